What follows belongs to an exercise in optimizing a design on an open flow for small area, a short achievable clock period and few clock cycles per item; a production flow would make more cautious choices.
At most, simulation tests tie the RTL to the original design; equivalence was not proved.
Runs are listed by start time; runs that overlapped did not see each other's results, and the first one shown may already differ from the original design.
Some runs may be left out. An edit can pass the tests and still lose a function that they never use.
Only the layout flow was run in runs 4 to 6; the RTL was not checked for function there.
Power figures rest on the tool's default switching activity, not on a simulated workload.

### flow/config.mk
export PLATFORM = sky130hd
export DESIGN_NAME = lms_weight_update
export DESIGN_NICKNAME = lms_weight_update
export VERILOG_FILES = /design/flow/design.v
export SDC_FILE = /design/flow/constraint.sdc
export NUM_CORES = 4
export LEC_CHECK = 0
export CAP_MARGIN = 20
export CORE_MARGIN = 2
export CORE_UTILIZATION = 40
export SLEW_MARGIN = 20
### flow/constraint.sdc
create_clock -name core_clock -period 9.0 [get_ports {clk}]
set_input_delay 1.8000 -clock core_clock [delete_from_list [all_inputs] [get_ports {clk}]]
set_output_delay 1.8000 -clock core_clock [all_outputs]
set_load 0.01 [all_outputs]
### flow/design.v
`timescale 1ns/1ns
`default_nettype none
package lms_pkg;
    localparam int NUM_TAPS  = 16;                  
    localparam int TAP_IDX_W = 4;                   
    localparam int ERR_W     = 11;                  
    localparam int REF_W     = 14;                  
    localparam int PROD_W    = ERR_W + REF_W;       
    localparam int WEIGHT_W  = 32;                  
    localparam int REFS_W    = NUM_TAPS * REF_W;
    localparam int BANK_W    = NUM_TAPS * WEIGHT_W;
    localparam logic [1:0] SEQ_IDLE  = 2'd0;        
    localparam logic [1:0] SEQ_ISSUE = 2'd1;        
    localparam logic [1:0] SEQ_DRAIN = 2'd2;        
endpackage
`default_nettype wire
`timescale 1ns/1ns
`default_nettype none
module lms_seq
(
    input  logic clk,
    input  logic rstn,
    input  logic start,          
    output logic accept,         
    output logic busy,           
    output logic done            
);
    assign busy   = 1'b0;
    assign accept = start;                          
    always_ff @(posedge clk or negedge rstn)
    begin
        if (!rstn)
            done <= 1'b0;
        else
            done <= accept;
    end
endmodule
`default_nettype wire
`timescale 1ns/1ns
`default_nettype none
module lms_mac
(
    input  logic [lms_pkg::ERR_W-1:0]    e,           
    input  logic [lms_pkg::REF_W-1:0]    ref_i,       
    input  logic [lms_pkg::WEIGHT_W-1:0] old_w,
    output logic [lms_pkg::WEIGHT_W-1:0] new_w
);
    assign new_w = old_w + {{(lms_pkg::WEIGHT_W - lms_pkg::ERR_W){1'b0}}, e}
                         * {{(lms_pkg::WEIGHT_W - lms_pkg::REF_W){1'b0}}, ref_i};
endmodule
`default_nettype wire
`timescale 1ns/1ns
`default_nettype none
module weight_bank
(
    input  logic                          clk,
    input  logic                          rstn,
    input  logic [lms_pkg::BANK_W-1:0]    new_w,
    output logic [lms_pkg::BANK_W-1:0]    weights
);
    always_ff @(posedge clk or negedge rstn)
    begin
        if (!rstn)
            weights <= '0;
        else
            weights <= new_w;
    end
endmodule
`default_nettype wire
`timescale 1ns/1ns
`default_nettype none
module lms_weight_update
(
    input  logic                       clk,
    input  logic                       rstn,
    input  logic                       start,      
    input  logic [lms_pkg::ERR_W-1:0]  err,        
    input  logic [lms_pkg::REFS_W-1:0] refs,       
    output logic                       busy,       
    output logic                       done,       
    output logic [lms_pkg::BANK_W-1:0] weights     
);
    logic                          accept;
    logic [lms_pkg::ERR_W-1:0]     e_g;             
    logic [lms_pkg::BANK_W-1:0]    new_w;
    lms_seq u_seq (
        .clk    (clk),
        .rstn   (rstn),
        .start  (start),
        .accept (accept),
        .busy   (busy),
        .done   (done)
    );
    assign e_g = err & {lms_pkg::ERR_W{accept}};
    for (genvar i = 0; i < lms_pkg::NUM_TAPS; i++)
    begin : g_tap
        lms_mac u_mac (
            .e     (e_g),
            .ref_i (refs[i * lms_pkg::REF_W +: lms_pkg::REF_W]),
            .old_w (weights[i * lms_pkg::WEIGHT_W +: lms_pkg::WEIGHT_W]),
            .new_w (new_w[i * lms_pkg::WEIGHT_W +: lms_pkg::WEIGHT_W])
        );
    end
    weight_bank u_bank (
        .clk     (clk),
        .rstn    (rstn),
        .new_w   (new_w),
        .weights (weights)
    );
endmodule
`default_nettype wire
### flow/run.sh
#!/bin/bash
# synth_recipe.tcl (not shown) runs the flow's synth.tcl, then flattens the netlist and writes it again
# the make line also repeats each setting of config.mk as NAME=value (left out here)
make -C /OpenROAD-flow-scripts/flow DESIGN_CONFIG=/design/flow/config.mk WORK_HOME=/design/flow/orfs CLKGATE_MAP_FILE= SYNTH_SCRIPT=/design/flow/synth_recipe.tcl finish
==> impl_results.md, run 1 <==
* Minimum clock period at 8480 ps
* Ranking of synthesized cells by area: fa_1 (30%), ha_1 (16%), dfrtp_1 (11%)
* PostCTS Resize Cnt at 0
* Die X at 540 microns
* Port buffer count at 750
* Max-slew violations at 0
* Req. time, crit path at 9730 ps
* Layout Skew at 60.7 ps
* Vias in the first global route at 96700
* Post-CTS repair timing setup buffer count at 0
* Most frequent cells in the layout: inv_1 (2213), fa_1 (1728), nand2_1 (1604)
* WHS at 464 ps
* Setup TNS at 0 ps
* Routed len/inst at 19.6 microns
* Placed cells at 18000
* Max_cap viols at 0
* Leak pwr at 72.1 nW
* Largest net degree at the start of global routing at 124
* IO Count at 752
* RSZ-0062 raised after global routing: false
* Clock transition at the registers of the reported paths at 60 ps
* Routed WL at 356 mm
* Synth warn at 2
* Chip height at 540 microns
* Cell Rows at 196
* Sequential fraction of the synthesis area at 0.112
* Prevailing post-synth register cell: dfrtp_1
* Post-synth EDFFs at 0
* Worst Tran Pin Value at 829 ps
* GRT Resource Usage Total at 0.245
* Critical Path Max Stage Delay at 580 ps
* Synth top area share at 0.301
* Worst Path Max Fanout at 18
* Most common cell after layout, fill and taps aside: inv_1
* Crit Path Class: in -> reg
* Routability cong. at 0.901
* Clock root buffer: clkbuf_16
* Syn-to-layout area delta at 18.1%
* Routed Antenna Nets at 0
* Max_slew headroom at 0.447
* Fin cells at 18200
* Fin crit share at 0.942
* Area after DPL at 133000 sq um
* WL met3 at 21.7 mm
* Pwr Density at 342 nW/um^2
* Crit path top cell by count: fa_1
* Routed length on met1 at 159 mm
* Endpoints failing hold at 0
* Cells after Synth at 13200
* Clk Latency, worst-skew pair at 820 ps
* 1st-pass router iterations at 7
* Critical path startpoint category: input pin
* Core area at 285000 sq um
* Hpwl dp at 290 mm
* Congestion Overflow GR at 0
* VDD IR-drop max at 0.478 mV
* Worst hold path type: reg -> reg
* Initial Util at 0.402
* Top routing layer used: met5
* Avg Cell Area, Syn at 8.71 sq um
* Nets@finish at 17700
* Fraction of registers with async set/reset at 1.00
* DR vias at 95700
* First-pass GRT wire length at 562 mm
* Via density per instance at 5.27
* Post-synth top area cell: fa_1
* Final Instance Area at 136000 sq um
* Initial DRC Count at 5815
* Pwr Total at 46.3 mW
* CP endpoint kind: flop
* TritonCTS Buffers at 78
* Met2 WL post-DR at 164 mm
* Die ar. at 291000 sq um
* Fmax at 0.118 GHz
* DRC at 0
* Number of H-tree levels at 3
* CTS Buffer Depth at 4
* Post-Syn Area at 115000 sq um
* Status: finished clean
* Final setup vio count at 0
* Flops & latches, synth at 513
* WP data arrival at 9210 ps
* Library cells used by synthesis at 87
* CTS Sinks at 513
* Share of layout cells above drive strength 1 at 0.0829
* Hold Buf Count CTS at 0
* TritonCTS clock tree: done
* Initial antenna violation count at 79
* Highest-delay cell along the critical path: fa_1
## path summary, 6_finish.rpt
| kind | start | to | slack [ps] | cells after the start |
|---|---|---|---|---|
| setup / recovery | err[4] | u_bank.weights[282] | 520 | 33 |
| hold / removal | u_bank.weights[319] | u_bank.weights[319] | 460 | 1 |
| setup reg to reg | u_bank.weights[33] | u_bank.weights[63] | 5300 | 11 |
| hold reg to reg | u_bank.weights[319] | u_bank.weights[319] | 460 | 1 |
| max in group asynchronous | rstn | u_bank.weights[33] | 6290 | 3 |
| min in group asynchronous | rstn | u_bank.weights[125] | 1060 | 1 |
## registers in the layout (all words and copies together), names as in the netlist
register        count
u_bank.weights    512
u_seq.done          1
## worst max-delay path: cells and delay by family
family | cells | cell delay, ps
buffers and inverters | 7 | 940
xor gates and xnor gates | 1 | 110
and+or+nand+nor | 6 | 820
adders and majority gates | 7 | 3160
AOI/OAI and AO/OA | 12 | 2350
## layout make-up
type / instances / area, sq um
fill: 27600 / 150000
multi-input combinational: 9772 / 91100
timing repair buffer: 1727 / 15900
sequential: 513 / 12800
inverter: 2214 / 8310
tap: 3762 / 4710
clock buffer: 97 / 2190
clock inverter: 39 / 492
antenna: 38 / 95.1
## power breakdown
part           switching (mW)  internal, mW
sequential               1.12          3.89
combinational            20.0          18.1
clock                    1.31          1.99
total                    22.4          23.9
## layer usage
metal / track usage / vias to the layer above
met5: 0 / -
met4: 0.0691 / 34
met3: 0.0367 / 433
met2: 0.400 / 2610
met1: 0.336 / 47400
li1: - / 45200
## kinds of logic after synthesis
group                    after synthesis  share of synthesized area
adder cells (fa/ha/maj)             3184                      0.460
buffers and inverters               2892                     0.0946
flip-flops                           513                      0.112
AO/OA/AOI/OAI                       1892                      0.107
AND/OR/NAND/NOR                     3950                      0.170
other                                  1                  0.0000327
multiplexers                           6                   0.000523
XOR/XNOR                             739                     0.0564
## synth_stat cells, types with 83 or more instances
library cell,instances
fa_1,1728
and3_1,1267
o21ai_0,312
o21a_1,96
xnor2_1,509
nor2_1,398
a21oi_1,585
nand3_1,146
nand2_1,1604
xor2_1,230
clkbuf_1,660
ha_1,1456
inv_1,2213
o21bai_1,111
a211oi_1,83
nor3_1,143
dfrtp_1,513
a21o_1,287
## metrics by stage
| step | worst slack [ps] | utilization |
|---|---|---|
| global placement | -282 | 0.466 |
| finish | 519 | 0.476 |
| floorplan | 15.6 | - |
| CTS | 524 | 0.475 |
| global route | 50.8 | 0.475 |
| detailed placement | -282 | 0.466 |
Testbench counts, summed over its fixed seeds: cycles 960, sweeps 960.
==> inputs of run 2 (changes only) <==
--- a/flow/design.v
+++ b/flow/design.v
@@ -41,11 +41,1292 @@
 module lms_mac
 (
-    input  logic [lms_pkg::ERR_W-1:0]    e,           
-    input  logic [lms_pkg::REF_W-1:0]    ref_i,       
+    input  logic [lms_pkg::ERR_W-1:0]    e,
+    input  logic [lms_pkg::REF_W-1:0]    ref_i,
     input  logic [lms_pkg::WEIGHT_W-1:0] old_w,
     output logic [lms_pkg::WEIGHT_W-1:0] new_w
 );
-    assign new_w = old_w + {{(lms_pkg::WEIGHT_W - lms_pkg::ERR_W){1'b0}}, e}
-                         * {{(lms_pkg::WEIGHT_W - lms_pkg::REF_W){1'b0}}, ref_i};
+    logic pp_0_0;
+    logic pp_0_1;
+    logic pp_0_2;
+    logic pp_0_3;
+    logic pp_0_4;
+    logic pp_0_5;
+    logic pp_0_6;
+    logic pp_0_7;
+    logic pp_0_8;
+    logic pp_0_9;
+    logic pp_0_10;
+    logic pp_0_11;
+    logic pp_0_12;
+    logic pp_0_13;
+    logic pp_1_0;
+    logic pp_1_1;
+    logic pp_1_2;
+    logic pp_1_3;
+    logic pp_1_4;
+    logic pp_1_5;
+    logic pp_1_6;
+    logic pp_1_7;
+    logic pp_1_8;
+    logic pp_1_9;
+    logic pp_1_10;
+    logic pp_1_11;
+    logic pp_1_12;
+    logic pp_1_13;
+    logic pp_2_0;
+    logic pp_2_1;
+    logic pp_2_2;
+    logic pp_2_3;
+    logic pp_2_4;
+    logic pp_2_5;
+    logic pp_2_6;
+    logic pp_2_7;
+    logic pp_2_8;
+    logic pp_2_9;
+    logic pp_2_10;
+    logic pp_2_11;
+    logic pp_2_12;
+    logic pp_2_13;
+    logic pp_3_0;
+    logic pp_3_1;
+    logic pp_3_2;
+    logic pp_3_3;
+    logic pp_3_4;
+    logic pp_3_5;
+    logic pp_3_6;
+    logic pp_3_7;
+    logic pp_3_8;
+    logic pp_3_9;
+    logic pp_3_10;
+    logic pp_3_11;
+    logic pp_3_12;
+    logic pp_3_13;
+    logic pp_4_0;
+    logic pp_4_1;
+    logic pp_4_2;
+    logic pp_4_3;
+    logic pp_4_4;
+    logic pp_4_5;
+    logic pp_4_6;
+    logic pp_4_7;
+    logic pp_4_8;
+    logic pp_4_9;
+    logic pp_4_10;
+    logic pp_4_11;
+    logic pp_4_12;
+    logic pp_4_13;
+    logic pp_5_0;
+    logic pp_5_1;
+    logic pp_5_2;
+    logic pp_5_3;
+    logic pp_5_4;
+    logic pp_5_5;
+    logic pp_5_6;
+    logic pp_5_7;
+    logic pp_5_8;
+    logic pp_5_9;
+    logic pp_5_10;
+    logic pp_5_11;
+    logic pp_5_12;
+    logic pp_5_13;
+    logic pp_6_0;
+    logic pp_6_1;
+    logic pp_6_2;
+    logic pp_6_3;
+    logic pp_6_4;
+    logic pp_6_5;
+    logic pp_6_6;
+    logic pp_6_7;
+    logic pp_6_8;
+    logic pp_6_9;
+    logic pp_6_10;
+    logic pp_6_11;
+    logic pp_6_12;
+    logic pp_6_13;
+    logic pp_7_0;
+    logic pp_7_1;
+    logic pp_7_2;
+    logic pp_7_3;
+    logic pp_7_4;
+    logic pp_7_5;
+    logic pp_7_6;
+    logic pp_7_7;
+    logic pp_7_8;
+    logic pp_7_9;
+    logic pp_7_10;
+    logic pp_7_11;
+    logic pp_7_12;
+    logic pp_7_13;
+    logic pp_8_0;
+    logic pp_8_1;
+    logic pp_8_2;
+    logic pp_8_3;
+    logic pp_8_4;
+    logic pp_8_5;
+    logic pp_8_6;
+    logic pp_8_7;
+    logic pp_8_8;
+    logic pp_8_9;
+    logic pp_8_10;
+    logic pp_8_11;
+    logic pp_8_12;
+    logic pp_8_13;
+    logic pp_9_0;
+    logic pp_9_1;
+    logic pp_9_2;
+    logic pp_9_3;
+    logic pp_9_4;
+    logic pp_9_5;
+    logic pp_9_6;
+    logic pp_9_7;
+    logic pp_9_8;
+    logic pp_9_9;
+    logic pp_9_10;
+    logic pp_9_11;
+    logic pp_9_12;
+    logic pp_9_13;
+    logic pp_10_0;
+    logic pp_10_1;
+    logic pp_10_2;
+    logic pp_10_3;
+    logic pp_10_4;
+    logic pp_10_5;
+    logic pp_10_6;
+    logic pp_10_7;
+    logic pp_10_8;
+    logic pp_10_9;
+    logic pp_10_10;
+    logic pp_10_11;
+    logic pp_10_12;
+    logic pp_10_13;
+    logic wn_0;
+    logic wn_1;
+    logic wn_2;
+    logic wn_3;
+    logic wn_4;
+    logic wn_5;
+    logic wn_6;
+    logic wn_7;
+    logic wn_8;
+    logic wn_9;
+    logic wn_10;
+    logic wn_11;
+    logic wn_12;
+    logic wn_13;
+    logic wn_14;
+    logic wn_15;
+    logic wn_16;
+    logic wn_17;
+    logic wn_18;
+    logic wn_19;
+    logic wn_20;
+    logic wn_21;
+    logic wn_22;
+    logic wn_23;
+    logic wn_24;
+    logic wn_25;
+    logic wn_26;
+    logic wn_27;
+    logic wn_28;
+    logic wn_29;
+    logic wn_30;
+    logic wn_31;
+    logic hs_0;
+    logic hc_0;
+    logic fs_0;
+    logic fc_0;
+    logic hs_1;
+    logic hc_1;
+    logic fs_1;
+    logic fc_1;
+    logic fs_2;
+    logic fc_2;
+    logic hs_2;
+    logic hc_2;
+    logic fs_3;
+    logic fc_3;
+    logic fs_4;
+    logic fc_4;
+    logic fs_5;
+    logic fc_5;
+    logic fs_6;
+    logic fc_6;
+    logic fs_7;
+    logic fc_7;
+    logic fs_8;
+    logic fc_8;
+    logic fs_9;
+    logic fc_9;
+    logic fs_10;
+    logic fc_10;
+    logic fs_11;
+    logic fc_11;
+    logic fs_12;
+    logic fc_12;
+    logic fs_13;
+    logic fc_13;
+    logic hs_3;
+    logic hc_3;
+    logic fs_14;
+    logic fc_14;
+    logic fs_15;
+    logic fc_15;
+    logic fs_16;
+    logic fc_16;
+    logic hs_4;
+    logic hc_4;
+    logic fs_17;
+    logic fc_17;
+    logic hs_5;
+    logic hc_5;
+    logic fs_18;
+    logic fc_18;
+    logic fs_19;
+    logic fc_19;
+    logic hs_6;
+    logic hc_6;
+    logic fs_20;
+    logic fc_20;
+    logic fs_21;
+    logic fc_21;
+    logic fs_22;
+    logic fc_22;
+    logic fs_23;
+    logic fc_23;
+    logic fs_24;
+    logic fc_24;
+    logic fs_25;
+    logic fc_25;
+    logic fs_26;
+    logic fc_26;
+    logic fs_27;
+    logic fc_27;
+    logic fs_28;
+    logic fc_28;
+    logic fs_29;
+    logic fc_29;
+    logic fs_30;
+    logic fc_30;
+    logic fs_31;
+    logic fc_31;
+    logic fs_32;
+    logic fc_32;
+    logic fs_33;
+    logic fc_33;
+    logic fs_34;
+    logic fc_34;
+    logic fs_35;
+    logic fc_35;
+    logic fs_36;
+    logic fc_36;
+    logic fs_37;
+    logic fc_37;
+    logic fs_38;
+    logic fc_38;
+    logic fs_39;
+    logic fc_39;
+    logic fs_40;
+    logic fc_40;
+    logic fs_41;
+    logic fc_41;
+    logic fs_42;
+    logic fc_42;
+    logic fs_43;
+    logic fc_43;
+    logic fs_44;
+    logic fc_44;
+    logic fs_45;
+    logic fc_45;
+    logic fs_46;
+    logic fc_46;
+    logic fs_47;
+    logic fc_47;
+    logic fs_48;
+    logic fc_48;
+    logic fs_49;
+    logic fc_49;
+    logic fs_50;
+    logic fc_50;
+    logic fs_51;
+    logic fc_51;
+    logic fs_52;
+    logic fc_52;
+    logic hs_7;
+    logic hc_7;
+    logic fs_53;
+    logic fc_53;
+    logic hs_8;
+    logic hc_8;
+    logic fs_54;
+    logic fc_54;
+    logic fs_55;
+    logic fc_55;
+    logic fs_56;
+    logic fc_56;
+    logic fs_57;
+    logic fc_57;
+    logic fs_58;
+    logic fc_58;
+    logic fs_59;
+    logic fc_59;
+    logic fs_60;
+    logic fc_60;
+    logic fs_61;
+    logic fc_61;
+    logic fs_62;
+    logic fc_62;
+    logic fs_63;
+    logic fc_63;
+    logic fs_64;
+    logic fc_64;
+    logic fs_65;
+    logic fc_65;
+    logic fs_66;
+    logic fc_66;
+    logic fs_67;
+    logic fc_67;
+    logic fs_68;
+    logic fc_68;
+    logic fs_69;
+    logic fc_69;
+    logic fs_70;
+    logic fc_70;
+    logic fs_71;
+    logic fc_71;
+    logic fs_72;
+    logic fc_72;
+    logic fs_73;
+    logic fc_73;
+    logic fs_74;
+    logic fc_74;
+    logic fs_75;
+    logic fc_75;
+    logic fs_76;
+    logic fc_76;
+    logic fs_77;
+    logic fc_77;
+    logic fs_78;
+    logic fc_78;
+    logic fs_79;
+    logic fc_79;
+    logic fs_80;
+    logic fc_80;
+    logic fs_81;
+    logic fc_81;
+    logic fs_82;
+    logic fc_82;
+    logic fs_83;
+    logic fc_83;
+    logic fs_84;
+    logic fc_84;
+    logic fs_85;
+    logic fc_85;
+    logic fs_86;
+    logic fc_86;
+    logic hs_9;
+    logic hc_9;
+    logic fs_87;
+    logic fc_87;
+    logic fs_88;
+    logic fc_88;
+    logic fs_89;
+    logic fc_89;
+    logic fs_90;
+    logic fc_90;
+    logic fs_91;
+    logic fc_91;
+    logic fs_92;
+    logic fc_92;
+    logic fs_93;
+    logic fc_93;
+    logic fs_94;
+    logic fc_94;
+    logic fs_95;
+    logic fc_95;
+    logic fs_96;
+    logic fc_96;
+    logic fs_97;
+    logic fc_97;
+    logic fs_98;
+    logic fc_98;
+    logic fs_99;
+    logic fc_99;
+    logic fs_100;
+    logic fc_100;
+    logic fs_101;
+    logic fc_101;
+    logic fs_102;
+    logic fc_102;
+    logic fs_103;
+    logic fc_103;
+    logic fs_104;
+    logic fc_104;
+    logic fs_105;
+    logic fc_105;
+    logic fs_106;
+    logic fc_106;
+    logic hs_10;
+    logic hc_10;
+    logic fs_107;
+    logic fc_107;
+    logic fs_108;
+    logic fc_108;
+    logic fs_109;
+    logic fc_109;
+    logic fs_110;
+    logic fc_110;
+    logic fs_111;
+    logic fc_111;
+    logic fs_112;
+    logic fc_112;
+    logic fs_113;
+    logic fc_113;
+    logic fs_114;
+    logic fc_114;
+    logic fs_115;
+    logic fc_115;
+    logic fs_116;
+    logic fc_116;
+    logic fs_117;
+    logic fc_117;
+    logic fs_118;
+    logic fc_118;
+    logic fs_119;
+    logic fc_119;
+    logic fs_120;
+    logic fc_120;
+    logic fs_121;
+    logic fc_121;
+    logic fs_122;
+    logic fc_122;
+    logic fs_123;
+    logic fc_123;
+    logic fs_124;
+    logic fc_124;
+    logic fs_125;
+    logic fc_125;
+    logic fs_126;
+    logic fc_126;
+    logic fs_127;
+    logic fc_127;
+    logic fs_128;
+    logic fc_128;
+    logic p_0;
+    logic g_0;
+    logic p_1;
+    logic g_1;
+    logic p_2;
+    logic g_2;
+    logic p_3;
+    logic g_3;
+    logic p_4;
+    logic g_4;
+    logic p_5;
+    logic g_5;
+    logic p_6;
+    logic g_6;
+    logic p_7;
+    logic g_7;
+    logic p_8;
+    logic g_8;
+    logic p_9;
+    logic g_9;
+    logic p_10;
+    logic g_10;
+    logic p_11;
+    logic g_11;
+    logic p_12;
+    logic g_12;
+    logic p_13;
+    logic g_13;
+    logic p_14;
+    logic g_14;
+    logic p_15;
+    logic g_15;
+    logic p_16;
+    logic g_16;
+    logic p_17;
+    logic g_17;
+    logic p_18;
+    logic g_18;
+    logic p_19;
+    logic g_19;
+    logic p_20;
+    logic g_20;
+    logic p_21;
+    logic g_21;
+    logic p_22;
+    logic g_22;
+    logic p_23;
+    logic g_23;
+    logic p_24;
+    logic g_24;
+    logic p_25;
+    logic g_25;
+    logic p_26;
+    logic g_26;
+    logic p_27;
+    logic g_27;
+    logic p_28;
+    logic g_28;
+    logic p_29;
+    logic g_29;
+    logic p_30;
+    logic g_30;
+    logic p_31;
+    logic g_31;
+    logic G0_1;
+    logic P0_1;
+    logic G0_3;
+    logic P0_3;
+    logic G0_5;
+    logic P0_5;
+    logic G0_7;
+    logic P0_7;
+    logic G0_9;
+    logic P0_9;
+    logic G0_11;
+    logic P0_11;
+    logic G0_13;
+    logic P0_13;
+    logic G0_15;
+    logic P0_15;
+    logic G0_17;
+    logic P0_17;
+    logic G0_19;
+    logic P0_19;
+    logic G0_21;
+    logic P0_21;
+    logic G0_23;
+    logic P0_23;
+    logic G0_25;
+    logic P0_25;
+    logic G0_27;
+    logic P0_27;
+    logic G0_29;
+    logic P0_29;
+    logic G0_31;
+    logic P0_31;
+    logic G1_2;
+    logic P1_2;
+    logic G1_3;
+    logic P1_3;
+    logic G1_6;
+    logic P1_6;
+    logic G1_7;
+    logic P1_7;
+    logic G1_10;
+    logic P1_10;
+    logic G1_11;
+    logic P1_11;
+    logic G1_14;
+    logic P1_14;
+    logic G1_15;
+    logic P1_15;
+    logic G1_18;
+    logic P1_18;
+    logic G1_19;
+    logic P1_19;
+    logic G1_22;
+    logic P1_22;
+    logic G1_23;
+    logic P1_23;
+    logic G1_26;
+    logic P1_26;
+    logic G1_27;
+    logic P1_27;
+    logic G1_30;
+    logic P1_30;
+    logic G1_31;
+    logic P1_31;
+    logic G2_4;
+    logic P2_4;
+    logic G2_5;
+    logic P2_5;
+    logic G2_6;
+    logic P2_6;
+    logic G2_7;
+    logic P2_7;
+    logic G2_12;
+    logic P2_12;
+    logic G2_13;
+    logic P2_13;
+    logic G2_14;
+    logic P2_14;
+    logic G2_15;
+    logic P2_15;
+    logic G2_20;
+    logic P2_20;
+    logic G2_21;
+    logic P2_21;
+    logic G2_22;
+    logic P2_22;
+    logic G2_23;
+    logic P2_23;
+    logic G2_28;
+    logic P2_28;
+    logic G2_29;
+    logic P2_29;
+    logic G2_30;
+    logic P2_30;
+    logic G2_31;
+    logic P2_31;
+    logic G3_8;
+    logic P3_8;
+    logic G3_9;
+    logic P3_9;
+    logic G3_10;
+    logic P3_10;
+    logic G3_11;
+    logic P3_11;
+    logic G3_12;
+    logic P3_12;
+    logic G3_13;
+    logic P3_13;
+    logic G3_14;
+    logic P3_14;
+    logic G3_15;
+    logic P3_15;
+    logic G3_24;
+    logic P3_24;
+    logic G3_25;
+    logic P3_25;
+    logic G3_26;
+    logic P3_26;
+    logic G3_27;
+    logic P3_27;
+    logic G3_28;
+    logic P3_28;
+    logic G3_29;
+    logic P3_29;
+    logic G3_30;
+    logic P3_30;
+    logic G3_31;
+    logic P3_31;
+    logic G4_16;
+    logic P4_16;
+    logic G4_17;
+    logic P4_17;
+    logic G4_18;
+    logic P4_18;
+    logic G4_19;
+    logic P4_19;
+    logic G4_20;
+    logic P4_20;
+    logic G4_21;
+    logic P4_21;
+    logic G4_22;
+    logic P4_22;
+    logic G4_23;
+    logic P4_23;
+    logic G4_24;
+    logic P4_24;
+    logic G4_25;
+    logic P4_25;
+    logic G4_26;
+    logic P4_26;
+    logic G4_27;
+    logic P4_27;
+    logic G4_28;
+    logic P4_28;
+    logic G4_29;
+    logic P4_29;
+    logic G4_30;
+    logic P4_30;
+    logic G4_31;
+    logic P4_31;
+    assign pp_0_0 = ~(e[0] & ref_i[0]);
+    assign pp_0_1 = ~(e[0] & ref_i[1]);
+    assign pp_0_2 = ~(e[0] & ref_i[2]);
+    assign pp_0_3 = ~(e[0] & ref_i[3]);
+    assign pp_0_4 = ~(e[0] & ref_i[4]);
+    assign pp_0_5 = ~(e[0] & ref_i[5]);
+    assign pp_0_6 = ~(e[0] & ref_i[6]);
+    assign pp_0_7 = ~(e[0] & ref_i[7]);
+    assign pp_0_8 = ~(e[0] & ref_i[8]);
+    assign pp_0_9 = ~(e[0] & ref_i[9]);
+    assign pp_0_10 = ~(e[0] & ref_i[10]);
+    assign pp_0_11 = ~(e[0] & ref_i[11]);
+    assign pp_0_12 = ~(e[0] & ref_i[12]);
+    assign pp_0_13 = ~(e[0] & ref_i[13]);
+    assign pp_1_0 = ~(e[1] & ref_i[0]);
+    assign pp_1_1 = ~(e[1] & ref_i[1]);
+    assign pp_1_2 = ~(e[1] & ref_i[2]);
+    assign pp_1_3 = ~(e[1] & ref_i[3]);
+    assign pp_1_4 = ~(e[1] & ref_i[4]);
+    assign pp_1_5 = ~(e[1] & ref_i[5]);
+    assign pp_1_6 = ~(e[1] & ref_i[6]);
+    assign pp_1_7 = ~(e[1] & ref_i[7]);
+    assign pp_1_8 = ~(e[1] & ref_i[8]);
+    assign pp_1_9 = ~(e[1] & ref_i[9]);
+    assign pp_1_10 = ~(e[1] & ref_i[10]);
+    assign pp_1_11 = ~(e[1] & ref_i[11]);
+    assign pp_1_12 = ~(e[1] & ref_i[12]);
+    assign pp_1_13 = ~(e[1] & ref_i[13]);
+    assign pp_2_0 = ~(e[2] & ref_i[0]);
+    assign pp_2_1 = ~(e[2] & ref_i[1]);
+    assign pp_2_2 = ~(e[2] & ref_i[2]);
+    assign pp_2_3 = ~(e[2] & ref_i[3]);
+    assign pp_2_4 = ~(e[2] & ref_i[4]);
+    assign pp_2_5 = ~(e[2] & ref_i[5]);
+    assign pp_2_6 = ~(e[2] & ref_i[6]);
+    assign pp_2_7 = ~(e[2] & ref_i[7]);
+    assign pp_2_8 = ~(e[2] & ref_i[8]);
+    assign pp_2_9 = ~(e[2] & ref_i[9]);
+    assign pp_2_10 = ~(e[2] & ref_i[10]);
+    assign pp_2_11 = ~(e[2] & ref_i[11]);
+    assign pp_2_12 = ~(e[2] & ref_i[12]);
+    assign pp_2_13 = ~(e[2] & ref_i[13]);
+    assign pp_3_0 = ~(e[3] & ref_i[0]);
+    assign pp_3_1 = ~(e[3] & ref_i[1]);
+    assign pp_3_2 = ~(e[3] & ref_i[2]);
+    assign pp_3_3 = ~(e[3] & ref_i[3]);
+    assign pp_3_4 = ~(e[3] & ref_i[4]);
+    assign pp_3_5 = ~(e[3] & ref_i[5]);
+    assign pp_3_6 = ~(e[3] & ref_i[6]);
+    assign pp_3_7 = ~(e[3] & ref_i[7]);
+    assign pp_3_8 = ~(e[3] & ref_i[8]);
+    assign pp_3_9 = ~(e[3] & ref_i[9]);
+    assign pp_3_10 = ~(e[3] & ref_i[10]);
+    assign pp_3_11 = ~(e[3] & ref_i[11]);
+    assign pp_3_12 = ~(e[3] & ref_i[12]);
+    assign pp_3_13 = ~(e[3] & ref_i[13]);
+    assign pp_4_0 = ~(e[4] & ref_i[0]);
+    assign pp_4_1 = ~(e[4] & ref_i[1]);
+    assign pp_4_2 = ~(e[4] & ref_i[2]);
+    assign pp_4_3 = ~(e[4] & ref_i[3]);
+    assign pp_4_4 = ~(e[4] & ref_i[4]);
+    assign pp_4_5 = ~(e[4] & ref_i[5]);
+    assign pp_4_6 = ~(e[4] & ref_i[6]);
+    assign pp_4_7 = ~(e[4] & ref_i[7]);
+    assign pp_4_8 = ~(e[4] & ref_i[8]);
+    assign pp_4_9 = ~(e[4] & ref_i[9]);
+    assign pp_4_10 = ~(e[4] & ref_i[10]);
+    assign pp_4_11 = ~(e[4] & ref_i[11]);
+    assign pp_4_12 = ~(e[4] & ref_i[12]);
+    assign pp_4_13 = ~(e[4] & ref_i[13]);
+    assign pp_5_0 = ~(e[5] & ref_i[0]);
+    assign pp_5_1 = ~(e[5] & ref_i[1]);
+    assign pp_5_2 = ~(e[5] & ref_i[2]);
+    assign pp_5_3 = ~(e[5] & ref_i[3]);
+    assign pp_5_4 = ~(e[5] & ref_i[4]);
+    assign pp_5_5 = ~(e[5] & ref_i[5]);
+    assign pp_5_6 = ~(e[5] & ref_i[6]);
+    assign pp_5_7 = ~(e[5] & ref_i[7]);
+    assign pp_5_8 = ~(e[5] & ref_i[8]);
+    assign pp_5_9 = ~(e[5] & ref_i[9]);
+    assign pp_5_10 = ~(e[5] & ref_i[10]);
+    assign pp_5_11 = ~(e[5] & ref_i[11]);
+    assign pp_5_12 = ~(e[5] & ref_i[12]);
+    assign pp_5_13 = ~(e[5] & ref_i[13]);
+    assign pp_6_0 = ~(e[6] & ref_i[0]);
+    assign pp_6_1 = ~(e[6] & ref_i[1]);
+    assign pp_6_2 = ~(e[6] & ref_i[2]);
+    assign pp_6_3 = ~(e[6] & ref_i[3]);
+    assign pp_6_4 = ~(e[6] & ref_i[4]);
+    assign pp_6_5 = ~(e[6] & ref_i[5]);
+    assign pp_6_6 = ~(e[6] & ref_i[6]);
+    assign pp_6_7 = ~(e[6] & ref_i[7]);
+    assign pp_6_8 = ~(e[6] & ref_i[8]);
+    assign pp_6_9 = ~(e[6] & ref_i[9]);
+    assign pp_6_10 = ~(e[6] & ref_i[10]);
+    assign pp_6_11 = ~(e[6] & ref_i[11]);
+    assign pp_6_12 = ~(e[6] & ref_i[12]);
+    assign pp_6_13 = ~(e[6] & ref_i[13]);
+    assign pp_7_0 = ~(e[7] & ref_i[0]);
+    assign pp_7_1 = ~(e[7] & ref_i[1]);
+    assign pp_7_2 = ~(e[7] & ref_i[2]);
+    assign pp_7_3 = ~(e[7] & ref_i[3]);
+    assign pp_7_4 = ~(e[7] & ref_i[4]);
+    assign pp_7_5 = ~(e[7] & ref_i[5]);
+    assign pp_7_6 = ~(e[7] & ref_i[6]);
+    assign pp_7_7 = ~(e[7] & ref_i[7]);
+    assign pp_7_8 = ~(e[7] & ref_i[8]);
+    assign pp_7_9 = ~(e[7] & ref_i[9]);
+    assign pp_7_10 = ~(e[7] & ref_i[10]);
+    assign pp_7_11 = ~(e[7] & ref_i[11]);
+    assign pp_7_12 = ~(e[7] & ref_i[12]);
+    assign pp_7_13 = ~(e[7] & ref_i[13]);
+    assign pp_8_0 = ~(e[8] & ref_i[0]);
+    assign pp_8_1 = ~(e[8] & ref_i[1]);
+    assign pp_8_2 = ~(e[8] & ref_i[2]);
+    assign pp_8_3 = ~(e[8] & ref_i[3]);
+    assign pp_8_4 = ~(e[8] & ref_i[4]);
+    assign pp_8_5 = ~(e[8] & ref_i[5]);
+    assign pp_8_6 = ~(e[8] & ref_i[6]);
+    assign pp_8_7 = ~(e[8] & ref_i[7]);
+    assign pp_8_8 = ~(e[8] & ref_i[8]);
+    assign pp_8_9 = ~(e[8] & ref_i[9]);
+    assign pp_8_10 = ~(e[8] & ref_i[10]);
+    assign pp_8_11 = ~(e[8] & ref_i[11]);
+    assign pp_8_12 = ~(e[8] & ref_i[12]);
+    assign pp_8_13 = ~(e[8] & ref_i[13]);
+    assign pp_9_0 = ~(e[9] & ref_i[0]);
+    assign pp_9_1 = ~(e[9] & ref_i[1]);
+    assign pp_9_2 = ~(e[9] & ref_i[2]);
+    assign pp_9_3 = ~(e[9] & ref_i[3]);
+    assign pp_9_4 = ~(e[9] & ref_i[4]);
+    assign pp_9_5 = ~(e[9] & ref_i[5]);
+    assign pp_9_6 = ~(e[9] & ref_i[6]);
+    assign pp_9_7 = ~(e[9] & ref_i[7]);
+    assign pp_9_8 = ~(e[9] & ref_i[8]);
+    assign pp_9_9 = ~(e[9] & ref_i[9]);
+    assign pp_9_10 = ~(e[9] & ref_i[10]);
+    assign pp_9_11 = ~(e[9] & ref_i[11]);
+    assign pp_9_12 = ~(e[9] & ref_i[12]);
+    assign pp_9_13 = ~(e[9] & ref_i[13]);
+    assign pp_10_0 = ~(e[10] & ref_i[0]);
+    assign pp_10_1 = ~(e[10] & ref_i[1]);
+    assign pp_10_2 = ~(e[10] & ref_i[2]);
+    assign pp_10_3 = ~(e[10] & ref_i[3]);
+    assign pp_10_4 = ~(e[10] & ref_i[4]);
+    assign pp_10_5 = ~(e[10] & ref_i[5]);
+    assign pp_10_6 = ~(e[10] & ref_i[6]);
+    assign pp_10_7 = ~(e[10] & ref_i[7]);
+    assign pp_10_8 = ~(e[10] & ref_i[8]);
+    assign pp_10_9 = ~(e[10] & ref_i[9]);
+    assign pp_10_10 = ~(e[10] & ref_i[10]);
+    assign pp_10_11 = ~(e[10] & ref_i[11]);
+    assign pp_10_12 = ~(e[10] & ref_i[12]);
+    assign pp_10_13 = ~(e[10] & ref_i[13]);
+    assign wn_0 = ~old_w[0];
+    assign wn_1 = ~old_w[1];
+    assign wn_2 = ~old_w[2];
+    assign wn_3 = ~old_w[3];
+    assign wn_4 = ~old_w[4];
+    assign wn_5 = ~old_w[5];
+    assign wn_6 = ~old_w[6];
+    assign wn_7 = ~old_w[7];
+    assign wn_8 = ~old_w[8];
+    assign wn_9 = ~old_w[9];
+    assign wn_10 = ~old_w[10];
+    assign wn_11 = ~old_w[11];
+    assign wn_12 = ~old_w[12];
+    assign wn_13 = ~old_w[13];
+    assign wn_14 = ~old_w[14];
+    assign wn_15 = ~old_w[15];
+    assign wn_16 = ~old_w[16];
+    assign wn_17 = ~old_w[17];
+    assign wn_18 = ~old_w[18];
+    assign wn_19 = ~old_w[19];
+    assign wn_20 = ~old_w[20];
+    assign wn_21 = ~old_w[21];
+    assign wn_22 = ~old_w[22];
+    assign wn_23 = ~old_w[23];
+    assign wn_24 = ~old_w[24];
+    assign wn_25 = ~old_w[25];
+    assign wn_26 = ~old_w[26];
+    assign wn_27 = ~old_w[27];
+    assign wn_28 = ~old_w[28];
+    assign wn_29 = ~old_w[29];
+    assign wn_30 = ~old_w[30];
+    assign wn_31 = ~old_w[31];
+    lms_fa u_ha_0 (.a(wn_8), .b(pp_0_8), .c(1'b1), .s(hs_0), .co(hc_0));
+    lms_fa u_fa_0 (.a(wn_9), .b(pp_0_9), .c(pp_1_8), .s(fs_0), .co(fc_0));
+    lms_fa u_ha_1 (.a(pp_2_7), .b(pp_3_6), .c(1'b1), .s(hs_1), .co(hc_1));
+    lms_fa u_fa_1 (.a(wn_10), .b(pp_0_10), .c(pp_1_9), .s(fs_1), .co(fc_1));
+    lms_fa u_fa_2 (.a(pp_2_8), .b(pp_3_7), .c(pp_4_6), .s(fs_2), .co(fc_2));
+    lms_fa u_ha_2 (.a(pp_5_5), .b(pp_6_4), .c(1'b1), .s(hs_2), .co(hc_2));
+    lms_fa u_fa_3 (.a(wn_11), .b(pp_0_11), .c(pp_1_10), .s(fs_3), .co(fc_3));
+    lms_fa u_fa_4 (.a(pp_2_9), .b(pp_3_8), .c(pp_4_7), .s(fs_4), .co(fc_4));
+    lms_fa u_fa_5 (.a(pp_5_6), .b(pp_6_5), .c(pp_7_4), .s(fs_5), .co(fc_5));
+    lms_fa u_fa_6 (.a(wn_12), .b(pp_0_12), .c(pp_1_11), .s(fs_6), .co(fc_6));
+    lms_fa u_fa_7 (.a(pp_2_10), .b(pp_3_9), .c(pp_4_8), .s(fs_7), .co(fc_7));
+    lms_fa u_fa_8 (.a(pp_5_7), .b(pp_6_6), .c(pp_7_5), .s(fs_8), .co(fc_8));
+    lms_fa u_fa_9 (.a(wn_13), .b(pp_0_13), .c(pp_1_12), .s(fs_9), .co(fc_9));
+    lms_fa u_fa_10 (.a(pp_2_11), .b(pp_3_10), .c(pp_4_9), .s(fs_10), .co(fc_10));
+    lms_fa u_fa_11 (.a(pp_5_8), .b(pp_6_7), .c(pp_7_6), .s(fs_11), .co(fc_11));
+    lms_fa u_fa_12 (.a(wn_14), .b(pp_1_13), .c(pp_2_12), .s(fs_12), .co(fc_12));
+    lms_fa u_fa_13 (.a(pp_3_11), .b(pp_4_10), .c(pp_5_9), .s(fs_13), .co(fc_13));
+    lms_fa u_ha_3 (.a(pp_6_8), .b(pp_7_7), .c(1'b1), .s(hs_3), .co(hc_3));
+    lms_fa u_fa_14 (.a(wn_15), .b(pp_2_13), .c(pp_3_12), .s(fs_14), .co(fc_14));
+    lms_fa u_fa_15 (.a(pp_4_11), .b(pp_5_10), .c(pp_6_9), .s(fs_15), .co(fc_15));
+    lms_fa u_fa_16 (.a(wn_16), .b(pp_3_13), .c(pp_4_12), .s(fs_16), .co(fc_16));
+    lms_fa u_ha_4 (.a(wn_5), .b(pp_0_5), .c(1'b1), .s(hs_4), .co(hc_4));
+    lms_fa u_fa_17 (.a(wn_6), .b(pp_0_6), .c(pp_1_5), .s(fs_17), .co(fc_17));
+    lms_fa u_ha_5 (.a(pp_2_4), .b(pp_3_3), .c(1'b1), .s(hs_5), .co(hc_5));
+    lms_fa u_fa_18 (.a(wn_7), .b(pp_0_7), .c(pp_1_6), .s(fs_18), .co(fc_18));
+    lms_fa u_fa_19 (.a(pp_2_5), .b(pp_3_4), .c(pp_4_3), .s(fs_19), .co(fc_19));
+    lms_fa u_ha_6 (.a(pp_5_2), .b(pp_6_1), .c(1'b1), .s(hs_6), .co(hc_6));
+    lms_fa u_fa_20 (.a(pp_1_7), .b(pp_2_6), .c(pp_3_5), .s(fs_20), .co(fc_20));
+    lms_fa u_fa_21 (.a(pp_4_4), .b(pp_5_3), .c(pp_6_2), .s(fs_21), .co(fc_21));
+    lms_fa u_fa_22 (.a(pp_7_1), .b(pp_8_0), .c(hs_0), .s(fs_22), .co(fc_22));
+    lms_fa u_fa_23 (.a(pp_4_5), .b(pp_5_4), .c(pp_6_3), .s(fs_23), .co(fc_23));
+    lms_fa u_fa_24 (.a(pp_7_2), .b(pp_8_1), .c(pp_9_0), .s(fs_24), .co(fc_24));
+    lms_fa u_fa_25 (.a(hc_0), .b(hs_1), .c(fs_0), .s(fs_25), .co(fc_25));
+    lms_fa u_fa_26 (.a(pp_7_3), .b(pp_8_2), .c(pp_9_1), .s(fs_26), .co(fc_26));
+    lms_fa u_fa_27 (.a(pp_10_0), .b(hc_1), .c(hs_2), .s(fs_27), .co(fc_27));
+    lms_fa u_fa_28 (.a(fc_0), .b(fs_1), .c(fs_2), .s(fs_28), .co(fc_28));
+    lms_fa u_fa_29 (.a(pp_8_3), .b(pp_9_2), .c(pp_10_1), .s(fs_29), .co(fc_29));
+    lms_fa u_fa_30 (.a(hc_2), .b(fc_1), .c(fc_2), .s(fs_30), .co(fc_30));
+    lms_fa u_fa_31 (.a(fs_3), .b(fs_4), .c(fs_5), .s(fs_31), .co(fc_31));
+    lms_fa u_fa_32 (.a(pp_8_4), .b(pp_9_3), .c(pp_10_2), .s(fs_32), .co(fc_32));
+    lms_fa u_fa_33 (.a(fc_3), .b(fc_4), .c(fc_5), .s(fs_33), .co(fc_33));
+    lms_fa u_fa_34 (.a(fs_6), .b(fs_7), .c(fs_8), .s(fs_34), .co(fc_34));
+    lms_fa u_fa_35 (.a(pp_8_5), .b(pp_9_4), .c(pp_10_3), .s(fs_35), .co(fc_35));
+    lms_fa u_fa_36 (.a(fc_6), .b(fc_7), .c(fc_8), .s(fs_36), .co(fc_36));
+    lms_fa u_fa_37 (.a(fs_9), .b(fs_10), .c(fs_11), .s(fs_37), .co(fc_37));
+    lms_fa u_fa_38 (.a(pp_8_6), .b(pp_9_5), .c(pp_10_4), .s(fs_38), .co(fc_38));
+    lms_fa u_fa_39 (.a(hs_3), .b(fc_9), .c(fc_10), .s(fs_39), .co(fc_39));
+    lms_fa u_fa_40 (.a(fc_11), .b(fs_12), .c(fs_13), .s(fs_40), .co(fc_40));
+    lms_fa u_fa_41 (.a(pp_7_8), .b(pp_8_7), .c(pp_9_6), .s(fs_41), .co(fc_41));
+    lms_fa u_fa_42 (.a(pp_10_5), .b(hc_3), .c(fc_12), .s(fs_42), .co(fc_42));
+    lms_fa u_fa_43 (.a(fc_13), .b(fs_14), .c(fs_15), .s(fs_43), .co(fc_43));
+    lms_fa u_fa_44 (.a(pp_5_11), .b(pp_6_10), .c(pp_7_9), .s(fs_44), .co(fc_44));
+    lms_fa u_fa_45 (.a(pp_8_8), .b(pp_9_7), .c(pp_10_6), .s(fs_45), .co(fc_45));
+    lms_fa u_fa_46 (.a(fc_14), .b(fc_15), .c(fs_16), .s(fs_46), .co(fc_46));
+    lms_fa u_fa_47 (.a(wn_17), .b(pp_4_13), .c(pp_5_12), .s(fs_47), .co(fc_47));
+    lms_fa u_fa_48 (.a(pp_6_11), .b(pp_7_10), .c(pp_8_9), .s(fs_48), .co(fc_48));
+    lms_fa u_fa_49 (.a(pp_9_8), .b(pp_10_7), .c(fc_16), .s(fs_49), .co(fc_49));
+    lms_fa u_fa_50 (.a(wn_18), .b(pp_5_13), .c(pp_6_12), .s(fs_50), .co(fc_50));
+    lms_fa u_fa_51 (.a(pp_7_11), .b(pp_8_10), .c(pp_9_9), .s(fs_51), .co(fc_51));
+    lms_fa u_fa_52 (.a(wn_19), .b(pp_6_13), .c(pp_7_12), .s(fs_52), .co(fc_52));
+    lms_fa u_ha_7 (.a(wn_3), .b(pp_0_3), .c(1'b1), .s(hs_7), .co(hc_7));
+    lms_fa u_fa_53 (.a(wn_4), .b(pp_0_4), .c(pp_1_3), .s(fs_53), .co(fc_53));
+    lms_fa u_ha_8 (.a(pp_2_2), .b(pp_3_1), .c(1'b1), .s(hs_8), .co(hc_8));
+    lms_fa u_fa_54 (.a(pp_1_4), .b(pp_2_3), .c(pp_3_2), .s(fs_54), .co(fc_54));
+    lms_fa u_fa_55 (.a(pp_4_1), .b(pp_5_0), .c(hs_4), .s(fs_55), .co(fc_55));
+    lms_fa u_fa_56 (.a(pp_4_2), .b(pp_5_1), .c(pp_6_0), .s(fs_56), .co(fc_56));
+    lms_fa u_fa_57 (.a(hc_4), .b(hs_5), .c(fs_17), .s(fs_57), .co(fc_57));
+    lms_fa u_fa_58 (.a(pp_7_0), .b(hc_5), .c(hs_6), .s(fs_58), .co(fc_58));
+    lms_fa u_fa_59 (.a(fc_17), .b(fs_18), .c(fs_19), .s(fs_59), .co(fc_59));
+    lms_fa u_fa_60 (.a(hc_6), .b(fc_18), .c(fc_19), .s(fs_60), .co(fc_60));
+    lms_fa u_fa_61 (.a(fs_20), .b(fs_21), .c(fs_22), .s(fs_61), .co(fc_61));
+    lms_fa u_fa_62 (.a(fc_20), .b(fc_21), .c(fs_23), .s(fs_62), .co(fc_62));
+    lms_fa u_fa_63 (.a(fs_24), .b(fc_22), .c(fs_25), .s(fs_63), .co(fc_63));
+    lms_fa u_fa_64 (.a(fc_23), .b(fc_24), .c(fs_26), .s(fs_64), .co(fc_64));
+    lms_fa u_fa_65 (.a(fs_27), .b(fc_25), .c(fs_28), .s(fs_65), .co(fc_65));
+    lms_fa u_fa_66 (.a(fc_26), .b(fs_29), .c(fc_27), .s(fs_66), .co(fc_66));
+    lms_fa u_fa_67 (.a(fc_28), .b(fs_30), .c(fs_31), .s(fs_67), .co(fc_67));
+    lms_fa u_fa_68 (.a(fc_29), .b(fs_32), .c(fc_30), .s(fs_68), .co(fc_68));
+    lms_fa u_fa_69 (.a(fc_31), .b(fs_33), .c(fs_34), .s(fs_69), .co(fc_69));
+    lms_fa u_fa_70 (.a(fc_32), .b(fs_35), .c(fc_33), .s(fs_70), .co(fc_70));
+    lms_fa u_fa_71 (.a(fc_34), .b(fs_36), .c(fs_37), .s(fs_71), .co(fc_71));
+    lms_fa u_fa_72 (.a(fc_35), .b(fs_38), .c(fc_36), .s(fs_72), .co(fc_72));
+    lms_fa u_fa_73 (.a(fc_37), .b(fs_39), .c(fs_40), .s(fs_73), .co(fc_73));
+    lms_fa u_fa_74 (.a(fc_38), .b(fs_41), .c(fc_39), .s(fs_74), .co(fc_74));
+    lms_fa u_fa_75 (.a(fc_40), .b(fs_42), .c(fs_43), .s(fs_75), .co(fc_75));
+    lms_fa u_fa_76 (.a(fc_41), .b(fs_44), .c(fs_45), .s(fs_76), .co(fc_76));
+    lms_fa u_fa_77 (.a(fc_42), .b(fc_43), .c(fs_46), .s(fs_77), .co(fc_77));
+    lms_fa u_fa_78 (.a(fc_44), .b(fc_45), .c(fs_47), .s(fs_78), .co(fc_78));
+    lms_fa u_fa_79 (.a(fs_48), .b(fc_46), .c(fs_49), .s(fs_79), .co(fc_79));
+    lms_fa u_fa_80 (.a(pp_10_8), .b(fc_47), .c(fc_48), .s(fs_80), .co(fc_80));
+    lms_fa u_fa_81 (.a(fs_50), .b(fs_51), .c(fc_49), .s(fs_81), .co(fc_81));
+    lms_fa u_fa_82 (.a(pp_8_11), .b(pp_9_10), .c(pp_10_9), .s(fs_82), .co(fc_82));
+    lms_fa u_fa_83 (.a(fc_50), .b(fc_51), .c(fs_52), .s(fs_83), .co(fc_83));
+    lms_fa u_fa_84 (.a(wn_20), .b(pp_7_13), .c(pp_8_12), .s(fs_84), .co(fc_84));
+    lms_fa u_fa_85 (.a(pp_9_11), .b(pp_10_10), .c(fc_52), .s(fs_85), .co(fc_85));
+    lms_fa u_fa_86 (.a(wn_21), .b(pp_8_13), .c(pp_9_12), .s(fs_86), .co(fc_86));
+    lms_fa u_ha_9 (.a(wn_2), .b(pp_0_2), .c(1'b1), .s(hs_9), .co(hc_9));
+    lms_fa u_fa_87 (.a(pp_1_2), .b(pp_2_1), .c(pp_3_0), .s(fs_87), .co(fc_87));
+    lms_fa u_fa_88 (.a(pp_4_0), .b(hc_7), .c(hs_8), .s(fs_88), .co(fc_88));
+    lms_fa u_fa_89 (.a(hc_8), .b(fc_53), .c(fs_54), .s(fs_89), .co(fc_89));
+    lms_fa u_fa_90 (.a(fc_54), .b(fs_56), .c(fc_55), .s(fs_90), .co(fc_90));
+    lms_fa u_fa_91 (.a(fc_56), .b(fs_58), .c(fc_57), .s(fs_91), .co(fc_91));
+    lms_fa u_fa_92 (.a(fc_58), .b(fc_59), .c(fs_60), .s(fs_92), .co(fc_92));
+    lms_fa u_fa_93 (.a(fc_60), .b(fs_62), .c(fc_61), .s(fs_93), .co(fc_93));
+    lms_fa u_fa_94 (.a(fc_62), .b(fs_64), .c(fc_63), .s(fs_94), .co(fc_94));
+    lms_fa u_fa_95 (.a(fc_64), .b(fs_66), .c(fc_65), .s(fs_95), .co(fc_95));
+    lms_fa u_fa_96 (.a(fc_66), .b(fs_68), .c(fc_67), .s(fs_96), .co(fc_96));
+    lms_fa u_fa_97 (.a(fc_68), .b(fs_70), .c(fc_69), .s(fs_97), .co(fc_97));
+    lms_fa u_fa_98 (.a(fc_70), .b(fs_72), .c(fc_71), .s(fs_98), .co(fc_98));
+    lms_fa u_fa_99 (.a(fc_72), .b(fs_74), .c(fc_73), .s(fs_99), .co(fc_99));
+    lms_fa u_fa_100 (.a(fs_76), .b(fc_74), .c(fc_75), .s(fs_100), .co(fc_100));
+    lms_fa u_fa_101 (.a(fc_76), .b(fs_78), .c(fc_77), .s(fs_101), .co(fc_101));
+    lms_fa u_fa_102 (.a(fc_78), .b(fs_80), .c(fc_79), .s(fs_102), .co(fc_102));
+    lms_fa u_fa_103 (.a(fs_82), .b(fc_80), .c(fs_83), .s(fs_103), .co(fc_103));
+    lms_fa u_fa_104 (.a(fc_82), .b(fs_84), .c(fc_83), .s(fs_104), .co(fc_104));
+    lms_fa u_fa_105 (.a(pp_10_11), .b(fc_84), .c(fs_86), .s(fs_105), .co(fc_105));
+    lms_fa u_fa_106 (.a(wn_22), .b(pp_9_13), .c(pp_10_12), .s(fs_106), .co(fc_106));
+    lms_fa u_ha_10 (.a(wn_1), .b(pp_0_1), .c(1'b1), .s(hs_10), .co(hc_10));
+    lms_fa u_fa_107 (.a(pp_1_1), .b(pp_2_0), .c(hs_9), .s(fs_107), .co(fc_107));
+    lms_fa u_fa_108 (.a(hc_9), .b(hs_7), .c(fs_87), .s(fs_108), .co(fc_108));
+    lms_fa u_fa_109 (.a(fc_87), .b(fs_53), .c(fs_88), .s(fs_109), .co(fc_109));
+    lms_fa u_fa_110 (.a(fc_88), .b(fs_55), .c(fs_89), .s(fs_110), .co(fc_110));
+    lms_fa u_fa_111 (.a(fc_89), .b(fs_57), .c(fs_90), .s(fs_111), .co(fc_111));
+    lms_fa u_fa_112 (.a(fs_59), .b(fc_90), .c(fs_91), .s(fs_112), .co(fc_112));
+    lms_fa u_fa_113 (.a(fs_61), .b(fc_91), .c(fs_92), .s(fs_113), .co(fc_113));
+    lms_fa u_fa_114 (.a(fc_92), .b(fs_63), .c(fs_93), .s(fs_114), .co(fc_114));
+    lms_fa u_fa_115 (.a(fs_65), .b(fc_93), .c(fs_94), .s(fs_115), .co(fc_115));
+    lms_fa u_fa_116 (.a(fs_67), .b(fc_94), .c(fs_95), .s(fs_116), .co(fc_116));
+    lms_fa u_fa_117 (.a(fs_69), .b(fc_95), .c(fs_96), .s(fs_117), .co(fc_117));
+    lms_fa u_fa_118 (.a(fs_71), .b(fc_96), .c(fs_97), .s(fs_118), .co(fc_118));
+    lms_fa u_fa_119 (.a(fs_73), .b(fc_97), .c(fs_98), .s(fs_119), .co(fc_119));
+    lms_fa u_fa_120 (.a(fs_75), .b(fc_98), .c(fs_99), .s(fs_120), .co(fc_120));
+    lms_fa u_fa_121 (.a(fs_77), .b(fc_99), .c(fs_100), .s(fs_121), .co(fc_121));
+    lms_fa u_fa_122 (.a(fs_79), .b(fc_100), .c(fs_101), .s(fs_122), .co(fc_122));
+    lms_fa u_fa_123 (.a(fs_81), .b(fc_101), .c(fs_102), .s(fs_123), .co(fc_123));
+    lms_fa u_fa_124 (.a(fc_81), .b(fs_103), .c(fc_102), .s(fs_124), .co(fc_124));
+    lms_fa u_fa_125 (.a(fs_85), .b(fc_103), .c(fs_104), .s(fs_125), .co(fc_125));
+    lms_fa u_fa_126 (.a(fc_85), .b(fs_105), .c(fc_104), .s(fs_126), .co(fc_126));
+    lms_fa u_fa_127 (.a(fc_86), .b(fs_106), .c(fc_105), .s(fs_127), .co(fc_127));
+    lms_fa u_fa_128 (.a(wn_23), .b(pp_10_13), .c(fc_106), .s(fs_128), .co(fc_128));
+    assign p_0 = wn_0 ^ pp_0_0;
+    assign g_0 = wn_0 & pp_0_0;
+    assign p_1 = pp_1_0 ^ hs_10;
+    assign g_1 = pp_1_0 & hs_10;
+    assign p_2 = hc_10 ^ fs_107;
+    assign g_2 = hc_10 & fs_107;
+    assign p_3 = fc_107 ^ fs_108;
+    assign g_3 = fc_107 & fs_108;
+    assign p_4 = fc_108 ^ fs_109;
+    assign g_4 = fc_108 & fs_109;
+    assign p_5 = fc_109 ^ fs_110;
+    assign g_5 = fc_109 & fs_110;
+    assign p_6 = fc_110 ^ fs_111;
+    assign g_6 = fc_110 & fs_111;
+    assign p_7 = fc_111 ^ fs_112;
+    assign g_7 = fc_111 & fs_112;
+    assign p_8 = fc_112 ^ fs_113;
+    assign g_8 = fc_112 & fs_113;
+    assign p_9 = fc_113 ^ fs_114;
+    assign g_9 = fc_113 & fs_114;
+    assign p_10 = fc_114 ^ fs_115;
+    assign g_10 = fc_114 & fs_115;
+    assign p_11 = fc_115 ^ fs_116;
+    assign g_11 = fc_115 & fs_116;
+    assign p_12 = fc_116 ^ fs_117;
+    assign g_12 = fc_116 & fs_117;
+    assign p_13 = fc_117 ^ fs_118;
+    assign g_13 = fc_117 & fs_118;
+    assign p_14 = fc_118 ^ fs_119;
+    assign g_14 = fc_118 & fs_119;
+    assign p_15 = fc_119 ^ fs_120;
+    assign g_15 = fc_119 & fs_120;
+    assign p_16 = fc_120 ^ fs_121;
+    assign g_16 = fc_120 & fs_121;
+    assign p_17 = fc_121 ^ fs_122;
+    assign g_17 = fc_121 & fs_122;
+    assign p_18 = fc_122 ^ fs_123;
+    assign g_18 = fc_122 & fs_123;
+    assign p_19 = fc_123 ^ fs_124;
+    assign g_19 = fc_123 & fs_124;
+    assign p_20 = fs_125 ^ fc_124;
+    assign g_20 = fs_125 & fc_124;
+    assign p_21 = fc_125 ^ fs_126;
+    assign g_21 = fc_125 & fs_126;
+    assign p_22 = fs_127 ^ fc_126;
+    assign g_22 = fs_127 & fc_126;
+    assign p_23 = fs_128 ^ fc_127;
+    assign g_23 = fs_128 & fc_127;
+    assign p_24 = wn_24 ^ fc_128;
+    assign g_24 = wn_24 & fc_128;
+    assign p_25 = wn_25 ^ 1'b1;
+    assign g_25 = wn_25 & 1'b1;
+    assign p_26 = wn_26 ^ 1'b1;
+    assign g_26 = wn_26 & 1'b1;
+    assign p_27 = wn_27 ^ 1'b1;
+    assign g_27 = wn_27 & 1'b1;
+    assign p_28 = wn_28 ^ 1'b1;
+    assign g_28 = wn_28 & 1'b1;
+    assign p_29 = wn_29 ^ 1'b1;
+    assign g_29 = wn_29 & 1'b1;
+    assign p_30 = wn_30 ^ 1'b1;
+    assign g_30 = wn_30 & 1'b1;
+    assign p_31 = wn_31 ^ 1'b1;
+    assign g_31 = wn_31 & 1'b1;
+    assign G0_1 = g_1 | (p_1 & g_0);
+    assign P0_1 = p_1 & p_0;
+    assign G0_3 = g_3 | (p_3 & g_2);
+    assign P0_3 = p_3 & p_2;
+    assign G0_5 = g_5 | (p_5 & g_4);
+    assign P0_5 = p_5 & p_4;
+    assign G0_7 = g_7 | (p_7 & g_6);
+    assign P0_7 = p_7 & p_6;
+    assign G0_9 = g_9 | (p_9 & g_8);
+    assign P0_9 = p_9 & p_8;
+    assign G0_11 = g_11 | (p_11 & g_10);
+    assign P0_11 = p_11 & p_10;
+    assign G0_13 = g_13 | (p_13 & g_12);
+    assign P0_13 = p_13 & p_12;
+    assign G0_15 = g_15 | (p_15 & g_14);
+    assign P0_15 = p_15 & p_14;
+    assign G0_17 = g_17 | (p_17 & g_16);
+    assign P0_17 = p_17 & p_16;
+    assign G0_19 = g_19 | (p_19 & g_18);
+    assign P0_19 = p_19 & p_18;
+    assign G0_21 = g_21 | (p_21 & g_20);
+    assign P0_21 = p_21 & p_20;
+    assign G0_23 = g_23 | (p_23 & g_22);
+    assign P0_23 = p_23 & p_22;
+    assign G0_25 = g_25 | (p_25 & g_24);
+    assign P0_25 = p_25 & p_24;
+    assign G0_27 = g_27 | (p_27 & g_26);
+    assign P0_27 = p_27 & p_26;
+    assign G0_29 = g_29 | (p_29 & g_28);
+    assign P0_29 = p_29 & p_28;
+    assign G0_31 = g_31 | (p_31 & g_30);
+    assign P0_31 = p_31 & p_30;
+    assign G1_2 = g_2 | (p_2 & G0_1);
+    assign P1_2 = p_2 & P0_1;
+    assign G1_3 = G0_3 | (P0_3 & G0_1);
+    assign P1_3 = P0_3 & P0_1;
+    assign G1_6 = g_6 | (p_6 & G0_5);
+    assign P1_6 = p_6 & P0_5;
+    assign G1_7 = G0_7 | (P0_7 & G0_5);
+    assign P1_7 = P0_7 & P0_5;
+    assign G1_10 = g_10 | (p_10 & G0_9);
+    assign P1_10 = p_10 & P0_9;
+    assign G1_11 = G0_11 | (P0_11 & G0_9);
+    assign P1_11 = P0_11 & P0_9;
+    assign G1_14 = g_14 | (p_14 & G0_13);
+    assign P1_14 = p_14 & P0_13;
+    assign G1_15 = G0_15 | (P0_15 & G0_13);
+    assign P1_15 = P0_15 & P0_13;
+    assign G1_18 = g_18 | (p_18 & G0_17);
+    assign P1_18 = p_18 & P0_17;
+    assign G1_19 = G0_19 | (P0_19 & G0_17);
+    assign P1_19 = P0_19 & P0_17;
+    assign G1_22 = g_22 | (p_22 & G0_21);
+    assign P1_22 = p_22 & P0_21;
+    assign G1_23 = G0_23 | (P0_23 & G0_21);
+    assign P1_23 = P0_23 & P0_21;
+    assign G1_26 = g_26 | (p_26 & G0_25);
+    assign P1_26 = p_26 & P0_25;
+    assign G1_27 = G0_27 | (P0_27 & G0_25);
+    assign P1_27 = P0_27 & P0_25;
+    assign G1_30 = g_30 | (p_30 & G0_29);
+    assign P1_30 = p_30 & P0_29;
+    assign G1_31 = G0_31 | (P0_31 & G0_29);
+    assign P1_31 = P0_31 & P0_29;
+    assign G2_4 = g_4 | (p_4 & G1_3);
+    assign P2_4 = p_4 & P1_3;
+    assign G2_5 = G0_5 | (P0_5 & G1_3);
+    assign P2_5 = P0_5 & P1_3;
+    assign G2_6 = G1_6 | (P1_6 & G1_3);
+    assign P2_6 = P1_6 & P1_3;
+    assign G2_7 = G1_7 | (P1_7 & G1_3);
+    assign P2_7 = P1_7 & P1_3;
+    assign G2_12 = g_12 | (p_12 & G1_11);
+    assign P2_12 = p_12 & P1_11;
+    assign G2_13 = G0_13 | (P0_13 & G1_11);
+    assign P2_13 = P0_13 & P1_11;
+    assign G2_14 = G1_14 | (P1_14 & G1_11);
+    assign P2_14 = P1_14 & P1_11;
+    assign G2_15 = G1_15 | (P1_15 & G1_11);
+    assign P2_15 = P1_15 & P1_11;
+    assign G2_20 = g_20 | (p_20 & G1_19);
+    assign P2_20 = p_20 & P1_19;
+    assign G2_21 = G0_21 | (P0_21 & G1_19);
+    assign P2_21 = P0_21 & P1_19;
+    assign G2_22 = G1_22 | (P1_22 & G1_19);
+    assign P2_22 = P1_22 & P1_19;
+    assign G2_23 = G1_23 | (P1_23 & G1_19);
+    assign P2_23 = P1_23 & P1_19;
+    assign G2_28 = g_28 | (p_28 & G1_27);
+    assign P2_28 = p_28 & P1_27;
+    assign G2_29 = G0_29 | (P0_29 & G1_27);
+    assign P2_29 = P0_29 & P1_27;
+    assign G2_30 = G1_30 | (P1_30 & G1_27);
+    assign P2_30 = P1_30 & P1_27;
+    assign G2_31 = G1_31 | (P1_31 & G1_27);
+    assign P2_31 = P1_31 & P1_27;
+    assign G3_8 = g_8 | (p_8 & G2_7);
+    assign P3_8 = p_8 & P2_7;
+    assign G3_9 = G0_9 | (P0_9 & G2_7);
+    assign P3_9 = P0_9 & P2_7;
+    assign G3_10 = G1_10 | (P1_10 & G2_7);
+    assign P3_10 = P1_10 & P2_7;
+    assign G3_11 = G1_11 | (P1_11 & G2_7);
+    assign P3_11 = P1_11 & P2_7;
+    assign G3_12 = G2_12 | (P2_12 & G2_7);
+    assign P3_12 = P2_12 & P2_7;
+    assign G3_13 = G2_13 | (P2_13 & G2_7);
+    assign P3_13 = P2_13 & P2_7;
+    assign G3_14 = G2_14 | (P2_14 & G2_7);
+    assign P3_14 = P2_14 & P2_7;
+    assign G3_15 = G2_15 | (P2_15 & G2_7);
+    assign P3_15 = P2_15 & P2_7;
+    assign G3_24 = g_24 | (p_24 & G2_23);
+    assign P3_24 = p_24 & P2_23;
+    assign G3_25 = G0_25 | (P0_25 & G2_23);
+    assign P3_25 = P0_25 & P2_23;
+    assign G3_26 = G1_26 | (P1_26 & G2_23);
+    assign P3_26 = P1_26 & P2_23;
+    assign G3_27 = G1_27 | (P1_27 & G2_23);
+    assign P3_27 = P1_27 & P2_23;
+    assign G3_28 = G2_28 | (P2_28 & G2_23);
+    assign P3_28 = P2_28 & P2_23;
+    assign G3_29 = G2_29 | (P2_29 & G2_23);
+    assign P3_29 = P2_29 & P2_23;
+    assign G3_30 = G2_30 | (P2_30 & G2_23);
+    assign P3_30 = P2_30 & P2_23;
+    assign G3_31 = G2_31 | (P2_31 & G2_23);
+    assign P3_31 = P2_31 & P2_23;
+    assign G4_16 = g_16 | (p_16 & G3_15);
+    assign P4_16 = p_16 & P3_15;
+    assign G4_17 = G0_17 | (P0_17 & G3_15);
+    assign P4_17 = P0_17 & P3_15;
+    assign G4_18 = G1_18 | (P1_18 & G3_15);
+    assign P4_18 = P1_18 & P3_15;
+    assign G4_19 = G1_19 | (P1_19 & G3_15);
+    assign P4_19 = P1_19 & P3_15;
+    assign G4_20 = G2_20 | (P2_20 & G3_15);
+    assign P4_20 = P2_20 & P3_15;
+    assign G4_21 = G2_21 | (P2_21 & G3_15);
+    assign P4_21 = P2_21 & P3_15;
+    assign G4_22 = G2_22 | (P2_22 & G3_15);
+    assign P4_22 = P2_22 & P3_15;
+    assign G4_23 = G2_23 | (P2_23 & G3_15);
+    assign P4_23 = P2_23 & P3_15;
+    assign G4_24 = G3_24 | (P3_24 & G3_15);
+    assign P4_24 = P3_24 & P3_15;
+    assign G4_25 = G3_25 | (P3_25 & G3_15);
+    assign P4_25 = P3_25 & P3_15;
+    assign G4_26 = G3_26 | (P3_26 & G3_15);
+    assign P4_26 = P3_26 & P3_15;
+    assign G4_27 = G3_27 | (P3_27 & G3_15);
+    assign P4_27 = P3_27 & P3_15;
+    assign G4_28 = G3_28 | (P3_28 & G3_15);
+    assign P4_28 = P3_28 & P3_15;
+    assign G4_29 = G3_29 | (P3_29 & G3_15);
+    assign P4_29 = P3_29 & P3_15;
+    assign G4_30 = G3_30 | (P3_30 & G3_15);
+    assign P4_30 = P3_30 & P3_15;
+    assign G4_31 = G3_31 | (P3_31 & G3_15);
+    assign P4_31 = P3_31 & P3_15;
+    assign new_w[0] = p_0;
+    assign new_w[1] = ~(p_1 ^ (g_0 | p_0));
+    assign new_w[2] = ~(p_2 ^ (G0_1 | P0_1));
+    assign new_w[3] = ~(p_3 ^ (G1_2 | P1_2));
+    assign new_w[4] = ~(p_4 ^ (G1_3 | P1_3));
+    assign new_w[5] = ~(p_5 ^ (G2_4 | P2_4));
+    assign new_w[6] = ~(p_6 ^ (G2_5 | P2_5));
+    assign new_w[7] = ~(p_7 ^ (G2_6 | P2_6));
+    assign new_w[8] = ~(p_8 ^ (G2_7 | P2_7));
+    assign new_w[9] = ~(p_9 ^ (G3_8 | P3_8));
+    assign new_w[10] = ~(p_10 ^ (G3_9 | P3_9));
+    assign new_w[11] = ~(p_11 ^ (G3_10 | P3_10));
+    assign new_w[12] = ~(p_12 ^ (G3_11 | P3_11));
+    assign new_w[13] = ~(p_13 ^ (G3_12 | P3_12));
+    assign new_w[14] = ~(p_14 ^ (G3_13 | P3_13));
+    assign new_w[15] = ~(p_15 ^ (G3_14 | P3_14));
+    assign new_w[16] = ~(p_16 ^ (G3_15 | P3_15));
+    assign new_w[17] = ~(p_17 ^ (G4_16 | P4_16));
+    assign new_w[18] = ~(p_18 ^ (G4_17 | P4_17));
+    assign new_w[19] = ~(p_19 ^ (G4_18 | P4_18));
+    assign new_w[20] = ~(p_20 ^ (G4_19 | P4_19));
+    assign new_w[21] = ~(p_21 ^ (G4_20 | P4_20));
+    assign new_w[22] = ~(p_22 ^ (G4_21 | P4_21));
+    assign new_w[23] = ~(p_23 ^ (G4_22 | P4_22));
+    assign new_w[24] = ~(p_24 ^ (G4_23 | P4_23));
+    assign new_w[25] = ~(p_25 ^ (G4_24 | P4_24));
+    assign new_w[26] = ~(p_26 ^ (G4_25 | P4_25));
+    assign new_w[27] = ~(p_27 ^ (G4_26 | P4_26));
+    assign new_w[28] = ~(p_28 ^ (G4_27 | P4_27));
+    assign new_w[29] = ~(p_29 ^ (G4_28 | P4_28));
+    assign new_w[30] = ~(p_30 ^ (G4_29 | P4_29));
+    assign new_w[31] = ~(p_31 ^ (G4_30 | P4_30));
+endmodule
+module lms_fa
+(
+    input  logic a,
+    input  logic b,
+    input  logic c,
+    output logic s,
+    output logic co
+);
+    assign s  = a ^ b ^ c;
+    assign co = (a & b) | (a & c) | (b & c);
 endmodule
 `default_nettype wire
--- a/flow/config.mk
+++ b/flow/config.mk
@@ -10,2 +10,4 @@
 export CORE_UTILIZATION = 40
 export SLEW_MARGIN = 20
+export SYNTH_HIERARCHICAL = 1
+export SYNTH_MINIMUM_KEEP_SIZE = 0
==> impl_results.md, run 2 <==
* Sequential fraction of the synthesis area at 0.146 (+0.0337)
* Clock root buffer: clkbuf_16
* Fillcell total at 20200 (-27%)
* 1st-pass router iterations at 5 (-2)
* First-pass GRT wire length at 431 mm (-23%)
* Largest register by flop count: u_bank.weights
* Routed len/inst at 22.5 microns (+15%)
* Initial antenna violation count at 32 (-59%)
* Most frequent cell after synthesis: nand2_1
* Chip height at 474 microns (-12%)
* Prevailing post-synth register cell: dfrtp_1
* Worst Tran Pin Value at 871 ps (+42.2 ps)
* Crit. Startpoint: start
* Max reg flops at 512 (unchanged)
* CTS Sinks at 513 (unchanged)
* Worst hold path type: reg -> reg
* Minimum clock period at 7730 ps (-752 ps)
* Core area at 220000 sq um (-23%)
* Nets@finish at 12000 (-32%)
* IO Count at 752 (unchanged)
* Max_cap viols at 0 (unchanged)
* TritonCTS Buffers at 80 (+2.6%)
* Critical path startpoint category: input pin
* Synth warn at 8 (+6)
* WP data arrival at 8330 ps (-880 ps)
* Die ar. at 224000 sq um (-23%)
* TritonCTS clock tree: done
* Largest net degree at the start of global routing at 120 (-3.2%)
* Max-slew violations at 0 (unchanged)
* Setup ws final at 1270 ps (+752 ps)
* Reg2Reg Launch Point: u_bank.weights[267]
* Setup TNS at 0 ps (unchanged)
* Post-synth EDFFs at 0 (unchanged)
* Initial Util at 0.402 (-0.000559)
* Largest registers: u_bank.weights: 512 flops, u_seq.done: 1 flops
* Routed WL at 270 mm (-24%)
* Clk Latency, worst-skew pair at 740 ps (-80 ps)
* Ranking of synthesized cells by area: fa_1 (51%), dfrtp_1 (15%), nand2_1 (11%)
* Layout Skew at 31.1 ps (-29.6 ps)
* Synth top area share at 0.508 (+0.207)
* PostCTS Resize Cnt at 0 (unchanged)
* Port buffer count at 750 (unchanged)
* RSZ-0062 raised after global routing: false
* Post-synth top area cell: fa_1
* Worst hold start: u_bank.weights[159]
* GRT Resource Usage Total at 0.250 (+0.00487)
* Max_slew headroom at 0.417 (-0.0300)
* DR vias at 64200 (-33%)
* Number of H-tree levels at 3 (unchanged)
* Cells after Synth at 8368 (-36%)
* Library cells used by synthesis at 43 (-51%)
* Fraction of registers with async set/reset at 1.00 (unchanged)
* Endpoints failing hold at 0 (unchanged)
* Clock transition at the registers of the reported paths at 60 ps (about the same)
* DRC at 0 (unchanged)
* Via density per instance at 5.34 (+1.3%)
* Vias in the first global route at 73500 (-24%)
* Fin crit share at 0.859 (-0.0835)
* Initial DRC Count at 3898 (-33%)
* Hold Buf Count CTS at 0 (unchanged)
* Post-CTS repair timing setup buffer count at 0 (unchanged)
* CP endpoint kind: flop
* Post-layout util at 0.468 (-0.00778)
* Die X at 474 microns (-12%)
* Flops & latches, synth at 513 (unchanged)
* CTS Buffer Depth at 3 (-1)
* Syn-to-layout area delta at 16.4%
* Final setup vio count at 0 (unchanged)
* Hpwl dp at 214 mm (-26%)
* Crit Path Class: in -> reg
* Congestion Overflow GR at 0 (unchanged)
* Post-Syn Area at 88200 sq um (-23%)
* Post-Place Setup Slack at 582 ps (+864 ps)
* Most frequent cells in the layout: nand2_1 (2576), fa_1 (2240), clkdlybuf4s50_1 (749)
* Most common cell after layout, fill and taps aside: nand2_1
* Share of layout cells above drive strength 1 at 0.0589 (-0.0241)
* Avg Cell Area, Syn at 10.5 sq um (+21%)
* Worst Path Max Fanout at 23 (+5)
* Fmax at 0.129 GHz (+9.7%)
* Req. time, crit path at 9600 ps (-130 ps)
* Post-synth top cells: nand2_1 (2576), fa_1 (2240), dfrtp_1 (513), inv_1 (480), ha_1 (416)
* Routed Antenna Nets at 0 (unchanged)
* Status: finished clean
* Routability cong. at 0.904 (+0.37%)
* Cell Rows at 172 (-12%)
[run 2: cell count changes in the layout (fill, tap and decap cells not counted), sizes merged, moves of 224 or more]
| cell | previous run | this run |
|---|---|---|
| fa | 1728 | 2240 |
| nand2 | 1604 | 2576 |
| buf | 990 | 138 |
| inv | 2220 | 484 |
| xnor2 | 509 | 224 |
| o21ai | 320 | 96 |
| a21o | 287 | 32 |
| a21oi | 588 | 192 |
| and3 | 1267 | 48 |
| ha | 1456 | 416 |
[run 2: path summary, 6_finish.rpt]
kind | endpoint | slack, ps | cells after the start
max | u_bank.weights[124] | 1270 | 18
min | u_bank.weights[159] | 480 | 1
max reg2reg | u_bank.weights[285] | 3640 | 15
min reg2reg | u_bank.weights[159] | 480 | 1
max in group asynchronous | u_bank.weights[283] | 6170 | 3
min in group asynchronous | u_bank.weights[39] | 1030 | 1
[run 2: area by class of cell]
cell class	count	area [sq um]	area share
Timing Repair Buffer	887	9140	0.0890
Multi-Input combinational cell	7116	72600	0.707
Clock inverter	41	440	0.00429
Tap cell	2871	3590	0.0350
Inverter	480	1800	0.0175
Sequential cell	513	12800	0.125
Clock buffer	103	2230	0.0217
Antenna cell	23	57.6	0.000561
[run 2: kinds of logic after synthesis]
kind of cell    Yosys count  share of synthesized area
simple gates           3243                      0.153
other cells              17                   0.000723
xor+xnor                432                     0.0429
buf+inv                 899                     0.0391
flops                   513                      0.146
fa+ha+maj              2656                      0.567
compound gates          608                     0.0520
[run 2: worst max-delay path: stages]
cell and delay (ps):
clkdlybuf4s50_1 740, and2_4 710, buf_4 370, nand2_1 120
fa_1 610, fa_1 450, fa_1 420, fa_1 510
fa_1 410, ha_1 360, a21o_1 210, a21oi_2 150
a2bb2oi_2 190, a31oi_2 190, a2111o_1 460, a31oi_4 320
nand4_2 150, xnor2_1 140
[run 2: layer usage]
metal | global-route usage | part of all wire
met4 | 0.120 | 0.052
met2 | 0.414 | 0.49
met5 | 0 | 0.00026
met1 | 0.317 | 0.39
met3 | 0.0456 | 0.067
[run 2: Yosys stat by module (local to each module, per instance)]
module,times used,cells,flip-flops and latches
lms_mac,16,350,0
weight_bank,1,512,512
lms_weight_update,1,12,0
lms_fa,2240,1,0
lms_seq,1,4,1
[run 2: per-stage QoR]
step	area [sq um]	std cells	hold WS (ps)
floorplan	88800	8528	507
global placement	99900	11900	461
detailed placement	99900	11900	462
CTS	103000	12000	478
global route	103000	12000	492
finish	103000	12000	476
Testbench counts for the RTL of run 2, summed over its fixed seeds: cycles 960, sweeps 960.
Power of run 2 is not shown: the default activity estimate is doubtful for this run.
## Run 3: large edit since run 2, in outline
flow/design.v: 1392 -> 1415 lines; modules unchanged: 2
  lms_mac: edited, 1280 -> 913 lines, shown in part
  lms_cpa: new, 395 lines
  weight_bank: edited, 15 -> 19 lines
  lms_weight_update: edited, 39 -> 30 lines
==> module lms_mac, changes in run 3, first 82 of 1110 lines <==
@@ -1,9 +1,12 @@
 module lms_mac
 (
-    input  logic [lms_pkg::ERR_W-1:0]    e,
-    input  logic [lms_pkg::REF_W-1:0]    ref_i,
-    input  logic [lms_pkg::WEIGHT_W-1:0] old_w,
-    output logic [lms_pkg::WEIGHT_W-1:0] new_w
+    input  logic                          clk,
+    input  logic                          rstn,
+    input  logic [lms_pkg::ERR_W-1:0]     e,           
+    input  logic [lms_pkg::REF_W-1:0]     ref_i,
+    output logic [lms_pkg::WEIGHT_W-1:0]  w            
 );
+    logic [lms_pkg::WEIGHT_W-1:0] q0, q1;       
+    logic [lms_pkg::WEIGHT_W-1:0] d0, d1;       
     logic pp_0_0;
     logic pp_0_1;
@@ -160,36 +163,4 @@
     logic pp_10_12;
     logic pp_10_13;
-    logic wn_0;
-    logic wn_1;
-    logic wn_2;
-    logic wn_3;
-    logic wn_4;
-    logic wn_5;
-    logic wn_6;
-    logic wn_7;
-    logic wn_8;
-    logic wn_9;
-    logic wn_10;
-    logic wn_11;
-    logic wn_12;
-    logic wn_13;
-    logic wn_14;
-    logic wn_15;
-    logic wn_16;
-    logic wn_17;
-    logic wn_18;
-    logic wn_19;
-    logic wn_20;
-    logic wn_21;
-    logic wn_22;
-    logic wn_23;
-    logic wn_24;
-    logic wn_25;
-    logic wn_26;
-    logic wn_27;
-    logic wn_28;
-    logic wn_29;
-    logic wn_30;
-    logic wn_31;
     logic hs_0;
     logic hc_0;
@@ -210,4 +181,6 @@
     logic fs_5;
     logic fc_5;
+    logic hs_3;
+    logic hc_3;
     logic fs_6;
     logic fc_6;
@@ -226,6 +199,4 @@
     logic fs_13;
     logic fc_13;
-    logic hs_3;
-    logic hc_3;
     logic fs_14;
     logic fc_14;
@@ -234,18 +205,14 @@
     logic fs_16;
     logic fc_16;
-    logic hs_4;
-    logic hc_4;
     logic fs_17;
     logic fc_17;
-    logic hs_5;
-    logic hc_5;
     logic fs_18;
     logic fc_18;
     logic fs_19;
     logic fc_19;
-    logic hs_6;
==> module lms_cpa as of run 3 <==
module lms_cpa
(
    input  logic [lms_pkg::WEIGHT_W-1:0] a,
    input  logic [lms_pkg::WEIGHT_W-1:0] b,
    output logic [lms_pkg::WEIGHT_W-1:0] w
);
    logic p_0;
    logic g_0;
    logic p_1;
    logic g_1;
    logic p_2;
    logic g_2;
    logic p_3;
    logic g_3;
    logic p_4;
    logic g_4;
    logic p_5;
    logic g_5;
    logic p_6;
    logic g_6;
    logic p_7;
    logic g_7;
    logic p_8;
    logic g_8;
    logic p_9;
    logic g_9;
    logic p_10;
    logic g_10;
    logic p_11;
    logic g_11;
    logic p_12;
    logic g_12;
    logic p_13;
    logic g_13;
    logic p_14;
    logic g_14;
    logic p_15;
    logic g_15;
    logic p_16;
    logic g_16;
    logic p_17;
    logic g_17;
    logic p_18;
    logic g_18;
    logic p_19;
    logic g_19;
    logic p_20;
    logic g_20;
    logic p_21;
    logic g_21;
    logic p_22;
    logic g_22;
    logic p_23;
    logic g_23;
    logic p_24;
    logic g_24;
    logic p_25;
    logic g_25;
    logic p_26;
    logic g_26;
    logic p_27;
    logic g_27;
    logic p_28;
    logic g_28;
    logic p_29;
    logic g_29;
    logic p_30;
    logic g_30;
    logic p_31;
    logic g_31;
    logic G0_1;
    logic P0_1;
    logic G0_3;
    logic P0_3;
    logic G0_5;
    logic P0_5;
    logic G0_7;
    logic P0_7;
    logic G0_9;
    logic P0_9;
    logic G0_11;
    logic P0_11;
    logic G0_13;
    logic P0_13;
    logic G0_15;
    logic P0_15;
    logic G0_17;
    logic P0_17;
    logic G0_19;
    logic P0_19;
    logic G0_21;
    logic P0_21;
    logic G0_23;
    logic P0_23;
    logic G0_25;
    logic P0_25;
    logic G0_27;
    logic P0_27;
    logic G0_29;
    logic P0_29;
    logic G0_31;
    logic P0_31;
    logic G1_3;
    logic P1_3;
    logic G1_7;
    logic P1_7;
    logic G1_11;
    logic P1_11;
    logic G1_15;
    logic P1_15;
    logic G1_19;
    logic P1_19;
    logic G1_23;
    logic P1_23;
    logic G1_27;
    logic P1_27;
    logic G1_31;
    logic P1_31;
    logic G2_7;
    logic P2_7;
    logic G2_15;
    logic P2_15;
    logic G2_23;
    logic P2_23;
    logic G2_31;
    logic P2_31;
    logic G3_15;
    logic P3_15;
    logic G3_31;
    logic P3_31;
    logic G4_31;
    logic P4_31;
    logic G5_23;
    logic P5_23;
    logic G6_11;
    logic P6_11;
    logic G6_19;
    logic P6_19;
    logic G6_27;
    logic P6_27;
    logic G7_5;
    logic P7_5;
    logic G7_9;
    logic P7_9;
    logic G7_13;
    logic P7_13;
    logic G7_17;
    logic P7_17;
    logic G7_21;
    logic P7_21;
    logic G7_25;
    logic P7_25;
    logic G7_29;
    logic P7_29;
    logic G8_2;
    logic P8_2;
    logic G8_4;
    logic P8_4;
    logic G8_6;
    logic P8_6;
    logic G8_8;
    logic P8_8;
    logic G8_10;
    logic P8_10;
    logic G8_12;
    logic P8_12;
    logic G8_14;
    logic P8_14;
    logic G8_16;
    logic P8_16;
    logic G8_18;
    logic P8_18;
    logic G8_20;
    logic P8_20;
    logic G8_22;
    logic P8_22;
    logic G8_24;
    logic P8_24;
    logic G8_26;
    logic P8_26;
    logic G8_28;
    logic P8_28;
    logic G8_30;
    logic P8_30;
    assign p_0 = a[0] ^ b[0];
    assign g_0 = a[0] & b[0];
    assign p_1 = a[1] ^ b[1];
    assign g_1 = a[1] & b[1];
    assign p_2 = a[2] ^ b[2];
    assign g_2 = a[2] & b[2];
    assign p_3 = a[3] ^ b[3];
    assign g_3 = a[3] & b[3];
    assign p_4 = a[4] ^ b[4];
    assign g_4 = a[4] & b[4];
    assign p_5 = a[5] ^ b[5];
    assign g_5 = a[5] & b[5];
    assign p_6 = a[6] ^ b[6];
    assign g_6 = a[6] & b[6];
    assign p_7 = a[7] ^ b[7];
    assign g_7 = a[7] & b[7];
    assign p_8 = a[8] ^ b[8];
    assign g_8 = a[8] & b[8];
    assign p_9 = a[9] ^ b[9];
    assign g_9 = a[9] & b[9];
    assign p_10 = a[10] ^ b[10];
    assign g_10 = a[10] & b[10];
    assign p_11 = a[11] ^ b[11];
    assign g_11 = a[11] & b[11];
    assign p_12 = a[12] ^ b[12];
    assign g_12 = a[12] & b[12];
    assign p_13 = a[13] ^ b[13];
    assign g_13 = a[13] & b[13];
    assign p_14 = a[14] ^ b[14];
    assign g_14 = a[14] & b[14];
    assign p_15 = a[15] ^ b[15];
    assign g_15 = a[15] & b[15];
    assign p_16 = a[16] ^ b[16];
    assign g_16 = a[16] & b[16];
    assign p_17 = a[17] ^ b[17];
    assign g_17 = a[17] & b[17];
    assign p_18 = a[18] ^ b[18];
    assign g_18 = a[18] & b[18];
    assign p_19 = a[19] ^ b[19];
    assign g_19 = a[19] & b[19];
    assign p_20 = a[20] ^ b[20];
    assign g_20 = a[20] & b[20];
    assign p_21 = a[21] ^ b[21];
    assign g_21 = a[21] & b[21];
    assign p_22 = a[22] ^ b[22];
    assign g_22 = a[22] & b[22];
    assign p_23 = a[23] ^ b[23];
    assign g_23 = a[23] & b[23];
    assign p_24 = a[24] ^ b[24];
    assign g_24 = a[24] & b[24];
    assign p_25 = a[25] ^ b[25];
    assign g_25 = a[25] & b[25];
    assign p_26 = a[26] ^ b[26];
    assign g_26 = a[26] & b[26];
    assign p_27 = a[27] ^ b[27];
    assign g_27 = a[27] & b[27];
    assign p_28 = a[28] ^ b[28];
    assign g_28 = a[28] & b[28];
    assign p_29 = a[29] ^ b[29];
    assign g_29 = a[29] & b[29];
    assign p_30 = a[30] ^ b[30];
    assign g_30 = a[30] & b[30];
    assign p_31 = a[31] ^ b[31];
    assign g_31 = a[31] & b[31];
    assign G0_1 = g_1 | (p_1 & g_0);
    assign P0_1 = p_1 & p_0;
    assign G0_3 = g_3 | (p_3 & g_2);
    assign P0_3 = p_3 & p_2;
    assign G0_5 = g_5 | (p_5 & g_4);
    assign P0_5 = p_5 & p_4;
    assign G0_7 = g_7 | (p_7 & g_6);
    assign P0_7 = p_7 & p_6;
    assign G0_9 = g_9 | (p_9 & g_8);
    assign P0_9 = p_9 & p_8;
    assign G0_11 = g_11 | (p_11 & g_10);
    assign P0_11 = p_11 & p_10;
    assign G0_13 = g_13 | (p_13 & g_12);
    assign P0_13 = p_13 & p_12;
    assign G0_15 = g_15 | (p_15 & g_14);
    assign P0_15 = p_15 & p_14;
    assign G0_17 = g_17 | (p_17 & g_16);
    assign P0_17 = p_17 & p_16;
    assign G0_19 = g_19 | (p_19 & g_18);
    assign P0_19 = p_19 & p_18;
    assign G0_21 = g_21 | (p_21 & g_20);
    assign P0_21 = p_21 & p_20;
    assign G0_23 = g_23 | (p_23 & g_22);
    assign P0_23 = p_23 & p_22;
    assign G0_25 = g_25 | (p_25 & g_24);
    assign P0_25 = p_25 & p_24;
    assign G0_27 = g_27 | (p_27 & g_26);
    assign P0_27 = p_27 & p_26;
    assign G0_29 = g_29 | (p_29 & g_28);
    assign P0_29 = p_29 & p_28;
    assign G0_31 = g_31 | (p_31 & g_30);
    assign P0_31 = p_31 & p_30;
    assign G1_3 = G0_3 | (P0_3 & G0_1);
    assign P1_3 = P0_3 & P0_1;
    assign G1_7 = G0_7 | (P0_7 & G0_5);
    assign P1_7 = P0_7 & P0_5;
    assign G1_11 = G0_11 | (P0_11 & G0_9);
    assign P1_11 = P0_11 & P0_9;
    assign G1_15 = G0_15 | (P0_15 & G0_13);
    assign P1_15 = P0_15 & P0_13;
    assign G1_19 = G0_19 | (P0_19 & G0_17);
    assign P1_19 = P0_19 & P0_17;
    assign G1_23 = G0_23 | (P0_23 & G0_21);
    assign P1_23 = P0_23 & P0_21;
    assign G1_27 = G0_27 | (P0_27 & G0_25);
    assign P1_27 = P0_27 & P0_25;
    assign G1_31 = G0_31 | (P0_31 & G0_29);
    assign P1_31 = P0_31 & P0_29;
    assign G2_7 = G1_7 | (P1_7 & G1_3);
    assign P2_7 = P1_7 & P1_3;
    assign G2_15 = G1_15 | (P1_15 & G1_11);
    assign P2_15 = P1_15 & P1_11;
    assign G2_23 = G1_23 | (P1_23 & G1_19);
    assign P2_23 = P1_23 & P1_19;
    assign G2_31 = G1_31 | (P1_31 & G1_27);
    assign P2_31 = P1_31 & P1_27;
    assign G3_15 = G2_15 | (P2_15 & G2_7);
    assign P3_15 = P2_15 & P2_7;
    assign G3_31 = G2_31 | (P2_31 & G2_23);
    assign P3_31 = P2_31 & P2_23;
    assign G4_31 = G3_31 | (P3_31 & G3_15);
    assign P4_31 = P3_31 & P3_15;
    assign G5_23 = G2_23 | (P2_23 & G3_15);
    assign P5_23 = P2_23 & P3_15;
    assign G6_11 = G1_11 | (P1_11 & G2_7);
    assign P6_11 = P1_11 & P2_7;
    assign G6_19 = G1_19 | (P1_19 & G3_15);
    assign P6_19 = P1_19 & P3_15;
    assign G6_27 = G1_27 | (P1_27 & G5_23);
    assign P6_27 = P1_27 & P5_23;
    assign G7_5 = G0_5 | (P0_5 & G1_3);
    assign P7_5 = P0_5 & P1_3;
    assign G7_9 = G0_9 | (P0_9 & G2_7);
    assign P7_9 = P0_9 & P2_7;
    assign G7_13 = G0_13 | (P0_13 & G6_11);
    assign P7_13 = P0_13 & P6_11;
    assign G7_17 = G0_17 | (P0_17 & G3_15);
    assign P7_17 = P0_17 & P3_15;
    assign G7_21 = G0_21 | (P0_21 & G6_19);
    assign P7_21 = P0_21 & P6_19;
    assign G7_25 = G0_25 | (P0_25 & G5_23);
    assign P7_25 = P0_25 & P5_23;
    assign G7_29 = G0_29 | (P0_29 & G6_27);
    assign P7_29 = P0_29 & P6_27;
    assign G8_2 = g_2 | (p_2 & G0_1);
    assign P8_2 = p_2 & P0_1;
    assign G8_4 = g_4 | (p_4 & G1_3);
    assign P8_4 = p_4 & P1_3;
    assign G8_6 = g_6 | (p_6 & G7_5);
    assign P8_6 = p_6 & P7_5;
    assign G8_8 = g_8 | (p_8 & G2_7);
    assign P8_8 = p_8 & P2_7;
    assign G8_10 = g_10 | (p_10 & G7_9);
    assign P8_10 = p_10 & P7_9;
    assign G8_12 = g_12 | (p_12 & G6_11);
    assign P8_12 = p_12 & P6_11;
    assign G8_14 = g_14 | (p_14 & G7_13);
    assign P8_14 = p_14 & P7_13;
    assign G8_16 = g_16 | (p_16 & G3_15);
    assign P8_16 = p_16 & P3_15;
    assign G8_18 = g_18 | (p_18 & G7_17);
    assign P8_18 = p_18 & P7_17;
    assign G8_20 = g_20 | (p_20 & G6_19);
    assign P8_20 = p_20 & P6_19;
    assign G8_22 = g_22 | (p_22 & G7_21);
    assign P8_22 = p_22 & P7_21;
    assign G8_24 = g_24 | (p_24 & G5_23);
    assign P8_24 = p_24 & P5_23;
    assign G8_26 = g_26 | (p_26 & G7_25);
    assign P8_26 = p_26 & P7_25;
    assign G8_28 = g_28 | (p_28 & G6_27);
    assign P8_28 = p_28 & P6_27;
    assign G8_30 = g_30 | (p_30 & G7_29);
    assign P8_30 = p_30 & P7_29;
    assign w[0] = p_0;
    assign w[1] = ~(p_1 ^ (g_0 | p_0));
    assign w[2] = ~(p_2 ^ (G0_1 | P0_1));
    assign w[3] = ~(p_3 ^ (G8_2 | P8_2));
    assign w[4] = ~(p_4 ^ (G1_3 | P1_3));
    assign w[5] = ~(p_5 ^ (G8_4 | P8_4));
    assign w[6] = ~(p_6 ^ (G7_5 | P7_5));
    assign w[7] = ~(p_7 ^ (G8_6 | P8_6));
    assign w[8] = ~(p_8 ^ (G2_7 | P2_7));
    assign w[9] = ~(p_9 ^ (G8_8 | P8_8));
    assign w[10] = ~(p_10 ^ (G7_9 | P7_9));
    assign w[11] = ~(p_11 ^ (G8_10 | P8_10));
    assign w[12] = ~(p_12 ^ (G6_11 | P6_11));
    assign w[13] = ~(p_13 ^ (G8_12 | P8_12));
    assign w[14] = ~(p_14 ^ (G7_13 | P7_13));
    assign w[15] = ~(p_15 ^ (G8_14 | P8_14));
    assign w[16] = ~(p_16 ^ (G3_15 | P3_15));
    assign w[17] = ~(p_17 ^ (G8_16 | P8_16));
    assign w[18] = ~(p_18 ^ (G7_17 | P7_17));
    assign w[19] = ~(p_19 ^ (G8_18 | P8_18));
    assign w[20] = ~(p_20 ^ (G6_19 | P6_19));
    assign w[21] = ~(p_21 ^ (G8_20 | P8_20));
    assign w[22] = ~(p_22 ^ (G7_21 | P7_21));
    assign w[23] = ~(p_23 ^ (G8_22 | P8_22));
    assign w[24] = ~(p_24 ^ (G5_23 | P5_23));
    assign w[25] = ~(p_25 ^ (G8_24 | P8_24));
    assign w[26] = ~(p_26 ^ (G7_25 | P7_25));
    assign w[27] = ~(p_27 ^ (G8_26 | P8_26));
    assign w[28] = ~(p_28 ^ (G6_27 | P6_27));
    assign w[29] = ~(p_29 ^ (G8_28 | P8_28));
    assign w[30] = ~(p_30 ^ (G7_29 | P7_29));
    assign w[31] = ~(p_31 ^ (G8_30 | P8_30));
endmodule
==> module weight_bank as of run 3 <==
module weight_bank
(
    input  logic                          clk,
    input  logic                          rstn,
    input  logic [lms_pkg::ERR_W-1:0]     e,           
    input  logic [lms_pkg::REFS_W-1:0]    refs,
    output logic [lms_pkg::BANK_W-1:0]    weights      
);
    for (genvar i = 0; i < lms_pkg::NUM_TAPS; i++)
    begin : g_tap
        lms_mac u_mac (
            .clk   (clk),
            .rstn  (rstn),
            .e     (e),
            .ref_i (refs[i * lms_pkg::REF_W +: lms_pkg::REF_W]),
            .w     (weights[i * lms_pkg::WEIGHT_W +: lms_pkg::WEIGHT_W])
        );
    end
endmodule
==> module lms_weight_update as of run 3 <==
module lms_weight_update
(
    input  logic                       clk,
    input  logic                       rstn,
    input  logic                       start,      
    input  logic [lms_pkg::ERR_W-1:0]  err,        
    input  logic [lms_pkg::REFS_W-1:0] refs,       
    output logic                       busy,       
    output logic                       done,       
    output logic [lms_pkg::BANK_W-1:0] weights     
);
    logic                          accept;
    logic [lms_pkg::ERR_W-1:0]     e_g;             
    lms_seq u_seq (
        .clk    (clk),
        .rstn   (rstn),
        .start  (start),
        .accept (accept),
        .busy   (busy),
        .done   (done)
    );
    assign e_g = err & {lms_pkg::ERR_W{accept}};
    weight_bank u_bank (
        .clk     (clk),
        .rstn    (rstn),
        .e       (e_g),
        .refs    (refs),
        .weights (weights)
    );
endmodule
==> impl_results.md, run 3 <==
* Status: finished clean
* Max_slew headroom at 0.330 (-0.0871)
* Most frequent cells in the layout: fa_1 (2752), nand2_1 (2640), dfstp_2 (1024)
* CTS Buffer Depth at 4 (+1)
* Port buffer count at 750 (unchanged)
* DR vias at 74800 (+16%)
* Via density per instance at 5.32 (-0.25%)
* Worst Path Max Fanout at 6 (-74%)
* Area of the multi-input gates at 85200 sq um (+17%)
* Routed Antenna Nets at 0 (unchanged)
* Most common cell after layout, fill and taps aside: fa_1
* TritonCTS Buffers at 144 (+80%)
* Core area at 285000 sq um (+30%)
* Worst Tran Pin Value at 1000 ps (+133 ps)
* Routed len/inst at 23.5 microns (+4.4%)
* Hpwl dp at 250 mm (+17%)
* Fin crit share at 0.780 (-0.0791)
* CP Capture Point: weights[316]
* IO Count at 752 (unchanged)
* Clock transition at the registers of the reported paths at 60 ps (about the same)
* Congestion Overflow GR at 0 (unchanged)
* RSZ-0062 raised after global routing: false
* Die X at 540 microns (+14%)
* Vias in the first global route at 87800 (+19%)
* PostCTS Resize Cnt at 0 (unchanged)
* 1st-pass router iterations at 6 (+1)
* Ranking of synthesized cells by area: fa_1 (48%), dfstp_2 (23%), nand2_1 (8.6%)
* Worst hold path type: reg -> reg
* Clock root buffer: clkbuf_16
* Cells after Synth at 9296 (+11%)
* Setup TNS at 0 ps (unchanged)
* CP endpoint kind: primary output
* Chip height at 540 microns (+14%)
* Placed cells at 13800 (+16%)
* R2r worst-path depth at 5 (-10)
* Req. time, crit path at 7200 ps (-2400 ps)
* Fraction of registers with async set/reset at 1.00 (unchanged)
* WP data arrival at 5220 ps (-3110 ps)
* Clk Latency, worst-skew pair at 860 ps (+120 ps)
* Largest registers: u_bank.g_tap.u_mac.q0: 512 flops, u_bank.g_tap.u_mac.q1: 512 flops, u_seq.done: 1 flops
* Library cells used by synthesis at 43 (unchanged)
* Cell Rows at 196 (+14%)
* Final setup vio count at 0 (unchanged)
* Synth top area share at 0.480 (-0.0280)
* Crit Path Class: reg -> out
* Die ar. at 291000 sq um (+30%)
* CTS Sinks at 1025 (+100%)
* Avg Cell Area, Syn at 12.3 sq um (+17%)
* Syn-to-layout area delta at 14.0%
* Minimum clock period at 7020 ps (-712 ps)
* Post-Syn Area at 115000 sq um (+30%)
* Number of H-tree levels at 4 (+1)
* Reg2Reg Launch Point: u_bank.g_tap[3].u_mac.q1[7]
* Nets@finish at 13700 (+14%)
* Routed WL at 330 mm (+22%)
* Initial Util at 0.402 (about the same)
* Fin cells at 14000 (+17%)
* R2R setup slack at 5800 ps (+2160 ps)
* Synth warn at 8 (unchanged)
* Sequential fraction of the synthesis area at 0.235 (+0.0893)
* Prevailing post-synth register cell: dfstp_2
* Endpoints failing hold at 0 (unchanged)
* First-pass GRT wire length at 523 mm (+21%)
* Register Area at 26900 sq um (+110%)
* Routability cong. at 0.887 (-1.9%)
* Share of layout cells above drive strength 1 at 0.148 (+0.0890)
* Most frequent cell after synthesis: fa_1
* Max-slew violations at 0 (unchanged)
* Flops & latches, synth at 1025 (+100%)
* Max_cap viols at 0 (unchanged)
* Post-synth top cells: fa_1 (2752), nand2_1 (2640), dfstp_2 (1024), ha_1 (512)
* Fillcell total at 25700 (+27%)
* Hold Buf Count CTS at 0 (unchanged)
* Crit Reg-Reg Endpoint: u_bank.g_tap[3].u_mac.q1[8]
* DRC at 0 (unchanged)
* Crit. Startpoint: u_bank.g_tap[9].u_mac.q0[2]
* Post-synth EDFFs at 0 (unchanged)
* Critical path startpoint category: flop
* Layout Skew at 47.1 ps (+16.0 ps)
* Fmax at 0.143 GHz (+10%)
* Initial antenna violation count at 45 (+41%)
* Largest net degree at the start of global routing at 137 (+14%)
* Post-synth top area cell: fa_1
* GRT Resource Usage Total at 0.233 (-0.0167)
* TritonCTS clock tree: done
* Post-CTS repair timing setup buffer count at 0 (unchanged)
* Initial DRC Count at 4809 (+23%)
==> run 3: cell types whose count changed in the layout (fill, tap and decap cells not counted), sizes merged, moves of 95 or more <==
cell	previous run	this run
dfstp	0	1024
dfrtp	513	1
fa	2240	2752
inv	484	134
conb	177	305
nor2	208	96
a21o	32	128
ha	416	512
clkbuf	103	198
==> run 3: layout make-up <==
type | count | share of cell area
Clock inverter | 48 | 0.00522
Multi-Input combinational cell | 8012 | 0.651
Antenna cell | 30 | 0.000574
Clock buffer | 198 | 0.0320
Sequential cell | 1025 | 0.206
Inverter | 128 | 0.00367
Timing Repair Buffer | 842 | 0.0655
Tap cell | 3762 | 0.0360
==> run 3: per-module statistics from Yosys (local to each module, per instance), excerpt <==
module | flip-flops and latches | cells inside
lms_mac | 64 | 244
lms_weight_update | 0 | 12
lms_seq | 1 | 4
lms_cpa | 0 | 164
lms_fa | 0 | 1
==> run 3: critical path: stages, from the launching register on <==
cell and delay, ps:
dfstp_2 550, ha_1 260, or3_2 480, o221a_2 190, a22o_2 290, a2111o_1 540
a22o_2 350, a31oi_4 200, o21bai_1 100, xnor2_1 700, clkdlybuf4s50_1 710
==> run 3: routing by layer <==
layer / track usage / vias up / wire (microns)
met4: 0.108 / 26 / 15900
met1: 0.297 / 40300 / 129000
met3: 0.0512 / 686 / 24400
li1: - / 31000 / -
met2: 0.380 / 2858 / 160000
met5: 0 / - / 173
==> run 3: cells by family (layout without fill, tap and decap cells) <==
| family | Yosys count | after routing | share of synthesized area |
|---|---|---|---|
| simple gates | 3243 | 3243 | 0.117 |
| flops | 1025 | 1025 | 0.235 |
| other cells | 17 | 335 | 0.000556 |
| buf+inv | 547 | 1216 | 0.0325 |
| compound gates | 752 | 752 | 0.0447 |
| xor+xnor | 448 | 448 | 0.0342 |
| fa+ha+maj | 3264 | 3264 | 0.536 |
==> run 3: metrics by stage <==
step / instance area (sq um) / worst slack (ps) / hold WS (ps) / util
3_3_place_gp: 126000 / 2460 / 716 / 0.441
3_5_place_dp: 126000 / 2380 / 719 / 0.441
2_1_floorplan: 116000 / 2640 / 705 / -
4_1_cts: 131000 / 1730 / 707 / 0.458
6_report: 131000 / 1980 / 708 / 0.459
5_1_grt: 131000 / 1740 / 718 / 0.459
==> run 3: how the worst min path moves through the flow <==
stage / startpoint / to / slack [ps] / depth (start not counted)
floorplan: u_bank.g_tap[0].u_mac.q1[24] / u_bank.g_tap[0].u_mac.q0[24] / 700 / 1
global placement: u_bank.g_tap[7].u_mac.q1[25] / u_bank.g_tap[7].u_mac.q0[25] / 720 / 1
detailed placement: u_bank.g_tap[10].u_mac.q1[28] / u_bank.g_tap[10].u_mac.q1[28] / 720 / 1
CTS: u_bank.g_tap[10].u_mac.q1[26] / u_bank.g_tap[10].u_mac.q0[27] / 710 / 1
global route: u_bank.g_tap[10].u_mac.q0[29] / u_bank.g_tap[10].u_mac.q0[30] / 720 / 1
finish: u_bank.g_tap[10].u_mac.q1[26] / u_bank.g_tap[10].u_mac.q0[27] / 710 / 1
Testbench counts for the RTL of run 3, summed over its fixed seeds: cycles 960, sweeps 960.
Power of run 3 is not shown: the default activity estimate is doubtful for this run.
==> inputs of run 4 (changes only) <==
==> flow/design.v (replaced) <==
`timescale 1ns/1ns
`default_nettype none
package lms_pkg;
    localparam int NUM_TAPS  = 16;                  
    localparam int TAP_IDX_W = 4;                   
    localparam int ERR_W     = 11;                  
    localparam int REF_W     = 14;                  
    localparam int PROD_W    = ERR_W + REF_W;       
    localparam int WEIGHT_W  = 32;                  
    localparam int REFS_W    = NUM_TAPS * REF_W;
    localparam int BANK_W    = NUM_TAPS * WEIGHT_W;
    localparam logic [1:0] SEQ_IDLE  = 2'd0;        
    localparam logic [1:0] SEQ_ISSUE = 2'd1;        
    localparam logic [1:0] SEQ_DRAIN = 2'd2;        
endpackage
`default_nettype wire
`timescale 1ns/1ns
`default_nettype none
module lms_seq
(
    input  logic clk,
    input  logic rstn,
    input  logic start,          
    output logic accept,         
    output logic busy,           
    output logic done            
);
    assign busy   = 1'b0;
    assign accept = start;                          
    always_ff @(posedge clk or negedge rstn)
    begin
        if (!rstn)
            done <= 1'b0;
        else
            done <= accept;
    end
endmodule
`default_nettype wire
`timescale 1ns/1ns
`default_nettype none
module lms_mac
(
    input  logic                          clk,
    input  logic                          rstn,
    input  logic [lms_pkg::ERR_W-1:0]     err,
    input  logic                          accept,      
    input  logic [lms_pkg::REF_W-1:0]     ref_i,
    output logic [lms_pkg::WEIGHT_W-1:0]  w            
);
    logic [lms_pkg::WEIGHT_W-1:0] qw, dw;       
    logic [7:1]                 qk, dk;       
    logic [lms_pkg::WEIGHT_W-1:0] kv;           
    logic pp_0_0;
    logic pp_0_1;
    logic pp_0_2;
    logic pp_0_3;
    logic pp_0_4;
    logic pp_0_5;
    logic pp_0_6;
    logic pp_0_7;
    logic pp_0_8;
    logic pp_0_9;
    logic pp_0_10;
    logic pp_0_11;
    logic pp_0_12;
    logic pp_0_13;
    logic pp_1_0;
    logic pp_1_1;
    logic pp_1_2;
    logic pp_1_3;
    logic pp_1_4;
    logic pp_1_5;
    logic pp_1_6;
    logic pp_1_7;
    logic pp_1_8;
    logic pp_1_9;
    logic pp_1_10;
    logic pp_1_11;
    logic pp_1_12;
    logic pp_1_13;
    logic pp_2_0;
    logic pp_2_1;
    logic pp_2_2;
    logic pp_2_3;
    logic pp_2_4;
    logic pp_2_5;
    logic pp_2_6;
    logic pp_2_7;
    logic pp_2_8;
    logic pp_2_9;
    logic pp_2_10;
    logic pp_2_11;
    logic pp_2_12;
    logic pp_2_13;
    logic pp_3_0;
    logic pp_3_1;
    logic pp_3_2;
    logic pp_3_3;
    logic pp_3_4;
    logic pp_3_5;
    logic pp_3_6;
    logic pp_3_7;
    logic pp_3_8;
    logic pp_3_9;
    logic pp_3_10;
    logic pp_3_11;
    logic pp_3_12;
    logic pp_3_13;
    logic pp_4_0;
    logic pp_4_1;
    logic pp_4_2;
    logic pp_4_3;
    logic pp_4_4;
    logic pp_4_5;
    logic pp_4_6;
    logic pp_4_7;
    logic pp_4_8;
    logic pp_4_9;
    logic pp_4_10;
    logic pp_4_11;
    logic pp_4_12;
    logic pp_4_13;
    logic pp_5_0;
    logic pp_5_1;
    logic pp_5_2;
    logic pp_5_3;
    logic pp_5_4;
    logic pp_5_5;
    logic pp_5_6;
    logic pp_5_7;
    logic pp_5_8;
    logic pp_5_9;
    logic pp_5_10;
    logic pp_5_11;
    logic pp_5_12;
    logic pp_5_13;
    logic pp_6_0;
    logic pp_6_1;
    logic pp_6_2;
    logic pp_6_3;
    logic pp_6_4;
    logic pp_6_5;
    logic pp_6_6;
    logic pp_6_7;
    logic pp_6_8;
    logic pp_6_9;
    logic pp_6_10;
    logic pp_6_11;
    logic pp_6_12;
    logic pp_6_13;
    logic pp_7_0;
    logic pp_7_1;
    logic pp_7_2;
    logic pp_7_3;
    logic pp_7_4;
    logic pp_7_5;
    logic pp_7_6;
    logic pp_7_7;
    logic pp_7_8;
    logic pp_7_9;
    logic pp_7_10;
    logic pp_7_11;
    logic pp_7_12;
    logic pp_7_13;
    logic pp_8_0;
    logic pp_8_1;
    logic pp_8_2;
    logic pp_8_3;
    logic pp_8_4;
    logic pp_8_5;
    logic pp_8_6;
    logic pp_8_7;
    logic pp_8_8;
    logic pp_8_9;
    logic pp_8_10;
    logic pp_8_11;
    logic pp_8_12;
    logic pp_8_13;
    logic pp_9_0;
    logic pp_9_1;
    logic pp_9_2;
    logic pp_9_3;
    logic pp_9_4;
    logic pp_9_5;
    logic pp_9_6;
    logic pp_9_7;
    logic pp_9_8;
    logic pp_9_9;
    logic pp_9_10;
    logic pp_9_11;
    logic pp_9_12;
    logic pp_9_13;
    logic pp_10_0;
    logic pp_10_1;
    logic pp_10_2;
    logic pp_10_3;
    logic pp_10_4;
    logic pp_10_5;
    logic pp_10_6;
    logic pp_10_7;
    logic pp_10_8;
    logic pp_10_9;
    logic pp_10_10;
    logic pp_10_11;
    logic pp_10_12;
    logic pp_10_13;
    logic fs_0;
    logic fc_0;
    logic fs_1;
    logic fc_1;
    logic hs_0;
    logic hc_0;
    logic fs_2;
    logic fc_2;
    logic fs_3;
    logic fc_3;
    logic hs_1;
    logic hc_1;
    logic fs_4;
    logic fc_4;
    logic fs_5;
    logic fc_5;
    logic fs_6;
    logic fc_6;
    logic fs_7;
    logic fc_7;
    logic fs_8;
    logic fc_8;
    logic fs_9;
    logic fc_9;
    logic hs_2;
    logic hc_2;
    logic fs_10;
    logic fc_10;
    logic fs_11;
    logic fc_11;
    logic fs_12;
    logic fc_12;
    logic hs_3;
    logic hc_3;
    logic fs_13;
    logic fc_13;
    logic fs_14;
    logic fc_14;
    logic fs_15;
    logic fc_15;
    logic fs_16;
    logic fc_16;
    logic fs_17;
    logic fc_17;
    logic fs_18;
    logic fc_18;
    logic hs_4;
    logic hc_4;
    logic hs_5;
    logic hc_5;
    logic hs_6;
    logic hc_6;
    logic fs_19;
    logic fc_19;
    logic fs_20;
    logic fc_20;
    logic hs_7;
    logic hc_7;
    logic fs_21;
    logic fc_21;
    logic fs_22;
    logic fc_22;
    logic hs_8;
    logic hc_8;
    logic fs_23;
    logic fc_23;
    logic fs_24;
    logic fc_24;
    logic fs_25;
    logic fc_25;
    logic fs_26;
    logic fc_26;
    logic fs_27;
    logic fc_27;
    logic fs_28;
    logic fc_28;
    logic fs_29;
    logic fc_29;
    logic fs_30;
    logic fc_30;
    logic fs_31;
    logic fc_31;
    logic fs_32;
    logic fc_32;
    logic fs_33;
    logic fc_33;
    logic fs_34;
    logic fc_34;
    logic fs_35;
    logic fc_35;
    logic fs_36;
    logic fc_36;
    logic fs_37;
    logic fc_37;
    logic fs_38;
    logic fc_38;
    logic fs_39;
    logic fc_39;
    logic fs_40;
    logic fc_40;
    logic fs_41;
    logic fc_41;
    logic fs_42;
    logic fc_42;
    logic fs_43;
    logic fc_43;
    logic fs_44;
    logic fc_44;
    logic fs_45;
    logic fc_45;
    logic fs_46;
    logic fc_46;
    logic fs_47;
    logic fc_47;
    logic fs_48;
    logic fc_48;
    logic fs_49;
    logic fc_49;
    logic fs_50;
    logic fc_50;
    logic fs_51;
    logic fc_51;
    logic fs_52;
    logic fc_52;
    logic fs_53;
    logic fc_53;
    logic fs_54;
    logic fc_54;
    logic hs_9;
    logic hc_9;
    logic fs_55;
    logic fc_55;
    logic hs_10;
    logic hc_10;
    logic fs_56;
    logic fc_56;
    logic hs_11;
    logic hc_11;
    logic fs_57;
    logic fc_57;
    logic hs_12;
    logic hc_12;
    logic fs_58;
    logic fc_58;
    logic fs_59;
    logic fc_59;
    logic fs_60;
    logic fc_60;
    logic fs_61;
    logic fc_61;
    logic fs_62;
    logic fc_62;
    logic fs_63;
    logic fc_63;
    logic fs_64;
    logic fc_64;
    logic fs_65;
    logic fc_65;
    logic fs_66;
    logic fc_66;
    logic fs_67;
    logic fc_67;
    logic fs_68;
    logic fc_68;
    logic fs_69;
    logic fc_69;
    logic fs_70;
    logic fc_70;
    logic fs_71;
    logic fc_71;
    logic fs_72;
    logic fc_72;
    logic fs_73;
    logic fc_73;
    logic fs_74;
    logic fc_74;
    logic fs_75;
    logic fc_75;
    logic fs_76;
    logic fc_76;
    logic fs_77;
    logic fc_77;
    logic fs_78;
    logic fc_78;
    logic fs_79;
    logic fc_79;
    logic fs_80;
    logic fc_80;
    logic fs_81;
    logic fc_81;
    logic fs_82;
    logic fc_82;
    logic fs_83;
    logic fc_83;
    logic fs_84;
    logic fc_84;
    logic fs_85;
    logic fc_85;
    logic fs_86;
    logic fc_86;
    logic fs_87;
    logic fc_87;
    logic fs_88;
    logic fc_88;
    logic fs_89;
    logic fc_89;
    logic fs_90;
    logic fc_90;
    logic hs_13;
    logic hc_13;
    logic hs_14;
    logic hc_14;
    logic hs_15;
    logic hc_15;
    logic fs_91;
    logic fc_91;
    logic fs_92;
    logic fc_92;
    logic fs_93;
    logic fc_93;
    logic fs_94;
    logic fc_94;
    logic fs_95;
    logic fc_95;
    logic fs_96;
    logic fc_96;
    logic fs_97;
    logic fc_97;
    logic fs_98;
    logic fc_98;
    logic fs_99;
    logic fc_99;
    logic fs_100;
    logic fc_100;
    logic fs_101;
    logic fc_101;
    logic fs_102;
    logic fc_102;
    logic fs_103;
    logic fc_103;
    logic fs_104;
    logic fc_104;
    logic fs_105;
    logic fc_105;
    logic fs_106;
    logic fc_106;
    logic fs_107;
    logic fc_107;
    logic fs_108;
    logic fc_108;
    logic fs_109;
    logic fc_109;
    logic fs_110;
    logic fc_110;
    logic hs_16;
    logic hc_16;
    logic hs_17;
    logic hc_17;
    logic fs_111;
    logic fc_111;
    logic fs_112;
    logic fc_112;
    logic fs_113;
    logic fc_113;
    logic fs_114;
    logic fc_114;
    logic fs_115;
    logic fc_115;
    logic fs_116;
    logic fc_116;
    logic fs_117;
    logic fc_117;
    logic fs_118;
    logic fc_118;
    logic fs_119;
    logic fc_119;
    logic fs_120;
    logic fc_120;
    logic fs_121;
    logic fc_121;
    logic fs_122;
    logic fc_122;
    logic fs_123;
    logic fc_123;
    logic fs_124;
    logic fc_124;
    logic fs_125;
    logic fc_125;
    logic fs_126;
    logic fc_126;
    logic fs_127;
    logic fc_127;
    logic fs_128;
    logic fc_128;
    logic fs_129;
    logic fc_129;
    logic fs_130;
    logic fc_130;
    logic fs_131;
    logic fc_131;
    logic fs_132;
    logic fc_132;
    logic fs_133;
    logic fc_133;
    logic p_0;
    logic g_0;
    logic p_1;
    logic g_1;
    logic p_2;
    logic g_2;
    logic p_3;
    logic g_3;
    logic gi_0;
    logic G0_1;
    logic P0_1;
    logic G0_3;
    logic P0_3;
    logic G1_2;
    logic P1_2;
    logic G1_3;
    logic P1_3;
    logic p_4;
    logic g_4;
    logic p_5;
    logic g_5;
    logic p_6;
    logic g_6;
    logic p_7;
    logic g_7;
    logic gi_4;
    logic G0_5;
    logic P0_5;
    logic G0_7;
    logic P0_7;
    logic G1_6;
    logic P1_6;
    logic G1_7;
    logic P1_7;
    logic p_8;
    logic g_8;
    logic p_9;
    logic g_9;
    logic p_10;
    logic g_10;
    logic p_11;
    logic g_11;
    logic gi_8;
    logic G0_9;
    logic P0_9;
    logic G0_11;
    logic P0_11;
    logic G1_10;
    logic P1_10;
    logic G1_11;
    logic P1_11;
    logic p_12;
    logic g_12;
    logic p_13;
    logic g_13;
    logic p_14;
    logic g_14;
    logic p_15;
    logic g_15;
    logic gi_12;
    logic G0_13;
    logic P0_13;
    logic G0_15;
    logic P0_15;
    logic G1_14;
    logic P1_14;
    logic G1_15;
    logic P1_15;
    logic p_16;
    logic g_16;
    logic p_17;
    logic g_17;
    logic p_18;
    logic g_18;
    logic p_19;
    logic g_19;
    logic gi_16;
    logic G0_17;
    logic P0_17;
    logic G0_19;
    logic P0_19;
    logic G1_18;
    logic P1_18;
    logic G1_19;
    logic P1_19;
    logic p_20;
    logic g_20;
    logic p_21;
    logic g_21;
    logic p_22;
    logic g_22;
    logic p_23;
    logic g_23;
    logic gi_20;
    logic G0_21;
    logic P0_21;
    logic G0_23;
    logic P0_23;
    logic G1_22;
    logic P1_22;
    logic G1_23;
    logic P1_23;
    logic p_24;
    logic g_24;
    logic p_25;
    logic g_25;
    logic p_26;
    logic g_26;
    logic p_27;
    logic g_27;
    logic gi_24;
    logic G0_25;
    logic P0_25;
    logic G0_27;
    logic P0_27;
    logic G1_26;
    logic P1_26;
    logic G1_27;
    logic P1_27;
    logic p_28;
    logic g_28;
    logic p_29;
    logic g_29;
    logic p_30;
    logic g_30;
    logic p_31;
    logic g_31;
    logic gi_28;
    logic G0_29;
    logic P0_29;
    logic G0_31;
    logic P0_31;
    logic G1_30;
    logic P1_30;
    logic G1_31;
    logic P1_31;
    logic [lms_pkg::ERR_W-1:0] e;
    assign e = err & {lms_pkg::ERR_W{accept}};
    assign pp_0_0 = ~(e[0] & ref_i[0]);
    assign pp_0_1 = ~(e[0] & ref_i[1]);
    assign pp_0_2 = ~(e[0] & ref_i[2]);
    assign pp_0_3 = ~(e[0] & ref_i[3]);
    assign pp_0_4 = ~(e[0] & ref_i[4]);
    assign pp_0_5 = ~(e[0] & ref_i[5]);
    assign pp_0_6 = ~(e[0] & ref_i[6]);
    assign pp_0_7 = ~(e[0] & ref_i[7]);
    assign pp_0_8 = ~(e[0] & ref_i[8]);
    assign pp_0_9 = ~(e[0] & ref_i[9]);
    assign pp_0_10 = ~(e[0] & ref_i[10]);
    assign pp_0_11 = ~(e[0] & ref_i[11]);
    assign pp_0_12 = ~(e[0] & ref_i[12]);
    assign pp_0_13 = ~(e[0] & ref_i[13]);
    assign pp_1_0 = ~(e[1] & ref_i[0]);
    assign pp_1_1 = ~(e[1] & ref_i[1]);
    assign pp_1_2 = ~(e[1] & ref_i[2]);
    assign pp_1_3 = ~(e[1] & ref_i[3]);
    assign pp_1_4 = ~(e[1] & ref_i[4]);
    assign pp_1_5 = ~(e[1] & ref_i[5]);
    assign pp_1_6 = ~(e[1] & ref_i[6]);
    assign pp_1_7 = ~(e[1] & ref_i[7]);
    assign pp_1_8 = ~(e[1] & ref_i[8]);
    assign pp_1_9 = ~(e[1] & ref_i[9]);
    assign pp_1_10 = ~(e[1] & ref_i[10]);
    assign pp_1_11 = ~(e[1] & ref_i[11]);
    assign pp_1_12 = ~(e[1] & ref_i[12]);
    assign pp_1_13 = ~(e[1] & ref_i[13]);
    assign pp_2_0 = ~(e[2] & ref_i[0]);
    assign pp_2_1 = ~(e[2] & ref_i[1]);
    assign pp_2_2 = ~(e[2] & ref_i[2]);
    assign pp_2_3 = ~(e[2] & ref_i[3]);
    assign pp_2_4 = ~(e[2] & ref_i[4]);
    assign pp_2_5 = ~(e[2] & ref_i[5]);
    assign pp_2_6 = ~(e[2] & ref_i[6]);
    assign pp_2_7 = ~(e[2] & ref_i[7]);
    assign pp_2_8 = ~(e[2] & ref_i[8]);
    assign pp_2_9 = ~(e[2] & ref_i[9]);
    assign pp_2_10 = ~(e[2] & ref_i[10]);
    assign pp_2_11 = ~(e[2] & ref_i[11]);
    assign pp_2_12 = ~(e[2] & ref_i[12]);
    assign pp_2_13 = ~(e[2] & ref_i[13]);
    assign pp_3_0 = ~(e[3] & ref_i[0]);
    assign pp_3_1 = ~(e[3] & ref_i[1]);
    assign pp_3_2 = ~(e[3] & ref_i[2]);
    assign pp_3_3 = ~(e[3] & ref_i[3]);
    assign pp_3_4 = ~(e[3] & ref_i[4]);
    assign pp_3_5 = ~(e[3] & ref_i[5]);
    assign pp_3_6 = ~(e[3] & ref_i[6]);
    assign pp_3_7 = ~(e[3] & ref_i[7]);
    assign pp_3_8 = ~(e[3] & ref_i[8]);
    assign pp_3_9 = ~(e[3] & ref_i[9]);
    assign pp_3_10 = ~(e[3] & ref_i[10]);
    assign pp_3_11 = ~(e[3] & ref_i[11]);
    assign pp_3_12 = ~(e[3] & ref_i[12]);
    assign pp_3_13 = ~(e[3] & ref_i[13]);
    assign pp_4_0 = ~(e[4] & ref_i[0]);
    assign pp_4_1 = ~(e[4] & ref_i[1]);
    assign pp_4_2 = ~(e[4] & ref_i[2]);
    assign pp_4_3 = ~(e[4] & ref_i[3]);
    assign pp_4_4 = ~(e[4] & ref_i[4]);
    assign pp_4_5 = ~(e[4] & ref_i[5]);
    assign pp_4_6 = ~(e[4] & ref_i[6]);
    assign pp_4_7 = ~(e[4] & ref_i[7]);
    assign pp_4_8 = ~(e[4] & ref_i[8]);
    assign pp_4_9 = ~(e[4] & ref_i[9]);
    assign pp_4_10 = ~(e[4] & ref_i[10]);
    assign pp_4_11 = ~(e[4] & ref_i[11]);
    assign pp_4_12 = ~(e[4] & ref_i[12]);
    assign pp_4_13 = ~(e[4] & ref_i[13]);
    assign pp_5_0 = ~(e[5] & ref_i[0]);
    assign pp_5_1 = ~(e[5] & ref_i[1]);
    assign pp_5_2 = ~(e[5] & ref_i[2]);
    assign pp_5_3 = ~(e[5] & ref_i[3]);
    assign pp_5_4 = ~(e[5] & ref_i[4]);
    assign pp_5_5 = ~(e[5] & ref_i[5]);
    assign pp_5_6 = ~(e[5] & ref_i[6]);
    assign pp_5_7 = ~(e[5] & ref_i[7]);
    assign pp_5_8 = ~(e[5] & ref_i[8]);
    assign pp_5_9 = ~(e[5] & ref_i[9]);
    assign pp_5_10 = ~(e[5] & ref_i[10]);
    assign pp_5_11 = ~(e[5] & ref_i[11]);
    assign pp_5_12 = ~(e[5] & ref_i[12]);
    assign pp_5_13 = ~(e[5] & ref_i[13]);
    assign pp_6_0 = ~(e[6] & ref_i[0]);
    assign pp_6_1 = ~(e[6] & ref_i[1]);
    assign pp_6_2 = ~(e[6] & ref_i[2]);
    assign pp_6_3 = ~(e[6] & ref_i[3]);
    assign pp_6_4 = ~(e[6] & ref_i[4]);
    assign pp_6_5 = ~(e[6] & ref_i[5]);
    assign pp_6_6 = ~(e[6] & ref_i[6]);
    assign pp_6_7 = ~(e[6] & ref_i[7]);
    assign pp_6_8 = ~(e[6] & ref_i[8]);
    assign pp_6_9 = ~(e[6] & ref_i[9]);
    assign pp_6_10 = ~(e[6] & ref_i[10]);
    assign pp_6_11 = ~(e[6] & ref_i[11]);
    assign pp_6_12 = ~(e[6] & ref_i[12]);
    assign pp_6_13 = ~(e[6] & ref_i[13]);
    assign pp_7_0 = ~(e[7] & ref_i[0]);
    assign pp_7_1 = ~(e[7] & ref_i[1]);
    assign pp_7_2 = ~(e[7] & ref_i[2]);
    assign pp_7_3 = ~(e[7] & ref_i[3]);
    assign pp_7_4 = ~(e[7] & ref_i[4]);
    assign pp_7_5 = ~(e[7] & ref_i[5]);
    assign pp_7_6 = ~(e[7] & ref_i[6]);
    assign pp_7_7 = ~(e[7] & ref_i[7]);
    assign pp_7_8 = ~(e[7] & ref_i[8]);
    assign pp_7_9 = ~(e[7] & ref_i[9]);
    assign pp_7_10 = ~(e[7] & ref_i[10]);
    assign pp_7_11 = ~(e[7] & ref_i[11]);
    assign pp_7_12 = ~(e[7] & ref_i[12]);
    assign pp_7_13 = ~(e[7] & ref_i[13]);
    assign pp_8_0 = ~(e[8] & ref_i[0]);
    assign pp_8_1 = ~(e[8] & ref_i[1]);
    assign pp_8_2 = ~(e[8] & ref_i[2]);
    assign pp_8_3 = ~(e[8] & ref_i[3]);
    assign pp_8_4 = ~(e[8] & ref_i[4]);
    assign pp_8_5 = ~(e[8] & ref_i[5]);
    assign pp_8_6 = ~(e[8] & ref_i[6]);
    assign pp_8_7 = ~(e[8] & ref_i[7]);
    assign pp_8_8 = ~(e[8] & ref_i[8]);
    assign pp_8_9 = ~(e[8] & ref_i[9]);
    assign pp_8_10 = ~(e[8] & ref_i[10]);
    assign pp_8_11 = ~(e[8] & ref_i[11]);
    assign pp_8_12 = ~(e[8] & ref_i[12]);
    assign pp_8_13 = ~(e[8] & ref_i[13]);
    assign pp_9_0 = ~(e[9] & ref_i[0]);
    assign pp_9_1 = ~(e[9] & ref_i[1]);
    assign pp_9_2 = ~(e[9] & ref_i[2]);
    assign pp_9_3 = ~(e[9] & ref_i[3]);
    assign pp_9_4 = ~(e[9] & ref_i[4]);
    assign pp_9_5 = ~(e[9] & ref_i[5]);
    assign pp_9_6 = ~(e[9] & ref_i[6]);
    assign pp_9_7 = ~(e[9] & ref_i[7]);
    assign pp_9_8 = ~(e[9] & ref_i[8]);
    assign pp_9_9 = ~(e[9] & ref_i[9]);
    assign pp_9_10 = ~(e[9] & ref_i[10]);
    assign pp_9_11 = ~(e[9] & ref_i[11]);
    assign pp_9_12 = ~(e[9] & ref_i[12]);
    assign pp_9_13 = ~(e[9] & ref_i[13]);
    assign pp_10_0 = ~(e[10] & ref_i[0]);
    assign pp_10_1 = ~(e[10] & ref_i[1]);
    assign pp_10_2 = ~(e[10] & ref_i[2]);
    assign pp_10_3 = ~(e[10] & ref_i[3]);
    assign pp_10_4 = ~(e[10] & ref_i[4]);
    assign pp_10_5 = ~(e[10] & ref_i[5]);
    assign pp_10_6 = ~(e[10] & ref_i[6]);
    assign pp_10_7 = ~(e[10] & ref_i[7]);
    assign pp_10_8 = ~(e[10] & ref_i[8]);
    assign pp_10_9 = ~(e[10] & ref_i[9]);
    assign pp_10_10 = ~(e[10] & ref_i[10]);
    assign pp_10_11 = ~(e[10] & ref_i[11]);
    assign pp_10_12 = ~(e[10] & ref_i[12]);
    assign pp_10_13 = ~(e[10] & ref_i[13]);
    lms_fa u_fa_0 (.a(qw[8]), .b(qk[2]), .c(pp_0_8), .s(fs_0), .co(fc_0));
    lms_fa u_fa_1 (.a(qw[9]), .b(pp_0_9), .c(pp_1_8), .s(fs_1), .co(fc_1));
    lms_fa u_ha_0 (.a(pp_2_7), .b(pp_3_6), .c(1'b1), .s(hs_0), .co(hc_0));
    lms_fa u_fa_2 (.a(qw[10]), .b(pp_0_10), .c(pp_1_9), .s(fs_2), .co(fc_2));
    lms_fa u_fa_3 (.a(pp_2_8), .b(pp_3_7), .c(pp_4_6), .s(fs_3), .co(fc_3));
    lms_fa u_ha_1 (.a(pp_5_5), .b(pp_6_4), .c(1'b1), .s(hs_1), .co(hc_1));
    lms_fa u_fa_4 (.a(qw[11]), .b(pp_0_11), .c(pp_1_10), .s(fs_4), .co(fc_4));
    lms_fa u_fa_5 (.a(pp_2_9), .b(pp_3_8), .c(pp_4_7), .s(fs_5), .co(fc_5));
    lms_fa u_fa_6 (.a(pp_5_6), .b(pp_6_5), .c(pp_7_4), .s(fs_6), .co(fc_6));
    lms_fa u_fa_7 (.a(qw[12]), .b(qk[3]), .c(pp_0_12), .s(fs_7), .co(fc_7));
    lms_fa u_fa_8 (.a(pp_1_11), .b(pp_2_10), .c(pp_3_9), .s(fs_8), .co(fc_8));
    lms_fa u_fa_9 (.a(pp_4_8), .b(pp_5_7), .c(pp_6_6), .s(fs_9), .co(fc_9));
    lms_fa u_ha_2 (.a(pp_7_5), .b(pp_8_4), .c(1'b1), .s(hs_2), .co(hc_2));
    lms_fa u_fa_10 (.a(qw[13]), .b(pp_0_13), .c(pp_1_12), .s(fs_10), .co(fc_10));
    lms_fa u_fa_11 (.a(pp_2_11), .b(pp_3_10), .c(pp_4_9), .s(fs_11), .co(fc_11));
    lms_fa u_fa_12 (.a(pp_5_8), .b(pp_6_7), .c(pp_7_6), .s(fs_12), .co(fc_12));
    lms_fa u_ha_3 (.a(pp_8_5), .b(pp_9_4), .c(1'b1), .s(hs_3), .co(hc_3));
    lms_fa u_fa_13 (.a(qw[14]), .b(pp_1_13), .c(pp_2_12), .s(fs_13), .co(fc_13));
    lms_fa u_fa_14 (.a(pp_3_11), .b(pp_4_10), .c(pp_5_9), .s(fs_14), .co(fc_14));
    lms_fa u_fa_15 (.a(pp_6_8), .b(pp_7_7), .c(pp_8_6), .s(fs_15), .co(fc_15));
    lms_fa u_fa_16 (.a(qw[15]), .b(pp_2_13), .c(pp_3_12), .s(fs_16), .co(fc_16));
    lms_fa u_fa_17 (.a(pp_4_11), .b(pp_5_10), .c(pp_6_9), .s(fs_17), .co(fc_17));
    lms_fa u_fa_18 (.a(qw[16]), .b(qk[4]), .c(pp_3_13), .s(fs_18), .co(fc_18));
    lms_fa u_ha_4 (.a(pp_4_12), .b(pp_5_11), .c(1'b1), .s(hs_4), .co(hc_4));
    lms_fa u_ha_5 (.a(qw[17]), .b(pp_4_13), .c(1'b1), .s(hs_5), .co(hc_5));
    lms_fa u_ha_6 (.a(qw[4]), .b(qk[1]), .c(1'b1), .s(hs_6), .co(hc_6));
    lms_fa u_fa_19 (.a(qw[5]), .b(pp_0_5), .c(pp_1_4), .s(fs_19), .co(fc_19));
    lms_fa u_fa_20 (.a(qw[6]), .b(pp_0_6), .c(pp_1_5), .s(fs_20), .co(fc_20));
    lms_fa u_ha_7 (.a(pp_2_4), .b(pp_3_3), .c(1'b1), .s(hs_7), .co(hc_7));
    lms_fa u_fa_21 (.a(qw[7]), .b(pp_0_7), .c(pp_1_6), .s(fs_21), .co(fc_21));
    lms_fa u_fa_22 (.a(pp_2_5), .b(pp_3_4), .c(pp_4_3), .s(fs_22), .co(fc_22));
    lms_fa u_ha_8 (.a(pp_5_2), .b(pp_6_1), .c(1'b1), .s(hs_8), .co(hc_8));
    lms_fa u_fa_23 (.a(pp_1_7), .b(pp_2_6), .c(pp_3_5), .s(fs_23), .co(fc_23));
    lms_fa u_fa_24 (.a(pp_4_4), .b(pp_5_3), .c(pp_6_2), .s(fs_24), .co(fc_24));
    lms_fa u_fa_25 (.a(pp_7_1), .b(pp_8_0), .c(fs_0), .s(fs_25), .co(fc_25));
    lms_fa u_fa_26 (.a(pp_4_5), .b(pp_5_4), .c(pp_6_3), .s(fs_26), .co(fc_26));
    lms_fa u_fa_27 (.a(pp_7_2), .b(pp_8_1), .c(pp_9_0), .s(fs_27), .co(fc_27));
    lms_fa u_fa_28 (.a(fc_0), .b(fs_1), .c(hs_0), .s(fs_28), .co(fc_28));
    lms_fa u_fa_29 (.a(pp_7_3), .b(pp_8_2), .c(pp_9_1), .s(fs_29), .co(fc_29));
    lms_fa u_fa_30 (.a(pp_10_0), .b(fc_1), .c(hc_0), .s(fs_30), .co(fc_30));
    lms_fa u_fa_31 (.a(fs_2), .b(fs_3), .c(hs_1), .s(fs_31), .co(fc_31));
    lms_fa u_fa_32 (.a(pp_8_3), .b(pp_9_2), .c(pp_10_1), .s(fs_32), .co(fc_32));
    lms_fa u_fa_33 (.a(fc_2), .b(fc_3), .c(hc_1), .s(fs_33), .co(fc_33));
    lms_fa u_fa_34 (.a(fs_4), .b(fs_5), .c(fs_6), .s(fs_34), .co(fc_34));
    lms_fa u_fa_35 (.a(pp_9_3), .b(pp_10_2), .c(fc_4), .s(fs_35), .co(fc_35));
    lms_fa u_fa_36 (.a(fc_5), .b(fc_6), .c(fs_7), .s(fs_36), .co(fc_36));
    lms_fa u_fa_37 (.a(fs_8), .b(fs_9), .c(hs_2), .s(fs_37), .co(fc_37));
    lms_fa u_fa_38 (.a(pp_10_3), .b(fc_7), .c(fc_8), .s(fs_38), .co(fc_38));
    lms_fa u_fa_39 (.a(fc_9), .b(hc_2), .c(fs_10), .s(fs_39), .co(fc_39));
    lms_fa u_fa_40 (.a(fs_11), .b(fs_12), .c(hs_3), .s(fs_40), .co(fc_40));
    lms_fa u_fa_41 (.a(pp_9_5), .b(pp_10_4), .c(fc_10), .s(fs_41), .co(fc_41));
    lms_fa u_fa_42 (.a(fc_11), .b(fc_12), .c(hc_3), .s(fs_42), .co(fc_42));
    lms_fa u_fa_43 (.a(fs_13), .b(fs_14), .c(fs_15), .s(fs_43), .co(fc_43));
    lms_fa u_fa_44 (.a(pp_7_8), .b(pp_8_7), .c(pp_9_6), .s(fs_44), .co(fc_44));
    lms_fa u_fa_45 (.a(pp_10_5), .b(fc_13), .c(fc_14), .s(fs_45), .co(fc_45));
    lms_fa u_fa_46 (.a(fc_15), .b(fs_16), .c(fs_17), .s(fs_46), .co(fc_46));
    lms_fa u_fa_47 (.a(pp_6_10), .b(pp_7_9), .c(pp_8_8), .s(fs_47), .co(fc_47));
    lms_fa u_fa_48 (.a(pp_9_7), .b(pp_10_6), .c(fc_16), .s(fs_48), .co(fc_48));
    lms_fa u_fa_49 (.a(fc_17), .b(fs_18), .c(hs_4), .s(fs_49), .co(fc_49));
    lms_fa u_fa_50 (.a(pp_5_12), .b(pp_6_11), .c(pp_7_10), .s(fs_50), .co(fc_50));
    lms_fa u_fa_51 (.a(pp_8_9), .b(pp_9_8), .c(pp_10_7), .s(fs_51), .co(fc_51));
    lms_fa u_fa_52 (.a(fc_18), .b(hc_4), .c(hs_5), .s(fs_52), .co(fc_52));
    lms_fa u_fa_53 (.a(qw[18]), .b(pp_5_13), .c(pp_6_12), .s(fs_53), .co(fc_53));
    lms_fa u_fa_54 (.a(pp_7_11), .b(pp_8_10), .c(pp_9_9), .s(fs_54), .co(fc_54));
    lms_fa u_ha_9 (.a(pp_10_8), .b(hc_5), .c(1'b1), .s(hs_9), .co(hc_9));
    lms_fa u_fa_55 (.a(qw[19]), .b(pp_6_13), .c(pp_7_12), .s(fs_55), .co(fc_55));
    lms_fa u_ha_10 (.a(pp_8_11), .b(pp_9_10), .c(1'b1), .s(hs_10), .co(hc_10));
    lms_fa u_fa_56 (.a(qw[20]), .b(qk[5]), .c(pp_7_13), .s(fs_56), .co(fc_56));
    lms_fa u_ha_11 (.a(qw[3]), .b(pp_0_3), .c(1'b1), .s(hs_11), .co(hc_11));
    lms_fa u_fa_57 (.a(hs_6), .b(pp_0_4), .c(pp_1_3), .s(fs_57), .co(fc_57));
    lms_fa u_ha_12 (.a(pp_2_2), .b(pp_3_1), .c(1'b1), .s(hs_12), .co(hc_12));
    lms_fa u_fa_58 (.a(hc_6), .b(pp_2_3), .c(pp_3_2), .s(fs_58), .co(fc_58));
    lms_fa u_fa_59 (.a(pp_4_1), .b(pp_5_0), .c(fs_19), .s(fs_59), .co(fc_59));
    lms_fa u_fa_60 (.a(pp_4_2), .b(pp_5_1), .c(pp_6_0), .s(fs_60), .co(fc_60));
    lms_fa u_fa_61 (.a(fc_19), .b(fs_20), .c(hs_7), .s(fs_61), .co(fc_61));
    lms_fa u_fa_62 (.a(pp_7_0), .b(fc_20), .c(hc_7), .s(fs_62), .co(fc_62));
    lms_fa u_fa_63 (.a(fs_21), .b(fs_22), .c(hs_8), .s(fs_63), .co(fc_63));
    lms_fa u_fa_64 (.a(fc_21), .b(fc_22), .c(hc_8), .s(fs_64), .co(fc_64));
    lms_fa u_fa_65 (.a(fs_23), .b(fs_24), .c(fs_25), .s(fs_65), .co(fc_65));
    lms_fa u_fa_66 (.a(fc_23), .b(fc_24), .c(fs_26), .s(fs_66), .co(fc_66));
    lms_fa u_fa_67 (.a(fs_27), .b(fc_25), .c(fs_28), .s(fs_67), .co(fc_67));
    lms_fa u_fa_68 (.a(fc_26), .b(fc_27), .c(fs_29), .s(fs_68), .co(fc_68));
    lms_fa u_fa_69 (.a(fc_28), .b(fs_30), .c(fs_31), .s(fs_69), .co(fc_69));
    lms_fa u_fa_70 (.a(fc_29), .b(fs_32), .c(fc_30), .s(fs_70), .co(fc_70));
    lms_fa u_fa_71 (.a(fc_31), .b(fs_33), .c(fs_34), .s(fs_71), .co(fc_71));
    lms_fa u_fa_72 (.a(fc_32), .b(fc_33), .c(fc_34), .s(fs_72), .co(fc_72));
    lms_fa u_fa_73 (.a(fs_35), .b(fs_36), .c(fs_37), .s(fs_73), .co(fc_73));
    lms_fa u_fa_74 (.a(fc_35), .b(fc_36), .c(fc_37), .s(fs_74), .co(fc_74));
    lms_fa u_fa_75 (.a(fs_38), .b(fs_39), .c(fs_40), .s(fs_75), .co(fc_75));
    lms_fa u_fa_76 (.a(fc_38), .b(fc_39), .c(fc_40), .s(fs_76), .co(fc_76));
    lms_fa u_fa_77 (.a(fs_41), .b(fs_42), .c(fs_43), .s(fs_77), .co(fc_77));
    lms_fa u_fa_78 (.a(fs_44), .b(fc_41), .c(fc_42), .s(fs_78), .co(fc_78));
    lms_fa u_fa_79 (.a(fc_43), .b(fs_45), .c(fs_46), .s(fs_79), .co(fc_79));
    lms_fa u_fa_80 (.a(fc_44), .b(fs_47), .c(fc_45), .s(fs_80), .co(fc_80));
    lms_fa u_fa_81 (.a(fc_46), .b(fs_48), .c(fs_49), .s(fs_81), .co(fc_81));
    lms_fa u_fa_82 (.a(fc_47), .b(fs_50), .c(fs_51), .s(fs_82), .co(fc_82));
    lms_fa u_fa_83 (.a(fc_48), .b(fc_49), .c(fs_52), .s(fs_83), .co(fc_83));
    lms_fa u_fa_84 (.a(fc_50), .b(fc_51), .c(fs_53), .s(fs_84), .co(fc_84));
    lms_fa u_fa_85 (.a(fs_54), .b(fc_52), .c(hs_9), .s(fs_85), .co(fc_85));
    lms_fa u_fa_86 (.a(pp_10_9), .b(fc_53), .c(fc_54), .s(fs_86), .co(fc_86));
    lms_fa u_fa_87 (.a(fs_55), .b(hs_10), .c(hc_9), .s(fs_87), .co(fc_87));
    lms_fa u_fa_88 (.a(pp_8_12), .b(pp_9_11), .c(pp_10_10), .s(fs_88), .co(fc_88));
    lms_fa u_fa_89 (.a(fc_55), .b(hc_10), .c(fs_56), .s(fs_89), .co(fc_89));
    lms_fa u_fa_90 (.a(qw[21]), .b(pp_8_13), .c(pp_9_12), .s(fs_90), .co(fc_90));
    lms_fa u_ha_13 (.a(pp_10_11), .b(fc_56), .c(1'b1), .s(hs_13), .co(hc_13));
    lms_fa u_ha_14 (.a(qw[22]), .b(pp_9_13), .c(1'b1), .s(hs_14), .co(hc_14));
    lms_fa u_ha_15 (.a(qw[2]), .b(pp_0_2), .c(1'b1), .s(hs_15), .co(hc_15));
    lms_fa u_fa_91 (.a(pp_1_2), .b(pp_2_1), .c(pp_3_0), .s(fs_91), .co(fc_91));
    lms_fa u_fa_92 (.a(pp_4_0), .b(hc_11), .c(fs_57), .s(fs_92), .co(fc_92));
    lms_fa u_fa_93 (.a(fc_57), .b(hc_12), .c(fs_58), .s(fs_93), .co(fc_93));
    lms_fa u_fa_94 (.a(fc_58), .b(fs_60), .c(fc_59), .s(fs_94), .co(fc_94));
    lms_fa u_fa_95 (.a(fc_60), .b(fc_61), .c(fs_62), .s(fs_95), .co(fc_95));
    lms_fa u_fa_96 (.a(fc_62), .b(fc_63), .c(fs_64), .s(fs_96), .co(fc_96));
    lms_fa u_fa_97 (.a(fc_64), .b(fs_66), .c(fc_65), .s(fs_97), .co(fc_97));
    lms_fa u_fa_98 (.a(fc_66), .b(fs_68), .c(fc_67), .s(fs_98), .co(fc_98));
    lms_fa u_fa_99 (.a(fc_68), .b(fs_70), .c(fc_69), .s(fs_99), .co(fc_99));
    lms_fa u_fa_100 (.a(fc_70), .b(fc_71), .c(fs_72), .s(fs_100), .co(fc_100));
    lms_fa u_fa_101 (.a(fc_72), .b(fc_73), .c(fs_74), .s(fs_101), .co(fc_101));
    lms_fa u_fa_102 (.a(fc_74), .b(fc_75), .c(fs_76), .s(fs_102), .co(fc_102));
    lms_fa u_fa_103 (.a(fc_76), .b(fs_78), .c(fc_77), .s(fs_103), .co(fc_103));
    lms_fa u_fa_104 (.a(fc_78), .b(fs_80), .c(fc_79), .s(fs_104), .co(fc_104));
    lms_fa u_fa_105 (.a(fs_82), .b(fc_80), .c(fc_81), .s(fs_105), .co(fc_105));
    lms_fa u_fa_106 (.a(fc_82), .b(fs_84), .c(fc_83), .s(fs_106), .co(fc_106));
    lms_fa u_fa_107 (.a(fc_84), .b(fs_86), .c(fc_85), .s(fs_107), .co(fc_107));
    lms_fa u_fa_108 (.a(fs_88), .b(fc_86), .c(fs_89), .s(fs_108), .co(fc_108));
    lms_fa u_fa_109 (.a(fc_88), .b(fs_90), .c(fc_89), .s(fs_109), .co(fc_109));
    lms_fa u_fa_110 (.a(pp_10_12), .b(fc_90), .c(hs_14), .s(fs_110), .co(fc_110));
    lms_fa u_ha_16 (.a(qw[23]), .b(pp_10_13), .c(1'b1), .s(hs_16), .co(hc_16));
    lms_fa u_ha_17 (.a(qw[1]), .b(pp_0_1), .c(1'b1), .s(hs_17), .co(hc_17));
    lms_fa u_fa_111 (.a(pp_1_1), .b(pp_2_0), .c(hs_15), .s(fs_111), .co(fc_111));
    lms_fa u_fa_112 (.a(hc_15), .b(fs_91), .c(hs_11), .s(fs_112), .co(fc_112));
    lms_fa u_fa_113 (.a(fc_91), .b(hs_12), .c(fs_92), .s(fs_113), .co(fc_113));
    lms_fa u_fa_114 (.a(fc_92), .b(fs_93), .c(fs_59), .s(fs_114), .co(fc_114));
    lms_fa u_fa_115 (.a(fc_93), .b(fs_61), .c(fs_94), .s(fs_115), .co(fc_115));
    lms_fa u_fa_116 (.a(fs_63), .b(fc_94), .c(fs_95), .s(fs_116), .co(fc_116));
    lms_fa u_fa_117 (.a(fc_95), .b(fs_96), .c(fs_65), .s(fs_117), .co(fc_117));
    lms_fa u_fa_118 (.a(fc_96), .b(fs_67), .c(fs_97), .s(fs_118), .co(fc_118));
    lms_fa u_fa_119 (.a(fs_69), .b(fc_97), .c(fs_98), .s(fs_119), .co(fc_119));
    lms_fa u_fa_120 (.a(fs_71), .b(fc_98), .c(fs_99), .s(fs_120), .co(fc_120));
    lms_fa u_fa_121 (.a(fs_73), .b(fc_99), .c(fs_100), .s(fs_121), .co(fc_121));
    lms_fa u_fa_122 (.a(fs_75), .b(fc_100), .c(fs_101), .s(fs_122), .co(fc_122));
    lms_fa u_fa_123 (.a(fs_77), .b(fc_101), .c(fs_102), .s(fs_123), .co(fc_123));
    lms_fa u_fa_124 (.a(fs_79), .b(fc_102), .c(fs_103), .s(fs_124), .co(fc_124));
    lms_fa u_fa_125 (.a(fs_81), .b(fc_103), .c(fs_104), .s(fs_125), .co(fc_125));
    lms_fa u_fa_126 (.a(fs_83), .b(fc_104), .c(fs_105), .s(fs_126), .co(fc_126));
    lms_fa u_fa_127 (.a(fs_85), .b(fc_105), .c(fs_106), .s(fs_127), .co(fc_127));
    lms_fa u_fa_128 (.a(fs_87), .b(fc_106), .c(fs_107), .s(fs_128), .co(fc_128));
    lms_fa u_fa_129 (.a(fc_87), .b(fs_108), .c(fc_107), .s(fs_129), .co(fc_129));
    lms_fa u_fa_130 (.a(hs_13), .b(fc_108), .c(fs_109), .s(fs_130), .co(fc_130));
    lms_fa u_fa_131 (.a(hc_13), .b(fs_110), .c(fc_109), .s(fs_131), .co(fc_131));
    lms_fa u_fa_132 (.a(hc_14), .b(hs_16), .c(fc_110), .s(fs_132), .co(fc_132));
    lms_fa u_fa_133 (.a(qw[24]), .b(qk[6]), .c(hc_16), .s(fs_133), .co(fc_133));
    assign p_0 = qw[0] ^ pp_0_0;
    assign g_0 = qw[0] & pp_0_0;
    assign p_1 = pp_1_0 ^ hs_17;
    assign g_1 = pp_1_0 & hs_17;
    assign p_2 = hc_17 ^ fs_111;
    assign g_2 = hc_17 & fs_111;
    assign p_3 = fc_111 ^ fs_112;
    assign g_3 = fc_111 & fs_112;
    assign gi_0 = g_0 | p_0;
    assign G0_1 = g_1 | (p_1 & gi_0);
    assign P0_1 = p_1 & p_0;
    assign G0_3 = g_3 | (p_3 & g_2);
    assign P0_3 = p_3 & p_2;
    assign G1_2 = g_2 | (p_2 & G0_1);
    assign P1_2 = p_2 & P0_1;
    assign G1_3 = G0_3 | (P0_3 & G0_1);
    assign P1_3 = P0_3 & P0_1;
    assign dw[0] = ~p_0;
    assign dw[1] = p_1 ^ gi_0;
    assign dw[2] = p_2 ^ G0_1;
    assign dw[3] = p_3 ^ G1_2;
    assign dk[1] = G1_3;
    assign p_4 = fc_112 ^ fs_113;
    assign g_4 = fc_112 & fs_113;
    assign p_5 = fc_113 ^ fs_114;
    assign g_5 = fc_113 & fs_114;
    assign p_6 = fc_114 ^ fs_115;
    assign g_6 = fc_114 & fs_115;
    assign p_7 = fc_115 ^ fs_116;
    assign g_7 = fc_115 & fs_116;
    assign gi_4 = g_4 | p_4;
    assign G0_5 = g_5 | (p_5 & gi_4);
    assign P0_5 = p_5 & p_4;
    assign G0_7 = g_7 | (p_7 & g_6);
    assign P0_7 = p_7 & p_6;
    assign G1_6 = g_6 | (p_6 & G0_5);
    assign P1_6 = p_6 & P0_5;
    assign G1_7 = G0_7 | (P0_7 & G0_5);
    assign P1_7 = P0_7 & P0_5;
    assign dw[4] = ~p_4;
    assign dw[5] = p_5 ^ gi_4;
    assign dw[6] = p_6 ^ G0_5;
    assign dw[7] = p_7 ^ G1_6;
    assign dk[2] = G1_7;
    assign p_8 = fc_116 ^ fs_117;
    assign g_8 = fc_116 & fs_117;
    assign p_9 = fc_117 ^ fs_118;
    assign g_9 = fc_117 & fs_118;
    assign p_10 = fc_118 ^ fs_119;
    assign g_10 = fc_118 & fs_119;
    assign p_11 = fc_119 ^ fs_120;
    assign g_11 = fc_119 & fs_120;
    assign gi_8 = g_8 | p_8;
    assign G0_9 = g_9 | (p_9 & gi_8);
    assign P0_9 = p_9 & p_8;
    assign G0_11 = g_11 | (p_11 & g_10);
    assign P0_11 = p_11 & p_10;
    assign G1_10 = g_10 | (p_10 & G0_9);
    assign P1_10 = p_10 & P0_9;
    assign G1_11 = G0_11 | (P0_11 & G0_9);
    assign P1_11 = P0_11 & P0_9;
    assign dw[8] = ~p_8;
    assign dw[9] = p_9 ^ gi_8;
    assign dw[10] = p_10 ^ G0_9;
    assign dw[11] = p_11 ^ G1_10;
    assign dk[3] = G1_11;
    assign p_12 = fc_120 ^ fs_121;
    assign g_12 = fc_120 & fs_121;
    assign p_13 = fc_121 ^ fs_122;
    assign g_13 = fc_121 & fs_122;
    assign p_14 = fc_122 ^ fs_123;
    assign g_14 = fc_122 & fs_123;
    assign p_15 = fc_123 ^ fs_124;
    assign g_15 = fc_123 & fs_124;
    assign gi_12 = g_12 | p_12;
    assign G0_13 = g_13 | (p_13 & gi_12);
    assign P0_13 = p_13 & p_12;
    assign G0_15 = g_15 | (p_15 & g_14);
    assign P0_15 = p_15 & p_14;
    assign G1_14 = g_14 | (p_14 & G0_13);
    assign P1_14 = p_14 & P0_13;
    assign G1_15 = G0_15 | (P0_15 & G0_13);
    assign P1_15 = P0_15 & P0_13;
    assign dw[12] = ~p_12;
    assign dw[13] = p_13 ^ gi_12;
    assign dw[14] = p_14 ^ G0_13;
    assign dw[15] = p_15 ^ G1_14;
    assign dk[4] = G1_15;
    assign p_16 = fc_124 ^ fs_125;
    assign g_16 = fc_124 & fs_125;
    assign p_17 = fc_125 ^ fs_126;
    assign g_17 = fc_125 & fs_126;
    assign p_18 = fc_126 ^ fs_127;
    assign g_18 = fc_126 & fs_127;
    assign p_19 = fc_127 ^ fs_128;
    assign g_19 = fc_127 & fs_128;
    assign gi_16 = g_16 | p_16;
    assign G0_17 = g_17 | (p_17 & gi_16);
    assign P0_17 = p_17 & p_16;
    assign G0_19 = g_19 | (p_19 & g_18);
    assign P0_19 = p_19 & p_18;
    assign G1_18 = g_18 | (p_18 & G0_17);
    assign P1_18 = p_18 & P0_17;
    assign G1_19 = G0_19 | (P0_19 & G0_17);
    assign P1_19 = P0_19 & P0_17;
    assign dw[16] = ~p_16;
    assign dw[17] = p_17 ^ gi_16;
    assign dw[18] = p_18 ^ G0_17;
    assign dw[19] = p_19 ^ G1_18;
    assign dk[5] = G1_19;
    assign p_20 = fc_128 ^ fs_129;
    assign g_20 = fc_128 & fs_129;
    assign p_21 = fs_130 ^ fc_129;
    assign g_21 = fs_130 & fc_129;
    assign p_22 = fc_130 ^ fs_131;
    assign g_22 = fc_130 & fs_131;
    assign p_23 = fs_132 ^ fc_131;
    assign g_23 = fs_132 & fc_131;
    assign gi_20 = g_20 | p_20;
    assign G0_21 = g_21 | (p_21 & gi_20);
    assign P0_21 = p_21 & p_20;
    assign G0_23 = g_23 | (p_23 & g_22);
    assign P0_23 = p_23 & p_22;
    assign G1_22 = g_22 | (p_22 & G0_21);
    assign P1_22 = p_22 & P0_21;
    assign G1_23 = G0_23 | (P0_23 & G0_21);
    assign P1_23 = P0_23 & P0_21;
    assign dw[20] = ~p_20;
    assign dw[21] = p_21 ^ gi_20;
    assign dw[22] = p_22 ^ G0_21;
    assign dw[23] = p_23 ^ G1_22;
    assign dk[6] = G1_23;
    assign p_24 = fs_133 ^ fc_132;
    assign g_24 = fs_133 & fc_132;
    assign p_25 = qw[25] ^ fc_133;
    assign g_25 = qw[25] & fc_133;
    assign p_26 = qw[26] ^ 1'b1;
    assign g_26 = qw[26] & 1'b1;
    assign p_27 = qw[27] ^ 1'b1;
    assign g_27 = qw[27] & 1'b1;
    assign gi_24 = g_24 | p_24;
    assign G0_25 = g_25 | (p_25 & gi_24);
    assign P0_25 = p_25 & p_24;
    assign G0_27 = g_27 | (p_27 & g_26);
    assign P0_27 = p_27 & p_26;
    assign G1_26 = g_26 | (p_26 & G0_25);
    assign P1_26 = p_26 & P0_25;
    assign G1_27 = G0_27 | (P0_27 & G0_25);
    assign P1_27 = P0_27 & P0_25;
    assign dw[24] = ~p_24;
    assign dw[25] = p_25 ^ gi_24;
    assign dw[26] = p_26 ^ G0_25;
    assign dw[27] = p_27 ^ G1_26;
    assign dk[7] = G1_27;
    assign p_28 = qw[28] ^ qk[7];
    assign g_28 = qw[28] & qk[7];
    assign p_29 = qw[29] ^ 1'b1;
    assign g_29 = qw[29] & 1'b1;
    assign p_30 = qw[30] ^ 1'b1;
    assign g_30 = qw[30] & 1'b1;
    assign p_31 = qw[31] ^ 1'b1;
    assign g_31 = qw[31] & 1'b1;
    assign gi_28 = g_28 | p_28;
    assign G0_29 = g_29 | (p_29 & gi_28);
    assign P0_29 = p_29 & p_28;
    assign G0_31 = g_31 | (p_31 & g_30);
    assign P0_31 = p_31 & p_30;
    assign G1_30 = g_30 | (p_30 & G0_29);
    assign P1_30 = p_30 & P0_29;
    assign G1_31 = G0_31 | (P0_31 & G0_29);
    assign P1_31 = P0_31 & P0_29;
    assign dw[28] = ~p_28;
    assign dw[29] = p_29 ^ gi_28;
    assign dw[30] = p_30 ^ G0_29;
    assign dw[31] = p_31 ^ G1_30;
    always_ff @(posedge clk or negedge rstn)
    begin
        if (!rstn)
        begin
            qw <= '1;
            qk <= '1;
        end
        else
        begin
            qw <= dw;
            qk <= dk;
        end
    end
    assign kv = {1'b0, 1'b0, 1'b0, ~qk[7], 1'b0, 1'b0, 1'b0, ~qk[6], 1'b0, 1'b0, 1'b0, ~qk[5], 1'b0, 1'b0, 1'b0, ~qk[4], 1'b0, 1'b0, 1'b0, ~qk[3], 1'b0, 1'b0, 1'b0, ~qk[2], 1'b0, 1'b0, 1'b0, ~qk[1], 1'b0, 1'b0, 1'b0, 1'b0};
    assign w  = ~qw + kv;
endmodule
module lms_fa
(
    input  logic a,
    input  logic b,
    input  logic c,
    output logic s,
    output logic co
);
    assign s  = a ^ b ^ c;
    assign co = (a & b) | (a & c) | (b & c);
endmodule
`default_nettype wire
`timescale 1ns/1ns
`default_nettype none
module weight_bank
(
    input  logic                          clk,
    input  logic                          rstn,
    input  logic [lms_pkg::ERR_W-1:0]     err,
    input  logic                          accept,
    input  logic [lms_pkg::REFS_W-1:0]    refs,
    output logic [lms_pkg::BANK_W-1:0]    weights      
);
    for (genvar i = 0; i < lms_pkg::NUM_TAPS; i++)
    begin : g_tap
        lms_mac u_mac (
            .clk    (clk),
            .rstn   (rstn),
            .err    (err),
            .accept (accept),
            .ref_i  (refs[i * lms_pkg::REF_W +: lms_pkg::REF_W]),
            .w      (weights[i * lms_pkg::WEIGHT_W +: lms_pkg::WEIGHT_W])
        );
    end
endmodule
`default_nettype wire
`timescale 1ns/1ns
`default_nettype none
module lms_weight_update
(
    input  logic                       clk,
    input  logic                       rstn,
    input  logic                       start,      
    input  logic [lms_pkg::ERR_W-1:0]  err,        
    input  logic [lms_pkg::REFS_W-1:0] refs,       
    output logic                       busy,       
    output logic                       done,       
    output logic [lms_pkg::BANK_W-1:0] weights     
);
    logic accept;
    lms_seq u_seq (
        .clk    (clk),
        .rstn   (rstn),
        .start  (start),
        .accept (accept),
        .busy   (busy),
        .done   (done)
    );
    weight_bank u_bank (
        .clk     (clk),
        .rstn    (rstn),
        .err     (err),
        .accept  (accept),
        .refs    (refs),
        .weights (weights)
    );
endmodule
`default_nettype wire
==> flow/flow/run.sh (new file) <==
#!/bin/bash
# Standard layout, with plain buffers on the ports instead of the delay
# buffers buffer_ports picks by default.
set -euo pipefail
export BUFFER_PORTS_ARGS="-buffer_cell sky130_fd_sc_hd__buf_2"
bash standard.sh finish > standard_flow.log 2>&1
==> flow/standard.sh (new file) <==
#!/bin/bash
# synth_recipe.tcl (not shown) runs the flow's synth.tcl, then flattens the netlist and writes it again
# the make line also repeats each setting of config.mk as NAME=value (left out here)
make -C /OpenROAD-flow-scripts/flow DESIGN_CONFIG=/design/flow/config.mk WORK_HOME=/design/flow/orfs CLKGATE_MAP_FILE= SYNTH_SCRIPT=/design/flow/synth_recipe.tcl "${@:-finish}"
removed: flow/run.sh
==> impl_results.md, run 4 <==
* Status: finished clean
* Congestion Overflow GR at 0 (unchanged)
* Chip height at 514 microns (-4.7%)
* Crit. Startpoint: start
* Req. time, crit path at 9660 ps (+2460 ps)
* Flops & latches, synth at 625 (-39%)
* Setup TNS at 0 ps (unchanged)
* Most frequent cells in the layout: fa_1 (2640), nand2_1 (2576), inv_1 (896)
* Critical Path Max Stage Delay at 910 ps (+200 ps)
* CP endpoint kind: flop
* Hold Buf Count CTS at 0 (unchanged)
* Synth warn at 8 (unchanged)
* Layout Skew at 22.8 ps (-24.3 ps)
* RSZ-0062 raised after global routing: false
* Clock transition at the registers of the reported paths at 60 ps (about the same)
* Post-synth EDFFs at 0 (unchanged)
* TritonCTS clock tree: done
* Initial DRC Count at 4777 (-0.67%)
* Cells after Synth at 9556 (+2.8%)
* Most frequent cell after synthesis: fa_1
* CTS Buffer Depth at 3 (-1)
* PostCTS Resize Cnt at 0 (unchanged)
* Core area at 259000 sq um (-9.1%)
* Largest registers: u_bank.g_tap.u_mac.qw: 512 flops, u_bank.g_tap.u_mac.qk: 112 flops, u_seq.done: 1 flops
* CP cell instances: clkbuf_8, buf_12, and2_0, nand2_1, fa_1, fa_1, fa_1, fa_1, fa_1, inv_1, ha_1, inv_1, fa_1, fa_1, xor2_1
* Post-synth top cells: fa_1 (2640), nand2_1 (2576), inv_1 (896), dfstp_2 (624), ha_1 (496)
* Post-Syn Area at 104000 sq um (-9.3%)
* Sequential fraction of the synthesis area at 0.158 (-0.0770)
* Routed WL at 309 mm (-6.4%)
* Minimum clock period at 6960 ps (-61.7 ps)
* Avg Cell Area, Syn at 10.9 sq um (-12%)
* Final setup vio count at 0 (unchanged)
* Largest net degree at the start of global routing at 124 (-9.5%)
* Max_cap viols at 0 (unchanged)
* Library cells used by synthesis at 42 (-2.3%)
* Max-slew violations at 0 (unchanged)
* Number of H-tree levels at 3 (-1)
* Highest-delay cell along the critical path: and2_0
* Die X at 514 microns (-4.7%)
* Initial Util at 0.401 (-0.000721)
* Prevailing post-synth register cell: dfstp_2
* Routability cong. at 0.905 (+2.0%)
* IO Count at 752 (unchanged)
* Initial antenna violation count at 92 (+100%)
* 1st-pass router iterations at 8 (+2)
* DRC at 0 (unchanged)
* Register Area at 16400 sq um (-39%)
* CTS Sinks at 625 (-39%)
* Hpwl dp at 242 mm (-3.2%)
* Post-synth top area cell: fa_1
* Synth top area share at 0.508 (+0.0275)
* Area of the multi-input gates at 83700 sq um (-1.7%)
* Vias in the first global route at 83100 (-5.3%)
* WP data arrival at 7620 ps (+2400 ps)
* Endpoints failing hold at 0 (unchanged)
* Crit path top cell by count: fa_1
* TritonCTS Buffers at 93 (-35%)
* Crit Path Class: in -> reg
* Clock root buffer: clkbuf_16
* Setup ws final at 2040 ps (+61.7 ps)
* Fmax at 0.144 GHz (+0.89%)
* Ranking of synthesized cells by area: fa_1 (51%), dfstp_2 (16%), nand2_1 (9.3%)
* Worst Path Max Fanout at 85 (+79)
* Worst Tran Pin Value at 1150 ps (+145 ps)
* Via density per instance at 5.26 (-1.3%)
* Cell Rows at 187 (-4.6%)
* DR vias at 72900 (-2.5%)
* Share of layout cells above drive strength 1 at 0.170 (+0.0222)
* Nets@finish at 13700 (+0.31%)
* Routed len/inst at 22.2 microns (-5.2%)
* Routed Antenna Nets at 0 (unchanged)
* Syn-to-layout area delta at 11.1%
* Clk Latency, worst-skew pair at 760 ps (-100 ps)
* Fin crit share at 0.773 (-0.00686)
* Die ar. at 264000 sq um (-9.2%)
* Critical path startpoint category: input pin
* Port buffer count at 750 (unchanged)
* Most common cell after layout, fill and taps aside: fa_1
* Fraction of registers with async set/reset at 1.00 (unchanged)
* Max reg flops at 512
* Reg2Reg Launch Point: u_bank.g_tap[7].u_mac.qw[10]
* Worst hold path type: reg -> reg
* Max_slew headroom at 0.233 (-0.0972)
* Fillcell total at 24200 (-5.7%)
* Largest register by flop count: u_bank.g_tap.u_mac.qw
* GRT Resource Usage Total at 0.239 (+0.00593)
* Post-CTS repair timing setup buffer count at 0 (unchanged)
* Worst hold start: u_bank.g_tap[8].u_mac.qw[31]
* Post-Place Setup Slack at 1370 ps (-1010 ps)
* First-pass GRT wire length at 487 mm (-7.0%)
[run 4: changes by cell type in the layout (fill, tap and decap cells not counted), sizes merged, moves of 80 or more]
cell,change
clkdlybuf4s50,-749
buf,+740
a21o,+112
fa,-112
dfstp,-400
or3,-80
a21oi,-176
nand3,-80
inv,+763
o21ai,-96
nor3,+96
nor4b,+80
and2,+149
nor2,+160
[run 4: layout make-up]
| type | count | area share |
|---|---|---|
| multi-input cells | 7873 | 0.723 |
| clock buffers | 135 | 0.0233 |
| inverters | 896 | 0.0291 |
| diodes | 74 | 0.00160 |
| repair buffers | 834 | 0.0389 |
| clock inverters | 37 | 0.00495 |
| flip-flops and latches | 625 | 0.142 |
| well taps | 3402 | 0.0368 |
[run 4: cells by family (layout without fill, tap and decap cells)]
logic type	count (synthesis)	in the layout	synth area share
other	17	363	0.000613
AND/OR/NAND/NOR	3472	3472	0.148
XOR/XNOR	496	496	0.0429
flip-flops	625	625	0.158
buffers and inverters	1330	1902	0.0480
AO/OA/AOI/OAI	480	480	0.0354
adder cells (fa/ha/maj)	3136	3136	0.567
[run 4: routing by layer]
layer	vias to the layer above	GRT usage	share of wire	routed length [microns]
met5	-	0	0.0014	439
met3	614	0.0574	0.083	25500
met2	2989	0.392	0.49	150000
met4	68	0.0995	0.042	12900
li1	30600	-	-	-
met1	38600	0.303	0.39	120000
[run 4: final timing paths]
| kind | end | slack [ps] | cells after the start |
|---|---|---|---|
| max in group asynchronous | u_bank.g_tap[8].u_mac.qw[28] | 6170 | 3 |
| min | u_bank.g_tap[8].u_mac.qw[31] | 530 | 1 |
| max | u_bank.g_tap[3].u_mac.qw[15] | 2040 | 15 |
| min in group asynchronous | u_bank.g_tap[13].u_mac.qw[23] | 1380 | 1 |
| min reg2reg | u_bank.g_tap[8].u_mac.qw[31] | 530 | 1 |
| max reg2reg | u_bank.g_tap[7].u_mac.qw[15] | 4690 | 11 |
[run 4: critical path, delay by kind of cell]
family        cells  cell delay, ps
xor+xnor          1             190
fa+ha+maj         8            3330
buf+inv           4            1090
simple gates      2            1100
[run 4: per-module statistics from Yosys, one instance, submodules excluded, excerpt]
| module | cells | flip-flops and latches | copies in the design | area, sq um |
|---|---|---|---|---|
| lms_mac | 445 | 39 | 16 | 3460 |
| lms_seq | 4 | 1 | 1 | 43.8 |
| lms_fa | 1 | 0 | 2432 | 20.0 |
[run 4: metrics by stage]
stage               std cells   util  hold slack (ps)  cell area [sq um]
CTS                     13800  0.445              529             115000
finish                  13900  0.446              528             116000
detailed placement      13600  0.433              521             112000
floorplan                9828      -              512             105000
global route            13800  0.446              536             116000
global placement        13600  0.433              518             112000
Power of run 4 is not shown: the default activity estimate is doubtful for this run.
==> run 5: too many edits to list; what changed since run 4 <==
flow/design.v: 1213 -> 1419 lines; modules unchanged: 4
  lms_mac: edited, 1105 -> 916 lines, shown in part
  lms_cpa: new, 395 lines
==> module lms_mac, changes in run 5, first 91 of 939 lines <==
@@ -8,7 +8,6 @@
     output logic [lms_pkg::WEIGHT_W-1:0]  w            
 );
-    logic [lms_pkg::WEIGHT_W-1:0] qw, dw;       
-    logic [7:1]                 qk, dk;       
-    logic [lms_pkg::WEIGHT_W-1:0] kv;           
+    logic [lms_pkg::WEIGHT_W-1:0] q0, q1;       
+    logic [lms_pkg::WEIGHT_W-1:0] d0, d1;       
     logic pp_0_0;
     logic pp_0_1;
@@ -165,20 +164,24 @@
     logic pp_10_12;
     logic pp_10_13;
+    logic hs_0;
+    logic hc_0;
     logic fs_0;
     logic fc_0;
+    logic hs_1;
+    logic hc_1;
     logic fs_1;
     logic fc_1;
-    logic hs_0;
-    logic hc_0;
     logic fs_2;
     logic fc_2;
+    logic hs_2;
+    logic hc_2;
     logic fs_3;
     logic fc_3;
-    logic hs_1;
-    logic hc_1;
     logic fs_4;
     logic fc_4;
     logic fs_5;
     logic fc_5;
+    logic hs_3;
+    logic hc_3;
     logic fs_6;
     logic fc_6;
@@ -189,6 +192,4 @@
     logic fs_9;
     logic fc_9;
-    logic hs_2;
-    logic hc_2;
     logic fs_10;
     logic fc_10;
@@ -197,6 +198,4 @@
     logic fs_12;
     logic fc_12;
-    logic hs_3;
-    logic hc_3;
     logic fs_13;
     logic fc_13;
@@ -211,22 +210,14 @@
     logic fs_18;
     logic fc_18;
-    logic hs_4;
-    logic hc_4;
-    logic hs_5;
-    logic hc_5;
-    logic hs_6;
-    logic hc_6;
     logic fs_19;
     logic fc_19;
     logic fs_20;
     logic fc_20;
-    logic hs_7;
-    logic hc_7;
+    logic hs_4;
+    logic hc_4;
     logic fs_21;
     logic fc_21;
     logic fs_22;
     logic fc_22;
-    logic hs_8;
-    logic hc_8;
     logic fs_23;
     logic fc_23;
@@ -237,10 +228,16 @@
     logic fs_26;
     logic fc_26;
+    logic hs_5;
+    logic hc_5;
     logic fs_27;
     logic fc_27;
+    logic hs_6;
+    logic hc_6;
     logic fs_28;
     logic fc_28;
     logic fs_29;
     logic fc_29;
==> module lms_cpa as of run 5 <==
module lms_cpa
(
    input  logic [lms_pkg::WEIGHT_W-1:0] a,
    input  logic [lms_pkg::WEIGHT_W-1:0] b,
    output logic [lms_pkg::WEIGHT_W-1:0] w
);
    logic p_0;
    logic g_0;
    logic p_1;
    logic g_1;
    logic p_2;
    logic g_2;
    logic p_3;
    logic g_3;
    logic p_4;
    logic g_4;
    logic p_5;
    logic g_5;
    logic p_6;
    logic g_6;
    logic p_7;
    logic g_7;
    logic p_8;
    logic g_8;
    logic p_9;
    logic g_9;
    logic p_10;
    logic g_10;
    logic p_11;
    logic g_11;
    logic p_12;
    logic g_12;
    logic p_13;
    logic g_13;
    logic p_14;
    logic g_14;
    logic p_15;
    logic g_15;
    logic p_16;
    logic g_16;
    logic p_17;
    logic g_17;
    logic p_18;
    logic g_18;
    logic p_19;
    logic g_19;
    logic p_20;
    logic g_20;
    logic p_21;
    logic g_21;
    logic p_22;
    logic g_22;
    logic p_23;
    logic g_23;
    logic p_24;
    logic g_24;
    logic p_25;
    logic g_25;
    logic p_26;
    logic g_26;
    logic p_27;
    logic g_27;
    logic p_28;
    logic g_28;
    logic p_29;
    logic g_29;
    logic p_30;
    logic g_30;
    logic p_31;
    logic g_31;
    logic G0_1;
    logic P0_1;
    logic G0_3;
    logic P0_3;
    logic G0_5;
    logic P0_5;
    logic G0_7;
    logic P0_7;
    logic G0_9;
    logic P0_9;
    logic G0_11;
    logic P0_11;
    logic G0_13;
    logic P0_13;
    logic G0_15;
    logic P0_15;
    logic G0_17;
    logic P0_17;
    logic G0_19;
    logic P0_19;
    logic G0_21;
    logic P0_21;
    logic G0_23;
    logic P0_23;
    logic G0_25;
    logic P0_25;
    logic G0_27;
    logic P0_27;
    logic G0_29;
    logic P0_29;
    logic G0_31;
    logic P0_31;
    logic G1_3;
    logic P1_3;
    logic G1_7;
    logic P1_7;
    logic G1_11;
    logic P1_11;
    logic G1_15;
    logic P1_15;
    logic G1_19;
    logic P1_19;
    logic G1_23;
    logic P1_23;
    logic G1_27;
    logic P1_27;
    logic G1_31;
    logic P1_31;
    logic G2_7;
    logic P2_7;
    logic G2_15;
    logic P2_15;
    logic G2_23;
    logic P2_23;
    logic G2_31;
    logic P2_31;
    logic G3_15;
    logic P3_15;
    logic G3_31;
    logic P3_31;
    logic G4_31;
    logic P4_31;
    logic G5_23;
    logic P5_23;
    logic G6_11;
    logic P6_11;
    logic G6_19;
    logic P6_19;
    logic G6_27;
    logic P6_27;
    logic G7_5;
    logic P7_5;
    logic G7_9;
    logic P7_9;
    logic G7_13;
    logic P7_13;
    logic G7_17;
    logic P7_17;
    logic G7_21;
    logic P7_21;
    logic G7_25;
    logic P7_25;
    logic G7_29;
    logic P7_29;
    logic G8_2;
    logic P8_2;
    logic G8_4;
    logic P8_4;
    logic G8_6;
    logic P8_6;
    logic G8_8;
    logic P8_8;
    logic G8_10;
    logic P8_10;
    logic G8_12;
    logic P8_12;
    logic G8_14;
    logic P8_14;
    logic G8_16;
    logic P8_16;
    logic G8_18;
    logic P8_18;
    logic G8_20;
    logic P8_20;
    logic G8_22;
    logic P8_22;
    logic G8_24;
    logic P8_24;
    logic G8_26;
    logic P8_26;
    logic G8_28;
    logic P8_28;
    logic G8_30;
    logic P8_30;
    assign p_0 = a[0] ^ b[0];
    assign g_0 = a[0] & b[0];
    assign p_1 = a[1] ^ b[1];
    assign g_1 = a[1] & b[1];
    assign p_2 = a[2] ^ b[2];
    assign g_2 = a[2] & b[2];
    assign p_3 = a[3] ^ b[3];
    assign g_3 = a[3] & b[3];
    assign p_4 = a[4] ^ b[4];
    assign g_4 = a[4] & b[4];
    assign p_5 = a[5] ^ b[5];
    assign g_5 = a[5] & b[5];
    assign p_6 = a[6] ^ b[6];
    assign g_6 = a[6] & b[6];
    assign p_7 = a[7] ^ b[7];
    assign g_7 = a[7] & b[7];
    assign p_8 = a[8] ^ b[8];
    assign g_8 = a[8] & b[8];
    assign p_9 = a[9] ^ b[9];
    assign g_9 = a[9] & b[9];
    assign p_10 = a[10] ^ b[10];
    assign g_10 = a[10] & b[10];
    assign p_11 = a[11] ^ b[11];
    assign g_11 = a[11] & b[11];
    assign p_12 = a[12] ^ b[12];
    assign g_12 = a[12] & b[12];
    assign p_13 = a[13] ^ b[13];
    assign g_13 = a[13] & b[13];
    assign p_14 = a[14] ^ b[14];
    assign g_14 = a[14] & b[14];
    assign p_15 = a[15] ^ b[15];
    assign g_15 = a[15] & b[15];
    assign p_16 = a[16] ^ b[16];
    assign g_16 = a[16] & b[16];
    assign p_17 = a[17] ^ b[17];
    assign g_17 = a[17] & b[17];
    assign p_18 = a[18] ^ b[18];
    assign g_18 = a[18] & b[18];
    assign p_19 = a[19] ^ b[19];
    assign g_19 = a[19] & b[19];
    assign p_20 = a[20] ^ b[20];
    assign g_20 = a[20] & b[20];
    assign p_21 = a[21] ^ b[21];
    assign g_21 = a[21] & b[21];
    assign p_22 = a[22] ^ b[22];
    assign g_22 = a[22] & b[22];
    assign p_23 = a[23] ^ b[23];
    assign g_23 = a[23] & b[23];
    assign p_24 = a[24] ^ b[24];
    assign g_24 = a[24] & b[24];
    assign p_25 = a[25] ^ b[25];
    assign g_25 = a[25] & b[25];
    assign p_26 = a[26] ^ b[26];
    assign g_26 = a[26] & b[26];
    assign p_27 = a[27] ^ b[27];
    assign g_27 = a[27] & b[27];
    assign p_28 = a[28] ^ b[28];
    assign g_28 = a[28] & b[28];
    assign p_29 = a[29] ^ b[29];
    assign g_29 = a[29] & b[29];
    assign p_30 = a[30] ^ b[30];
    assign g_30 = a[30] & b[30];
    assign p_31 = a[31] ^ b[31];
    assign g_31 = a[31] & b[31];
    assign G0_1 = g_1 | (p_1 & g_0);
    assign P0_1 = p_1 & p_0;
    assign G0_3 = g_3 | (p_3 & g_2);
    assign P0_3 = p_3 & p_2;
    assign G0_5 = g_5 | (p_5 & g_4);
    assign P0_5 = p_5 & p_4;
    assign G0_7 = g_7 | (p_7 & g_6);
    assign P0_7 = p_7 & p_6;
    assign G0_9 = g_9 | (p_9 & g_8);
    assign P0_9 = p_9 & p_8;
    assign G0_11 = g_11 | (p_11 & g_10);
    assign P0_11 = p_11 & p_10;
    assign G0_13 = g_13 | (p_13 & g_12);
    assign P0_13 = p_13 & p_12;
    assign G0_15 = g_15 | (p_15 & g_14);
    assign P0_15 = p_15 & p_14;
    assign G0_17 = g_17 | (p_17 & g_16);
    assign P0_17 = p_17 & p_16;
    assign G0_19 = g_19 | (p_19 & g_18);
    assign P0_19 = p_19 & p_18;
    assign G0_21 = g_21 | (p_21 & g_20);
    assign P0_21 = p_21 & p_20;
    assign G0_23 = g_23 | (p_23 & g_22);
    assign P0_23 = p_23 & p_22;
    assign G0_25 = g_25 | (p_25 & g_24);
    assign P0_25 = p_25 & p_24;
    assign G0_27 = g_27 | (p_27 & g_26);
    assign P0_27 = p_27 & p_26;
    assign G0_29 = g_29 | (p_29 & g_28);
    assign P0_29 = p_29 & p_28;
    assign G0_31 = g_31 | (p_31 & g_30);
    assign P0_31 = p_31 & p_30;
    assign G1_3 = G0_3 | (P0_3 & G0_1);
    assign P1_3 = P0_3 & P0_1;
    assign G1_7 = G0_7 | (P0_7 & G0_5);
    assign P1_7 = P0_7 & P0_5;
    assign G1_11 = G0_11 | (P0_11 & G0_9);
    assign P1_11 = P0_11 & P0_9;
    assign G1_15 = G0_15 | (P0_15 & G0_13);
    assign P1_15 = P0_15 & P0_13;
    assign G1_19 = G0_19 | (P0_19 & G0_17);
    assign P1_19 = P0_19 & P0_17;
    assign G1_23 = G0_23 | (P0_23 & G0_21);
    assign P1_23 = P0_23 & P0_21;
    assign G1_27 = G0_27 | (P0_27 & G0_25);
    assign P1_27 = P0_27 & P0_25;
    assign G1_31 = G0_31 | (P0_31 & G0_29);
    assign P1_31 = P0_31 & P0_29;
    assign G2_7 = G1_7 | (P1_7 & G1_3);
    assign P2_7 = P1_7 & P1_3;
    assign G2_15 = G1_15 | (P1_15 & G1_11);
    assign P2_15 = P1_15 & P1_11;
    assign G2_23 = G1_23 | (P1_23 & G1_19);
    assign P2_23 = P1_23 & P1_19;
    assign G2_31 = G1_31 | (P1_31 & G1_27);
    assign P2_31 = P1_31 & P1_27;
    assign G3_15 = G2_15 | (P2_15 & G2_7);
    assign P3_15 = P2_15 & P2_7;
    assign G3_31 = G2_31 | (P2_31 & G2_23);
    assign P3_31 = P2_31 & P2_23;
    assign G4_31 = G3_31 | (P3_31 & G3_15);
    assign P4_31 = P3_31 & P3_15;
    assign G5_23 = G2_23 | (P2_23 & G3_15);
    assign P5_23 = P2_23 & P3_15;
    assign G6_11 = G1_11 | (P1_11 & G2_7);
    assign P6_11 = P1_11 & P2_7;
    assign G6_19 = G1_19 | (P1_19 & G3_15);
    assign P6_19 = P1_19 & P3_15;
    assign G6_27 = G1_27 | (P1_27 & G5_23);
    assign P6_27 = P1_27 & P5_23;
    assign G7_5 = G0_5 | (P0_5 & G1_3);
    assign P7_5 = P0_5 & P1_3;
    assign G7_9 = G0_9 | (P0_9 & G2_7);
    assign P7_9 = P0_9 & P2_7;
    assign G7_13 = G0_13 | (P0_13 & G6_11);
    assign P7_13 = P0_13 & P6_11;
    assign G7_17 = G0_17 | (P0_17 & G3_15);
    assign P7_17 = P0_17 & P3_15;
    assign G7_21 = G0_21 | (P0_21 & G6_19);
    assign P7_21 = P0_21 & P6_19;
    assign G7_25 = G0_25 | (P0_25 & G5_23);
    assign P7_25 = P0_25 & P5_23;
    assign G7_29 = G0_29 | (P0_29 & G6_27);
    assign P7_29 = P0_29 & P6_27;
    assign G8_2 = g_2 | (p_2 & G0_1);
    assign P8_2 = p_2 & P0_1;
    assign G8_4 = g_4 | (p_4 & G1_3);
    assign P8_4 = p_4 & P1_3;
    assign G8_6 = g_6 | (p_6 & G7_5);
    assign P8_6 = p_6 & P7_5;
    assign G8_8 = g_8 | (p_8 & G2_7);
    assign P8_8 = p_8 & P2_7;
    assign G8_10 = g_10 | (p_10 & G7_9);
    assign P8_10 = p_10 & P7_9;
    assign G8_12 = g_12 | (p_12 & G6_11);
    assign P8_12 = p_12 & P6_11;
    assign G8_14 = g_14 | (p_14 & G7_13);
    assign P8_14 = p_14 & P7_13;
    assign G8_16 = g_16 | (p_16 & G3_15);
    assign P8_16 = p_16 & P3_15;
    assign G8_18 = g_18 | (p_18 & G7_17);
    assign P8_18 = p_18 & P7_17;
    assign G8_20 = g_20 | (p_20 & G6_19);
    assign P8_20 = p_20 & P6_19;
    assign G8_22 = g_22 | (p_22 & G7_21);
    assign P8_22 = p_22 & P7_21;
    assign G8_24 = g_24 | (p_24 & G5_23);
    assign P8_24 = p_24 & P5_23;
    assign G8_26 = g_26 | (p_26 & G7_25);
    assign P8_26 = p_26 & P7_25;
    assign G8_28 = g_28 | (p_28 & G6_27);
    assign P8_28 = p_28 & P6_27;
    assign G8_30 = g_30 | (p_30 & G7_29);
    assign P8_30 = p_30 & P7_29;
    assign w[0] = p_0;
    assign w[1] = ~(p_1 ^ (g_0 | p_0));
    assign w[2] = ~(p_2 ^ (G0_1 | P0_1));
    assign w[3] = ~(p_3 ^ (G8_2 | P8_2));
    assign w[4] = ~(p_4 ^ (G1_3 | P1_3));
    assign w[5] = ~(p_5 ^ (G8_4 | P8_4));
    assign w[6] = ~(p_6 ^ (G7_5 | P7_5));
    assign w[7] = ~(p_7 ^ (G8_6 | P8_6));
    assign w[8] = ~(p_8 ^ (G2_7 | P2_7));
    assign w[9] = ~(p_9 ^ (G8_8 | P8_8));
    assign w[10] = ~(p_10 ^ (G7_9 | P7_9));
    assign w[11] = ~(p_11 ^ (G8_10 | P8_10));
    assign w[12] = ~(p_12 ^ (G6_11 | P6_11));
    assign w[13] = ~(p_13 ^ (G8_12 | P8_12));
    assign w[14] = ~(p_14 ^ (G7_13 | P7_13));
    assign w[15] = ~(p_15 ^ (G8_14 | P8_14));
    assign w[16] = ~(p_16 ^ (G3_15 | P3_15));
    assign w[17] = ~(p_17 ^ (G8_16 | P8_16));
    assign w[18] = ~(p_18 ^ (G7_17 | P7_17));
    assign w[19] = ~(p_19 ^ (G8_18 | P8_18));
    assign w[20] = ~(p_20 ^ (G6_19 | P6_19));
    assign w[21] = ~(p_21 ^ (G8_20 | P8_20));
    assign w[22] = ~(p_22 ^ (G7_21 | P7_21));
    assign w[23] = ~(p_23 ^ (G8_22 | P8_22));
    assign w[24] = ~(p_24 ^ (G5_23 | P5_23));
    assign w[25] = ~(p_25 ^ (G8_24 | P8_24));
    assign w[26] = ~(p_26 ^ (G7_25 | P7_25));
    assign w[27] = ~(p_27 ^ (G8_26 | P8_26));
    assign w[28] = ~(p_28 ^ (G6_27 | P6_27));
    assign w[29] = ~(p_29 ^ (G8_28 | P8_28));
    assign w[30] = ~(p_30 ^ (G7_29 | P7_29));
    assign w[31] = ~(p_31 ^ (G8_30 | P8_30));
endmodule
==> impl_results.md, run 5 <==
* Chip height at 548 microns (+6.6%)
* Endpoints failing hold at 0 (unchanged)
* Worst hold path type: reg -> reg
* Post-synth top cells: fa_1 (2752), nand3_1 (2560), dfstp_2 (1024), ha_1 (512), clkbuf_1 (288)
* Highest-delay cell along the critical path: xnor2_1
* Clk Latency, worst-skew pair at 850 ps (+90 ps)
* CP endpoint kind: primary output
* DR vias at 81600 (+12%)
* Clock transition at the registers of the reported paths at 60 ps (about the same)
* 1st-pass router iterations at 8 (unchanged)
* Post-synth top area cell: fa_1
* RSZ-0062 raised after global routing: false
* DRC at 0 (unchanged)
* Clock root buffer: clkbuf_16
* Max-slew violations at 0 (unchanged)
* Initial DRC Count at 6843 (+43%)
* First-pass GRT wire length at 549 mm (+13%)
* Fmax at 0.151 GHz (+4.7%)
* PostCTS Resize Cnt at 0 (unchanged)
* Core area at 294000 sq um (+13%)
* Ranking of synthesized cells by area: fa_1 (47%), dfstp_2 (23%), nand3_1 (11%)
* CP cell instances: inv_1, ha_1, o21a_1, o221a_2, a22o_2, a2111o_1, a22o_2, nor2_1, o21ai_1, xnor2_1, buf_2
* Critical path startpoint category: flop
* Post-CTS repair timing setup buffer count at 0 (unchanged)
* Cell Rows at 199 (+6.4%)
* Initial Util at 0.402 (+0.00101)
* Port buffer count at 750 (unchanged)
* Status: finished clean
* Max_slew headroom at 0.311 (+0.0779)
* Post-Syn Area at 118000 sq um (+14%)
* Via density per instance at 5.75 (+9.4%)
* Die X at 548 microns (+6.6%)
* Library cells used by synthesis at 44 (+4.8%)
* Fin crit share at 0.738 (-0.0347)
* GRT Resource Usage Total at 0.236 (-0.00308)
* CTS Sinks at 1025 (+64%)
* Max_cap viols at 0 (unchanged)
* Most frequent cells in the layout: fa_1 (2752), nand3_1 (2560), dfstp_2 (1024)
* Req. time, crit path at 7200 ps (-2460 ps)
* Worst Tran Pin Value at 1030 ps (-120 ps)
* Share of layout cells above drive strength 1 at 0.220 (+0.0498)
* Fraction of registers with async set/reset at 1.00 (unchanged)
* Critical Path Max Stage Delay at 690 ps (-220 ps)
* Most frequent cell after synthesis: fa_1
* Nets@finish at 13600 (-0.47%)
* CTS Buffer Depth at 4 (+1)
* Hold Buf Count CTS at 0 (unchanged)
* Layout Skew at 51.9 ps (+29.1 ps)
* Most common cell after layout, fill and taps aside: fa_1
* Synth top area share at 0.465 (-0.0423)
* Cells after Synth at 9556 (unchanged)
* Largest net degree at the start of global routing at 192 (+55%)
* Die ar. at 300000 sq um (+14%)
* Congestion Overflow GR at 0 (unchanged)
* Routability cong. at 0.867 (-4.2%)
* Crit path top cell by count: a22o_2
* TritonCTS clock tree: done
* Hpwl dp at 249 mm (+3.1%)
* Routed Antenna Nets at 0 (unchanged)
* Number of H-tree levels at 4 (+1)
* Initial antenna violation count at 61 (-34%)
* Syn-to-layout area delta at 10.3%
* Vias in the first global route at 92300 (+11%)
* Minimum clock period at 6640 ps (-312 ps)
* Routed WL at 350 mm (+13%)
* Crit Path Class: reg -> out
* IO Count at 752 (unchanged)
* WP data arrival at 4840 ps (-2780 ps)
* Worst Path Max Fanout at 6 (-93%)
* Post-synth EDFFs at 0 (unchanged)
* Final setup vio count at 0 (unchanged)
* Routed len/inst at 24.6 microns (+11%)
* Post-layout util at 0.444 (-0.00233)
* Flops & latches, synth at 1025 (+64%)
* Setup TNS at 0 ps (unchanged)
* TritonCTS Buffers at 148 (+59%)
* Synth warn at 8 (unchanged)
* Largest registers: u_bank.g_tap.u_mac.q0: 512 flops, u_bank.g_tap.u_mac.q1: 512 flops, u_seq.done: 1 flops
* Sequential fraction of the synthesis area at 0.228 (+0.0698)
* Avg Cell Area, Syn at 12.4 sq um (+14%)
* Prevailing post-synth register cell: dfstp_2
==> run 5: cell types whose count changed after synthesis, moves of 144 or more <==
cell and change:
inv_1 -768, nand3_1 +2544, and2_0 -144, nand2_1 -2400, dfstp_2 +400, a21oi_1 +176
nor2_1 -160, clkbuf_1 -144, buf_2 +256
==> run 5: worst max-delay path, delay by kind of cell, from the launching register on <==
| kind | cells | cell delay [ps] |
|---|---|---|
| DFF | 1 | 560 |
| xor gates and xnor gates | 1 | 690 |
| and+or+nand+nor | 1 | 170 |
| adders and majority gates | 1 | 380 |
| AOI/OAI and AO/OA | 6 | 1880 |
| buffers and inverters | 2 | 340 |
==> run 5: per-layer routing <==
layer	track usage	wire, microns	vias up
met5	0	267	-
met4	0.0976	14300	44
met3	0.0513	29100	700
met2	0.378	167000	3800
met1	0.312	139000	43700
li1	-	-	33400
==> run 5: worst paths after layout <==
path	cells after the start	slack (ps)	endpoint	from
hold / removal	1	710	u_bank.g_tap[5].u_mac.q1[26]	u_bank.g_tap[5].u_mac.q0[26]
setup reg to reg	5	5860	u_bank.g_tap[12].u_mac.q1[8]	u_bank.g_tap[12].u_mac.q1[7]
max in group asynchronous	3	6260	u_bank.g_tap[7].u_mac.q1[30]	rstn
setup / recovery	11	2360	weights[343]	u_bank.g_tap[10].u_mac.q0[0]
hold reg to reg	1	710	u_bank.g_tap[5].u_mac.q1[26]	u_bank.g_tap[5].u_mac.q0[26]
min in group asynchronous	1	1230	u_bank.g_tap[1].u_mac.q1[11]	rstn
==> run 5: per-stage QoR <==
step	hold WS (ps)	setup WS (ps)	cell area, sq um	std cells
after floorplan	705	4100	119000	9844
after global placement	716	3070	125000	13900
final	705	2360	131000	14200
after CTS	708	2350	130000	14200
after global routing	728	2200	131000	14200
after detailed placement	718	2990	125000	13900
==> run 5: logic make-up (layout without fill, tap and decap cells) <==
| kind of cell | count (synthesis) | after routing | synth area share |
|---|---|---|---|
| AO/OA/AOI/OAI | 752 | 752 | 0.0433 |
| XOR/XNOR | 448 | 448 | 0.0332 |
| adder cells (fa/ha/maj) | 3264 | 3264 | 0.520 |
| buffers and inverters | 818 | 1216 | 0.0368 |
| flip-flops | 1025 | 1025 | 0.228 |
| other | 17 | 341 | 0.000539 |
| AND/OR/NAND/NOR | 3232 | 3232 | 0.139 |
==> run 5: area by class of cell <==
type	count	area [sq um]
Multi-Input combinational cell	8001	88100
Clock inverter	52	656
Inverter	128	480
Fill cell	26800	164000
Sequential cell	1025	26900
Tap cell	3919	4900
Timing Repair Buffer	826	4930
Clock buffer	210	4390
Antenna cell	36	90.1
==> run 5: Yosys stat by module (local to each module, per instance), excerpt <==
module   flip-flops and latches  times used  cell area [sq um]  cells
lms_cpa                       0          16               1260    164
lms_seq                       1           1               43.8      4
lms_fa                        0        2752               20.0      1
lms_mac                      64          16               2690    261
Power of run 5 is not shown: the default activity estimate is doubtful for this run.
==> inputs of run 6 (changes only) <==
==> flow/design.v (replaced) <==
`timescale 1ns/1ns
`default_nettype none
package lms_pkg;
    localparam int NUM_TAPS  = 16;                  
    localparam int TAP_IDX_W = 4;                   
    localparam int ERR_W     = 11;                  
    localparam int REF_W     = 14;                  
    localparam int PROD_W    = ERR_W + REF_W;       
    localparam int WEIGHT_W  = 32;                  
    localparam int REFS_W    = NUM_TAPS * REF_W;
    localparam int BANK_W    = NUM_TAPS * WEIGHT_W;
    localparam logic [1:0] SEQ_IDLE  = 2'd0;        
    localparam logic [1:0] SEQ_ISSUE = 2'd1;        
    localparam logic [1:0] SEQ_DRAIN = 2'd2;        
endpackage
`default_nettype wire
`timescale 1ns/1ns
`default_nettype none
module lms_seq
(
    input  logic clk,
    input  logic rstn,
    input  logic start,          
    output logic accept,         
    output logic busy,           
    output logic done            
);
    assign busy   = 1'b0;
    assign accept = start;                          
    always_ff @(posedge clk or negedge rstn)
    begin
        if (!rstn)
            done <= 1'b0;
        else
            done <= accept;
    end
endmodule
`default_nettype wire
`timescale 1ns/1ns
`default_nettype none
module lms_mac
(
    input  logic                          clk,
    input  logic                          rstn,
    input  logic [lms_pkg::ERR_W-1:0]     err,
    input  logic                          accept,      
    input  logic [lms_pkg::REF_W-1:0]     ref_i,
    output logic [lms_pkg::WEIGHT_W-1:0]  w            
);
    logic [lms_pkg::WEIGHT_W-1:0] qw, dw;       
    logic [7:1]                 qk, dk;       
    logic [lms_pkg::WEIGHT_W-1:0] kv;           
    logic pp_0_0;
    logic pp_0_1;
    logic pp_0_2;
    logic pp_0_3;
    logic pp_0_4;
    logic pp_0_5;
    logic pp_0_6;
    logic pp_0_7;
    logic pp_0_8;
    logic pp_0_9;
    logic pp_0_10;
    logic pp_0_11;
    logic pp_0_12;
    logic pp_0_13;
    logic pp_1_0;
    logic pp_1_1;
    logic pp_1_2;
    logic pp_1_3;
    logic pp_1_4;
    logic pp_1_5;
    logic pp_1_6;
    logic pp_1_7;
    logic pp_1_8;
    logic pp_1_9;
    logic pp_1_10;
    logic pp_1_11;
    logic pp_1_12;
    logic pp_1_13;
    logic pp_2_0;
    logic pp_2_1;
    logic pp_2_2;
    logic pp_2_3;
    logic pp_2_4;
    logic pp_2_5;
    logic pp_2_6;
    logic pp_2_7;
    logic pp_2_8;
    logic pp_2_9;
    logic pp_2_10;
    logic pp_2_11;
    logic pp_2_12;
    logic pp_2_13;
    logic pp_3_0;
    logic pp_3_1;
    logic pp_3_2;
    logic pp_3_3;
    logic pp_3_4;
    logic pp_3_5;
    logic pp_3_6;
    logic pp_3_7;
    logic pp_3_8;
    logic pp_3_9;
    logic pp_3_10;
    logic pp_3_11;
    logic pp_3_12;
    logic pp_3_13;
    logic pp_4_0;
    logic pp_4_1;
    logic pp_4_2;
    logic pp_4_3;
    logic pp_4_4;
    logic pp_4_5;
    logic pp_4_6;
    logic pp_4_7;
    logic pp_4_8;
    logic pp_4_9;
    logic pp_4_10;
    logic pp_4_11;
    logic pp_4_12;
    logic pp_4_13;
    logic pp_5_0;
    logic pp_5_1;
    logic pp_5_2;
    logic pp_5_3;
    logic pp_5_4;
    logic pp_5_5;
    logic pp_5_6;
    logic pp_5_7;
    logic pp_5_8;
    logic pp_5_9;
    logic pp_5_10;
    logic pp_5_11;
    logic pp_5_12;
    logic pp_5_13;
    logic pp_6_0;
    logic pp_6_1;
    logic pp_6_2;
    logic pp_6_3;
    logic pp_6_4;
    logic pp_6_5;
    logic pp_6_6;
    logic pp_6_7;
    logic pp_6_8;
    logic pp_6_9;
    logic pp_6_10;
    logic pp_6_11;
    logic pp_6_12;
    logic pp_6_13;
    logic pp_7_0;
    logic pp_7_1;
    logic pp_7_2;
    logic pp_7_3;
    logic pp_7_4;
    logic pp_7_5;
    logic pp_7_6;
    logic pp_7_7;
    logic pp_7_8;
    logic pp_7_9;
    logic pp_7_10;
    logic pp_7_11;
    logic pp_7_12;
    logic pp_7_13;
    logic pp_8_0;
    logic pp_8_1;
    logic pp_8_2;
    logic pp_8_3;
    logic pp_8_4;
    logic pp_8_5;
    logic pp_8_6;
    logic pp_8_7;
    logic pp_8_8;
    logic pp_8_9;
    logic pp_8_10;
    logic pp_8_11;
    logic pp_8_12;
    logic pp_8_13;
    logic pp_9_0;
    logic pp_9_1;
    logic pp_9_2;
    logic pp_9_3;
    logic pp_9_4;
    logic pp_9_5;
    logic pp_9_6;
    logic pp_9_7;
    logic pp_9_8;
    logic pp_9_9;
    logic pp_9_10;
    logic pp_9_11;
    logic pp_9_12;
    logic pp_9_13;
    logic pp_10_0;
    logic pp_10_1;
    logic pp_10_2;
    logic pp_10_3;
    logic pp_10_4;
    logic pp_10_5;
    logic pp_10_6;
    logic pp_10_7;
    logic pp_10_8;
    logic pp_10_9;
    logic pp_10_10;
    logic pp_10_11;
    logic pp_10_12;
    logic pp_10_13;
    logic fs_0;
    logic fc_0;
    logic fs_1;
    logic fc_1;
    logic hs_0;
    logic hc_0;
    logic fs_2;
    logic fc_2;
    logic fs_3;
    logic fc_3;
    logic hs_1;
    logic hc_1;
    logic fs_4;
    logic fc_4;
    logic fs_5;
    logic fc_5;
    logic fs_6;
    logic fc_6;
    logic fs_7;
    logic fc_7;
    logic fs_8;
    logic fc_8;
    logic fs_9;
    logic fc_9;
    logic hs_2;
    logic hc_2;
    logic fs_10;
    logic fc_10;
    logic fs_11;
    logic fc_11;
    logic fs_12;
    logic fc_12;
    logic hs_3;
    logic hc_3;
    logic fs_13;
    logic fc_13;
    logic fs_14;
    logic fc_14;
    logic fs_15;
    logic fc_15;
    logic fs_16;
    logic fc_16;
    logic fs_17;
    logic fc_17;
    logic fs_18;
    logic fc_18;
    logic hs_4;
    logic hc_4;
    logic hs_5;
    logic hc_5;
    logic hs_6;
    logic hc_6;
    logic fs_19;
    logic fc_19;
    logic fs_20;
    logic fc_20;
    logic hs_7;
    logic hc_7;
    logic fs_21;
    logic fc_21;
    logic fs_22;
    logic fc_22;
    logic hs_8;
    logic hc_8;
    logic fs_23;
    logic fc_23;
    logic fs_24;
    logic fc_24;
    logic fs_25;
    logic fc_25;
    logic fs_26;
    logic fc_26;
    logic fs_27;
    logic fc_27;
    logic fs_28;
    logic fc_28;
    logic fs_29;
    logic fc_29;
    logic fs_30;
    logic fc_30;
    logic fs_31;
    logic fc_31;
    logic fs_32;
    logic fc_32;
    logic fs_33;
    logic fc_33;
    logic fs_34;
    logic fc_34;
    logic fs_35;
    logic fc_35;
    logic fs_36;
    logic fc_36;
    logic fs_37;
    logic fc_37;
    logic fs_38;
    logic fc_38;
    logic fs_39;
    logic fc_39;
    logic fs_40;
    logic fc_40;
    logic fs_41;
    logic fc_41;
    logic fs_42;
    logic fc_42;
    logic fs_43;
    logic fc_43;
    logic fs_44;
    logic fc_44;
    logic fs_45;
    logic fc_45;
    logic fs_46;
    logic fc_46;
    logic fs_47;
    logic fc_47;
    logic fs_48;
    logic fc_48;
    logic fs_49;
    logic fc_49;
    logic fs_50;
    logic fc_50;
    logic fs_51;
    logic fc_51;
    logic fs_52;
    logic fc_52;
    logic fs_53;
    logic fc_53;
    logic fs_54;
    logic fc_54;
    logic hs_9;
    logic hc_9;
    logic fs_55;
    logic fc_55;
    logic hs_10;
    logic hc_10;
    logic fs_56;
    logic fc_56;
    logic hs_11;
    logic hc_11;
    logic fs_57;
    logic fc_57;
    logic hs_12;
    logic hc_12;
    logic fs_58;
    logic fc_58;
    logic fs_59;
    logic fc_59;
    logic fs_60;
    logic fc_60;
    logic fs_61;
    logic fc_61;
    logic fs_62;
    logic fc_62;
    logic fs_63;
    logic fc_63;
    logic fs_64;
    logic fc_64;
    logic fs_65;
    logic fc_65;
    logic fs_66;
    logic fc_66;
    logic fs_67;
    logic fc_67;
    logic fs_68;
    logic fc_68;
    logic fs_69;
    logic fc_69;
    logic fs_70;
    logic fc_70;
    logic fs_71;
    logic fc_71;
    logic fs_72;
    logic fc_72;
    logic fs_73;
    logic fc_73;
    logic fs_74;
    logic fc_74;
    logic fs_75;
    logic fc_75;
    logic fs_76;
    logic fc_76;
    logic fs_77;
    logic fc_77;
    logic fs_78;
    logic fc_78;
    logic fs_79;
    logic fc_79;
    logic fs_80;
    logic fc_80;
    logic fs_81;
    logic fc_81;
    logic fs_82;
    logic fc_82;
    logic fs_83;
    logic fc_83;
    logic fs_84;
    logic fc_84;
    logic fs_85;
    logic fc_85;
    logic fs_86;
    logic fc_86;
    logic fs_87;
    logic fc_87;
    logic fs_88;
    logic fc_88;
    logic fs_89;
    logic fc_89;
    logic fs_90;
    logic fc_90;
    logic hs_13;
    logic hc_13;
    logic hs_14;
    logic hc_14;
    logic hs_15;
    logic hc_15;
    logic fs_91;
    logic fc_91;
    logic fs_92;
    logic fc_92;
    logic fs_93;
    logic fc_93;
    logic fs_94;
    logic fc_94;
    logic fs_95;
    logic fc_95;
    logic fs_96;
    logic fc_96;
    logic fs_97;
    logic fc_97;
    logic fs_98;
    logic fc_98;
    logic fs_99;
    logic fc_99;
    logic fs_100;
    logic fc_100;
    logic fs_101;
    logic fc_101;
    logic fs_102;
    logic fc_102;
    logic fs_103;
    logic fc_103;
    logic fs_104;
    logic fc_104;
    logic fs_105;
    logic fc_105;
    logic fs_106;
    logic fc_106;
    logic fs_107;
    logic fc_107;
    logic fs_108;
    logic fc_108;
    logic fs_109;
    logic fc_109;
    logic fs_110;
    logic fc_110;
    logic hs_16;
    logic hc_16;
    logic hs_17;
    logic hc_17;
    logic fs_111;
    logic fc_111;
    logic fs_112;
    logic fc_112;
    logic fs_113;
    logic fc_113;
    logic fs_114;
    logic fc_114;
    logic fs_115;
    logic fc_115;
    logic fs_116;
    logic fc_116;
    logic fs_117;
    logic fc_117;
    logic fs_118;
    logic fc_118;
    logic fs_119;
    logic fc_119;
    logic fs_120;
    logic fc_120;
    logic fs_121;
    logic fc_121;
    logic fs_122;
    logic fc_122;
    logic fs_123;
    logic fc_123;
    logic fs_124;
    logic fc_124;
    logic fs_125;
    logic fc_125;
    logic fs_126;
    logic fc_126;
    logic fs_127;
    logic fc_127;
    logic fs_128;
    logic fc_128;
    logic fs_129;
    logic fc_129;
    logic fs_130;
    logic fc_130;
    logic fs_131;
    logic fc_131;
    logic fs_132;
    logic fc_132;
    logic fs_133;
    logic fc_133;
    logic p_0;
    logic g_0;
    logic p_1;
    logic g_1;
    logic p_2;
    logic g_2;
    logic p_3;
    logic g_3;
    logic gi_0;
    logic G0_1;
    logic P0_1;
    logic G0_3;
    logic P0_3;
    logic G1_2;
    logic P1_2;
    logic G1_3;
    logic P1_3;
    logic p_4;
    logic g_4;
    logic p_5;
    logic g_5;
    logic p_6;
    logic g_6;
    logic p_7;
    logic g_7;
    logic gi_4;
    logic G0_5;
    logic P0_5;
    logic G0_7;
    logic P0_7;
    logic G1_6;
    logic P1_6;
    logic G1_7;
    logic P1_7;
    logic p_8;
    logic g_8;
    logic p_9;
    logic g_9;
    logic p_10;
    logic g_10;
    logic p_11;
    logic g_11;
    logic gi_8;
    logic G0_9;
    logic P0_9;
    logic G0_11;
    logic P0_11;
    logic G1_10;
    logic P1_10;
    logic G1_11;
    logic P1_11;
    logic p_12;
    logic g_12;
    logic p_13;
    logic g_13;
    logic p_14;
    logic g_14;
    logic p_15;
    logic g_15;
    logic gi_12;
    logic G0_13;
    logic P0_13;
    logic G0_15;
    logic P0_15;
    logic G1_14;
    logic P1_14;
    logic G1_15;
    logic P1_15;
    logic p_16;
    logic g_16;
    logic p_17;
    logic g_17;
    logic p_18;
    logic g_18;
    logic p_19;
    logic g_19;
    logic gi_16;
    logic G0_17;
    logic P0_17;
    logic G0_19;
    logic P0_19;
    logic G1_18;
    logic P1_18;
    logic G1_19;
    logic P1_19;
    logic p_20;
    logic g_20;
    logic p_21;
    logic g_21;
    logic p_22;
    logic g_22;
    logic p_23;
    logic g_23;
    logic gi_20;
    logic G0_21;
    logic P0_21;
    logic G0_23;
    logic P0_23;
    logic G1_22;
    logic P1_22;
    logic G1_23;
    logic P1_23;
    logic p_24;
    logic g_24;
    logic p_25;
    logic g_25;
    logic p_26;
    logic g_26;
    logic p_27;
    logic g_27;
    logic gi_24;
    logic G0_25;
    logic P0_25;
    logic G0_27;
    logic P0_27;
    logic G1_26;
    logic P1_26;
    logic G1_27;
    logic P1_27;
    logic p_28;
    logic g_28;
    logic p_29;
    logic g_29;
    logic p_30;
    logic g_30;
    logic p_31;
    logic g_31;
    logic gi_28;
    logic G0_29;
    logic P0_29;
    logic G0_31;
    logic P0_31;
    logic G1_30;
    logic P1_30;
    logic G1_31;
    logic P1_31;
    logic [lms_pkg::ERR_W-1:0] e;
    assign e = err & {lms_pkg::ERR_W{accept}};
    assign pp_0_0 = ~(e[0] & ref_i[0]);
    assign pp_0_1 = ~(e[0] & ref_i[1]);
    assign pp_0_2 = ~(e[0] & ref_i[2]);
    assign pp_0_3 = ~(e[0] & ref_i[3]);
    assign pp_0_4 = ~(e[0] & ref_i[4]);
    assign pp_0_5 = ~(e[0] & ref_i[5]);
    assign pp_0_6 = ~(e[0] & ref_i[6]);
    assign pp_0_7 = ~(e[0] & ref_i[7]);
    assign pp_0_8 = ~(e[0] & ref_i[8]);
    assign pp_0_9 = ~(e[0] & ref_i[9]);
    assign pp_0_10 = ~(e[0] & ref_i[10]);
    assign pp_0_11 = ~(e[0] & ref_i[11]);
    assign pp_0_12 = ~(e[0] & ref_i[12]);
    assign pp_0_13 = ~(e[0] & ref_i[13]);
    assign pp_1_0 = ~(e[1] & ref_i[0]);
    assign pp_1_1 = ~(e[1] & ref_i[1]);
    assign pp_1_2 = ~(e[1] & ref_i[2]);
    assign pp_1_3 = ~(e[1] & ref_i[3]);
    assign pp_1_4 = ~(e[1] & ref_i[4]);
    assign pp_1_5 = ~(e[1] & ref_i[5]);
    assign pp_1_6 = ~(e[1] & ref_i[6]);
    assign pp_1_7 = ~(e[1] & ref_i[7]);
    assign pp_1_8 = ~(e[1] & ref_i[8]);
    assign pp_1_9 = ~(e[1] & ref_i[9]);
    assign pp_1_10 = ~(e[1] & ref_i[10]);
    assign pp_1_11 = ~(e[1] & ref_i[11]);
    assign pp_1_12 = ~(e[1] & ref_i[12]);
    assign pp_1_13 = ~(e[1] & ref_i[13]);
    assign pp_2_0 = ~(e[2] & ref_i[0]);
    assign pp_2_1 = ~(e[2] & ref_i[1]);
    assign pp_2_2 = ~(e[2] & ref_i[2]);
    assign pp_2_3 = ~(e[2] & ref_i[3]);
    assign pp_2_4 = ~(e[2] & ref_i[4]);
    assign pp_2_5 = ~(e[2] & ref_i[5]);
    assign pp_2_6 = ~(e[2] & ref_i[6]);
    assign pp_2_7 = ~(e[2] & ref_i[7]);
    assign pp_2_8 = ~(e[2] & ref_i[8]);
    assign pp_2_9 = ~(e[2] & ref_i[9]);
    assign pp_2_10 = ~(e[2] & ref_i[10]);
    assign pp_2_11 = ~(e[2] & ref_i[11]);
    assign pp_2_12 = ~(e[2] & ref_i[12]);
    assign pp_2_13 = ~(e[2] & ref_i[13]);
    assign pp_3_0 = ~(e[3] & ref_i[0]);
    assign pp_3_1 = ~(e[3] & ref_i[1]);
    assign pp_3_2 = ~(e[3] & ref_i[2]);
    assign pp_3_3 = ~(e[3] & ref_i[3]);
    assign pp_3_4 = ~(e[3] & ref_i[4]);
    assign pp_3_5 = ~(e[3] & ref_i[5]);
    assign pp_3_6 = ~(e[3] & ref_i[6]);
    assign pp_3_7 = ~(e[3] & ref_i[7]);
    assign pp_3_8 = ~(e[3] & ref_i[8]);
    assign pp_3_9 = ~(e[3] & ref_i[9]);
    assign pp_3_10 = ~(e[3] & ref_i[10]);
    assign pp_3_11 = ~(e[3] & ref_i[11]);
    assign pp_3_12 = ~(e[3] & ref_i[12]);
    assign pp_3_13 = ~(e[3] & ref_i[13]);
    assign pp_4_0 = ~(e[4] & ref_i[0]);
    assign pp_4_1 = ~(e[4] & ref_i[1]);
    assign pp_4_2 = ~(e[4] & ref_i[2]);
    assign pp_4_3 = ~(e[4] & ref_i[3]);
    assign pp_4_4 = ~(e[4] & ref_i[4]);
    assign pp_4_5 = ~(e[4] & ref_i[5]);
    assign pp_4_6 = ~(e[4] & ref_i[6]);
    assign pp_4_7 = ~(e[4] & ref_i[7]);
    assign pp_4_8 = ~(e[4] & ref_i[8]);
    assign pp_4_9 = ~(e[4] & ref_i[9]);
    assign pp_4_10 = ~(e[4] & ref_i[10]);
    assign pp_4_11 = ~(e[4] & ref_i[11]);
    assign pp_4_12 = ~(e[4] & ref_i[12]);
    assign pp_4_13 = ~(e[4] & ref_i[13]);
    assign pp_5_0 = ~(e[5] & ref_i[0]);
    assign pp_5_1 = ~(e[5] & ref_i[1]);
    assign pp_5_2 = ~(e[5] & ref_i[2]);
    assign pp_5_3 = ~(e[5] & ref_i[3]);
    assign pp_5_4 = ~(e[5] & ref_i[4]);
    assign pp_5_5 = ~(e[5] & ref_i[5]);
    assign pp_5_6 = ~(e[5] & ref_i[6]);
    assign pp_5_7 = ~(e[5] & ref_i[7]);
    assign pp_5_8 = ~(e[5] & ref_i[8]);
    assign pp_5_9 = ~(e[5] & ref_i[9]);
    assign pp_5_10 = ~(e[5] & ref_i[10]);
    assign pp_5_11 = ~(e[5] & ref_i[11]);
    assign pp_5_12 = ~(e[5] & ref_i[12]);
    assign pp_5_13 = ~(e[5] & ref_i[13]);
    assign pp_6_0 = ~(e[6] & ref_i[0]);
    assign pp_6_1 = ~(e[6] & ref_i[1]);
    assign pp_6_2 = ~(e[6] & ref_i[2]);
    assign pp_6_3 = ~(e[6] & ref_i[3]);
    assign pp_6_4 = ~(e[6] & ref_i[4]);
    assign pp_6_5 = ~(e[6] & ref_i[5]);
    assign pp_6_6 = ~(e[6] & ref_i[6]);
    assign pp_6_7 = ~(e[6] & ref_i[7]);
    assign pp_6_8 = ~(e[6] & ref_i[8]);
    assign pp_6_9 = ~(e[6] & ref_i[9]);
    assign pp_6_10 = ~(e[6] & ref_i[10]);
    assign pp_6_11 = ~(e[6] & ref_i[11]);
    assign pp_6_12 = ~(e[6] & ref_i[12]);
    assign pp_6_13 = ~(e[6] & ref_i[13]);
    assign pp_7_0 = ~(e[7] & ref_i[0]);
    assign pp_7_1 = ~(e[7] & ref_i[1]);
    assign pp_7_2 = ~(e[7] & ref_i[2]);
    assign pp_7_3 = ~(e[7] & ref_i[3]);
    assign pp_7_4 = ~(e[7] & ref_i[4]);
    assign pp_7_5 = ~(e[7] & ref_i[5]);
    assign pp_7_6 = ~(e[7] & ref_i[6]);
    assign pp_7_7 = ~(e[7] & ref_i[7]);
    assign pp_7_8 = ~(e[7] & ref_i[8]);
    assign pp_7_9 = ~(e[7] & ref_i[9]);
    assign pp_7_10 = ~(e[7] & ref_i[10]);
    assign pp_7_11 = ~(e[7] & ref_i[11]);
    assign pp_7_12 = ~(e[7] & ref_i[12]);
    assign pp_7_13 = ~(e[7] & ref_i[13]);
    assign pp_8_0 = ~(e[8] & ref_i[0]);
    assign pp_8_1 = ~(e[8] & ref_i[1]);
    assign pp_8_2 = ~(e[8] & ref_i[2]);
    assign pp_8_3 = ~(e[8] & ref_i[3]);
    assign pp_8_4 = ~(e[8] & ref_i[4]);
    assign pp_8_5 = ~(e[8] & ref_i[5]);
    assign pp_8_6 = ~(e[8] & ref_i[6]);
    assign pp_8_7 = ~(e[8] & ref_i[7]);
    assign pp_8_8 = ~(e[8] & ref_i[8]);
    assign pp_8_9 = ~(e[8] & ref_i[9]);
    assign pp_8_10 = ~(e[8] & ref_i[10]);
    assign pp_8_11 = ~(e[8] & ref_i[11]);
    assign pp_8_12 = ~(e[8] & ref_i[12]);
    assign pp_8_13 = ~(e[8] & ref_i[13]);
    assign pp_9_0 = ~(e[9] & ref_i[0]);
    assign pp_9_1 = ~(e[9] & ref_i[1]);
    assign pp_9_2 = ~(e[9] & ref_i[2]);
    assign pp_9_3 = ~(e[9] & ref_i[3]);
    assign pp_9_4 = ~(e[9] & ref_i[4]);
    assign pp_9_5 = ~(e[9] & ref_i[5]);
    assign pp_9_6 = ~(e[9] & ref_i[6]);
    assign pp_9_7 = ~(e[9] & ref_i[7]);
    assign pp_9_8 = ~(e[9] & ref_i[8]);
    assign pp_9_9 = ~(e[9] & ref_i[9]);
    assign pp_9_10 = ~(e[9] & ref_i[10]);
    assign pp_9_11 = ~(e[9] & ref_i[11]);
    assign pp_9_12 = ~(e[9] & ref_i[12]);
    assign pp_9_13 = ~(e[9] & ref_i[13]);
    assign pp_10_0 = ~(e[10] & ref_i[0]);
    assign pp_10_1 = ~(e[10] & ref_i[1]);
    assign pp_10_2 = ~(e[10] & ref_i[2]);
    assign pp_10_3 = ~(e[10] & ref_i[3]);
    assign pp_10_4 = ~(e[10] & ref_i[4]);
    assign pp_10_5 = ~(e[10] & ref_i[5]);
    assign pp_10_6 = ~(e[10] & ref_i[6]);
    assign pp_10_7 = ~(e[10] & ref_i[7]);
    assign pp_10_8 = ~(e[10] & ref_i[8]);
    assign pp_10_9 = ~(e[10] & ref_i[9]);
    assign pp_10_10 = ~(e[10] & ref_i[10]);
    assign pp_10_11 = ~(e[10] & ref_i[11]);
    assign pp_10_12 = ~(e[10] & ref_i[12]);
    assign pp_10_13 = ~(e[10] & ref_i[13]);
    lms_fa u_fa_0 (.a(qw[8]), .b(qk[2]), .c(pp_0_8), .s(fs_0), .co(fc_0));
    lms_fa u_fa_1 (.a(qw[9]), .b(pp_0_9), .c(pp_1_8), .s(fs_1), .co(fc_1));
    lms_fa u_ha_0 (.a(pp_2_7), .b(pp_3_6), .c(1'b1), .s(hs_0), .co(hc_0));
    lms_fa u_fa_2 (.a(qw[10]), .b(pp_0_10), .c(pp_1_9), .s(fs_2), .co(fc_2));
    lms_fa u_fa_3 (.a(pp_2_8), .b(pp_3_7), .c(pp_4_6), .s(fs_3), .co(fc_3));
    lms_fa u_ha_1 (.a(pp_5_5), .b(pp_6_4), .c(1'b1), .s(hs_1), .co(hc_1));
    lms_fa u_fa_4 (.a(qw[11]), .b(pp_0_11), .c(pp_1_10), .s(fs_4), .co(fc_4));
    lms_fa u_fa_5 (.a(pp_2_9), .b(pp_3_8), .c(pp_4_7), .s(fs_5), .co(fc_5));
    lms_fa u_fa_6 (.a(pp_5_6), .b(pp_6_5), .c(pp_7_4), .s(fs_6), .co(fc_6));
    lms_fa u_fa_7 (.a(qw[12]), .b(qk[3]), .c(pp_0_12), .s(fs_7), .co(fc_7));
    lms_fa u_fa_8 (.a(pp_1_11), .b(pp_2_10), .c(pp_3_9), .s(fs_8), .co(fc_8));
    lms_fa u_fa_9 (.a(pp_4_8), .b(pp_5_7), .c(pp_6_6), .s(fs_9), .co(fc_9));
    lms_fa u_ha_2 (.a(pp_7_5), .b(pp_8_4), .c(1'b1), .s(hs_2), .co(hc_2));
    lms_fa u_fa_10 (.a(qw[13]), .b(pp_0_13), .c(pp_1_12), .s(fs_10), .co(fc_10));
    lms_fa u_fa_11 (.a(pp_2_11), .b(pp_3_10), .c(pp_4_9), .s(fs_11), .co(fc_11));
    lms_fa u_fa_12 (.a(pp_5_8), .b(pp_6_7), .c(pp_7_6), .s(fs_12), .co(fc_12));
    lms_fa u_ha_3 (.a(pp_8_5), .b(pp_9_4), .c(1'b1), .s(hs_3), .co(hc_3));
    lms_fa u_fa_13 (.a(qw[14]), .b(pp_1_13), .c(pp_2_12), .s(fs_13), .co(fc_13));
    lms_fa u_fa_14 (.a(pp_3_11), .b(pp_4_10), .c(pp_5_9), .s(fs_14), .co(fc_14));
    lms_fa u_fa_15 (.a(pp_6_8), .b(pp_7_7), .c(pp_8_6), .s(fs_15), .co(fc_15));
    lms_fa u_fa_16 (.a(qw[15]), .b(pp_2_13), .c(pp_3_12), .s(fs_16), .co(fc_16));
    lms_fa u_fa_17 (.a(pp_4_11), .b(pp_5_10), .c(pp_6_9), .s(fs_17), .co(fc_17));
    lms_fa u_fa_18 (.a(qw[16]), .b(qk[4]), .c(pp_3_13), .s(fs_18), .co(fc_18));
    lms_fa u_ha_4 (.a(pp_4_12), .b(pp_5_11), .c(1'b1), .s(hs_4), .co(hc_4));
    lms_fa u_ha_5 (.a(qw[17]), .b(pp_4_13), .c(1'b1), .s(hs_5), .co(hc_5));
    lms_fa u_ha_6 (.a(qw[4]), .b(qk[1]), .c(1'b1), .s(hs_6), .co(hc_6));
    lms_fa u_fa_19 (.a(qw[5]), .b(pp_0_5), .c(pp_1_4), .s(fs_19), .co(fc_19));
    lms_fa u_fa_20 (.a(qw[6]), .b(pp_0_6), .c(pp_1_5), .s(fs_20), .co(fc_20));
    lms_fa u_ha_7 (.a(pp_2_4), .b(pp_3_3), .c(1'b1), .s(hs_7), .co(hc_7));
    lms_fa u_fa_21 (.a(qw[7]), .b(pp_0_7), .c(pp_1_6), .s(fs_21), .co(fc_21));
    lms_fa u_fa_22 (.a(pp_2_5), .b(pp_3_4), .c(pp_4_3), .s(fs_22), .co(fc_22));
    lms_fa u_ha_8 (.a(pp_5_2), .b(pp_6_1), .c(1'b1), .s(hs_8), .co(hc_8));
    lms_fa u_fa_23 (.a(pp_1_7), .b(pp_2_6), .c(pp_3_5), .s(fs_23), .co(fc_23));
    lms_fa u_fa_24 (.a(pp_4_4), .b(pp_5_3), .c(pp_6_2), .s(fs_24), .co(fc_24));
    lms_fa u_fa_25 (.a(pp_7_1), .b(pp_8_0), .c(fs_0), .s(fs_25), .co(fc_25));
    lms_fa u_fa_26 (.a(pp_4_5), .b(pp_5_4), .c(pp_6_3), .s(fs_26), .co(fc_26));
    lms_fa u_fa_27 (.a(pp_7_2), .b(pp_8_1), .c(pp_9_0), .s(fs_27), .co(fc_27));
    lms_fa u_fa_28 (.a(fc_0), .b(fs_1), .c(hs_0), .s(fs_28), .co(fc_28));
    lms_fa u_fa_29 (.a(pp_7_3), .b(pp_8_2), .c(pp_9_1), .s(fs_29), .co(fc_29));
    lms_fa u_fa_30 (.a(pp_10_0), .b(fc_1), .c(hc_0), .s(fs_30), .co(fc_30));
    lms_fa u_fa_31 (.a(fs_2), .b(fs_3), .c(hs_1), .s(fs_31), .co(fc_31));
    lms_fa u_fa_32 (.a(pp_8_3), .b(pp_9_2), .c(pp_10_1), .s(fs_32), .co(fc_32));
    lms_fa u_fa_33 (.a(fc_2), .b(fc_3), .c(hc_1), .s(fs_33), .co(fc_33));
    lms_fa u_fa_34 (.a(fs_4), .b(fs_5), .c(fs_6), .s(fs_34), .co(fc_34));
    lms_fa u_fa_35 (.a(pp_9_3), .b(pp_10_2), .c(fc_4), .s(fs_35), .co(fc_35));
    lms_fa u_fa_36 (.a(fc_5), .b(fc_6), .c(fs_7), .s(fs_36), .co(fc_36));
    lms_fa u_fa_37 (.a(fs_8), .b(fs_9), .c(hs_2), .s(fs_37), .co(fc_37));
    lms_fa u_fa_38 (.a(pp_10_3), .b(fc_7), .c(fc_8), .s(fs_38), .co(fc_38));
    lms_fa u_fa_39 (.a(fc_9), .b(hc_2), .c(fs_10), .s(fs_39), .co(fc_39));
    lms_fa u_fa_40 (.a(fs_11), .b(fs_12), .c(hs_3), .s(fs_40), .co(fc_40));
    lms_fa u_fa_41 (.a(pp_9_5), .b(pp_10_4), .c(fc_10), .s(fs_41), .co(fc_41));
    lms_fa u_fa_42 (.a(fc_11), .b(fc_12), .c(hc_3), .s(fs_42), .co(fc_42));
    lms_fa u_fa_43 (.a(fs_13), .b(fs_14), .c(fs_15), .s(fs_43), .co(fc_43));
    lms_fa u_fa_44 (.a(pp_7_8), .b(pp_8_7), .c(pp_9_6), .s(fs_44), .co(fc_44));
    lms_fa u_fa_45 (.a(pp_10_5), .b(fc_13), .c(fc_14), .s(fs_45), .co(fc_45));
    lms_fa u_fa_46 (.a(fc_15), .b(fs_16), .c(fs_17), .s(fs_46), .co(fc_46));
    lms_fa u_fa_47 (.a(pp_6_10), .b(pp_7_9), .c(pp_8_8), .s(fs_47), .co(fc_47));
    lms_fa u_fa_48 (.a(pp_9_7), .b(pp_10_6), .c(fc_16), .s(fs_48), .co(fc_48));
    lms_fa u_fa_49 (.a(fc_17), .b(fs_18), .c(hs_4), .s(fs_49), .co(fc_49));
    lms_fa u_fa_50 (.a(pp_5_12), .b(pp_6_11), .c(pp_7_10), .s(fs_50), .co(fc_50));
    lms_fa u_fa_51 (.a(pp_8_9), .b(pp_9_8), .c(pp_10_7), .s(fs_51), .co(fc_51));
    lms_fa u_fa_52 (.a(fc_18), .b(hc_4), .c(hs_5), .s(fs_52), .co(fc_52));
    lms_fa u_fa_53 (.a(qw[18]), .b(pp_5_13), .c(pp_6_12), .s(fs_53), .co(fc_53));
    lms_fa u_fa_54 (.a(pp_7_11), .b(pp_8_10), .c(pp_9_9), .s(fs_54), .co(fc_54));
    lms_fa u_ha_9 (.a(pp_10_8), .b(hc_5), .c(1'b1), .s(hs_9), .co(hc_9));
    lms_fa u_fa_55 (.a(qw[19]), .b(pp_6_13), .c(pp_7_12), .s(fs_55), .co(fc_55));
    lms_fa u_ha_10 (.a(pp_8_11), .b(pp_9_10), .c(1'b1), .s(hs_10), .co(hc_10));
    lms_fa u_fa_56 (.a(qw[20]), .b(qk[5]), .c(pp_7_13), .s(fs_56), .co(fc_56));
    lms_fa u_ha_11 (.a(qw[3]), .b(pp_0_3), .c(1'b1), .s(hs_11), .co(hc_11));
    lms_fa u_fa_57 (.a(hs_6), .b(pp_0_4), .c(pp_1_3), .s(fs_57), .co(fc_57));
    lms_fa u_ha_12 (.a(pp_2_2), .b(pp_3_1), .c(1'b1), .s(hs_12), .co(hc_12));
    lms_fa u_fa_58 (.a(hc_6), .b(pp_2_3), .c(pp_3_2), .s(fs_58), .co(fc_58));
    lms_fa u_fa_59 (.a(pp_4_1), .b(pp_5_0), .c(fs_19), .s(fs_59), .co(fc_59));
    lms_fa u_fa_60 (.a(pp_4_2), .b(pp_5_1), .c(pp_6_0), .s(fs_60), .co(fc_60));
    lms_fa u_fa_61 (.a(fc_19), .b(fs_20), .c(hs_7), .s(fs_61), .co(fc_61));
    lms_fa u_fa_62 (.a(pp_7_0), .b(fc_20), .c(hc_7), .s(fs_62), .co(fc_62));
    lms_fa u_fa_63 (.a(fs_21), .b(fs_22), .c(hs_8), .s(fs_63), .co(fc_63));
    lms_fa u_fa_64 (.a(fc_21), .b(fc_22), .c(hc_8), .s(fs_64), .co(fc_64));
    lms_fa u_fa_65 (.a(fs_23), .b(fs_24), .c(fs_25), .s(fs_65), .co(fc_65));
    lms_fa u_fa_66 (.a(fc_23), .b(fc_24), .c(fs_26), .s(fs_66), .co(fc_66));
    lms_fa u_fa_67 (.a(fs_27), .b(fc_25), .c(fs_28), .s(fs_67), .co(fc_67));
    lms_fa u_fa_68 (.a(fc_26), .b(fc_27), .c(fs_29), .s(fs_68), .co(fc_68));
    lms_fa u_fa_69 (.a(fc_28), .b(fs_30), .c(fs_31), .s(fs_69), .co(fc_69));
    lms_fa u_fa_70 (.a(fc_29), .b(fs_32), .c(fc_30), .s(fs_70), .co(fc_70));
    lms_fa u_fa_71 (.a(fc_31), .b(fs_33), .c(fs_34), .s(fs_71), .co(fc_71));
    lms_fa u_fa_72 (.a(fc_32), .b(fc_33), .c(fc_34), .s(fs_72), .co(fc_72));
    lms_fa u_fa_73 (.a(fs_35), .b(fs_36), .c(fs_37), .s(fs_73), .co(fc_73));
    lms_fa u_fa_74 (.a(fc_35), .b(fc_36), .c(fc_37), .s(fs_74), .co(fc_74));
    lms_fa u_fa_75 (.a(fs_38), .b(fs_39), .c(fs_40), .s(fs_75), .co(fc_75));
    lms_fa u_fa_76 (.a(fc_38), .b(fc_39), .c(fc_40), .s(fs_76), .co(fc_76));
    lms_fa u_fa_77 (.a(fs_41), .b(fs_42), .c(fs_43), .s(fs_77), .co(fc_77));
    lms_fa u_fa_78 (.a(fs_44), .b(fc_41), .c(fc_42), .s(fs_78), .co(fc_78));
    lms_fa u_fa_79 (.a(fc_43), .b(fs_45), .c(fs_46), .s(fs_79), .co(fc_79));
    lms_fa u_fa_80 (.a(fc_44), .b(fs_47), .c(fc_45), .s(fs_80), .co(fc_80));
    lms_fa u_fa_81 (.a(fc_46), .b(fs_48), .c(fs_49), .s(fs_81), .co(fc_81));
    lms_fa u_fa_82 (.a(fc_47), .b(fs_50), .c(fs_51), .s(fs_82), .co(fc_82));
    lms_fa u_fa_83 (.a(fc_48), .b(fc_49), .c(fs_52), .s(fs_83), .co(fc_83));
    lms_fa u_fa_84 (.a(fc_50), .b(fc_51), .c(fs_53), .s(fs_84), .co(fc_84));
    lms_fa u_fa_85 (.a(fs_54), .b(fc_52), .c(hs_9), .s(fs_85), .co(fc_85));
    lms_fa u_fa_86 (.a(pp_10_9), .b(fc_53), .c(fc_54), .s(fs_86), .co(fc_86));
    lms_fa u_fa_87 (.a(fs_55), .b(hs_10), .c(hc_9), .s(fs_87), .co(fc_87));
    lms_fa u_fa_88 (.a(pp_8_12), .b(pp_9_11), .c(pp_10_10), .s(fs_88), .co(fc_88));
    lms_fa u_fa_89 (.a(fc_55), .b(hc_10), .c(fs_56), .s(fs_89), .co(fc_89));
    lms_fa u_fa_90 (.a(qw[21]), .b(pp_8_13), .c(pp_9_12), .s(fs_90), .co(fc_90));
    lms_fa u_ha_13 (.a(pp_10_11), .b(fc_56), .c(1'b1), .s(hs_13), .co(hc_13));
    lms_fa u_ha_14 (.a(qw[22]), .b(pp_9_13), .c(1'b1), .s(hs_14), .co(hc_14));
    lms_fa u_ha_15 (.a(qw[2]), .b(pp_0_2), .c(1'b1), .s(hs_15), .co(hc_15));
    lms_fa u_fa_91 (.a(pp_1_2), .b(pp_2_1), .c(pp_3_0), .s(fs_91), .co(fc_91));
    lms_fa u_fa_92 (.a(pp_4_0), .b(hc_11), .c(fs_57), .s(fs_92), .co(fc_92));
    lms_fa u_fa_93 (.a(fc_57), .b(hc_12), .c(fs_58), .s(fs_93), .co(fc_93));
    lms_fa u_fa_94 (.a(fc_58), .b(fs_60), .c(fc_59), .s(fs_94), .co(fc_94));
    lms_fa u_fa_95 (.a(fc_60), .b(fc_61), .c(fs_62), .s(fs_95), .co(fc_95));
    lms_fa u_fa_96 (.a(fc_62), .b(fc_63), .c(fs_64), .s(fs_96), .co(fc_96));
    lms_fa u_fa_97 (.a(fc_64), .b(fs_66), .c(fc_65), .s(fs_97), .co(fc_97));
    lms_fa u_fa_98 (.a(fc_66), .b(fs_68), .c(fc_67), .s(fs_98), .co(fc_98));
    lms_fa u_fa_99 (.a(fc_68), .b(fs_70), .c(fc_69), .s(fs_99), .co(fc_99));
    lms_fa u_fa_100 (.a(fc_70), .b(fc_71), .c(fs_72), .s(fs_100), .co(fc_100));
    lms_fa u_fa_101 (.a(fc_72), .b(fc_73), .c(fs_74), .s(fs_101), .co(fc_101));
    lms_fa u_fa_102 (.a(fc_74), .b(fc_75), .c(fs_76), .s(fs_102), .co(fc_102));
    lms_fa u_fa_103 (.a(fc_76), .b(fs_78), .c(fc_77), .s(fs_103), .co(fc_103));
    lms_fa u_fa_104 (.a(fc_78), .b(fs_80), .c(fc_79), .s(fs_104), .co(fc_104));
    lms_fa u_fa_105 (.a(fs_82), .b(fc_80), .c(fc_81), .s(fs_105), .co(fc_105));
    lms_fa u_fa_106 (.a(fc_82), .b(fs_84), .c(fc_83), .s(fs_106), .co(fc_106));
    lms_fa u_fa_107 (.a(fc_84), .b(fs_86), .c(fc_85), .s(fs_107), .co(fc_107));
    lms_fa u_fa_108 (.a(fs_88), .b(fc_86), .c(fs_89), .s(fs_108), .co(fc_108));
    lms_fa u_fa_109 (.a(fc_88), .b(fs_90), .c(fc_89), .s(fs_109), .co(fc_109));
    lms_fa u_fa_110 (.a(pp_10_12), .b(fc_90), .c(hs_14), .s(fs_110), .co(fc_110));
    lms_fa u_ha_16 (.a(qw[23]), .b(pp_10_13), .c(1'b1), .s(hs_16), .co(hc_16));
    lms_fa u_ha_17 (.a(qw[1]), .b(pp_0_1), .c(1'b1), .s(hs_17), .co(hc_17));
    lms_fa u_fa_111 (.a(pp_1_1), .b(pp_2_0), .c(hs_15), .s(fs_111), .co(fc_111));
    lms_fa u_fa_112 (.a(hc_15), .b(fs_91), .c(hs_11), .s(fs_112), .co(fc_112));
    lms_fa u_fa_113 (.a(fc_91), .b(hs_12), .c(fs_92), .s(fs_113), .co(fc_113));
    lms_fa u_fa_114 (.a(fc_92), .b(fs_93), .c(fs_59), .s(fs_114), .co(fc_114));
    lms_fa u_fa_115 (.a(fc_93), .b(fs_61), .c(fs_94), .s(fs_115), .co(fc_115));
    lms_fa u_fa_116 (.a(fs_63), .b(fc_94), .c(fs_95), .s(fs_116), .co(fc_116));
    lms_fa u_fa_117 (.a(fc_95), .b(fs_96), .c(fs_65), .s(fs_117), .co(fc_117));
    lms_fa u_fa_118 (.a(fc_96), .b(fs_67), .c(fs_97), .s(fs_118), .co(fc_118));
    lms_fa u_fa_119 (.a(fs_69), .b(fc_97), .c(fs_98), .s(fs_119), .co(fc_119));
    lms_fa u_fa_120 (.a(fs_71), .b(fc_98), .c(fs_99), .s(fs_120), .co(fc_120));
    lms_fa u_fa_121 (.a(fs_73), .b(fc_99), .c(fs_100), .s(fs_121), .co(fc_121));
    lms_fa u_fa_122 (.a(fs_75), .b(fc_100), .c(fs_101), .s(fs_122), .co(fc_122));
    lms_fa u_fa_123 (.a(fs_77), .b(fc_101), .c(fs_102), .s(fs_123), .co(fc_123));
    lms_fa u_fa_124 (.a(fs_79), .b(fc_102), .c(fs_103), .s(fs_124), .co(fc_124));
    lms_fa u_fa_125 (.a(fs_81), .b(fc_103), .c(fs_104), .s(fs_125), .co(fc_125));
    lms_fa u_fa_126 (.a(fs_83), .b(fc_104), .c(fs_105), .s(fs_126), .co(fc_126));
    lms_fa u_fa_127 (.a(fs_85), .b(fc_105), .c(fs_106), .s(fs_127), .co(fc_127));
    lms_fa u_fa_128 (.a(fs_87), .b(fc_106), .c(fs_107), .s(fs_128), .co(fc_128));
    lms_fa u_fa_129 (.a(fc_87), .b(fs_108), .c(fc_107), .s(fs_129), .co(fc_129));
    lms_fa u_fa_130 (.a(hs_13), .b(fc_108), .c(fs_109), .s(fs_130), .co(fc_130));
    lms_fa u_fa_131 (.a(hc_13), .b(fs_110), .c(fc_109), .s(fs_131), .co(fc_131));
    lms_fa u_fa_132 (.a(hc_14), .b(hs_16), .c(fc_110), .s(fs_132), .co(fc_132));
    lms_fa u_fa_133 (.a(qw[24]), .b(qk[6]), .c(hc_16), .s(fs_133), .co(fc_133));
    assign p_0 = qw[0] ^ pp_0_0;
    assign g_0 = qw[0] & pp_0_0;
    assign p_1 = pp_1_0 ^ hs_17;
    assign g_1 = pp_1_0 & hs_17;
    assign p_2 = hc_17 ^ fs_111;
    assign g_2 = hc_17 & fs_111;
    assign p_3 = fc_111 ^ fs_112;
    assign g_3 = fc_111 & fs_112;
    assign gi_0 = g_0 | p_0;
    lms_gp u_gp_0_1 (.gh(g_1), .ph(p_1), .gl(gi_0), .pl(p_0), .g(G0_1), .p(P0_1));
    lms_gp u_gp_0_3 (.gh(g_3), .ph(p_3), .gl(g_2), .pl(p_2), .g(G0_3), .p(P0_3));
    lms_gp u_gp_1_2 (.gh(g_2), .ph(p_2), .gl(G0_1), .pl(P0_1), .g(G1_2), .p(P1_2));
    lms_gp u_gp_1_3 (.gh(G0_3), .ph(P0_3), .gl(G0_1), .pl(P0_1), .g(G1_3), .p(P1_3));
    assign dw[0] = ~p_0;
    assign dw[1] = p_1 ^ gi_0;
    assign dw[2] = p_2 ^ G0_1;
    assign dw[3] = p_3 ^ G1_2;
    assign dk[1] = G1_3;
    assign p_4 = fc_112 ^ fs_113;
    assign g_4 = fc_112 & fs_113;
    assign p_5 = fc_113 ^ fs_114;
    assign g_5 = fc_113 & fs_114;
    assign p_6 = fc_114 ^ fs_115;
    assign g_6 = fc_114 & fs_115;
    assign p_7 = fc_115 ^ fs_116;
    assign g_7 = fc_115 & fs_116;
    assign gi_4 = g_4 | p_4;
    lms_gp u_gp_0_5 (.gh(g_5), .ph(p_5), .gl(gi_4), .pl(p_4), .g(G0_5), .p(P0_5));
    lms_gp u_gp_0_7 (.gh(g_7), .ph(p_7), .gl(g_6), .pl(p_6), .g(G0_7), .p(P0_7));
    lms_gp u_gp_1_6 (.gh(g_6), .ph(p_6), .gl(G0_5), .pl(P0_5), .g(G1_6), .p(P1_6));
    lms_gp u_gp_1_7 (.gh(G0_7), .ph(P0_7), .gl(G0_5), .pl(P0_5), .g(G1_7), .p(P1_7));
    assign dw[4] = ~p_4;
    assign dw[5] = p_5 ^ gi_4;
    assign dw[6] = p_6 ^ G0_5;
    assign dw[7] = p_7 ^ G1_6;
    assign dk[2] = G1_7;
    assign p_8 = fc_116 ^ fs_117;
    assign g_8 = fc_116 & fs_117;
    assign p_9 = fc_117 ^ fs_118;
    assign g_9 = fc_117 & fs_118;
    assign p_10 = fc_118 ^ fs_119;
    assign g_10 = fc_118 & fs_119;
    assign p_11 = fc_119 ^ fs_120;
    assign g_11 = fc_119 & fs_120;
    assign gi_8 = g_8 | p_8;
    lms_gp u_gp_0_9 (.gh(g_9), .ph(p_9), .gl(gi_8), .pl(p_8), .g(G0_9), .p(P0_9));
    lms_gp u_gp_0_11 (.gh(g_11), .ph(p_11), .gl(g_10), .pl(p_10), .g(G0_11), .p(P0_11));
    lms_gp u_gp_1_10 (.gh(g_10), .ph(p_10), .gl(G0_9), .pl(P0_9), .g(G1_10), .p(P1_10));
    lms_gp u_gp_1_11 (.gh(G0_11), .ph(P0_11), .gl(G0_9), .pl(P0_9), .g(G1_11), .p(P1_11));
    assign dw[8] = ~p_8;
    assign dw[9] = p_9 ^ gi_8;
    assign dw[10] = p_10 ^ G0_9;
    assign dw[11] = p_11 ^ G1_10;
    assign dk[3] = G1_11;
    assign p_12 = fc_120 ^ fs_121;
    assign g_12 = fc_120 & fs_121;
    assign p_13 = fc_121 ^ fs_122;
    assign g_13 = fc_121 & fs_122;
    assign p_14 = fc_122 ^ fs_123;
    assign g_14 = fc_122 & fs_123;
    assign p_15 = fc_123 ^ fs_124;
    assign g_15 = fc_123 & fs_124;
    assign gi_12 = g_12 | p_12;
    lms_gp u_gp_0_13 (.gh(g_13), .ph(p_13), .gl(gi_12), .pl(p_12), .g(G0_13), .p(P0_13));
    lms_gp u_gp_0_15 (.gh(g_15), .ph(p_15), .gl(g_14), .pl(p_14), .g(G0_15), .p(P0_15));
    lms_gp u_gp_1_14 (.gh(g_14), .ph(p_14), .gl(G0_13), .pl(P0_13), .g(G1_14), .p(P1_14));
    lms_gp u_gp_1_15 (.gh(G0_15), .ph(P0_15), .gl(G0_13), .pl(P0_13), .g(G1_15), .p(P1_15));
    assign dw[12] = ~p_12;
    assign dw[13] = p_13 ^ gi_12;
    assign dw[14] = p_14 ^ G0_13;
    assign dw[15] = p_15 ^ G1_14;
    assign dk[4] = G1_15;
    assign p_16 = fc_124 ^ fs_125;
    assign g_16 = fc_124 & fs_125;
    assign p_17 = fc_125 ^ fs_126;
    assign g_17 = fc_125 & fs_126;
    assign p_18 = fc_126 ^ fs_127;
    assign g_18 = fc_126 & fs_127;
    assign p_19 = fc_127 ^ fs_128;
    assign g_19 = fc_127 & fs_128;
    assign gi_16 = g_16 | p_16;
    lms_gp u_gp_0_17 (.gh(g_17), .ph(p_17), .gl(gi_16), .pl(p_16), .g(G0_17), .p(P0_17));
    lms_gp u_gp_0_19 (.gh(g_19), .ph(p_19), .gl(g_18), .pl(p_18), .g(G0_19), .p(P0_19));
    lms_gp u_gp_1_18 (.gh(g_18), .ph(p_18), .gl(G0_17), .pl(P0_17), .g(G1_18), .p(P1_18));
    lms_gp u_gp_1_19 (.gh(G0_19), .ph(P0_19), .gl(G0_17), .pl(P0_17), .g(G1_19), .p(P1_19));
    assign dw[16] = ~p_16;
    assign dw[17] = p_17 ^ gi_16;
    assign dw[18] = p_18 ^ G0_17;
    assign dw[19] = p_19 ^ G1_18;
    assign dk[5] = G1_19;
    assign p_20 = fc_128 ^ fs_129;
    assign g_20 = fc_128 & fs_129;
    assign p_21 = fs_130 ^ fc_129;
    assign g_21 = fs_130 & fc_129;
    assign p_22 = fc_130 ^ fs_131;
    assign g_22 = fc_130 & fs_131;
    assign p_23 = fs_132 ^ fc_131;
    assign g_23 = fs_132 & fc_131;
    assign gi_20 = g_20 | p_20;
    lms_gp u_gp_0_21 (.gh(g_21), .ph(p_21), .gl(gi_20), .pl(p_20), .g(G0_21), .p(P0_21));
    lms_gp u_gp_0_23 (.gh(g_23), .ph(p_23), .gl(g_22), .pl(p_22), .g(G0_23), .p(P0_23));
    lms_gp u_gp_1_22 (.gh(g_22), .ph(p_22), .gl(G0_21), .pl(P0_21), .g(G1_22), .p(P1_22));
    lms_gp u_gp_1_23 (.gh(G0_23), .ph(P0_23), .gl(G0_21), .pl(P0_21), .g(G1_23), .p(P1_23));
    assign dw[20] = ~p_20;
    assign dw[21] = p_21 ^ gi_20;
    assign dw[22] = p_22 ^ G0_21;
    assign dw[23] = p_23 ^ G1_22;
    assign dk[6] = G1_23;
    assign p_24 = fs_133 ^ fc_132;
    assign g_24 = fs_133 & fc_132;
    assign p_25 = qw[25] ^ fc_133;
    assign g_25 = qw[25] & fc_133;
    assign p_26 = qw[26] ^ 1'b1;
    assign g_26 = qw[26] & 1'b1;
    assign p_27 = qw[27] ^ 1'b1;
    assign g_27 = qw[27] & 1'b1;
    assign gi_24 = g_24 | p_24;
    lms_gp u_gp_0_25 (.gh(g_25), .ph(p_25), .gl(gi_24), .pl(p_24), .g(G0_25), .p(P0_25));
    lms_gp u_gp_0_27 (.gh(g_27), .ph(p_27), .gl(g_26), .pl(p_26), .g(G0_27), .p(P0_27));
    lms_gp u_gp_1_26 (.gh(g_26), .ph(p_26), .gl(G0_25), .pl(P0_25), .g(G1_26), .p(P1_26));
    lms_gp u_gp_1_27 (.gh(G0_27), .ph(P0_27), .gl(G0_25), .pl(P0_25), .g(G1_27), .p(P1_27));
    assign dw[24] = ~p_24;
    assign dw[25] = p_25 ^ gi_24;
    assign dw[26] = p_26 ^ G0_25;
    assign dw[27] = p_27 ^ G1_26;
    assign dk[7] = G1_27;
    assign p_28 = qw[28] ^ qk[7];
    assign g_28 = qw[28] & qk[7];
    assign p_29 = qw[29] ^ 1'b1;
    assign g_29 = qw[29] & 1'b1;
    assign p_30 = qw[30] ^ 1'b1;
    assign g_30 = qw[30] & 1'b1;
    assign p_31 = qw[31] ^ 1'b1;
    assign g_31 = qw[31] & 1'b1;
    assign gi_28 = g_28 | p_28;
    lms_gp u_gp_0_29 (.gh(g_29), .ph(p_29), .gl(gi_28), .pl(p_28), .g(G0_29), .p(P0_29));
    lms_gp u_gp_0_31 (.gh(g_31), .ph(p_31), .gl(g_30), .pl(p_30), .g(G0_31), .p(P0_31));
    lms_gp u_gp_1_30 (.gh(g_30), .ph(p_30), .gl(G0_29), .pl(P0_29), .g(G1_30), .p(P1_30));
    lms_gp u_gp_1_31 (.gh(G0_31), .ph(P0_31), .gl(G0_29), .pl(P0_29), .g(G1_31), .p(P1_31));
    assign dw[28] = ~p_28;
    assign dw[29] = p_29 ^ gi_28;
    assign dw[30] = p_30 ^ G0_29;
    assign dw[31] = p_31 ^ G1_30;
    always_ff @(posedge clk or negedge rstn)
    begin
        if (!rstn)
        begin
            qw <= '1;
            qk <= '1;
        end
        else
        begin
            qw <= dw;
            qk <= dk;
        end
    end
    assign kv = {1'b0, 1'b0, 1'b0, ~qk[7], 1'b0, 1'b0, 1'b0, ~qk[6], 1'b0, 1'b0, 1'b0, ~qk[5], 1'b0, 1'b0, 1'b0, ~qk[4], 1'b0, 1'b0, 1'b0, ~qk[3], 1'b0, 1'b0, 1'b0, ~qk[2], 1'b0, 1'b0, 1'b0, ~qk[1], 1'b0, 1'b0, 1'b0, 1'b0};
    assign w  = ~qw + kv;
endmodule
module lms_gp
(
    input  logic gh,
    input  logic ph,
    input  logic gl,
    input  logic pl,
    output logic g,
    output logic p
);
    assign g = gh | (ph & gl);
    assign p = ph & pl;
endmodule
module lms_fa
(
    input  logic a,
    input  logic b,
    input  logic c,
    output logic s,
    output logic co
);
    assign s  = a ^ b ^ c;
    assign co = (a & b) | (a & c) | (b & c);
endmodule
`default_nettype wire
`timescale 1ns/1ns
`default_nettype none
module weight_bank
(
    input  logic                          clk,
    input  logic                          rstn,
    input  logic [lms_pkg::ERR_W-1:0]     err,
    input  logic                          accept,
    input  logic [lms_pkg::REFS_W-1:0]    refs,
    output logic [lms_pkg::BANK_W-1:0]    weights      
);
    for (genvar i = 0; i < lms_pkg::NUM_TAPS; i++)
    begin : g_tap
        lms_mac u_mac (
            .clk    (clk),
            .rstn   (rstn),
            .err    (err),
            .accept (accept),
            .ref_i  (refs[i * lms_pkg::REF_W +: lms_pkg::REF_W]),
            .w      (weights[i * lms_pkg::WEIGHT_W +: lms_pkg::WEIGHT_W])
        );
    end
endmodule
`default_nettype wire
`timescale 1ns/1ns
`default_nettype none
module lms_weight_update
(
    input  logic                       clk,
    input  logic                       rstn,
    input  logic                       start,      
    input  logic [lms_pkg::ERR_W-1:0]  err,        
    input  logic [lms_pkg::REFS_W-1:0] refs,       
    output logic                       busy,       
    output logic                       done,       
    output logic [lms_pkg::BANK_W-1:0] weights     
);
    logic accept;
    lms_seq u_seq (
        .clk    (clk),
        .rstn   (rstn),
        .start  (start),
        .accept (accept),
        .busy   (busy),
        .done   (done)
    );
    weight_bank u_bank (
        .clk     (clk),
        .rstn    (rstn),
        .err     (err),
        .accept  (accept),
        .refs    (refs),
        .weights (weights)
    );
endmodule
`default_nettype wire
--- a/flow/config.mk
+++ b/flow/config.mk
@@ -8,5 +8,6 @@
 export CAP_MARGIN = 20
 export CORE_MARGIN = 2
-export CORE_UTILIZATION = 40
+export CORE_UTILIZATION = 55
+export SETUP_SLACK_MARGIN = 4.0
 export SLEW_MARGIN = 20
 export SYNTH_HIERARCHICAL = 1
==> impl_results.md, run 6 <==
* Status: finished clean
* Most common cell after layout, fill and taps aside: nand2_1
* Highest-delay cell along the critical path: fa_1
* Core area at 195000 sq um (-34%)
* Fmax at 0.191 GHz (+27%)
* Via density per instance at 5.67 (-1.4%)
* Nets@finish at 14900 (+9.5%)
* Largest register by flop count: u_bank.g_tap.u_mac.qw
* Die ar. at 199000 sq um (-34%)
* Max_cap viols at 0 (unchanged)
* Worst Tran Pin Value at 1000 ps (-30.2 ps)
* Syn-to-layout area delta at 21.7%
* R2r worst-path depth at 11 (+6)
* TritonCTS Buffers at 94 (-36%)
* Crit Reg-Reg Endpoint: u_bank.g_tap[11].u_mac.qw[15]
* Worst hold stages at 1 (unchanged)
* Max reg flops at 512
* Req. time, crit path at 9660 ps (+2460 ps)
* Clock transition at the registers of the reported paths at 60 ps (about the same)
* Layout Skew at 19.4 ps (-32.6 ps)
* Chip height at 447 microns (-18%)
* Crit Path Class: in -> reg
* Setup TNS at 0 ps (unchanged)
* Final setup vio count at 0 (unchanged)
* First-pass GRT wire length at 522 mm (-5.0%)
* DR vias at 81900 (+0.35%)
* Clock root buffer: clkbuf_16
* Vias in the first global route at 89900 (-2.6%)
* R2R setup slack at 4940 ps (-920 ps)
* Max-slew violations at 0 (unchanged)
* Worst hold start: u_bank.g_tap[8].u_mac.qw[31]
* Hpwl dp at 245 mm (-1.6%)
* Routed len/inst at 23.7 microns (-3.7%)
* WHS at 492 ps (-213 ps)
* Minimum clock period at 5230 ps (-1420 ps)
* Critical Path Max Stage Delay at 600 ps (-90 ps)
* CP cell instances: clkbuf_16, buf_6, buf_6, buf_16, and2_4, nand2_1, fa_1, fa_2, fa_2, fa_1, fa_1, ha_4, a21o_1, a21o_1, xor2_1
* Crit path top cell by count: fa_1
* IO Count at 752 (unchanged)
* Most frequent cells in the layout: nand2_1 (2465), fa_1 (1704), inv_1 (848)
* 1st-pass router iterations at 7 (-1)
* GRT Resource Usage Total at 0.344 (+0.108)
* Congestion Overflow GR at 0 (unchanged)
* WP data arrival at 5890 ps (+1050 ps)
* Hold Buf Count CTS at 0 (unchanged)
* CTS Buffer Depth at 3 (-1)
* Clk Latency, worst-skew pair at 750 ps (-100 ps)
* Synth warn at 8 (unchanged)
* Post-layout util at 0.673 (+0.229)
* Max_slew headroom at 0.333 (+0.0225)
* Min-Delay Endpoint: u_bank.g_tap[8].u_mac.qw[31]
* Largest registers: u_bank.g_tap.u_mac.qw: 512 flops, u_bank.g_tap.u_mac.qk: 112 flops, u_seq.done: 1 flops
* Fin crit share at 0.581 (-0.157)
* Number of H-tree levels at 3 (-1)
* Worst hold path type: reg -> reg
* CTS Sinks at 625 (-39%)
* Routability cong. at 0.917 (+5.7%)
* Port buffer count at 750 (unchanged)
* RSZ-0062 raised after global routing: true
* Cell Rows at 162 (-19%)
* Share of layout cells above drive strength 1 at 0.333 (+0.114)
* Initial DRC Count at 5149 (-25%)
* Reg2Reg Launch Point: u_bank.g_tap[11].u_mac.qk[3]
* Largest net degree at the start of global routing at 159 (-17%)
* Die X at 447 microns (-18%)
* Initial antenna violation count at 80 (+31%)
* TritonCTS clock tree: done
* Avg Cell Area, Syn at 10.4 sq um (-16%)
* DRC at 0 (unchanged)
* Cells after Synth at 10300 (+8.2%)
* Routed Antenna Nets at 0 (unchanged)
* Endpoints failing hold at 0 (unchanged)
* Initial Util at 0.553 (+0.151)
* CP endpoint kind: flop
* Critical path startpoint category: input pin
* Worst Path Max Fanout at 7 (+1)
* Routed WL at 343 mm (-2.0%)
* Post-Syn Area at 108000 sq um (-9.0%)
-- run 6: how the worst max path moves through the flow --
stage | cells past startpoint | from | slack [ps] | to
5_1_grt | 15 | start | 3730 | u_bank.g_tap[15].u_mac.qw[15]
4_1_cts | 8 | u_bank.g_tap[13].u_mac.qk[3] | 3740 | weights[440]
3_3_place_gp | 13 | start | 2140 | u_bank.g_tap[12].u_mac.qw[15]
3_5_place_dp | 13 | start | 2040 | u_bank.g_tap[0].u_mac.qw[15]
2_1_floorplan | 14 | start | 3350 | u_bank.g_tap[0].u_mac.qw[15]
6_report | 15 | start | 3770 | u_bank.g_tap[15].u_mac.qw[15]
-- run 6: repair_timing --
| item | 4_1_cts | 5_1_grt |
|---|---|---|
| setup buffers | 468 | 147 |
| endpoints found under the hold margin | 0 | 0 |
| setup endpoints to repair | 498 | 271 |
| gates cloned | 57 | 14 |
| pin swaps | 301 | 427 |
| resized for setup | 516 | 492 |
-- run 6: area by class of cell --
| class | count | area, sq um |
|---|---|---|
| Fill cell | 15200 | 63700 |
| Clock buffer | 128 | 2710 |
| Tap cell | 2624 | 3280 |
| Antenna cell | 53 | 133 |
| Sequential cell | 625 | 16400 |
| Timing Repair Buffer | 1411 | 10500 |
| Inverter | 896 | 3360 |
| Multi-Input combinational cell | 8668 | 94000 |
| Clock inverter | 46 | 627 |
-- run 6: per-layer routing --
metal  routed length (microns)  global-route usage
met1                    127000               0.424
met3                     23900              0.0619
met4                     23800               0.208
met5                       174                   0
met2                    168000               0.566
-- run 6: stage by stage --
| step | setup WS, ps | cells | cell area (sq um) |
|---|---|---|---|
| after floorplan | 3350 | 10600 | 113000 |
| after global placement | 2140 | 13500 | 117000 |
| after detailed placement | 2040 | 13500 | 117000 |
| after CTS | 3740 | 14200 | 127000 |
| after global routing | 3730 | 14400 | 131000 |
| final | 3770 | 14500 | 131000 |
-- run 6: worst max-delay path, delay by kind of cell --
family | cells | cell delay [ps]
XOR/XNOR | 1 | 170
AO/OA/AOI/OAI | 2 | 410
AND/OR/NAND/NOR | 2 | 270
buffers and inverters | 4 | 560
adder cells (fa/ha/maj) | 6 | 2640
Power of run 6 is not shown: the default activity estimate is doubtful for this run.
==> inputs of run 7 (changes only) <==
==> flow/design.v: back to that of run 2 <==
--- a/flow/config.mk
+++ b/flow/config.mk
@@ -9,5 +9,5 @@
 export CORE_MARGIN = 2
 export CORE_UTILIZATION = 55
-export SETUP_SLACK_MARGIN = 4.0
+export SETUP_SLACK_MARGIN = 3.0
 export SLEW_MARGIN = 20
 export SYNTH_HIERARCHICAL = 1
==> impl_results.md, run 7 <==
* Status: finished clean
* Setup TNS at 0 ps (unchanged)
* GRT Resource Usage Total at 0.376 (+0.0324)
* Via density per instance at 5.85 (+3.2%)
* Synth warn at 8 (unchanged)
* Core area at 159000 sq um (-18%)
* Sequential fraction of the synthesis area at 0.146
* Stages on worst setup path at 23 (+8)
* Top delay family on crit path: adder cells
* Critical path startpoint category: input pin
* 1st-pass router iterations at 6 (-1)
* Worst Path Max Fanout at 8 (+1)
* Hpwl dp at 201 mm (-18%)
* Crit path top cell by count: fa_1
* Endpoints failing hold at 0 (unchanged)
* Die ar. at 164000 sq um (-18%)
* CP cell instances: buf_16, and2_4, buf_12, buf_8, buf_16, buf_6, buf_6, nand2_4, fa_1, fa_1, fa_2, fa_1, fa_1, ha_4, and4_4, nor2b_4, nand4_1, a31oi_4, a2111o_1, a31oi_4, buf_12, buf_6, xor2_2
* Largest register by flop count: u_bank.weights
* Max_slew headroom at 0.416 (+0.0825)
* Clk Latency, worst-skew pair at 750 ps (about the same)
* Nets@finish at 12500 (-16%)
* R2r worst-path depth at 16 (+5)
* RSZ-0062 raised after global routing: true
* Prevailing post-synth register cell: dfrtp_1
* Post-synth EDFFs at 0
* Worst hold path type: reg -> reg
* Fin crit share at 0.731 (+0.150)
* Vias in the first global route at 75700 (-16%)
* Ranking of synthesized cells by area: fa_1 (51%), dfrtp_1 (15%), nand2_1 (11%)
* Fillcell total at 11900 (-22%)
* Worst Path Buf+Inv at 8 (+4)
* Port buffer count at 750 (unchanged)
* Highest-delay cell along the critical path: fa_1
* Most common cell after layout, fill and taps aside: nand2_1
* Share of layout cells above drive strength 1 at 0.265 (-0.0689)
* Cells after Synth at 8368 (-19%)
* Cell Rows at 146 (-9.9%)
* IO Count at 752 (unchanged)
* WP data arrival at 7170 ps (+1280 ps)
* TritonCTS clock tree: done
* Initial DRC Count at 4945 (-4.0%)
* Syn-to-layout area delta at 24.9%
* DRC at 0 (unchanged)
* Congestion Overflow GR at 0 (unchanged)
* Die X at 405 microns (-9.4%)
* Routed len/inst at 25.6 microns (+8.1%)
* Critical Path Max Stage Delay at 520 ps (-80 ps)
* Chip height at 405 microns (-9.4%)
* Layout Skew at 50.9 ps (+31.5 ps)
* Flops & latches, synth at 513
* Avg Cell Area, Syn at 10.5 sq um (+1.2%)
* Area of the multi-input gates at 77600 sq um (-17%)
* Post-Syn Area at 88200 sq um (-18%)
* Worst hold stages at 1 (unchanged)
* Library cells used by synthesis at 43
* Max-slew violations at 0 (unchanged)
* CP endpoint kind: flop
* Routed WL at 302 mm (-12%)
* Register Area at 12800 sq um (-22%)
* Fmax at 0.152 GHz (-21%)
* Largest registers: u_bank.weights: 512 flops, u_seq.done: 1 flops
* Number of H-tree levels at 3 (unchanged)
* TritonCTS Buffers at 74 (-21%)
* DR vias at 68800 (-16%)
* CTS Buffer Depth at 3 (unchanged)
* First-pass GRT wire length at 460 mm (-12%)
* CTS Sinks at 513 (-18%)
* Post-synth top area cell: fa_1
* Max_cap viols at 0 (unchanged)
* Fraction of registers with async set/reset at 1.00
* Minimum clock period at 6580 ps (+1350 ps)
* Req. time, crit path at 9590 ps (-70 ps)
* Most frequent cells in the layout: nand2_1 (2455), fa_1 (1950), buf_2 (741)
* Clock transition at the registers of the reported paths at 60 ps (about the same)
* Largest net degree at the start of global routing at 130 (-18%)
* Hold Buf Count CTS at 0 (unchanged)
* Worst Tran Pin Value at 876 ps (-124 ps)
* Final setup vio count at 0 (unchanged)
* Most frequent cell after synthesis: nand2_1
* Clock root buffer: clkbuf_16
* Routed Antenna Nets at 0 (unchanged)
* Max reg flops at 512 (unchanged)
* Routability cong. at 0.893 (-2.5%)
* Synth top area share at 0.508
* Post-synth top cells: nand2_1 (2576), fa_1 (2240), dfrtp_1 (513), inv_1 (480), ha_1 (416)
* Initial antenna violation count at 59 (-26%)
* Initial Util at 0.555 (+0.00200)
* Crit Path Class: in -> reg
## run 7: metal layers
metal  wire (microns)  GRT usage  vias to the layer above  part of all wire
met5              250          0                        -           0.00083
met4            20100      0.205                       38             0.067
met3            28700     0.0953                      866             0.095
li1                 -          -                    28400                 -
met1           110000      0.475                    36300              0.36
met2           143000      0.598                     3218              0.47
## run 7: worst paths after layout
path                                     startpoint                   to  slack (ps)
max in group asynchronous                      rstn   u_bank.weights[12]        6240
worst min-delay path            u_bank.weights[127]  u_bank.weights[127]         470
min in group asynchronous                      rstn  u_bank.weights[100]        1060
worst min register to register  u_bank.weights[127]  u_bank.weights[127]         470
worst max-delay path                          start  u_bank.weights[313]        2420
worst max register to register  u_bank.weights[428]  u_bank.weights[444]        3850
## run 7: repair_timing
| item | CTS | global route |
|---|---|---|
| gates resized for setup | 825 | 443 |
| pin swaps | 373 | 350 |
| cloned | 76 | 7 |
| endpoints found under the setup margin | 353 | 295 |
| setup buffers | 340 | 124 |
## run 7: kinds of logic (layout without fill, tap and decap cells)
family | count (synthesis) | in the layout | share of synthesized area
flip-flops | 513 | 513 | 0.146
AND/OR/NAND/NOR | 3243 | 3258 | 0.153
AO/OA/AOI/OAI | 608 | 608 | 0.0520
other | 17 | 211 | 0.000723
adder cells (fa/ha/maj) | 2656 | 2656 | 0.567
XOR/XNOR | 432 | 432 | 0.0429
buffers and inverters | 899 | 2014 | 0.0391
## run 7: per-module statistics from Yosys, one instance, submodules excluded
module	flip-flops and latches	area, sq um
lms_mac	0	1900
lms_weight_update	0	80.1
lms_seq	1	43.8
weight_bank	512	12800
lms_fa	0	20.0
## run 7: worst reg2reg max path, stage by stage, from the launching register on
cell,delay (ps)
dfrtp_1,410
inv_1,110
fa_1,520
fa_1,470
fa_2,400
fa_1,510
fa_1,600
ha_4,230
and4_4,170
nor2b_4,140
a21oi_4,180
a31oi_4,140
a2111o_1,490
a31oi_4,200
buf_12,160
nand4_4,120
xnor2_2,180
## run 7: through the flow
step / instance area [sq um] / hold slack [ps] / cells / util / setup slack, ps
2_1_floorplan: 89200 / 499 / 8528 / - / 1850
3_3_place_gp: 95200 / 451 / 11100 / 0.599 / 1130
3_5_place_dp: 95200 / 451 / 11100 / 0.599 / 1070
4_1_cts: 107000 / 462 / 11600 / 0.672 / 2570
5_1_grt: 110000 / 485 / 11800 / 0.693 / 2340
6_report: 110000 / 467 / 11800 / 0.693 / 2420
## run 7: cell type report
cell class / count / area share
multi-input cells: 7131 / 0.704
flip-flops and latches: 513 / 0.117
repair buffers: 1402 / 0.116
well taps: 2072 / 0.0235
clock buffers: 96 / 0.0191
inverters: 480 / 0.0164
clock inverters: 36 / 0.00374
diodes: 34 / 0.000772
Testbench counts for the RTL of run 7, summed over its fixed seeds: cycles 960, sweeps 960.
Power of run 7 is left out: the tool's default activity adds up to more than one toggle a clock period on the data nets, which glitch-free logic cannot reach.
## Run 8: large edit since run 7, in outline
flow/design.v: 1392 -> 1202 lines; modules unchanged: 2
  lms_mac: edited, 1280 -> 1082 lines, shown in part
  lms_gp: new, 12 lines
  weight_bank: edited, 15 -> 21 lines
  lms_weight_update: edited, 39 -> 29 lines
==> module lms_mac, changes in run 8, first 79 of 1210 lines <==
@@ -1,9 +1,14 @@
 module lms_mac
 (
-    input  logic [lms_pkg::ERR_W-1:0]    e,
-    input  logic [lms_pkg::REF_W-1:0]    ref_i,
-    input  logic [lms_pkg::WEIGHT_W-1:0] old_w,
-    output logic [lms_pkg::WEIGHT_W-1:0] new_w
+    input  logic                          clk,
+    input  logic                          rstn,
+    input  logic [lms_pkg::ERR_W-1:0]     err,
+    input  logic                          accept,      
+    input  logic [lms_pkg::REF_W-1:0]     ref_i,
+    output logic [lms_pkg::WEIGHT_W-1:0]  w            
 );
+    logic [lms_pkg::WEIGHT_W-1:0] qw, dw;       
+    logic [9:1]                 qk, dk;       
+    logic [lms_pkg::WEIGHT_W-1:0] kv;           
     logic pp_0_0;
     logic pp_0_1;
@@ -160,48 +165,10 @@
     logic pp_10_12;
     logic pp_10_13;
-    logic wn_0;
-    logic wn_1;
-    logic wn_2;
-    logic wn_3;
-    logic wn_4;
-    logic wn_5;
-    logic wn_6;
-    logic wn_7;
-    logic wn_8;
-    logic wn_9;
-    logic wn_10;
-    logic wn_11;
-    logic wn_12;
-    logic wn_13;
-    logic wn_14;
-    logic wn_15;
-    logic wn_16;
-    logic wn_17;
-    logic wn_18;
-    logic wn_19;
-    logic wn_20;
-    logic wn_21;
-    logic wn_22;
-    logic wn_23;
-    logic wn_24;
-    logic wn_25;
-    logic wn_26;
-    logic wn_27;
-    logic wn_28;
-    logic wn_29;
-    logic wn_30;
-    logic wn_31;
-    logic hs_0;
-    logic hc_0;
     logic fs_0;
     logic fc_0;
-    logic hs_1;
-    logic hc_1;
     logic fs_1;
     logic fc_1;
     logic fs_2;
     logic fc_2;
-    logic hs_2;
-    logic hc_2;
     logic fs_3;
     logic fc_3;
@@ -226,6 +193,4 @@
     logic fs_13;
     logic fc_13;
-    logic hs_3;
-    logic hc_3;
     logic fs_14;
     logic fc_14;
@@ -234,16 +199,10 @@
     logic fs_16;
     logic fc_16;
-    logic hs_4;
==> module lms_gp as of run 8 <==
module lms_gp
(
    input  logic gh,
    input  logic ph,
    input  logic gl,
    input  logic pl,
    output logic g,
    output logic p
);
    assign g = gh | (ph & gl);
    assign p = ph & pl;
endmodule
==> module weight_bank as of run 8 <==
module weight_bank
(
    input  logic                          clk,
    input  logic                          rstn,
    input  logic [lms_pkg::ERR_W-1:0]     err,
    input  logic                          accept,
    input  logic [lms_pkg::REFS_W-1:0]    refs,
    output logic [lms_pkg::BANK_W-1:0]    weights      
);
    for (genvar i = 0; i < lms_pkg::NUM_TAPS; i++)
    begin : g_tap
        lms_mac u_mac (
            .clk    (clk),
            .rstn   (rstn),
            .err    (err),
            .accept (accept),
            .ref_i  (refs[i * lms_pkg::REF_W +: lms_pkg::REF_W]),
            .w      (weights[i * lms_pkg::WEIGHT_W +: lms_pkg::WEIGHT_W])
        );
    end
endmodule
==> module lms_weight_update as of run 8 <==
module lms_weight_update
(
    input  logic                       clk,
    input  logic                       rstn,
    input  logic                       start,      
    input  logic [lms_pkg::ERR_W-1:0]  err,        
    input  logic [lms_pkg::REFS_W-1:0] refs,       
    output logic                       busy,       
    output logic                       done,       
    output logic [lms_pkg::BANK_W-1:0] weights     
);
    logic accept;
    lms_seq u_seq (
        .clk    (clk),
        .rstn   (rstn),
        .start  (start),
        .accept (accept),
        .busy   (busy),
        .done   (done)
    );
    weight_bank u_bank (
        .clk     (clk),
        .rstn    (rstn),
        .err     (err),
        .accept  (accept),
        .refs    (refs),
        .weights (weights)
    );
endmodule
--- a/flow/config.mk
+++ b/flow/config.mk
@@ -9,5 +9,5 @@
 export CORE_MARGIN = 2
 export CORE_UTILIZATION = 55
-export SETUP_SLACK_MARGIN = 3.0
+export SETUP_SLACK_MARGIN = 3.5
 export SLEW_MARGIN = 20
 export SYNTH_HIERARCHICAL = 1
==> impl_results.md, run 8 <==
* Endpoints failing hold at 0 (unchanged)
* Crit Path Class: in -> reg
* Critical path startpoint category: input pin
* Via density per instance at 5.56 (-5.0%)
* Largest register by flop count: u_bank.g_tap.u_mac.qw
* Worst Path Buf+Inv at 2 (-6)
* Crit. Startpoint: err[10]
* Core area at 197000 sq um (+24%)
* Max-slew violations at 0 (unchanged)
* DRC at 0 (unchanged)
* Clk Latency, worst-skew pair at 750 ps (about the same)
* Stages on worst setup path at 11 (-52%)
* Synth warn at 8 (unchanged)
* Setup TNS at 0 ps (unchanged)
* Final Instance Area at 119000 sq um (+8.4%)
* Cell Rows at 163 (+12%)
* Worst Path Max Fanout at 14 (+6)
* Clock root buffer: clkbuf_16
* Max reg flops at 512 (unchanged)
* First-pass GRT wire length at 497 mm (+8.0%)
* Worst hold start: u_bank.g_tap[7].u_mac.qw[31]
* CP cell instances: buf_4, buf_4, and2_1, nand2_1, fa_1, fa_1, fa_1, fa_1, fa_1, ha_1, xnor2_1
* Status: finished clean
* Port buffer count at 750 (unchanged)
* Routability cong. at 0.910 (+1.9%)
* Fin crit share at 0.602 (-0.129)
* CP Capture Point: u_bank.g_tap[11].u_mac.qw[15]
* Syn-to-layout area delta at 9.36%
* DR vias at 77500 (+13%)
* Share of layout cells above drive strength 1 at 0.171 (-0.0938)
* Avg Cell Area, Syn at 10.4 sq um (-1.2%)
* Cells after Synth at 10500 (+25%)
* Fmax at 0.184 GHz (+21%)
* Most frequent cells in the layout: nand2_1 (2528), fa_1 (2448), inv_1 (1216)
* TritonCTS clock tree: done
* CP endpoint kind: flop
* Congestion Overflow GR at 0 (unchanged)
* Most common cell after layout, fill and taps aside: nand2_1
* R2R setup slack at 5420 ps (+1570 ps)
* Layout Skew at 25.1 ps (-25.8 ps)
* Worst hold path type: reg -> reg
* Nets@finish at 14400 (+15%)
* Initial antenna violation count at 84 (+42%)
* Chip height at 450 microns (+11%)
* R2r worst-path depth at 7 (-9)
* Req. time, crit path at 9670 ps (+80 ps)
* TritonCTS Buffers at 92 (+24%)
* CTS Sinks at 657 (+28%)
* Initial Util at 0.553 (-0.00187)
* Crit Reg-Reg Endpoint: u_bank.g_tap[3].u_mac.qk[4]
* Crit path top cell by count: fa_1
* GRT Resource Usage Total at 0.317 (-0.0595)
* Highest-delay cell along the critical path: and2_1
* RSZ-0062 raised after global routing: true
* Setup ws final at 3580 ps (+1160 ps)
* Post-Syn Area at 109000 sq um (+24%)
* Vias in the first global route at 86300 (+14%)
* Worst Tran Pin Value at 908 ps (+31.8 ps)
* Largest net degree at the start of global routing at 136 (+4.6%)
* Die X at 450 microns (+11%)
* Max_slew headroom at 0.395 (-0.0212)
* Top delay family on crit path: adder cells
* Routed len/inst at 22.2 microns (-13%)
* Critical Path Max Stage Delay at 580 ps (+60 ps)
* Post-Place Setup Slack at 1940 ps (+876 ps)
* WP data arrival at 6090 ps (-1080 ps)
* Initial DRC Count at 4690 (-5.2%)
* Largest registers: u_bank.g_tap.u_mac.qw: 512 flops, u_bank.g_tap.u_mac.qk: 144 flops, u_seq.done: 1 flops
* Routed Antenna Nets at 0 (unchanged)
* CTS Buffer Depth at 3 (unchanged)
* Post-CTS repair timing setup buffer count at 0 (-100%)
* Final setup vio count at 0 (unchanged)
* Hpwl dp at 242 mm (+20%)
* Max_cap viols at 0 (unchanged)
* Routed WL at 310 mm (+2.7%)
* Reg2Reg Launch Point: u_bank.g_tap[3].u_mac.qw[11]
* Area after DPL at 116000 sq um (+22%)
* IO Count at 752 (unchanged)
* Die ar. at 202000 sq um (+24%)
* 1st-pass router iterations at 5 (-1)
* Clock transition at the registers of the reported paths at 60 ps (about the same)
* Post-layout util at 0.605 (-0.0882)
* Number of H-tree levels at 3 (unchanged)
* Minimum clock period at 5420 ps (-1160 ps)
[run 8: cell count changes in the layout (fill, tap and decap cells not counted), moves of 117 or more]
cell / previous run / this run
buf_4: 321 / 27
and2_1: 16 / 182
ha_1: 293 / 560
dfstp_2: 0 / 656
and2_2: 4 / 125
dfrtp_1: 513 / 1
ha_4: 118 / 0
fa_1: 1950 / 2448
fa_2: 290 / 0
buf_12: 122 / 5
a21o_1: 32 / 496
xnor2_1: 205 / 396
inv_1: 480 / 1216
[run 8: how the worst min path moves through the flow]
stage                                    end  slack (ps)  cells past startpoint
6_report        u_bank.g_tap[7].u_mac.qw[31]         490                      1
5_1_grt        u_bank.g_tap[11].u_mac.qw[31]         510                      1
4_1_cts        u_bank.g_tap[12].u_mac.qw[31]         490                      1
3_5_place_dp    u_bank.g_tap[5].u_mac.qw[31]         490                      1
3_3_place_gp    u_bank.g_tap[7].u_mac.qw[31]         480                      1
2_1_floorplan   u_bank.g_tap[0].u_mac.qw[31]         480                      1
[run 8: through the flow]
step | hold slack [ps] | cells
CTS | 494 | 13900
detailed placement | 486 | 13700
global route | 506 | 13900
finish | 493 | 13900
floorplan | 475 | 10700
global placement | 483 | 13700
[run 8: timing repair]
action / 4_1_cts / 5_1_grt
gates cloned: 0 / 0
hold buffers: 0 / 0
gates resized for setup: 169 / 92
endpoints found under the setup margin: 370 / 199
[run 8: layout make-up]
class,instances,area [sq um]
Tap cell,2640,3300
Timing Repair Buffer,782,4120
Multi-Input combinational cell,8417,86900
Sequential cell,657,17300
Inverter,1216,4560
Clock buffer,122,2600
Antenna cell,53,133
Clock inverter,47,543
Fill cell,16900,78000
[run 8: metal layers]
layer	vias to the layer above	GRT usage	part of all wire
li1	33700	-	-
met1	40400	0.407	0.39
met2	2763	0.505	0.48
met3	612	0.0629	0.068
met4	40	0.179	0.062
met5	-	0	0.00075
Testbench counts for the RTL of run 8, summed over its fixed seeds: cycles 960, sweeps 960.
Power of run 8 is not shown: the default activity estimate is doubtful for this run.
==> inputs of run 9 (changes only) <==
==> flow/design.v (replaced) <==
`timescale 1ns/1ns
`default_nettype none
package lms_pkg;
    localparam int NUM_TAPS  = 16;                  
    localparam int TAP_IDX_W = 4;                   
    localparam int ERR_W     = 11;                  
    localparam int REF_W     = 14;                  
    localparam int PROD_W    = ERR_W + REF_W;       
    localparam int WEIGHT_W  = 32;                  
    localparam int REFS_W    = NUM_TAPS * REF_W;
    localparam int BANK_W    = NUM_TAPS * WEIGHT_W;
    localparam logic [1:0] SEQ_IDLE  = 2'd0;        
    localparam logic [1:0] SEQ_ISSUE = 2'd1;        
    localparam logic [1:0] SEQ_DRAIN = 2'd2;        
endpackage
`default_nettype wire
`timescale 1ns/1ns
`default_nettype none
module lms_seq
(
    input  logic clk,
    input  logic rstn,
    input  logic start,          
    output logic accept,         
    output logic busy,           
    output logic done            
);
    assign busy   = 1'b0;
    assign accept = start;                          
    always_ff @(posedge clk or negedge rstn)
    begin
        if (!rstn)
            done <= 1'b0;
        else
            done <= accept;
    end
endmodule
`default_nettype wire
`timescale 1ns/1ns
`default_nettype none
module lms_mac
(
    input  logic                          clk,
    input  logic                          rstn,
    input  logic [lms_pkg::ERR_W-1:0]     err,
    input  logic                          accept,      
    input  logic [lms_pkg::REF_W-1:0]     ref_i,
    output logic [lms_pkg::WEIGHT_W-1:0]  w            
);
    logic [lms_pkg::WEIGHT_W-1:0] qw, dw;       
    logic [7:1]                 qk, dk;       
    logic [lms_pkg::WEIGHT_W-1:0] kv;           
    logic pp_0_0;
    logic pp_0_1;
    logic pp_0_2;
    logic pp_0_3;
    logic pp_0_4;
    logic pp_0_5;
    logic pp_0_6;
    logic pp_0_7;
    logic pp_0_8;
    logic pp_0_9;
    logic pp_0_10;
    logic pp_0_11;
    logic pp_0_12;
    logic pp_0_13;
    logic pp_1_0;
    logic pp_1_1;
    logic pp_1_2;
    logic pp_1_3;
    logic pp_1_4;
    logic pp_1_5;
    logic pp_1_6;
    logic pp_1_7;
    logic pp_1_8;
    logic pp_1_9;
    logic pp_1_10;
    logic pp_1_11;
    logic pp_1_12;
    logic pp_1_13;
    logic pp_2_0;
    logic pp_2_1;
    logic pp_2_2;
    logic pp_2_3;
    logic pp_2_4;
    logic pp_2_5;
    logic pp_2_6;
    logic pp_2_7;
    logic pp_2_8;
    logic pp_2_9;
    logic pp_2_10;
    logic pp_2_11;
    logic pp_2_12;
    logic pp_2_13;
    logic pp_3_0;
    logic pp_3_1;
    logic pp_3_2;
    logic pp_3_3;
    logic pp_3_4;
    logic pp_3_5;
    logic pp_3_6;
    logic pp_3_7;
    logic pp_3_8;
    logic pp_3_9;
    logic pp_3_10;
    logic pp_3_11;
    logic pp_3_12;
    logic pp_3_13;
    logic pp_4_0;
    logic pp_4_1;
    logic pp_4_2;
    logic pp_4_3;
    logic pp_4_4;
    logic pp_4_5;
    logic pp_4_6;
    logic pp_4_7;
    logic pp_4_8;
    logic pp_4_9;
    logic pp_4_10;
    logic pp_4_11;
    logic pp_4_12;
    logic pp_4_13;
    logic pp_5_0;
    logic pp_5_1;
    logic pp_5_2;
    logic pp_5_3;
    logic pp_5_4;
    logic pp_5_5;
    logic pp_5_6;
    logic pp_5_7;
    logic pp_5_8;
    logic pp_5_9;
    logic pp_5_10;
    logic pp_5_11;
    logic pp_5_12;
    logic pp_5_13;
    logic pp_6_0;
    logic pp_6_1;
    logic pp_6_2;
    logic pp_6_3;
    logic pp_6_4;
    logic pp_6_5;
    logic pp_6_6;
    logic pp_6_7;
    logic pp_6_8;
    logic pp_6_9;
    logic pp_6_10;
    logic pp_6_11;
    logic pp_6_12;
    logic pp_6_13;
    logic pp_7_0;
    logic pp_7_1;
    logic pp_7_2;
    logic pp_7_3;
    logic pp_7_4;
    logic pp_7_5;
    logic pp_7_6;
    logic pp_7_7;
    logic pp_7_8;
    logic pp_7_9;
    logic pp_7_10;
    logic pp_7_11;
    logic pp_7_12;
    logic pp_7_13;
    logic pp_8_0;
    logic pp_8_1;
    logic pp_8_2;
    logic pp_8_3;
    logic pp_8_4;
    logic pp_8_5;
    logic pp_8_6;
    logic pp_8_7;
    logic pp_8_8;
    logic pp_8_9;
    logic pp_8_10;
    logic pp_8_11;
    logic pp_8_12;
    logic pp_8_13;
    logic pp_9_0;
    logic pp_9_1;
    logic pp_9_2;
    logic pp_9_3;
    logic pp_9_4;
    logic pp_9_5;
    logic pp_9_6;
    logic pp_9_7;
    logic pp_9_8;
    logic pp_9_9;
    logic pp_9_10;
    logic pp_9_11;
    logic pp_9_12;
    logic pp_9_13;
    logic pp_10_0;
    logic pp_10_1;
    logic pp_10_2;
    logic pp_10_3;
    logic pp_10_4;
    logic pp_10_5;
    logic pp_10_6;
    logic pp_10_7;
    logic pp_10_8;
    logic pp_10_9;
    logic pp_10_10;
    logic pp_10_11;
    logic pp_10_12;
    logic pp_10_13;
    logic fs_0;
    logic fc_0;
    logic fs_1;
    logic fc_1;
    logic fs_2;
    logic fc_2;
    logic fs_3;
    logic fc_3;
    logic fs_4;
    logic fc_4;
    logic fs_5;
    logic fc_5;
    logic fs_6;
    logic fc_6;
    logic fs_7;
    logic fc_7;
    logic fs_8;
    logic fc_8;
    logic fs_9;
    logic fc_9;
    logic fs_10;
    logic fc_10;
    logic fs_11;
    logic fc_11;
    logic fs_12;
    logic fc_12;
    logic fs_13;
    logic fc_13;
    logic fs_14;
    logic fc_14;
    logic fs_15;
    logic fc_15;
    logic fs_16;
    logic fc_16;
    logic fs_17;
    logic fc_17;
    logic fs_18;
    logic fc_18;
    logic fs_19;
    logic fc_19;
    logic fs_20;
    logic fc_20;
    logic fs_21;
    logic fc_21;
    logic fs_22;
    logic fc_22;
    logic fs_23;
    logic fc_23;
    logic fs_24;
    logic fc_24;
    logic fs_25;
    logic fc_25;
    logic fs_26;
    logic fc_26;
    logic fs_27;
    logic fc_27;
    logic fs_28;
    logic fc_28;
    logic fs_29;
    logic fc_29;
    logic fs_30;
    logic fc_30;
    logic fs_31;
    logic fc_31;
    logic fs_32;
    logic fc_32;
    logic fs_33;
    logic fc_33;
    logic fs_34;
    logic fc_34;
    logic fs_35;
    logic fc_35;
    logic fs_36;
    logic fc_36;
    logic hs_0;
    logic hc_0;
    logic fs_37;
    logic fc_37;
    logic fs_38;
    logic fc_38;
    logic hs_1;
    logic hc_1;
    logic fs_39;
    logic fc_39;
    logic fs_40;
    logic fc_40;
    logic fs_41;
    logic fc_41;
    logic fs_42;
    logic fc_42;
    logic fs_43;
    logic fc_43;
    logic hs_2;
    logic hc_2;
    logic fs_44;
    logic fc_44;
    logic fs_45;
    logic fc_45;
    logic hs_3;
    logic hc_3;
    logic fs_46;
    logic fc_46;
    logic fs_47;
    logic fc_47;
    logic fs_48;
    logic fc_48;
    logic fs_49;
    logic fc_49;
    logic fs_50;
    logic fc_50;
    logic fs_51;
    logic fc_51;
    logic fs_52;
    logic fc_52;
    logic fs_53;
    logic fc_53;
    logic hs_4;
    logic hc_4;
    logic fs_54;
    logic fc_54;
    logic fs_55;
    logic fc_55;
    logic hs_5;
    logic hc_5;
    logic fs_56;
    logic fc_56;
    logic fs_57;
    logic fc_57;
    logic hs_6;
    logic hc_6;
    logic fs_58;
    logic fc_58;
    logic fs_59;
    logic fc_59;
    logic fs_60;
    logic fc_60;
    logic fs_61;
    logic fc_61;
    logic fs_62;
    logic fc_62;
    logic fs_63;
    logic fc_63;
    logic fs_64;
    logic fc_64;
    logic fs_65;
    logic fc_65;
    logic hs_7;
    logic hc_7;
    logic fs_66;
    logic fc_66;
    logic hs_8;
    logic hc_8;
    logic fs_67;
    logic fc_67;
    logic fs_68;
    logic fc_68;
    logic fs_69;
    logic fc_69;
    logic fs_70;
    logic fc_70;
    logic fs_71;
    logic fc_71;
    logic fs_72;
    logic fc_72;
    logic fs_73;
    logic fc_73;
    logic fs_74;
    logic fc_74;
    logic fs_75;
    logic fc_75;
    logic fs_76;
    logic fc_76;
    logic fs_77;
    logic fc_77;
    logic fs_78;
    logic fc_78;
    logic fs_79;
    logic fc_79;
    logic fs_80;
    logic fc_80;
    logic fs_81;
    logic fc_81;
    logic fs_82;
    logic fc_82;
    logic fs_83;
    logic fc_83;
    logic fs_84;
    logic fc_84;
    logic fs_85;
    logic fc_85;
    logic fs_86;
    logic fc_86;
    logic fs_87;
    logic fc_87;
    logic fs_88;
    logic fc_88;
    logic fs_89;
    logic fc_89;
    logic hs_9;
    logic hc_9;
    logic fs_90;
    logic fc_90;
    logic fs_91;
    logic fc_91;
    logic fs_92;
    logic fc_92;
    logic hs_10;
    logic hc_10;
    logic fs_93;
    logic fc_93;
    logic fs_94;
    logic fc_94;
    logic fs_95;
    logic fc_95;
    logic fs_96;
    logic fc_96;
    logic fs_97;
    logic fc_97;
    logic fs_98;
    logic fc_98;
    logic fs_99;
    logic fc_99;
    logic fs_100;
    logic fc_100;
    logic fs_101;
    logic fc_101;
    logic fs_102;
    logic fc_102;
    logic fs_103;
    logic fc_103;
    logic fs_104;
    logic fc_104;
    logic fs_105;
    logic fc_105;
    logic fs_106;
    logic fc_106;
    logic fs_107;
    logic fc_107;
    logic fs_108;
    logic fc_108;
    logic fs_109;
    logic fc_109;
    logic fs_110;
    logic fc_110;
    logic fs_111;
    logic fc_111;
    logic fs_112;
    logic fc_112;
    logic fs_113;
    logic fc_113;
    logic fs_114;
    logic fc_114;
    logic fs_115;
    logic fc_115;
    logic fs_116;
    logic fc_116;
    logic hs_11;
    logic hc_11;
    logic hs_12;
    logic hc_12;
    logic fs_117;
    logic fc_117;
    logic hs_13;
    logic hc_13;
    logic fs_118;
    logic fc_118;
    logic fs_119;
    logic fc_119;
    logic fs_120;
    logic fc_120;
    logic fs_121;
    logic fc_121;
    logic fs_122;
    logic fc_122;
    logic fs_123;
    logic fc_123;
    logic fs_124;
    logic fc_124;
    logic fs_125;
    logic fc_125;
    logic fs_126;
    logic fc_126;
    logic fs_127;
    logic fc_127;
    logic fs_128;
    logic fc_128;
    logic fs_129;
    logic fc_129;
    logic fs_130;
    logic fc_130;
    logic fs_131;
    logic fc_131;
    logic fs_132;
    logic fc_132;
    logic fs_133;
    logic fc_133;
    logic hs_14;
    logic hc_14;
    logic hs_15;
    logic hc_15;
    logic fs_134;
    logic fc_134;
    logic p_0;
    logic g_0;
    logic p_1;
    logic g_1;
    logic p_2;
    logic g_2;
    logic p_3;
    logic g_3;
    logic gi_0;
    logic G0_1;
    logic P0_1;
    logic G0_3;
    logic P0_3;
    logic G1_2;
    logic P1_2;
    logic G1_3;
    logic P1_3;
    logic p_4;
    logic g_4;
    logic p_5;
    logic g_5;
    logic p_6;
    logic g_6;
    logic p_7;
    logic g_7;
    logic gi_4;
    logic G0_5;
    logic P0_5;
    logic G0_7;
    logic P0_7;
    logic G1_6;
    logic P1_6;
    logic G1_7;
    logic P1_7;
    logic p_8;
    logic g_8;
    logic p_9;
    logic g_9;
    logic p_10;
    logic g_10;
    logic p_11;
    logic g_11;
    logic gi_8;
    logic G0_9;
    logic P0_9;
    logic G0_11;
    logic P0_11;
    logic G1_10;
    logic P1_10;
    logic G1_11;
    logic P1_11;
    logic p_12;
    logic g_12;
    logic p_13;
    logic g_13;
    logic p_14;
    logic g_14;
    logic p_15;
    logic g_15;
    logic gi_12;
    logic G0_13;
    logic P0_13;
    logic G0_15;
    logic P0_15;
    logic G1_14;
    logic P1_14;
    logic G1_15;
    logic P1_15;
    logic p_16;
    logic g_16;
    logic p_17;
    logic g_17;
    logic p_18;
    logic g_18;
    logic p_19;
    logic g_19;
    logic gi_16;
    logic G0_17;
    logic P0_17;
    logic G0_19;
    logic P0_19;
    logic G1_18;
    logic P1_18;
    logic G1_19;
    logic P1_19;
    logic p_20;
    logic g_20;
    logic p_21;
    logic g_21;
    logic p_22;
    logic g_22;
    logic p_23;
    logic g_23;
    logic gi_20;
    logic G0_21;
    logic P0_21;
    logic G0_23;
    logic P0_23;
    logic G1_22;
    logic P1_22;
    logic G1_23;
    logic P1_23;
    logic p_24;
    logic g_24;
    logic p_25;
    logic g_25;
    logic p_26;
    logic g_26;
    logic p_27;
    logic g_27;
    logic gi_24;
    logic G0_25;
    logic P0_25;
    logic G0_27;
    logic P0_27;
    logic G1_26;
    logic P1_26;
    logic G1_27;
    logic P1_27;
    logic p_28;
    logic g_28;
    logic p_29;
    logic g_29;
    logic p_30;
    logic g_30;
    logic p_31;
    logic g_31;
    logic gi_28;
    logic G0_29;
    logic P0_29;
    logic G0_31;
    logic P0_31;
    logic G1_30;
    logic P1_30;
    logic G1_31;
    logic P1_31;
    logic [lms_pkg::ERR_W-1:0] e;
    assign e = err & {lms_pkg::ERR_W{accept}};
    assign pp_0_0 = ~(e[0] & ref_i[0]);
    assign pp_0_1 = ~(e[0] & ref_i[1]);
    assign pp_0_2 = ~(e[0] & ref_i[2]);
    assign pp_0_3 = ~(e[0] & ref_i[3]);
    assign pp_0_4 = ~(e[0] & ref_i[4]);
    assign pp_0_5 = ~(e[0] & ref_i[5]);
    assign pp_0_6 = ~(e[0] & ref_i[6]);
    assign pp_0_7 = ~(e[0] & ref_i[7]);
    assign pp_0_8 = ~(e[0] & ref_i[8]);
    assign pp_0_9 = ~(e[0] & ref_i[9]);
    assign pp_0_10 = ~(e[0] & ref_i[10]);
    assign pp_0_11 = ~(e[0] & ref_i[11]);
    assign pp_0_12 = ~(e[0] & ref_i[12]);
    assign pp_0_13 = ~(e[0] & ref_i[13]);
    assign pp_1_0 = ~(e[1] & ref_i[0]);
    assign pp_1_1 = ~(e[1] & ref_i[1]);
    assign pp_1_2 = ~(e[1] & ref_i[2]);
    assign pp_1_3 = ~(e[1] & ref_i[3]);
    assign pp_1_4 = ~(e[1] & ref_i[4]);
    assign pp_1_5 = ~(e[1] & ref_i[5]);
    assign pp_1_6 = ~(e[1] & ref_i[6]);
    assign pp_1_7 = ~(e[1] & ref_i[7]);
    assign pp_1_8 = ~(e[1] & ref_i[8]);
    assign pp_1_9 = ~(e[1] & ref_i[9]);
    assign pp_1_10 = ~(e[1] & ref_i[10]);
    assign pp_1_11 = ~(e[1] & ref_i[11]);
    assign pp_1_12 = ~(e[1] & ref_i[12]);
    assign pp_1_13 = ~(e[1] & ref_i[13]);
    assign pp_2_0 = ~(e[2] & ref_i[0]);
    assign pp_2_1 = ~(e[2] & ref_i[1]);
    assign pp_2_2 = ~(e[2] & ref_i[2]);
    assign pp_2_3 = ~(e[2] & ref_i[3]);
    assign pp_2_4 = ~(e[2] & ref_i[4]);
    assign pp_2_5 = ~(e[2] & ref_i[5]);
    assign pp_2_6 = ~(e[2] & ref_i[6]);
    assign pp_2_7 = ~(e[2] & ref_i[7]);
    assign pp_2_8 = ~(e[2] & ref_i[8]);
    assign pp_2_9 = ~(e[2] & ref_i[9]);
    assign pp_2_10 = ~(e[2] & ref_i[10]);
    assign pp_2_11 = ~(e[2] & ref_i[11]);
    assign pp_2_12 = ~(e[2] & ref_i[12]);
    assign pp_2_13 = ~(e[2] & ref_i[13]);
    assign pp_3_0 = ~(e[3] & ref_i[0]);
    assign pp_3_1 = ~(e[3] & ref_i[1]);
    assign pp_3_2 = ~(e[3] & ref_i[2]);
    assign pp_3_3 = ~(e[3] & ref_i[3]);
    assign pp_3_4 = ~(e[3] & ref_i[4]);
    assign pp_3_5 = ~(e[3] & ref_i[5]);
    assign pp_3_6 = ~(e[3] & ref_i[6]);
    assign pp_3_7 = ~(e[3] & ref_i[7]);
    assign pp_3_8 = ~(e[3] & ref_i[8]);
    assign pp_3_9 = ~(e[3] & ref_i[9]);
    assign pp_3_10 = ~(e[3] & ref_i[10]);
    assign pp_3_11 = ~(e[3] & ref_i[11]);
    assign pp_3_12 = ~(e[3] & ref_i[12]);
    assign pp_3_13 = ~(e[3] & ref_i[13]);
    assign pp_4_0 = ~(e[4] & ref_i[0]);
    assign pp_4_1 = ~(e[4] & ref_i[1]);
    assign pp_4_2 = ~(e[4] & ref_i[2]);
    assign pp_4_3 = ~(e[4] & ref_i[3]);
    assign pp_4_4 = ~(e[4] & ref_i[4]);
    assign pp_4_5 = ~(e[4] & ref_i[5]);
    assign pp_4_6 = ~(e[4] & ref_i[6]);
    assign pp_4_7 = ~(e[4] & ref_i[7]);
    assign pp_4_8 = ~(e[4] & ref_i[8]);
    assign pp_4_9 = ~(e[4] & ref_i[9]);
    assign pp_4_10 = ~(e[4] & ref_i[10]);
    assign pp_4_11 = ~(e[4] & ref_i[11]);
    assign pp_4_12 = ~(e[4] & ref_i[12]);
    assign pp_4_13 = ~(e[4] & ref_i[13]);
    assign pp_5_0 = ~(e[5] & ref_i[0]);
    assign pp_5_1 = ~(e[5] & ref_i[1]);
    assign pp_5_2 = ~(e[5] & ref_i[2]);
    assign pp_5_3 = ~(e[5] & ref_i[3]);
    assign pp_5_4 = ~(e[5] & ref_i[4]);
    assign pp_5_5 = ~(e[5] & ref_i[5]);
    assign pp_5_6 = ~(e[5] & ref_i[6]);
    assign pp_5_7 = ~(e[5] & ref_i[7]);
    assign pp_5_8 = ~(e[5] & ref_i[8]);
    assign pp_5_9 = ~(e[5] & ref_i[9]);
    assign pp_5_10 = ~(e[5] & ref_i[10]);
    assign pp_5_11 = ~(e[5] & ref_i[11]);
    assign pp_5_12 = ~(e[5] & ref_i[12]);
    assign pp_5_13 = ~(e[5] & ref_i[13]);
    assign pp_6_0 = ~(e[6] & ref_i[0]);
    assign pp_6_1 = ~(e[6] & ref_i[1]);
    assign pp_6_2 = ~(e[6] & ref_i[2]);
    assign pp_6_3 = ~(e[6] & ref_i[3]);
    assign pp_6_4 = ~(e[6] & ref_i[4]);
    assign pp_6_5 = ~(e[6] & ref_i[5]);
    assign pp_6_6 = ~(e[6] & ref_i[6]);
    assign pp_6_7 = ~(e[6] & ref_i[7]);
    assign pp_6_8 = ~(e[6] & ref_i[8]);
    assign pp_6_9 = ~(e[6] & ref_i[9]);
    assign pp_6_10 = ~(e[6] & ref_i[10]);
    assign pp_6_11 = ~(e[6] & ref_i[11]);
    assign pp_6_12 = ~(e[6] & ref_i[12]);
    assign pp_6_13 = ~(e[6] & ref_i[13]);
    assign pp_7_0 = ~(e[7] & ref_i[0]);
    assign pp_7_1 = ~(e[7] & ref_i[1]);
    assign pp_7_2 = ~(e[7] & ref_i[2]);
    assign pp_7_3 = ~(e[7] & ref_i[3]);
    assign pp_7_4 = ~(e[7] & ref_i[4]);
    assign pp_7_5 = ~(e[7] & ref_i[5]);
    assign pp_7_6 = ~(e[7] & ref_i[6]);
    assign pp_7_7 = ~(e[7] & ref_i[7]);
    assign pp_7_8 = ~(e[7] & ref_i[8]);
    assign pp_7_9 = ~(e[7] & ref_i[9]);
    assign pp_7_10 = ~(e[7] & ref_i[10]);
    assign pp_7_11 = ~(e[7] & ref_i[11]);
    assign pp_7_12 = ~(e[7] & ref_i[12]);
    assign pp_7_13 = ~(e[7] & ref_i[13]);
    assign pp_8_0 = ~(e[8] & ref_i[0]);
    assign pp_8_1 = ~(e[8] & ref_i[1]);
    assign pp_8_2 = ~(e[8] & ref_i[2]);
    assign pp_8_3 = ~(e[8] & ref_i[3]);
    assign pp_8_4 = ~(e[8] & ref_i[4]);
    assign pp_8_5 = ~(e[8] & ref_i[5]);
    assign pp_8_6 = ~(e[8] & ref_i[6]);
    assign pp_8_7 = ~(e[8] & ref_i[7]);
    assign pp_8_8 = ~(e[8] & ref_i[8]);
    assign pp_8_9 = ~(e[8] & ref_i[9]);
    assign pp_8_10 = ~(e[8] & ref_i[10]);
    assign pp_8_11 = ~(e[8] & ref_i[11]);
    assign pp_8_12 = ~(e[8] & ref_i[12]);
    assign pp_8_13 = ~(e[8] & ref_i[13]);
    assign pp_9_0 = ~(e[9] & ref_i[0]);
    assign pp_9_1 = ~(e[9] & ref_i[1]);
    assign pp_9_2 = ~(e[9] & ref_i[2]);
    assign pp_9_3 = ~(e[9] & ref_i[3]);
    assign pp_9_4 = ~(e[9] & ref_i[4]);
    assign pp_9_5 = ~(e[9] & ref_i[5]);
    assign pp_9_6 = ~(e[9] & ref_i[6]);
    assign pp_9_7 = ~(e[9] & ref_i[7]);
    assign pp_9_8 = ~(e[9] & ref_i[8]);
    assign pp_9_9 = ~(e[9] & ref_i[9]);
    assign pp_9_10 = ~(e[9] & ref_i[10]);
    assign pp_9_11 = ~(e[9] & ref_i[11]);
    assign pp_9_12 = ~(e[9] & ref_i[12]);
    assign pp_9_13 = ~(e[9] & ref_i[13]);
    assign pp_10_0 = ~(e[10] & ref_i[0]);
    assign pp_10_1 = ~(e[10] & ref_i[1]);
    assign pp_10_2 = ~(e[10] & ref_i[2]);
    assign pp_10_3 = ~(e[10] & ref_i[3]);
    assign pp_10_4 = ~(e[10] & ref_i[4]);
    assign pp_10_5 = ~(e[10] & ref_i[5]);
    assign pp_10_6 = ~(e[10] & ref_i[6]);
    assign pp_10_7 = ~(e[10] & ref_i[7]);
    assign pp_10_8 = ~(e[10] & ref_i[8]);
    assign pp_10_9 = ~(e[10] & ref_i[9]);
    assign pp_10_10 = ~(e[10] & ref_i[10]);
    assign pp_10_11 = ~(e[10] & ref_i[11]);
    assign pp_10_12 = ~(e[10] & ref_i[12]);
    assign pp_10_13 = ~(e[10] & ref_i[13]);
    lms_fa u_fa_0 (.a(qw[8]), .b(qk[2]), .c(pp_0_8), .s(fs_0), .co(fc_0));
    lms_fa u_fa_1 (.a(qw[9]), .b(pp_0_9), .c(pp_1_8), .s(fs_1), .co(fc_1));
    lms_fa u_fa_2 (.a(pp_2_7), .b(pp_3_6), .c(pp_4_5), .s(fs_2), .co(fc_2));
    lms_fa u_fa_3 (.a(qw[10]), .b(pp_0_10), .c(pp_1_9), .s(fs_3), .co(fc_3));
    lms_fa u_fa_4 (.a(pp_2_8), .b(pp_3_7), .c(pp_4_6), .s(fs_4), .co(fc_4));
    lms_fa u_fa_5 (.a(pp_5_5), .b(pp_6_4), .c(pp_7_3), .s(fs_5), .co(fc_5));
    lms_fa u_fa_6 (.a(qw[11]), .b(pp_0_11), .c(pp_1_10), .s(fs_6), .co(fc_6));
    lms_fa u_fa_7 (.a(pp_2_9), .b(pp_3_8), .c(pp_4_7), .s(fs_7), .co(fc_7));
    lms_fa u_fa_8 (.a(pp_5_6), .b(pp_6_5), .c(pp_7_4), .s(fs_8), .co(fc_8));
    lms_fa u_fa_9 (.a(qw[12]), .b(qk[3]), .c(pp_0_12), .s(fs_9), .co(fc_9));
    lms_fa u_fa_10 (.a(pp_1_11), .b(pp_2_10), .c(pp_3_9), .s(fs_10), .co(fc_10));
    lms_fa u_fa_11 (.a(pp_4_8), .b(pp_5_7), .c(pp_6_6), .s(fs_11), .co(fc_11));
    lms_fa u_fa_12 (.a(pp_7_5), .b(pp_8_4), .c(pp_9_3), .s(fs_12), .co(fc_12));
    lms_fa u_fa_13 (.a(qw[13]), .b(pp_0_13), .c(pp_1_12), .s(fs_13), .co(fc_13));
    lms_fa u_fa_14 (.a(pp_2_11), .b(pp_3_10), .c(pp_4_9), .s(fs_14), .co(fc_14));
    lms_fa u_fa_15 (.a(pp_5_8), .b(pp_6_7), .c(pp_7_6), .s(fs_15), .co(fc_15));
    lms_fa u_fa_16 (.a(pp_8_5), .b(pp_9_4), .c(pp_10_3), .s(fs_16), .co(fc_16));
    lms_fa u_fa_17 (.a(qw[14]), .b(pp_1_13), .c(pp_2_12), .s(fs_17), .co(fc_17));
    lms_fa u_fa_18 (.a(pp_3_11), .b(pp_4_10), .c(pp_5_9), .s(fs_18), .co(fc_18));
    lms_fa u_fa_19 (.a(pp_6_8), .b(pp_7_7), .c(pp_8_6), .s(fs_19), .co(fc_19));
    lms_fa u_fa_20 (.a(qw[15]), .b(pp_2_13), .c(pp_3_12), .s(fs_20), .co(fc_20));
    lms_fa u_fa_21 (.a(pp_4_11), .b(pp_5_10), .c(pp_6_9), .s(fs_21), .co(fc_21));
    lms_fa u_fa_22 (.a(qw[16]), .b(qk[4]), .c(pp_3_13), .s(fs_22), .co(fc_22));
    lms_fa u_fa_23 (.a(pp_4_12), .b(pp_5_11), .c(pp_6_10), .s(fs_23), .co(fc_23));
    lms_fa u_fa_24 (.a(qw[17]), .b(pp_4_13), .c(pp_5_12), .s(fs_24), .co(fc_24));
    lms_fa u_fa_25 (.a(qw[4]), .b(qk[1]), .c(pp_0_4), .s(fs_25), .co(fc_25));
    lms_fa u_fa_26 (.a(qw[5]), .b(pp_0_5), .c(pp_1_4), .s(fs_26), .co(fc_26));
    lms_fa u_fa_27 (.a(qw[6]), .b(pp_0_6), .c(pp_1_5), .s(fs_27), .co(fc_27));
    lms_fa u_fa_28 (.a(pp_2_4), .b(pp_3_3), .c(pp_4_2), .s(fs_28), .co(fc_28));
    lms_fa u_fa_29 (.a(qw[7]), .b(pp_0_7), .c(pp_1_6), .s(fs_29), .co(fc_29));
    lms_fa u_fa_30 (.a(pp_2_5), .b(pp_3_4), .c(pp_4_3), .s(fs_30), .co(fc_30));
    lms_fa u_fa_31 (.a(pp_5_2), .b(pp_6_1), .c(pp_7_0), .s(fs_31), .co(fc_31));
    lms_fa u_fa_32 (.a(pp_1_7), .b(pp_2_6), .c(pp_3_5), .s(fs_32), .co(fc_32));
    lms_fa u_fa_33 (.a(pp_4_4), .b(pp_5_3), .c(pp_6_2), .s(fs_33), .co(fc_33));
    lms_fa u_fa_34 (.a(pp_7_1), .b(pp_8_0), .c(fs_0), .s(fs_34), .co(fc_34));
    lms_fa u_fa_35 (.a(pp_5_4), .b(pp_6_3), .c(pp_7_2), .s(fs_35), .co(fc_35));
    lms_fa u_fa_36 (.a(pp_8_1), .b(pp_9_0), .c(fc_0), .s(fs_36), .co(fc_36));
    lms_fa u_ha_0 (.a(fs_1), .b(fs_2), .c(1'b1), .s(hs_0), .co(hc_0));
    lms_fa u_fa_37 (.a(pp_8_2), .b(pp_9_1), .c(pp_10_0), .s(fs_37), .co(fc_37));
    lms_fa u_fa_38 (.a(fc_1), .b(fc_2), .c(fs_3), .s(fs_38), .co(fc_38));
    lms_fa u_ha_1 (.a(fs_4), .b(fs_5), .c(1'b1), .s(hs_1), .co(hc_1));
    lms_fa u_fa_39 (.a(pp_8_3), .b(pp_9_2), .c(pp_10_1), .s(fs_39), .co(fc_39));
    lms_fa u_fa_40 (.a(fc_3), .b(fc_4), .c(fc_5), .s(fs_40), .co(fc_40));
    lms_fa u_fa_41 (.a(fs_6), .b(fs_7), .c(fs_8), .s(fs_41), .co(fc_41));
    lms_fa u_fa_42 (.a(pp_10_2), .b(fc_6), .c(fc_7), .s(fs_42), .co(fc_42));
    lms_fa u_fa_43 (.a(fc_8), .b(fs_9), .c(fs_10), .s(fs_43), .co(fc_43));
    lms_fa u_ha_2 (.a(fs_11), .b(fs_12), .c(1'b1), .s(hs_2), .co(hc_2));
    lms_fa u_fa_44 (.a(fc_9), .b(fc_10), .c(fc_11), .s(fs_44), .co(fc_44));
    lms_fa u_fa_45 (.a(fc_12), .b(fs_13), .c(fs_14), .s(fs_45), .co(fc_45));
    lms_fa u_ha_3 (.a(fs_15), .b(fs_16), .c(1'b1), .s(hs_3), .co(hc_3));
    lms_fa u_fa_46 (.a(pp_9_5), .b(pp_10_4), .c(fc_13), .s(fs_46), .co(fc_46));
    lms_fa u_fa_47 (.a(fc_14), .b(fc_15), .c(fc_16), .s(fs_47), .co(fc_47));
    lms_fa u_fa_48 (.a(fs_17), .b(fs_18), .c(fs_19), .s(fs_48), .co(fc_48));
    lms_fa u_fa_49 (.a(pp_7_8), .b(pp_8_7), .c(pp_9_6), .s(fs_49), .co(fc_49));
    lms_fa u_fa_50 (.a(pp_10_5), .b(fc_17), .c(fc_18), .s(fs_50), .co(fc_50));
    lms_fa u_fa_51 (.a(fc_19), .b(fs_20), .c(fs_21), .s(fs_51), .co(fc_51));
    lms_fa u_fa_52 (.a(pp_7_9), .b(pp_8_8), .c(pp_9_7), .s(fs_52), .co(fc_52));
    lms_fa u_fa_53 (.a(pp_10_6), .b(fc_20), .c(fc_21), .s(fs_53), .co(fc_53));
    lms_fa u_ha_4 (.a(fs_22), .b(fs_23), .c(1'b1), .s(hs_4), .co(hc_4));
    lms_fa u_fa_54 (.a(pp_6_11), .b(pp_7_10), .c(pp_8_9), .s(fs_54), .co(fc_54));
    lms_fa u_fa_55 (.a(pp_9_8), .b(pp_10_7), .c(fc_22), .s(fs_55), .co(fc_55));
    lms_fa u_ha_5 (.a(fc_23), .b(fs_24), .c(1'b1), .s(hs_5), .co(hc_5));
    lms_fa u_fa_56 (.a(qw[18]), .b(pp_5_13), .c(pp_6_12), .s(fs_56), .co(fc_56));
    lms_fa u_fa_57 (.a(pp_7_11), .b(pp_8_10), .c(pp_9_9), .s(fs_57), .co(fc_57));
    lms_fa u_ha_6 (.a(pp_10_8), .b(fc_24), .c(1'b1), .s(hs_6), .co(hc_6));
    lms_fa u_fa_58 (.a(qw[19]), .b(pp_6_13), .c(pp_7_12), .s(fs_58), .co(fc_58));
    lms_fa u_fa_59 (.a(pp_8_11), .b(pp_9_10), .c(pp_10_9), .s(fs_59), .co(fc_59));
    lms_fa u_fa_60 (.a(qw[20]), .b(qk[5]), .c(pp_7_13), .s(fs_60), .co(fc_60));
    lms_fa u_fa_61 (.a(qw[3]), .b(pp_0_3), .c(pp_1_2), .s(fs_61), .co(fc_61));
    lms_fa u_fa_62 (.a(pp_1_3), .b(pp_2_2), .c(pp_3_1), .s(fs_62), .co(fc_62));
    lms_fa u_fa_63 (.a(pp_2_3), .b(pp_3_2), .c(pp_4_1), .s(fs_63), .co(fc_63));
    lms_fa u_fa_64 (.a(pp_5_0), .b(fc_25), .c(fs_26), .s(fs_64), .co(fc_64));
    lms_fa u_fa_65 (.a(pp_5_1), .b(pp_6_0), .c(fc_26), .s(fs_65), .co(fc_65));
    lms_fa u_ha_7 (.a(fs_27), .b(fs_28), .c(1'b1), .s(hs_7), .co(hc_7));
    lms_fa u_fa_66 (.a(fc_27), .b(fc_28), .c(fs_29), .s(fs_66), .co(fc_66));
    lms_fa u_ha_8 (.a(fs_30), .b(fs_31), .c(1'b1), .s(hs_8), .co(hc_8));
    lms_fa u_fa_67 (.a(fc_29), .b(fc_30), .c(fc_31), .s(fs_67), .co(fc_67));
    lms_fa u_fa_68 (.a(fs_32), .b(fs_33), .c(fs_34), .s(fs_68), .co(fc_68));
    lms_fa u_fa_69 (.a(fc_32), .b(fc_33), .c(fs_35), .s(fs_69), .co(fc_69));
    lms_fa u_fa_70 (.a(fc_34), .b(fs_36), .c(hs_0), .s(fs_70), .co(fc_70));
    lms_fa u_fa_71 (.a(fc_35), .b(fs_37), .c(fc_36), .s(fs_71), .co(fc_71));
    lms_fa u_fa_72 (.a(hc_0), .b(fs_38), .c(hs_1), .s(fs_72), .co(fc_72));
    lms_fa u_fa_73 (.a(fc_37), .b(fs_39), .c(fc_38), .s(fs_73), .co(fc_73));
    lms_fa u_fa_74 (.a(hc_1), .b(fs_40), .c(fs_41), .s(fs_74), .co(fc_74));
    lms_fa u_fa_75 (.a(fc_39), .b(fc_40), .c(fc_41), .s(fs_75), .co(fc_75));
    lms_fa u_fa_76 (.a(fs_42), .b(fs_43), .c(hs_2), .s(fs_76), .co(fc_76));
    lms_fa u_fa_77 (.a(fc_42), .b(fc_43), .c(hc_2), .s(fs_77), .co(fc_77));
    lms_fa u_fa_78 (.a(fs_44), .b(fs_45), .c(hs_3), .s(fs_78), .co(fc_78));
    lms_fa u_fa_79 (.a(fc_44), .b(fc_45), .c(hc_3), .s(fs_79), .co(fc_79));
    lms_fa u_fa_80 (.a(fs_46), .b(fs_47), .c(fs_48), .s(fs_80), .co(fc_80));
    lms_fa u_fa_81 (.a(fs_49), .b(fc_46), .c(fc_47), .s(fs_81), .co(fc_81));
    lms_fa u_fa_82 (.a(fc_48), .b(fs_50), .c(fs_51), .s(fs_82), .co(fc_82));
    lms_fa u_fa_83 (.a(fc_49), .b(fs_52), .c(fc_50), .s(fs_83), .co(fc_83));
    lms_fa u_fa_84 (.a(fc_51), .b(fs_53), .c(hs_4), .s(fs_84), .co(fc_84));
    lms_fa u_fa_85 (.a(fc_52), .b(fs_54), .c(fc_53), .s(fs_85), .co(fc_85));
    lms_fa u_fa_86 (.a(hc_4), .b(fs_55), .c(hs_5), .s(fs_86), .co(fc_86));
    lms_fa u_fa_87 (.a(fc_54), .b(fs_56), .c(fs_57), .s(fs_87), .co(fc_87));
    lms_fa u_fa_88 (.a(fc_55), .b(hc_5), .c(hs_6), .s(fs_88), .co(fc_88));
    lms_fa u_fa_89 (.a(fc_56), .b(fc_57), .c(fs_58), .s(fs_89), .co(fc_89));
    lms_fa u_ha_9 (.a(fs_59), .b(hc_6), .c(1'b1), .s(hs_9), .co(hc_9));
    lms_fa u_fa_90 (.a(pp_8_12), .b(pp_9_11), .c(pp_10_10), .s(fs_90), .co(fc_90));
    lms_fa u_fa_91 (.a(fc_58), .b(fc_59), .c(fs_60), .s(fs_91), .co(fc_91));
    lms_fa u_fa_92 (.a(qw[21]), .b(pp_8_13), .c(pp_9_12), .s(fs_92), .co(fc_92));
    lms_fa u_ha_10 (.a(pp_10_11), .b(fc_60), .c(1'b1), .s(hs_10), .co(hc_10));
    lms_fa u_fa_93 (.a(qw[22]), .b(pp_9_13), .c(pp_10_12), .s(fs_93), .co(fc_93));
    lms_fa u_fa_94 (.a(qw[2]), .b(pp_0_2), .c(pp_1_1), .s(fs_94), .co(fc_94));
    lms_fa u_fa_95 (.a(pp_2_1), .b(pp_3_0), .c(fs_61), .s(fs_95), .co(fc_95));
    lms_fa u_fa_96 (.a(pp_4_0), .b(fc_61), .c(fs_62), .s(fs_96), .co(fc_96));
    lms_fa u_fa_97 (.a(fc_62), .b(fs_63), .c(fs_64), .s(fs_97), .co(fc_97));
    lms_fa u_fa_98 (.a(fc_63), .b(fc_64), .c(fs_65), .s(fs_98), .co(fc_98));
    lms_fa u_fa_99 (.a(fc_65), .b(hc_7), .c(fs_66), .s(fs_99), .co(fc_99));
    lms_fa u_fa_100 (.a(fc_66), .b(hc_8), .c(fs_67), .s(fs_100), .co(fc_100));
    lms_fa u_fa_101 (.a(fc_67), .b(fs_69), .c(fc_68), .s(fs_101), .co(fc_101));
    lms_fa u_fa_102 (.a(fc_69), .b(fs_71), .c(fc_70), .s(fs_102), .co(fc_102));
    lms_fa u_fa_103 (.a(fc_71), .b(fc_72), .c(fs_73), .s(fs_103), .co(fc_103));
    lms_fa u_fa_104 (.a(fc_73), .b(fc_74), .c(fs_75), .s(fs_104), .co(fc_104));
    lms_fa u_fa_105 (.a(fc_75), .b(fc_76), .c(fs_77), .s(fs_105), .co(fc_105));
    lms_fa u_fa_106 (.a(fc_77), .b(fc_78), .c(fs_79), .s(fs_106), .co(fc_106));
    lms_fa u_fa_107 (.a(fc_79), .b(fs_81), .c(fc_80), .s(fs_107), .co(fc_107));
    lms_fa u_fa_108 (.a(fc_81), .b(fs_83), .c(fc_82), .s(fs_108), .co(fc_108));
    lms_fa u_fa_109 (.a(fc_83), .b(fs_85), .c(fc_84), .s(fs_109), .co(fc_109));
    lms_fa u_fa_110 (.a(fs_87), .b(fc_85), .c(fc_86), .s(fs_110), .co(fc_110));
    lms_fa u_fa_111 (.a(fc_87), .b(fs_89), .c(fc_88), .s(fs_111), .co(fc_111));
    lms_fa u_fa_112 (.a(fs_90), .b(fc_89), .c(fs_91), .s(fs_112), .co(fc_112));
    lms_fa u_fa_113 (.a(fc_90), .b(fs_92), .c(fc_91), .s(fs_113), .co(fc_113));
    lms_fa u_fa_114 (.a(fc_92), .b(fs_93), .c(hc_10), .s(fs_114), .co(fc_114));
    lms_fa u_fa_115 (.a(qw[23]), .b(pp_10_13), .c(fc_93), .s(fs_115), .co(fc_115));
    lms_fa u_fa_116 (.a(qw[1]), .b(pp_0_1), .c(pp_1_0), .s(fs_116), .co(fc_116));
    lms_fa u_ha_11 (.a(pp_2_0), .b(fs_94), .c(1'b1), .s(hs_11), .co(hc_11));
    lms_fa u_ha_12 (.a(fc_94), .b(fs_95), .c(1'b1), .s(hs_12), .co(hc_12));
    lms_fa u_fa_117 (.a(fs_25), .b(fc_95), .c(fs_96), .s(fs_117), .co(fc_117));
    lms_fa u_ha_13 (.a(fc_96), .b(fs_97), .c(1'b1), .s(hs_13), .co(hc_13));
    lms_fa u_fa_118 (.a(hs_7), .b(fc_97), .c(fs_98), .s(fs_118), .co(fc_118));
    lms_fa u_fa_119 (.a(hs_8), .b(fc_98), .c(fs_99), .s(fs_119), .co(fc_119));
    lms_fa u_fa_120 (.a(fc_99), .b(fs_100), .c(fs_68), .s(fs_120), .co(fc_120));
    lms_fa u_fa_121 (.a(fc_100), .b(fs_70), .c(fs_101), .s(fs_121), .co(fc_121));
    lms_fa u_fa_122 (.a(fs_72), .b(fc_101), .c(fs_102), .s(fs_122), .co(fc_122));
    lms_fa u_fa_123 (.a(fs_74), .b(fc_102), .c(fs_103), .s(fs_123), .co(fc_123));
    lms_fa u_fa_124 (.a(fs_76), .b(fc_103), .c(fs_104), .s(fs_124), .co(fc_124));
    lms_fa u_fa_125 (.a(fs_78), .b(fc_104), .c(fs_105), .s(fs_125), .co(fc_125));
    lms_fa u_fa_126 (.a(fs_80), .b(fc_105), .c(fs_106), .s(fs_126), .co(fc_126));
    lms_fa u_fa_127 (.a(fs_82), .b(fc_106), .c(fs_107), .s(fs_127), .co(fc_127));
    lms_fa u_fa_128 (.a(fs_84), .b(fc_107), .c(fs_108), .s(fs_128), .co(fc_128));
    lms_fa u_fa_129 (.a(fs_86), .b(fc_108), .c(fs_109), .s(fs_129), .co(fc_129));
    lms_fa u_fa_130 (.a(fs_88), .b(fc_109), .c(fs_110), .s(fs_130), .co(fc_130));
    lms_fa u_fa_131 (.a(hs_9), .b(fc_110), .c(fs_111), .s(fs_131), .co(fc_131));
    lms_fa u_fa_132 (.a(hc_9), .b(fs_112), .c(fc_111), .s(fs_132), .co(fc_132));
    lms_fa u_fa_133 (.a(hs_10), .b(fc_112), .c(fs_113), .s(fs_133), .co(fc_133));
    lms_fa u_ha_14 (.a(fc_113), .b(fs_114), .c(1'b1), .s(hs_14), .co(hc_14));
    lms_fa u_ha_15 (.a(fs_115), .b(fc_114), .c(1'b1), .s(hs_15), .co(hc_15));
    lms_fa u_fa_134 (.a(qw[24]), .b(qk[6]), .c(fc_115), .s(fs_134), .co(fc_134));
    assign p_0 = qw[0] ^ pp_0_0;
    assign g_0 = qw[0] & pp_0_0;
    assign p_1 = fs_116 ^ 1'b1;
    assign g_1 = fs_116 & 1'b1;
    assign p_2 = fc_116 ^ hs_11;
    assign g_2 = fc_116 & hs_11;
    assign p_3 = hc_11 ^ hs_12;
    assign g_3 = hc_11 & hs_12;
    assign gi_0 = g_0 | p_0;
    lms_gp u_gp_0_1 (.gh(g_1), .ph(p_1), .gl(gi_0), .pl(p_0), .g(G0_1), .p(P0_1));
    lms_gp u_gp_0_3 (.gh(g_3), .ph(p_3), .gl(g_2), .pl(p_2), .g(G0_3), .p(P0_3));
    lms_gp u_gp_1_2 (.gh(g_2), .ph(p_2), .gl(G0_1), .pl(P0_1), .g(G1_2), .p(P1_2));
    lms_gp u_gp_1_3 (.gh(G0_3), .ph(P0_3), .gl(G0_1), .pl(P0_1), .g(G1_3), .p(P1_3));
    assign dw[0] = ~p_0;
    assign dw[1] = p_1 ^ gi_0;
    assign dw[2] = p_2 ^ G0_1;
    assign dw[3] = p_3 ^ G1_2;
    assign dk[1] = G1_3;
    assign p_4 = hc_12 ^ fs_117;
    assign g_4 = hc_12 & fs_117;
    assign p_5 = fc_117 ^ hs_13;
    assign g_5 = fc_117 & hs_13;
    assign p_6 = hc_13 ^ fs_118;
    assign g_6 = hc_13 & fs_118;
    assign p_7 = fc_118 ^ fs_119;
    assign g_7 = fc_118 & fs_119;
    assign gi_4 = g_4 | p_4;
    lms_gp u_gp_0_5 (.gh(g_5), .ph(p_5), .gl(gi_4), .pl(p_4), .g(G0_5), .p(P0_5));
    lms_gp u_gp_0_7 (.gh(g_7), .ph(p_7), .gl(g_6), .pl(p_6), .g(G0_7), .p(P0_7));
    lms_gp u_gp_1_6 (.gh(g_6), .ph(p_6), .gl(G0_5), .pl(P0_5), .g(G1_6), .p(P1_6));
    lms_gp u_gp_1_7 (.gh(G0_7), .ph(P0_7), .gl(G0_5), .pl(P0_5), .g(G1_7), .p(P1_7));
    assign dw[4] = ~p_4;
    assign dw[5] = p_5 ^ gi_4;
    assign dw[6] = p_6 ^ G0_5;
    assign dw[7] = p_7 ^ G1_6;
    assign dk[2] = G1_7;
    assign p_8 = fc_119 ^ fs_120;
    assign g_8 = fc_119 & fs_120;
    assign p_9 = fc_120 ^ fs_121;
    assign g_9 = fc_120 & fs_121;
    assign p_10 = fc_121 ^ fs_122;
    assign g_10 = fc_121 & fs_122;
    assign p_11 = fc_122 ^ fs_123;
    assign g_11 = fc_122 & fs_123;
    assign gi_8 = g_8 | p_8;
    lms_gp u_gp_0_9 (.gh(g_9), .ph(p_9), .gl(gi_8), .pl(p_8), .g(G0_9), .p(P0_9));
    lms_gp u_gp_0_11 (.gh(g_11), .ph(p_11), .gl(g_10), .pl(p_10), .g(G0_11), .p(P0_11));
    lms_gp u_gp_1_10 (.gh(g_10), .ph(p_10), .gl(G0_9), .pl(P0_9), .g(G1_10), .p(P1_10));
    lms_gp u_gp_1_11 (.gh(G0_11), .ph(P0_11), .gl(G0_9), .pl(P0_9), .g(G1_11), .p(P1_11));
    assign dw[8] = ~p_8;
    assign dw[9] = p_9 ^ gi_8;
    assign dw[10] = p_10 ^ G0_9;
    assign dw[11] = p_11 ^ G1_10;
    assign dk[3] = G1_11;
    assign p_12 = fc_123 ^ fs_124;
    assign g_12 = fc_123 & fs_124;
    assign p_13 = fc_124 ^ fs_125;
    assign g_13 = fc_124 & fs_125;
    assign p_14 = fc_125 ^ fs_126;
    assign g_14 = fc_125 & fs_126;
    assign p_15 = fc_126 ^ fs_127;
    assign g_15 = fc_126 & fs_127;
    assign gi_12 = g_12 | p_12;
    lms_gp u_gp_0_13 (.gh(g_13), .ph(p_13), .gl(gi_12), .pl(p_12), .g(G0_13), .p(P0_13));
    lms_gp u_gp_0_15 (.gh(g_15), .ph(p_15), .gl(g_14), .pl(p_14), .g(G0_15), .p(P0_15));
    lms_gp u_gp_1_14 (.gh(g_14), .ph(p_14), .gl(G0_13), .pl(P0_13), .g(G1_14), .p(P1_14));
    lms_gp u_gp_1_15 (.gh(G0_15), .ph(P0_15), .gl(G0_13), .pl(P0_13), .g(G1_15), .p(P1_15));
    assign dw[12] = ~p_12;
    assign dw[13] = p_13 ^ gi_12;
    assign dw[14] = p_14 ^ G0_13;
    assign dw[15] = p_15 ^ G1_14;
    assign dk[4] = G1_15;
    assign p_16 = fc_127 ^ fs_128;
    assign g_16 = fc_127 & fs_128;
    assign p_17 = fc_128 ^ fs_129;
    assign g_17 = fc_128 & fs_129;
    assign p_18 = fc_129 ^ fs_130;
    assign g_18 = fc_129 & fs_130;
    assign p_19 = fc_130 ^ fs_131;
    assign g_19 = fc_130 & fs_131;
    assign gi_16 = g_16 | p_16;
    lms_gp u_gp_0_17 (.gh(g_17), .ph(p_17), .gl(gi_16), .pl(p_16), .g(G0_17), .p(P0_17));
    lms_gp u_gp_0_19 (.gh(g_19), .ph(p_19), .gl(g_18), .pl(p_18), .g(G0_19), .p(P0_19));
    lms_gp u_gp_1_18 (.gh(g_18), .ph(p_18), .gl(G0_17), .pl(P0_17), .g(G1_18), .p(P1_18));
    lms_gp u_gp_1_19 (.gh(G0_19), .ph(P0_19), .gl(G0_17), .pl(P0_17), .g(G1_19), .p(P1_19));
    assign dw[16] = ~p_16;
    assign dw[17] = p_17 ^ gi_16;
    assign dw[18] = p_18 ^ G0_17;
    assign dw[19] = p_19 ^ G1_18;
    assign dk[5] = G1_19;
    assign p_20 = fc_131 ^ fs_132;
    assign g_20 = fc_131 & fs_132;
    assign p_21 = fs_133 ^ fc_132;
    assign g_21 = fs_133 & fc_132;
    assign p_22 = fc_133 ^ hs_14;
    assign g_22 = fc_133 & hs_14;
    assign p_23 = hc_14 ^ hs_15;
    assign g_23 = hc_14 & hs_15;
    assign gi_20 = g_20 | p_20;
    lms_gp u_gp_0_21 (.gh(g_21), .ph(p_21), .gl(gi_20), .pl(p_20), .g(G0_21), .p(P0_21));
    lms_gp u_gp_0_23 (.gh(g_23), .ph(p_23), .gl(g_22), .pl(p_22), .g(G0_23), .p(P0_23));
    lms_gp u_gp_1_22 (.gh(g_22), .ph(p_22), .gl(G0_21), .pl(P0_21), .g(G1_22), .p(P1_22));
    lms_gp u_gp_1_23 (.gh(G0_23), .ph(P0_23), .gl(G0_21), .pl(P0_21), .g(G1_23), .p(P1_23));
    assign dw[20] = ~p_20;
    assign dw[21] = p_21 ^ gi_20;
    assign dw[22] = p_22 ^ G0_21;
    assign dw[23] = p_23 ^ G1_22;
    assign dk[6] = G1_23;
    assign p_24 = fs_134 ^ hc_15;
    assign g_24 = fs_134 & hc_15;
    assign p_25 = qw[25] ^ fc_134;
    assign g_25 = qw[25] & fc_134;
    assign p_26 = qw[26] ^ 1'b1;
    assign g_26 = qw[26] & 1'b1;
    assign p_27 = qw[27] ^ 1'b1;
    assign g_27 = qw[27] & 1'b1;
    assign gi_24 = g_24 | p_24;
    lms_gp u_gp_0_25 (.gh(g_25), .ph(p_25), .gl(gi_24), .pl(p_24), .g(G0_25), .p(P0_25));
    lms_gp u_gp_0_27 (.gh(g_27), .ph(p_27), .gl(g_26), .pl(p_26), .g(G0_27), .p(P0_27));
    lms_gp u_gp_1_26 (.gh(g_26), .ph(p_26), .gl(G0_25), .pl(P0_25), .g(G1_26), .p(P1_26));
    lms_gp u_gp_1_27 (.gh(G0_27), .ph(P0_27), .gl(G0_25), .pl(P0_25), .g(G1_27), .p(P1_27));
    assign dw[24] = ~p_24;
    assign dw[25] = p_25 ^ gi_24;
    assign dw[26] = p_26 ^ G0_25;
    assign dw[27] = p_27 ^ G1_26;
    assign dk[7] = G1_27;
    assign p_28 = qw[28] ^ qk[7];
    assign g_28 = qw[28] & qk[7];
    assign p_29 = qw[29] ^ 1'b1;
    assign g_29 = qw[29] & 1'b1;
    assign p_30 = qw[30] ^ 1'b1;
    assign g_30 = qw[30] & 1'b1;
    assign p_31 = qw[31] ^ 1'b1;
    assign g_31 = qw[31] & 1'b1;
    assign gi_28 = g_28 | p_28;
    lms_gp u_gp_0_29 (.gh(g_29), .ph(p_29), .gl(gi_28), .pl(p_28), .g(G0_29), .p(P0_29));
    lms_gp u_gp_0_31 (.gh(g_31), .ph(p_31), .gl(g_30), .pl(p_30), .g(G0_31), .p(P0_31));
    lms_gp u_gp_1_30 (.gh(g_30), .ph(p_30), .gl(G0_29), .pl(P0_29), .g(G1_30), .p(P1_30));
    lms_gp u_gp_1_31 (.gh(G0_31), .ph(P0_31), .gl(G0_29), .pl(P0_29), .g(G1_31), .p(P1_31));
    assign dw[28] = ~p_28;
    assign dw[29] = p_29 ^ gi_28;
    assign dw[30] = p_30 ^ G0_29;
    assign dw[31] = p_31 ^ G1_30;
    always_ff @(posedge clk or negedge rstn)
    begin
        if (!rstn)
        begin
            qw <= '1;
            qk <= '1;
        end
        else
        begin
            qw <= dw;
            qk <= dk;
        end
    end
    assign kv = {1'b0, 1'b0, 1'b0, ~qk[7], 1'b0, 1'b0, 1'b0, ~qk[6], 1'b0, 1'b0, 1'b0, ~qk[5], 1'b0, 1'b0, 1'b0, ~qk[4], 1'b0, 1'b0, 1'b0, ~qk[3], 1'b0, 1'b0, 1'b0, ~qk[2], 1'b0, 1'b0, 1'b0, ~qk[1], 1'b0, 1'b0, 1'b0, 1'b0};
    assign w  = ~qw + kv;
endmodule
module lms_gp
(
    input  logic gh,
    input  logic ph,
    input  logic gl,
    input  logic pl,
    output logic g,
    output logic p
);
    assign g = gh | (ph & gl);
    assign p = ph & pl;
endmodule
module lms_fa
(
    input  logic a,
    input  logic b,
    input  logic c,
    output logic s,
    output logic co
);
    assign s  = a ^ b ^ c;
    assign co = (a & b) | (a & c) | (b & c);
endmodule
`default_nettype wire
`timescale 1ns/1ns
`default_nettype none
module weight_bank
(
    input  logic                          clk,
    input  logic                          rstn,
    input  logic [lms_pkg::ERR_W-1:0]     err,
    input  logic                          accept,
    input  logic [lms_pkg::REFS_W-1:0]    refs,
    output logic [lms_pkg::BANK_W-1:0]    weights      
);
    for (genvar i = 0; i < lms_pkg::NUM_TAPS; i++)
    begin : g_tap
        lms_mac u_mac (
            .clk    (clk),
            .rstn   (rstn),
            .err    (err),
            .accept (accept),
            .ref_i  (refs[i * lms_pkg::REF_W +: lms_pkg::REF_W]),
            .w      (weights[i * lms_pkg::WEIGHT_W +: lms_pkg::WEIGHT_W])
        );
    end
endmodule
`default_nettype wire
`timescale 1ns/1ns
`default_nettype none
module lms_weight_update
(
    input  logic                       clk,
    input  logic                       rstn,
    input  logic                       start,      
    input  logic [lms_pkg::ERR_W-1:0]  err,        
    input  logic [lms_pkg::REFS_W-1:0] refs,       
    output logic                       busy,       
    output logic                       done,       
    output logic [lms_pkg::BANK_W-1:0] weights     
);
    logic accept;
    lms_seq u_seq (
        .clk    (clk),
        .rstn   (rstn),
        .start  (start),
        .accept (accept),
        .busy   (busy),
        .done   (done)
    );
    weight_bank u_bank (
        .clk     (clk),
        .rstn    (rstn),
        .err     (err),
        .accept  (accept),
        .refs    (refs),
        .weights (weights)
    );
endmodule
`default_nettype wire
==> impl_results.md, run 9 <==
* Met2 GRT Util at 0.521 (+0.0159)
* Cell Rows at 161 (-1.2%)
* Initial DRC Count at 4764 (+1.6%)
* Routed len/inst at 22.8 microns (+2.7%)
* WHS at 493 ps (+0.328 ps)
* Congestion Overflow GR at 0 (unchanged)
* Fin crit share at 0.605 (+0.00220)
* Avg Cell Area, Syn at 10.5 sq um (+0.92%)
* TritonCTS Buffers at 89 (-3.3%)
* 1st-pass router iterations at 8 (+3)
* Critical path startpoint category: flop
* Setup TNS at 0 ps (unchanged)
* Initial antenna violation count at 88 (+4.8%)
* M3 GR Usage at 0.0594 (-0.00346)
* Worst Tran Pin Value at 859 ps (-49.5 ps)
* Max reg flops at 512 (unchanged)
* First-pass GRT wire length at 483 mm (-2.7%)
* Critical Path Max Stage Delay at 620 ps (+40 ps)
* Chip height at 443 microns (-1.5%)
* Post-Place Setup Slack at 2030 ps (+86.8 ps)
* Nets@finish at 14000 (-2.9%)
* WP data arrival at 3640 ps (-2450 ps)
* M1 GR Usage at 0.408 (+0.00183)
* Top delay family on crit path: compound AO/OA/AOI/OAI gates
* Number of H-tree levels at 3 (unchanged)
* CP endpoint kind: primary output
* Minimum clock period at 5440 ps (+19.8 ps)
* Port buffer count at 750 (unchanged)
* Max-slew violations at 0 (unchanged)
* Die ar. at 196000 sq um (-2.9%)
* Routed Antenna Nets at 0 (unchanged)
* Largest register by flop count: u_bank.g_tap.u_mac.qw
* Status: finished clean
* Worst hold path type: reg -> reg
* Die X at 443 microns (-1.5%)
* Post-Syn Area at 106000 sq um (-2.9%)
* Clock transition at the registers of the reported paths at 50 ps (about the same)
* Req. time, crit path at 7200 ps (-2470 ps)
* Share of layout cells above drive strength 1 at 0.220 (+0.0491)
* Highest-delay cell along the critical path: xor2_1
* Core area at 192000 sq um (-2.8%)
* Routed WL at 307 mm (-1.0%)
* Endpoints failing hold at 0 (unchanged)
* Fmax at 0.184 GHz (-0.36%)
* RSZ-0062 raised after global routing: false
* Largest registers: u_bank.g_tap.u_mac.qw: 512 flops, u_bank.g_tap.u_mac.qk: 112 flops, u_seq.done: 1 flops
* Layout Skew at 34.4 ps (+9.35 ps)
* Cells after Synth at 10100 (-3.8%)
* Largest net degree at the start of global routing at 133 (-2.2%)
* Synth warn at 8 (unchanged)
* GRT Resource Usage Total at 0.320 (+0.00323)
* CTS Sinks at 625 (-4.9%)
* Most common cell after layout, fill and taps aside: nand2_1
* Worst Path Buf+Inv at 2 (unchanged)
* CTS Buffer Depth at 3 (unchanged)
* Final setup vio count at 0 (unchanged)
* Clk Latency, worst-skew pair at 740 ps (about the same)
* Worst Path Max Fanout at 4 (-10)
* CP cell instances: inv_1, ha_1, nor2b_1, a31oi_1, o21ai_1, a31o_1, a21oi_1, xor2_1, buf_2
* Initial Util at 0.552 (-0.000995)
* R2r worst-path depth at 11 (+4)
* Worst hold stages at 1 (unchanged)
* Via density per instance at 5.60 (+0.73%)
* DRC at 0 (unchanged)
* Crit Path Class: reg -> out
* Gr busiest metal: met2
* Clock root buffer: clkbuf_16
* IO Count at 752 (unchanged)
* Max_slew headroom at 0.424 (+0.0289)
* Max_cap viols at 0 (unchanged)
* Most frequent cells in the layout: nand2_1 (2560), fa_1 (2094), inv_1 (864)
* Stages on worst setup path at 9 (-2)
* Hpwl dp at 238 mm (-1.5%)
* Routability cong. at 0.910 (about the same)
* DR vias at 75200 (-2.9%)
* Setup ws final at 3560 ps (-19.8 ps)
* Syn-to-layout area delta at 11.3%
* TritonCTS clock tree: done
* Vias in the first global route at 83300 (-3.5%)
## run 9: path summary, 6_finish.rpt
kind,endpoint,from,slack (ps)
worst min register to register,u_bank.g_tap[8].u_mac.qw[31],u_bank.g_tap[8].u_mac.qw[31],490
worst min-delay path,u_bank.g_tap[8].u_mac.qw[31],u_bank.g_tap[8].u_mac.qw[31],490
worst max register to register,u_bank.g_tap[12].u_mac.qw[15],u_bank.g_tap[12].u_mac.qw[11],5090
min in group asynchronous,u_bank.g_tap[14].u_mac.qw[9],rstn,1360
worst max-delay path,weights[281],u_bank.g_tap[8].u_mac.qw[4],3560
max in group asynchronous,u_bank.g_tap[3].u_mac.qw[6],rstn,6070
## run 9: layout make-up
cell class | count | area [sq um]
diodes | 41 | 103
fillers | 16100 | 74000
well taps | 2526 | 3160
clock inverters | 43 | 661
multi-input cells | 8402 | 87400
flip-flops and latches | 625 | 16400
repair buffers | 809 | 4470
clock buffers | 122 | 2570
inverters | 864 | 3240
## run 9: worst reg2reg max path, cell delays in order, from the launching register on
cell and delay, ps:
dfstp_2 660, fa_1 470, fa_1 450, fa_2 540
fa_1 420, fa_1 430, inv_1 70, ha_1 190
inv_1 60, a21o_1 210, a21o_1 200, xor2_1 140
## run 9: per-stage QoR
step           area [sq um]   util  instances
3_5_place_dp         114000  0.594      13200
5_1_grt              118000  0.615      13400
2_1_floorplan        110000      -      10300
3_3_place_gp         114000  0.594      13200
6_report             118000  0.615      13400
4_1_cts              118000  0.612      13400
## run 9: routing by layer
layer	up-vias	share of wire
met5	-	0.00071
met4	36	0.062
met3	724	0.067
met2	2820	0.49
met1	39200	0.39
li1	32400	-
## run 9: what timing repair did
action,CTS,global route
setup endpoints to repair,180,46
gates cloned,2,4
hold buffers,0,0
gates resized for setup,67,25
setup buffers,0,26
Testbench counts for the RTL of run 9, summed over its fixed seeds: cycles 960, sweeps 960.
Power of run 9 is not shown: the default activity estimate is doubtful for this run.
==> inputs of run 10 (changes only) <==
--- a/flow/config.mk
+++ b/flow/config.mk
@@ -9,5 +9,5 @@
 export CORE_MARGIN = 2
 export CORE_UTILIZATION = 55
-export SETUP_SLACK_MARGIN = 3.5
+export SETUP_SLACK_MARGIN = 3.8
 export SLEW_MARGIN = 20
 export SYNTH_HIERARCHICAL = 1
==> impl_results.md, run 10 <==
* DR vias at 77800 (+3.5%)
* Cells after Synth at 10100 (unchanged)
* 1st-pass router iterations at 6 (-2)
* Clock root buffer: clkbuf_16
* Reg2Reg Launch Point: u_bank.g_tap[8].u_mac.qw[10]
* Max-slew violations at 0 (unchanged)
* DRC at 0 (unchanged)
* M1 GR Usage at 0.413 (+0.00445)
* Top delay family on crit path: adder cells
* First-pass GRT wire length at 489 mm (+1.2%)
* CTS Sinks at 625 (unchanged)
* Via density per instance at 5.61 (+0.22%)
* TritonCTS Buffers at 88 (-1.1%)
* Max reg flops at 512 (unchanged)
* Final setup vio count at 0 (unchanged)
* Syn-to-layout area delta at 16.7%
* Crit path top cell by count: fa_2
* Congestion Overflow GR at 0 (unchanged)
* Die ar. at 196000 sq um (unchanged)
* Worst Path Buf+Inv at 4 (+2)
* CTS Buffer Depth at 3 (unchanged)
* Synth warn at 8 (unchanged)
* Max_cap viols at 0 (unchanged)
* Largest registers: u_bank.g_tap.u_mac.qw: 512 flops, u_bank.g_tap.u_mac.qk: 112 flops, u_seq.done: 1 flops
* GRT Resource Usage Total at 0.325 (+0.00533)
* Core area at 192000 sq um (unchanged)
* Post-Syn Area at 106000 sq um (unchanged)
* RSZ-0062 raised after global routing: true
* Largest net degree at the start of global routing at 148 (+11%)
* IO Count at 752 (unchanged)
* Initial DRC Count at 5391 (+13%)
* Worst hold start: u_bank.g_tap[14].u_mac.qw[31]
* Setup TNS at 0 ps (unchanged)
* Status: finished clean
* Max_slew headroom at 0.345 (-0.0780)
* Critical Path Max Stage Delay at 580 ps (-40 ps)
* Hpwl dp at 241 mm (+1.2%)
* Initial Util at 0.552 (unchanged)
* Cell Rows at 161 (unchanged)
* Crit. Startpoint: start
* Worst Path Max Fanout at 9 (+5)
* Endpoints failing hold at 0 (unchanged)
* Crit Path Class: in -> reg
* Routed Antenna Nets at 0 (unchanged)
* Layout Skew at 52.3 ps (+17.9 ps)
* Routability cong. at 0.925 (+1.6%)
* Hold Buf Count CTS at 0 (unchanged)
* Gr busiest metal: met2
* Die X at 443 microns (unchanged)
* Worst hold path type: reg -> reg
* Most common cell after layout, fill and taps aside: nand2_1
* Met2 GRT Util at 0.526 (+0.00467)
* CP endpoint kind: flop
* Share of layout cells above drive strength 1 at 0.286 (+0.0664)
* CP cell instances: clkbuf_16, buf_12, buf_16, buf_8, and2_4, nand2_1, fa_2, fa_2, fa_2, fa_1, fa_1, ha_4, a21o_1, a21o_1, xor2_1
* Fmax at 0.189 GHz (+2.9%)
* TritonCTS clock tree: done
* Number of H-tree levels at 3 (unchanged)
* Highest-delay cell along the critical path: fa_2
* Clock transition at the registers of the reported paths at 60 ps (about the same)
* Avg Cell Area, Syn at 10.5 sq um (unchanged)
* Chip height at 443 microns (unchanged)
* Nets@finish at 14400 (+3.0%)
* Routed len/inst at 23.4 microns (+2.3%)
* Clk Latency, worst-skew pair at 750 ps (about the same)
* Critical path startpoint category: input pin
* Worst hold stages at 1 (unchanged)
* Largest register by flop count: u_bank.g_tap.u_mac.qw
* Fin crit share at 0.588 (-0.0168)
* Vias in the first global route at 83700 (+0.51%)
* Stages on worst setup path at 15 (+6)
* Initial antenna violation count at 87 (-1.1%)
* Routed WL at 324 mm (+5.6%)
* Req. time, crit path at 9650 ps (+2450 ps)
* M3 GR Usage at 0.0596 (+0.000131)
* Worst Tran Pin Value at 982 ps (+123 ps)
* R2r worst-path depth at 11 (unchanged)
* Fillcell total at 15700 (-2.5%)
* WP data arrival at 5940 ps (+2300 ps)
* Port buffer count at 750 (unchanged)
* Most frequent cells in the layout: nand2_1 (2526), fa_1 (1820), inv_1 (864)
* Minimum clock period at 5290 ps (-151 ps)
-- run 10: cell count changes in the layout (fill, tap and decap cells not counted), moves of 26 or more --
cell,delta
and2_2,+28
buf_4,+337
ha_1,-57
nand2_1,-34
fa_1,-274
ha_2,+26
fa_2,+274
ha_4,+31
buf_12,+32
-- run 10: final timing paths --
path / to / slack [ps]
min in group asynchronous: u_bank.g_tap[14].u_mac.qw[2] / 1400
hold / removal: u_bank.g_tap[14].u_mac.qw[31] / 490
setup reg to reg: u_bank.g_tap[8].u_mac.qw[15] / 5060
setup / recovery: u_bank.g_tap[12].u_mac.qw[19] / 3710
hold reg to reg: u_bank.g_tap[14].u_mac.qw[31] / 490
max in group asynchronous: u_bank.g_tap[0].u_mac.qw[11] / 6150
-- run 10: layout make-up --
type,instances,area (sq um),area share
Tap cell,2526,3160,0.0256
Clock buffer,112,2430,0.0197
Clock inverter,50,692,0.00559
Multi-Input combinational cell,8444,89400,0.723
Timing Repair Buffer,1193,8170,0.0661
Sequential cell,625,16400,0.133
Antenna cell,51,128,0.00103
Inverter,864,3240,0.0262
-- run 10: layer usage --
| layer | vias to the layer above | share of wire |
|---|---|---|
| li1 | 33400 | - |
| met1 | 40500 | 0.38 |
| met2 | 3168 | 0.48 |
| met3 | 795 | 0.073 |
| met4 | 40 | 0.065 |
| met5 | - | 0.00079 |
-- run 10: metrics by stage --
| step | setup slack (ps) | hold slack, ps | instances | util | area, sq um |
|---|---|---|---|---|---|
| after global placement | 2170 | 482 | 13200 | 0.599 | 115000 |
| after global routing | 3650 | 507 | 13900 | 0.644 | 124000 |
| after CTS | 3690 | 495 | 13500 | 0.625 | 120000 |
| after detailed placement | 2060 | 486 | 13200 | 0.599 | 115000 |
| final | 3710 | 493 | 13900 | 0.644 | 124000 |
| after floorplan | 3350 | 476 | 10300 | - | 111000 |
-- run 10: what timing repair did --
item / in CTS / in global routing
pin swaps: 26 / 108
resized for setup: 146 / 197
cloned: 11 / 52
setup buffers: 134 / 269
setup endpoints to repair: 347 / 130
Power of run 10 is not shown: the default activity estimate is doubtful for this run.
==> inputs of run 11 (changes only) <==
==> flow/flow/run.sh (replaced) <==
#!/bin/bash
# Standard layout, with plain buffers on the ports instead of the delay
# buffers buffer_ports picks by default.
set -euo pipefail
export BUFFER_PORTS_ARGS="-buffer_cell sky130_fd_sc_hd__buf_1"
bash standard.sh finish > standard_flow.log 2>&1
--- a/flow/config.mk
+++ b/flow/config.mk
@@ -9,5 +9,5 @@
 export CORE_MARGIN = 2
 export CORE_UTILIZATION = 55
-export SETUP_SLACK_MARGIN = 3.8
+export SETUP_SLACK_MARGIN = 3.3
 export SLEW_MARGIN = 20
 export SYNTH_HIERARCHICAL = 1
==> impl_results.md, run 11 <==
* Status: finished clean
* Cells after Synth at 10100 (unchanged)
* Most frequent cells in the layout: nand2_1 (2576), fa_1 (2398), inv_1 (864)
* Nets@finish at 14000 (-3.1%)
* Fmax at 0.177 GHz (-6.3%)
* Worst Path Buf+Inv at 4 (unchanged)
* Crit Path Class: in -> reg
* Routed len/inst at 22.4 microns (-3.9%)
* Area of the multi-input gates at 85900 sq um (-4.0%)
* Minimum clock period at 5640 ps (+353 ps)
* CTS Sinks at 625 (unchanged)
* Top delay family on crit path: adder cells
* Initial DRC Count at 4488 (-17%)
* Worst hold stages at 1 (unchanged)
* Post-Syn Area at 106000 sq um (unchanged)
* Critical path startpoint category: input pin
* Chip height at 443 microns (unchanged)
* Clock transition at the registers of the reported paths at 60 ps (about the same)
* Worst Path Max Fanout at 14 (+5)
* Routed WL at 301 mm (-7.1%)
* Max_cap viols at 0 (unchanged)
* Syn-to-layout area delta at 8.81%
* Worst Tran Pin Value at 988 ps (+5.92 ps)
* Vias in the first global route at 83300 (-0.46%)
* Port buffer count at 750 (unchanged)
* Max-slew violations at 0 (unchanged)
* Largest net degree at the start of global routing at 140 (-5.4%)
* WP data arrival at 6290 ps (+350 ps)
* TritonCTS clock tree: done
* Avg Cell Area, Syn at 10.5 sq um (unchanged)
* Fin crit share at 0.627 (+0.0393)
* CP endpoint kind: flop
* DR vias at 74900 (-3.7%)
* Hold Buf Count CTS at 0 (unchanged)
* Worst hold path type: reg -> reg
* Final setup vio count at 0 (unchanged)
* Clk Latency, worst-skew pair at 750 ps (about the same)
* R2r worst-path depth at 11 (unchanged)
* Crit path top cell by count: fa_1
* Max reg flops at 512 (unchanged)
* Clock root buffer: clkbuf_16
* Largest register by flop count: u_bank.g_tap.u_mac.qw
* Initial Util at 0.552 (unchanged)
* Req. time, crit path at 9650 ps (about the same)
* Critical Path Max Stage Delay at 550 ps (-30 ps)
* 1st-pass router iterations at 6 (unchanged)
* Endpoints failing hold at 0 (unchanged)
* GRT Resource Usage Total at 0.316 (-0.00972)
* Routability cong. at 0.901 (-2.6%)
* Largest registers: u_bank.g_tap.u_mac.qw: 512 flops, u_bank.g_tap.u_mac.qk: 112 flops, u_seq.done: 1 flops
* First-pass GRT wire length at 478 mm (-2.1%)
* CP cell instances: clkbuf_4, buf_6, and2_2, nand2_1, fa_1, fa_1, fa_1, fa_1, fa_1, inv_1, ha_1, inv_1, a21o_1, a21o_1, xor2_1
* Layout Skew at 43.5 ps (-8.86 ps)
* Share of layout cells above drive strength 1 at 0.115 (-0.171)
* Cell Rows at 161 (unchanged)
* Number of H-tree levels at 3 (unchanged)
* Hpwl dp at 235 mm (-2.6%)
* DRC at 0 (unchanged)
* CTS Buffer Depth at 3 (unchanged)
* Initial antenna violation count at 69 (-21%)
* Max_slew headroom at 0.342 (-0.00395)
* Routed Antenna Nets at 0 (unchanged)
* Register Area at 16400 sq um (unchanged)
* Synth warn at 8 (unchanged)
* Most common cell after layout, fill and taps aside: nand2_1
* TritonCTS Buffers at 91 (+3.4%)
* Setup TNS at 0 ps (unchanged)
* Die X at 443 microns (unchanged)
* Core area at 192000 sq um (unchanged)
* Highest-delay cell along the critical path: fa_1
* Stages on worst setup path at 15 (unchanged)
* RSZ-0062 raised after global routing: true
* Fillcell total at 16600 (+5.2%)
* Die ar. at 196000 sq um (unchanged)
* IO Count at 752 (unchanged)
* Via density per instance at 5.59 (-0.43%)
* Congestion Overflow GR at 0 (unchanged)
-- run 11: layer usage --
layer | global-route usage | vias to the layer above | share of wire
met4 | 0.170 | 28 | 0.061
met3 | 0.0527 | 707 | 0.063
met5 | 0 | - | 0.00062
met1 | 0.408 | 39000 | 0.39
li1 | - | 32400 | -
met2 | 0.512 | 2786 | 0.49
-- run 11: area by class of cell --
| type | instances | share of cell area |
|---|---|---|
| tap | 2526 | 0.0274 |
| clock buffer | 112 | 0.0217 |
| clock inverter | 58 | 0.00734 |
| timing repair buffer | 781 | 0.0280 |
| multi-input combinational | 8401 | 0.744 |
| inverter | 864 | 0.0281 |
| sequential | 625 | 0.142 |
| antenna | 41 | 0.000889 |
-- run 11: worst paths after layout --
| check | startpoint | endpoint | slack (ps) |
|---|---|---|---|
| min in group asynchronous | rstn | u_bank.g_tap[14].u_mac.qw[21] | 1460 |
| max in group asynchronous | rstn | u_bank.g_tap[7].u_mac.qw[5] | 6100 |
| worst max register to register | u_bank.g_tap[11].u_mac.qw[11] | u_bank.g_tap[11].u_mac.qw[15] | 5030 |
| worst min register to register | u_bank.g_tap[12].u_mac.qw[31] | u_bank.g_tap[12].u_mac.qw[31] | 490 |
| worst max-delay path | err[1] | u_bank.g_tap[11].u_mac.qw[15] | 3360 |
| worst min-delay path | u_bank.g_tap[12].u_mac.qw[31] | u_bank.g_tap[12].u_mac.qw[31] | 490 |
-- run 11: through the flow --
step / hold slack [ps] / setup WS [ps] / cells / utilization / area [sq um]
after floorplan: 476 / 3300 / 10300 / - / 108000
after global placement: 481 / 1920 / 13200 / 0.582 / 112000
after detailed placement: 488 / 1890 / 13200 / 0.582 / 112000
after CTS: 496 / 3330 / 13400 / 0.600 / 115000
after global routing: 500 / 3270 / 13400 / 0.601 / 115000
final: 494 / 3360 / 13400 / 0.601 / 115000
-- run 11: worst register-to-register path, stage by stage (launching register included) --
cell and delay [ps]:
dfstp_2 650, fa_1 470, fa_1 510, fa_1 410, fa_1 550, fa_1 420
inv_1 70, ha_1 210, inv_1 60, a21o_1 200, a21o_1 190, xor2_1 140
-- run 11: what timing repair did --
action | in CTS | in global routing
setup buffers | 0 | 0
gates cloned | 0 | 2
gates resized for setup | 60 | 32
setup endpoints to repair | 218 | 48
Power of run 11 is not shown: the default activity estimate is doubtful for this run.
==> inputs of run 12 (changes only) <==
==> flow/design.v: back to that of run 8 <==
--- a/flow/config.mk
+++ b/flow/config.mk
@@ -9,5 +9,5 @@
 export CORE_MARGIN = 2
 export CORE_UTILIZATION = 55
-export SETUP_SLACK_MARGIN = 3.3
+export SETUP_SLACK_MARGIN = 4.0
 export SLEW_MARGIN = 20
 export SYNTH_HIERARCHICAL = 1
==> impl_results.md, run 12 <==
* Routability cong. at 0.915 (+1.5%)
* Routed WL at 336 mm (+12%)
* Avg Cell Area, Syn at 10.4 sq um (-0.91%)
* R2r worst-path depth at 9 (-2)
* Clk Latency, worst-skew pair at 770 ps (+20 ps)
* Crit path top cell by count: o211ai_1
* WP data arrival at 3310 ps (-2980 ps)
* Worst Path Buf+Inv at 3 (-1)
* Highest-delay cell along the critical path: dfstp_2
* CTS Buffer Depth at 3 (unchanged)
* Req. time, crit path at 7200 ps (-2450 ps)
* Fmax at 0.196 GHz (+10%)
* Max_cap viols at 0 (unchanged)
* Hpwl dp at 247 mm (+5.0%)
* Core area at 197000 sq um (+2.8%)
* Max_slew headroom at 0.338 (-0.00326)
* Die ar. at 202000 sq um (+3.0%)
* Synth warn at 8 (unchanged)
* Congestion Overflow GR at 0 (unchanged)
* Top delay family on crit path: compound AO/OA/AOI/OAI gates
* Status: finished clean
* Nets@finish at 15000 (+7.4%)
* Minimum clock period at 5110 ps (-532 ps)
* CP cell instances: inv_2, ha_4, and4bb_2, o211ai_1, a311oi_2, buf_4, o211ai_1, xor2_2, buf_2
* Post-Syn Area at 109000 sq um (+3.0%)
* Most common cell after layout, fill and taps aside: nand2_1
* DRC at 0 (unchanged)
* Largest register by flop count: u_bank.g_tap.u_mac.qw
* RSZ-0062 raised after global routing: true
* Endpoints failing hold at 0 (unchanged)
* 1st-pass router iterations at 6 (unchanged)
* TritonCTS Buffers at 94 (+3.3%)
* Critical Path Max Stage Delay at 550 ps (about the same)
* Vias in the first global route at 89500 (+7.4%)
* Share of layout cells above drive strength 1 at 0.215 (+0.100)
* Layout Skew at 36.5 ps (-6.98 ps)
* Chip height at 450 microns (+1.5%)
* Initial Util at 0.553 (+0.000995)
* Syn-to-layout area delta at 17.6%
* Cell Rows at 163 (+1.2%)
* Routed Antenna Nets at 0 (unchanged)
* CTS Sinks at 657 (+5.1%)
* Clock transition at the registers of the reported paths at 60 ps (about the same)
* IO Count at 752 (unchanged)
* Via density per instance at 5.62 (+0.62%)
* Worst hold path type: reg -> reg
* DR vias at 81600 (+8.9%)
* Largest net degree at the start of global routing at 130 (-7.1%)
* Critical path startpoint category: flop
* CP endpoint kind: primary output
* Cells after Synth at 10500 (+4.0%)
* Worst hold stages at 1 (unchanged)
* Largest registers: u_bank.g_tap.u_mac.qw: 512 flops, u_bank.g_tap.u_mac.qk: 144 flops, u_seq.done: 1 flops
* Initial antenna violation count at 73 (+5.8%)
* Worst Path Max Fanout at 5 (-9)
* First-pass GRT wire length at 514 mm (+7.4%)
* GRT Resource Usage Total at 0.329 (+0.0136)
* Fin crit share at 0.568 (-0.0591)
* Max reg flops at 512 (unchanged)
* Number of H-tree levels at 3 (unchanged)
* Initial DRC Count at 5376 (+20%)
* Port buffer count at 750 (unchanged)
* Setup TNS at 0 ps (unchanged)
* Crit Path Class: reg -> out
* Final setup vio count at 0 (unchanged)
* Max-slew violations at 0 (unchanged)
* Die X at 450 microns (+1.5%)
* Stages on worst setup path at 9 (-6)
* Clock root buffer: clkbuf_16
* TritonCTS clock tree: done
* Most frequent cells in the layout: nand2_1 (2493), fa_1 (2183), inv_1 (1179)
* Worst Tran Pin Value at 993 ps (+4.88 ps)
* Routed len/inst at 23.1 microns (+3.1%)
## run 12: final timing paths
kind / from / to / slack [ps]
setup reg to reg: u_bank.g_tap[3].u_mac.qk[4] / u_bank.g_tap[3].u_mac.qk[5] / 5290
max in group asynchronous: rstn / u_seq.done / 6230
setup / recovery: u_bank.g_tap[13].u_mac.qw[16] / weights[447] / 3890
hold / removal: u_bank.g_tap[14].u_mac.qw[31] / u_bank.g_tap[14].u_mac.qw[31] / 490
hold reg to reg: u_bank.g_tap[14].u_mac.qw[31] / u_bank.g_tap[14].u_mac.qw[31] / 490
min in group asynchronous: rstn / u_bank.g_tap[14].u_mac.qw[31] / 1270
## run 12: metal layers
layer | vias up | track usage | wire [microns]
met5 | - | 0 | 289
met4 | 46 | 0.199 | 24300
met3 | 937 | 0.0662 | 24400
met2 | 3415 | 0.538 | 162000
met1 | 42400 | 0.405 | 125000
li1 | 34900 | - | -
## run 12: layout make-up
class / count / area (sq um)
Timing Repair Buffer: 1326 / 8580
Clock buffer: 125 / 2680
Fill cell: 16000 / 68900
Clock inverter: 48 / 659
Tap cell: 2640 / 3300
Inverter: 1216 / 4560
Sequential cell: 657 / 17300
Multi-Input combinational cell: 8452 / 91300
Antenna cell: 49 / 123
## run 12: stage by stage
| step | cell area, sq um | util | setup WS (ps) | cells | hold slack [ps] |
|---|---|---|---|---|---|
| 2_1_floorplan | 112000 | - | 3600 | 10700 | 475 |
| 3_3_place_gp | 116000 | 0.586 | 2160 | 13700 | 482 |
| 3_5_place_dp | 116000 | 0.586 | 2170 | 13700 | 485 |
| 4_1_cts | 123000 | 0.624 | 3800 | 14100 | 495 |
| 5_1_grt | 128000 | 0.651 | 3810 | 14500 | 501 |
| 6_report | 128000 | 0.651 | 3890 | 14500 | 492 |
## run 12: timing repair
action / in CTS / in global routing
setup buffers: 217 / 313
resized for setup: 430 / 579
setup endpoints to repair: 666 / 377
hold buffers: 0 / 0
cloned: 16 / 39
pin swaps: 173 / 404
Testbench counts for the RTL of run 12, summed over its fixed seeds: cycles 960, sweeps 960.
Power of run 12 is not shown: the default activity estimate is doubtful for this run.
==> inputs of run 13 (changes only) <==
--- a/flow/config.mk
+++ b/flow/config.mk
@@ -9,5 +9,5 @@
 export CORE_MARGIN = 2
 export CORE_UTILIZATION = 55
-export SETUP_SLACK_MARGIN = 4.0
+export SETUP_SLACK_MARGIN = 3.8
 export SLEW_MARGIN = 20
 export SYNTH_HIERARCHICAL = 1
==> impl_results.md, run 13 <==
* Congestion Overflow GR at 0 (unchanged)
* Register Area at 17300 sq um (unchanged)
* Post-layout util at 0.614 (-0.0371)
* DR vias at 78700 (-3.6%)
* Nets@finish at 14500 (-3.1%)
* Largest register by flop count: u_bank.g_tap.u_mac.qw
* Max reg flops at 512 (unchanged)
* Layout Skew at 28.1 ps (-8.39 ps)
* Minimum clock period at 5220 ps (+113 ps)
* Fmax at 0.191 GHz (-2.2%)
* Max_slew headroom at 0.360 (+0.0219)
* Crit Path Class: reg -> out
* CTS Buffer Depth at 3 (unchanged)
* Cell Rows at 163 (unchanged)
* Fin crit share at 0.581 (+0.0126)
* Largest net degree at the start of global routing at 141 (+8.5%)
* Die X at 450 microns (unchanged)
* Fillcell total at 17000 (+5.7%)
* Endpoints failing hold at 0 (unchanged)
* Most frequent cells in the layout: nand2_1 (2521), fa_1 (2394), inv_1 (1212)
* Vias in the first global route at 87000 (-2.8%)
* Chip height at 450 microns (unchanged)
* Die ar. at 202000 sq um (unchanged)
* TritonCTS clock tree: done
* Initial DRC Count at 5150 (-4.2%)
* Initial Util at 0.553 (unchanged)
* Worst hold path type: reg -> reg
* Via density per instance at 5.60 (-0.39%)
* Routed len/inst at 22.7 microns (-1.7%)
* Req. time, crit path at 7200 ps (about the same)
* RSZ-0062 raised after global routing: true
* First-pass GRT wire length at 502 mm (-2.2%)
* Cells after Synth at 10500 (unchanged)
* IO Count at 752 (unchanged)
* Critical path startpoint category: flop
* DRC at 0 (unchanged)
* CP endpoint kind: primary output
* Clk Latency, worst-skew pair at 770 ps (about the same)
* Clock root buffer: clkbuf_16
* Port buffer count at 750 (unchanged)
* 1st-pass router iterations at 6 (unchanged)
* WP data arrival at 3420 ps (+110 ps)
* Synth warn at 8 (unchanged)
* Max-slew violations at 0 (unchanged)
* Worst Tran Pin Value at 953 ps (-39.6 ps)
* Most common cell after layout, fill and taps aside: nand2_1
* Post-Syn Area at 109000 sq um (unchanged)
* Core area at 197000 sq um (unchanged)
* Initial antenna violation count at 62 (-15%)
* Hold Buf Count CTS at 0 (unchanged)
* Routed Antenna Nets at 0 (unchanged)
* Final setup vio count at 0 (unchanged)
* Max_cap viols at 0 (unchanged)
* Largest registers: u_bank.g_tap.u_mac.qw: 512 flops, u_bank.g_tap.u_mac.qk: 144 flops, u_seq.done: 1 flops
* Routed WL at 319 mm (-4.9%)
* TritonCTS Buffers at 95 (+1.1%)
* GRT Resource Usage Total at 0.322 (-0.00692)
* Share of layout cells above drive strength 1 at 0.134 (-0.0810)
* Worst Path Max Fanout at 6 (+1)
* Area of the multi-input gates at 88400 sq um (-3.3%)
* Status: finished clean
* WHS at 494 ps (+1.27 ps)
* Final Instance Area at 121000 sq um (-5.7%)
* Routability cong. at 0.936 (+2.3%)
* Setup TNS at 0 ps (unchanged)
* Hpwl dp at 245 mm (-0.67%)
* Syn-to-layout area delta at 10.9%
* Area after DPL at 116000 sq um (-0.14%)
* Number of H-tree levels at 3 (unchanged)
* Avg Cell Area, Syn at 10.4 sq um (unchanged)
* CTS Sinks at 657 (unchanged)
* Clock transition at the registers of the reported paths at 60 ps (about the same)
-- run 13: changes by cell type in the layout (fill, tap and decap cells not counted), moves of 37 or more --
| cell | before | now |
|---|---|---|
| fa_1 | 2183 | 2394 |
| buf_4 | 481 | 118 |
| ha_1 | 408 | 529 |
| fa_2 | 265 | 54 |
| buf_1 | 648 | 709 |
| buf_12 | 53 | 7 |
| ha_4 | 103 | 17 |
| buf_2 | 53 | 16 |
-- run 13: routing by layer --
layer,routed length [microns],part of all wire,vias to the layer above,global-route usage
li1,-,-,33900,-
met1,121000,0.38,41000,0.402
met2,156000,0.49,3027,0.526
met3,21800,0.068,725,0.0636
met4,21000,0.066,24,0.184
met5,151,0.00047,-,0
-- run 13: cell type report --
cell class	count	share of cell area
diodes	45	0.000929
flip-flops and latches	657	0.142
inverters	1216	0.0377
clock buffers	133	0.0231
repair buffers	892	0.0345
multi-input cells	8419	0.729
well taps	2640	0.0273
clock inverters	42	0.00505
-- run 13: critical path, stage by stage (launching register included) --
cell and delay [ps]:
dfstp_2 550, inv_2 40, ha_4 300, or3b_1 410, a2111oi_4 290, nor3_1 110, xnor2_1 760, buf_1 220
-- run 13: final timing paths --
| path | endpoint | startpoint | slack [ps] | cells after the start |
|---|---|---|---|---|
| worst max-delay path | weights[436] | u_bank.g_tap[13].u_mac.qw[16] | 3780 | 7 |
| min in group asynchronous | u_bank.g_tap[1].u_mac.qw[3] | rstn | 1440 | 1 |
| worst max register to register | u_bank.g_tap[5].u_mac.qk[4] | u_bank.g_tap[5].u_mac.qw[11] | 5360 | 7 |
| worst min-delay path | u_bank.g_tap[4].u_mac.qw[31] | u_bank.g_tap[4].u_mac.qw[31] | 490 | 1 |
| max in group asynchronous | u_bank.g_tap[5].u_mac.qk[5] | rstn | 6240 | 3 |
| worst min register to register | u_bank.g_tap[4].u_mac.qw[31] | u_bank.g_tap[4].u_mac.qw[31] | 490 | 1 |
-- run 13: repair_timing --
item                                    CTS  global route
endpoints found under the setup margin  469           216
resized for setup                       152           144
endpoints found under the hold margin     0             0
setup buffers                            21            85
pin swaps                                33            56
cloned                                    2             4
-- run 13: per-stage QoR --
step	setup slack [ps]	std cells
2_1_floorplan	3600	10700
3_3_place_gp	2310	13700
3_5_place_dp	2210	13700
4_1_cts	3660	13900
5_1_grt	3750	14000
6_report	3780	14000
Power of run 13 is not shown: the default activity estimate is doubtful for this run.
==> inputs of run 14 (changes only) <==
==> flow/flow/run.sh (replaced) <==
#!/bin/bash
# Standard layout, with plain buffers on the ports instead of the delay
# buffers buffer_ports picks by default.
set -euo pipefail
export BUFFER_PORTS_ARGS="-buffer_cell sky130_fd_sc_hd__buf_2"
bash standard.sh finish > standard_flow.log 2>&1
==> impl_results.md, run 14 <==
* Chip height at 450 microns (unchanged)
* IO Count at 752 (unchanged)
* Max-slew violations at 0 (unchanged)
* 1st-pass router iterations at 6 (unchanged)
* Routed Antenna Nets at 0 (unchanged)
* Routed WL at 321 mm (+0.42%)
* Top delay family on crit path: adder cells
* Most common cell after layout, fill and taps aside: nand2_1
* Largest registers: u_bank.g_tap.u_mac.qw: 512 flops, u_bank.g_tap.u_mac.qk: 144 flops, u_seq.done: 1 flops
* First-pass GRT wire length at 505 mm (+0.51%)
* Endpoints failing hold at 0 (unchanged)
* Reg2Reg Launch Point: u_bank.g_tap[3].u_mac.qw[11]
* Hpwl dp at 246 mm (+0.25%)
* GRT Resource Usage Total at 0.324 (+0.00183)
* Worst Path Buf+Inv at 3 (+1)
* WHS at 493 ps (-1.05 ps)
* Critical Path Max Stage Delay at 550 ps (-210 ps)
* Max_slew headroom at 0.384 (+0.0239)
* Number of H-tree levels at 3 (unchanged)
* Via density per instance at 5.60 (about the same)
* Fin crit share at 0.577 (-0.00361)
* Cells after Synth at 10500 (unchanged)
* Die ar. at 202000 sq um (unchanged)
* Synth warn at 8 (unchanged)
* TritonCTS Buffers at 93 (-2.1%)
* CTS Buffer Depth at 3 (unchanged)
* Highest-delay cell along the critical path: fa_1
* Worst Tran Pin Value at 924 ps (-29.0 ps)
* Nets@finish at 14500 (-0.44%)
* Largest net degree at the start of global routing at 131 (-7.1%)
* Crit. Startpoint: start
* Clock root buffer: clkbuf_16
* Congestion Overflow GR at 0 (unchanged)
* Largest register by flop count: u_bank.g_tap.u_mac.qw
* Setup TNS at 0 ps (unchanged)
* Status: finished clean
* Final setup vio count at 0 (unchanged)
* Max reg flops at 512 (unchanged)
* DRC at 0 (unchanged)
* Syn-to-layout area delta at 11.2%
* Fmax at 0.193 GHz (+0.63%)
* RSZ-0062 raised after global routing: true
* Routed len/inst at 22.9 microns (+0.87%)
* Critical path startpoint category: input pin
* Minimum clock period at 5190 ps (-32.5 ps)
* Most frequent cells in the layout: nand2_1 (2521), fa_1 (2394), inv_1 (1210)
* Layout Skew at 30.2 ps (+2.07 ps)
* Initial antenna violation count at 78 (+26%)
* Initial DRC Count at 4915 (-4.6%)
* Req. time, crit path at 9660 ps (+2460 ps)
* Initial Util at 0.553 (unchanged)
* Worst hold start: u_bank.g_tap[3].u_mac.qw[31]
* CP endpoint kind: flop
* CTS Sinks at 657 (unchanged)
* WP data arrival at 5850 ps (+2430 ps)
* Post-layout util at 0.615 (+0.00165)
* Routability cong. at 0.922 (-1.5%)
* Worst hold path type: reg -> reg
* Clk Latency, worst-skew pair at 750 ps (-20 ps)
* CP cell instances: clkbuf_16, buf_16, buf_4, and2_4, nand2_1, fa_1, fa_1, fa_1, fa_1, fa_1, ha_1, xnor2_1
* Crit Path Class: in -> reg
* DR vias at 78400 (-0.39%)
* Port buffer count at 750 (unchanged)
* Share of layout cells above drive strength 1 at 0.193 (+0.0587)
* Core area at 197000 sq um (unchanged)
* Vias in the first global route at 87800 (+0.92%)
* Clock transition at the registers of the reported paths at 60 ps (about the same)
* Cell Rows at 163 (unchanged)
* Worst Path Max Fanout at 23 (+17)
* Die X at 450 microns (unchanged)
* Avg Cell Area, Syn at 10.4 sq um (unchanged)
* Crit path top cell by count: fa_1
* Post-Syn Area at 109000 sq um (unchanged)
* Fillcell total at 16700 (-1.5%)
* TritonCTS clock tree: done
* Max_cap viols at 0 (unchanged)
[run 14: changes by cell type in the layout (fill, tap and decap cells not counted), sizes merged, moves of 2 or more]
| cell | previous run | this run |
|---|---|---|
| clkbuf | 161 | 125 |
| buf | 863 | 828 |
| bufinv | 14 | 18 |
| inv | 1218 | 1221 |
| clkinvlp | 7 | 9 |
[run 14: layout make-up]
cell class | count | area, sq um | share of cell area
antenna | 46 | 115 | 0.000947
inverter | 1216 | 4560 | 0.0376
multi-input combinational | 8418 | 88200 | 0.726
tap | 2640 | 3300 | 0.0272
sequential | 657 | 17300 | 0.142
clock inverter | 51 | 788 | 0.00649
clock buffer | 122 | 2650 | 0.0218
timing repair buffer | 831 | 4600 | 0.0378
[run 14: path summary, 6_finish.rpt]
check	to	cells past startpoint	slack, ps
min in group asynchronous	u_bank.g_tap[1].u_mac.qw[7]	1	1380
hold / removal	u_bank.g_tap[3].u_mac.qw[31]	1	490
max in group asynchronous	u_bank.g_tap[2].u_mac.qw[16]	3	6120
setup / recovery	u_bank.g_tap[3].u_mac.qw[13]	12	3810
hold reg to reg	u_bank.g_tap[3].u_mac.qw[31]	1	490
setup reg to reg	u_bank.g_tap[3].u_mac.qw[13]	7	5340
[run 14: what timing repair did]
action / 4_1_cts / 5_1_grt
endpoints found under the setup margin: 440 / 237
gates cloned: 2 / 3
hold buffers: 0 / 0
resized for setup: 148 / 101
hold endpoints to repair: 0 / 0
setup buffers: 15 / 42
pin swaps: 42 / 58
[run 14: metal layers]
layer  GRT usage  part of all wire  vias to the layer above
li1            -                 -                    33800
met4       0.184             0.064                       36
met3      0.0632             0.067                      721
met5           0           0.00066                        -
met1       0.404              0.38                    40900
met2       0.531              0.49                     2940
[run 14: metrics by stage]
stage	cell area, sq um	setup slack (ps)	instances
floorplan	111000	3600	10700
global placement	116000	2400	13700
CTS	121000	3700	13900
detailed placement	116000	2240	13700
global route	121000	3740	14000
finish	122000	3810	14000
Power of run 14 is not shown: the default activity estimate is doubtful for this run.
==> inputs of run 15 (changes only) <==
--- a/flow/config.mk
+++ b/flow/config.mk
@@ -8,5 +8,5 @@
 export CAP_MARGIN = 20
 export CORE_MARGIN = 2
-export CORE_UTILIZATION = 55
+export CORE_UTILIZATION = 65
 export SETUP_SLACK_MARGIN = 3.8
 export SLEW_MARGIN = 20
==> impl_results.md, run 15 <==
* CTS Sinks at 657 (unchanged)
* Critical path startpoint category: input pin
* Final setup vio count at 0 (unchanged)
* Clock transition at the registers of the reported paths at 60 ps (about the same)
* Fin crit share at 0.576 (-0.000853)
* Crit. Startpoint: err[0]
* Worst hold path type: reg -> reg
* Fillcell total at 12600 (-25%)
* IO Count at 752 (unchanged)
* Cells after Synth at 10500 (unchanged)
* Via density per instance at 5.88 (+4.9%)
* First-pass GRT wire length at 487 mm (-3.6%)
* Clk Latency, worst-skew pair at 750 ps (about the same)
* Fmax at 0.193 GHz (+0.15%)
* Reg2Reg Launch Point: u_bank.g_tap[5].u_mac.qw[11]
* Post-Syn Area at 109000 sq um (unchanged)
* Initial antenna violation count at 73 (-6.4%)
* RSZ-0062 raised after global routing: true
* Minimum clock period at 5180 ps (-7.68 ps)
* Hold Buf Count CTS at 0 (unchanged)
* Nets@finish at 14500 (-0.055%)
* CP Capture Point: u_bank.g_tap[5].u_mac.qw[13]
* Share of layout cells above drive strength 1 at 0.185 (-0.00784)
* Status: finished clean
* Clock root buffer: clkbuf_16
* Most frequent cells in the layout: nand2_1 (2521), fa_1 (2394), inv_1 (1215)
* Chip height at 414 microns (-7.9%)
* DR vias at 79700 (+1.7%)
* WP data arrival at 5830 ps (-20 ps)
* Hpwl dp at 237 mm (-3.6%)
* Register Area at 17300 sq um (unchanged)
* WHS at 492 ps (-0.352 ps)
* Die X at 414 microns (-7.9%)
* Largest register by flop count: u_bank.g_tap.u_mac.qw
* Area of the multi-input gates at 87600 sq um (-0.70%)
* Port buffer count at 750 (unchanged)
* Routed Antenna Nets at 0 (unchanged)
* Most common cell after layout, fill and taps aside: nand2_1
* Post-layout util at 0.719 (+0.103)
* CP cell instances: buf_8, and2_4, nand2_1, fa_1, fa_1, fa_1, fa_1, fa_1, ha_1, xnor2_1
* Critical Path Max Stage Delay at 580 ps (+30 ps)
* Req. time, crit path at 9650 ps (about the same)
* Max-slew violations at 0 (unchanged)
* Highest-delay cell along the critical path: fa_1
* Crit Reg-Reg Endpoint: u_bank.g_tap[5].u_mac.qw[13]
* Cell Rows at 150 (-8.0%)
* Initial DRC Count at 5717 (+16%)
* Syn-to-layout area delta at 9.91%
* Avg Cell Area, Syn at 10.4 sq um (unchanged)
* Synth warn at 8 (unchanged)
* Crit path top cell by count: fa_1
* TritonCTS Buffers at 88 (-5.4%)
* Core area at 167000 sq um (-15%)
* R2r worst-path depth at 7 (unchanged)
* Max_cap viols at 0 (unchanged)
* Initial Util at 0.654 (+0.101)
* R2R setup slack at 5360 ps (+20 ps)
* Vias in the first global route at 86700 (-1.2%)
* Largest net degree at the start of global routing at 132 (+0.76%)
* Crit Path Class: in -> reg
* Worst Tran Pin Value at 884 ps (-39.8 ps)
* Setup TNS at 0 ps (unchanged)
* Max reg flops at 512 (unchanged)
* DRC at 0 (unchanged)
* Max_slew headroom at 0.411 (+0.0266)
* Endpoints failing hold at 0 (unchanged)
* GRT Resource Usage Total at 0.372 (+0.0474)
* CTS Buffer Depth at 3 (unchanged)
* Largest registers: u_bank.g_tap.u_mac.qw: 512 flops, u_bank.g_tap.u_mac.qk: 144 flops, u_seq.done: 1 flops
* Routed WL at 311 mm (-3.1%)
* CP endpoint kind: flop
* TritonCTS clock tree: done
* Routed len/inst at 22.9 microns (about the same)
* Routability cong. at 0.949 (+2.9%)
* Die ar. at 171000 sq um (-15%)
* Layout Skew at 26.6 ps (-3.59 ps)
* 1st-pass router iterations at 6 (unchanged)
* Congestion Overflow GR at 0 (unchanged)
* Worst Path Max Fanout at 34 (+48%)
* Number of H-tree levels at 3 (unchanged)
==> run 15: cell type report <==
class | count | share of cell area
clock buffer | 124 | 0.0217
clock inverter | 39 | 0.00441
tap | 2204 | 0.0230
antenna | 65 | 0.00135
multi-input combinational | 8419 | 0.730
timing repair buffer | 827 | 0.0380
sequential | 657 | 0.144
inverter | 1216 | 0.0380
==> run 15: layer usage <==
layer | GRT usage | up-vias | wire (microns)
met5 | 0 | - | 161
met4 | 0.248 | 24 | 23600
met3 | 0.0814 | 1051 | 24700
met2 | 0.588 | 3797 | 149000
met1 | 0.462 | 41000 | 113000
li1 | - | 33800 | -
==> run 15: timing repair <==
action                                  in CTS  in global routing
endpoints found under the setup margin     400                209
pin swaps                                    6                 24
gates resized for setup                     73                 61
gates cloned                                 3                  4
setup buffers                                1                 49
==> run 15: worst min-delay path by stage <==
stage | depth (start not counted) | endpoint | start | slack (ps)
6_report | 1 | u_bank.g_tap[9].u_mac.qw[31] | u_bank.g_tap[9].u_mac.qw[31] | 490
5_1_grt | 1 | u_bank.g_tap[8].u_mac.qw[31] | u_bank.g_tap[8].u_mac.qw[31] | 500
4_1_cts | 1 | u_bank.g_tap[14].u_mac.qw[31] | u_bank.g_tap[14].u_mac.qw[31] | 500
3_5_place_dp | 1 | u_bank.g_tap[9].u_mac.qw[31] | u_bank.g_tap[9].u_mac.qw[31] | 480
3_3_place_gp | 1 | u_bank.g_tap[4].u_mac.qw[31] | u_bank.g_tap[4].u_mac.qw[31] | 480
2_1_floorplan | 1 | u_bank.g_tap[0].u_mac.qw[31] | u_bank.g_tap[0].u_mac.qw[31] | 480
==> run 15: critical path: cells and delay by family <==
kind                     cells  cell delay, ps
XOR/XNOR                     1             200
adder cells (fa/ha/maj)      6            2830
AND/OR/NAND/NOR              2             500
buffers and inverters        1             380
==> run 15: stage by stage <==
stage / instances / instance area [sq um] / worst slack (ps)
floorplan: 10700 / 111000 / 3600
global placement: 13300 / 116000 / 2440
detailed placement: 13300 / 116000 / 2280
CTS: 13400 / 119000 / 3800
global route: 13500 / 120000 / 3780
finish: 13600 / 120000 / 3820
Power of run 15 is not shown: the default activity estimate is doubtful for this run.

## port drivers added, routing unchanged
The results above use ideal ports. As a check the final layouts listed here were re-extracted and re-timed, cells and wires unchanged. Step 1 assumes that a clkbuf_16 drives the clock port and a buf_2 every other input. Step 2 moves the port delays by t, midway between the first and last clock arrival at a register: inputs arrive t later, outputs are due t later. That takes back most of the time a late clock gives input paths. a / b / c = ideal / step 1 / step 2; a / b = the first two.
| run | t, ns | setup WS [ns] | worst hold slack (ns) | clock arrival spread, ns | cell pins on the clock port's net |
|---|---|---|---|---|---|
| run 1 | 0.885 | 0.519 / 0.539 / -0.346 | 0.464 / 0.464 / 0.464 | 0.063 / 0.063 | 1 |
| run 2 | 0.795 | 1.270 / 1.332 / 0.537 | 0.476 / 0.476 / 0.476 | 0.050 / 0.050 | 1 |
| run 3 | 0.920 | 1.983 / 1.889 / 2.285 | 0.708 / 0.708 / 0.708 | 0.058 / 0.059 | 1 |
| run 4 | 0.844 | 2.044 / 2.100 / 1.256 | 0.528 / 0.528 / 0.528 | 0.032 / 0.032 | 1 |
| run 5 | 0.914 | 2.356 / 2.260 / 2.955 | 0.705 / 0.705 / 0.705 | 0.062 / 0.062 | 1 |
| run 6 | 0.839 | 3.772 / 3.356 / 2.517 | 0.492 / 0.492 / 0.492 | 0.041 / 0.041 | 1 |
| run 7 | 0.814 | 2.421 / 2.259 / 1.445 | 0.467 / 0.467 / 0.467 | 0.063 / 0.062 | 1 |
| run 8 | 0.836 | 3.578 / 3.523 / 2.780 | 0.493 / 0.493 / 0.493 | 0.032 / 0.032 | 1 |
| run 9 | 0.825 | 3.558 / 3.340 / 2.516 | 0.493 / 0.493 / 0.493 | 0.040 / 0.039 | 1 |
| run 10 | 0.823 | 3.710 / 3.397 / 2.574 | 0.493 / 0.493 / 0.493 | 0.060 / 0.060 | 1 |
| run 11 | 0.830 | 3.356 / 3.328 / 2.498 | 0.494 / 0.494 / 0.494 | 0.047 / 0.047 | 1 |
| run 12 | 0.855 | 3.888 / 3.762 / 2.907 | 0.492 / 0.492 / 0.492 | 0.039 / 0.040 | 1 |
| run 13 | 0.836 | 3.775 / 3.568 / 2.732 | 0.494 / 0.494 / 0.494 | 0.036 / 0.036 | 1 |
| run 14 | 0.838 | 3.808 / 3.491 / 2.653 | 0.493 / 0.493 / 0.493 | 0.041 / 0.042 | 1 |
| run 15 | 0.818 | 3.815 / 3.534 / 2.717 | 0.492 / 0.492 / 0.492 | 0.038 / 0.037 | 1 |
Met with ideal ports but missed after step 2: setup timing in run 1. The setup slack of run 6, which loses most, moves by -0.416 ns with the drivers and by -1.255 ns with both steps.
